Source: an optimization exercise on an open RTL-to-GDS flow (aim: small area, a short achievable clock period and few clock cycles per item). Production flows keep margins and buffers that such runs may drop. Only simulation tests tie the RTL to the original design; equivalence was not proved. Order is by start time. A run may have started before the one above it ended, and the first run may already hold edits. Not every run is shown, and edits may drop behaviour that the tests do not exercise.

===== flow/run.sh =====
#!/bin/bash
# synth_recipe.tcl (not shown) runs the flow's synth.tcl, then flattens the netlist and writes it again
# the make line also repeats each setting of config.mk as NAME=value (left out here)
make -C /OpenROAD-flow-scripts/flow DESIGN_CONFIG=/design/flow/config.mk WORK_HOME=/design/flow/orfs CLKGATE_MAP_FILE= SYNTH_SCRIPT=/design/flow/synth_recipe.tcl finish

===== flow/config.mk =====
export PLATFORM = sky130hd
export DESIGN_NAME = taylor_cos
export DESIGN_NICKNAME = taylor_cos
export VERILOG_FILES = /design/flow/design.v
export SDC_FILE = /design/flow/constraint.sdc
export NUM_CORES = 4
export LEC_CHECK = 0
export CAP_MARGIN = 20
export CORE_MARGIN = 2
export CORE_UTILIZATION = 40
export SLEW_MARGIN = 20

===== flow/constraint.sdc =====
create_clock -name core_clock -period 12.0 [get_ports {clock}]
set_input_delay 2.4000 -clock core_clock [delete_from_list [all_inputs] [get_ports {clock}]]
set_output_delay 2.4000 -clock core_clock [all_outputs]
set_load 0.01 [all_outputs]

===== flow/design.v =====
package taylor_pkg;
   localparam int unsigned W      = 24;         
   localparam int unsigned FRAC   = 23;         
   localparam int unsigned NTERMS = 7;          
   localparam int unsigned AW     = W + 2;      
   localparam int unsigned KW     = 3;          
   typedef logic signed [AW-1:0] acc_t;
   localparam acc_t ONE = 1 << FRAC;
   localparam logic [NTERMS*AW-1:0] COEF_FLAT = {
      AW'(0),          
      AW'(-2),         
      AW'(208),        
      AW'(-11651),     
      AW'(349525),     
      AW'(-4194304),   
      AW'(8388608)     
   };
   typedef enum logic [1:0] {
      ST_IDLE   = 2'd0,
      ST_SQUARE = 2'd1,
      ST_HORNER = 2'd2,
      ST_DONE   = 2'd3
   } state_t;
endpackage
import taylor_pkg::*;
module fxp_mul
(
   input  logic signed [AW-1:0] a_in,
   input  logic signed [AW-1:0] b_in,
   output logic signed [AW-1:0] p_c
);
   localparam int unsigned PW = 2 * AW;
   logic signed [PW-1:0] prod;
   logic signed [PW-1:0] prod_rnd;
   assign prod = PW'(a_in) * PW'(b_in);
   always_comb begin
      prod_rnd = prod;
   end
   assign p_c = AW'(prod_rnd >>> FRAC);
endmodule
import taylor_pkg::*;
module taylor_cos
(
   input  logic         clock,
   input  logic         reset,
   input  logic         start,
   input  logic [W-1:0] angle_in,
   output logic         ready_out,
   output logic [W-1:0] cos_out
);
   taylor_pkg::state_t   state_q;
   taylor_pkg::state_t   state_d;
   logic [W-1:0]         x_q, x_d;
   logic signed [AW-1:0] x2_q, x2_d;
   logic signed [AW-1:0] acc_q, acc_d;
   logic [KW-1:0]        k_q, k_d;
   logic                 ready_q, ready_d;
   logic [W-1:0]         cos_q, cos_d;
   logic signed [AW-1:0] mul_a, mul_b, mul_p;
   fxp_mul u_mul (
      .a_in (mul_a),
      .b_in (mul_b),
      .p_c  (mul_p)
   );
   always_ff @(posedge clock or posedge reset) begin
      if (reset) begin
         state_q <= ST_IDLE;
      end else begin
         state_q <= state_d;
      end
   end
   always_comb begin
      state_d = state_q;
      unique case (state_q)
         ST_IDLE:   if (start) state_d = ST_SQUARE;
         ST_SQUARE: state_d = ST_HORNER;
         ST_HORNER: if (k_q == '0) state_d = ST_DONE;
         ST_DONE:   state_d = ST_IDLE;
         default:   state_d = ST_IDLE;
      endcase
   end
   always_comb begin
      x_d     = x_q;
      x2_d    = x2_q;
      acc_d   = acc_q;
      k_d     = k_q;
      ready_d = ready_q;
      cos_d   = cos_q;
      mul_a   = AW'(x_q);
      mul_b   = AW'(x_q);
      unique case (state_q)
         ST_IDLE: begin
            if (start) begin
               x_d     = angle_in;
               ready_d = 1'b0;
            end
         end
         ST_SQUARE: begin
            x2_d  = mul_p;
            acc_d = $signed(taylor_pkg::COEF_FLAT[(NTERMS-1)*AW +: AW]);
            k_d   = KW'(NTERMS - 2);
         end
         ST_HORNER: begin
            mul_a = acc_q;
            mul_b = x2_q;
            acc_d = $signed(taylor_pkg::COEF_FLAT[k_q*AW +: AW]) + mul_p;
            if (k_q != '0) k_d = k_q - KW'(1);
         end
         ST_DONE: begin
            if (acc_q < 0)        cos_d = '0;
            else if (acc_q > ONE) cos_d = W'(ONE);
            else                  cos_d = W'(acc_q);
            ready_d = 1'b1;
         end
         default: begin
            ready_d = ready_q;
         end
      endcase
   end
   always_ff @(posedge clock or posedge reset) begin
      if (reset) begin
         x_q     <= '0;
         x2_q    <= '0;
         acc_q   <= '0;
         k_q     <= '0;
         ready_q <= 1'b0;
         cos_q   <= '0;
      end else begin
         x_q     <= x_d;
         x2_q    <= x2_d;
         acc_q   <= acc_d;
         k_q     <= k_d;
         ready_q <= ready_d;
         cos_q   <= cos_d;
      end
   end
   assign ready_out = ready_q;
   assign cos_out   = cos_q;
endmodule

==> flow_metrics.tcl, run 1 <==
set metrics [dict create \
    status "timing/DRC/antenna clean" \
    drv_cap 0 \
    period_share_pct 94.1 \
    reg2reg_slack_ns 0.70 \
    wire_per_inst_um 22.7 \
    async_flop_share_pct 100 \
    layout_common_cells "736 x inv_1, 681 x fa_1, 426 x nand2_1" \
    timing.rr.end "acc_q[23]" \
    rsz0062_at_grt "no" \
    io_buffers 51 \
    cts_hold_buffers 0 \
    cts_setup_buffers 0 \
    core_um2 71400 \
    seq_area_um2 2650 \
    crit_start "state_q[0]" \
    dpl.hpwl_mm 75.7 \
    cp_data_required_time_ns 12.26 \
    critPathMaxStageDelay_ns 0.70 \
    drt_iter0_drc 1852 \
    avgSynthCellArea_um2 9.32 \
    synth_edf_count 0 \
    yosys.area_share.simple_pct 12.1 \
    startpoint_type "register" \
    yosys-top-cells-area "fa_1 47%, inv_1 9.6%, dfrtp_1 9.2%, ha_1 7.7%, nand2_1 5.6%" \
    yosys.area_share.adder_pct 55.1 \
    syn_to_final_growth_pct 7.52 \
    final_nets 3995 \
    die_area_um2 74100 \
    drc_errors 0 \
    yosys.area.top_type "fa_1" \
    grt_max_degree 74 \
    hold_end "cos_q[23]" \
    path_max_fanout 38 \
    grt_pass1_vias 23197 \
    cts_resized 0 \
    critPathTopFamily "adder cells" \
    drive_above_1_share_pct 6.90 \
    regToRegStartpoint "state_q[0]" \
    antenna_found_initial 1 \
    worst-path-buf-inv 7 \
    cts_tree "built" \
    min_period_ns 11.30 \
    synth_cells 3087 \
    ant_nets 0 \
    hold_start "cos_q[23]" \
    finalSetupViolations 0 \
    root_buffer "clkbuf_16" \
    skew_ns 0.0101 \
    synth.cell_area_um2 28800 \
    synth_comb_area_leader "adder cells" \
    min_delay_path_depth 1 \
    ys_ff_latch 106 \
    io_pins 52 \
    grt_pass1_wl_mm 142 \
    drtPass1Iterations 5 \
    dieHeight_um 272 \
    path_clk_slew_ns 0.08 \
    end_kind "register" \
    wl_mm 92.2 \
    start_util_pct 40.3 \
    worst_path_most_repeated_cell "fa_1" \
    synth_top_flop_cell "dfrtp_1" \
    fp.dieW_um 272 \
    tightest_slew_ns 0.966 \
    multiInputGateArea_um2 23000 \
    rows 98 \
    synth-compound-area-share_pct 5.12 \
    synth_cell_type_count 60 \
    grt-ovfl-total 0 \
    slew_viol_final 0 \
    place_congestion 0.999 \
    layout_commonest_cell "inv_1" \
    synth_mux_area_share_pct 5.33 \
    n_fill_cell 7040 \
    clk_latency_ns 0.36 \
    slew_headroom_pct 35.6 \
    ys_warn_count 2 \
    synth_fp_nets 3973 \
    worstPathArrival_ns 11.56 \
    synth.top_cell.area_share_pct 47.4 \
    synth_seq_area_share_pct 9.22 \
    fin_setup_tns_ns 0 \
    drt-vias-per-instance 5.30 \
    htree_levels 3 \
    synthXorXnorAreaFrac_pct 1.98 \
    r2r_cells 35 \
    fmax_mhz 88.5 \
    cts_sinks 106 \
    vias 21562 \
    cts_made_buffers 9 \
    path_class "reg -> reg" \
    min_path_type "reg -> reg" \
    grt.total_usage_pct 25.7 \
    hold_viol_final 0 \
    cts.path.max_buffers 2 \
    cp_slowest_cell "a2111oi_0" \
]
[kinds of logic (layout without fill, tap and decap cells)]
kind of cell             count (synthesis)  count (layout)
other                                    0               1
AND/OR/NAND/NOR                        845             845
XOR/XNOR                                65              65
adder cells (fa/ha/maj)                859             859
AO/OA/AOI/OAI                          221             221
flip-flops                             106             106
multiplexers                           141             141
buffers and inverters                  850             877
[cell usage after synthesis, types with 3 or more instances]
| master | instances |
|---|---|
| nor2_1 | 284 |
| a2111oi_0 | 3 |
| a311oi_1 | 3 |
| nand2b_1 | 5 |
| ha_1 | 178 |
| clkbuf_1 | 104 |
| mux2i_1 | 43 |
| nand3_1 | 23 |
| xor2_1 | 12 |
| nor4_1 | 6 |
| o21a_1 | 9 |
| buf_1 | 6 |
| inv_1 | 737 |
| fa_1 | 681 |
| and2_1 | 19 |
| a22o_1 | 17 |
| nand4_1 | 10 |
| nor2b_1 | 5 |
| o21bai_1 | 11 |
| xnor2_1 | 53 |
| a21o_1 | 24 |
| mux2_2 | 98 |
| nor3_1 | 11 |
| a211oi_1 | 10 |
| and3_1 | 35 |
| o211ai_1 | 6 |
| o21ai_0 | 55 |
| nand2_1 | 426 |
| or2_2 | 12 |
| a31oi_1 | 5 |
| dfrtp_1 | 106 |
| a21oi_1 | 51 |
[stage by stage]
step / hold slack, ns / instance area [um^2] / setup slack [ns] / cells / utilization, %
2_1_floorplan: 0.481 / 28800 / 1.98 / 3087 / -
4_1_cts: 0.519 / 30900 / 0.850 / 4064 / 43.4
6_report: 0.520 / 30900 / 0.704 / 4065 / 43.4
3_5_place_dp: 0.502 / 30700 / 0.926 / 4048 / 43.0
3_3_place_gp: 0.494 / 30600 / 0.957 / 4048 / 42.9
5_1_grt: 0.547 / 30900 / 0.129 / 4064 / 43.4
[sequential cells by signal (all words and copies together), names as in the netlist]
register	count
ready_q	1
k_q	3
acc_q	26
x_q	24
cos_q	24
state_q	2
x2_q	26
[cell type report]
type | instances | share of cell area (%)
antenna | 1 | 0.00809
multi-input combinational | 2131 | 74.3
timing repair buffer | 122 | 3.41
inverter | 739 | 8.97
sequential | 106 | 8.57
clock buffer | 9 | 0.728
tap | 950 | 3.84
clock inverter | 7 | 0.194
[per-layer routing]
| layer | GRT usage [%] | up-vias | share of wire, % |
|---|---|---|---|
| met5 | 0 | - | 0 |
| met2 | 41.8 | 931 | 47 |
| met4 | 11.2 | 0 | 5.2 |
| met3 | 5.27 | 216 | 8.5 |
| met1 | 33.3 | 11163 | 39 |
| li1 | - | 9252 | - |
[worst max-delay path by stage]
| stage | endpoint | slack (ns) | cells after the start |
|---|---|---|---|
| final | acc_q[23] | 0.70 | 35 |
| after global routing | acc_q[23] | 0.13 | 36 |
| after CTS | acc_q[23] | 0.85 | 36 |
| after detailed placement | acc_q[23] | 0.93 | 36 |
| after global placement | acc_q[23] | 0.96 | 34 |
| after floorplan | acc_q[23] | 1.98 | 40 |
Testbench counts, summed over its fixed seeds: cycles 4,608, items 512.
Power of run 1 is not shown: default switching activity piles up to over one toggle a cycle in this logic, so the estimate is an artifact.
==> run 2: changes to the inputs <==
==> flow/design.v (replaced) <==
package taylor_pkg;
   localparam int unsigned W    = 24;    
   localparam int unsigned FRAC = 23;    
endpackage
module fxp_mul
(
   input  logic signed [24:0] a_in,
   input  logic        [24:0] b_in,
   input  logic signed [25:0] c_in,
   output logic        [24:0] p_c
);
   logic signed [50:0] prod;
   assign prod = $signed(a_in) * $signed({1'b0, b_in}) + $signed({c_in, 23'd0});
   assign p_c  = prod[47:23];
endmodule
import taylor_pkg::*;
module taylor_cos
(
   input  logic         clock,
   input  logic         reset,
   input  logic         start,
   input  logic [W-1:0] angle_in,
   output logic         ready_out,
   output logic [W-1:0] cos_out
);
   logic [4:0]         step_q;     
   logic               ready_q;
   logic signed [24:0] a_q;
   logic [24:0]        b_q;
   logic               idle;
   logic               accept;
   logic signed [25:0] coef;
   logic [24:0]        mul_p;
   logic [3:0]         t;
   logic [24:0]        acc4;
   assign idle   = ~|step_q;
   assign accept = idle & start;
   fxp_mul u_mul (
      .a_in (a_q),
      .b_in (b_q),
      .c_in (coef),
      .p_c  (mul_p)
   );
   always_comb begin
      coef = 26'sd0;
      if (step_q[1]) coef = -26'sd11651;
      if (step_q[2]) coef = 26'sd349525;
      if (step_q[3]) coef = -26'sd4194304;
      if (step_q[4]) coef = 26'sd8388608;
   end
   always_comb begin
      t = 4'd0;
      if (a_q >= 25'sd2897)     t = t + 4'd1;
      if (a_q >= 25'sd5931643)  t = t + 4'd1;
      if (a_q >= 25'sd8388609)  t = t + 4'd1;
      if (a_q >= 25'sd10273906) t = t + 4'd1;
      if (a_q >= 25'sd11863284) t = t + 4'd1;
      if (a_q >= 25'sd13263555) t = t + 4'd1;
      if (a_q >= 25'sd14529496) t = t + 4'd1;
      if (a_q >= 25'sd15693649) t = t + 4'd1;
      acc4 = 25'd208 - {21'd0, t};
   end
   always_ff @(posedge clock or posedge reset) begin
      if (reset) begin
         step_q  <= 5'd0;
         ready_q <= 1'b0;
      end else begin
         step_q <= {step_q[3:0], accept};
         if (accept)         ready_q <= 1'b0;
         else if (step_q[4]) ready_q <= 1'b1;
      end
   end
   always_ff @(posedge clock) begin
      if (accept) begin
         a_q <= {1'b0, angle_in};
         b_q <= {1'b0, angle_in};
      end else if (step_q[0]) begin
         a_q <= acc4;
         b_q <= mul_p;
      end else if (!idle) begin
         a_q <= mul_p;
      end
   end
   assign ready_out = ready_q;
   assign cos_out   = a_q[24] ? {W{1'b0}} : a_q[W-1:0];
endmodule
==> run 2 against run 1 <==
Count of clock-buffer cells in the layout decreased by 3. Via count decreased by 18%. Global-route usage decreased by 2.4 points. Wire length decreased by 27%. Final area decreased by 18%. First-iteration DRC count decreased by 33%. Non-clock buffer count decreased by 17. Utilization decreased by 0.41 points. Die area decreased by 17%. Critical path type unchanged. Cell count decreased by 17%.
==> flow_metrics.tcl, run 2 <==
set metrics [dict create \
    status "timing/DRC/antenna clean" \
    start_util_pct 40.3 \
    met3_length_mm 4.11 \
    io_pins 52 \
    cts_hold_buffers 0 \
    min_period_ns 8.60 \
    rows 89 \
    finalSetupViolations 0 \
    grt-ovfl-total 0 \
    ant_nets 0 \
    cts.path.max_buffers 2 \
    ys_ff_latch 56 \
    synth.top_cell.area_share_pct 46.0 \
    syn_to_final_growth_pct 6.52 \
    place_congestion 0.913 \
    n_antenna_cell 0 \
    fp.dieW_um 247 \
    slew_headroom_pct 31.8 \
    end_kind "register" \
    cts_resized 0 \
    synth_cells 2633 \
    wl_met1_mm 27.4 \
    wl_mm 67.7 \
    top_regs "a_q x25, b_q x25, step_q x5" \
    worst-path-buf-inv 6 \
    cts_sinks 56 \
    synth_top_flop_cell "edfxtp_1" \
    path_class "reg -> reg" \
    dp_cells 3371 \
    grt_pass1_wl_mm 109 \
    yosys.area.top_type "fa_1" \
    dpl.hpwl_mm 51.1 \
    core_um2 58800 \
    drt-vias-per-instance 5.22 \
    clk_latency_ns 0.31 \
    place_area_um2 25100 \
    layout_setup_ws_ns 3.40 \
    htree_levels 2 \
    yosysMostFrequentCell "inv_1" \
    die_area_um2 61200 \
    grt_pass1_vias 19625 \
    worstPathArrival_ns 8.67 \
    antenna_found_initial 2 \
    path_max_fanout 20 \
    drive_above_1_share_pct 3.45 \
    hold_viol_final 0 \
    final_area_um2 25300 \
    fmax_mhz 116 \
    async_flop_share_pct 10.7 \
    avgSynthCellArea_um2 9.00 \
    worst_path_most_repeated_cell "fa_1" \
    skew_ns 0.00936 \
    layout_common_cells "651 x inv_1, 545 x fa_1, 383 x nand2_1" \
    seq_area_um2 1630 \
    top_layer_used "met5" \
    wl_met2_mm 33.6 \
    grt.total_usage_pct 23.3 \
    instances_no_fill 3379 \
    drc_errors 0 \
    cts_tree "built" \
    synth_seq_area_share_pct 6.88 \
    vias 17637 \
    drv_cap 0 \
    path_clk_slew_ns 0.08 \
    wire_per_inst_um 20.0 \
    cp_data_required_time_ns 12.07 \
    tightest_slew_ns 1.02 \
    fin_setup_tns_ns 0 \
    synth_cell_type_count 72 \
    cp_slowest_cell "edfxtp_1" \
    drt_iter0_drc 1240 \
    root_buffer "clkbuf_16" \
    rsz0062_at_grt "no" \
    grt_max_degree 42 \
    dieHeight_um 247 \
    final_nets 3363 \
    synth.cell_area_um2 23700 \
    synth_edf_count 48 \
    period_share_pct 71.7 \
    ys_warn_count 1 \
    multiInputGateArea_um2 19100 \
    cts_setup_buffers 0 \
    yosys-top-cells-area "fa_1 46%, inv_1 10%, ha_1 9.8%, and2_1 7.4%, edfxtp_1 6.1%" \
    synthTopCellsByCount "651 x inv_1, 545 x fa_1, 384 x nand2_1" \
    slew_viol_final 0 \
    min_path_type "reg -> reg" \
    synth_fp_nets 3391 \
    drtPass1Iterations 5 \
    startpoint_type "register" \
    pre_cts_slack_ns 3.54 \
    critPathTopFamily "adder cells" \
    layout_commonest_cell "inv_1" \
    cts_made_buffers 5 \
    critPathMaxStageDelay_ns 0.96 \
    n_fill_cell 5812 \
    io_buffers 51 \
]
## run 2: cell types whose count changed in the layout (fill, tap and decap cells not counted), moves of 85 or more
cell and delta:
fa_1 -136, nor2_1 -249, mux2_2 -89, and2_1 +263
dfrtp_1 -100, inv_1 -85
## run 2: layout make-up
| type | instances | area share [%] |
|---|---|---|
| timing repair buffer | 105 | 3.71 |
| multi-input combinational | 1784 | 75.6 |
| inverter | 653 | 9.71 |
| sequential | 56 | 6.47 |
| clock inverter | 2 | 0.154 |
| tap | 773 | 3.83 |
| clock buffer | 6 | 0.510 |
## run 2: cell families (layout without fill, tap and decap cells)
logic type,count (synthesis),in the layout,share of synthesized area [%]
XOR/XNOR,43,43,1.71
adder cells (fa/ha/maj),731,731,55.8
multiplexers,13,13,0.649
flip-flops,56,56,6.88
AO/OA/AOI/OAI,152,152,4.48
buffers and inverters,793,766,12.6
AND/OR/NAND/NOR,845,845,17.9
## run 2: through the flow
stage / util (%) / hold slack, ns
CTS: 42.9 / 0.420
detailed placement: 42.7 / 0.409
finish: 42.9 / 0.415
floorplan: - / 0.375
global route: 42.9 / 0.439
global placement: 42.6 / 0.391
## run 2: path summary, 6_finish.rpt
kind	startpoint	end	slack, ns	cells past startpoint
hold reg to reg	step_q[3]	step_q[4]	0.42	0
setup / recovery	a_q[18]	b_q[20]	3.40	26
setup reg to reg	a_q[18]	b_q[20]	3.40	26
min in group asynchronous	reset	step_q[3]	2.37	2
max in group asynchronous	reset	step_q[0]	9.45	2
hold / removal	step_q[3]	step_q[4]	0.42	0
## run 2: routing by layer
layer  vias to the layer above  GRT usage (%)
met5                         -              0
met2                       671           40.7
met3                       160           2.31
li1                       7662              -
met1                      9142           30.1
met4                         2           8.33
Testbench counts for the RTL of run 2, summed over its fixed seeds: cycles 3,072, items 512.
Power of run 2 is left out for the same reason.
==> run 3: changes to the inputs <==
==> flow/design.v (replaced) <==
package taylor_pkg;
   localparam int unsigned W    = 24;    
   localparam int unsigned FRAC = 23;    
endpackage
module fxp_mul
(
   input  logic [24:0] a_in,
   input  logic [24:0] b_in,
   input  logic [47:0] k_in,
   output logic [24:0] p_c
);
   logic [26:0] bx;
   assign bx = {1'd0, b_in, 1'b0};
   logic [26:0] ax;
   assign ax = {a_in[24], a_in, 1'b0};
   logic neg0, one0, two0;
   assign neg0 = bx[2];
   assign one0 = bx[1] ^ bx[0];
   assign two0 = (bx[2] & ~bx[1] & ~bx[0]) | (~bx[2] & bx[1] & bx[0]);
   logic [25:0] pp0;
   assign pp0 = ({26{one0}} & ax[26:1] | {26{two0}} & ax[25:0]) ^ {26{neg0}};
   logic neg1, one1, two1;
   assign neg1 = bx[4];
   assign one1 = bx[3] ^ bx[2];
   assign two1 = (bx[4] & ~bx[3] & ~bx[2]) | (~bx[4] & bx[3] & bx[2]);
   logic [25:0] pp1;
   assign pp1 = ({26{one1}} & ax[26:1] | {26{two1}} & ax[25:0]) ^ {26{neg1}};
   logic neg2, one2, two2;
   assign neg2 = bx[6];
   assign one2 = bx[5] ^ bx[4];
   assign two2 = (bx[6] & ~bx[5] & ~bx[4]) | (~bx[6] & bx[5] & bx[4]);
   logic [25:0] pp2;
   assign pp2 = ({26{one2}} & ax[26:1] | {26{two2}} & ax[25:0]) ^ {26{neg2}};
   logic neg3, one3, two3;
   assign neg3 = bx[8];
   assign one3 = bx[7] ^ bx[6];
   assign two3 = (bx[8] & ~bx[7] & ~bx[6]) | (~bx[8] & bx[7] & bx[6]);
   logic [25:0] pp3;
   assign pp3 = ({26{one3}} & ax[26:1] | {26{two3}} & ax[25:0]) ^ {26{neg3}};
   logic neg4, one4, two4;
   assign neg4 = bx[10];
   assign one4 = bx[9] ^ bx[8];
   assign two4 = (bx[10] & ~bx[9] & ~bx[8]) | (~bx[10] & bx[9] & bx[8]);
   logic [25:0] pp4;
   assign pp4 = ({26{one4}} & ax[26:1] | {26{two4}} & ax[25:0]) ^ {26{neg4}};
   logic neg5, one5, two5;
   assign neg5 = bx[12];
   assign one5 = bx[11] ^ bx[10];
   assign two5 = (bx[12] & ~bx[11] & ~bx[10]) | (~bx[12] & bx[11] & bx[10]);
   logic [25:0] pp5;
   assign pp5 = ({26{one5}} & ax[26:1] | {26{two5}} & ax[25:0]) ^ {26{neg5}};
   logic neg6, one6, two6;
   assign neg6 = bx[14];
   assign one6 = bx[13] ^ bx[12];
   assign two6 = (bx[14] & ~bx[13] & ~bx[12]) | (~bx[14] & bx[13] & bx[12]);
   logic [25:0] pp6;
   assign pp6 = ({26{one6}} & ax[26:1] | {26{two6}} & ax[25:0]) ^ {26{neg6}};
   logic neg7, one7, two7;
   assign neg7 = bx[16];
   assign one7 = bx[15] ^ bx[14];
   assign two7 = (bx[16] & ~bx[15] & ~bx[14]) | (~bx[16] & bx[15] & bx[14]);
   logic [25:0] pp7;
   assign pp7 = ({26{one7}} & ax[26:1] | {26{two7}} & ax[25:0]) ^ {26{neg7}};
   logic neg8, one8, two8;
   assign neg8 = bx[18];
   assign one8 = bx[17] ^ bx[16];
   assign two8 = (bx[18] & ~bx[17] & ~bx[16]) | (~bx[18] & bx[17] & bx[16]);
   logic [25:0] pp8;
   assign pp8 = ({26{one8}} & ax[26:1] | {26{two8}} & ax[25:0]) ^ {26{neg8}};
   logic neg9, one9, two9;
   assign neg9 = bx[20];
   assign one9 = bx[19] ^ bx[18];
   assign two9 = (bx[20] & ~bx[19] & ~bx[18]) | (~bx[20] & bx[19] & bx[18]);
   logic [25:0] pp9;
   assign pp9 = ({26{one9}} & ax[26:1] | {26{two9}} & ax[25:0]) ^ {26{neg9}};
   logic neg10, one10, two10;
   assign neg10 = bx[22];
   assign one10 = bx[21] ^ bx[20];
   assign two10 = (bx[22] & ~bx[21] & ~bx[20]) | (~bx[22] & bx[21] & bx[20]);
   logic [25:0] pp10;
   assign pp10 = ({26{one10}} & ax[26:1] | {26{two10}} & ax[25:0]) ^ {26{neg10}};
   logic neg11, one11, two11;
   assign neg11 = bx[24];
   assign one11 = bx[23] ^ bx[22];
   assign two11 = (bx[24] & ~bx[23] & ~bx[22]) | (~bx[24] & bx[23] & bx[22]);
   logic [25:0] pp11;
   assign pp11 = ({26{one11}} & ax[26:1] | {26{two11}} & ax[25:0]) ^ {26{neg11}};
   logic neg12, one12, two12;
   assign neg12 = bx[26];
   assign one12 = bx[25] ^ bx[24];
   assign two12 = (bx[26] & ~bx[25] & ~bx[24]) | (~bx[26] & bx[25] & bx[24]);
   logic [25:0] pp12;
   assign pp12 = ({26{one12}} & ax[26:1] | {26{two12}} & ax[25:0]) ^ {26{neg12}};
   logic t1;
   logic t2;
   logic t3;
   logic t4;
   logic t5;
   logic t6;
   logic t7;
   logic t8;
   logic t9;
   logic t10;
   logic t11;
   logic t12;
   logic t13;
   logic t14;
   logic t15;
   logic t16;
   logic t17;
   logic t18;
   logic t19;
   logic t20;
   logic t21;
   logic t22;
   logic t23;
   logic t24;
   logic t25;
   logic t26;
   logic t27;
   logic t28;
   logic t29;
   logic t30;
   logic t31;
   logic t32;
   logic t33;
   logic t34;
   logic t35;
   logic t36;
   logic t37;
   logic t38;
   logic t39;
   logic t40;
   logic t41;
   logic t42;
   logic t43;
   logic t44;
   logic t45;
   logic t46;
   logic t47;
   logic t48;
   logic t49;
   logic t50;
   logic t51;
   logic t52;
   logic t53;
   logic t54;
   logic t55;
   logic t56;
   logic t57;
   logic t58;
   logic t59;
   logic t60;
   logic t61;
   logic t62;
   logic t63;
   logic t64;
   logic t65;
   logic t66;
   logic t67;
   logic t68;
   logic t69;
   logic t70;
   logic t71;
   logic t72;
   logic t73;
   logic t74;
   logic t75;
   logic t76;
   logic t77;
   logic t78;
   logic t79;
   logic t80;
   logic t81;
   logic t82;
   logic t83;
   logic t84;
   logic t85;
   logic t86;
   logic t87;
   logic t88;
   logic t89;
   logic t90;
   logic t91;
   logic t92;
   logic t93;
   logic t94;
   logic t95;
   logic t96;
   logic t97;
   logic t98;
   logic t99;
   logic t100;
   logic t101;
   logic t102;
   logic t103;
   logic t104;
   logic t105;
   logic t106;
   logic t107;
   logic t108;
   logic t109;
   logic t110;
   logic t111;
   logic t112;
   logic t113;
   logic t114;
   logic t115;
   logic t116;
   logic t117;
   logic t118;
   logic t119;
   logic t120;
   logic t121;
   logic t122;
   logic t123;
   logic t124;
   logic t125;
   logic t126;
   logic t127;
   logic t128;
   logic t129;
   logic t130;
   logic t131;
   logic t132;
   logic t133;
   logic t134;
   logic t135;
   logic t136;
   logic t137;
   logic t138;
   logic t139;
   logic t140;
   logic t141;
   logic t142;
   logic t143;
   logic t144;
   logic t145;
   logic t146;
   logic t147;
   logic t148;
   logic t149;
   logic t150;
   logic t151;
   logic t152;
   logic t153;
   logic t154;
   logic t155;
   logic t156;
   logic t157;
   logic t158;
   logic t159;
   logic t160;
   logic t161;
   logic t162;
   logic t163;
   logic t164;
   logic t165;
   logic t166;
   logic t167;
   logic t168;
   logic t169;
   logic t170;
   logic t171;
   logic t172;
   logic t173;
   logic t174;
   logic t175;
   logic t176;
   logic t177;
   logic t178;
   logic t179;
   logic t180;
   logic t181;
   logic t182;
   logic t183;
   logic t184;
   logic t185;
   logic t186;
   logic t187;
   logic t188;
   logic t189;
   logic t190;
   logic t191;
   logic t192;
   logic t193;
   logic t194;
   logic t195;
   logic t196;
   logic t197;
   logic t198;
   logic t199;
   logic t200;
   logic t201;
   logic t202;
   logic t203;
   logic t204;
   logic t205;
   logic t206;
   logic t207;
   logic t208;
   logic t209;
   logic t210;
   logic t211;
   logic t212;
   logic t213;
   logic t214;
   logic t215;
   logic t216;
   logic t217;
   logic t218;
   logic t219;
   logic t220;
   logic t221;
   logic t222;
   logic t223;
   logic t224;
   logic t225;
   logic t226;
   logic t227;
   logic t228;
   logic t229;
   logic t230;
   logic t231;
   logic t232;
   logic t233;
   logic t234;
   logic t235;
   logic t236;
   logic t237;
   logic t238;
   logic t239;
   logic t240;
   logic t241;
   logic t242;
   logic t243;
   logic t244;
   logic t245;
   logic t246;
   logic t247;
   logic t248;
   logic t249;
   logic t250;
   logic t251;
   logic t252;
   logic t253;
   logic t254;
   logic t255;
   logic t256;
   logic t257;
   logic t258;
   logic t259;
   logic t260;
   logic t261;
   logic t262;
   logic t263;
   logic t264;
   logic t265;
   logic t266;
   logic t267;
   logic t268;
   logic t269;
   logic t270;
   logic t271;
   logic t272;
   logic t273;
   logic t274;
   logic t275;
   logic t276;
   logic t277;
   logic t278;
   logic t279;
   logic t280;
   logic t281;
   logic t282;
   logic t283;
   logic t284;
   logic t285;
   logic t286;
   logic t287;
   logic t288;
   logic t289;
   logic t290;
   logic t291;
   logic t292;
   logic t293;
   logic t294;
   logic t295;
   logic t296;
   logic t297;
   logic t298;
   logic t299;
   logic t300;
   logic t301;
   logic t302;
   logic t303;
   logic t304;
   logic t305;
   logic t306;
   logic t307;
   logic t308;
   logic t309;
   logic t310;
   logic t311;
   logic t312;
   logic t313;
   logic t314;
   logic t315;
   logic t316;
   logic t317;
   logic t318;
   logic t319;
   logic t320;
   logic t321;
   logic t322;
   logic t323;
   logic t324;
   logic t325;
   logic t326;
   logic t327;
   logic t328;
   logic t329;
   logic t330;
   logic t331;
   logic t332;
   logic t333;
   logic t334;
   logic t335;
   logic t336;
   logic t337;
   logic t338;
   logic t339;
   logic t340;
   logic t341;
   logic t342;
   logic t343;
   logic t344;
   logic t345;
   logic t346;
   logic t347;
   logic t348;
   logic t349;
   logic t350;
   logic t351;
   logic t352;
   logic t353;
   logic t354;
   logic t355;
   logic t356;
   logic t357;
   logic t358;
   logic t359;
   logic t360;
   logic t361;
   logic t362;
   logic t363;
   logic t364;
   logic t365;
   logic t366;
   logic t367;
   logic t368;
   logic t369;
   logic t370;
   logic t371;
   logic t372;
   logic t373;
   logic t374;
   logic t375;
   logic t376;
   logic t377;
   logic t378;
   logic t379;
   logic t380;
   logic t381;
   logic t382;
   logic t383;
   logic t384;
   logic t385;
   logic t386;
   logic t387;
   logic t388;
   logic t389;
   logic t390;
   logic t391;
   logic t392;
   logic t393;
   logic t394;
   logic t395;
   logic t396;
   logic t397;
   logic t398;
   logic t399;
   logic t400;
   logic t401;
   logic t402;
   logic t403;
   logic t404;
   logic t405;
   logic t406;
   logic t407;
   logic t408;
   logic t409;
   logic t410;
   logic t411;
   logic t412;
   logic t413;
   logic t414;
   logic t415;
   logic t416;
   logic t417;
   logic t418;
   logic t419;
   logic t420;
   logic t421;
   logic t422;
   logic t423;
   logic t424;
   logic t425;
   logic t426;
   logic t427;
   logic t428;
   logic t429;
   logic t430;
   logic t431;
   logic t432;
   logic t433;
   logic t434;
   logic t435;
   logic t436;
   logic t437;
   logic t438;
   logic t439;
   logic t440;
   logic t441;
   logic t442;
   logic t443;
   logic t444;
   logic t445;
   logic t446;
   logic t447;
   logic t448;
   logic t449;
   logic t450;
   logic t451;
   logic t452;
   logic t453;
   logic t454;
   logic t455;
   logic t456;
   logic t457;
   logic t458;
   logic t459;
   logic t460;
   logic t461;
   logic t462;
   logic t463;
   logic t464;
   logic t465;
   logic t466;
   logic t467;
   logic t468;
   logic t469;
   logic t470;
   logic t471;
   logic t472;
   logic t473;
   logic t474;
   logic t475;
   logic t476;
   logic t477;
   logic t478;
   logic t479;
   logic t480;
   logic t481;
   logic t482;
   logic t483;
   logic t484;
   logic t485;
   logic t486;
   logic t487;
   logic t488;
   logic t489;
   logic t490;
   logic t491;
   logic t492;
   logic t493;
   logic t494;
   logic t495;
   logic t496;
   logic t497;
   logic t498;
   logic t499;
   logic t500;
   logic t501;
   logic t502;
   logic t503;
   logic t504;
   logic t505;
   logic t506;
   logic t507;
   logic t508;
   logic t509;
   logic t510;
   logic t511;
   logic t512;
   logic t513;
   logic t514;
   logic t515;
   logic t516;
   logic t517;
   logic t518;
   logic t519;
   logic t520;
   logic t521;
   logic t522;
   logic t523;
   logic t524;
   logic t525;
   logic t526;
   logic t527;
   logic t528;
   logic t529;
   logic t530;
   logic t531;
   logic t532;
   logic t533;
   logic t534;
   logic t535;
   logic t536;
   logic t537;
   logic t538;
   logic t539;
   logic t540;
   logic t541;
   logic t542;
   logic t543;
   logic t544;
   logic t545;
   logic t546;
   logic t547;
   logic t548;
   logic t549;
   logic t550;
   logic t551;
   logic t552;
   logic t553;
   logic t554;
   logic t555;
   logic t556;
   logic t557;
   logic t558;
   logic t559;
   logic t560;
   logic t561;
   logic t562;
   logic t563;
   logic t564;
   logic t565;
   logic t566;
   logic t567;
   logic t568;
   logic t569;
   logic t570;
   logic t571;
   logic t572;
   logic t573;
   logic t574;
   logic t575;
   logic t576;
   logic t577;
   logic t578;
   logic t579;
   logic t580;
   logic t581;
   logic t582;
   logic t583;
   logic t584;
   logic t585;
   logic t586;
   logic t587;
   logic t588;
   logic t589;
   logic t590;
   logic t591;
   logic t592;
   logic t593;
   logic t594;
   logic t595;
   logic t596;
   logic t597;
   logic t598;
   logic t599;
   logic t600;
   logic t601;
   logic t602;
   logic t603;
   logic t604;
   logic t605;
   logic t606;
   logic t607;
   logic t608;
   logic t609;
   logic t610;
   logic t611;
   logic t612;
   logic t613;
   logic t614;
   logic t615;
   logic t616;
   logic t617;
   logic t618;
   logic t619;
   logic t620;
   logic t621;
   logic t622;
   logic t623;
   logic t624;
   logic t625;
   logic t626;
   logic t627;
   logic t628;
   logic t629;
   logic t630;
   logic t631;
   logic t632;
   logic t633;
   logic t634;
   logic t635;
   logic t636;
   logic t637;
   logic t638;
   logic t639;
   logic t640;
   logic t641;
   logic t642;
   logic t643;
   logic t644;
   logic t645;
   logic t646;
   logic t647;
   logic t648;
   logic t649;
   logic t650;
   logic t651;
   logic t652;
   logic t653;
   logic t654;
   logic t655;
   logic t656;
   logic t657;
   logic t658;
   logic t659;
   logic t660;
   logic t661;
   logic t662;
   logic t663;
   logic t664;
   logic t665;
   logic t666;
   logic t667;
   logic t668;
   logic t669;
   logic t670;
   logic t671;
   logic t672;
   assign t1 = pp0[22] ^ pp1[20];
   assign t2 = pp0[22] & pp1[20];
   assign t3 = pp0[23] ^ pp1[21];
   assign t4 = pp0[23] & pp1[21];
   assign t5 = pp0[24] ^ pp1[22] ^ pp2[20];
   assign t6 = (pp0[24] & pp1[22]) | (pp0[24] & pp2[20]) | (pp1[22] & pp2[20]);
   assign t7 = pp3[18] ^ pp4[16];
   assign t8 = pp3[18] & pp4[16];
   assign t9 = ~pp0[25] ^ pp1[23] ^ pp2[21];
   assign t10 = (~pp0[25] & pp1[23]) | (~pp0[25] & pp2[21]) | (pp1[23] & pp2[21]);
   assign t11 = pp3[19] ^ pp4[17];
   assign t12 = pp3[19] & pp4[17];
   assign t13 = pp1[24] ^ pp2[22] ^ pp3[20];
   assign t14 = (pp1[24] & pp2[22]) | (pp1[24] & pp3[20]) | (pp2[22] & pp3[20]);
   assign t15 = ~pp1[25] ^ pp2[23];
   assign t16 = ~pp1[25] & pp2[23];
   assign t17 = pp0[14] ^ pp1[12];
   assign t18 = pp0[14] & pp1[12];
   assign t19 = pp0[15] ^ pp1[13];
   assign t20 = pp0[15] & pp1[13];
   assign t21 = pp0[16] ^ pp1[14] ^ pp2[12];
   assign t22 = (pp0[16] & pp1[14]) | (pp0[16] & pp2[12]) | (pp1[14] & pp2[12]);
   assign t23 = pp3[10] ^ pp4[8];
   assign t24 = pp3[10] & pp4[8];
   assign t25 = pp0[17] ^ pp1[15] ^ pp2[13];
   assign t26 = (pp0[17] & pp1[15]) | (pp0[17] & pp2[13]) | (pp1[15] & pp2[13]);
   assign t27 = pp3[11] ^ pp4[9];
   assign t28 = pp3[11] & pp4[9];
   assign t29 = pp0[18] ^ pp1[16] ^ pp2[14];
   assign t30 = (pp0[18] & pp1[16]) | (pp0[18] & pp2[14]) | (pp1[16] & pp2[14]);
   assign t31 = pp3[12] ^ pp4[10] ^ pp5[8];
   assign t32 = (pp3[12] & pp4[10]) | (pp3[12] & pp5[8]) | (pp4[10] & pp5[8]);
   assign t33 = pp6[6] ^ pp7[4];
   assign t34 = pp6[6] & pp7[4];
   assign t35 = pp0[19] ^ pp1[17] ^ pp2[15];
   assign t36 = (pp0[19] & pp1[17]) | (pp0[19] & pp2[15]) | (pp1[17] & pp2[15]);
   assign t37 = pp3[13] ^ pp4[11] ^ pp5[9];
   assign t38 = (pp3[13] & pp4[11]) | (pp3[13] & pp5[9]) | (pp4[11] & pp5[9]);
   assign t39 = pp6[7] ^ pp7[5];
   assign t40 = pp6[7] & pp7[5];
   assign t41 = pp0[20] ^ pp1[18] ^ pp2[16];
   assign t42 = (pp0[20] & pp1[18]) | (pp0[20] & pp2[16]) | (pp1[18] & pp2[16]);
   assign t43 = pp3[14] ^ pp4[12] ^ pp5[10];
   assign t44 = (pp3[14] & pp4[12]) | (pp3[14] & pp5[10]) | (pp4[12] & pp5[10]);
   assign t45 = pp6[8] ^ pp7[6] ^ pp8[4];
   assign t46 = (pp6[8] & pp7[6]) | (pp6[8] & pp8[4]) | (pp7[6] & pp8[4]);
   assign t47 = pp9[2] ^ pp10[0];
   assign t48 = pp9[2] & pp10[0];
   assign t49 = pp0[21] ^ pp1[19] ^ pp2[17];
   assign t50 = (pp0[21] & pp1[19]) | (pp0[21] & pp2[17]) | (pp1[19] & pp2[17]);
   assign t51 = pp3[15] ^ pp4[13] ^ pp5[11];
   assign t52 = (pp3[15] & pp4[13]) | (pp3[15] & pp5[11]) | (pp4[13] & pp5[11]);
   assign t53 = pp6[9] ^ pp7[7] ^ pp8[5];
   assign t54 = (pp6[9] & pp7[7]) | (pp6[9] & pp8[5]) | (pp7[7] & pp8[5]);
   assign t55 = pp9[3] ^ pp10[1];
   assign t56 = pp9[3] & pp10[1];
   assign t57 = pp2[18] ^ pp3[16] ^ pp4[14];
   assign t58 = (pp2[18] & pp3[16]) | (pp2[18] & pp4[14]) | (pp3[16] & pp4[14]);
   assign t59 = pp5[12] ^ pp6[10] ^ pp7[8];
   assign t60 = (pp5[12] & pp6[10]) | (pp5[12] & pp7[8]) | (pp6[10] & pp7[8]);
   assign t61 = pp8[6] ^ pp9[4] ^ pp10[2];
   assign t62 = (pp8[6] & pp9[4]) | (pp8[6] & pp10[2]) | (pp9[4] & pp10[2]);
   assign t63 = pp11[0] ^ neg11 ^ k_in[22];
   assign t64 = (pp11[0] & neg11) | (pp11[0] & k_in[22]) | (neg11 & k_in[22]);
   assign t65 = pp2[19] ^ pp3[17] ^ pp4[15];
   assign t66 = (pp2[19] & pp3[17]) | (pp2[19] & pp4[15]) | (pp3[17] & pp4[15]);
   assign t67 = pp5[13] ^ pp6[11] ^ pp7[9];
   assign t68 = (pp5[13] & pp6[11]) | (pp5[13] & pp7[9]) | (pp6[11] & pp7[9]);
   assign t69 = pp8[7] ^ pp9[5] ^ pp10[3];
   assign t70 = (pp8[7] & pp9[5]) | (pp8[7] & pp10[3]) | (pp9[5] & pp10[3]);
   assign t71 = pp11[1] ^ k_in[23] ^ t2;
   assign t72 = (pp11[1] & k_in[23]) | (pp11[1] & t2) | (k_in[23] & t2);
   assign t73 = pp5[14] ^ pp6[12] ^ pp7[10];
   assign t74 = (pp5[14] & pp6[12]) | (pp5[14] & pp7[10]) | (pp6[12] & pp7[10]);
   assign t75 = pp8[8] ^ pp9[6] ^ pp10[4];
   assign t76 = (pp8[8] & pp9[6]) | (pp8[8] & pp10[4]) | (pp9[6] & pp10[4]);
   assign t77 = pp11[2] ^ pp12[0] ^ neg12;
   assign t78 = (pp11[2] & pp12[0]) | (pp11[2] & neg12) | (pp12[0] & neg12);
   assign t79 = k_in[24] ^ t4 ^ t5;
   assign t80 = (k_in[24] & t4) | (k_in[24] & t5) | (t4 & t5);
   assign t81 = pp5[15] ^ pp6[13] ^ pp7[11];
   assign t82 = (pp5[15] & pp6[13]) | (pp5[15] & pp7[11]) | (pp6[13] & pp7[11]);
   assign t83 = pp8[9] ^ pp9[7] ^ pp10[5];
   assign t84 = (pp8[9] & pp9[7]) | (pp8[9] & pp10[5]) | (pp9[7] & pp10[5]);
   assign t85 = pp11[3] ^ pp12[1] ^ k_in[25];
   assign t86 = (pp11[3] & pp12[1]) | (pp11[3] & k_in[25]) | (pp12[1] & k_in[25]);
   assign t87 = t6 ^ t8 ^ t9;
   assign t88 = (t6 & t8) | (t6 & t9) | (t8 & t9);
   assign t89 = pp4[18] ^ pp5[16] ^ pp6[14];
   assign t90 = (pp4[18] & pp5[16]) | (pp4[18] & pp6[14]) | (pp5[16] & pp6[14]);
   assign t91 = pp7[12] ^ pp8[10] ^ pp9[8];
   assign t92 = (pp7[12] & pp8[10]) | (pp7[12] & pp9[8]) | (pp8[10] & pp9[8]);
   assign t93 = pp10[6] ^ pp11[4] ^ pp12[2];
   assign t94 = (pp10[6] & pp11[4]) | (pp10[6] & pp12[2]) | (pp11[4] & pp12[2]);
   assign t95 = k_in[26] ^ t10 ^ t12;
   assign t96 = (k_in[26] & t10) | (k_in[26] & t12) | (t10 & t12);
   assign t97 = pp3[21] ^ pp4[19] ^ pp5[17];
   assign t98 = (pp3[21] & pp4[19]) | (pp3[21] & pp5[17]) | (pp4[19] & pp5[17]);
   assign t99 = pp6[15] ^ pp7[13] ^ pp8[11];
   assign t100 = (pp6[15] & pp7[13]) | (pp6[15] & pp8[11]) | (pp7[13] & pp8[11]);
   assign t101 = pp9[9] ^ pp10[7] ^ pp11[5];
   assign t102 = (pp9[9] & pp10[7]) | (pp9[9] & pp11[5]) | (pp10[7] & pp11[5]);
   assign t103 = pp12[3] ^ k_in[27] ^ t14;
   assign t104 = (pp12[3] & k_in[27]) | (pp12[3] & t14) | (k_in[27] & t14);
   assign t105 = pp2[24] ^ pp3[22] ^ pp4[20];
   assign t106 = (pp2[24] & pp3[22]) | (pp2[24] & pp4[20]) | (pp3[22] & pp4[20]);
   assign t107 = pp5[18] ^ pp6[16] ^ pp7[14];
   assign t108 = (pp5[18] & pp6[16]) | (pp5[18] & pp7[14]) | (pp6[16] & pp7[14]);
   assign t109 = pp8[12] ^ pp9[10] ^ pp10[8];
   assign t110 = (pp8[12] & pp9[10]) | (pp8[12] & pp10[8]) | (pp9[10] & pp10[8]);
   assign t111 = pp11[6] ^ pp12[4] ^ k_in[28];
   assign t112 = (pp11[6] & pp12[4]) | (pp11[6] & k_in[28]) | (pp12[4] & k_in[28]);
   assign t113 = ~pp2[25] ^ pp3[23] ^ pp4[21];
   assign t114 = (~pp2[25] & pp3[23]) | (~pp2[25] & pp4[21]) | (pp3[23] & pp4[21]);
   assign t115 = pp5[19] ^ pp6[17] ^ pp7[15];
   assign t116 = (pp5[19] & pp6[17]) | (pp5[19] & pp7[15]) | (pp6[17] & pp7[15]);
   assign t117 = pp8[13] ^ pp9[11] ^ pp10[9];
   assign t118 = (pp8[13] & pp9[11]) | (pp8[13] & pp10[9]) | (pp9[11] & pp10[9]);
   assign t119 = pp11[7] ^ pp12[5];
   assign t120 = pp11[7] & pp12[5];
   assign t121 = pp3[24] ^ pp4[22] ^ pp5[20];
   assign t122 = (pp3[24] & pp4[22]) | (pp3[24] & pp5[20]) | (pp4[22] & pp5[20]);
   assign t123 = pp6[18] ^ pp7[16] ^ pp8[14];
   assign t124 = (pp6[18] & pp7[16]) | (pp6[18] & pp8[14]) | (pp7[16] & pp8[14]);
   assign t125 = pp9[12] ^ pp10[10] ^ pp11[8];
   assign t126 = (pp9[12] & pp10[10]) | (pp9[12] & pp11[8]) | (pp10[10] & pp11[8]);
   assign t127 = ~pp3[25] ^ pp4[23] ^ pp5[21];
   assign t128 = (~pp3[25] & pp4[23]) | (~pp3[25] & pp5[21]) | (pp4[23] & pp5[21]);
   assign t129 = pp6[19] ^ pp7[17] ^ pp8[15];
   assign t130 = (pp6[19] & pp7[17]) | (pp6[19] & pp8[15]) | (pp7[17] & pp8[15]);
   assign t131 = pp9[13] ^ pp10[11];
   assign t132 = pp9[13] & pp10[11];
   assign t133 = pp4[24] ^ pp5[22] ^ pp6[20];
   assign t134 = (pp4[24] & pp5[22]) | (pp4[24] & pp6[20]) | (pp5[22] & pp6[20]);
   assign t135 = pp7[18] ^ pp8[16] ^ pp9[14];
   assign t136 = (pp7[18] & pp8[16]) | (pp7[18] & pp9[14]) | (pp8[16] & pp9[14]);
   assign t137 = ~pp4[25] ^ pp5[23] ^ pp6[21];
   assign t138 = (~pp4[25] & pp5[23]) | (~pp4[25] & pp6[21]) | (pp5[23] & pp6[21]);
   assign t139 = pp7[19] ^ pp8[17];
   assign t140 = pp7[19] & pp8[17];
   assign t141 = pp5[24] ^ pp6[22] ^ pp7[20];
   assign t142 = (pp5[24] & pp6[22]) | (pp5[24] & pp7[20]) | (pp6[22] & pp7[20]);
   assign t143 = ~pp5[25] ^ pp6[23];
   assign t144 = ~pp5[25] & pp6[23];
   assign t145 = pp0[8] ^ pp1[6];
   assign t146 = pp0[8] & pp1[6];
   assign t147 = pp0[9] ^ pp1[7];
   assign t148 = pp0[9] & pp1[7];
   assign t149 = pp0[10] ^ pp1[8] ^ pp2[6];
   assign t150 = (pp0[10] & pp1[8]) | (pp0[10] & pp2[6]) | (pp1[8] & pp2[6]);
   assign t151 = pp3[4] ^ pp4[2];
   assign t152 = pp3[4] & pp4[2];
   assign t153 = pp0[11] ^ pp1[9] ^ pp2[7];
   assign t154 = (pp0[11] & pp1[9]) | (pp0[11] & pp2[7]) | (pp1[9] & pp2[7]);
   assign t155 = pp3[5] ^ pp4[3];
   assign t156 = pp3[5] & pp4[3];
   assign t157 = pp0[12] ^ pp1[10] ^ pp2[8];
   assign t158 = (pp0[12] & pp1[10]) | (pp0[12] & pp2[8]) | (pp1[10] & pp2[8]);
   assign t159 = pp3[6] ^ pp4[4] ^ pp5[2];
   assign t160 = (pp3[6] & pp4[4]) | (pp3[6] & pp5[2]) | (pp4[4] & pp5[2]);
   assign t161 = pp6[0] ^ neg6;
   assign t162 = pp6[0] & neg6;
   assign t163 = pp0[13] ^ pp1[11] ^ pp2[9];
   assign t164 = (pp0[13] & pp1[11]) | (pp0[13] & pp2[9]) | (pp1[11] & pp2[9]);
   assign t165 = pp3[7] ^ pp4[5] ^ pp5[3];
   assign t166 = (pp3[7] & pp4[5]) | (pp3[7] & pp5[3]) | (pp4[5] & pp5[3]);
   assign t167 = pp6[1] ^ k_in[13];
   assign t168 = pp6[1] & k_in[13];
   assign t169 = pp2[10] ^ pp3[8] ^ pp4[6];
   assign t170 = (pp2[10] & pp3[8]) | (pp2[10] & pp4[6]) | (pp3[8] & pp4[6]);
   assign t171 = pp5[4] ^ pp6[2] ^ pp7[0];
   assign t172 = (pp5[4] & pp6[2]) | (pp5[4] & pp7[0]) | (pp6[2] & pp7[0]);
   assign t173 = neg7 ^ k_in[14] ^ t17;
   assign t174 = (neg7 & k_in[14]) | (neg7 & t17) | (k_in[14] & t17);
   assign t175 = pp2[11] ^ pp3[9] ^ pp4[7];
   assign t176 = (pp2[11] & pp3[9]) | (pp2[11] & pp4[7]) | (pp3[9] & pp4[7]);
   assign t177 = pp5[5] ^ pp6[3] ^ pp7[1];
   assign t178 = (pp5[5] & pp6[3]) | (pp5[5] & pp7[1]) | (pp6[3] & pp7[1]);
   assign t179 = k_in[15] ^ t18 ^ t19;
   assign t180 = (k_in[15] & t18) | (k_in[15] & t19) | (t18 & t19);
   assign t181 = pp5[6] ^ pp6[4] ^ pp7[2];
   assign t182 = (pp5[6] & pp6[4]) | (pp5[6] & pp7[2]) | (pp6[4] & pp7[2]);
   assign t183 = pp8[0] ^ neg8 ^ k_in[16];
   assign t184 = (pp8[0] & neg8) | (pp8[0] & k_in[16]) | (neg8 & k_in[16]);
   assign t185 = t20 ^ t21 ^ t23;
   assign t186 = (t20 & t21) | (t20 & t23) | (t21 & t23);
   assign t187 = pp5[7] ^ pp6[5] ^ pp7[3];
   assign t188 = (pp5[7] & pp6[5]) | (pp5[7] & pp7[3]) | (pp6[5] & pp7[3]);
   assign t189 = pp8[1] ^ k_in[17] ^ t22;
   assign t190 = (pp8[1] & k_in[17]) | (pp8[1] & t22) | (k_in[17] & t22);
   assign t191 = t24 ^ t25 ^ t27;
   assign t192 = (t24 & t25) | (t24 & t27) | (t25 & t27);
   assign t193 = pp8[2] ^ pp9[0] ^ neg9;
   assign t194 = (pp8[2] & pp9[0]) | (pp8[2] & neg9) | (pp9[0] & neg9);
   assign t195 = k_in[18] ^ t26 ^ t28;
   assign t196 = (k_in[18] & t26) | (k_in[18] & t28) | (t26 & t28);
   assign t197 = t29 ^ t31 ^ t33;
   assign t198 = (t29 & t31) | (t29 & t33) | (t31 & t33);
   assign t199 = pp8[3] ^ pp9[1] ^ k_in[19];
   assign t200 = (pp8[3] & pp9[1]) | (pp8[3] & k_in[19]) | (pp9[1] & k_in[19]);
   assign t201 = t30 ^ t32 ^ t34;
   assign t202 = (t30 & t32) | (t30 & t34) | (t32 & t34);
   assign t203 = t35 ^ t37 ^ t39;
   assign t204 = (t35 & t37) | (t35 & t39) | (t37 & t39);
   assign t205 = neg10 ^ k_in[20] ^ t36;
   assign t206 = (neg10 & k_in[20]) | (neg10 & t36) | (k_in[20] & t36);
   assign t207 = t38 ^ t40 ^ t41;
   assign t208 = (t38 & t40) | (t38 & t41) | (t40 & t41);
   assign t209 = t43 ^ t45 ^ t47;
   assign t210 = (t43 & t45) | (t43 & t47) | (t45 & t47);
   assign t211 = k_in[21] ^ t42 ^ t44;
   assign t212 = (k_in[21] & t42) | (k_in[21] & t44) | (t42 & t44);
   assign t213 = t46 ^ t48 ^ t49;
   assign t214 = (t46 & t48) | (t46 & t49) | (t48 & t49);
   assign t215 = t51 ^ t53 ^ t55;
   assign t216 = (t51 & t53) | (t51 & t55) | (t53 & t55);
   assign t217 = t1 ^ t50 ^ t52;
   assign t218 = (t1 & t50) | (t1 & t52) | (t50 & t52);
   assign t219 = t54 ^ t56 ^ t57;
   assign t220 = (t54 & t56) | (t54 & t57) | (t56 & t57);
   assign t221 = t59 ^ t61 ^ t63;
   assign t222 = (t59 & t61) | (t59 & t63) | (t61 & t63);
   assign t223 = t3 ^ t58 ^ t60;
   assign t224 = (t3 & t58) | (t3 & t60) | (t58 & t60);
   assign t225 = t62 ^ t64 ^ t65;
   assign t226 = (t62 & t64) | (t62 & t65) | (t64 & t65);
   assign t227 = t67 ^ t69 ^ t71;
   assign t228 = (t67 & t69) | (t67 & t71) | (t69 & t71);
   assign t229 = t7 ^ t66 ^ t68;
   assign t230 = (t7 & t66) | (t7 & t68) | (t66 & t68);
   assign t231 = t70 ^ t72 ^ t73;
   assign t232 = (t70 & t72) | (t70 & t73) | (t72 & t73);
   assign t233 = t75 ^ t77 ^ t79;
   assign t234 = (t75 & t77) | (t75 & t79) | (t77 & t79);
   assign t235 = t11 ^ t74 ^ t76;
   assign t236 = (t11 & t74) | (t11 & t76) | (t74 & t76);
   assign t237 = t78 ^ t80 ^ t81;
   assign t238 = (t78 & t80) | (t78 & t81) | (t80 & t81);
   assign t239 = t83 ^ t85 ^ t87;
   assign t240 = (t83 & t85) | (t83 & t87) | (t85 & t87);
   assign t241 = t13 ^ t82 ^ t84;
   assign t242 = (t13 & t82) | (t13 & t84) | (t82 & t84);
   assign t243 = t86 ^ t88 ^ t89;
   assign t244 = (t86 & t88) | (t86 & t89) | (t88 & t89);
   assign t245 = t91 ^ t93 ^ t95;
   assign t246 = (t91 & t93) | (t91 & t95) | (t93 & t95);
   assign t247 = t15 ^ t90 ^ t92;
   assign t248 = (t15 & t90) | (t15 & t92) | (t90 & t92);
   assign t249 = t94 ^ t96 ^ t97;
   assign t250 = (t94 & t96) | (t94 & t97) | (t96 & t97);
   assign t251 = t99 ^ t101 ^ t103;
   assign t252 = (t99 & t101) | (t99 & t103) | (t101 & t103);
   assign t253 = t16 ^ t98 ^ t100;
   assign t254 = (t16 & t98) | (t16 & t100) | (t98 & t100);
   assign t255 = t102 ^ t104 ^ t105;
   assign t256 = (t102 & t104) | (t102 & t105) | (t104 & t105);
   assign t257 = t107 ^ t109 ^ t111;
   assign t258 = (t107 & t109) | (t107 & t111) | (t109 & t111);
   assign t259 = k_in[29] ^ t106 ^ t108;
   assign t260 = (k_in[29] & t106) | (k_in[29] & t108) | (t106 & t108);
   assign t261 = t110 ^ t112 ^ t113;
   assign t262 = (t110 & t112) | (t110 & t113) | (t112 & t113);
   assign t263 = t115 ^ t117 ^ t119;
   assign t264 = (t115 & t117) | (t115 & t119) | (t117 & t119);
   assign t265 = pp12[6] ^ k_in[30] ^ t114;
   assign t266 = (pp12[6] & k_in[30]) | (pp12[6] & t114) | (k_in[30] & t114);
   assign t267 = t116 ^ t118 ^ t120;
   assign t268 = (t116 & t118) | (t116 & t120) | (t118 & t120);
   assign t269 = t121 ^ t123 ^ t125;
   assign t270 = (t121 & t123) | (t121 & t125) | (t123 & t125);
   assign t271 = pp11[9] ^ pp12[7] ^ k_in[31];
   assign t272 = (pp11[9] & pp12[7]) | (pp11[9] & k_in[31]) | (pp12[7] & k_in[31]);
   assign t273 = t122 ^ t124 ^ t126;
   assign t274 = (t122 & t124) | (t122 & t126) | (t124 & t126);
   assign t275 = t127 ^ t129 ^ t131;
   assign t276 = (t127 & t129) | (t127 & t131) | (t129 & t131);
   assign t277 = pp10[12] ^ pp11[10] ^ pp12[8];
   assign t278 = (pp10[12] & pp11[10]) | (pp10[12] & pp12[8]) | (pp11[10] & pp12[8]);
   assign t279 = k_in[32] ^ t128 ^ t130;
   assign t280 = (k_in[32] & t128) | (k_in[32] & t130) | (t128 & t130);
   assign t281 = t132 ^ t133 ^ t135;
   assign t282 = (t132 & t133) | (t132 & t135) | (t133 & t135);
   assign t283 = pp9[15] ^ pp10[13] ^ pp11[11];
   assign t284 = (pp9[15] & pp10[13]) | (pp9[15] & pp11[11]) | (pp10[13] & pp11[11]);
   assign t285 = pp12[9] ^ k_in[33] ^ t134;
   assign t286 = (pp12[9] & k_in[33]) | (pp12[9] & t134) | (k_in[33] & t134);
   assign t287 = t136 ^ t137 ^ t139;
   assign t288 = (t136 & t137) | (t136 & t139) | (t137 & t139);
   assign t289 = pp8[18] ^ pp9[16] ^ pp10[14];
   assign t290 = (pp8[18] & pp9[16]) | (pp8[18] & pp10[14]) | (pp9[16] & pp10[14]);
   assign t291 = pp11[12] ^ pp12[10] ^ k_in[34];
   assign t292 = (pp11[12] & pp12[10]) | (pp11[12] & k_in[34]) | (pp12[10] & k_in[34]);
   assign t293 = t138 ^ t140 ^ t141;
   assign t294 = (t138 & t140) | (t138 & t141) | (t140 & t141);
   assign t295 = pp7[21] ^ pp8[19] ^ pp9[17];
   assign t296 = (pp7[21] & pp8[19]) | (pp7[21] & pp9[17]) | (pp8[19] & pp9[17]);
   assign t297 = pp10[15] ^ pp11[13] ^ pp12[11];
   assign t298 = (pp10[15] & pp11[13]) | (pp10[15] & pp12[11]) | (pp11[13] & pp12[11]);
   assign t299 = k_in[35] ^ t142 ^ t143;
   assign t300 = (k_in[35] & t142) | (k_in[35] & t143) | (t142 & t143);
   assign t301 = pp6[24] ^ pp7[22] ^ pp8[20];
   assign t302 = (pp6[24] & pp7[22]) | (pp6[24] & pp8[20]) | (pp7[22] & pp8[20]);
   assign t303 = pp9[18] ^ pp10[16] ^ pp11[14];
   assign t304 = (pp9[18] & pp10[16]) | (pp9[18] & pp11[14]) | (pp10[16] & pp11[14]);
   assign t305 = pp12[12] ^ k_in[36] ^ t144;
   assign t306 = (pp12[12] & k_in[36]) | (pp12[12] & t144) | (k_in[36] & t144);
   assign t307 = ~pp6[25] ^ pp7[23] ^ pp8[21];
   assign t308 = (~pp6[25] & pp7[23]) | (~pp6[25] & pp8[21]) | (pp7[23] & pp8[21]);
   assign t309 = pp9[19] ^ pp10[17] ^ pp11[15];
   assign t310 = (pp9[19] & pp10[17]) | (pp9[19] & pp11[15]) | (pp10[17] & pp11[15]);
   assign t311 = pp12[13] ^ k_in[37];
   assign t312 = pp12[13] & k_in[37];
   assign t313 = pp7[24] ^ pp8[22] ^ pp9[20];
   assign t314 = (pp7[24] & pp8[22]) | (pp7[24] & pp9[20]) | (pp8[22] & pp9[20]);
   assign t315 = pp10[18] ^ pp11[16] ^ pp12[14];
   assign t316 = (pp10[18] & pp11[16]) | (pp10[18] & pp12[14]) | (pp11[16] & pp12[14]);
   assign t317 = ~pp7[25] ^ pp8[23] ^ pp9[21];
   assign t318 = (~pp7[25] & pp8[23]) | (~pp7[25] & pp9[21]) | (pp8[23] & pp9[21]);
   assign t319 = pp10[19] ^ pp11[17];
   assign t320 = pp10[19] & pp11[17];
   assign t321 = pp8[24] ^ pp9[22] ^ pp10[20];
   assign t322 = (pp8[24] & pp9[22]) | (pp8[24] & pp10[20]) | (pp9[22] & pp10[20]);
   assign t323 = ~pp8[25] ^ pp9[23];
   assign t324 = ~pp8[25] & pp9[23];
   assign t325 = pp0[4] ^ pp1[2];
   assign t326 = pp0[4] & pp1[2];
   assign t327 = pp0[5] ^ pp1[3];
   assign t328 = pp0[5] & pp1[3];
   assign t329 = pp0[6] ^ pp1[4] ^ pp2[2];
   assign t330 = (pp0[6] & pp1[4]) | (pp0[6] & pp2[2]) | (pp1[4] & pp2[2]);
   assign t331 = pp3[0] ^ neg3;
   assign t332 = pp3[0] & neg3;
   assign t333 = pp0[7] ^ pp1[5] ^ pp2[3];
   assign t334 = (pp0[7] & pp1[5]) | (pp0[7] & pp2[3]) | (pp1[5] & pp2[3]);
   assign t335 = pp3[1] ^ k_in[7];
   assign t336 = pp3[1] & k_in[7];
   assign t337 = pp2[4] ^ pp3[2] ^ pp4[0];
   assign t338 = (pp2[4] & pp3[2]) | (pp2[4] & pp4[0]) | (pp3[2] & pp4[0]);
   assign t339 = neg4 ^ k_in[8] ^ t145;
   assign t340 = (neg4 & k_in[8]) | (neg4 & t145) | (k_in[8] & t145);
   assign t341 = pp2[5] ^ pp3[3] ^ pp4[1];
   assign t342 = (pp2[5] & pp3[3]) | (pp2[5] & pp4[1]) | (pp3[3] & pp4[1]);
   assign t343 = k_in[9] ^ t146 ^ t147;
   assign t344 = (k_in[9] & t146) | (k_in[9] & t147) | (t146 & t147);
   assign t345 = pp5[0] ^ neg5 ^ k_in[10];
   assign t346 = (pp5[0] & neg5) | (pp5[0] & k_in[10]) | (neg5 & k_in[10]);
   assign t347 = t148 ^ t149 ^ t151;
   assign t348 = (t148 & t149) | (t148 & t151) | (t149 & t151);
   assign t349 = pp5[1] ^ k_in[11] ^ t150;
   assign t350 = (pp5[1] & k_in[11]) | (pp5[1] & t150) | (k_in[11] & t150);
   assign t351 = t152 ^ t153 ^ t155;
   assign t352 = (t152 & t153) | (t152 & t155) | (t153 & t155);
   assign t353 = k_in[12] ^ t154 ^ t156;
   assign t354 = (k_in[12] & t154) | (k_in[12] & t156) | (t154 & t156);
   assign t355 = t157 ^ t159 ^ t161;
   assign t356 = (t157 & t159) | (t157 & t161) | (t159 & t161);
   assign t357 = t158 ^ t160 ^ t162;
   assign t358 = (t158 & t160) | (t158 & t162) | (t160 & t162);
   assign t359 = t163 ^ t165 ^ t167;
   assign t360 = (t163 & t165) | (t163 & t167) | (t165 & t167);
   assign t361 = t164 ^ t166 ^ t168;
   assign t362 = (t164 & t166) | (t164 & t168) | (t166 & t168);
   assign t363 = t169 ^ t171 ^ t173;
   assign t364 = (t169 & t171) | (t169 & t173) | (t171 & t173);
   assign t365 = t170 ^ t172 ^ t174;
   assign t366 = (t170 & t172) | (t170 & t174) | (t172 & t174);
   assign t367 = t175 ^ t177 ^ t179;
   assign t368 = (t175 & t177) | (t175 & t179) | (t177 & t179);
   assign t369 = t176 ^ t178 ^ t180;
   assign t370 = (t176 & t178) | (t176 & t180) | (t178 & t180);
   assign t371 = t181 ^ t183 ^ t185;
   assign t372 = (t181 & t183) | (t181 & t185) | (t183 & t185);
   assign t373 = t182 ^ t184 ^ t186;
   assign t374 = (t182 & t184) | (t182 & t186) | (t184 & t186);
   assign t375 = t187 ^ t189 ^ t191;
   assign t376 = (t187 & t189) | (t187 & t191) | (t189 & t191);
   assign t377 = t188 ^ t190 ^ t192;
   assign t378 = (t188 & t190) | (t188 & t192) | (t190 & t192);
   assign t379 = t193 ^ t195 ^ t197;
   assign t380 = (t193 & t195) | (t193 & t197) | (t195 & t197);
   assign t381 = t194 ^ t196 ^ t198;
   assign t382 = (t194 & t196) | (t194 & t198) | (t196 & t198);
   assign t383 = t199 ^ t201 ^ t203;
   assign t384 = (t199 & t201) | (t199 & t203) | (t201 & t203);
   assign t385 = t200 ^ t202 ^ t204;
   assign t386 = (t200 & t202) | (t200 & t204) | (t202 & t204);
   assign t387 = t205 ^ t207 ^ t209;
   assign t388 = (t205 & t207) | (t205 & t209) | (t207 & t209);
   assign t389 = t206 ^ t208 ^ t210;
   assign t390 = (t206 & t208) | (t206 & t210) | (t208 & t210);
   assign t391 = t211 ^ t213 ^ t215;
   assign t392 = (t211 & t213) | (t211 & t215) | (t213 & t215);
   assign t393 = t212 ^ t214 ^ t216;
   assign t394 = (t212 & t214) | (t212 & t216) | (t214 & t216);
   assign t395 = t217 ^ t219 ^ t221;
   assign t396 = (t217 & t219) | (t217 & t221) | (t219 & t221);
   assign t397 = t218 ^ t220 ^ t222;
   assign t398 = (t218 & t220) | (t218 & t222) | (t220 & t222);
   assign t399 = t223 ^ t225 ^ t227;
   assign t400 = (t223 & t225) | (t223 & t227) | (t225 & t227);
   assign t401 = t224 ^ t226 ^ t228;
   assign t402 = (t224 & t226) | (t224 & t228) | (t226 & t228);
   assign t403 = t229 ^ t231 ^ t233;
   assign t404 = (t229 & t231) | (t229 & t233) | (t231 & t233);
   assign t405 = t230 ^ t232 ^ t234;
   assign t406 = (t230 & t232) | (t230 & t234) | (t232 & t234);
   assign t407 = t235 ^ t237 ^ t239;
   assign t408 = (t235 & t237) | (t235 & t239) | (t237 & t239);
   assign t409 = t236 ^ t238 ^ t240;
   assign t410 = (t236 & t238) | (t236 & t240) | (t238 & t240);
   assign t411 = t241 ^ t243 ^ t245;
   assign t412 = (t241 & t243) | (t241 & t245) | (t243 & t245);
   assign t413 = t242 ^ t244 ^ t246;
   assign t414 = (t242 & t244) | (t242 & t246) | (t244 & t246);
   assign t415 = t247 ^ t249 ^ t251;
   assign t416 = (t247 & t249) | (t247 & t251) | (t249 & t251);
   assign t417 = t248 ^ t250 ^ t252;
   assign t418 = (t248 & t250) | (t248 & t252) | (t250 & t252);
   assign t419 = t253 ^ t255 ^ t257;
   assign t420 = (t253 & t255) | (t253 & t257) | (t255 & t257);
   assign t421 = t254 ^ t256 ^ t258;
   assign t422 = (t254 & t256) | (t254 & t258) | (t256 & t258);
   assign t423 = t259 ^ t261 ^ t263;
   assign t424 = (t259 & t261) | (t259 & t263) | (t261 & t263);
   assign t425 = t260 ^ t262 ^ t264;
   assign t426 = (t260 & t262) | (t260 & t264) | (t262 & t264);
   assign t427 = t265 ^ t267 ^ t269;
   assign t428 = (t265 & t267) | (t265 & t269) | (t267 & t269);
   assign t429 = t266 ^ t268 ^ t270;
   assign t430 = (t266 & t268) | (t266 & t270) | (t268 & t270);
   assign t431 = t271 ^ t273 ^ t275;
   assign t432 = (t271 & t273) | (t271 & t275) | (t273 & t275);
   assign t433 = t272 ^ t274 ^ t276;
   assign t434 = (t272 & t274) | (t272 & t276) | (t274 & t276);
   assign t435 = t277 ^ t279 ^ t281;
   assign t436 = (t277 & t279) | (t277 & t281) | (t279 & t281);
   assign t437 = t278 ^ t280 ^ t282;
   assign t438 = (t278 & t280) | (t278 & t282) | (t280 & t282);
   assign t439 = t283 ^ t285 ^ t287;
   assign t440 = (t283 & t285) | (t283 & t287) | (t285 & t287);
   assign t441 = t284 ^ t286 ^ t288;
   assign t442 = (t284 & t286) | (t284 & t288) | (t286 & t288);
   assign t443 = t289 ^ t291 ^ t293;
   assign t444 = (t289 & t291) | (t289 & t293) | (t291 & t293);
   assign t445 = t290 ^ t292 ^ t294;
   assign t446 = (t290 & t292) | (t290 & t294) | (t292 & t294);
   assign t447 = t295 ^ t297 ^ t299;
   assign t448 = (t295 & t297) | (t295 & t299) | (t297 & t299);
   assign t449 = t296 ^ t298 ^ t300;
   assign t450 = (t296 & t298) | (t296 & t300) | (t298 & t300);
   assign t451 = t301 ^ t303 ^ t305;
   assign t452 = (t301 & t303) | (t301 & t305) | (t303 & t305);
   assign t453 = t302 ^ t304 ^ t306;
   assign t454 = (t302 & t304) | (t302 & t306) | (t304 & t306);
   assign t455 = t307 ^ t309 ^ t311;
   assign t456 = (t307 & t309) | (t307 & t311) | (t309 & t311);
   assign t457 = k_in[38] ^ t308 ^ t310;
   assign t458 = (k_in[38] & t308) | (k_in[38] & t310) | (t308 & t310);
   assign t459 = t312 ^ t313 ^ t315;
   assign t460 = (t312 & t313) | (t312 & t315) | (t313 & t315);
   assign t461 = pp12[15] ^ k_in[39] ^ t314;
   assign t462 = (pp12[15] & k_in[39]) | (pp12[15] & t314) | (k_in[39] & t314);
   assign t463 = t316 ^ t317 ^ t319;
   assign t464 = (t316 & t317) | (t316 & t319) | (t317 & t319);
   assign t465 = pp11[18] ^ pp12[16] ^ k_in[40];
   assign t466 = (pp11[18] & pp12[16]) | (pp11[18] & k_in[40]) | (pp12[16] & k_in[40]);
   assign t467 = t318 ^ t320 ^ t321;
   assign t468 = (t318 & t320) | (t318 & t321) | (t320 & t321);
   assign t469 = pp10[21] ^ pp11[19] ^ pp12[17];
   assign t470 = (pp10[21] & pp11[19]) | (pp10[21] & pp12[17]) | (pp11[19] & pp12[17]);
   assign t471 = k_in[41] ^ t322 ^ t323;
   assign t472 = (k_in[41] & t322) | (k_in[41] & t323) | (t322 & t323);
   assign t473 = pp9[24] ^ pp10[22] ^ pp11[20];
   assign t474 = (pp9[24] & pp10[22]) | (pp9[24] & pp11[20]) | (pp10[22] & pp11[20]);
   assign t475 = pp12[18] ^ k_in[42] ^ t324;
   assign t476 = (pp12[18] & k_in[42]) | (pp12[18] & t324) | (k_in[42] & t324);
   assign t477 = ~pp9[25] ^ pp10[23] ^ pp11[21];
   assign t478 = (~pp9[25] & pp10[23]) | (~pp9[25] & pp11[21]) | (pp10[23] & pp11[21]);
   assign t479 = pp12[19] ^ k_in[43];
   assign t480 = pp12[19] & k_in[43];
   assign t481 = pp10[24] ^ pp11[22] ^ pp12[20];
   assign t482 = (pp10[24] & pp11[22]) | (pp10[24] & pp12[20]) | (pp11[22] & pp12[20]);
   assign t483 = ~pp10[25] ^ pp11[23];
   assign t484 = ~pp10[25] & pp11[23];
   assign t485 = pp0[2] ^ pp1[0];
   assign t486 = pp0[2] & pp1[0];
   assign t487 = pp0[3] ^ pp1[1];
   assign t488 = pp0[3] & pp1[1];
   assign t489 = pp2[0] ^ neg2 ^ k_in[4];
   assign t490 = (pp2[0] & neg2) | (pp2[0] & k_in[4]) | (neg2 & k_in[4]);
   assign t491 = pp2[1] ^ k_in[5] ^ t326;
   assign t492 = (pp2[1] & k_in[5]) | (pp2[1] & t326) | (k_in[5] & t326);
   assign t493 = k_in[6] ^ t328 ^ t329;
   assign t494 = (k_in[6] & t328) | (k_in[6] & t329) | (t328 & t329);
   assign t495 = t330 ^ t332 ^ t333;
   assign t496 = (t330 & t332) | (t330 & t333) | (t332 & t333);
   assign t497 = t334 ^ t336 ^ t337;
   assign t498 = (t334 & t336) | (t334 & t337) | (t336 & t337);
   assign t499 = t338 ^ t340 ^ t341;
   assign t500 = (t338 & t340) | (t338 & t341) | (t340 & t341);
   assign t501 = t342 ^ t344 ^ t345;
   assign t502 = (t342 & t344) | (t342 & t345) | (t344 & t345);
   assign t503 = t346 ^ t348 ^ t349;
   assign t504 = (t346 & t348) | (t346 & t349) | (t348 & t349);
   assign t505 = t350 ^ t352 ^ t353;
   assign t506 = (t350 & t352) | (t350 & t353) | (t352 & t353);
   assign t507 = t354 ^ t356 ^ t357;
   assign t508 = (t354 & t356) | (t354 & t357) | (t356 & t357);
   assign t509 = t358 ^ t360 ^ t361;
   assign t510 = (t358 & t360) | (t358 & t361) | (t360 & t361);
   assign t511 = t362 ^ t364 ^ t365;
   assign t512 = (t362 & t364) | (t362 & t365) | (t364 & t365);
   assign t513 = t366 ^ t368 ^ t369;
   assign t514 = (t366 & t368) | (t366 & t369) | (t368 & t369);
   assign t515 = t370 ^ t372 ^ t373;
   assign t516 = (t370 & t372) | (t370 & t373) | (t372 & t373);
   assign t517 = t374 ^ t376 ^ t377;
   assign t518 = (t374 & t376) | (t374 & t377) | (t376 & t377);
   assign t519 = t378 ^ t380 ^ t381;
   assign t520 = (t378 & t380) | (t378 & t381) | (t380 & t381);
   assign t521 = t382 ^ t384 ^ t385;
   assign t522 = (t382 & t384) | (t382 & t385) | (t384 & t385);
   assign t523 = t386 ^ t388 ^ t389;
   assign t524 = (t386 & t388) | (t386 & t389) | (t388 & t389);
   assign t525 = t390 ^ t392 ^ t393;
   assign t526 = (t390 & t392) | (t390 & t393) | (t392 & t393);
   assign t527 = t394 ^ t396 ^ t397;
   assign t528 = (t394 & t396) | (t394 & t397) | (t396 & t397);
   assign t529 = t398 ^ t400 ^ t401;
   assign t530 = (t398 & t400) | (t398 & t401) | (t400 & t401);
   assign t531 = t402 ^ t404 ^ t405;
   assign t532 = (t402 & t404) | (t402 & t405) | (t404 & t405);
   assign t533 = t406 ^ t408 ^ t409;
   assign t534 = (t406 & t408) | (t406 & t409) | (t408 & t409);
   assign t535 = t410 ^ t412 ^ t413;
   assign t536 = (t410 & t412) | (t410 & t413) | (t412 & t413);
   assign t537 = t414 ^ t416 ^ t417;
   assign t538 = (t414 & t416) | (t414 & t417) | (t416 & t417);
   assign t539 = t418 ^ t420 ^ t421;
   assign t540 = (t418 & t420) | (t418 & t421) | (t420 & t421);
   assign t541 = t422 ^ t424 ^ t425;
   assign t542 = (t422 & t424) | (t422 & t425) | (t424 & t425);
   assign t543 = t426 ^ t428 ^ t429;
   assign t544 = (t426 & t428) | (t426 & t429) | (t428 & t429);
   assign t545 = t430 ^ t432 ^ t433;
   assign t546 = (t430 & t432) | (t430 & t433) | (t432 & t433);
   assign t547 = t434 ^ t436 ^ t437;
   assign t548 = (t434 & t436) | (t434 & t437) | (t436 & t437);
   assign t549 = t438 ^ t440 ^ t441;
   assign t550 = (t438 & t440) | (t438 & t441) | (t440 & t441);
   assign t551 = t442 ^ t444 ^ t445;
   assign t552 = (t442 & t444) | (t442 & t445) | (t444 & t445);
   assign t553 = t446 ^ t448 ^ t449;
   assign t554 = (t446 & t448) | (t446 & t449) | (t448 & t449);
   assign t555 = t450 ^ t452 ^ t453;
   assign t556 = (t450 & t452) | (t450 & t453) | (t452 & t453);
   assign t557 = t454 ^ t456 ^ t457;
   assign t558 = (t454 & t456) | (t454 & t457) | (t456 & t457);
   assign t559 = t458 ^ t460 ^ t461;
   assign t560 = (t458 & t460) | (t458 & t461) | (t460 & t461);
   assign t561 = t462 ^ t464 ^ t465;
   assign t562 = (t462 & t464) | (t462 & t465) | (t464 & t465);
   assign t563 = t466 ^ t468 ^ t469;
   assign t564 = (t466 & t468) | (t466 & t469) | (t468 & t469);
   assign t565 = t470 ^ t472 ^ t473;
   assign t566 = (t470 & t472) | (t470 & t473) | (t472 & t473);
   assign t567 = t474 ^ t476 ^ t477;
   assign t568 = (t474 & t476) | (t474 & t477) | (t476 & t477);
   assign t569 = k_in[44] ^ t478 ^ t480;
   assign t570 = (k_in[44] & t478) | (k_in[44] & t480) | (t478 & t480);
   assign t571 = pp12[21] ^ k_in[45] ^ t482;
   assign t572 = (pp12[21] & k_in[45]) | (pp12[21] & t482) | (k_in[45] & t482);
   assign t573 = pp11[24] ^ pp12[22] ^ k_in[46];
   assign t574 = (pp11[24] & pp12[22]) | (pp11[24] & k_in[46]) | (pp12[22] & k_in[46]);
   assign t575 = ~pp11[25] ^ pp12[23];
   assign t576 = ~pp11[25] & pp12[23];
   assign t577 = pp0[0] ^ neg0;
   assign t578 = pp0[0] & neg0;
   assign t579 = pp0[1] ^ k_in[1];
   assign t580 = pp0[1] & k_in[1];
   assign t581 = neg1 ^ k_in[2] ^ t485;
   assign t582 = (neg1 & k_in[2]) | (neg1 & t485) | (k_in[2] & t485);
   assign t583 = k_in[3] ^ t486 ^ t487;
   assign t584 = (k_in[3] & t486) | (k_in[3] & t487) | (t486 & t487);
   assign t585 = t325 ^ t488 ^ t489;
   assign t586 = (t325 & t488) | (t325 & t489) | (t488 & t489);
   assign t587 = t327 ^ t490 ^ t491;
   assign t588 = (t327 & t490) | (t327 & t491) | (t490 & t491);
   assign t589 = t331 ^ t492 ^ t493;
   assign t590 = (t331 & t492) | (t331 & t493) | (t492 & t493);
   assign t591 = t335 ^ t494 ^ t495;
   assign t592 = (t335 & t494) | (t335 & t495) | (t494 & t495);
   assign t593 = t339 ^ t496 ^ t497;
   assign t594 = (t339 & t496) | (t339 & t497) | (t496 & t497);
   assign t595 = t343 ^ t498 ^ t499;
   assign t596 = (t343 & t498) | (t343 & t499) | (t498 & t499);
   assign t597 = t347 ^ t500 ^ t501;
   assign t598 = (t347 & t500) | (t347 & t501) | (t500 & t501);
   assign t599 = t351 ^ t502 ^ t503;
   assign t600 = (t351 & t502) | (t351 & t503) | (t502 & t503);
   assign t601 = t355 ^ t504 ^ t505;
   assign t602 = (t355 & t504) | (t355 & t505) | (t504 & t505);
   assign t603 = t359 ^ t506 ^ t507;
   assign t604 = (t359 & t506) | (t359 & t507) | (t506 & t507);
   assign t605 = t363 ^ t508 ^ t509;
   assign t606 = (t363 & t508) | (t363 & t509) | (t508 & t509);
   assign t607 = t367 ^ t510 ^ t511;
   assign t608 = (t367 & t510) | (t367 & t511) | (t510 & t511);
   assign t609 = t371 ^ t512 ^ t513;
   assign t610 = (t371 & t512) | (t371 & t513) | (t512 & t513);
   assign t611 = t375 ^ t514 ^ t515;
   assign t612 = (t375 & t514) | (t375 & t515) | (t514 & t515);
   assign t613 = t379 ^ t516 ^ t517;
   assign t614 = (t379 & t516) | (t379 & t517) | (t516 & t517);
   assign t615 = t383 ^ t518 ^ t519;
   assign t616 = (t383 & t518) | (t383 & t519) | (t518 & t519);
   assign t617 = t387 ^ t520 ^ t521;
   assign t618 = (t387 & t520) | (t387 & t521) | (t520 & t521);
   assign t619 = t391 ^ t522 ^ t523;
   assign t620 = (t391 & t522) | (t391 & t523) | (t522 & t523);
   assign t621 = t395 ^ t524 ^ t525;
   assign t622 = (t395 & t524) | (t395 & t525) | (t524 & t525);
   assign t623 = t399 ^ t526 ^ t527;
   assign t624 = (t399 & t526) | (t399 & t527) | (t526 & t527);
   assign t625 = t403 ^ t528 ^ t529;
   assign t626 = (t403 & t528) | (t403 & t529) | (t528 & t529);
   assign t627 = t407 ^ t530 ^ t531;
   assign t628 = (t407 & t530) | (t407 & t531) | (t530 & t531);
   assign t629 = t411 ^ t532 ^ t533;
   assign t630 = (t411 & t532) | (t411 & t533) | (t532 & t533);
   assign t631 = t415 ^ t534 ^ t535;
   assign t632 = (t415 & t534) | (t415 & t535) | (t534 & t535);
   assign t633 = t419 ^ t536 ^ t537;
   assign t634 = (t419 & t536) | (t419 & t537) | (t536 & t537);
   assign t635 = t423 ^ t538 ^ t539;
   assign t636 = (t423 & t538) | (t423 & t539) | (t538 & t539);
   assign t637 = t427 ^ t540 ^ t541;
   assign t638 = (t427 & t540) | (t427 & t541) | (t540 & t541);
   assign t639 = t431 ^ t542 ^ t543;
   assign t640 = (t431 & t542) | (t431 & t543) | (t542 & t543);
   assign t641 = t435 ^ t544 ^ t545;
   assign t642 = (t435 & t544) | (t435 & t545) | (t544 & t545);
   assign t643 = t439 ^ t546 ^ t547;
   assign t644 = (t439 & t546) | (t439 & t547) | (t546 & t547);
   assign t645 = t443 ^ t548 ^ t549;
   assign t646 = (t443 & t548) | (t443 & t549) | (t548 & t549);
   assign t647 = t447 ^ t550 ^ t551;
   assign t648 = (t447 & t550) | (t447 & t551) | (t550 & t551);
   assign t649 = t451 ^ t552 ^ t553;
   assign t650 = (t451 & t552) | (t451 & t553) | (t552 & t553);
   assign t651 = t455 ^ t554 ^ t555;
   assign t652 = (t455 & t554) | (t455 & t555) | (t554 & t555);
   assign t653 = t459 ^ t556 ^ t557;
   assign t654 = (t459 & t556) | (t459 & t557) | (t556 & t557);
   assign t655 = t463 ^ t558 ^ t559;
   assign t656 = (t463 & t558) | (t463 & t559) | (t558 & t559);
   assign t657 = t467 ^ t560 ^ t561;
   assign t658 = (t467 & t560) | (t467 & t561) | (t560 & t561);
   assign t659 = t471 ^ t562 ^ t563;
   assign t660 = (t471 & t562) | (t471 & t563) | (t562 & t563);
   assign t661 = t475 ^ t564 ^ t565;
   assign t662 = (t475 & t564) | (t475 & t565) | (t564 & t565);
   assign t663 = t479 ^ t566 ^ t567;
   assign t664 = (t479 & t566) | (t479 & t567) | (t566 & t567);
   assign t665 = t481 ^ t568 ^ t569;
   assign t666 = (t481 & t568) | (t481 & t569) | (t568 & t569);
   assign t667 = t483 ^ t570 ^ t571;
   assign t668 = (t483 & t570) | (t483 & t571) | (t570 & t571);
   assign t669 = t484 ^ t572 ^ t573;
   assign t670 = (t484 & t572) | (t484 & t573) | (t572 & t573);
   assign t671 = k_in[47] ^ t574 ^ t575;
   assign t672 = (k_in[47] & t574) | (k_in[47] & t575) | (t574 & t575);
   logic [47:0] r0, r1, sum;
   assign r0 = {t670, t668, t666, t664, t662, t660, t658, t656, t654, t652, t650, t648, t646, t644, t642, t640, t638, t636, t634, t632, t630, t628, t626, t624, t622, t620, t618, t616, t614, t612, t610, t608, t606, t604, t602, t600, t598, t596, t594, t592, t590, t588, t586, t584, t582, t580, t578, k_in[0]};
   assign r1 = {t671, t669, t667, t665, t663, t661, t659, t657, t655, t653, t651, t649, t647, t645, t643, t641, t639, t637, t635, t633, t631, t629, t627, t625, t623, t621, t619, t617, t615, t613, t611, t609, t607, t605, t603, t601, t599, t597, t595, t593, t591, t589, t587, t585, t583, t581, t579, t577};
   assign sum = r0 + r1;
   assign p_c = sum[47:23];
endmodule
import taylor_pkg::*;
module taylor_cos
(
   input  logic         clock,
   input  logic         reset,
   input  logic         start,
   input  logic [W-1:0] angle_in,
   output logic         ready_out,
   output logic [W-1:0] cos_out
);
   logic [4:0]  step_q;     
   logic        ready_q;
   logic [24:0] a_q;        
   logic [24:0] b_q;        
   logic        idle;
   logic        accept;
   logic [47:0] k;
   logic [24:0] mul_p;
   logic [3:0]  t;
   logic [24:0] acc4;
   assign idle   = ~|step_q;
   assign accept = idle & start;
   fxp_mul u_mul (
      .a_in (a_q),
      .b_in (b_q),
      .k_in (k),
      .p_c  (mul_p)
   );
   always_comb begin
      k = 48'h555556000000;                   
      if (step_q[1]) k = 48'h553e94800000;    
      if (step_q[2]) k = 48'h580000800000;    
      if (step_q[3]) k = 48'h355556000000;    
      if (step_q[4]) k = 48'h955556000000;    
   end
   always_comb begin
      t = 4'd0;
      if (a_q >= 25'd2897)     t = t + 4'd1;
      if (a_q >= 25'd5931643)  t = t + 4'd1;
      if (a_q >= 25'd8388609)  t = t + 4'd1;
      if (a_q >= 25'd10273906) t = t + 4'd1;
      if (a_q >= 25'd11863284) t = t + 4'd1;
      if (a_q >= 25'd13263555) t = t + 4'd1;
      if (a_q >= 25'd14529496) t = t + 4'd1;
      if (a_q >= 25'd15693649) t = t + 4'd1;
      acc4 = 25'd208 - {21'd0, t};
   end
   always_ff @(posedge clock or posedge reset) begin
      if (reset) begin
         step_q  <= 5'd0;
         ready_q <= 1'b0;
      end else begin
         step_q <= {step_q[3:0], accept};
         if (accept)         ready_q <= 1'b0;
         else if (step_q[4]) ready_q <= 1'b1;
      end
   end
   always_ff @(posedge clock) begin
      if (accept) begin
         a_q <= {1'b0, angle_in};
         b_q <= {1'b0, angle_in};
      end else if (step_q[0]) begin
         a_q <= acc4;
         b_q <= mul_p;
      end else if (!idle) begin
         a_q <= mul_p;
      end
   end
   assign ready_out = ready_q;
   assign cos_out   = a_q[24] ? {W{1'b0}} : a_q[W-1:0];
endmodule
--- a/flow/config.mk
+++ b/flow/config.mk
@@ -5,7 +5,8 @@
 export SDC_FILE = /design/flow/constraint.sdc
 export NUM_CORES = 4
 export LEC_CHECK = 0
+export ABC_AREA = 1
 export CAP_MARGIN = 20
 export CORE_MARGIN = 2
-export CORE_UTILIZATION = 40
+export CORE_UTILIZATION = 65
 export SLEW_MARGIN = 20
==> run 3 against run 2 <==
Via count increased by 5.8%. Global-route usage increased by 23 points. Setup slack got worse by 0.45 ns. Count of clock-buffer cells in the layout decreased by 1. Final area decreased by 20%. Wire length increased by 4.4%. Worst hold slack got worse by 0.0015 ns. Critical path depth decreased by 1. Still clean. First-iteration DRC count increased by 96%. Flip-flop and latch count unchanged. Maximum frequency decreased by 5.0%. Synthesized cell count decreased by 3.8%. Highest routed layer is now met4.
==> flow_metrics.tcl, run 3 <==
set metrics [dict create \
    clk_latency_ns 0.31 \
    io_buffers 51 \
    finalCoreUtilization_pct 68.6 \
    cts_hold_buffers 0 \
    synth_edf_count 48 \
    period_share_pct 75.4 \
    antenna_found_initial 1 \
    cts_made_buffers 5 \
    min_path_type "reg -> reg" \
    cp.depth 25 \
    skew_ns 0.0107 \
    drv_cap 0 \
    drt_iter0_drc 2433 \
    path_class "reg -> reg" \
    finalSetupViolations 0 \
    slew_headroom_pct 19.3 \
    ys_warn_count 1 \
    layout_setup_ws_ns 2.95 \
    hold_viol_final 0 \
    worstPathArrival_ns 9.06 \
    yosysMostFrequentCell "inv_1" \
    vias 18664 \
    synth_cell_type_count 49 \
    dpl.hpwl_mm 52.8 \
    synth-compound-area-share_pct 16.5 \
    yosys.area.top_type "fa_1" \
    cts_sinks 56 \
    io_pins 52 \
    min_period_ns 9.05 \
    fp.dieW_um 177 \
    r2r_cells 25 \
    synth_seq_area_share_pct 8.40 \
    final_nets 2879 \
    grt-ovfl-total 0 \
    htree_levels 2 \
    critPathMaxStageDelay_ns 1.13 \
    slew_viol_final 0 \
    grt_max_degree 38 \
    yosys-top-cells-area "fa_1 28%, xor2_1 14%, o22ai_1 10%, inv_1 9.4%, edfxtp_1 7.4%" \
    ys_ff_latch 56 \
    cp_data_required_time_ns 12.01 \
    synthXorXnorAreaFrac_pct 14.2 \
    wl_mm 70.7 \
    layout_commonest_cell "inv_1" \
    grt_pass1_vias 18731 \
    rows 63 \
    grt_pass1_wl_mm 108 \
    synth_comb_area_leader "adder cells" \
    start_util_pct 65.7 \
    path_clk_slew_ns 0.08 \
    drtPass1Iterations 7 \
    drt-vias-per-instance 6.52 \
    cts_tree "built" \
    synth_top_flop_cell "edfxtp_1" \
    core_um2 29600 \
    dieHeight_um 177 \
    pre_cts_slack_ns 3.38 \
    cts_resized 0 \
    status "timing/DRC/antenna clean" \
    end_kind "register" \
    yosys.area_share.adder_pct 35.0 \
    die_area_um2 31300 \
    syn_to_final_growth_pct 4.43 \
    drc_errors 0 \
    synth_cells 2534 \
    worst-path-buf-inv 5 \
    grt.total_usage_pct 46.1 \
    critPathTopFamily "adder cells" \
    tightest_slew_ns 1.21 \
    synth_mux_area_share_pct 0 \
    startpoint_type "register" \
    synth_fp_nets 2943 \
    drive_above_1_share_pct 4.69 \
    fmax_mhz 110 \
    cp_slowest_cell "edfxtp_1" \
    rsz0062_at_grt "no" \
    avgSynthCellArea_um2 7.66 \
    dp_cells 2851 \
    worst_path_most_repeated_cell "fa_1" \
    min_delay_path_depth 0 \
    async_flop_share_pct 10.7 \
    synth.top_cell.area_share_pct 27.7 \
    root_buffer "clkbuf_16" \
    instances_no_fill 2862 \
    wire_per_inst_um 24.7 \
    top_regs "a_q x25, b_q x25, step_q x5" \
    layout_common_cells "484 x inv_1, 310 x o22ai_1, 303 x xor2_1" \
    cts.path.max_buffers 2 \
    ant_nets 0 \
    fin_setup_tns_ns 0 \
    yosys.area_share.simple_pct 12.7 \
    synth.cell_area_um2 19400 \
    synthTopCellsByCount "484 x inv_1, 310 x o22ai_1, 303 x xor2_1" \
    place_congestion 1.01 \
    cts_setup_buffers 0 \
    path_max_fanout 18 \
]
-- run 3: changes by cell type after synthesis, moves of 32 or more --
cell / change
o22ai_1: +309
xor2_1: +293
and2_1: -280
fa_1: -276
inv_1: -167
nand2_1: -116
nor2_1: +115
ha_1: -73
a21oi_1: +59
nand3_1: +59
buf_1: +49
o21ai_0: +48
nor2b_1: -38
clkbuf_1: -32
-- run 3: cell type report --
type,count,area (um^2)
multi-input combinational,1802,15200
timing repair buffer,96,863
antenna,1,2.50
clock buffer,5,125
sequential,56,1630
fill,2591,9280
clock inverter,3,22.5
inverter,509,1910
tap,390,488
-- run 3: worst register-to-register path, delay by kind of cell (launching register included) --
family | cells | cell delay [ns]
xor+xnor | 1 | 0.19
compound gates | 9 | 2.56
buf+inv | 5 | 1.58
simple gates | 4 | 0.64
fa+ha+maj | 6 | 2.68
flops | 1 | 1.13
-- run 3: final timing paths --
kind                                start         to  slack (ns)
worst max-delay path              b_q[17]    b_q[16]        2.95
worst min-delay path            step_q[3]  step_q[4]        0.41
worst max register to register    b_q[17]    b_q[16]        2.95
worst min register to register  step_q[3]  step_q[4]        0.41
max in group asynchronous           reset  step_q[1]        9.51
min in group asynchronous           reset    ready_q        2.30
-- run 3: logic make-up after synthesis --
family	count (synthesis)
buffers and inverters	676
and+or+nand+nor	565
xor gates and xnor gates	315
DFF	56
adders and majority gates	382
AOI/OAI and AO/OA	540
-- run 3: metal layers --
layer,global-route usage [%],up-vias,wire [um]
met5,0,-,0
met4,28.3,0,5250
met3,12.5,343,9730
met2,70.0,1437,30400
met1,58.8,8844,25300
li1,-,8040,-
-- run 3: through the flow --
step	hold slack, ns	area (um^2)
6_report	0.414	20300
5_1_grt	0.418	20300
4_1_cts	0.415	20200
3_5_place_dp	0.395	20100
3_3_place_gp	0.396	20100
2_1_floorplan	0.374	19400
Testbench counts for the RTL of run 3, summed over its fixed seeds: cycles 3,072, items 512.
Power of run 3 is left out for the same reason.
==> run 4: changes to the inputs <==
--- a/flow/config.mk
+++ b/flow/config.mk
@@ -8,5 +8,5 @@
 export ABC_AREA = 1
 export CAP_MARGIN = 20
 export CORE_MARGIN = 2
-export CORE_UTILIZATION = 65
+export CORE_UTILIZATION = 40
 export SLEW_MARGIN = 20
==> run 4 against run 3 <==
Die area up 61%. Cell count up 8.1%. Clock skew up 0.0096 ns. Worst hold slack better by 0.0010 ns. Flip-flop and latch count unchanged. Final area up 1.6%. Critical endpoint is now b_q[19]. Utilization down 26 points. Register-to-register slack better by 1.1 ns. Global-route usage down 17 points. Non-clock buffer count up 8. Area after synthesis unchanged.
==> flow_metrics.tcl, run 4 <==
set metrics [dict create \
    status "timing/DRC/antenna clean" \
    htree_levels 2 \
    rsz0062_at_grt "no" \
    grt.total_usage_pct 29.4 \
    io_pins 52 \
    root_buffer "clkbuf_16" \
    worst-path-buf-inv 9 \
    dieHeight_um 224 \
    cts_hold_buffers 0 \
    layout_commonest_cell "inv_1" \
    top_regs "a_q x25, b_q x25, step_q x5" \
    startpoint_type "register" \
    wire_per_inst_um 23.8 \
    die_area_um2 50300 \
    core_um2 47800 \
    period_share_pct 66.4 \
    drive_above_1_share_pct 5.08 \
    ant_nets 0 \
    finalSetupViolations 0 \
    cts_tree "built" \
    yosys.area.top_type "fa_1" \
    n_antenna_cell 0 \
    worstPathArrival_ns 8.03 \
    min_period_ns 7.97 \
    clk_latency_ns 0.33 \
    critPathMaxStageDelay_ns 0.85 \
    syn_to_final_growth_pct 6.12 \
    grt_max_degree 38 \
    synth.top_cell.area_share_pct 27.7 \
    end_kind "register" \
    drc_errors 0 \
    rows 80 \
    synth_seq_area_share_pct 8.40 \
    tightest_slew_ns 1.15 \
    cts.path.max_buffers 2 \
    drtPass1Iterations 6 \
    start_util_pct 40.6 \
    synth_cell_type_count 49 \
    skew_ns 0.0203 \
    fp.dieW_um 224 \
    ys_warn_count 1 \
    synth_edf_count 48 \
    ys_ff_latch 56 \
    hold_viol_final 0 \
    cts_made_buffers 5 \
    cts_resized 0 \
    synth.cell_area_um2 19400 \
    path_class "reg -> reg" \
    yosys-top-cells-area "fa_1 28%, xor2_1 14%, o22ai_1 10%, inv_1 9.4%, edfxtp_1 7.4%" \
    place_congestion 0.978 \
    path_max_fanout 24 \
    critPathTopFamily "adder cells" \
    slew_viol_final 0 \
    io_buffers 51 \
    min_delay_path_depth 0 \
    cp_data_required_time_ns 12.05 \
    drv_cap 0 \
    avgSynthCellArea_um2 7.66 \
    layout_common_cells "484 x inv_1, 310 x o22ai_1, 303 x xor2_1" \
    final_nets 2887 \
    antenna_found_initial 0 \
    synthTopCellsByCount "484 x inv_1, 310 x o22ai_1, 303 x xor2_1" \
    min_path_type "reg -> reg" \
    yosysMostFrequentCell "inv_1" \
    async_flop_share_pct 10.7 \
    r2r_cells 26 \
    wl_mm 73.6 \
    dpl.hpwl_mm 53.7 \
    drt-vias-per-instance 5.91 \
    cts_setup_buffers 0 \
    grt_pass1_wl_mm 112 \
    synth_top_flop_cell "edfxtp_1" \
    cp_slowest_cell "clkinv_1" \
    reg2reg_slack_ns 4.03 \
    fmax_mhz 125 \
    slew_headroom_pct 23.3 \
    path_clk_slew_ns 0.08 \
    worst_path_most_repeated_cell "inv_1" \
    fin_setup_tns_ns 0 \
    synth_fp_nets 2943 \
    synth_cells 2534 \
    cts_sinks 56 \
    vias 18300 \
    grt_pass1_vias 18656 \
    grt-ovfl-total 0 \
    drt_iter0_drc 2055 \
    cp.depth 26 \
]
==> run 4: per-layer routing <==
layer	share of wire [%]	track usage [%]
met4	5.1	13.5
met1	40	39.5
met5	0	0
met3	9.7	4.76
met2	45	46.6
==> run 4: path summary, 6_finish.rpt <==
path | endpoint | startpoint
max | b_q[19] | b_q[17]
min | step_q[3] | step_q[2]
max in group asynchronous | step_q[0] | reset
max reg2reg | b_q[19] | b_q[17]
min reg2reg | step_q[3] | step_q[2]
min in group asynchronous | ready_q | reset
==> run 4: final cells by class <==
class	instances	area [um^2]
inverter	509	1910
fill	4936	27200
multi-input combinational	1802	15200
clock inverter	3	22.5
sequential	56	1630
timing repair buffer	104	908
tap	615	769
clock buffer	5	125
==> run 4: logic make-up after synthesis <==
logic type,synth area share (%)
buf+inv,13.2
flops,8.40
fa+ha+maj,35.0
xor+xnor,14.2
simple gates,12.7
compound gates,16.5
==> run 4: metrics by stage <==
stage | area, um^2 | setup slack (ns) | util, % | std cells | hold WS (ns)
final | 20600 | 4.03 | 43.1 | 3094 | 0.415
after global routing | 20600 | 3.61 | 43.1 | 3094 | 0.422
after CTS | 20600 | 4.22 | 43.1 | 3094 | 0.412
after detailed placement | 20500 | 4.26 | 42.8 | 3086 | 0.392
after global placement | 20500 | 4.29 | 42.8 | 3086 | 0.394
after floorplan | 19400 | 5.49 | - | 2534 | 0.374
Power of run 4 is left out for the same reason.
==> run 5: changes to the inputs <==
--- a/flow/config.mk
+++ b/flow/config.mk
@@ -9,4 +9,5 @@
 export CAP_MARGIN = 20
 export CORE_MARGIN = 2
 export CORE_UTILIZATION = 40
+export SETUP_SLACK_MARGIN = 5
 export SLEW_MARGIN = 20
==> run 5 against run 4 <==
Sequential share of layout area is 0.20 points lower. Clock skew hardly changed. Utilization is 1.1 points higher. Synthesized cell count stayed put. Via count is 0.85% higher. First-iteration DRC count is 3.4% lower. Setup slack better by 1.2 ns. Final area is 2.6% higher. Cell count is 0.71% higher. Die area stayed put.
==> flow_metrics.tcl, run 5 <==
set metrics [dict create \
    ant_nets 0 \
    yosys-top-cells-area "fa_1 28%, xor2_1 14%, o22ai_1 10%, inv_1 9.4%, edfxtp_1 7.4%" \
    rows 80 \
    die_area_um2 50300 \
    tightest_slew_ns 1.04 \
    dpl.hpwl_mm 53.7 \
    path_class "reg -> reg" \
    yosys.area_share.simple_pct 12.7 \
    wl_met1_mm 29.4 \
    fmax_mhz 147 \
    drive_above_1_share_pct 7.52 \
    min_path_type "reg -> reg" \
    drc_errors 0 \
    slew_headroom_pct 30.6 \
    n_fill_cell 4892 \
    drv_cap 0 \
    critPathMaxStageDelay_ns 0.49 \
    yosys.area.top_type "fa_1" \
    synth_fp_nets 2943 \
    worst_path_most_repeated_cell "fa_1" \
    synth_cell_type_count 49 \
    cts.path.max_buffers 2 \
    drtPass1Iterations 6 \
    path_max_fanout 19 \
    synth_top_flop_cell "edfxtp_1" \
    path_clk_slew_ns 0.09 \
    wire_per_inst_um 23.8 \
    min_period_ns 6.80 \
    synth_mux_area_share_pct 0 \
    top_layer_used "met4" \
    clk_latency_ns 0.32 \
    antenna_found_initial 0 \
    grt.total_usage_pct 29.5 \
    synth-compound-area-share_pct 16.5 \
    synth_edf_count 48 \
    grt_pass1_vias 18677 \
    synth.top_cell.area_share_pct 27.7 \
    ys_ff_latch 56 \
    core_um2 47800 \
    syn_to_final_growth_pct 8.87 \
    period_share_pct 56.7 \
    worstPathArrival_ns 6.93 \
    finalSetupViolations 0 \
    cts_made_buffers 5 \
    synth_cells 2534 \
    rsz0062_at_grt "yes" \
    async_flop_share_pct 10.7 \
    seq_area_um2 1630 \
    synthTopCellsByCount "484 x inv_1, 310 x o22ai_1, 303 x xor2_1" \
    pre_cts_slack_ns 4.26 \
    end_kind "register" \
    fp.dieW_um 224 \
    io_pins 52 \
    synth_seq_area_share_pct 8.40 \
    layout_commonest_cell "inv_1" \
    place_area_um2 20500 \
    cts_tree "built" \
    slew_viol_final 0 \
    startpoint_type "register" \
    top_regs "a_q x25, b_q x25, step_q x5" \
    synth.cell_area_um2 19400 \
    cts_sinks 56 \
    io_buffers 51 \
    fin_setup_tns_ns 0 \
    htree_levels 2 \
    hold_viol_final 0 \
    start_util_pct 40.6 \
    avgSynthCellArea_um2 7.66 \
    grt_max_degree 38 \
    cp_data_required_time_ns 12.13 \
    final_area_um2 21100 \
    multiInputGateArea_um2 15500 \
    status "timing/DRC/antenna clean" \
    n_antenna_cell 0 \
    whs_ns 0.418 \
    grt-ovfl-total 0 \
    dieHeight_um 224 \
    met3_length_mm 7.75 \
    synthXorXnorAreaFrac_pct 14.2 \
    cp_slowest_cell "fa_1" \
    wl_mm 74.0 \
    root_buffer "clkbuf_16" \
    vias 18455 \
    yosys.area_share.adder_pct 35.0 \
    grt_pass1_wl_mm 113 \
    skew_ns 0.0206 \
    layout_setup_ws_ns 5.20 \
    final_nets 2909 \
    drt_iter0_drc 1985 \
    layout_common_cells "478 x inv_1, 310 x o22ai_1, 303 x xor2_1" \
    place_congestion 0.978 \
    synth_comb_area_leader "adder cells" \
    wl_met2_mm 33.3 \
    ys_warn_count 1 \
    yosysMostFrequentCell "inv_1" \
    drt-vias-per-instance 5.92 \
]
-- run 5: area by class of cell --
type                       instances  share of cell area (%)
inverter                         509                    9.32
sequential                        56                    7.72
tap                              615                    3.64
timing repair buffer             126                    5.52
clock inverter                     3                   0.107
clock buffer                       5                   0.592
multi-input combinational       1802                    73.1
-- run 5: path summary, 6_finish.rpt --
check / start / endpoint / slack [ns] / depth (start not counted)
worst max-delay path: b_q[3] / a_q[18] / 5.20 / 28
worst min-delay path: step_q[2] / step_q[3] / 0.42 / 0
worst max register to register: b_q[3] / a_q[18] / 5.20 / 28
worst min register to register: step_q[2] / step_q[3] / 0.42 / 0
max in group asynchronous: reset / step_q[0] / 9.52 / 2
min in group asynchronous: reset / step_q[4] / 2.30 / 2
-- run 5: repair_timing --
action | CTS | global route
endpoints found under the setup margin | 48 | 41
setup buffers | 6 | 16
hold buffers | 0 | 0
pin swaps | 1 | 5
gates resized for setup | 40 | 55
-- run 5: critical path: cells and delay by family, from the launching register on --
family          cells  cell delay [ns]
fa+ha+maj           7             2.91
compound gates      7             1.14
simple gates        6             0.98
buf+inv             6             0.85
flops               1             0.37
xor+xnor            2             0.36
-- run 5: through the flow --
stage	util (%)	std cells
global route	44.2	3116
finish	44.2	3116
floorplan	-	2534
global placement	42.8	3086
detailed placement	42.8	3086
CTS	43.4	3100
-- run 5: per-layer routing --
metal	vias to the layer above	GRT usage, %
met1	8985	39.6
met2	1159	47.0
met3	217	4.82
li1	8094	-
met5	-	0
met4	0	12.8
-- run 5: logic make-up (layout without fill, tap and decap cells) --
family                   count (synthesis)  count (layout)
flip-flops                              56              56
AO/OA/AOI/OAI                          540             540
buffers and inverters                  676             643
adder cells (fa/ha/maj)                382             382
XOR/XNOR                               315             315
AND/OR/NAND/NOR                        565             565
Power of run 5 is left out for the same reason.
==> run 6: too many edits to list; what changed since run 5 <==
flow/design.v: 1514 -> 1952 lines; modules unchanged: 0
  fxp_mul: edited, 1439 -> 1870 lines, shown in part
  taylor_cos: edited, 70 -> 77 lines, not shown
==> module fxp_mul, changes in run 6, first 46 of 1939 lines <==
@@ -1,92 +1,87 @@
 module fxp_mul
 (
-   input  logic [24:0] a_in,
+   input  logic [23:0] a_in,
    input  logic [24:0] b_in,
-   input  logic [47:0] k_in,
+   input  logic [24:0] s_in,
+   input  logic        e_in,
    output logic [24:0] p_c
 );
+   logic [24:0] ax;
+   assign ax = {a_in, 1'b0};
    logic [26:0] bx;
-   assign bx = {1'd0, b_in, 1'b0};
-   logic [26:0] ax;
-   assign ax = {a_in[24], a_in, 1'b0};
+   assign bx = {1'b0, b_in, 1'b0};
    logic neg0, one0, two0;
-   assign neg0 = bx[2];
-   assign one0 = bx[1] ^ bx[0];
-   assign two0 = (bx[2] & ~bx[1] & ~bx[0]) | (~bx[2] & bx[1] & bx[0]);
+   assign neg0 = ax[2];
+   assign one0 = ax[1] ^ ax[0];
+   assign two0 = (ax[2] & ~ax[1] & ~ax[0]) | (~ax[2] & ax[1] & ax[0]);
    logic [25:0] pp0;
-   assign pp0 = ({26{one0}} & ax[26:1] | {26{two0}} & ax[25:0]) ^ {26{neg0}};
+   assign pp0 = ({26{one0}} & bx[26:1] | {26{two0}} & bx[25:0]) ^ {26{neg0}};
    logic neg1, one1, two1;
-   assign neg1 = bx[4];
-   assign one1 = bx[3] ^ bx[2];
-   assign two1 = (bx[4] & ~bx[3] & ~bx[2]) | (~bx[4] & bx[3] & bx[2]);
+   assign neg1 = ax[4];
+   assign one1 = ax[3] ^ ax[2];
+   assign two1 = (ax[4] & ~ax[3] & ~ax[2]) | (~ax[4] & ax[3] & ax[2]);
    logic [25:0] pp1;
-   assign pp1 = ({26{one1}} & ax[26:1] | {26{two1}} & ax[25:0]) ^ {26{neg1}};
+   assign pp1 = ({26{one1}} & bx[26:1] | {26{two1}} & bx[25:0]) ^ {26{neg1}};
    logic neg2, one2, two2;
-   assign neg2 = bx[6];
-   assign one2 = bx[5] ^ bx[4];
-   assign two2 = (bx[6] & ~bx[5] & ~bx[4]) | (~bx[6] & bx[5] & bx[4]);
+   assign neg2 = ax[6];
+   assign one2 = ax[5] ^ ax[4];
+   assign two2 = (ax[6] & ~ax[5] & ~ax[4]) | (~ax[6] & ax[5] & ax[4]);
    logic [25:0] pp2;
--- a/flow/config.mk
+++ b/flow/config.mk
@@ -9,5 +9,4 @@
 export CAP_MARGIN = 20
 export CORE_MARGIN = 2
 export CORE_UTILIZATION = 40
-export SETUP_SLACK_MARGIN = 5
 export SLEW_MARGIN = 20
==> run 6 against run 5 <==
Critical path type unchanged. Die area is 5.2% lower. Setup slack worse by 1.2 ns. Cell count is 8.0% lower. Maximum frequency is 15% lower. Largest cell class unchanged.
==> flow_metrics.tcl, run 6 <==
set metrics [dict create \
    avgSynthCellArea_um2 7.95 \
    cts.path.max_buffers 2 \
    n_fill_cell 4597 \
    synthTopCellsByCount "312 x xor2_1, 311 x inv_1, 288 x o22ai_1" \
    grt.total_usage_pct 31.4 \
    drt_iter0_drc 2152 \
    root_buffer "clkbuf_16" \
    rows 78 \
    path_clk_slew_ns 0.05 \
    wl_met1_mm 29.8 \
    min_delay_path_depth 0 \
    dpl.hpwl_mm 52.3 \
    fin_setup_tns_ns 0 \
    clk_latency_ns 0.33 \
    whs_ns 0.472 \
    antenna_found_initial 0 \
    multiInputGateArea_um2 14800 \
    drv_cap 0 \
    drt-vias-per-instance 6.10 \
    place_congestion 0.980 \
    rsz0062_at_grt "no" \
    grt_pass1_wl_mm 111 \
    dieHeight_um 218 \
    hold_start "step_q[3]" \
    layout_common_cells "312 x xor2_1, 311 x inv_1, 288 x o22ai_1" \
    reg2reg_slack_ns 4.01 \
    layout_commonest_cell "xor2_1" \
    tightest_slew_ns 1.08 \
    io_buffers 51 \
    fmax_mhz 125 \
    top_regs "a_q x25, b_q x25, step_q x5" \
    yosysMostFrequentCell "xor2_1" \
    cts_tree "built" \
    end_kind "register" \
    wire_per_inst_um 26.1 \
    cts_sinks 57 \
    synth_seq_area_share_pct 8.92 \
    regToRegStartpoint "a_q[11]" \
    ys_warn_count 1 \
    status "timing/DRC/antenna clean" \
    drtPass1Iterations 8 \
    cts_setup_buffers 0 \
    yosys-top-cells-area "fa_1 28%, xor2_1 15%, o22ai_1 9.8%, edfxtp_1 7.7%, ha_1 6.8%" \
    min_period_ns 7.99 \
    vias 17490 \
    slew_viol_final 0 \
    synth_cell_type_count 60 \
    grt-ovfl-total 0 \
    ant_nets 0 \
    min_path_type "reg -> reg" \
    synth.top_cell.area_share_pct 28.3 \
    finalCoreUtilization_pct 43.4 \
    wl_met2_mm 33.0 \
    path_max_fanout 30 \
    dp_cells 2851 \
    ys_ff_latch 57 \
    synth_cells 2314 \
    hold_viol_final 0 \
    seq_area_um2 1640 \
    met3_length_mm 8.33 \
    cp_data_required_time_ns 12.04 \
    startpoint_type "register" \
    cts_made_buffers 9 \
    period_share_pct 66.6 \
    skew_ns 0.00507 \
    start_util_pct 40.5 \
    drc_errors 0 \
    top_layer_used "met4" \
    io_pins 52 \
    instances_no_fill 2867 \
    fp.dieW_um 218 \
    die_area_um2 47700 \
    yosys.area.top_type "fa_1" \
    wl_mm 74.9 \
    slew_headroom_pct 27.8 \
    synth_top_flop_cell "edfxtp_1" \
    core_um2 45400 \
    htree_levels 3 \
    final_nets 2649 \
    r2r_cells 24 \
    grt_pass1_vias 17691 \
    drive_above_1_share_pct 7.10 \
    crit_start "a_q[11]" \
    cts_hold_buffers 0 \
    synth_fp_nets 2701 \
    synth_edf_count 47 \
    synth.cell_area_um2 18400 \
    syn_to_final_growth_pct 6.92 \
    n_antenna_cell 0 \
    cts_resized 0 \
    path_class "reg -> reg" \
    async_flop_share_pct 10.5 \
    finalSetupViolations 0 \
    grt_max_degree 39 \
    worstPathArrival_ns 8.03 \
]
run 6: cell types whose count changed in the layout (fill, tap and decap cells not counted), moves of 10 or more:
| cell | before | now |
|---|---|---|
| inv_2 | 11 | 26 |
| nor3_1 | 5 | 19 |
| ha_1 | 110 | 100 |
| a21oi_1 | 89 | 74 |
| o21ai_0 | 68 | 81 |
| inv_1 | 478 | 311 |
| buf_4 | 58 | 46 |
| buf_6 | 12 | 0 |
| a211oi_1 | 11 | 1 |
| o22ai_1 | 310 | 288 |
run 6: routing by layer:
metal / GRT usage, % / up-vias
li1: - / 7514
met1: 42.3 / 8568
met2: 48.5 / 1177
met3: 6.46 / 231
met4: 13.8 / 0
met5: 0 / -
run 6: metrics by stage:
step | instance area (um^2) | worst slack [ns]
6_report | 19700 | 4.01
3_5_place_dp | 19400 | 4.22
4_1_cts | 19700 | 4.20
5_1_grt | 19700 | 3.78
3_3_place_gp | 19400 | 4.28
2_1_floorplan | 18400 | 5.37
run 6: path summary, 6_finish.rpt:
| kind | to |
|---|---|
| worst max register to register | a_q[19] |
| worst min register to register | step_q[4] |
| worst min-delay path | step_q[4] |
| max in group asynchronous | step_q[2] |
| worst max-delay path | a_q[19] |
| min in group asynchronous | step_q[3] |
run 6: logic make-up (layout without fill, tap and decap cells):
group / Yosys count / after routing / share of synthesized area, %
xor gates and xnor gates: 320 / 320 / 15.2
and+or+nand+nor: 562 / 562 / 13.4
DFF: 57 / 57 / 8.92
muxes: 1 / 1 / 0.0612
buffers and inverters: 509 / 462 / 11.0
AOI/OAI and AO/OA: 505 / 505 / 16.4
adders and majority gates: 360 / 360 / 35.1
run 6: worst max-delay path: stages, from the launching register on:
cell and delay [ns]:
edfxtp_1 0.67, clkinv_2 0.75, ha_1 0.57, inv_1 0.06, buf_4 0.40, o22ai_1 0.16, xor2_1 0.20, fa_1 0.60
fa_1 0.44, fa_1 0.41, fa_1 0.51, fa_1 0.49, inv_1 0.04, ha_1 0.38, nand2_1 0.15, nor2_1 0.18
inv_1 0.08, nor2_1 0.16, nand3_1 0.09, o21ai_0 0.50, nand2_1 0.13, nand2_1 0.19, a21oi_1 0.13, xor2_1 0.22
o21ai_0 0.16
run 6: cell type report:
| cell class | count | area share [%] |
|---|---|---|
| inverter | 349 | 6.77 |
| multi-input combinational | 1748 | 75.3 |
| clock inverter | 6 | 0.299 |
| timing repair buffer | 97 | 4.35 |
| clock buffer | 10 | 1.16 |
| tap | 600 | 3.82 |
| sequential | 57 | 8.34 |
Testbench counts for the RTL of run 6, summed over its fixed seeds: cycles 3,072, items 512.
Power of run 6 is left out for the same reason.
==> run 7: changes to the inputs <==
==> flow/flow/run.sh (new file) <==
#!/bin/bash
set -euo pipefail
bash standard.sh SETUP_SLACK_MARGIN=6.5 finish > flow.log 2>&1
==> flow/standard.sh (new file) <==
#!/bin/bash
# synth_recipe.tcl (not shown) runs the flow's synth.tcl, then flattens the netlist and writes it again
# the make line also repeats each setting of config.mk as NAME=value (left out here)
make -C /OpenROAD-flow-scripts/flow DESIGN_CONFIG=/design/flow/config.mk WORK_HOME=/design/flow/orfs CLKGATE_MAP_FILE= SYNTH_SCRIPT=/design/flow/synth_recipe.tcl "${@:-finish}"
removed: flow/run.sh
==> run 7 against run 6 <==
Sequential share of layout area shrank 1.7 points. Count of clock-buffer cells in the layout shrank 1. Register-to-register slack gained 1.8 ns. Critical path type unchanged. First-iteration DRC count grew 16%. Worst hold slack lost 0.030 ns. Die area is the same. Synthesized cell count is the same. Flip-flop and latch count is the same. Still clean on timing, DRC and antenna. Highest routed layer is now met5.
==> flow_metrics.tcl, run 7 <==
set metrics [dict create \
    wire_per_inst_um 28.3 \
    fin_setup_tns_ns 0 \
    yosysMostFrequentCell "xor2_1" \
    end_kind "register" \
    fmax_mhz 163 \
    root_buffer "clkbuf_16" \
    synthTopCellsByCount "312 x xor2_1, 311 x inv_1, 288 x o22ai_1" \
    top_regs "a_q x25, b_q x25, step_q x5" \
    synth_fp_nets 2701 \
    dieHeight_um 218 \
    drc_errors 0 \
    synth.top_cell.area_share_pct 28.3 \
    synth_edf_count 47 \
    drt-vias-per-instance 6.24 \
    path_max_fanout 13 \
    path_class "reg -> reg" \
    cts_sinks 57 \
    worstPathArrival_ns 6.21 \
    dpl.hpwl_mm 53.9 \
    io_pins 52 \
    synth_cell_type_count 60 \
    n_antenna_cell 0 \
    layout_common_cells "292 x xor2_1, 273 x inv_1, 243 x o22ai_1" \
    timing.rr.end "b_q[15]" \
    regToRegStartpoint "a_q[15]" \
    grt_max_degree 39 \
    grt_pass1_wl_mm 125 \
    slew_headroom_pct 36.3 \
    rsz0062_at_grt "yes" \
    layout_commonest_cell "xor2_1" \
    drtPass1Iterations 6 \
    synth.cell_area_um2 18400 \
    synth_cells 2314 \
    grt.total_usage_pct 35.9 \
    antenna_found_initial 1 \
    grt-ovfl-total 0 \
    startpoint_type "register" \
    ys_ff_latch 57 \
    setup.worst_path.end "b_q[15]" \
    final_nets 2848 \
    period_share_pct 51.2 \
    skew_ns 0.00907 \
    crit_start "a_q[15]" \
    hold_viol_final 0 \
    syn_to_final_growth_pct 34.7 \
    yosys-top-cells-area "fa_1 28%, xor2_1 15%, o22ai_1 9.8%, edfxtp_1 7.7%, ha_1 6.8%" \
    tightest_slew_ns 0.954 \
    hold_start "step_q[3]" \
    wl_mm 86.8 \
    fp.dieW_um 218 \
    rows 78 \
    synth_top_flop_cell "edfxtp_1" \
    htree_levels 3 \
    cts.path.max_buffers 2 \
    start_util_pct 40.5 \
    ys_warn_count 1 \
    path_clk_slew_ns 0.06 \
    ant_nets 0 \
    synth_seq_area_share_pct 8.92 \
    io_buffers 51 \
    status "timing/DRC/antenna clean" \
    place_congestion 1.02 \
    drive_above_1_share_pct 30.6 \
    core_um2 45400 \
    min_path_type "reg -> reg" \
    avgSynthCellArea_um2 7.95 \
    yosys.area.top_type "fa_1" \
    reg2reg_slack_ns 5.86 \
    grt_pass1_vias 19412 \
    cts_tree "built" \
    slew_viol_final 0 \
    cp_data_required_time_ns 12.07 \
    r2r_cells 23 \
    cts_made_buffers 9 \
    finalSetupViolations 0 \
    vias 19129 \
    min_period_ns 6.14 \
    drt_iter0_drc 2494 \
    async_flop_share_pct 10.5 \
    drv_cap 0 \
    die_area_um2 47700 \
    clk_latency_ns 0.34 \
]
-- run 7: cell types whose count changed in the layout (fill, tap and decap cells not counted), moves of 33 or more --
cell,delta
buf_4,+102
fa_1,-66
fa_2,+66
o22ai_1,-45
nand2_1,-40
nor2_1,-39
inv_1,-38
o21ai_0,-38
buf_6,+37
a21oi_1,-36
o22ai_2,+35
buf_12,+34
ha_1,-33
-- run 7: worst min path at each step --
stage / to / slack, ns / depth (start not counted)
CTS: step_q[3] / 0.44 / 0
floorplan: step_q[3] / 0.40 / 0
global placement: step_q[3] / 0.42 / 0
detailed placement: step_q[3] / 0.43 / 0
global route: step_q[4] / 0.47 / 0
finish: step_q[4] / 0.44 / 0
-- run 7: cell families after synthesis --
group | after synthesis | share of synthesized area (%)
DFF | 57 | 8.92
AOI/OAI and AO/OA | 505 | 16.4
xor gates and xnor gates | 320 | 15.2
buffers and inverters | 509 | 11.0
muxes | 1 | 0.0612
adders and majority gates | 360 | 35.1
and+or+nand+nor | 562 | 13.4
-- run 7: timing repair --
| item | 4_1_cts | 5_1_grt |
|---|---|---|
| cloned | 21 | 2 |
| pin swaps | 123 | 97 |
| setup buffers | 142 | 35 |
| hold endpoints to repair | 0 | 0 |
| endpoints found under the setup margin | 73 | 90 |
| hold buffers | 0 | 0 |
| resized for setup | 383 | 201 |
-- run 7: worst max-delay path: stages (launching register included) --
cell,delay (ns)
edfxtp_1,0.54
buf_6,0.16
inv_2,0.06
ha_4,0.28
buf_12,0.17
o22ai_1,0.11
xor2_1,0.21
fa_1,0.50
fa_2,0.43
fa_2,0.60
fa_1,0.45
fa_1,0.51
inv_2,0.06
ha_4,0.24
buf_4,0.16
a21oi_1,0.15
inv_1,0.12
a31oi_4,0.18
nand2_1,0.10
nor2_1,0.15
nand2_2,0.12
a31oi_4,0.23
xor2_2,0.22
o21ai_0,0.10
-- run 7: final cells by class --
cell class	instances	area [um^2]
multi-input cells	1748	17200
inverters	349	1520
repair inverters	5	40.0
clock inverters	7	125
flip-flops and latches	57	1640
clock buffers	9	225
well taps	600	751
fillers	4000	20600
repair buffers	291	3280
-- run 7: per-layer routing --
layer,track usage (%),part of all wire (%),wire (um),vias up
li1,-,-,-,7917
met5,0.208,0.012,10,-
met4,25.4,8.5,7370,2
met1,44.3,36,31600,9238
met3,10.6,13,11000,468
met2,53.4,42,36800,1504
-- run 7: through the flow --
step / setup slack (ns) / hold slack (ns) / area [um^2] / instances / util [%]
3_5_place_dp: 4.72 / 0.430 / 19900 / 2850 / 43.9
4_1_cts: 5.94 / 0.445 / 23600 / 3029 / 51.9
6_report: 5.86 / 0.443 / 24800 / 3066 / 54.6
2_1_floorplan: 6.15 / 0.396 / 19200 / 2314 / -
3_3_place_gp: 4.78 / 0.422 / 19900 / 2850 / 43.9
5_1_grt: 5.65 / 0.473 / 24800 / 3066 / 54.6
Power of run 7 is left out for the same reason.
==> run 8: changes to the inputs <==
==> flow/run.sh (new file) <==
#!/bin/bash
# synth_recipe.tcl (not shown) runs the flow's synth.tcl, then flattens the netlist and writes it again
# the make line also repeats each setting of config.mk as NAME=value (left out here)
make -C /OpenROAD-flow-scripts/flow DESIGN_CONFIG=/design/flow/config.mk WORK_HOME=/design/flow/orfs CLKGATE_MAP_FILE= SYNTH_SCRIPT=/design/flow/synth_recipe.tcl finish
--- a/flow/config.mk
+++ b/flow/config.mk
@@ -9,4 +9,5 @@
 export CAP_MARGIN = 20
 export CORE_MARGIN = 2
 export CORE_UTILIZATION = 40
+export SETUP_SLACK_MARGIN = 5
 export SLEW_MARGIN = 20
removed: flow/flow/run.sh
removed: flow/standard.sh
==> run 8 against run 7 <==
Die area did not move. Clock skew fell by 0.0058 ns. Wire length fell by 13%. Cell count fell by 5.9%. Via count fell by 7.7%. Global-route usage fell by 4.2 points. Flip-flop and latch count did not move. Setup slack got worse by 0.76 ns. Critical endpoint is now a_q[19].
==> flow_metrics.tcl, run 8 <==
set metrics [dict create \
    cts_hold_buffers 0 \
    yosys.area.top_type "fa_1" \
    antenna_found_initial 0 \
    ys_warn_count 1 \
    reg2reg_slack_ns 5.10 \
    rsz0062_at_grt "yes" \
    regToRegStartpoint "a_q[11]" \
    core_um2 45400 \
    end_kind "register" \
    wl_mm 75.8 \
    n_fill_cell 4580 \
    start_util_pct 40.5 \
    path_clk_slew_ns 0.05 \
    finalSetupViolations 0 \
    synth_fp_nets 2701 \
    synth.cell_area_um2 18400 \
    fmax_mhz 145 \
    status "timing/DRC/antenna clean" \
    path_max_fanout 30 \
    synth_cell_type_count 60 \
    grt.total_usage_pct 31.7 \
    slew_viol_final 0 \
    drive_above_1_share_pct 8.27 \
    whs_ns 0.466 \
    synth_seq_area_share_pct 8.92 \
    period_share_pct 57.5 \
    synthTopCellsByCount "312 x xor2_1, 311 x inv_1, 288 x o22ai_1" \
    die_area_um2 47700 \
    hold_end "step_q[4]" \
    critPathMaxStageDelay_ns 0.58 \
    drt_iter0_drc 2177 \
    clk_latency_ns 0.33 \
    ys_ff_latch 57 \
    top_regs "a_q x25, b_q x25, step_q x5" \
    tightest_slew_ns 1.05 \
    multiInputGateArea_um2 14900 \
    root_buffer "clkbuf_16" \
    yosysMostFrequentCell "xor2_1" \
    cp_slowest_cell "fa_1" \
    worst_path_most_repeated_cell "fa_1" \
    grt-ovfl-total 0 \
    cts_sinks 57 \
    synth_cells 2314 \
    synth.top_cell.area_share_pct 28.3 \
    min_path_type "reg -> reg" \
    grt_pass1_vias 17821 \
    avgSynthCellArea_um2 7.95 \
    startpoint_type "register" \
    drt-vias-per-instance 6.12 \
    r2r_cells 22 \
    dpl.hpwl_mm 52.3 \
    htree_levels 3 \
    path_class "reg -> reg" \
    place_congestion 0.980 \
    ant_nets 0 \
    drtPass1Iterations 6 \
    cp_data_required_time_ns 12.04 \
    min_delay_path_depth 0 \
    io_buffers 51 \
    async_flop_share_pct 10.5 \
    hold_viol_final 0 \
    syn_to_final_growth_pct 8.33 \
    hold_start "step_q[3]" \
    critPathTopFamily "adder cells" \
    slew_headroom_pct 29.8 \
    layout_setup_ws_ns 5.10 \
    drv_cap 0 \
    vias 17653 \
    layout_commonest_cell "xor2_1" \
    timing.rr.end "a_q[19]" \
    drc_errors 0 \
    fp.dieW_um 218 \
    min_period_ns 6.90 \
    grt_max_degree 39 \
    worst-path-buf-inv 4 \
    io_pins 52 \
    yosys-top-cells-area "fa_1 28%, xor2_1 15%, o22ai_1 9.8%, edfxtp_1 7.7%, ha_1 6.8%" \
    final_nets 2666 \
    worstPathArrival_ns 6.93 \
    grt_pass1_wl_mm 112 \
    fin_setup_tns_ns 0 \
    cts_made_buffers 9 \
    cts.path.max_buffers 2 \
    skew_ns 0.00326 \
    rows 78 \
    seq_area_um2 1640 \
    wire_per_inst_um 26.3 \
    synth_top_flop_cell "edfxtp_1" \
    pre_cts_slack_ns 4.22 \
    dieHeight_um 218 \
    crit_chain "clkinv_8 > ha_1 > inv_1 > buf_6 > o22ai_1 > xor2_1 > fa_1 > fa_1 > fa_1 > fa_1 > fa_1 > inv_1 > ha_1 > a21oi_1 > o21ai_0 > a221oi_1 > o21ai_1 > nand2_1 > nand2_1 > a21oi_1 > xor2_1 > o21ai_0" \
    cts_tree "built" \
    synth_edf_count 47 \
    layout_common_cells "311 x xor2_1, 310 x inv_1, 288 x o22ai_1" \
]
run 8: cell count changes in the layout (fill, tap and decap cells not counted), sizes merged:
cell	delta
diode	+1
clkinvlp	-1
nor2	+1
clkbuf	-1
bufbuf	-10
buf	-167
clkinv	+2
inv	-3
bufinv	-3
run 8: worst max path at each step:
stage / start / endpoint / cells past startpoint
floorplan: a_q[3] / b_q[18] / 26
global placement: a_q[11] / a_q[19] / 22
detailed placement: a_q[11] / a_q[19] / 22
CTS: a_q[1] / a_q[19] / 23
global route: a_q[3] / a_q[19] / 23
finish: a_q[11] / a_q[19] / 22
run 8: repair_timing:
item                                    in CTS  in global routing
endpoints found under the setup margin      50                 28
cloned                                       2                  0
resized for setup                           13                 20
endpoints found under the hold margin        0                  0
setup buffers                               11                  4
pin swaps                                    1                  0
run 8: cell families after synthesis:
logic type | share of synthesized area [%]
DFF | 8.92
adders and majority gates | 35.1
buffers and inverters | 11.0
AOI/OAI and AO/OA | 16.4
muxes | 0.0612
xor gates and xnor gates | 15.2
and+or+nand+nor | 13.4
run 8: per-layer routing:
layer  wire length, um  track usage, %  share of wire, %
met5                 0               0                 0
met1             30000            42.6                40
met3              8530            6.97                11
met4              4220            15.1               5.6
met2             33000            48.4                44
run 8: stage by stage:
stage               instance area, um^2  cells  utilization (%)
global placement                  19400   2851             42.7
finish                            19900   2885             43.9
CTS                               19800   2880             43.7
detailed placement                19400   2851             42.7
global route                      19900   2884             43.9
floorplan                         18400   2314                -
run 8: layout make-up:
type	count	area share, %
antenna	1	0.0126
clock inverter	6	0.295
timing repair inverter	1	0.0251
inverter	349	6.89
multi-input combinational	1749	74.6
clock buffer	10	1.15
timing repair buffer	112	5.02
sequential	57	8.23
tap	600	3.77
Power of run 8 is left out for the same reason.
==> run 9: changes to the inputs <==
==> flow/flow/run.sh (new file) <==
#!/bin/bash
set -euo pipefail
bash standard.sh SETUP_SLACK_MARGIN=6 finish > flow.log 2>&1
==> flow/standard.sh (new file) <==
#!/bin/bash
# synth_recipe.tcl (not shown) runs the flow's synth.tcl, then flattens the netlist and writes it again
# the make line also repeats each setting of config.mk as NAME=value (left out here)
make -C /OpenROAD-flow-scripts/flow DESIGN_CONFIG=/design/flow/config.mk WORK_HOME=/design/flow/orfs CLKGATE_MAP_FILE= SYNTH_SCRIPT=/design/flow/synth_recipe.tcl "${@:-finish}"
--- a/flow/config.mk
+++ b/flow/config.mk
@@ -9,5 +9,4 @@
 export CAP_MARGIN = 20
 export CORE_MARGIN = 2
 export CORE_UTILIZATION = 40
-export SETUP_SLACK_MARGIN = 5
 export SLEW_MARGIN = 20
removed: flow/run.sh
==> run 9 against run 8 <==
Synthesized cell count unchanged. Global-route usage up 2.9 points. Clock skew up 0.0022 ns. Die area unchanged. Flip-flop and latch count unchanged. Sequential share of layout area down 1.4 points. Utilization up 9.4 points. Cell count up 5.2%. Count of clock-buffer cells in the layout up 4. Via count up 6.4%. Register-to-register slack better by 0.79 ns. Worst hold slack better by 0.014 ns. Highest routed layer unchanged.
==> flow_metrics.tcl, run 9 <==
set metrics [dict create \
    hold_viol_final 0 \
    reg2reg_slack_ns 5.90 \
    n_antenna_cell 0 \
    vias 18789 \
    synth_top_flop_cell "edfxtp_1" \
    drive_above_1_share_pct 27.3 \
    fmax_mhz 164 \
    met3_length_mm 9.91 \
    skew_ns 0.00545 \
    wl_met2_mm 37.3 \
    drt_iter0_drc 2324 \
    top_regs "a_q x25, b_q x25, step_q x5" \
    dp_cells 2849 \
    async_flop_share_pct 10.5 \
    yosys.area.top_type "fa_1" \
    syn_to_final_growth_pct 31.5 \
    synth_fp_nets 2701 \
    min_path_type "reg -> reg" \
    tightest_slew_ns 1.05 \
    rows 78 \
    wl_mm 85.5 \
    whs_ns 0.480 \
    instances_no_fill 3036 \
    layout_commonest_cell "xor2_1" \
    grt_pass1_wl_mm 122 \
    rsz0062_at_grt "yes" \
    synthTopCellsByCount "312 x xor2_1, 311 x inv_1, 288 x o22ai_1" \
    cts_tree "built" \
    start_util_pct 40.5 \
    status "timing/DRC/antenna clean" \
    path_max_fanout 8 \
    wire_per_inst_um 28.2 \
    synth.top_cell.area_share_pct 28.3 \
    grt_max_degree 39 \
    path_class "reg -> reg" \
    finalSetupViolations 0 \
    period_share_pct 50.9 \
    place_congestion 0.940 \
    htree_levels 3 \
    drc_errors 0 \
    top_layer_used "met4" \
    root_buffer "clkbuf_16" \
    startpoint_type "register" \
    slew_viol_final 0 \
    drtPass1Iterations 6 \
    synth_cells 2314 \
    dieHeight_um 218 \
    cts_made_buffers 9 \
    drv_cap 0 \
    cts_sinks 57 \
    place_area_um2 19500 \
    final_area_um2 24200 \
    avgSynthCellArea_um2 7.95 \
    io_buffers 51 \
    grt-ovfl-total 0 \
    antenna_found_initial 1 \
    synth.cell_area_um2 18400 \
    layout_common_cells "289 x xor2_1, 286 x inv_1, 228 x o22ai_1" \
    cts.path.max_buffers 2 \
    ys_warn_count 1 \
    grt_pass1_vias 19047 \
    yosys-top-cells-area "fa_1 28%, xor2_1 15%, o22ai_1 9.8%, edfxtp_1 7.7%, ha_1 6.8%" \
    synth_edf_count 47 \
    io_pins 52 \
    final_nets 2818 \
    synth_seq_area_share_pct 8.92 \
    core_um2 45400 \
    fin_setup_tns_ns 0 \
    wl_met1_mm 31.9 \
    min_period_ns 6.10 \
    path_clk_slew_ns 0.05 \
    cts_hold_buffers 0 \
    cp_data_required_time_ns 12.09 \
    die_area_um2 47700 \
    drt-vias-per-instance 6.19 \
    dpl.hpwl_mm 52.5 \
    yosysMostFrequentCell "xor2_1" \
    end_kind "register" \
    fp.dieW_um 218 \
    ant_nets 0 \
    slew_headroom_pct 29.7 \
    grt.total_usage_pct 34.6 \
    synth_cell_type_count 60 \
    ys_ff_latch 57 \
    worstPathArrival_ns 6.19 \
    clk_latency_ns 0.34 \
]
[run 9: critical path, stage by stage, from the launching register on]
cell and delay [ns]:
edfxtp_1 0.53, clkinvlp_4 0.31, ha_4 0.50, o22ai_2 0.14, xor2_2 0.19, fa_2 0.61
fa_2 0.45, fa_2 0.36, fa_1 0.49, fa_1 0.50, inv_1 0.06, ha_4 0.32
nand2_1 0.11, nor2_1 0.11, inv_1 0.09, nor2_2 0.16, nand4_1 0.11, nand2_2 0.13
nand2_2 0.08, nand3_4 0.08, a21oi_2 0.07, or2_2 0.29, nand3_1 0.07, nand2_1 0.08
[run 9: routing by layer]
layer / vias up / GRT usage [%]
met5: - / 0
met4: 0 / 20.3
met3: 414 / 8.31
met2: 1411 / 53.6
met1: 9122 / 43.8
li1: 7842 / -
[run 9: logic make-up (layout without fill, tap and decap cells)]
group                      Yosys count  in the layout  synth area share, %
AOI/OAI and AO/OA                  505            506                 16.4
and+or+nand+nor                    562            563                 13.4
muxes                                1              1               0.0612
xor gates and xnor gates           320            320                 15.2
DFF                                 57             57                 8.92
adders and majority gates          360            360                 35.1
buffers and inverters              509            629                 11.0
[run 9: cell type report]
cell class,instances,area (um^2)
clock buffers,14,285
repair inverters,8,73.8
inverters,349,1500
multi-input cells,1750,16900
flip-flops and latches,57,1640
well taps,600,751
fillers,4134,21200
repair buffers,256,3030
clock inverters,2,10.0
[run 9: path summary, 6_finish.rpt]
path / start / endpoint / depth (start not counted)
worst min register to register: step_q[2] / step_q[3] / 0
worst min-delay path: step_q[2] / step_q[3] / 0
min in group asynchronous: reset / ready_q / 2
max in group asynchronous: reset / step_q[2] / 2
worst max-delay path: a_q[22] / b_q[20] / 23
worst max register to register: a_q[22] / b_q[20] / 23
[run 9: through the flow]
step	worst slack, ns	util [%]
finish	5.90	53.3
global route	5.79	53.3
CTS	5.95	48.3
detailed placement	4.03	42.9
global placement	4.17	42.8
floorplan	5.99	-
[run 9: what timing repair did]
| action | in CTS | in global routing |
|---|---|---|
| setup endpoints to repair | 50 | 49 |
| gates resized for setup | 278 | 319 |
| gates cloned | 19 | 13 |
| pin swaps | 81 | 149 |
| setup buffers | 67 | 72 |
Power of run 9 is left out for the same reason.
==> run 10: changes to the inputs <==
==> flow/flow/run.sh (replaced) <==
#!/bin/bash
set -euo pipefail
bash standard.sh SETUP_SLACK_MARGIN=5.5 finish > flow.log 2>&1
==> run 10 against run 9 <==
Worst hold slack got worse by 0.054 ns. Sequential share of layout area up 1.0 points. Global-route usage down 1.5 points. Cell count decreased by 3.7%. Die area unchanged. Flip-flop and latch count unchanged. Register-to-register slack lost 0.26 ns. Via count down 4.8%. Maximum frequency shrank 4.1%. Count of clock-buffer cells in the layout fell by 5. Clock skew rose by 0.0061 ns.
==> flow_metrics.tcl, run 10 <==
set metrics [dict create \
    status "timing/DRC/antenna clean" \
    cts_made_buffers 9 \
    yosys.area.top_type "fa_1" \
    hold_viol_final 0 \
    drv_cap 0 \
    synth_edf_count 47 \
    rsz0062_at_grt "yes" \
    synth_top_flop_cell "edfxtp_1" \
    layout_common_cells "308 x xor2_1, 304 x inv_1, 286 x o22ai_1" \
    vias 17882 \
    synth_seq_area_share_pct 8.92 \
    cts_hold_buffers 0 \
    grt_pass1_vias 18316 \
    async_flop_share_pct 10.5 \
    path_clk_slew_ns 0.06 \
    tightest_slew_ns 1.03 \
    fp.dieW_um 218 \
    wire_per_inst_um 27.3 \
    syn_to_final_growth_pct 14.1 \
    fmax_mhz 157 \
    slew_viol_final 0 \
    ant_nets 0 \
    final_nets 2706 \
    dieHeight_um 218 \
    n_antenna_cell 0 \
    rows 78 \
    synth.cell_area_um2 18400 \
    core_um2 45400 \
    period_share_pct 53.0 \
    drtPass1Iterations 6 \
    clk_latency_ns 0.34 \
    min_path_type "reg -> reg" \
    synth_fp_nets 2701 \
    yosys-top-cells-area "fa_1 28%, xor2_1 15%, o22ai_1 9.8%, edfxtp_1 7.7%, ha_1 6.8%" \
    io_pins 52 \
    drive_above_1_share_pct 12.8 \
    drt_iter0_drc 2037 \
    cts_tree "built" \
    antenna_found_initial 1 \
    synth_cells 2314 \
    grt_max_degree 39 \
    place_congestion 0.972 \
    grt_pass1_wl_mm 117 \
    die_area_um2 47700 \
    finalSetupViolations 0 \
    ys_warn_count 1 \
    synth.top_cell.area_share_pct 28.3 \
    start_util_pct 40.5 \
    io_buffers 51 \
    dp_cells 2853 \
    path_max_fanout 25 \
    avgSynthCellArea_um2 7.95 \
    grt-ovfl-total 0 \
    top_regs "a_q x25, b_q x25, step_q x5" \
    wl_mm 79.9 \
    yosysMostFrequentCell "xor2_1" \
    layout_commonest_cell "xor2_1" \
    layout_setup_ws_ns 5.64 \
    ys_ff_latch 57 \
    pre_cts_slack_ns 4.02 \
    min_period_ns 6.36 \
    htree_levels 3 \
    synth_cell_type_count 60 \
    dpl.hpwl_mm 53.7 \
    worstPathArrival_ns 6.45 \
    synthTopCellsByCount "312 x xor2_1, 311 x inv_1, 288 x o22ai_1" \
    slew_headroom_pct 31.5 \
    end_kind "register" \
    grt.total_usage_pct 33.1 \
    root_buffer "clkbuf_16" \
    fin_setup_tns_ns 0 \
    skew_ns 0.0115 \
    cp_data_required_time_ns 12.09 \
    path_class "reg -> reg" \
    drc_errors 0 \
    drt-vias-per-instance 6.12 \
    instances_no_fill 2924 \
    cts.path.max_buffers 2 \
    startpoint_type "register" \
    cts_sinks 57 \
    finalCoreUtilization_pct 46.3 \
]
[run 10: changes by cell type in the layout (fill, tap and decap cells not counted), moves of 20 or more]
cell     previous run  this run
o21ai_1            25         5
o21ai_0            47        76
nand2_1           225       253
o22ai_2            48         2
buf_12             40        13
buf_4             131        58
fa_2               50         5
ha_1               67        90
o22ai_1           228       286
nor2_1            107       127
fa_1              210       255
ha_4               30         6
[run 10: worst max-delay path, cell delays in order (launching register included)]
cell	delay, ns
edfxtp_1	0.41
buf_12	0.18
inv_8	0.12
ha_1	0.27
buf_8	0.19
o22ai_2	0.22
xor2_2	0.14
fa_1	0.55
inv_1	0.05
fa_1	0.43
fa_1	0.52
fa_1	0.43
fa_1	0.53
inv_1	0.06
ha_1	0.35
nand2_1	0.14
nor2_1	0.07
inv_2	0.10
o21a_1	0.13
o221a_2	0.18
nand2_2	0.10
a21oi_1	0.28
xor2_1	0.37
or2_2	0.20
nand3_1	0.06
[run 10: repair_timing]
action,CTS,global route
gates cloned,6,7
setup buffers,16,26
pin swaps,3,22
gates resized for setup,82,112
endpoints found under the setup margin,50,47
[run 10: final timing paths]
kind,startpoint,end,slack (ns),cells after the start
max in group asynchronous,reset,step_q[2],9.48,2
min in group asynchronous,reset,step_q[3],2.29,2
worst max-delay path,a_q[9],a_q[6],5.64,24
worst min register to register,step_q[2],step_q[3],0.43,0
worst max register to register,a_q[9],a_q[6],5.64,24
worst min-delay path,step_q[2],step_q[3],0.43,0
[run 10: stage by stage]
step	hold WS (ns)	cell area, um^2
after floorplan	0.396	18400
after CTS	0.426	20200
after global placement	0.406	19400
after detailed placement	0.416	19400
after global routing	0.440	21000
final	0.426	21000
[run 10: per-layer routing]
layer	up-vias	part of all wire, %	GRT usage (%)
li1	7634	-	-
met1	8756	39	43.2
met3	306	11	7.11
met4	0	6.3	18.2
met5	-	0	0
met2	1186	44	51.1
[run 10: logic make-up after synthesis]
group | after synthesis | share of synthesized area [%]
multiplexers | 1 | 0.0612
flip-flops | 57 | 8.92
buffers and inverters | 509 | 11.0
AO/OA/AOI/OAI | 505 | 16.4
AND/OR/NAND/NOR | 562 | 13.4
XOR/XNOR | 320 | 15.2
adder cells (fa/ha/maj) | 360 | 35.1
[run 10: area by class of cell]
class	count	area, um^2
inverter	349	1460
multi-input combinational	1749	15200
sequential	57	1640
fill	4491	24400
clock inverter	7	61.3
tap	600	751
timing repair buffer	148	1630
timing repair inverter	5	38.8
clock buffer	9	225
Power of run 10 is left out for the same reason.
==> run 11: changes to the inputs <==
==> flow/flow/run.sh (replaced) <==
#!/bin/bash
set -euo pipefail
bash standard.sh SETUP_SLACK_MARGIN=5.75 finish > flow.log 2>&1
==> run 11 against run 10 <==
Wire length is 2.5% higher. Setup slack improved by 0.20 ns. Register-to-register slack improved by 0.20 ns. Die area unchanged. Global-route usage is essentially flat. Via count is 4.0% higher. Synthesized cell count is the same. Critical path depth down 1. Highest routed layer unchanged. Count of clock-buffer cells in the layout is the same.
==> flow_metrics.tcl, run 11 <==
set metrics [dict create \
    finalSetupViolations 0 \
    hold_viol_final 0 \
    grt_pass1_wl_mm 117 \
    cts_hold_buffers 0 \
    rsz0062_at_grt "yes" \
    skew_ns 0.00779 \
    fin_setup_tns_ns 0 \
    die_area_um2 47700 \
    yosys-top-cells-area "fa_1 28%, xor2_1 15%, o22ai_1 9.8%, edfxtp_1 7.7%, ha_1 6.8%" \
    crit_chain "bufinv_16 > buf_16 > ha_4 > buf_12 > o22ai_1 > xor2_1 > fa_1 > fa_1 > fa_2 > fa_1 > fa_1 > inv_1 > ha_4 > nand2_1 > nor2_1 > inv_1 > nor2_1 > inv_1 > o21ai_2 > a21oi_2 > or2_2 > nand3_1 > a21oi_1" \
    yosysMostFrequentCell "xor2_1" \
    grt-ovfl-total 0 \
    drive_above_1_share_pct 19.7 \
    min_path_type "reg -> reg" \
    cts_made_buffers 9 \
    status "timing/DRC/antenna clean" \
    ys_warn_count 1 \
    r2r_cells 23 \
    dpl.hpwl_mm 52.5 \
    drv_cap 0 \
    n_antenna_cell 0 \
    dieHeight_um 218 \
    htree_levels 3 \
    synthTopCellsByCount "312 x xor2_1, 311 x inv_1, 288 x o22ai_1" \
    io_buffers 51 \
    synth.top_cell.area_share_pct 28.3 \
    path_clk_slew_ns 0.06 \
    min_period_ns 6.17 \
    slew_viol_final 0 \
    fmax_mhz 162 \
    synth_edf_count 47 \
    synth_cells 2314 \
    cp_slowest_cell "fa_2" \
    cts.path.max_buffers 2 \
    worstPathArrival_ns 6.24 \
    place_congestion 0.993 \
    yosys.area.top_type "fa_1" \
    place_area_um2 19400 \
    start_util_pct 40.5 \
    rows 78 \
    cp.depth 23 \
    ys_ff_latch 57 \
    synth_cell_type_count 60 \
    grt.total_usage_pct 33.2 \
    syn_to_final_growth_pct 22.1 \
    synth_top_flop_cell "edfxtp_1" \
    grt_max_degree 39 \
    finalCoreUtilization_pct 49.5 \
    vias 18591 \
    clk_latency_ns 0.34 \
    worst-path-buf-inv 6 \
    end_kind "register" \
    synth.cell_area_um2 18400 \
    synth_fp_nets 2701 \
    layout_commonest_cell "xor2_1" \
    wl_mm 81.8 \
    critPathMaxStageDelay_ns 0.54 \
    path_max_fanout 13 \
    worst_path_most_repeated_cell "fa_1" \
    avgSynthCellArea_um2 7.95 \
    final_area_um2 22500 \
    min_delay_path_depth 0 \
    core_um2 45400 \
    wire_per_inst_um 27.4 \
    root_buffer "clkbuf_16" \
    drt_iter0_drc 2264 \
    io_pins 52 \
    path_class "reg -> reg" \
    slew_headroom_pct 29.3 \
    cts_sinks 57 \
    antenna_found_initial 0 \
    grt_pass1_vias 18406 \
    cts_tree "built" \
    startpoint_type "register" \
    cp_data_required_time_ns 12.08 \
    whs_ns 0.459 \
    drtPass1Iterations 8 \
    critPathTopFamily "adder cells" \
    fp.dieW_um 218 \
    drc_errors 0 \
    synth_seq_area_share_pct 8.92 \
    layout_common_cells "304 x xor2_1, 296 x inv_1, 261 x o22ai_1" \
    async_flop_share_pct 10.5 \
    final_nets 2768 \
    tightest_slew_ns 1.05 \
    period_share_pct 51.4 \
    ant_nets 0 \
    top_regs "a_q x25, b_q x25, step_q x5" \
    drt-vias-per-instance 6.23 \
]
[run 11: cell counts after synthesis]
No cell type changed its count.
[run 11: worst paths after layout]
check	from	endpoint	slack, ns
max in group asynchronous	reset	step_q[2]	9.51
min in group asynchronous	reset	step_q[3]	2.28
max reg2reg	a_q[19]	a_q[8]	5.83
min	step_q[3]	step_q[4]	0.46
max	a_q[19]	a_q[8]	5.83
min reg2reg	step_q[3]	step_q[4]	0.46
[run 11: per-stage QoR]
step / cells / setup WS [ns]
global placement: 2850 / 4.06
floorplan: 2314 / 5.77
finish: 2986 / 5.83
detailed placement: 2850 / 4.08
global route: 2986 / 5.67
CTS: 2911 / 5.72
[run 11: area by class of cell]
type,count,area [um^2]
clock buffer,9,225
clock inverter,7,85.1
fill,4317,22900
inverter,349,1500
multi-input combinational,1750,15900
sequential,57,1640
tap,600,751
timing repair buffer,208,2310
timing repair inverter,6,50.0
[run 11: cell families after synthesis]
kind of cell / after synthesis / synth area share (%)
flip-flops: 57 / 8.92
adder cells (fa/ha/maj): 360 / 35.1
buffers and inverters: 509 / 11.0
multiplexers: 1 / 0.0612
AO/OA/AOI/OAI: 505 / 16.4
XOR/XNOR: 320 / 15.2
AND/OR/NAND/NOR: 562 / 13.4
[run 11: metal layers]
layer  routed length, um  track usage (%)  up-vias  part of all wire [%]
met5                   0                0        -                     0
met4                6060             19.2        0                   7.4
met3               10600             7.75      371                    13
met2               34800             50.4     1460                    42
met1               30400             43.1     8996                    37
li1                    -                -     7764                     -
[run 11: timing repair]
action,in CTS,in global routing
setup buffers,37,64
resized for setup,134,229
cloned,8,11
setup endpoints to repair,50,50
pin swaps,20,98
Power of run 11 is left out for the same reason.
==> run 12: changes to the inputs <==
==> flow/flow/run.sh (replaced) <==
#!/bin/bash
set -euo pipefail
bash standard.sh SETUP_SLACK_MARGIN=5.5 finish > flow.log 2>&1
--- a/flow/config.mk
+++ b/flow/config.mk
@@ -9,4 +9,5 @@
 export CAP_MARGIN = 20
 export CORE_MARGIN = 2
 export CORE_UTILIZATION = 40
+export PLACE_DENSITY = 0.8
 export SLEW_MARGIN = 20
==> run 12 against run 11 <==
Still clean on timing, DRC and antenna. Non-clock buffer count down 55. Cell count down 1.9%. Wire length down 12%. Sequential share of layout area up 0.49 points. Final area down 6.3%. Register-to-register slack worse by 0.20 ns. First-iteration DRC count up 48%. Clock skew about the same. Die area unchanged. Highest routed layer is now met5.
==> flow_metrics.tcl, run 12 <==
set metrics [dict create \
    vias 18512 \
    synth_cell_type_count 60 \
    drv_cap 0 \
    place_congestion 1.01 \
    ys_warn_count 1 \
    skew_ns 0.00786 \
    clk_latency_ns 0.34 \
    critPathTopFamily "adder cells" \
    rows 78 \
    dieHeight_um 218 \
    pre_cts_slack_ns 4.10 \
    end_kind "register" \
    root_buffer "clkbuf_16" \
    cp_slowest_cell "fa_2" \
    r2r_cells 25 \
    cts_made_buffers 9 \
    yosys-top-cells-area "fa_1 28%, xor2_1 15%, o22ai_1 9.8%, edfxtp_1 7.7%, ha_1 6.8%" \
    io_buffers 51 \
    cp.depth 25 \
    fin_setup_tns_ns 0 \
    synth.cell_area_um2 18400 \
    grt_max_degree 39 \
    die_area_um2 47700 \
    path_clk_slew_ns 0.06 \
    min_period_ns 6.37 \
    synthXorXnorAreaFrac_pct 15.2 \
    wire_per_inst_um 24.5 \
    slew_viol_final 0 \
    wl_met1_mm 24.7 \
    start_util_pct 40.5 \
    n_fill_cell 4229 \
    dpl.hpwl_mm 46.9 \
    synth_edf_count 47 \
    yosys.area_share.simple_pct 13.4 \
    top_layer_used "met5" \
    hold_viol_final 0 \
    synth_fp_nets 2701 \
    cts_sinks 57 \
    grt.total_usage_pct 29.0 \
    min_delay_path_depth 0 \
    htree_levels 3 \
    avgSynthCellArea_um2 7.95 \
    path_max_fanout 8 \
    cp_data_required_time_ns 12.06 \
    core_um2 45400 \
    synth_mux_area_share_pct 0.0612 \
    status "timing/DRC/antenna clean" \
    min_path_type "reg -> reg" \
    layout_common_cells "309 x xor2_1, 302 x inv_1, 281 x o22ai_1" \
    yosys.area_share.adder_pct 35.1 \
    grt_pass1_wl_mm 105 \
    synth.top_cell.area_share_pct 28.3 \
    syn_to_final_growth_pct 14.4 \
    synth_seq_area_share_pct 8.92 \
    cts.path.max_buffers 2 \
    drive_above_1_share_pct 13.1 \
    yosysMostFrequentCell "xor2_1" \
    top_regs "a_q x25, b_q x25, step_q x5" \
    layout_setup_ws_ns 5.63 \
    final_nets 2711 \
    cts_tree "built" \
    slew_headroom_pct 20.8 \
    ys_ff_latch 57 \
    critPathMaxStageDelay_ns 0.62 \
    grt-ovfl-total 0 \
    drt-vias-per-instance 6.32 \
    worstPathArrival_ns 6.43 \
    n_antenna_cell 0 \
    startpoint_type "register" \
    synth_top_flop_cell "edfxtp_1" \
    yosys.area.top_type "fa_1" \
    cts_hold_buffers 0 \
    layout_commonest_cell "xor2_1" \
    path_class "reg -> reg" \
    io_pins 52 \
    ant_nets 0 \
    met3_length_mm 11.3 \
    period_share_pct 53.1 \
    finalSetupViolations 0 \
    synth_cells 2314 \
    rsz0062_at_grt "yes" \
    synth_comb_area_leader "adder cells" \
    async_flop_share_pct 10.5 \
    fmax_mhz 157 \
    fp.dieW_um 218 \
    drt_iter0_drc 3362 \
    worst-path-buf-inv 7 \
    synth-compound-area-share_pct 16.4 \
    finalCoreUtilization_pct 46.4 \
    drc_errors 0 \
    tightest_slew_ns 1.19 \
    whs_ns 0.455 \
    wl_met2_mm 29.7 \
    grt_pass1_vias 18204 \
    drtPass1Iterations 9 \
    antenna_found_initial 0 \
    synthTopCellsByCount "312 x xor2_1, 311 x inv_1, 288 x o22ai_1" \
    wl_mm 71.6 \
]
==> run 12: cell counts after synthesis <==
No cell type changed its count.
==> run 12: cell families (layout without fill, tap and decap cells) <==
kind of cell | count (synthesis) | after routing
simple gates | 562 | 562
xor+xnor | 320 | 320
buf+inv | 509 | 521
mux | 1 | 1
compound gates | 505 | 508
fa+ha+maj | 360 | 360
flops | 57 | 57
==> run 12: path summary, 6_finish.rpt <==
check / from / to / slack (ns)
setup / recovery: a_q[3] / a_q[15] / 5.63
hold / removal: step_q[2] / step_q[3] / 0.45
setup reg to reg: a_q[3] / a_q[15] / 5.63
hold reg to reg: step_q[2] / step_q[3] / 0.45
max in group asynchronous: reset / step_q[2] / 9.54
min in group asynchronous: reset / ready_q / 2.28
==> run 12: per-stage QoR <==
step / instance area (um^2) / instances
after floorplan: 18400 / 2314
after global placement: 19400 / 2849
after detailed placement: 19400 / 2849
after CTS: 20000 / 2881
after global routing: 21000 / 2929
final: 21000 / 2929
==> run 12: final cells by class <==
cell class,count,area [um^2],area share (%)
clock buffer,11,253,1.20
multi-input combinational,1751,15200,72.4
inverter,349,1480,7.01
sequential,57,1640,7.81
clock inverter,5,30.0,0.143
tap,600,751,3.57
timing repair buffer,153,1630,7.72
timing repair inverter,3,21.3,0.101
==> run 12: worst reg2reg max path, cell delays in order, from the launching register on <==
cell        delay [ns]
edfxtp_1          0.41
buf_12            0.15
clkinvlp_4        0.13
buf_12            0.16
ha_4              0.34
buf_4             0.19
o22ai_1           0.11
xor2_1            0.20
fa_2              0.63
fa_2              0.47
fa_1              0.41
fa_1              0.49
fa_1              0.57
inv_1             0.09
ha_4              0.32
nand2_1           0.11
nor2_2            0.13
inv_1             0.08
nor2_1            0.10
inv_1             0.08
nor3_4            0.17
nand2_1           0.08
nand2_1           0.12
a31oi_1           0.12
xor2_1            0.31
o21ai_0           0.13
==> run 12: per-layer routing <==
layer	GRT usage, %	up-vias
met5	1.25	-
met4	19.0	2
met3	9.28	462
met2	42.6	1764
met1	36.5	8644
li1	-	7640
==> run 12: timing repair <==
action | in CTS | in global routing
gates resized for setup | 52 | 143
setup buffers | 11 | 44
pin swaps | 4 | 38
gates cloned | 5 | 4
hold endpoints to repair | 0 | 0
setup endpoints to repair | 50 | 47
Power of run 12 is left out for the same reason.
==> run 13: changes to the inputs <==
--- a/flow/config.mk
+++ b/flow/config.mk
@@ -8,6 +8,5 @@
 export ABC_AREA = 1
 export CAP_MARGIN = 20
 export CORE_MARGIN = 2
-export CORE_UTILIZATION = 40
-export PLACE_DENSITY = 0.8
+export CORE_UTILIZATION = 55
 export SLEW_MARGIN = 20
==> run 13 against run 12 <==
First-iteration DRC count decreased by 21%. Sequential share of layout area decreased by 0.067 points. Register-to-register slack got worse by 0.03 ns. Final area up 0.95%. Utilization up 19 points. Flip-flop and latch count unchanged. Wire length grew 13%. Critical endpoint is now b_q[16]. Largest cell class unchanged.
==> flow_metrics.tcl, run 13 <==
set metrics [dict create \
    grt-ovfl-total 0 \
    path_clk_slew_ns 0.05 \
    synth_cells 2314 \
    finalSetupViolations 0 \
    yosys.area_share.adder_pct 35.1 \
    cts_tree "built" \
    core_um2 32700 \
    fp.dieW_um 187 \
    pre_cts_slack_ns 3.90 \
    place_area_um2 19200 \
    antenna_found_initial 0 \
    drt-vias-per-instance 6.69 \
    layout_commonest_cell "xor2_1" \
    vias 18699 \
    fin_setup_tns_ns 0 \
    synthXorXnorAreaFrac_pct 15.2 \
    slew_headroom_pct 32.7 \
    layout_common_cells "310 x xor2_1, 305 x inv_1, 284 x o22ai_1" \
    synth_fp_nets 2701 \
    startpoint_type "register" \
    io_pins 52 \
    drv_cap 0 \
    dp_cells 2694 \
    drt_iter0_drc 2663 \
    die_area_um2 34900 \
    ys_warn_count 1 \
    crit_chain "buf_4 > nor2_4 > a21oi_4 > buf_12 > buf_4 > o22ai_1 > xor2_1 > fa_1 > fa_1 > fa_1 > fa_1 > fa_1 > inv_1 > ha_4 > a21oi_1 > o21ai_1 > a21oi_1 > o21ai_4 > a21oi_2 > o21bai_2 > or2_2 > nand3_1 > nand2_1" \
    synth_edf_count 47 \
    syn_to_final_growth_pct 15.4 \
    place_congestion 1.05 \
    grt_max_degree 38 \
    io_buffers 51 \
    min_period_ns 6.39 \
    period_share_pct 53.3 \
    root_buffer "clkbuf_16" \
    async_flop_share_pct 10.5 \
    hold_viol_final 0 \
    slew_viol_final 0 \
    ys_ff_latch 57 \
    drc_errors 0 \
    yosys-top-cells-area "fa_1 28%, xor2_1 15%, o22ai_1 9.8%, edfxtp_1 7.7%, ha_1 6.8%" \
    critPathMaxStageDelay_ns 0.63 \
    wire_per_inst_um 29.0 \
    synthTopCellsByCount "312 x xor2_1, 311 x inv_1, 288 x o22ai_1" \
    drtPass1Iterations 9 \
    synth-compound-area-share_pct 16.4 \
    path_class "reg -> reg" \
    grt_pass1_wl_mm 119 \
    synth_mux_area_share_pct 0.0612 \
    worst_path_most_repeated_cell "fa_1" \
    min_delay_path_depth 0 \
    synth_cell_type_count 60 \
    cts_sinks 57 \
    n_fill_cell 2907 \
    cts_hold_buffers 0 \
    synth_comb_area_leader "adder cells" \
    final_nets 2733 \
    htree_levels 3 \
    rows 66 \
    synth_seq_area_share_pct 8.92 \
    ant_nets 0 \
    path_max_fanout 10 \
    yosys.area_share.simple_pct 13.4 \
    avgSynthCellArea_um2 7.95 \
    status "timing/DRC/antenna clean" \
    r2r_cells 23 \
    cts.path.max_buffers 2 \
    tightest_slew_ns 1.01 \
    worstPathArrival_ns 6.48 \
    dieHeight_um 187 \
    instances_no_fill 2794 \
    min_path_type "reg -> reg" \
    synth.cell_area_um2 18400 \
    final_area_um2 21200 \
    fmax_mhz 156 \
    drive_above_1_share_pct 14.2 \
    yosysMostFrequentCell "xor2_1" \
    rsz0062_at_grt "yes" \
    top_regs "a_q x25, b_q x25, step_q x5" \
    end_kind "register" \
    grt.total_usage_pct 45.6 \
    cp_data_required_time_ns 12.08 \
    yosys.area.top_type "fa_1" \
    skew_ns 0.00707 \
    clk_latency_ns 0.34 \
    start_util_pct 56.3 \
    grt_pass1_vias 19100 \
    synth_top_flop_cell "edfxtp_1" \
    cp_slowest_cell "fa_1" \
    layout_setup_ws_ns 5.61 \
    dpl.hpwl_mm 52.1 \
    wl_mm 81.0 \
    cts_made_buffers 9 \
    synth.top_cell.area_share_pct 28.3 \
]
==> run 13: area by class of cell <==
type                    count  area (um^2)  area share [%]
diodes                      1         2.50          0.0118
clock inverters             7         93.8           0.442
flip-flops and latches     57         1640            7.74
repair buffers            172         1830            8.63
well taps                 442          553            2.60
inverters                 349         1530            7.18
repair inverters            6         52.6           0.247
multi-input cells        1751        15300            72.1
clock buffers               9          225            1.06
==> run 13: repair_timing <==
action | CTS | global route
setup endpoints to repair | 50 | 45
pin swaps | 13 | 34
gates resized for setup | 115 | 109
gates cloned | 10 | 5
setup buffers | 27 | 41
==> run 13: kinds of logic after synthesis <==
family | count (synthesis)
and+or+nand+nor | 562
buffers and inverters | 509
AOI/OAI and AO/OA | 505
adders and majority gates | 360
xor gates and xnor gates | 320
DFF | 57
muxes | 1
==> run 13: worst max-delay path: cells and delay by family, from the launching register on <==
family	cells	cell delay, ns
AOI/OAI and AO/OA	8	1.29
adders and majority gates	6	2.70
DFF	1	0.45
and+or+nand+nor	4	0.74
buffers and inverters	4	0.72
xor gates and xnor gates	1	0.24
==> run 13: final timing paths <==
kind,from,end,slack [ns]
worst min-delay path,step_q[2],step_q[3],0.44
max in group asynchronous,reset,step_q[4],9.47
worst max-delay path,a_q[11],b_q[16],5.61
min in group asynchronous,reset,step_q[1],2.32
worst min register to register,step_q[2],step_q[3],0.44
worst max register to register,a_q[11],b_q[16],5.61
==> run 13: layer usage <==
layer,GRT usage [%],wire [um],share of wire [%],up-vias
met5,0,0,0,-
met4,26.0,5680,7.0,0
met3,14.9,12100,15,428
met2,69.0,34500,43,1660
met1,57.4,28700,35,8904
li1,-,-,-,7707
==> run 13: per-stage QoR <==
step	hold slack (ns)	utilization, %
5_1_grt	0.455	64.9
3_3_place_gp	0.409	58.7
4_1_cts	0.435	62.3
2_1_floorplan	0.396	-
6_report	0.441	65.0
3_5_place_dp	0.423	58.7
Power of run 13 is left out for the same reason.
==> run 14: changes to the inputs <==
--- a/flow/config.mk
+++ b/flow/config.mk
@@ -8,5 +8,6 @@
 export ABC_AREA = 1
 export CAP_MARGIN = 20
 export CORE_MARGIN = 2
-export CORE_UTILIZATION = 55
+export CORE_UTILIZATION = 40
 export SLEW_MARGIN = 20
+export TNS_END_PERCENT = 10
==> run 14 against run 13 <==
Still clean. Worst hold slack got worse by 0.017 ns. Cell count rose by 4.2%. Non-clock buffer count fell by 34. Via count fell by 4.1%. Wire length fell by 2.0%. Area after synthesis did not move. Global-route usage fell by 12 points. Count of clock-buffer cells in the layout did not move. Register-to-register slack got worse by 0.02 ns. Maximum frequency fell by 0.31%. First-iteration DRC count fell by 24%. Critical endpoint is now a_q[6].
==> flow_metrics.tcl, run 14 <==
set metrics [dict create \
    rows 78 \
    cts_sinks 57 \
    startpoint_type "register" \
    grt.total_usage_pct 33.1 \
    reg2reg_slack_ns 5.59 \
    start_util_pct 40.5 \
    top_regs "a_q x25, b_q x25, step_q x5" \
    grt_pass1_wl_mm 116 \
    fin_setup_tns_ns 0 \
    path_class "reg -> reg" \
    hold_start "step_q[2]" \
    finalSetupViolations 0 \
    rsz0062_at_grt "yes" \
    final_nets 2694 \
    cts_hold_buffers 0 \
    ys_ff_latch 57 \
    path_max_fanout 25 \
    yosys.area.top_type "fa_1" \
    avgSynthCellArea_um2 7.95 \
    grt_pass1_vias 18271 \
    fmax_mhz 156 \
    slew_viol_final 0 \
    n_antenna_cell 0 \
    synth_edf_count 47 \
    grt_max_degree 39 \
    core_um2 45400 \
    antenna_found_initial 0 \
    timing.rr.end "a_q[6]" \
    worstPathArrival_ns 6.50 \
    vias 17923 \
    hold_end "step_q[3]" \
    tightest_slew_ns 1.05 \
    io_buffers 51 \
    synth_cell_type_count 60 \
    synth_fp_nets 2701 \
    clk_latency_ns 0.34 \
    wire_per_inst_um 27.3 \
    layout_commonest_cell "xor2_1" \
    synth.top_cell.area_share_pct 28.3 \
    dpl.hpwl_mm 53.7 \
    slew_headroom_pct 30.1 \
    period_share_pct 53.4 \
    hold_viol_final 0 \
    pre_cts_slack_ns 4.02 \
    min_path_type "reg -> reg" \
    status "timing/DRC/antenna clean" \
    place_congestion 0.972 \
    whs_ns 0.424 \
    dieHeight_um 218 \
    die_area_um2 47700 \
    yosys-top-cells-area "fa_1 28%, xor2_1 15%, o22ai_1 9.8%, edfxtp_1 7.7%, ha_1 6.8%" \
    min_delay_path_depth 0 \
    io_pins 52 \
    grt-ovfl-total 0 \
    end_kind "register" \
    cts_made_buffers 9 \
    drive_above_1_share_pct 11.6 \
    fp.dieW_um 218 \
    min_period_ns 6.41 \
    ant_nets 0 \
    regToRegStartpoint "a_q[9]" \
    htree_levels 3 \
    synthTopCellsByCount "312 x xor2_1, 311 x inv_1, 288 x o22ai_1" \
    r2r_cells 23 \
    ys_warn_count 1 \
    cts.path.max_buffers 2 \
    cts_tree "built" \
    syn_to_final_growth_pct 12.8 \
    synth_cells 2314 \
    wl_mm 79.4 \
    synth.cell_area_um2 18400 \
    drc_errors 0 \
    drt_iter0_drc 2026 \
    layout_setup_ws_ns 5.59 \
    synth_seq_area_share_pct 8.92 \
    path_clk_slew_ns 0.06 \
    drv_cap 0 \
    cp_data_required_time_ns 12.08 \
    drt-vias-per-instance 6.15 \
    layout_common_cells "308 x xor2_1, 305 x inv_1, 286 x o22ai_1" \
    skew_ns 0.00965 \
    synth_top_flop_cell "edfxtp_1" \
    yosysMostFrequentCell "xor2_1" \
    async_flop_share_pct 10.5 \
    root_buffer "clkbuf_16" \
    drtPass1Iterations 5 \
]
==> run 14: cell families after synthesis <==
kind of cell             count (synthesis)  share of synthesized area [%]
multiplexers                             1                         0.0612
buffers and inverters                  509                           11.0
adder cells (fa/ha/maj)                360                           35.1
AO/OA/AOI/OAI                          505                           16.4
AND/OR/NAND/NOR                        562                           13.4
flip-flops                              57                           8.92
XOR/XNOR                               320                           15.2
==> run 14: repair_timing <==
action / CTS / global route
setup endpoints to repair: 50 / 49
cloned: 5 / 5
gates resized for setup: 71 / 96
setup buffers: 12 / 21
pin swaps: 2 / 14
==> run 14: worst max-delay path: stages, from the launching register on <==
cell      delay, ns
edfxtp_1       0.38
buf_12         0.22
inv_8          0.09
ha_1           0.31
buf_6          0.27
o22ai_2        0.16
xor2_2         0.22
fa_1           0.49
inv_1          0.05
fa_1           0.44
fa_1           0.52
fa_1           0.43
fa_1           0.52
inv_1          0.06
ha_1           0.33
a21oi_1        0.16
o21a_1         0.17
o21a_1         0.12
o221a_2        0.18
nand2_2        0.11
a21oi_1        0.28
xor2_1         0.37
or2_2          0.20
nand3_1        0.06
==> run 14: worst max-delay path by stage <==
stage	depth (start not counted)	from	to	slack [ns]
floorplan	26	a_q[3]	b_q[18]	5.54
global placement	22	a_q[11]	a_q[19]	4.07
detailed placement	22	a_q[11]	a_q[19]	4.02
CTS	25	a_q[9]	a_q[18]	5.40
global route	27	a_q[15]	b_q[21]	5.40
finish	23	a_q[9]	a_q[6]	5.59
==> run 14: final cells by class <==
type | instances | area (um^2)
fill | 4521 | 24600
multi-input combinational | 1748 | 15100
sequential | 57 | 1640
timing repair buffer | 138 | 1520
inverter | 349 | 1440
tap | 600 | 751
clock buffer | 9 | 225
clock inverter | 7 | 61.3
timing repair inverter | 4 | 30.0
==> run 14: stage by stage <==
step,cell area [um^2],utilization [%],std cells
final,20800,45.7,2912
after global placement,19400,42.7,2853
after global routing,20800,45.7,2912
after floorplan,18400,-,2314
after CTS,20100,44.3,2886
after detailed placement,19400,42.8,2853
==> run 14: metal layers <==
layer | share of wire [%] | global-route usage, % | up-vias | wire, um
met5 | 0 | 0 | - | 0
met4 | 6.5 | 18.1 | 0 | 5150
met3 | 11 | 7.18 | 296 | 8540
met2 | 44 | 51.0 | 1263 | 35000
met1 | 39 | 43.2 | 8759 | 30700
li1 | - | - | 7605 | -
Power of run 14 is left out for the same reason.
==> run 15: changes to the inputs <==
--- a/flow/design.v
+++ b/flow/design.v
@@ -1866,11 +1866,397 @@
    assign t890 = t624 ^ t750;
    assign t888 = t890 ^ t752;
    assign t889 = (t624 & t750) | (t890 & t752);
-   logic [47:0] r0, r1, sum;
+   logic [47:0] r0, r1;
    assign r0 = {t886, t883, t880, t877, t874, t871, t868, t865, t862, t859, t856, t853, t850, t847, t844, t841, t838, t835, t832, t829, t826, t823, t820, t817, t814, t811, t808, t805, t802, t799, t796, t793, t790, t787, t784, t781, t778, t775, t772, t769, t766, t763, t760, t758, t756, neg1, pp0[1], pp0[0]};
    assign r1 = {t888, t885, t882, t879, t876, t873, t870, t867, t864, t861, t858, t855, t852, t849, t846, t843, t840, t837, t834, t831, t828, t825, t822, t819, t816, t813, t810, t807, t804, t801, t798, t795, t792, t789, t786, t783, t780, t777, t774, t771, t768, t765, t762, t759, t757, t755, 1'b0, neg0};
-   assign sum = r0 + r1;
-   assign p_c = sum[47:23];
+   logic [47:0] g0, p0;
+   assign g0 = r0 & r1;
+   assign p0 = r0 ^ r1;
+   logic g1_1, p1_1;
+   assign g1_1 = g0[1] | (p0[1] & g0[0]);
+   assign p1_1 = p0[1] & p0[0];
+   logic g1_3, p1_3;
+   assign g1_3 = g0[3] | (p0[3] & g0[2]);
+   assign p1_3 = p0[3] & p0[2];
+   logic g1_5, p1_5;
+   assign g1_5 = g0[5] | (p0[5] & g0[4]);
+   assign p1_5 = p0[5] & p0[4];
+   logic g1_7, p1_7;
+   assign g1_7 = g0[7] | (p0[7] & g0[6]);
+   assign p1_7 = p0[7] & p0[6];
+   logic g1_9, p1_9;
+   assign g1_9 = g0[9] | (p0[9] & g0[8]);
+   assign p1_9 = p0[9] & p0[8];
+   logic g1_11, p1_11;
+   assign g1_11 = g0[11] | (p0[11] & g0[10]);
+   assign p1_11 = p0[11] & p0[10];
+   logic g1_13, p1_13;
+   assign g1_13 = g0[13] | (p0[13] & g0[12]);
+   assign p1_13 = p0[13] & p0[12];
+   logic g1_15, p1_15;
+   assign g1_15 = g0[15] | (p0[15] & g0[14]);
+   assign p1_15 = p0[15] & p0[14];
+   logic g1_17, p1_17;
+   assign g1_17 = g0[17] | (p0[17] & g0[16]);
+   assign p1_17 = p0[17] & p0[16];
+   logic g1_19, p1_19;
+   assign g1_19 = g0[19] | (p0[19] & g0[18]);
+   assign p1_19 = p0[19] & p0[18];
+   logic g1_21, p1_21;
+   assign g1_21 = g0[21] | (p0[21] & g0[20]);
+   assign p1_21 = p0[21] & p0[20];
+   logic g1_23, p1_23;
+   assign g1_23 = g0[23] | (p0[23] & g0[22]);
+   assign p1_23 = p0[23] & p0[22];
+   logic g1_25, p1_25;
+   assign g1_25 = g0[25] | (p0[25] & g0[24]);
+   assign p1_25 = p0[25] & p0[24];
+   logic g1_27, p1_27;
+   assign g1_27 = g0[27] | (p0[27] & g0[26]);
+   assign p1_27 = p0[27] & p0[26];
+   logic g1_29, p1_29;
+   assign g1_29 = g0[29] | (p0[29] & g0[28]);
+   assign p1_29 = p0[29] & p0[28];
+   logic g1_31, p1_31;
+   assign g1_31 = g0[31] | (p0[31] & g0[30]);
+   assign p1_31 = p0[31] & p0[30];
+   logic g1_33, p1_33;
+   assign g1_33 = g0[33] | (p0[33] & g0[32]);
+   assign p1_33 = p0[33] & p0[32];
+   logic g1_35, p1_35;
+   assign g1_35 = g0[35] | (p0[35] & g0[34]);
+   assign p1_35 = p0[35] & p0[34];
+   logic g1_37, p1_37;
+   assign g1_37 = g0[37] | (p0[37] & g0[36]);
+   assign p1_37 = p0[37] & p0[36];
+   logic g1_39, p1_39;
+   assign g1_39 = g0[39] | (p0[39] & g0[38]);
+   assign p1_39 = p0[39] & p0[38];
+   logic g1_41, p1_41;
+   assign g1_41 = g0[41] | (p0[41] & g0[40]);
+   assign p1_41 = p0[41] & p0[40];
+   logic g1_43, p1_43;
+   assign g1_43 = g0[43] | (p0[43] & g0[42]);
+   assign p1_43 = p0[43] & p0[42];
+   logic g1_45, p1_45;
+   assign g1_45 = g0[45] | (p0[45] & g0[44]);
+   assign p1_45 = p0[45] & p0[44];
+   logic g1_47, p1_47;
+   assign g1_47 = g0[47] | (p0[47] & g0[46]);
+   assign p1_47 = p0[47] & p0[46];
+   logic g2_2, p2_2;
+   assign g2_2 = g0[2] | (p0[2] & g1_1);
+   assign p2_2 = p0[2] & p1_1;
+   logic g2_3, p2_3;
+   assign g2_3 = g1_3 | (p1_3 & g1_1);
+   assign p2_3 = p1_3 & p1_1;
+   logic g2_6, p2_6;
+   assign g2_6 = g0[6] | (p0[6] & g1_5);
+   assign p2_6 = p0[6] & p1_5;
+   logic g2_7, p2_7;
+   assign g2_7 = g1_7 | (p1_7 & g1_5);
+   assign p2_7 = p1_7 & p1_5;
+   logic g2_10, p2_10;
+   assign g2_10 = g0[10] | (p0[10] & g1_9);
+   assign p2_10 = p0[10] & p1_9;
+   logic g2_11, p2_11;
+   assign g2_11 = g1_11 | (p1_11 & g1_9);
+   assign p2_11 = p1_11 & p1_9;
+   logic g2_14, p2_14;
+   assign g2_14 = g0[14] | (p0[14] & g1_13);
+   assign p2_14 = p0[14] & p1_13;
+   logic g2_15, p2_15;
+   assign g2_15 = g1_15 | (p1_15 & g1_13);
+   assign p2_15 = p1_15 & p1_13;
+   logic g2_18, p2_18;
+   assign g2_18 = g0[18] | (p0[18] & g1_17);
+   assign p2_18 = p0[18] & p1_17;
+   logic g2_19, p2_19;
+   assign g2_19 = g1_19 | (p1_19 & g1_17);
+   assign p2_19 = p1_19 & p1_17;
+   logic g2_22, p2_22;
+   assign g2_22 = g0[22] | (p0[22] & g1_21);
+   assign p2_22 = p0[22] & p1_21;
+   logic g2_23, p2_23;
+   assign g2_23 = g1_23 | (p1_23 & g1_21);
+   assign p2_23 = p1_23 & p1_21;
+   logic g2_26, p2_26;
+   assign g2_26 = g0[26] | (p0[26] & g1_25);
+   assign p2_26 = p0[26] & p1_25;
+   logic g2_27, p2_27;
+   assign g2_27 = g1_27 | (p1_27 & g1_25);
+   assign p2_27 = p1_27 & p1_25;
+   logic g2_30, p2_30;
+   assign g2_30 = g0[30] | (p0[30] & g1_29);
+   assign p2_30 = p0[30] & p1_29;
+   logic g2_31, p2_31;
+   assign g2_31 = g1_31 | (p1_31 & g1_29);
+   assign p2_31 = p1_31 & p1_29;
+   logic g2_34, p2_34;
+   assign g2_34 = g0[34] | (p0[34] & g1_33);
+   assign p2_34 = p0[34] & p1_33;
+   logic g2_35, p2_35;
+   assign g2_35 = g1_35 | (p1_35 & g1_33);
+   assign p2_35 = p1_35 & p1_33;
+   logic g2_38, p2_38;
+   assign g2_38 = g0[38] | (p0[38] & g1_37);
+   assign p2_38 = p0[38] & p1_37;
+   logic g2_39, p2_39;
+   assign g2_39 = g1_39 | (p1_39 & g1_37);
+   assign p2_39 = p1_39 & p1_37;
+   logic g2_42, p2_42;
+   assign g2_42 = g0[42] | (p0[42] & g1_41);
+   assign p2_42 = p0[42] & p1_41;
+   logic g2_43, p2_43;
+   assign g2_43 = g1_43 | (p1_43 & g1_41);
+   assign p2_43 = p1_43 & p1_41;
+   logic g2_46, p2_46;
+   assign g2_46 = g0[46] | (p0[46] & g1_45);
+   assign p2_46 = p0[46] & p1_45;
+   logic g2_47, p2_47;
+   assign g2_47 = g1_47 | (p1_47 & g1_45);
+   assign p2_47 = p1_47 & p1_45;
+   logic g3_4, p3_4;
+   assign g3_4 = g0[4] | (p0[4] & g2_3);
+   assign p3_4 = p0[4] & p2_3;
+   logic g3_5, p3_5;
+   assign g3_5 = g1_5 | (p1_5 & g2_3);
+   assign p3_5 = p1_5 & p2_3;
+   logic g3_6, p3_6;
+   assign g3_6 = g2_6 | (p2_6 & g2_3);
+   assign p3_6 = p2_6 & p2_3;
+   logic g3_7, p3_7;
+   assign g3_7 = g2_7 | (p2_7 & g2_3);
+   assign p3_7 = p2_7 & p2_3;
+   logic g3_12, p3_12;
+   assign g3_12 = g0[12] | (p0[12] & g2_11);
+   assign p3_12 = p0[12] & p2_11;
+   logic g3_13, p3_13;
+   assign g3_13 = g1_13 | (p1_13 & g2_11);
+   assign p3_13 = p1_13 & p2_11;
+   logic g3_14, p3_14;
+   assign g3_14 = g2_14 | (p2_14 & g2_11);
+   assign p3_14 = p2_14 & p2_11;
+   logic g3_15, p3_15;
+   assign g3_15 = g2_15 | (p2_15 & g2_11);
+   assign p3_15 = p2_15 & p2_11;
+   logic g3_20, p3_20;
+   assign g3_20 = g0[20] | (p0[20] & g2_19);
+   assign p3_20 = p0[20] & p2_19;
+   logic g3_21, p3_21;
+   assign g3_21 = g1_21 | (p1_21 & g2_19);
+   assign p3_21 = p1_21 & p2_19;
+   logic g3_22, p3_22;
+   assign g3_22 = g2_22 | (p2_22 & g2_19);
+   assign p3_22 = p2_22 & p2_19;
+   logic g3_23, p3_23;
+   assign g3_23 = g2_23 | (p2_23 & g2_19);
+   assign p3_23 = p2_23 & p2_19;
+   logic g3_28, p3_28;
+   assign g3_28 = g0[28] | (p0[28] & g2_27);
+   assign p3_28 = p0[28] & p2_27;
+   logic g3_29, p3_29;
+   assign g3_29 = g1_29 | (p1_29 & g2_27);
+   assign p3_29 = p1_29 & p2_27;
+   logic g3_30, p3_30;
+   assign g3_30 = g2_30 | (p2_30 & g2_27);
+   assign p3_30 = p2_30 & p2_27;
+   logic g3_31, p3_31;
+   assign g3_31 = g2_31 | (p2_31 & g2_27);
+   assign p3_31 = p2_31 & p2_27;
+   logic g3_36, p3_36;
+   assign g3_36 = g0[36] | (p0[36] & g2_35);
+   assign p3_36 = p0[36] & p2_35;
+   logic g3_37, p3_37;
+   assign g3_37 = g1_37 | (p1_37 & g2_35);
+   assign p3_37 = p1_37 & p2_35;
+   logic g3_38, p3_38;
+   assign g3_38 = g2_38 | (p2_38 & g2_35);
+   assign p3_38 = p2_38 & p2_35;
+   logic g3_39, p3_39;
+   assign g3_39 = g2_39 | (p2_39 & g2_35);
+   assign p3_39 = p2_39 & p2_35;
+   logic g3_44, p3_44;
+   assign g3_44 = g0[44] | (p0[44] & g2_43);
+   assign p3_44 = p0[44] & p2_43;
+   logic g3_45, p3_45;
+   assign g3_45 = g1_45 | (p1_45 & g2_43);
+   assign p3_45 = p1_45 & p2_43;
+   logic g3_46, p3_46;
+   assign g3_46 = g2_46 | (p2_46 & g2_43);
+   assign p3_46 = p2_46 & p2_43;
+   logic g3_47, p3_47;
+   assign g3_47 = g2_47 | (p2_47 & g2_43);
+   assign p3_47 = p2_47 & p2_43;
+   logic g4_8, p4_8;
+   assign g4_8 = g0[8] | (p0[8] & g3_7);
+   assign p4_8 = p0[8] & p3_7;
+   logic g4_9, p4_9;
+   assign g4_9 = g1_9 | (p1_9 & g3_7);
+   assign p4_9 = p1_9 & p3_7;
+   logic g4_10, p4_10;
+   assign g4_10 = g2_10 | (p2_10 & g3_7);
+   assign p4_10 = p2_10 & p3_7;
+   logic g4_11, p4_11;
+   assign g4_11 = g2_11 | (p2_11 & g3_7);
+   assign p4_11 = p2_11 & p3_7;
+   logic g4_12, p4_12;
+   assign g4_12 = g3_12 | (p3_12 & g3_7);
+   assign p4_12 = p3_12 & p3_7;
+   logic g4_13, p4_13;
+   assign g4_13 = g3_13 | (p3_13 & g3_7);
+   assign p4_13 = p3_13 & p3_7;
+   logic g4_14, p4_14;
+   assign g4_14 = g3_14 | (p3_14 & g3_7);
+   assign p4_14 = p3_14 & p3_7;
+   logic g4_15, p4_15;
+   assign g4_15 = g3_15 | (p3_15 & g3_7);
+   assign p4_15 = p3_15 & p3_7;
+   logic g4_24, p4_24;
+   assign g4_24 = g0[24] | (p0[24] & g3_23);
+   assign p4_24 = p0[24] & p3_23;
+   logic g4_25, p4_25;
+   assign g4_25 = g1_25 | (p1_25 & g3_23);
+   assign p4_25 = p1_25 & p3_23;
+   logic g4_26, p4_26;
+   assign g4_26 = g2_26 | (p2_26 & g3_23);
+   assign p4_26 = p2_26 & p3_23;
+   logic g4_27, p4_27;
+   assign g4_27 = g2_27 | (p2_27 & g3_23);
+   assign p4_27 = p2_27 & p3_23;
+   logic g4_28, p4_28;
+   assign g4_28 = g3_28 | (p3_28 & g3_23);
+   assign p4_28 = p3_28 & p3_23;
+   logic g4_29, p4_29;
+   assign g4_29 = g3_29 | (p3_29 & g3_23);
+   assign p4_29 = p3_29 & p3_23;
+   logic g4_30, p4_30;
+   assign g4_30 = g3_30 | (p3_30 & g3_23);
+   assign p4_30 = p3_30 & p3_23;
+   logic g4_31, p4_31;
+   assign g4_31 = g3_31 | (p3_31 & g3_23);
+   assign p4_31 = p3_31 & p3_23;
+   logic g4_40, p4_40;
+   assign g4_40 = g0[40] | (p0[40] & g3_39);
+   assign p4_40 = p0[40] & p3_39;
+   logic g4_41, p4_41;
+   assign g4_41 = g1_41 | (p1_41 & g3_39);
+   assign p4_41 = p1_41 & p3_39;
+   logic g4_42, p4_42;
+   assign g4_42 = g2_42 | (p2_42 & g3_39);
+   assign p4_42 = p2_42 & p3_39;
+   logic g4_43, p4_43;
+   assign g4_43 = g2_43 | (p2_43 & g3_39);
+   assign p4_43 = p2_43 & p3_39;
+   logic g4_44, p4_44;
+   assign g4_44 = g3_44 | (p3_44 & g3_39);
+   assign p4_44 = p3_44 & p3_39;
+   logic g4_45, p4_45;
+   assign g4_45 = g3_45 | (p3_45 & g3_39);
+   assign p4_45 = p3_45 & p3_39;
+   logic g4_46, p4_46;
+   assign g4_46 = g3_46 | (p3_46 & g3_39);
+   assign p4_46 = p3_46 & p3_39;
+   logic g4_47, p4_47;
+   assign g4_47 = g3_47 | (p3_47 & g3_39);
+   assign p4_47 = p3_47 & p3_39;
+   logic g5_16, p5_16;
+   assign g5_16 = g0[16] | (p0[16] & g4_15);
+   assign p5_16 = p0[16] & p4_15;
+   logic g5_17, p5_17;
+   assign g5_17 = g1_17 | (p1_17 & g4_15);
+   assign p5_17 = p1_17 & p4_15;
+   logic g5_18, p5_18;
+   assign g5_18 = g2_18 | (p2_18 & g4_15);
+   assign p5_18 = p2_18 & p4_15;
+   logic g5_19, p5_19;
+   assign g5_19 = g2_19 | (p2_19 & g4_15);
+   assign p5_19 = p2_19 & p4_15;
+   logic g5_20, p5_20;
+   assign g5_20 = g3_20 | (p3_20 & g4_15);
+   assign p5_20 = p3_20 & p4_15;
+   logic g5_21, p5_21;
+   assign g5_21 = g3_21 | (p3_21 & g4_15);
+   assign p5_21 = p3_21 & p4_15;
+   logic g5_22, p5_22;
+   assign g5_22 = g3_22 | (p3_22 & g4_15);
+   assign p5_22 = p3_22 & p4_15;
+   logic g5_23, p5_23;
+   assign g5_23 = g3_23 | (p3_23 & g4_15);
+   assign p5_23 = p3_23 & p4_15;
+   logic g5_24, p5_24;
+   assign g5_24 = g4_24 | (p4_24 & g4_15);
+   assign p5_24 = p4_24 & p4_15;
+   logic g5_25, p5_25;
+   assign g5_25 = g4_25 | (p4_25 & g4_15);
+   assign p5_25 = p4_25 & p4_15;
+   logic g5_26, p5_26;
+   assign g5_26 = g4_26 | (p4_26 & g4_15);
+   assign p5_26 = p4_26 & p4_15;
+   logic g5_27, p5_27;
+   assign g5_27 = g4_27 | (p4_27 & g4_15);
+   assign p5_27 = p4_27 & p4_15;
+   logic g5_28, p5_28;
+   assign g5_28 = g4_28 | (p4_28 & g4_15);
+   assign p5_28 = p4_28 & p4_15;
+   logic g5_29, p5_29;
+   assign g5_29 = g4_29 | (p4_29 & g4_15);
+   assign p5_29 = p4_29 & p4_15;
+   logic g5_30, p5_30;
+   assign g5_30 = g4_30 | (p4_30 & g4_15);
+   assign p5_30 = p4_30 & p4_15;
+   logic g5_31, p5_31;
+   assign g5_31 = g4_31 | (p4_31 & g4_15);
+   assign p5_31 = p4_31 & p4_15;
+   logic g6_32, p6_32;
+   assign g6_32 = g0[32] | (p0[32] & g5_31);
+   assign p6_32 = p0[32] & p5_31;
+   logic g6_33, p6_33;
+   assign g6_33 = g1_33 | (p1_33 & g5_31);
+   assign p6_33 = p1_33 & p5_31;
+   logic g6_34, p6_34;
+   assign g6_34 = g2_34 | (p2_34 & g5_31);
+   assign p6_34 = p2_34 & p5_31;
+   logic g6_35, p6_35;
+   assign g6_35 = g2_35 | (p2_35 & g5_31);
+   assign p6_35 = p2_35 & p5_31;
+   logic g6_36, p6_36;
+   assign g6_36 = g3_36 | (p3_36 & g5_31);
+   assign p6_36 = p3_36 & p5_31;
+   logic g6_37, p6_37;
+   assign g6_37 = g3_37 | (p3_37 & g5_31);
+   assign p6_37 = p3_37 & p5_31;
+   logic g6_38, p6_38;
+   assign g6_38 = g3_38 | (p3_38 & g5_31);
+   assign p6_38 = p3_38 & p5_31;
+   logic g6_39, p6_39;
+   assign g6_39 = g3_39 | (p3_39 & g5_31);
+   assign p6_39 = p3_39 & p5_31;
+   logic g6_40, p6_40;
+   assign g6_40 = g4_40 | (p4_40 & g5_31);
+   assign p6_40 = p4_40 & p5_31;
+   logic g6_41, p6_41;
+   assign g6_41 = g4_41 | (p4_41 & g5_31);
+   assign p6_41 = p4_41 & p5_31;
+   logic g6_42, p6_42;
+   assign g6_42 = g4_42 | (p4_42 & g5_31);
+   assign p6_42 = p4_42 & p5_31;
+   logic g6_43, p6_43;
+   assign g6_43 = g4_43 | (p4_43 & g5_31);
+   assign p6_43 = p4_43 & p5_31;
+   logic g6_44, p6_44;
+   assign g6_44 = g4_44 | (p4_44 & g5_31);
+   assign p6_44 = p4_44 & p5_31;
+   logic g6_45, p6_45;
+   assign g6_45 = g4_45 | (p4_45 & g5_31);
+   assign p6_45 = p4_45 & p5_31;
+   logic g6_46, p6_46;
+   assign g6_46 = g4_46 | (p4_46 & g5_31);
+   assign p6_46 = p4_46 & p5_31;
+   logic g6_47, p6_47;
+   assign g6_47 = g4_47 | (p4_47 & g5_31);
+   assign p6_47 = p4_47 & p5_31;
+   assign p_c = {(p0[47] ^ g6_46), (p0[46] ^ g6_45), (p0[45] ^ g6_44), (p0[44] ^ g6_43), (p0[43] ^ g6_42), (p0[42] ^ g6_41), (p0[41] ^ g6_40), (p0[40] ^ g6_39), (p0[39] ^ g6_38), (p0[38] ^ g6_37), (p0[37] ^ g6_36), (p0[36] ^ g6_35), (p0[35] ^ g6_34), (p0[34] ^ g6_33), (p0[33] ^ g6_32), (p0[32] ^ g5_31), (p0[31] ^ g5_30), (p0[30] ^ g5_29), (p0[29] ^ g5_28), (p0[28] ^ g5_27), (p0[27] ^ g5_26), (p0[26] ^ g5_25), (p0[25] ^ g5_24), (p0[24] ^ g5_23), (p0[23] ^ g5_22)};
 endmodule
 import taylor_pkg::*;
 module taylor_cos
--- a/flow/config.mk
+++ b/flow/config.mk
@@ -10,4 +10,3 @@
 export CORE_MARGIN = 2
 export CORE_UTILIZATION = 40
 export SLEW_MARGIN = 20
-export TNS_END_PERCENT = 10
==> run 15 against run 14 <==
Still clean. Sequential share of layout area about the same. Area after synthesis down 3.7%. Worst hold slack worse by 0.016 ns. Setup slack better by 0.029 ns. Cell count down 3.5%. Non-clock buffer count up 47. Critical path depth up 3. Synthesized cell count down 6.2%.
==> flow_metrics.tcl, run 15 <==
set metrics [dict create \
    cts_made_buffers 9 \
    grt_max_degree 36 \
    seq_area_um2 1640 \
    cp_data_required_time_ns 12.19 \
    grt_pass1_vias 16800 \
    yosys-top-cells-area "fa_1 29%, xor2_1 15%, o22ai_1 10%, edfxtp_1 8.0%, ha_1 7.1%" \
    cts.path.max_buffers 2 \
    synth.top_cell.area_share_pct 29.5 \
    rows 77 \
    tightest_slew_ns 1.02 \
    synth_top_flop_cell "edfxtp_1" \
    ant_nets 0 \
    cts_hold_buffers 0 \
    synth.cell_area_um2 17700 \
    cp_slowest_cell "fa_2" \
    dpl.hpwl_mm 45.6 \
    min_period_ns 6.39 \
    final_nets 2602 \
    end_kind "register" \
    rsz0062_at_grt "yes" \
    skew_ns 0.00781 \
    fin_setup_tns_ns 0 \
    cts_tree "built" \
    multiInputGateArea_um2 14700 \
    ys_ff_latch 57 \
    fmax_mhz 157 \
    place_congestion 0.935 \
    avgSynthCellArea_um2 8.17 \
    drc_errors 0 \
    slew_viol_final 0 \
    synth_seq_area_share_pct 9.26 \
    startpoint_type "register" \
    synthTopCellsByCount "306 x xor2_1, 303 x inv_1, 289 x o22ai_1" \
    status "timing/DRC/antenna clean" \
    vias 16851 \
    antenna_found_initial 0 \
    path_max_fanout 5 \
    hold_viol_final 0 \
    io_pins 52 \
    io_buffers 51 \
    ys_warn_count 1 \
    drt_iter0_drc 2227 \
    wire_per_inst_um 24.1 \
    cts_sinks 57 \
    htree_levels 3 \
    die_area_um2 46000 \
    critPathTopFamily "adder cells" \
    grt_pass1_wl_mm 101 \
    n_antenna_cell 0 \
    top_regs "a_q x25, b_q x25, step_q x5" \
    worstPathArrival_ns 6.57 \
    grt-ovfl-total 0 \
    yosysMostFrequentCell "xor2_1" \
    synth_cells 2170 \
    critPathMaxStageDelay_ns 0.56 \
    n_fill_cell 4212 \
    slew_headroom_pct 31.6 \
    finalSetupViolations 0 \
    synth_fp_nets 2558 \
    synth_edf_count 47 \
    clk_latency_ns 0.35 \
    drtPass1Iterations 9 \
    layout_commonest_cell "xor2_1" \
    root_buffer "clkbuf_16" \
    synth_cell_type_count 52 \
    async_flop_share_pct 10.5 \
    grt.total_usage_pct 28.6 \
    period_share_pct 53.2 \
    worst_path_most_repeated_cell "fa_1" \
    min_path_type "reg -> reg" \
    drv_cap 0 \
    wl_mm 67.8 \
    drt-vias-per-instance 5.99 \
    worst-path-buf-inv 8 \
    syn_to_final_growth_pct 17.7 \
    start_util_pct 40.4 \
    layout_common_cells "301 x xor2_1, 290 x inv_1, 276 x o22ai_1" \
    drive_above_1_share_pct 15.1 \
    path_clk_slew_ns 0.06 \
    yosys.area.top_type "fa_1" \
    fp.dieW_um 215 \
    core_um2 43900 \
    dieHeight_um 215 \
    path_class "reg -> reg" \
]
## run 15: changes by cell type after synthesis, moves of 6 or more
cell     delta
buf_1       +7
nor2_1     -32
a21oi_1    -32
o21ai_0    -20
inv_1       -8
nand3_1    +21
nand2_1    -41
xor2_1      -6
a31oi_1     -9
## run 15: through the flow
stage	hold slack, ns	util (%)	std cells	worst slack [ns]	area, um^2
floorplan	0.370	-	2170	5.50	17800
global placement	0.396	42.6	2700	3.85	18700
detailed placement	0.392	42.6	2700	3.71	18700
CTS	0.411	45.0	2751	5.50	19800
global route	0.418	47.5	2811	5.45	20900
finish	0.408	47.5	2811	5.61	20900
## run 15: final timing paths
path / to / slack, ns / startpoint / cells after the start
max: a_q[9] / 5.61 / a_q[13] / 26
min: step_q[4] / 0.41 / step_q[3] / 0
max reg2reg: a_q[9] / 5.61 / a_q[13] / 26
min reg2reg: step_q[4] / 0.41 / step_q[3] / 0
max in group asynchronous: step_q[0] / 9.56 / reset / 2
min in group asynchronous: ready_q / 2.26 / reset / 2
## run 15: final cells by class
type / instances / share of cell area, %
multi-input combinational: 1617 / 70.3
timing repair buffer: 185 / 9.45
sequential: 57 / 7.87
inverter: 335 / 6.98
tap: 592 / 3.55
clock buffer: 10 / 1.20
clock inverter: 6 / 0.330
timing repair inverter: 9 / 0.324
## run 15: worst register-to-register path, delay by kind of cell, from the launching register on
family	cells	cell delay (ns)
AO/OA/AOI/OAI	6	0.98
flip-flops	1	0.40
XOR/XNOR	1	0.21
adder cells (fa/ha/maj)	8	3.26
AND/OR/NAND/NOR	3	0.33
buffers and inverters	8	1.02
## run 15: routing by layer
metal  vias up  track usage, %  wire (um)
met5         -               0          0
met4         0            16.4       4460
met3       310            7.42       8490
met2      1181            44.8      30200
met1      8151            35.8      24700
li1       7209               -          -
## run 15: what timing repair did
action | 4_1_cts | 5_1_grt
endpoints found under the setup margin | 50 | 48
setup buffers | 25 | 53
resized for setup | 101 | 124
endpoints found under the hold margin | 0 | 0
pin swaps | 9 | 56
cloned | 10 | 7
## run 15: logic make-up after synthesis
logic type | count (synthesis) | synth area share (%)
AO/OA/AOI/OAI | 431 | 14.6
XOR/XNOR | 312 | 15.4
AND/OR/NAND/NOR | 511 | 13.1
buffers and inverters | 496 | 10.9
multiplexers | 2 | 0.127
adder cells (fa/ha/maj) | 361 | 36.5
flip-flops | 57 | 9.26
Testbench counts for the RTL of run 15, summed over its fixed seeds: cycles 3,072, items 512.
Power of run 15 is left out for the same reason.
==> run 16: changes to the inputs <==
==> flow/design.v: back to that of run 6 <==
--- a/flow/config.mk
+++ b/flow/config.mk
@@ -10,3 +10,4 @@
 export CORE_MARGIN = 2
 export CORE_UTILIZATION = 40
 export SLEW_MARGIN = 20
+export SYNTH_HIERARCHICAL = 1
==> run 16 against run 15 <==
Maximum frequency grew 0.21%. Area after synthesis increased by 15%. Count of clock-buffer cells in the layout unchanged. First-iteration DRC count fell by 4.0%. Highest routed layer is now met5. Non-clock buffer count shrank 66. Clock skew grew 0.0052 ns. Via count is 20% higher.
==> flow_metrics.tcl, run 16 <==
set metrics [dict create \
    clk_latency_ns 0.33 \
    avgSynthCellArea_um2 7.22 \
    yosysMostFrequentCell "nand2_1" \
    timing.rr.end "a_q[13]" \
    slew_headroom_pct 24.5 \
    start_util_pct 40.5 \
    r2r_cells 21 \
    critPathMaxStageDelay_ns 0.58 \
    layout_commonest_cell "nand2_1" \
    hold_end "step_q[4]" \
    period_share_pct 53.1 \
    worstPathArrival_ns 6.53 \
    hold_viol_final 0 \
    syn_to_final_growth_pct 10.0 \
    synthTopCellsByCount "553 x nand2_1, 510 x inv_1, 303 x xor2_1" \
    io_pins 52 \
    cts_hold_buffers 0 \
    place_congestion 1.07 \
    wl_mm 84.2 \
    cts_tree "built" \
    dieHeight_um 229 \
    fp.dieW_um 229 \
    top_regs "a_q x25, b_q x25, step_q x5" \
    status "timing/DRC/antenna clean" \
    slew_viol_final 0 \
    hold_start "step_q[3]" \
    cts.path.max_buffers 2 \
    layout_common_cells "546 x nand2_1, 499 x inv_1, 302 x xor2_1" \
    n_fill_cell 5136 \
    tightest_slew_ns 1.13 \
    io_buffers 51 \
    rsz0062_at_grt "yes" \
    cp_slowest_cell "fa_1" \
    grt-ovfl-total 0 \
    crit_chain "buf_12 > inv_1 > buf_4 > xor2_1 > fa_1 > fa_1 > fa_1 > fa_1 > fa_1 > inv_1 > ha_2 > nand2_1 > nor2_2 > nand2_1 > nor2_1 > nand4_1 > nand3_1 > nand2_1 > nand2_1 > inv_1 > o31ai_1" \
    drtPass1Iterations 6 \
    dpl.hpwl_mm 62.8 \
    synth_fp_nets 3193 \
    yosys-top-cells-area "fa_1 26%, xor2_1 13%, nand2_1 10%, inv_1 9.4%, o22ai_1 8.7%" \
    final_nets 3182 \
    antenna_found_initial 1 \
    synth_edf_count 47 \
    regToRegStartpoint "a_q[9]" \
    drt_iter0_drc 2138 \
    min_path_type "reg -> reg" \
    fin_setup_tns_ns 0 \
    path_class "reg -> reg" \
    synth_cell_type_count 53 \
    path_max_fanout 17 \
    fmax_mhz 157 \
    grt_pass1_vias 20500 \
    startpoint_type "register" \
    worst_path_most_repeated_cell "fa_1" \
    synth_seq_area_share_pct 8.07 \
    ys_warn_count 7 \
    synth_cells 2817 \
    drt-vias-per-instance 5.80 \
    cts_sinks 57 \
    cts_made_buffers 9 \
    root_buffer "clkbuf_16" \
    min_period_ns 6.37 \
    core_um2 50200 \
    finalSetupViolations 0 \
    grt_max_degree 61 \
    skew_ns 0.0130 \
    synth_top_flop_cell "edfxtp_1" \
    path_clk_slew_ns 0.06 \
    ant_nets 0 \
    end_kind "register" \
    drive_above_1_share_pct 9.28 \
    cp_data_required_time_ns 12.16 \
    ys_ff_latch 57 \
    reg2reg_slack_ns 5.63 \
    die_area_um2 52700 \
    min_delay_path_depth 0 \
    yosys.area.top_type "fa_1" \
    synth.cell_area_um2 20300 \
    drv_cap 0 \
    async_flop_share_pct 10.5 \
    synth.top_cell.area_share_pct 25.6 \
    grt.total_usage_pct 31.7 \
    vias 20216 \
    wire_per_inst_um 24.2 \
    rows 82 \
    grt_pass1_wl_mm 127 \
    n_antenna_cell 0 \
    htree_levels 3 \
    drc_errors 0 \
]
[run 16: per-layer routing]
layer	up-vias	GRT usage (%)	part of all wire [%]
met5	-	0	0.0095
met4	2	14.3	5.1
met3	258	6.80	10
met2	1172	49.2	44
met1	9892	42.4	41
li1	8892	-	-
[run 16: worst max-delay path by stage]
| stage | startpoint | end | slack [ns] | cells after the start |
|---|---|---|---|---|
| after floorplan | a_q[1] | a_q[21] | 6.54 | 25 |
| after global placement | a_q[9] | a_q[12] | 4.74 | 24 |
| after detailed placement | a_q[7] | a_q[12] | 4.91 | 23 |
| after CTS | b_q[8] | a_q[12] | 5.50 | 22 |
| after global routing | a_q[9] | a_q[12] | 5.43 | 23 |
| final | a_q[9] | a_q[13] | 5.63 | 21 |
[run 16: repair_timing]
item | CTS | global route
setup buffers | 3 | 19
resized for setup | 49 | 86
cloned | 5 | 3
pin swaps | 4 | 5
setup endpoints to repair | 44 | 47
[run 16: critical path: cells and delay by family (launching register included)]
kind                       cells  cell delay, ns
and+or+nand+nor                8            1.18
buffers and inverters          5            1.20
AOI/OAI and AO/OA              1            0.22
adders and majority gates      6            2.91
xor gates and xnor gates       1            0.23
DFF                            1            0.42
[run 16: layout make-up]
cell class              count  area (um^2)  area share, %
flip-flops and latches     57         1640           7.34
clock inverters             6         35.0          0.157
multi-input cells        2076        16300           72.8
inverters                 540         2120           9.46
clock buffers              10          229           1.02
repair inverters            3         15.0         0.0671
repair buffers            119         1200           5.36
well taps                 672          841           3.76
[run 16: per-module statistics from Yosys, one instance, submodules excluded]
module      area [um^2]  cells  flops+latches  times used
fxp_mul           16100   2205              0           1
taylor_cos         4270    612             57           1
[run 16: cells by family (layout without fill, tap and decap cells)]
group / after synthesis / count (layout) / share of synthesized area (%)
AO/OA/AOI/OAI: 452 / 457 / 13.9
multiplexers: 3 / 3 / 0.148
adder cells (fa/ha/maj): 349 / 349 / 31.1
flip-flops: 57 / 57 / 8.07
buffers and inverters: 689 / 678 / 13.6
AND/OR/NAND/NOR: 952 / 952 / 19.7
XOR/XNOR: 315 / 315 / 13.6
[run 16: metrics by stage]
stage,std cells,utilization [%],hold WS [ns],area [um^2],setup WS [ns]
final,3483,44.6,0.428,22400,5.63
after global routing,3483,44.6,0.422,22400,5.43
after CTS,3461,43.6,0.413,21900,5.50
after detailed placement,3437,42.6,0.402,21400,4.91
after global placement,3434,42.4,0.400,21300,4.74
after floorplan,2817,-,0.349,20300,6.54
Testbench counts for the RTL of run 16, summed over its fixed seeds: cycles 3,072, items 512.
Power of run 16 is left out for the same reason.
==> run 17: changes to the inputs <==
==> flow/design.v: back to that of run 15 <==
==> run 17 against run 16 <==
Global-route usage decreased by 3.7 points. Die area fell by 9.2%. Synthesized cell count is 15% lower. Sequential share of layout area is 0.76 points higher. Critical path type unchanged.
==> flow_metrics.tcl, run 17 <==
set metrics [dict create \
    cts_made_buffers 9 \
    slew_headroom_pct 29.1 \
    wl_mm 66.4 \
    path_max_fanout 23 \
    grt.total_usage_pct 28.0 \
    cp_data_required_time_ns 12.16 \
    io_pins 52 \
    n_fill_cell 4601 \
    yosysMostFrequentCell "inv_1" \
    cts_hold_buffers 0 \
    multiInputGateArea_um2 14800 \
    startpoint_type "register" \
    wire_per_inst_um 22.3 \
    drt-vias-per-instance 5.75 \
    fin_setup_tns_ns 0 \
    synth_top_flop_cell "edfxtp_1" \
    place_area_um2 19500 \
    async_flop_share_pct 10.5 \
    final_area_um2 20300 \
    antenna_found_initial 1 \
    cts.path.max_buffers 2 \
    drc_errors 0 \
    dpl.hpwl_mm 48.8 \
    grt_max_degree 61 \
    yosys.area.top_type "fa_1" \
    fmax_mhz 158 \
    tightest_slew_ns 1.06 \
    min_period_ns 6.31 \
    rows 78 \
    layout_commonest_cell "inv_1" \
    htree_levels 3 \
    path_clk_slew_ns 0.05 \
    regToRegStartpoint "b_q[2]" \
    clk_latency_ns 0.33 \
    synth_cells 2385 \
    n_antenna_cell 0 \
    vias 17138 \
    end_kind "register" \
    final_nets 2755 \
    avgSynthCellArea_um2 7.72 \
    grt-ovfl-total 0 \
    drt_iter0_drc 1789 \
    dieHeight_um 219 \
    synthTopCellsByCount "397 x inv_1, 336 x nand2_1, 300 x xor2_1" \
    synth_fp_nets 2762 \
    min_path_type "reg -> reg" \
    finalSetupViolations 0 \
    die_area_um2 47800 \
    slew_viol_final 0 \
    rsz0062_at_grt "yes" \
    ys_ff_latch 57 \
    drtPass1Iterations 6 \
    period_share_pct 52.6 \
    seq_area_um2 1640 \
    start_util_pct 40.6 \
    synth_seq_area_share_pct 8.91 \
    worstPathArrival_ns 6.48 \
    skew_ns 0.00684 \
    synth_edf_count 47 \
    timing.rr.end "a_q[10]" \
    place_congestion 0.959 \
    ys_warn_count 7 \
    cts_tree "built" \
    synth.top_cell.area_share_pct 28.4 \
    fp.dieW_um 219 \
    crit_start "b_q[2]" \
    syn_to_final_growth_pct 9.97 \
    io_buffers 51 \
    top_regs "a_q x25, b_q x25, step_q x5" \
    synth_cell_type_count 47 \
    reg2reg_slack_ns 5.69 \
    drv_cap 0 \
    grt_pass1_vias 17207 \
    grt_pass1_wl_mm 102 \
    root_buffer "clkbuf_16" \
    drive_above_1_share_pct 8.73 \
    r2r_cells 21 \
    yosys-top-cells-area "fa_1 28%, xor2_1 14%, o22ai_1 9.0%, inv_1 8.1%, edfxtp_1 7.7%" \
    path_class "reg -> reg" \
    cts_sinks 57 \
    synth.cell_area_um2 18400 \
    setup.worst_path.end "a_q[10]" \
    layout_common_cells "390 x inv_1, 329 x nand2_1, 299 x xor2_1" \
    status "timing/DRC/antenna clean" \
    core_um2 45400 \
    hold_viol_final 0 \
    ant_nets 0 \
]
## run 17: Yosys stat by module (local to each module, per instance)
module | flip-flops and latches | cells inside | area, um^2
fxp_mul | 0 | 1773 | 14200
taylor_cos | 57 | 612 | 4270
## run 17: cells by family after synthesis
logic type	count (synthesis)	synth area share, %
compound gates	452	14.8
mux	3	0.163
xor+xnor	306	14.5
simple gates	643	15.0
fa+ha+maj	350	34.4
buf+inv	574	12.1
flops	57	8.91
## run 17: layout make-up
cell class,instances,share of cell area [%]
flip-flops and latches,57,8.10
well taps,600,3.71
repair buffers,127,5.68
multi-input cells,1754,72.8
clock buffers,11,1.15
repair inverters,4,0.148
clock inverters,5,0.229
inverters,425,8.15
## run 17: worst min-delay path by stage
stage | from | end | slack, ns | cells after the start
after floorplan | step_q[0] | step_q[1] | 0.35 | 0
after global placement | step_q[3] | step_q[4] | 0.39 | 0
after detailed placement | step_q[2] | step_q[3] | 0.39 | 0
after CTS | step_q[3] | step_q[4] | 0.41 | 0
after global routing | step_q[3] | step_q[4] | 0.44 | 0
final | step_q[3] | step_q[4] | 0.41 | 0
## run 17: through the flow
stage          hold WS, ns  instances  setup WS, ns  util [%]
2_1_floorplan        0.349       2385          5.93         -
3_3_place_gp         0.387       2936          4.82      42.9
3_5_place_dp         0.393       2936          4.73      42.9
4_1_cts              0.408       2973          5.50      44.1
5_1_grt              0.437       2983          5.44      44.6
6_report             0.409       2983          5.69      44.6
## run 17: timing repair
action / in CTS / in global routing
pin swaps: 1 / 8
resized for setup: 33 / 42
gates cloned: 3 / 1
setup buffers: 18 / 9
setup endpoints to repair: 48 / 32
## run 17: layer usage
metal | global-route usage (%) | share of wire (%) | vias up
li1 | - | - | 7644
met1 | 36.8 | 40 | 8313
met2 | 45.1 | 45 | 984
met3 | 5.57 | 9.5 | 197
met4 | 11.1 | 4.6 | 0
met5 | 0 | 0 | -
## run 17: worst max-delay path, stage by stage, from the launching register on
cell	delay, ns
edfxtp_1	0.47
inv_1	0.78
o22ai_1	0.23
xor2_1	0.22
fa_1	0.48
fa_1	0.50
fa_1	0.43
fa_1	0.49
fa_1	0.49
inv_1	0.05
ha_1	0.38
nand2_2	0.12
nor2_4	0.18
nand2_1	0.10
nor2_1	0.11
nand2_1	0.09
nand2_4	0.10
inv_1	0.05
fa_1	0.37
xnor2_1	0.18
inv_1	0.08
o31ai_1	0.22
Testbench counts for the RTL of run 17, summed over its fixed seeds: cycles 3,072, items 512.
Power of run 17 is left out for the same reason.
==> run 18: changes to the inputs <==
==> flow/flow/run.sh (replaced) <==
#!/bin/bash
set -euo pipefail
bash standard.sh SETUP_SLACK_MARGIN=5.8 finish > flow.log 2>&1
==> run 18 against run 17 <==
Register-to-register slack gained 0.20 ns. Global-route usage grew 0.25 points. Worst hold slack gained 0.0080 ns. Synthesized cell count is the same. Final area grew 5.5%. Critical path depth is the same. Non-clock buffer count grew 51. Clock skew grew 0.0015 ns. Via count grew 1.6%. Cell count grew 1.8%. Critical endpoint is now b_q[9].
==> flow_metrics.tcl, run 18 <==
set metrics [dict create \
    cts_made_buffers 9 \
    start_util_pct 40.6 \
    fin_setup_tns_ns 0 \
    htree_levels 3 \
    min_period_ns 6.12 \
    ys_ff_latch 57 \
    period_share_pct 51.0 \
    ys_warn_count 7 \
    synth_edf_count 47 \
    tightest_slew_ns 1.08 \
    root_buffer "clkbuf_16" \
    cts.path.max_buffers 2 \
    layout_common_cells "385 x inv_1, 320 x nand2_1, 291 x xor2_1" \
    synth_fp_nets 2762 \
    path_class "reg -> reg" \
    rows 78 \
    drive_above_1_share_pct 15.1 \
    drtPass1Iterations 9 \
    cts_tree "built" \
    worstPathArrival_ns 6.17 \
    n_antenna_cell 0 \
    drt-vias-per-instance 5.73 \
    final_nets 2810 \
    end_kind "register" \
    drt_iter0_drc 1849 \
    drv_cap 0 \
    fmax_mhz 163 \
    yosys-top-cells-area "fa_1 28%, xor2_1 14%, o22ai_1 9.0%, inv_1 8.1%, edfxtp_1 7.7%" \
    hold_viol_final 0 \
    grt_pass1_wl_mm 103 \
    place_congestion 0.959 \
    dieHeight_um 219 \
    layout_commonest_cell "inv_1" \
    path_clk_slew_ns 0.05 \
    wl_mm 68.8 \
    avgSynthCellArea_um2 7.72 \
    dpl.hpwl_mm 48.8 \
    multiInputGateArea_um2 15400 \
    slew_viol_final 0 \
    grt.total_usage_pct 28.3 \
    seq_area_um2 1640 \
    die_area_um2 47800 \
    synth_cells 2385 \
    rsz0062_at_grt "yes" \
    async_flop_share_pct 10.5 \
    synthTopCellsByCount "397 x inv_1, 336 x nand2_1, 300 x xor2_1" \
    yosys.area.top_type "fa_1" \
    core_um2 45400 \
    reg2reg_slack_ns 5.88 \
    io_buffers 51 \
    status "timing/DRC/antenna clean" \
    drc_errors 0 \
    synth.top_cell.area_share_pct 28.4 \
    antenna_found_initial 1 \
    slew_headroom_pct 27.9 \
    synth_seq_area_share_pct 8.91 \
    finalSetupViolations 0 \
    wire_per_inst_um 22.6 \
    grt_pass1_vias 17345 \
    cts_hold_buffers 0 \
    io_pins 52 \
    syn_to_final_growth_pct 16.0 \
    grt_max_degree 61 \
    synth.cell_area_um2 18400 \
    cts_sinks 57 \
    min_path_type "reg -> reg" \
    vias 17415 \
    fp.dieW_um 219 \
    startpoint_type "register" \
    skew_ns 0.00838 \
    grt-ovfl-total 0 \
    cp_data_required_time_ns 12.06 \
    clk_latency_ns 0.33 \
    synth_top_flop_cell "edfxtp_1" \
    top_regs "a_q x25, b_q x25, step_q x5" \
    ant_nets 0 \
    synth_cell_type_count 47 \
    path_max_fanout 12 \
    yosysMostFrequentCell "inv_1" \
    n_fill_cell 4491 \
]
[run 18: changes by cell type in the layout (fill, tap and decap cells not counted), moves of 7 or more]
cell     delta
o22ai_2    +19
ha_4        +9
fa_1       -18
o22ai_1    -22
fa_2       +18
nor2_2     +12
nand2_1     -9
nor2_1     -15
buf_12      +7
ha_1        -9
xor2_1      -8
xor2_2      +8
buf_4      +40
[run 18: worst max-delay path: stages (launching register included)]
cell and delay, ns:
edfxtp_1 0.57, clkinvlp_4 0.50, o22ai_1 0.33, xor2_1 0.22, fa_1 0.49, fa_1 0.49, fa_1 0.41, fa_1 0.50
fa_1 0.52, inv_1 0.08, ha_4 0.32, nand2_1 0.10, nor2_4 0.15, nand2_4 0.08, nand3_4 0.16, a21oi_4 0.08
nand2_4 0.09, inv_1 0.05, fa_2 0.51, inv_1 0.04, inv_1 0.06, o21ai_0 0.08
[run 18: repair_timing]
| item | 4_1_cts | 5_1_grt |
|---|---|---|
| cloned | 4 | 7 |
| setup buffers | 26 | 49 |
| hold endpoints to repair | 0 | 0 |
| gates resized for setup | 66 | 154 |
| setup endpoints to repair | 50 | 44 |
| pin swaps | 12 | 57 |
[run 18: modules after synthesis, one instance, submodules excluded]
module | cells inside | flops+latches | times used
fxp_mul | 1773 | 0 | 1
taylor_cos | 612 | 57 | 1
[run 18: kinds of logic after synthesis]
| kind of cell | Yosys count | share of synthesized area (%) |
|---|---|---|
| AO/OA/AOI/OAI | 452 | 14.8 |
| XOR/XNOR | 306 | 14.5 |
| adder cells (fa/ha/maj) | 350 | 34.4 |
| buffers and inverters | 574 | 12.1 |
| flip-flops | 57 | 8.91 |
| multiplexers | 3 | 0.163 |
| AND/OR/NAND/NOR | 643 | 15.0 |
[run 18: per-layer routing]
| layer | part of all wire, % | up-vias | GRT usage (%) |
|---|---|---|---|
| met2 | 46 | 979 | 45.2 |
| met5 | 0 | - | 0 |
| li1 | - | 7749 | - |
| met4 | 4.8 | 0 | 12.3 |
| met3 | 9.4 | 197 | 5.75 |
| met1 | 40 | 8490 | 37.0 |
[run 18: final timing paths]
path / cells past startpoint / start / endpoint
setup reg to reg: 21 / b_q[8] / b_q[9]
hold reg to reg: 0 / step_q[2] / step_q[3]
hold / removal: 0 / step_q[2] / step_q[3]
setup / recovery: 21 / b_q[8] / b_q[9]
max in group asynchronous: 2 / reset / step_q[2]
min in group asynchronous: 2 / reset / step_q[3]
[run 18: final cells by class]
| cell class | instances | area share [%] |
|---|---|---|
| clock buffers | 11 | 1.09 |
| repair inverters | 7 | 0.217 |
| clock inverters | 5 | 0.217 |
| multi-input cells | 1755 | 71.9 |
| inverters | 425 | 7.84 |
| well taps | 600 | 3.51 |
| flip-flops and latches | 57 | 7.68 |
| repair buffers | 178 | 7.57 |
[run 18: through the flow]
step	hold slack (ns)	instance area, um^2	std cells	worst slack (ns)	utilization, %
2_1_floorplan	0.349	18400	2385	5.93	-
3_3_place_gp	0.387	19500	2936	4.82	42.9
3_5_place_dp	0.393	19500	2936	4.73	42.9
4_1_cts	0.408	20300	2982	5.80	44.6
5_1_grt	0.440	21400	3038	5.77	47.1
6_report	0.417	21400	3038	5.88	47.1
Power of run 18 is left out for the same reason.
==> run 19: changes to the inputs <==
==> flow/flow/run.sh (replaced) <==
#!/bin/bash
set -euo pipefail
bash standard.sh SETUP_SLACK_MARGIN=6.1 finish > flow.log 2>&1
==> run 19 against run 18 <==
Still clean on timing, DRC and antenna. Area after synthesis unchanged. Synthesized cell count did not move. Die area did not move. Maximum frequency up 1.4%. Cell count up 3.0%. Flip-flop and latch count stayed put. Critical path depth up 1.
==> flow_metrics.tcl, run 19 <==
set metrics [dict create \
    status "timing/DRC/antenna clean" \
    drt_iter0_drc 2348 \
    drive_above_1_share_pct 24.6 \
    startpoint_type "register" \
    period_share_pct 50.3 \
    skew_ns 0.0104 \
    end_kind "register" \
    dpl.hpwl_mm 49.0 \
    synthXorXnorAreaFrac_pct 14.5 \
    synth.cell_area_um2 18400 \
    synth_mux_area_share_pct 0.163 \
    core_um2 45400 \
    yosys.area_share.adder_pct 34.4 \
    io_buffers 51 \
    finalSetupViolations 0 \
    async_flop_share_pct 10.5 \
    synth-compound-area-share_pct 14.8 \
    synth_fp_nets 2762 \
    antenna_found_initial 0 \
    grt.total_usage_pct 32.0 \
    synth_cells 2385 \
    ys_warn_count 7 \
    synth_comb_area_leader "adder cells" \
    synthTopCellsByCount "397 x inv_1, 336 x nand2_1, 300 x xor2_1" \
    layout_commonest_cell "inv_1" \
    fp.dieW_um 219 \
    cts.path.max_buffers 2 \
    cts_hold_buffers 0 \
    worst_path_most_repeated_cell "fa_1" \
    grt-ovfl-total 0 \
    ant_nets 0 \
    start_util_pct 40.6 \
    finalCoreUtilization_pct 52.3 \
    path_clk_slew_ns 0.06 \
    syn_to_final_growth_pct 28.8 \
    grt_pass1_vias 18683 \
    synth_cell_type_count 47 \
    root_buffer "clkbuf_16" \
    fin_setup_tns_ns 0 \
    layout_setup_ws_ns 5.97 \
    cts_tree "built" \
    grt_max_degree 37 \
    drtPass1Iterations 7 \
    ys_ff_latch 57 \
    yosys.area.top_type "fa_1" \
    clk_latency_ns 0.33 \
    synth_seq_area_share_pct 8.91 \
    rows 78 \
    n_fill_cell 4201 \
    avgSynthCellArea_um2 7.72 \
    yosysMostFrequentCell "inv_1" \
    grt_pass1_wl_mm 115 \
    top_regs "a_q x25, b_q x25, step_q x5" \
    io_pins 52 \
    n_antenna_cell 0 \
    htree_levels 3 \
    vias 18689 \
    rsz0062_at_grt "yes" \
    hold_viol_final 0 \
    pre_cts_slack_ns 4.87 \
    final_nets 2901 \
    drc_errors 0 \
    path_class "reg -> reg" \
    layout_common_cells "361 x inv_1, 306 x nand2_1, 273 x xor2_1" \
    place_congestion 0.994 \
    crit_chain "clkinvlp_4 > buf_4 > o22ai_1 > xor2_1 > fa_1 > fa_2 > fa_1 > fa_1 > fa_1 > inv_2 > ha_4 > nand2_4 > nor2_4 > nand2_2 > nor2_2 > nand2_2 > nand2_4 > inv_2 > fa_2 > xnor2_2 > inv_1 > o21ai_0" \
    path_max_fanout 7 \
    critPathTopFamily "adder cells" \
    cts_sinks 57 \
    worstPathArrival_ns 6.06 \
    drv_cap 0 \
    min_path_type "reg -> reg" \
    synth_edf_count 47 \
    critPathMaxStageDelay_ns 0.61 \
    worst-path-buf-inv 5 \
    yosys.area_share.simple_pct 15.0 \
    slew_headroom_pct 41.1 \
    wl_mm 77.9 \
    tightest_slew_ns 0.882 \
    drt-vias-per-instance 5.97 \
    fmax_mhz 166 \
    cp_slowest_cell "edfxtp_1" \
    min_period_ns 6.03 \
    slew_viol_final 0 \
    dieHeight_um 219 \
    cp_data_required_time_ns 12.02 \
    wire_per_inst_um 24.9 \
    cts_made_buffers 9 \
    die_area_um2 47800 \
    synth.top_cell.area_share_pct 28.4 \
    synth_top_flop_cell "edfxtp_1" \
    yosys-top-cells-area "fa_1 28%, xor2_1 14%, o22ai_1 9.0%, inv_1 8.1%, edfxtp_1 7.7%" \
]
## run 19: timing repair
item / 4_1_cts / 5_1_grt
pin swaps: 59 / 111
hold endpoints to repair: 0 / 0
setup buffers: 107 / 42
cloned: 29 / 2
setup endpoints to repair: 50 / 49
resized for setup: 270 / 222
## run 19: final timing paths
| kind | from | end | slack [ns] | cells past startpoint |
|---|---|---|---|---|
| min in group asynchronous | reset | step_q[3] | 2.29 | 2 |
| worst max-delay path | b_q[10] | b_q[10] | 5.97 | 22 |
| worst min-delay path | step_q[2] | step_q[3] | 0.43 | 0 |
| worst min register to register | step_q[2] | step_q[3] | 0.43 | 0 |
| max in group asynchronous | reset | step_q[0] | 9.52 | 2 |
| worst max register to register | b_q[10] | b_q[10] | 5.97 | 22 |
## run 19: per-layer routing
metal	GRT usage (%)	vias up	wire (um)	part of all wire [%]
met2	49.3	1285	33800	43
met5	0	-	0	0
li1	-	7945	-	-
met1	40.4	9079	28200	36
met4	16.2	0	5560	7.1
met3	9.97	380	10400	13
## run 19: per-module statistics from Yosys (local to each module, per instance)
module      flip-flops and latches  copies in the design
taylor_cos                      57                     1
fxp_mul                          0                     1
## run 19: per-stage QoR
step	std cells	hold WS [ns]	cell area, um^2
2_1_floorplan	2385	0.349	18500
3_3_place_gp	2932	0.395	19500
3_5_place_dp	2933	0.384	19500
4_1_cts	3085	0.424	22300
5_1_grt	3129	0.435	23700
6_report	3129	0.425	23700
## run 19: layout make-up
cell class	count	area (um^2)	share of cell area [%]
multi-input combinational	1758	16300	68.9
timing repair buffer	257	2830	11.9
inverter	425	1730	7.29
sequential	57	1640	6.92
tap	600	751	3.16
clock buffer	9	225	0.949
timing repair inverter	16	113	0.475
clock inverter	7	85.1	0.359
## run 19: logic make-up after synthesis
logic type                 Yosys count
AOI/OAI and AO/OA                  452
adders and majority gates          350
DFF                                 57
buffers and inverters              574
muxes                                3
and+or+nand+nor                    643
xor gates and xnor gates           306
## run 19: worst reg2reg max path, delay by kind of cell, from the launching register on
family | cells | cell delay [ns]
flip-flops | 1 | 0.61
AND/OR/NAND/NOR | 6 | 0.57
adder cells (fa/ha/maj) | 7 | 3.07
buffers and inverters | 5 | 0.77
XOR/XNOR | 2 | 0.36
AO/OA/AOI/OAI | 2 | 0.34
Power of run 19 is left out for the same reason.
--- run 20: outline of the changes from run 19 ---
flow/design.v: 2338 -> 2338 lines; modules unchanged: 1
  fxp_mul: edited, 2256 -> 2256 lines, shown in part
==> module fxp_mul, changes in run 20, first 37 of 725 lines <==
@@ -15,73 +15,73 @@
    assign one0 = ax[1] ^ ax[0];
    assign two0 = (ax[2] & ~ax[1] & ~ax[0]) | (~ax[2] & ax[1] & ax[0]);
    logic [25:0] pp0;
-   assign pp0 = ({26{one0}} & bx[26:1] | {26{two0}} & bx[25:0]) ^ {26{neg0}};
+   assign pp0 = ({26{one0}} & bx[26:1] | {26{two0}} & bx[25:0]) ~^ {26{neg0}};
    logic neg1, one1, two1;
    assign neg1 = ax[4];
    assign one1 = ax[3] ^ ax[2];
    assign two1 = (ax[4] & ~ax[3] & ~ax[2]) | (~ax[4] & ax[3] & ax[2]);
    logic [25:0] pp1;
-   assign pp1 = ({26{one1}} & bx[26:1] | {26{two1}} & bx[25:0]) ^ {26{neg1}};
+   assign pp1 = ({26{one1}} & bx[26:1] | {26{two1}} & bx[25:0]) ~^ {26{neg1}};
    logic neg2, one2, two2;
    assign neg2 = ax[6];
    assign one2 = ax[5] ^ ax[4];
    assign two2 = (ax[6] & ~ax[5] & ~ax[4]) | (~ax[6] & ax[5] & ax[4]);
    logic [25:0] pp2;
-   assign pp2 = ({26{one2}} & bx[26:1] | {26{two2}} & bx[25:0]) ^ {26{neg2}};
+   assign pp2 = ({26{one2}} & bx[26:1] | {26{two2}} & bx[25:0]) ~^ {26{neg2}};
    logic neg3, one3, two3;
    assign neg3 = ax[8];
    assign one3 = ax[7] ^ ax[6];
    assign two3 = (ax[8] & ~ax[7] & ~ax[6]) | (~ax[8] & ax[7] & ax[6]);
    logic [25:0] pp3;
-   assign pp3 = ({26{one3}} & bx[26:1] | {26{two3}} & bx[25:0]) ^ {26{neg3}};
+   assign pp3 = ({26{one3}} & bx[26:1] | {26{two3}} & bx[25:0]) ~^ {26{neg3}};
    logic neg4, one4, two4;
    assign neg4 = ax[10];
    assign one4 = ax[9] ^ ax[8];
    assign two4 = (ax[10] & ~ax[9] & ~ax[8]) | (~ax[10] & ax[9] & ax[8]);
    logic [25:0] pp4;
-   assign pp4 = ({26{one4}} & bx[26:1] | {26{two4}} & bx[25:0]) ^ {26{neg4}};
+   assign pp4 = ({26{one4}} & bx[26:1] | {26{two4}} & bx[25:0]) ~^ {26{neg4}};
    logic neg5, one5, two5;
    assign neg5 = ax[12];
    assign one5 = ax[11] ^ ax[10];
==> flow/flow/run.sh (replaced) <==
#!/bin/bash
set -euo pipefail
bash standard.sh SETUP_SLACK_MARGIN=5.5 finish > flow.log 2>&1
==> run 20 against run 19 <==
Still clean. Area after synthesis fell by 1.2%. Register-to-register slack worse by 0.27 ns. First-iteration DRC count decreased by 26%. Wire length shrank 15%.
==> flow_metrics.tcl, run 20 <==
set metrics [dict create \
    synth_seq_area_share_pct 9.02 \
    seq_area_um2 1640 \
    fmax_mhz 159 \
    wl_mm 66.6 \
    wl_met2_mm 30.5 \
    startpoint_type "register" \
    top_regs "a_q x25, b_q x25, step_q x5" \
    n_fill_cell 4457 \
    place_area_um2 19200 \
    dieHeight_um 217 \
    yosysMostFrequentCell "inv_1" \
    finalCoreUtilization_pct 45.7 \
    synth_fp_nets 2689 \
    cts_sinks 57 \
    io_buffers 51 \
    layout_commonest_cell "inv_1" \
    cts.path.max_buffers 2 \
    cp_data_required_time_ns 12.17 \
    period_share_pct 52.5 \
    grt_pass1_vias 17549 \
    drv_cap 0 \
    grt-ovfl-total 0 \
    slew_headroom_pct 25.3 \
    place_congestion 0.944 \
    core_um2 45200 \
    cts_made_buffers 9 \
    fin_setup_tns_ns 0 \
    cts_hold_buffers 0 \
    syn_to_final_growth_pct 13.4 \
    skew_ns 0.0149 \
    wl_met1_mm 26.5 \
    top_layer_used "met5" \
    synth_cell_type_count 49 \
    met3_length_mm 6.84 \
    cts_tree "built" \
    synth.cell_area_um2 18200 \
    worstPathArrival_ns 6.47 \
    drive_above_1_share_pct 10.9 \
    min_delay_path_depth 0 \
    synth_top_flop_cell "edfxtp_1" \
    io_pins 52 \
    path_clk_slew_ns 0.06 \
    rows 78 \
    rsz0062_at_grt "no" \
    avgSynthCellArea_um2 7.87 \
    vias 17173 \
    whs_ns 0.424 \
    hold_viol_final 0 \
    drt_iter0_drc 1728 \
    grt_max_degree 61 \
    path_max_fanout 24 \
    ys_warn_count 7 \
    antenna_found_initial 2 \
    grt.total_usage_pct 27.5 \
    ys_ff_latch 57 \
    ant_nets 0 \
    start_util_pct 40.3 \
    synthTopCellsByCount "348 x inv_1, 329 x nand2_1, 300 x xor2_1" \
    final_area_um2 20600 \
    drc_errors 0 \
    end_kind "register" \
    min_period_ns 6.30 \
    die_area_um2 47200 \
    dpl.hpwl_mm 45.2 \
    synth_edf_count 47 \
    wire_per_inst_um 22.7 \
    root_buffer "clkbuf_16" \
    layout_common_cells "337 x inv_1, 322 x nand2_1, 299 x xor2_1" \
    clk_latency_ns 0.35 \
    yosys.area.top_type "fa_1" \
    status "timing/DRC/antenna clean" \
    tightest_slew_ns 1.12 \
    async_flop_share_pct 10.5 \
    final_nets 2705 \
    grt_pass1_wl_mm 100 \
    path_class "reg -> reg" \
    synth_cells 2312 \
    synth.top_cell.area_share_pct 28.7 \
    htree_levels 3 \
    slew_viol_final 0 \
    drtPass1Iterations 6 \
    r2r_cells 21 \
    fp.dieW_um 217 \
    min_path_type "reg -> reg" \
    yosys-top-cells-area "fa_1 29%, xor2_1 14%, o22ai_1 9.9%, edfxtp_1 7.8%, inv_1 7.2%" \
    finalSetupViolations 0 \
    multiInputGateArea_um2 14900 \
    drt-vias-per-instance 5.85 \
]
run 20: final cells by class:
class / instances / area share, %
Sequential cell: 57 / 7.95
Timing Repair inverter: 6 / 0.206
Multi-Input combinational cell: 1740 / 71.9
Tap cell: 600 / 3.64
Inverter: 365 / 6.96
Clock inverter: 7 / 0.376
Clock buffer: 9 / 1.09
Antenna cell: 1 / 0.0121
Timing Repair Buffer: 149 / 7.84
run 20: final timing paths:
path                           start        end  slack (ns)
min in group asynchronous      reset    ready_q        2.28
max in group asynchronous      reset  step_q[4]        9.52
hold / removal             step_q[2]  step_q[3]        0.42
hold reg to reg            step_q[2]  step_q[3]        0.42
setup / recovery             b_q[10]    a_q[10]        5.70
setup reg to reg             b_q[10]    a_q[10]        5.70
run 20: repair_timing:
item                                    4_1_cts  5_1_grt
gates cloned                                  7        8
endpoints found under the setup margin       48       34
gates resized for setup                      59       76
setup buffers                                13       32
pin swaps                                     3       21
run 20: worst max-delay path: stages (launching register included):
cell and delay [ns]:
edfxtp_1 0.38, inv_1 0.82, o22ai_1 0.26, xor2_1 0.23
fa_1 0.60, fa_1 0.45, fa_1 0.40, fa_1 0.49
fa_1 0.50, inv_1 0.05, ha_1 0.34, nand2_1 0.12
nor2_4 0.13, nand2_1 0.08, nor2_1 0.12, nand2_2 0.10
nand2_8 0.15, inv_1 0.07, fa_1 0.37, xor2_1 0.15
inv_1 0.06, o31ai_1 0.22
run 20: modules after synthesis (local to each module, per instance):
module / flip-flops and latches / cell area [um^2] / cells inside / copies in the design
taylor_cos: 57 / 4250 / 611 / 1
fxp_mul: 0 / 14000 / 1701 / 1
run 20: per-stage QoR:
step                setup WS (ns)  instances
floorplan                    5.91       2312
global route                 5.50       2933
detailed placement           4.79       2857
global placement             4.80       2857
finish                       5.70       2934
CTS                          5.49       2893
run 20: layer usage:
| metal | vias up | GRT usage, % |
|---|---|---|
| met3 | 222 | 5.38 |
| li1 | 7550 | - |
| met2 | 1009 | 44.5 |
| met5 | - | 0 |
| met1 | 8390 | 36.8 |
| met4 | 2 | 9.82 |
run 20: cell families after synthesis:
group	synth area share (%)
simple gates	15.0
flops	9.02
compound gates	15.3
fa+ha+maj	34.8
buf+inv	11.1
xor+xnor	14.8
Testbench counts for the RTL of run 20, summed over its fixed seeds: cycles 3,072, items 512.
Power of run 20 is left out for the same reason.
--- run 21: outline of the changes from run 20 ---
flow/design.v: 2338 -> 2218 lines; modules unchanged: 1
  fxp_mul: edited, 2256 -> 2136 lines, shown in part
==> module fxp_mul, changes in run 21, first 37 of 1163 lines <==
@@ -15,73 +15,73 @@
    assign one0 = ax[1] ^ ax[0];
    assign two0 = (ax[2] & ~ax[1] & ~ax[0]) | (~ax[2] & ax[1] & ax[0]);
    logic [25:0] pp0;
-   assign pp0 = ({26{one0}} & bx[26:1] | {26{two0}} & bx[25:0]) ~^ {26{neg0}};
+   assign pp0 = ({26{one0}} & bx[26:1] | {26{two0}} & bx[25:0]) ^ {26{neg0}};
    logic neg1, one1, two1;
    assign neg1 = ax[4];
    assign one1 = ax[3] ^ ax[2];
    assign two1 = (ax[4] & ~ax[3] & ~ax[2]) | (~ax[4] & ax[3] & ax[2]);
    logic [25:0] pp1;
-   assign pp1 = ({26{one1}} & bx[26:1] | {26{two1}} & bx[25:0]) ~^ {26{neg1}};
+   assign pp1 = ({26{one1}} & bx[26:1] | {26{two1}} & bx[25:0]) ^ {26{neg1}};
    logic neg2, one2, two2;
    assign neg2 = ax[6];
    assign one2 = ax[5] ^ ax[4];
    assign two2 = (ax[6] & ~ax[5] & ~ax[4]) | (~ax[6] & ax[5] & ax[4]);
    logic [25:0] pp2;
-   assign pp2 = ({26{one2}} & bx[26:1] | {26{two2}} & bx[25:0]) ~^ {26{neg2}};
+   assign pp2 = ({26{one2}} & bx[26:1] | {26{two2}} & bx[25:0]) ^ {26{neg2}};
    logic neg3, one3, two3;
    assign neg3 = ax[8];
    assign one3 = ax[7] ^ ax[6];
    assign two3 = (ax[8] & ~ax[7] & ~ax[6]) | (~ax[8] & ax[7] & ax[6]);
    logic [25:0] pp3;
-   assign pp3 = ({26{one3}} & bx[26:1] | {26{two3}} & bx[25:0]) ~^ {26{neg3}};
+   assign pp3 = ({26{one3}} & bx[26:1] | {26{two3}} & bx[25:0]) ^ {26{neg3}};
    logic neg4, one4, two4;
    assign neg4 = ax[10];
    assign one4 = ax[9] ^ ax[8];
    assign two4 = (ax[10] & ~ax[9] & ~ax[8]) | (~ax[10] & ax[9] & ax[8]);
    logic [25:0] pp4;
-   assign pp4 = ({26{one4}} & bx[26:1] | {26{two4}} & bx[25:0]) ~^ {26{neg4}};
+   assign pp4 = ({26{one4}} & bx[26:1] | {26{two4}} & bx[25:0]) ^ {26{neg4}};
    logic neg5, one5, two5;
    assign neg5 = ax[12];
    assign one5 = ax[11] ^ ax[10];
==> run 21 against run 20 <==
Largest cell class unchanged. Global-route usage increased by 1.8 points. Utilization rose by 3.5 points. Critical path type unchanged. Clock skew down 0.0073 ns. Setup slack worse by 0.22 ns. Cell count grew 0.44%.
==> flow_metrics.tcl, run 21 <==
set metrics [dict create \
    n_antenna_cell 0 \
    antenna_found_initial 1 \
    critPathMaxStageDelay_ns 0.54 \
    clk_latency_ns 0.35 \
    hold_viol_final 0 \
    yosys-top-cells-area "fa_1 30%, xor2_1 15%, o22ai_1 9.1%, edfxtp_1 7.7%, inv_1 7.6%" \
    layout_common_cells "350 x inv_1, 303 x xor2_1, 235 x o22ai_1" \
    end_kind "register" \
    yosys.area.top_type "fa_1" \
    synth.top_cell.area_share_pct 29.9 \
    rows 78 \
    wl_mm 70.9 \
    synth.cell_area_um2 18200 \
    cts_sinks 57 \
    drtPass1Iterations 8 \
    critPathTopFamily "adder cells" \
    ant_nets 0 \
    worst-path-buf-inv 4 \
    fmax_mhz 153 \
    n_fill_cell 4256 \
    path_class "reg -> reg" \
    core_um2 45200 \
    status "timing/DRC/antenna clean" \
    rsz0062_at_grt "yes" \
    cp_slowest_cell "edfxtp_1" \
    io_buffers 51 \
    fin_setup_tns_ns 0 \
    period_share_pct 54.3 \
    grt_pass1_wl_mm 106 \
    synthTopCellsByCount "370 x inv_1, 317 x xor2_1, 272 x fa_1" \
    fp.dieW_um 217 \
    drive_above_1_share_pct 22.0 \
    final_nets 2729 \
    grt.total_usage_pct 29.4 \
    avgSynthCellArea_um2 8.23 \
    slew_viol_final 0 \
    seq_area_um2 1650 \
    die_area_um2 47300 \
    vias 17418 \
    synth_fp_nets 2602 \
    synth_edf_count 47 \
    multiInputGateArea_um2 15300 \
    io_pins 52 \
    dieHeight_um 217 \
    cp_data_required_time_ns 12.21 \
    cts.path.max_buffers 2 \
    grt-ovfl-total 0 \
    layout_commonest_cell "inv_1" \
    drc_errors 0 \
    grt_max_degree 44 \
    min_path_type "reg -> reg" \
    worst_path_most_repeated_cell "nand2_2" \
    synth_top_flop_cell "edfxtp_1" \
    wire_per_inst_um 24.0 \
    finalSetupViolations 0 \
    yosysMostFrequentCell "inv_1" \
    htree_levels 3 \
    cts_made_buffers 9 \
    synth_cell_type_count 52 \
    cts_hold_buffers 0 \
    drt_iter0_drc 2168 \
    worstPathArrival_ns 6.73 \
    place_congestion 0.940 \
    slew_headroom_pct 42.0 \
    cts_tree "built" \
    drt-vias-per-instance 5.91 \
    start_util_pct 40.3 \
    async_flop_share_pct 10.5 \
    top_regs "a_q x25, b_q x25, step_q x5" \
    tightest_slew_ns 0.869 \
    dpl.hpwl_mm 44.4 \
    grt_pass1_vias 17731 \
    ys_warn_count 7 \
    ys_ff_latch 57 \
    path_clk_slew_ns 0.06 \
    syn_to_final_growth_pct 22.0 \
    synth_seq_area_share_pct 9.01 \
    min_period_ns 6.52 \
    path_max_fanout 13 \
    startpoint_type "register" \
    drv_cap 0 \
    synth_cells 2215 \
    root_buffer "clkbuf_16" \
    skew_ns 0.00764 \
]
run 21: changes by cell type after synthesis, moves of 19 or more:
cell,before,now
clkbuf_1,55,35
inv_1,348,370
nand2_1,329,229
nand3_1,76,57
o22ai_1,287,265
o22ai_2,1,23
run 21: final timing paths:
check                      startpoint        end  slack, ns  cells after the start
max in group asynchronous       reset  step_q[1]       9.55                      2
min                         step_q[2]  step_q[3]       0.42                      0
max                           a_q[15]    a_q[24]       5.48                     30
max reg2reg                   a_q[15]    a_q[24]       5.48                     30
min in group asynchronous       reset    ready_q       2.25                      2
min reg2reg                 step_q[2]  step_q[3]       0.42                      0
run 21: per-module statistics from Yosys (local to each module, per instance):
module | cell area (um^2) | cells | flip-flops and latches | times used
fxp_mul | 14000 | 1603 | 0 | 1
taylor_cos | 4270 | 612 | 57 | 1
run 21: metrics by stage:
step	hold slack, ns	setup WS (ns)	std cells	instance area (um^2)	utilization [%]
floorplan	0.349	5.77	2215	18200	-
global placement	0.408	4.32	2765	19200	42.4
detailed placement	0.410	4.29	2765	19200	42.4
CTS	0.416	5.49	2870	20900	46.4
global route	0.438	5.21	2947	22200	49.2
finish	0.417	5.48	2947	22200	49.2
run 21: cells by family after synthesis:
family / after synthesis / synth area share, %
multiplexers: 3 / 0.165
adder cells (fa/ha/maj): 360 / 35.9
buffers and inverters: 549 / 12.1
XOR/XNOR: 324 / 15.6
AO/OA/AOI/OAI: 430 / 15.4
flip-flops: 57 / 9.01
AND/OR/NAND/NOR: 492 / 11.9
run 21: final cells by class:
type / count / area share (%)
Clock buffer: 13 / 1.32
Clock inverter: 3 / 0.0844
Inverter: 403 / 7.59
Multi-Input combinational cell: 1614 / 69.0
Sequential cell: 57 / 7.41
Tap cell: 600 / 3.38
Timing Repair Buffer: 240 / 10.7
Timing Repair inverter: 17 / 0.523
run 21: worst register-to-register path: cells and delay by family (launching register included):
family	cells	cell delay [ns]
AOI/OAI and AO/OA	6	0.99
xor gates and xnor gates	4	0.66
adders and majority gates	7	3.01
buffers and inverters	4	0.57
DFF	1	0.54
and+or+nand+nor	9	0.64
run 21: repair_timing:
| item | 4_1_cts | 5_1_grt |
|---|---|---|
| resized for setup | 161 | 152 |
| setup buffers | 73 | 68 |
| endpoints found under the hold margin | 0 | 0 |
| cloned | 16 | 9 |
| endpoints found under the setup margin | 50 | 42 |
| pin swaps | 48 | 68 |
run 21: routing by layer:
layer	global-route usage, %	up-vias	wire length, um	part of all wire (%)
li1	-	7392	-	-
met4	15.8	2	4940	7.0
met3	9.09	400	9300	13
met5	0	-	32	0.045
met1	37.1	8366	25900	37
met2	44.9	1258	30700	43
Testbench counts for the RTL of run 21, summed over its fixed seeds: cycles 3,072, items 512.
Power of run 21 is left out for the same reason.
==> run 22: changes to the inputs <==
==> flow/design.v: back to that of run 15 <==
==> flow/flow/run.sh (replaced) <==
#!/bin/bash
set -euo pipefail
bash standard.sh SETUP_SLACK_MARGIN=5.5 "BUFFER_PORTS_ARGS=-buffer_cell sky130_fd_sc_hd__buf_1" finish > flow.log 2>&1
==> run 22 against run 21 <==
Final area down 9.0%. Synthesized cell count increased by 7.7%. Area after synthesis rose by 1.1%. Sequential share of layout area grew 0.71 points. Count of clock-buffer cells in the layout decreased by 4. Via count decreased by 1.1%. Global-route usage fell by 1.2 points. Clock skew is 0.00072 ns lower. Critical endpoint is now a_q[10].
==> flow_metrics.tcl, run 22 <==
set metrics [dict create \
    async_flop_share_pct 10.5 \
    grt_max_degree 61 \
    dpl.hpwl_mm 48.5 \
    synth.top_cell.area_share_pct 28.4 \
    slew_headroom_pct 29.4 \
    drt-vias-per-instance 5.74 \
    min_period_ns 6.30 \
    antenna_found_initial 0 \
    grt_pass1_vias 17424 \
    cts.path.max_buffers 2 \
    end_kind "register" \
    crit_chain "buf_4 > or2_2 > nand2_4 > o22ai_2 > xor2_1 > fa_1 > fa_1 > fa_1 > fa_1 > fa_1 > inv_1 > ha_1 > nand2_1 > nor2_4 > nand2_1 > nor2_1 > nand2_1 > nand2_4 > inv_1 > fa_1 > xnor2_1 > inv_1 > o31ai_1" \
    synth_fp_nets 2762 \
    grt-ovfl-total 0 \
    drtPass1Iterations 6 \
    synth_top_flop_cell "edfxtp_1" \
    status "timing/DRC/antenna clean" \
    drt_iter0_drc 1885 \
    period_share_pct 52.5 \
    io_buffers 51 \
    slew_viol_final 0 \
    yosysMostFrequentCell "inv_1" \
    layout_commonest_cell "inv_1" \
    synth_seq_area_share_pct 8.91 \
    vias 17225 \
    core_um2 45400 \
    dieHeight_um 219 \
    fmax_mhz 159 \
    clk_latency_ns 0.33 \
    hold_viol_final 0 \
    fp.dieW_um 219 \
    die_area_um2 47800 \
    startpoint_type "register" \
    tightest_slew_ns 1.06 \
    synthTopCellsByCount "397 x inv_1, 336 x nand2_1, 300 x xor2_1" \
    fin_setup_tns_ns 0 \
    cts_tree "built" \
    syn_to_final_growth_pct 9.77 \
    rows 78 \
    worstPathArrival_ns 6.45 \
    yosys.area.top_type "fa_1" \
    top_regs "a_q x25, b_q x25, step_q x5" \
    ys_warn_count 7 \
    skew_ns 0.00692 \
    n_antenna_cell 0 \
    critPathMaxStageDelay_ns 0.54 \
    drv_cap 0 \
    drc_errors 0 \
    synth_cells 2385 \
    ant_nets 0 \
    place_congestion 0.950 \
    ys_ff_latch 57 \
    grt.total_usage_pct 28.2 \
    grt_pass1_wl_mm 103 \
    rsz0062_at_grt "yes" \
    htree_levels 3 \
    synth_cell_type_count 47 \
    layout_common_cells "389 x inv_1, 329 x nand2_1, 299 x xor2_1" \
    synth_edf_count 47 \
    io_pins 52 \
    path_class "reg -> reg" \
    final_nets 2772 \
    wire_per_inst_um 22.4 \
    drive_above_1_share_pct 10.5 \
    cts_sinks 57 \
    start_util_pct 40.6 \
    wl_mm 67.2 \
    path_clk_slew_ns 0.06 \
    finalSetupViolations 0 \
    path_max_fanout 25 \
    cp_slowest_cell "fa_1" \
    cp_data_required_time_ns 12.15 \
    yosys-top-cells-area "fa_1 28%, xor2_1 14%, o22ai_1 9.0%, inv_1 8.1%, edfxtp_1 7.7%" \
    synth.cell_area_um2 18400 \
    min_path_type "reg -> reg" \
    worst_path_most_repeated_cell "fa_1" \
    root_buffer "clkbuf_16" \
    avgSynthCellArea_um2 7.72 \
    finalCoreUtilization_pct 44.6 \
    cts_made_buffers 9 \
]
run 22: changes by cell type in the layout (fill, tap and decap cells not counted), moves of 39 or more:
cell	change
buf_4	-71
o22ai_2	-42
nand2_1	+115
inv_1	+39
fa_2	-40
clkdlybuf4s50_1	-51
buf_1	+51
run 22: final timing paths:
path / endpoint / slack [ns] / cells after the start / startpoint
worst max-delay path: a_q[10] / 5.70 / 23 / a_q[9]
worst min-delay path: step_q[3] / 0.41 / 0 / step_q[2]
worst max register to register: a_q[10] / 5.70 / 23 / a_q[9]
worst min register to register: step_q[3] / 0.41 / 0 / step_q[2]
max in group asynchronous: step_q[2] / 9.85 / 2 / reset
min in group asynchronous: ready_q / 1.95 / 2 / reset
run 22: stage by stage:
step | setup WS [ns] | cell area [um^2] | hold slack [ns] | instances
after global routing | 5.46 | 20200 | 0.431 | 3000
after floorplan | 5.93 | 18400 | 0.349 | 2385
after CTS | 5.52 | 19800 | 0.408 | 2981
final | 5.70 | 20200 | 0.414 | 3000
after detailed placement | 4.30 | 19100 | 0.390 | 2937
after global placement | 4.42 | 19100 | 0.388 | 2937
run 22: per-module statistics from Yosys, one instance, submodules excluded:
module      cells inside  cell area (um^2)  flip-flops and latches
taylor_cos           612              4270                      57
fxp_mul             1773             14200                       0
run 22: cell families (layout without fill, tap and decap cells):
group / after synthesis / count (layout) / synth area share, %
multiplexers: 3 / 3 / 0.163
AND/OR/NAND/NOR: 643 / 643 / 15.0
buffers and inverters: 574 / 589 / 12.1
adder cells (fa/ha/maj): 350 / 350 / 34.4
AO/OA/AOI/OAI: 452 / 452 / 14.8
XOR/XNOR: 306 / 306 / 14.5
flip-flops: 57 / 57 / 8.91
run 22: area by class of cell:
type | count | area (um^2)
Clock buffer | 9 | 225
Clock inverter | 7 | 56.3
Fill cell | 4622 | 25200
Inverter | 425 | 1650
Multi-Input combinational cell | 1754 | 14900
Sequential cell | 57 | 1640
Tap cell | 600 | 751
Timing Repair Buffer | 142 | 998
Timing Repair inverter | 6 | 35.0
run 22: what timing repair did:
| action | in CTS | in global routing |
|---|---|---|
| endpoints found under the setup margin | 50 | 37 |
| cloned | 4 | 5 |
| hold buffers | 0 | 0 |
| gates resized for setup | 31 | 68 |
| setup buffers | 24 | 14 |
| pin swaps | 4 | 16 |
run 22: critical path: cells and delay by family, from the launching register on:
kind                       cells  cell delay (ns)
DFF                            1             0.38
adders and majority gates      7             3.21
and+or+nand+nor                8             1.39
AOI/OAI and AO/OA              2             0.36
xor gates and xnor gates       2             0.34
buffers and inverters          4             0.39
run 22: metal layers:
layer / wire length, um / GRT usage, %
met3: 7010 / 6.00
met2: 29900 / 44.2
met1: 26500 / 37.3
met4: 3690 / 12.9
met5: 0 / 0
Testbench counts for the RTL of run 22, summed over its fixed seeds: cycles 3,072, items 512.
Power of run 22 is left out for the same reason.
## Run 23: large edit since run 22, in outline
flow/design.v: 2338 -> 2629 lines; modules unchanged: 1
  fxp_mul: edited, 2256 -> 2547 lines, shown in part
==> module fxp_mul, changes in run 23, first 53 of 842 lines <==
@@ -1871,386 +1871,677 @@
    logic g1_1, p1_1;
    assign g1_1 = g0[1] | (p0[1] & g0[0]);
    assign p1_1 = p0[1] & p0[0];
+   logic g1_2, p1_2;
+   assign g1_2 = g0[2] | (p0[2] & g0[1]);
+   assign p1_2 = p0[2] & p0[1];
    logic g1_3, p1_3;
    assign g1_3 = g0[3] | (p0[3] & g0[2]);
    assign p1_3 = p0[3] & p0[2];
+   logic g1_4, p1_4;
+   assign g1_4 = g0[4] | (p0[4] & g0[3]);
+   assign p1_4 = p0[4] & p0[3];
    logic g1_5, p1_5;
    assign g1_5 = g0[5] | (p0[5] & g0[4]);
    assign p1_5 = p0[5] & p0[4];
+   logic g1_6, p1_6;
+   assign g1_6 = g0[6] | (p0[6] & g0[5]);
+   assign p1_6 = p0[6] & p0[5];
    logic g1_7, p1_7;
    assign g1_7 = g0[7] | (p0[7] & g0[6]);
    assign p1_7 = p0[7] & p0[6];
+   logic g1_8, p1_8;
+   assign g1_8 = g0[8] | (p0[8] & g0[7]);
+   assign p1_8 = p0[8] & p0[7];
    logic g1_9, p1_9;
    assign g1_9 = g0[9] | (p0[9] & g0[8]);
    assign p1_9 = p0[9] & p0[8];
+   logic g1_10, p1_10;
+   assign g1_10 = g0[10] | (p0[10] & g0[9]);
+   assign p1_10 = p0[10] & p0[9];
    logic g1_11, p1_11;
    assign g1_11 = g0[11] | (p0[11] & g0[10]);
    assign p1_11 = p0[11] & p0[10];
+   logic g1_12, p1_12;
+   assign g1_12 = g0[12] | (p0[12] & g0[11]);
+   assign p1_12 = p0[12] & p0[11];
    logic g1_13, p1_13;
    assign g1_13 = g0[13] | (p0[13] & g0[12]);
    assign p1_13 = p0[13] & p0[12];
+   logic g1_14, p1_14;
+   assign g1_14 = g0[14] | (p0[14] & g0[13]);
+   assign p1_14 = p0[14] & p0[13];
    logic g1_15, p1_15;
    assign g1_15 = g0[15] | (p0[15] & g0[14]);
    assign p1_15 = p0[15] & p0[14];
+   logic g1_16, p1_16;
+   assign g1_16 = g0[16] | (p0[16] & g0[15]);
+   assign p1_16 = p0[16] & p0[15];
    logic g1_17, p1_17;
    assign g1_17 = g0[17] | (p0[17] & g0[16]);
    assign p1_17 = p0[17] & p0[16];
+   logic g1_18, p1_18;
==> flow/flow/run.sh (replaced) <==
#!/bin/bash
set -euo pipefail
bash standard.sh SETUP_SLACK_MARGIN=5.5 finish > flow.log 2>&1
==> run 23 against run 22 <==
Still clean. Critical path depth rose by 4. Final area rose by 6.4%. Via count rose by 12%. Area after synthesis rose by 6.5%. Non-clock buffer count fell by 25. Cell count rose by 8.1%. First-iteration DRC count rose by 22%. Worst hold slack got worse by 0.0081 ns. Critical path type unchanged. Largest cell class unchanged.
==> flow_metrics.tcl, run 23 <==
set metrics [dict create \
    fmax_mhz 157 \
    async_flop_share_pct 10.5 \
    synth_seq_area_share_pct 8.37 \
    synth_top_flop_cell "edfxtp_1" \
    synthTopCellsByCount "426 x inv_1, 412 x nand2_1, 306 x xor2_1" \
    cts_made_buffers 9 \
    htree_levels 3 \
    synth_cells 2629 \
    multiInputGateArea_um2 15800 \
    cp_data_required_time_ns 12.16 \
    synth_edf_count 47 \
    hold_viol_final 0 \
    end_kind "register" \
    yosys-top-cells-area "fa_1 27%, xor2_1 14%, o22ai_1 9.1%, inv_1 8.1%, nand2_1 7.9%" \
    cts_sinks 57 \
    grt_max_degree 61 \
    skew_ns 0.0123 \
    wire_per_inst_um 24.3 \
    io_buffers 51 \
    startpoint_type "register" \
    synth_fp_nets 3005 \
    synth.top_cell.area_share_pct 26.5 \
    layout_commonest_cell "inv_1" \
    synth_mux_area_share_pct 0.153 \
    synth_comb_area_leader "adder cells" \
    drv_cap 0 \
    layout_setup_ws_ns 5.65 \
    yosys.area_share.simple_pct 16.9 \
    avgSynthCellArea_um2 7.46 \
    ant_nets 0 \
    grt.total_usage_pct 30.9 \
    synth.cell_area_um2 19600 \
    yosys.area.top_type "fa_1" \
    grt_pass1_vias 18964 \
    die_area_um2 50800 \
    n_antenna_cell 0 \
    rows 81 \
    top_regs "a_q x25, b_q x25, step_q x5" \
    path_class "reg -> reg" \
    root_buffer "clkbuf_16" \
    rsz0062_at_grt "yes" \
    period_share_pct 52.9 \
    dpl.hpwl_mm 58.6 \
    synth_cell_type_count 53 \
    slew_headroom_pct 24.3 \
    dieHeight_um 225 \
    cts_tree "built" \
    final_nets 2992 \
    min_period_ns 6.35 \
    synthXorXnorAreaFrac_pct 14.0 \
    path_clk_slew_ns 0.06 \
    grt-ovfl-total 0 \
    syn_to_final_growth_pct 9.66 \
    ys_ff_latch 57 \
    yosysMostFrequentCell "inv_1" \
    cts_hold_buffers 0 \
    seq_area_um2 1640 \
    fp.dieW_um 225 \
    core_um2 48600 \
    start_util_pct 40.3 \
    drtPass1Iterations 6 \
    status "timing/DRC/antenna clean" \
    instances_no_fill 3243 \
    layout_common_cells "410 x inv_1, 408 x nand2_1, 305 x xor2_1" \
    grt_pass1_wl_mm 118 \
    antenna_found_initial 1 \
    ys_warn_count 7 \
    tightest_slew_ns 1.13 \
    wl_mm 78.7 \
    synth-compound-area-share_pct 16.1 \
    drt-vias-per-instance 5.94 \
    n_fill_cell 4932 \
    min_path_type "reg -> reg" \
    dp_cells 3192 \
    worstPathArrival_ns 6.51 \
    drt_iter0_drc 2303 \
    io_pins 52 \
    clk_latency_ns 0.33 \
    path_max_fanout 25 \
    place_congestion 1.00 \
    slew_viol_final 0 \
    whs_ns 0.405 \
    finalSetupViolations 0 \
    drc_errors 0 \
    yosys.area_share.adder_pct 32.2 \
    pre_cts_slack_ns 4.80 \
    fin_setup_tns_ns 0 \
    drive_above_1_share_pct 9.08 \
    vias 19252 \
    cts.path.max_buffers 2 \
]
## run 23: worst paths after layout
| kind | startpoint | to | slack (ns) | depth (start not counted) |
|---|---|---|---|---|
| setup / recovery | a_q[5] | a_q[15] | 5.65 | 27 |
| hold / removal | step_q[3] | step_q[4] | 0.41 | 0 |
| setup reg to reg | a_q[5] | a_q[15] | 5.65 | 27 |
| hold reg to reg | step_q[3] | step_q[4] | 0.41 | 0 |
| max in group asynchronous | reset | step_q[3] | 9.45 | 2 |
| min in group asynchronous | reset | ready_q | 2.31 | 2 |
## run 23: layer usage
metal | GRT usage (%) | vias to the layer above | share of wire [%]
met5 | 0 | - | 0.062
met4 | 10.7 | 2 | 3.9
met3 | 6.40 | 192 | 11
met2 | 47.8 | 1210 | 44
met1 | 42.8 | 9381 | 40
li1 | - | 8467 | -
## run 23: through the flow
step / util (%) / area [um^2]
finish: 44.2 / 21500
CTS: 43.4 / 21100
detailed placement: 42.2 / 20500
global route: 44.2 / 21500
floorplan: - / 19600
global placement: 42.2 / 20500
## run 23: logic make-up (layout without fill, tap and decap cells)
| group | Yosys count | in the layout |
|---|---|---|
| compound gates | 524 | 525 |
| xor+xnor | 313 | 313 |
| fa+ha+maj | 349 | 349 |
| buf+inv | 604 | 593 |
| flops | 57 | 57 |
| mux | 3 | 3 |
| simple gates | 779 | 781 |
## run 23: per-module statistics from Yosys, one instance, submodules excluded
module      cells inside  flops+latches  cell area, um^2
taylor_cos           612             57             4270
fxp_mul             2017              0            15400
## run 23: repair_timing
action,CTS,global route
pin swaps,1,9
setup buffers,11,15
gates cloned,6,3
gates resized for setup,35,81
endpoints found under the setup margin,50,46
## run 23: layout make-up
class | count | share of cell area [%]
Inverter | 454 | 8.47
Timing Repair inverter | 6 | 0.186
Tap cell | 622 | 3.62
Multi-Input combinational cell | 1971 | 73.6
Timing Repair Buffer | 117 | 5.03
Clock buffer | 10 | 1.11
Sequential cell | 57 | 7.63
Clock inverter | 6 | 0.378
## run 23: worst max-delay path, cell delays in order, from the launching register on
cell and delay, ns:
edfxtp_1 0.32, buf_4 0.31, nand2_1 0.19, inv_1 0.10
nor2_1 0.05, bufinv_8 0.33, o22ai_1 0.13, xor2_1 0.19
fa_1 0.55, inv_1 0.07, fa_1 0.45, fa_1 0.52
fa_1 0.50, fa_1 0.53, inv_1 0.04, ha_1 0.37
nand2_1 0.15, nor2_2 0.23, nand2_1 0.13, nor2_1 0.16
nand3_1 0.08, nor2_1 0.16, nor2_1 0.08, nand2_1 0.07
nand2_1 0.05, nand2_1 0.12, inv_1 0.07, o31ai_1 0.23
Testbench counts for the RTL of run 23, summed over its fixed seeds: cycles 3,072, items 512.
Power of run 23 is left out for the same reason.
==> run 24: changes to the inputs <==
==> flow/design.v: back to that of run 15 <==
==> flow/flow/run.sh (replaced) <==
#!/bin/bash
set -euo pipefail
bash standard.sh SETUP_SLACK_MARGIN=5.35 "BUFFER_PORTS_ARGS=-buffer_cell sky130_fd_sc_hd__buf_1" finish > flow.log 2>&1
==> run 24 against run 23 <==
Area after synthesis decreased by 6.1%. Flip-flop and latch count unchanged. Non-clock buffer count increased by 18. Synthesized cell count decreased by 9.3%. Worst hold slack better by 0.0030 ns. Count of clock-buffer cells in the layout is 1 lower. Cell count shrank 7.7%. Setup slack got worse by 0.053 ns. Final area shrank 7.3%. Via count decreased by 11%.
==> flow_metrics.tcl, run 24 <==
set metrics [dict create \
    cts.path.max_buffers 2 \
    synth_top_flop_cell "edfxtp_1" \
    synth_cells 2385 \
    min_period_ns 6.41 \
    end_kind "register" \
    min_path_type "reg -> reg" \
    syn_to_final_growth_pct 8.29 \
    synth_fp_nets 2762 \
    dpl.hpwl_mm 48.5 \
    cp_slowest_cell "inv_1" \
    drt_iter0_drc 1867 \
    skew_ns 0.00623 \
    setup.worst_path.end "a_q[10]" \
    finalSetupViolations 0 \
    start_util_pct 40.6 \
    root_buffer "clkbuf_16" \
    drive_above_1_share_pct 8.99 \
    crit_start "b_q[8]" \
    cp.depth 21 \
    worst-path-buf-inv 4 \
    tightest_slew_ns 1.15 \
    die_area_um2 47800 \
    drtPass1Iterations 6 \
    layout_common_cells "392 x inv_1, 332 x nand2_1, 300 x xor2_1" \
    wl_mm 66.8 \
    status "timing/DRC/antenna clean" \
    top_regs "a_q x25, b_q x25, step_q x5" \
    async_flop_share_pct 10.5 \
    ys_warn_count 7 \
    io_buffers 51 \
    crit_chain "inv_1 > o22ai_1 > xor2_1 > fa_1 > fa_1 > fa_1 > fa_1 > fa_1 > inv_1 > ha_1 > nand2_1 > nor2_1 > nand2_1 > nor2_1 > nand2_1 > nand2_4 > inv_1 > fa_1 > xnor2_1 > inv_1 > o31ai_1" \
    slew_headroom_pct 23.1 \
    fin_setup_tns_ns 0 \
    ant_nets 0 \
    drv_cap 0 \
    regToRegStartpoint "b_q[8]" \
    fmax_mhz 156 \
    synth.cell_area_um2 18400 \
    grt_max_degree 61 \
    vias 17110 \
    critPathMaxStageDelay_ns 0.86 \
    critPathTopFamily "adder cells" \
    synthTopCellsByCount "397 x inv_1, 336 x nand2_1, 300 x xor2_1" \
    final_nets 2764 \
    clk_latency_ns 0.33 \
    r2r_cells 21 \
    antenna_found_initial 1 \
    worst_path_most_repeated_cell "fa_1" \
    dieHeight_um 219 \
    layout_commonest_cell "inv_1" \
    cts_hold_buffers 0 \
    yosysMostFrequentCell "inv_1" \
    worstPathArrival_ns 6.56 \
    fp.dieW_um 219 \
    grt-ovfl-total 0 \
    rows 78 \
    path_clk_slew_ns 0.05 \
    ys_ff_latch 57 \
    path_class "reg -> reg" \
    synth_edf_count 47 \
    path_max_fanout 23 \
    core_um2 45400 \
    grt_pass1_vias 17454 \
    avgSynthCellArea_um2 7.72 \
    yosys-top-cells-area "fa_1 28%, xor2_1 14%, o22ai_1 9.0%, inv_1 8.1%, edfxtp_1 7.7%" \
    multiInputGateArea_um2 14700 \
    io_pins 52 \
    synth.top_cell.area_share_pct 28.4 \
    timing.rr.end "a_q[10]" \
    seq_area_um2 1640 \
    hold_viol_final 0 \
    n_fill_cell 4648 \
    synth_seq_area_share_pct 8.91 \
    startpoint_type "register" \
    period_share_pct 53.4 \
    synth_cell_type_count 47 \
    cts_tree "built" \
    place_congestion 0.950 \
    grt_pass1_wl_mm 103 \
    cts_sinks 57 \
    drc_errors 0 \
    wire_per_inst_um 22.3 \
    reg2reg_slack_ns 5.59 \
    yosys.area.top_type "fa_1" \
    drt-vias-per-instance 5.72 \
    htree_levels 3 \
    slew_viol_final 0 \
    cts_made_buffers 9 \
    grt.total_usage_pct 28.2 \
    rsz0062_at_grt "no" \
    cp_data_required_time_ns 12.15 \
]
-- run 24: cell count changes in the layout (fill, tap and decap cells not counted), moves of 8 or more --
cell / before / now
clkinvlp_4: 21 / 11
nor2_2: 32 / 16
o22ai_1: 284 / 265
buf_4: 52 / 75
inv_1: 410 / 392
nand2_1: 408 / 332
buf_1: 0 / 51
clkdlybuf4s50_1: 51 / 0
a21oi_1: 102 / 54
nor2_1: 173 / 148
o211ai_1: 2 / 10
-- run 24: timing repair --
| action | CTS | global route |
|---|---|---|
| endpoints found under the setup margin | 50 | 36 |
| gates cloned | 4 | 2 |
| pin swaps | 1 | 7 |
| gates resized for setup | 25 | 29 |
| setup buffers | 22 | 11 |
-- run 24: logic make-up (layout without fill, tap and decap cells) --
| logic type | count (synthesis) | in the layout | synth area share, % |
|---|---|---|---|
| and+or+nand+nor | 643 | 643 | 15.0 |
| buffers and inverters | 574 | 581 | 12.1 |
| AOI/OAI and AO/OA | 452 | 452 | 14.8 |
| adders and majority gates | 350 | 350 | 34.4 |
| xor gates and xnor gates | 306 | 306 | 14.5 |
| DFF | 57 | 57 | 8.91 |
| muxes | 3 | 3 | 0.163 |
| other | 0 | 1 | 0 |
-- run 24: how the worst min path moves through the flow --
stage                    from         to  depth (start not counted)
CTS                 step_q[3]  step_q[4]                          0
detailed placement  step_q[3]  step_q[4]                          0
global placement    step_q[2]  step_q[3]                          0
floorplan           step_q[0]  step_q[1]                          0
finish              step_q[2]  step_q[3]                          0
global route        step_q[2]  step_q[3]                          0
-- run 24: metal layers --
metal | GRT usage, % | share of wire [%]
met1 | 37.3 | 40
met2 | 44.3 | 45
met3 | 5.97 | 9.9
met4 | 12.4 | 4.8
met5 | 0 | 0
-- run 24: worst reg2reg max path: stages, from the launching register on --
cell,delay [ns]
edfxtp_1,0.45
inv_1,0.86
o22ai_1,0.28
xor2_1,0.21
fa_1,0.51
fa_1,0.52
fa_1,0.41
fa_1,0.48
fa_1,0.50
inv_1,0.04
ha_1,0.35
nand2_1,0.07
nor2_1,0.12
nand2_1,0.20
nor2_1,0.14
nand2_1,0.10
nand2_4,0.11
inv_1,0.05
fa_1,0.37
xnor2_1,0.17
inv_1,0.07
o31ai_1,0.23
-- run 24: through the flow --
step	cell area [um^2]	worst slack, ns	utilization, %	std cells	hold slack, ns
detailed placement	19100	4.30	42.2	2937	0.390
floorplan	18400	5.93	-	2385	0.349
CTS	19700	5.35	43.4	2979	0.408
finish	20000	5.59	44.0	2993	0.408
global placement	19100	4.42	42.2	2937	0.388
global route	19900	5.33	44.0	2992	0.431
-- run 24: per-module statistics from Yosys, one instance, submodules excluded --
| module | cells | copies in the design | flops+latches | cell area, um^2 |
|---|---|---|---|---|
| fxp_mul | 1773 | 1 | 0 | 14200 |
| taylor_cos | 612 | 1 | 57 | 4270 |
-- run 24: area by class of cell --
cell class	instances	area share, %
well taps	600	3.76
inverters	425	8.13
diodes	1	0.0125
flip-flops and latches	57	8.23
repair buffers	135	4.43
clock inverters	7	0.282
repair inverters	5	0.151
clock buffers	9	1.13
multi-input cells	1754	73.9
Testbench counts for the RTL of run 24, summed over its fixed seeds: cycles 3,072, items 512.
Power of run 24 is left out for the same reason.
==> run 25: changes to the inputs <==
==> flow/flow/run.sh (replaced) <==
#!/bin/bash
set -euo pipefail
bash standard.sh SETUP_SLACK_MARGIN=5.5 "BUFFER_PORTS_ARGS=-buffer_cell sky130_fd_sc_hd__buf_1" finish > flow.log 2>&1
--- a/flow/config.mk
+++ b/flow/config.mk
@@ -9,5 +9,6 @@
 export CAP_MARGIN = 20
 export CORE_MARGIN = 2
 export CORE_UTILIZATION = 40
+export GPL_ROUTABILITY_DRIVEN = 0
 export SLEW_MARGIN = 20
 export SYNTH_HIERARCHICAL = 1
==> run 25 against run 24 <==
Worst hold slack improved by 0.0037 ns. Cell count rose by 0.17%. Setup slack improved by 0.062 ns. Area after synthesis unchanged. Final area is 0.89% higher. Still clean on timing, DRC and antenna. Highest routed layer unchanged. Largest cell class unchanged. Wire length is 0.73% lower. Flip-flop and latch count is the same. Register-to-register slack better by 0.06 ns.
==> flow_metrics.tcl, run 25 <==
set metrics [dict create \
    reg2reg_slack_ns 5.65 \
    syn_to_final_growth_pct 9.26 \
    layout_common_cells "392 x inv_1, 330 x nand2_1, 299 x xor2_1" \
    timing.rr.end "a_q[11]" \
    grt-ovfl-total 0 \
    path_max_fanout 18 \
    start_util_pct 40.6 \
    cts_made_buffers 9 \
    drt-vias-per-instance 5.75 \
    async_flop_share_pct 10.5 \
    path_clk_slew_ns 0.05 \
    dieHeight_um 219 \
    cp_data_required_time_ns 12.14 \
    io_buffers 51 \
    final_nets 2770 \
    root_buffer "clkbuf_16" \
    core_um2 45400 \
    ys_ff_latch 57 \
    drc_errors 0 \
    fin_setup_tns_ns 0 \
    hold_start "step_q[3]" \
    layout_commonest_cell "inv_1" \
    startpoint_type "register" \
    clk_latency_ns 0.33 \
    hold_viol_final 0 \
    vias 17242 \
    drt_iter0_drc 2023 \
    end_kind "register" \
    path_class "reg -> reg" \
    die_area_um2 47800 \
    wl_mm 66.3 \
    drive_above_1_share_pct 9.72 \
    fmax_mhz 158 \
    r2r_cells 24 \
    yosysMostFrequentCell "inv_1" \
    worstPathArrival_ns 6.49 \
    top_regs "a_q x25, b_q x25, step_q x5" \
    yosys.area.top_type "fa_1" \
    period_share_pct 52.9 \
    skew_ns 0.00902 \
    synth_fp_nets 2762 \
    dpl.hpwl_mm 48.2 \
    setup.worst_path.end "a_q[11]" \
    synth.top_cell.area_share_pct 28.4 \
    antenna_found_initial 0 \
    min_path_type "reg -> reg" \
    synth_cell_type_count 47 \
    cts_sinks 57 \
    min_period_ns 6.35 \
    grt_max_degree 61 \
    drtPass1Iterations 8 \
    grt_pass1_vias 17321 \
    fp.dieW_um 219 \
    yosys-top-cells-area "fa_1 28%, xor2_1 14%, o22ai_1 9.0%, inv_1 8.1%, edfxtp_1 7.7%" \
    seq_area_um2 1640 \
    regToRegStartpoint "a_q[9]" \
    cts.path.max_buffers 2 \
    grt_pass1_wl_mm 101 \
    synth_edf_count 47 \
    synth.cell_area_um2 18400 \
    multiInputGateArea_um2 14800 \
    n_antenna_cell 0 \
    synthTopCellsByCount "397 x inv_1, 336 x nand2_1, 300 x xor2_1" \
    cts_tree "built" \
    synth_seq_area_share_pct 8.91 \
    tightest_slew_ns 0.862 \
    htree_levels 3 \
    status "timing/DRC/antenna clean" \
    slew_viol_final 0 \
    slew_headroom_pct 42.4 \
    synth_cells 2385 \
    synth_top_flop_cell "edfxtp_1" \
    crit_start "a_q[9]" \
    n_fill_cell 4545 \
    ant_nets 0 \
    grt.total_usage_pct 27.8 \
    ys_warn_count 7 \
    wire_per_inst_um 22.1 \
    cts_hold_buffers 0 \
    drv_cap 0 \
    rsz0062_at_grt "yes" \
    avgSynthCellArea_um2 7.72 \
    io_pins 52 \
    finalSetupViolations 0 \
    rows 78 \
]
-- run 25: cell count changes in the layout (fill, tap and decap cells not counted), moves of 2 or more --
cell        delta
clkinv_4       -2
buf_4          +2
clkinv_2       +3
clkinvlp_2     -2
buf_12         +2
ha_2           +2
nand2_1        -2
nand2_2        +2
nor2_2         +2
ha_1           -3
nor2_1         -3
-- run 25: worst max-delay path, stage by stage (launching register included) --
cell	delay [ns]
edfxtp_1	0.41
buf_4	0.18
or2_2	0.32
nor2_1	0.12
nor2_2	0.10
buf_4	0.25
o22ai_1	0.22
xor2_1	0.24
fa_1	0.47
fa_1	0.51
fa_1	0.40
fa_1	0.48
fa_1	0.49
inv_1	0.04
ha_1	0.33
a21oi_1	0.28
nand3_4	0.20
a21oi_2	0.23
nand2_4	0.08
buf_12	0.15
nand2_1	0.09
nand3_1	0.09
nand2_2	0.14
inv_1	0.07
o31ai_1	0.25
-- run 25: final cells by class --
cell class	count	area share (%)
clock inverters	6	0.292
inverters	425	8.12
multi-input cells	1754	73.6
clock buffers	10	1.14
repair buffers	141	4.79
well taps	600	3.73
repair inverters	5	0.174
flip-flops and latches	57	8.16
-- run 25: logic make-up after synthesis --
kind of cell | after synthesis | share of synthesized area (%)
buffers and inverters | 574 | 12.1
xor gates and xnor gates | 306 | 14.5
adders and majority gates | 350 | 34.4
muxes | 3 | 0.163
and+or+nand+nor | 643 | 15.0
AOI/OAI and AO/OA | 452 | 14.8
DFF | 57 | 8.91
-- run 25: routing by layer --
layer  vias up  part of all wire [%]  track usage [%]
met4         0                   5.8             12.7
met5         -                     0                0
met2      1054                    44             43.0
li1       7674                     -                -
met1      8264                    39             36.4
met3       250                    12             7.21
-- run 25: how the worst min path moves through the flow --
stage / cells after the start / slack, ns / endpoint
floorplan: 0 / 0.35 / step_q[1]
global placement: 0 / 0.39 / step_q[3]
detailed placement: 0 / 0.40 / step_q[4]
CTS: 0 / 0.41 / step_q[4]
global route: 0 / 0.42 / step_q[4]
finish: 0 / 0.41 / step_q[4]
-- run 25: timing repair --
item	CTS	global route
setup buffers	21	11
resized for setup	39	46
endpoints found under the setup margin	44	39
pin swaps	3	8
hold endpoints to repair	0	0
gates cloned	5	1
-- run 25: Yosys stat by module (local to each module, per instance) --
module / copies in the design / flops+latches / cells / area, um^2
fxp_mul: 1 / 0 / 1773 / 14200
taylor_cos: 1 / 57 / 612 / 4270
-- run 25: per-stage QoR --
step | setup slack [ns] | std cells | hold WS (ns) | area, um^2 | util [%]
after detailed placement | 4.81 | 2944 | 0.396 | 19200 | 42.3
after global placement | 4.91 | 2943 | 0.394 | 19200 | 42.3
final | 5.65 | 2998 | 0.412 | 20100 | 44.4
after floorplan | 5.93 | 2385 | 0.349 | 18400 | -
after CTS | 5.51 | 2986 | 0.409 | 19800 | 43.7
after global routing | 5.44 | 2998 | 0.422 | 20100 | 44.4
Power of run 25 is left out for the same reason.
==> run 26: changes to the inputs <==
--- a/flow/design.v
+++ b/flow/design.v
@@ -2271,7 +2271,7 @@
    logic [4:0]  step_q;     
    logic        ready_q;
    logic [24:0] a_q;        
-   logic [24:0] b_q;        
+   logic [24:0] nb_q;       
    logic        x23_q;      
    logic        idle;
    logic        accept;
@@ -2284,13 +2284,13 @@
    assign accept = idle & start;
    fxp_mul u_mul (
       .a_in (a_q[23:0]),
-      .b_in (b_q),
+      .b_in (~nb_q),
       .s_in (s_row),
       .e_in (e_bit),
       .p_c  (mul_p)
    );
    always_comb begin
-      s_row = {1'b0, {23{x23_q}} & b_q[22:0], 1'b0};
+      s_row = {1'b0, {23{x23_q}} & ~nb_q[22:0], 1'b0};
       if (step_q[1]) s_row = 25'h1ffd27d;    
       if (step_q[2]) s_row = 25'h0055555;    
       if (step_q[3]) s_row = 25'h1c00000;    
@@ -2324,11 +2324,11 @@
    always_ff @(posedge clock) begin
       if (accept) begin
          a_q   <= {2'b0, angle_in[22:0]};
-         b_q   <= {2'b0, angle_in[22:0]};
+         nb_q  <= ~{2'b0, angle_in[22:0]};
          x23_q <= angle_in[23];
       end else if (step_q[0]) begin
          a_q <= acc4;
-         b_q <= mul_p;
+         nb_q <= ~mul_p;
       end else if (!idle) begin
          a_q <= mul_p;
       end
--- a/flow/config.mk
+++ b/flow/config.mk
@@ -9,6 +9,5 @@
 export CAP_MARGIN = 20
 export CORE_MARGIN = 2
 export CORE_UTILIZATION = 40
-export GPL_ROUTABILITY_DRIVEN = 0
 export SLEW_MARGIN = 20
 export SYNTH_HIERARCHICAL = 1
==> run 26 against run 25 <==
Wire length is 7.4% lower. Count of clock-buffer cells in the layout up 1. Non-clock buffer count fell by 13. Clock skew shrank 0.0020 ns. Register-to-register slack about the same. Sequential share of layout area is 0.13 points higher. Maximum frequency about the same. Cell count fell by 1.8%. Final area down 0.36%. Via count is 4.2% lower. Utilization fell by 0.35 points. Highest routed layer is now met5.
==> flow_metrics.tcl, run 26 <==
set metrics [dict create \
    vias 16518 \
    wire_per_inst_um 20.9 \
    clk_latency_ns 0.34 \
    top_regs "a_q x25, nb_q x25, step_q x5" \
    grt.total_usage_pct 25.9 \
    synth_edf_count 49 \
    timing.rr.end "a_q[10]" \
    grt_max_degree 30 \
    ys_ff_latch 57 \
    slew_viol_final 0 \
    path_clk_slew_ns 0.06 \
    drive_above_1_share_pct 10.0 \
    yosysMostFrequentCell "inv_1" \
    path_max_fanout 25 \
    finalSetupViolations 0 \
    end_kind "register" \
    fp.dieW_um 219 \
    yosys-top-cells-area "fa_1 28%, xor2_1 14%, o22ai_1 9.7%, inv_1 8.4%, edfxtp_1 7.9%" \
    die_area_um2 48100 \
    r2r_cells 24 \
    synth.cell_area_um2 18600 \
    dieHeight_um 219 \
    period_share_pct 52.8 \
    place_area_um2 19200 \
    layout_commonest_cell "inv_1" \
    fin_setup_tns_ns 0 \
    fmax_mhz 158 \
    cts.path.max_buffers 2 \
    final_area_um2 20100 \
    start_util_pct 40.7 \
    drv_cap 0 \
    regToRegStartpoint "a_q[9]" \
    ys_warn_count 7 \
    synth_seq_area_share_pct 8.95 \
    synth_top_flop_cell "edfxtp_1" \
    cts_tree "built" \
    cp_data_required_time_ns 12.08 \
    skew_ns 0.00697 \
    grt_pass1_vias 17120 \
    synth_cells 2338 \
    instances_no_fill 2944 \
    cts_hold_buffers 0 \
    reg2reg_slack_ns 5.66 \
    cts_made_buffers 9 \
    synth_cell_type_count 52 \
    worst_path_most_repeated_cell "fa_1" \
    drt_iter0_drc 1660 \
    yosys.area.top_type "fa_1" \
    place_congestion 0.905 \
    wl_mm 61.4 \
    hold_start "step_q[3]" \
    antenna_found_initial 1 \
    critPathMaxStageDelay_ns 0.54 \
    syn_to_final_growth_pct 8.07 \
    htree_levels 3 \
    grt_pass1_wl_mm 96.5 \
    io_pins 52 \
    path_class "reg -> reg" \
    worstPathArrival_ns 6.42 \
    root_buffer "clkbuf_16" \
    core_um2 45600 \
    grt-ovfl-total 0 \
    cts_sinks 57 \
    layout_common_cells "409 x inv_1, 306 x xor2_1, 283 x o22ai_1" \
    io_buffers 51 \
    n_antenna_cell 0 \
    min_delay_path_depth 0 \
    hold_end "step_q[4]" \
    async_flop_share_pct 10.5 \
    hold_viol_final 0 \
    drtPass1Iterations 8 \
    rows 78 \
    tightest_slew_ns 1.13 \
    crit_chain "buf_6 > or2_1 > nand2_1 > buf_4 > o22ai_1 > xor2_1 > fa_1 > fa_1 > fa_1 > fa_1 > fa_1 > inv_1 > ha_1 > nand2_2 > nor2_4 > nand2_2 > nor2_2 > nand2_4 > nand2_8 > inv_1 > fa_1 > xnor2_1 > mux2i_1 > nor2_1" \
    final_nets 2716 \
    cp_slowest_cell "fa_1" \
    ant_nets 0 \
    slew_headroom_pct 24.6 \
    startpoint_type "register" \
    synth.top_cell.area_share_pct 28.2 \
    dp_cells 2882 \
    rsz0062_at_grt "yes" \
    drc_errors 0 \
    dpl.hpwl_mm 44.9 \
    synth_fp_nets 2715 \
    min_path_type "reg -> reg" \
    min_period_ns 6.34 \
    synthTopCellsByCount "417 x inv_1, 307 x xor2_1, 287 x o22ai_1" \
    drt-vias-per-instance 5.61 \
    avgSynthCellArea_um2 7.94 \
    status "timing/DRC/antenna clean" \
]
==> run 26: cell count changes after synthesis, moves of 16 or more <==
cell,delta
mux2i_1,+16
o21ai_0,-29
o22ai_1,+22
nor2_1,+16
nand2_1,-78
inv_1,+20
clkbuf_1,-24
==> run 26: layout make-up <==
class | count | area [um^2]
Multi-Input combinational cell | 1694 | 14800
Inverter | 445 | 1730
Fill cell | 4556 | 25500
Timing Repair inverter | 4 | 25.0
Tap cell | 600 | 751
Timing Repair Buffer | 128 | 827
Clock inverter | 5 | 56.3
Clock buffer | 11 | 233
Sequential cell | 57 | 1660
==> run 26: critical path, delay by kind of cell, from the launching register on <==
family / cells / cell delay (ns)
multiplexers: 1 / 0.17
XOR/XNOR: 2 / 0.36
flip-flops: 1 / 0.37
AND/OR/NAND/NOR: 9 / 1.15
buffers and inverters: 4 / 0.66
adder cells (fa/ha/maj): 7 / 3.19
AO/OA/AOI/OAI: 1 / 0.14
==> run 26: logic make-up after synthesis <==
group	after synthesis	synth area share [%]
compound gates	419	13.8
xor+xnor	315	14.9
fa+ha+maj	350	34.2
buf+inv	588	12.5
flops	57	8.95
mux	19	1.02
simple gates	590	14.7
==> run 26: worst max path at each step <==
stage               startpoint  endpoint  slack (ns)  cells past startpoint
floorplan               a_q[1]    a_q[9]        5.84                     27
global route            a_q[1]    a_q[9]        5.40                     26
CTS                    nb_q[6]   a_q[10]        5.50                     22
detailed placement     a_q[13]   a_q[10]        4.54                     24
finish                  a_q[9]   a_q[10]        5.66                     24
global placement       a_q[13]    a_q[9]        4.71                     24
==> run 26: Yosys stat by module, one instance, submodules excluded <==
module,flops+latches,cell area (um^2),times used,cells
taylor_cos,57,4280,1,578
fxp_mul,0,14300,1,1760
==> run 26: routing by layer <==
metal | up-vias | GRT usage, % | share of wire (%)
met3 | 166 | 3.89 | 8.2
met2 | 838 | 42.8 | 47
li1 | 7486 | - | -
met1 | 8026 | 33.4 | 40
met5 | - | 0 | 0.029
met4 | 2 | 12.2 | 4.9
==> run 26: per-stage QoR <==
| step | worst slack (ns) | hold WS, ns | util (%) |
|---|---|---|---|
| after CTS | 5.50 | 0.416 | 43.3 |
| after global routing | 5.40 | 0.429 | 44.0 |
| after global placement | 4.71 | 0.389 | 42.0 |
| after detailed placement | 4.54 | 0.391 | 42.0 |
| after floorplan | 5.84 | 0.349 | - |
| final | 5.66 | 0.420 | 44.0 |
==> run 26: repair_timing <==
item | in CTS | in global routing
pin swaps | 1 | 9
endpoints found under the hold margin | 0 | 0
gates cloned | 5 | 0
setup endpoints to repair | 49 | 43
gates resized for setup | 27 | 39
setup buffers | 24 | 17
Testbench counts for the RTL of run 26, summed over its fixed seeds: cycles 3,072, items 512.
Power of run 26 is left out for the same reason.
==> run 27: changes to the inputs <==
--- a/flow/design.v
+++ b/flow/design.v
@@ -2271,7 +2271,7 @@
    logic [4:0]  step_q;     
    logic        ready_q;
    logic [24:0] a_q;        
-   logic [24:0] nb_q;       
+   logic [24:0] b_q;        
    logic        x23_q;      
    logic        idle;
    logic        accept;
@@ -2280,37 +2280,39 @@
    logic [24:0] mul_p;
    logic [3:0]  t;
    logic [24:0] acc4;
+   logic [23:0] x;
+   assign x = {x23_q, a_q[22:0]};
    assign idle   = ~|step_q;
    assign accept = idle & start;
    fxp_mul u_mul (
       .a_in (a_q[23:0]),
-      .b_in (~nb_q),
+      .b_in (b_q),
       .s_in (s_row),
       .e_in (e_bit),
       .p_c  (mul_p)
    );
    always_comb begin
-      s_row = {1'b0, {23{x23_q}} & ~nb_q[22:0], 1'b0};
+      s_row = {1'b0, {23{x23_q}} & b_q[22:0], 1'b0};
       if (step_q[1]) s_row = 25'h1ffd27d;    
       if (step_q[2]) s_row = 25'h0055555;    
       if (step_q[3]) s_row = 25'h1c00000;    
       if (step_q[4]) s_row = 25'h0800000;    
    end
    assign e_bit = step_q[0] & x23_q;
-   logic [23:0] x;
-   assign x = {x23_q, a_q[22:0]};
-   always_comb begin
-      t = 4'd0;
-      if (x >= 24'd2897)     t = t + 4'd1;
-      if (x >= 24'd5931643)  t = t + 4'd1;
-      if (x >= 24'd8388609)  t = t + 4'd1;
-      if (x >= 24'd10273906) t = t + 4'd1;
-      if (x >= 24'd11863284) t = t + 4'd1;
-      if (x >= 24'd13263555) t = t + 4'd1;
-      if (x >= 24'd14529496) t = t + 4'd1;
-      if (x >= 24'd15693649) t = t + 4'd1;
-      acc4 = 25'd208 - {21'd0, t};
-   end
+   logic [7:0] c;
+   assign c[0] = x >= 24'd2897;
+   assign c[1] = x >= 24'd5931643;
+   assign c[2] = x >= 24'd8388609;
+   assign c[3] = x >= 24'd10273906;
+   assign c[4] = x >= 24'd11863284;
+   assign c[5] = x >= 24'd13263555;
+   assign c[6] = x >= 24'd14529496;
+   assign c[7] = x >= 24'd15693649;
+   assign t[3] = c[7];
+   assign t[2] = c[3] & ~c[7];
+   assign t[1] = (c[1] & ~c[3]) | (c[5] & ~c[7]);
+   assign t[0] = (c[0] & ~c[1]) | (c[2] & ~c[3]) | (c[4] & ~c[5]) | (c[6] & ~c[7]);
+   assign acc4 = 25'd208 - {21'd0, t};
    always_ff @(posedge clock or posedge reset) begin
       if (reset) begin
          step_q  <= 5'd0;
@@ -2324,11 +2326,11 @@
    always_ff @(posedge clock) begin
       if (accept) begin
          a_q   <= {2'b0, angle_in[22:0]};
-         nb_q  <= ~{2'b0, angle_in[22:0]};
+         b_q   <= {2'b0, angle_in[22:0]};
          x23_q <= angle_in[23];
       end else if (step_q[0]) begin
          a_q <= acc4;
-         nb_q <= ~mul_p;
+         b_q <= mul_p;
       end else if (!idle) begin
          a_q <= mul_p;
       end
==> run 27 against run 26 <==
Final area down 1.9%. Register-to-register slack worse by 0.03 ns. Sequential share of layout area up 0.058 points. Area after synthesis down 3.7%. Non-clock buffer count up 17. Setup slack worse by 0.031 ns. Clock skew down 0.0024 ns. Critical path type unchanged. Largest cell class unchanged.
==> flow_metrics.tcl, run 27 <==
set metrics [dict create \
    final_nets 2630 \
    ys_ff_latch 57 \
    wl_mm 62.1 \
    core_um2 44100 \
    die_area_um2 46400 \
    yosys-top-cells-area "fa_1 29%, xor2_1 15%, o22ai_1 10%, inv_1 8.2%, edfxtp_1 7.9%" \
    drc_errors 0 \
    status "timing/DRC/antenna clean" \
    grt_pass1_vias 16750 \
    dieHeight_um 215 \
    reg2reg_slack_ns 5.63 \
    ys_warn_count 7 \
    crit_start "b_q[18]" \
    dpl.hpwl_mm 43.1 \
    startpoint_type "register" \
    synthTopCellsByCount "390 x inv_1, 306 x xor2_1, 287 x o22ai_1" \
    finalSetupViolations 0 \
    slew_headroom_pct 22.6 \
    hold_viol_final 0 \
    synth.top_cell.area_share_pct 29.2 \
    r2r_cells 21 \
    synth_fp_nets 2617 \
    place_area_um2 18500 \
    drtPass1Iterations 8 \
    cts.path.max_buffers 2 \
    layout_commonest_cell "inv_1" \
    final_area_um2 19700 \
    clk_latency_ns 0.35 \
    timing.rr.end "a_q[10]" \
    yosys.area.top_type "fa_1" \
    io_pins 52 \
    path_max_fanout 24 \
    drive_above_1_share_pct 11.1 \
    slew_viol_final 0 \
    grt-ovfl-total 0 \
    htree_levels 3 \
    rsz0062_at_grt "yes" \
    cts_sinks 57 \
    pre_cts_slack_ns 4.96 \
    wire_per_inst_um 21.7 \
    synth_cell_type_count 48 \
    synth_cells 2247 \
    path_class "reg -> reg" \
    place_congestion 0.949 \
    fp.dieW_um 215 \
    yosysMostFrequentCell "inv_1" \
    drv_cap 0 \
    avgSynthCellArea_um2 7.95 \
    antenna_found_initial 1 \
    root_buffer "clkbuf_16" \
    path_clk_slew_ns 0.05 \
    period_share_pct 53.1 \
    layout_common_cells "381 x inv_1, 304 x xor2_1, 286 x o22ai_1" \
    fin_setup_tns_ns 0 \
    n_fill_cell 4511 \
    cts_tree "built" \
    min_path_type "reg -> reg" \
    grt_max_degree 67 \
    grt.total_usage_pct 26.6 \
    io_buffers 51 \
    min_period_ns 6.37 \
    ant_nets 0 \
    top_regs "a_q x25, b_q x25, step_q x5" \
    skew_ns 0.00462 \
    drt_iter0_drc 1627 \
    start_util_pct 40.5 \
    vias 16452 \
    fmax_mhz 157 \
    synth_top_flop_cell "edfxtp_1" \
    tightest_slew_ns 1.16 \
    end_kind "register" \
    grt_pass1_wl_mm 95.6 \
    synth.cell_area_um2 17900 \
    regToRegStartpoint "b_q[18]" \
    syn_to_final_growth_pct 10.1 \
    cts_made_buffers 9 \
    worstPathArrival_ns 6.55 \
    rows 77 \
    cp_data_required_time_ns 12.18 \
    n_antenna_cell 0 \
    async_flop_share_pct 10.5 \
    setup.worst_path.end "a_q[10]" \
    layout_setup_ws_ns 5.63 \
    synth_edf_count 47 \
    synth_seq_area_share_pct 9.19 \
    drt-vias-per-instance 5.76 \
]
[run 27: cell types whose count changed after synthesis, moves of 6 or more]
cell      before  now
ha_1          89   82
mux2i_1       19    3
nand3_2       11    4
o31ai_1        3   17
nand3_1       66   56
nand2_2       18   28
clkbuf_1      38   44
nand2_4       16    2
o21ai_1        2   10
buf_4          2    8
inv_1        417  390
nor2_1       172  155
[run 27: logic make-up after synthesis]
logic type | count (synthesis) | share of synthesized area [%]
flops | 57 | 9.19
compound gates | 431 | 14.7
simple gates | 539 | 13.1
buf+inv | 562 | 12.6
mux | 3 | 0.168
xor+xnor | 312 | 15.3
fa+ha+maj | 343 | 35.0
[run 27: how the worst min path moves through the flow]
stage,startpoint,end,slack [ns],cells past startpoint
finish,step_q[3],step_q[4],0.46,0
detailed placement,step_q[3],step_q[4],0.44,0
global placement,step_q[3],step_q[4],0.44,0
floorplan,step_q[0],step_q[1],0.35,0
global route,step_q[3],step_q[4],0.47,0
CTS,step_q[3],step_q[4],0.46,0
[run 27: worst max-delay path, stage by stage, from the launching register on]
cell and delay [ns]:
edfxtp_1 0.39, inv_1 0.84, o22ai_1 0.24, xor2_1 0.22, fa_1 0.52, fa_1 0.46, fa_1 0.53, fa_1 0.43
fa_1 0.54, inv_1 0.06, ha_2 0.38, nand2_1 0.12, nor2_2 0.15, nand2_1 0.08, nor2_1 0.14, nand2_2 0.11
nand2_8 0.10, inv_1 0.05, fa_1 0.37, xnor2_1 0.16, inv_1 0.07, o31ai_1 0.21
[run 27: what timing repair did]
action,in CTS,in global routing
gates resized for setup,33,82
setup endpoints to repair,44,42
setup buffers,21,24
pin swaps,1,17
endpoints found under the hold margin,0,0
cloned,4,3
hold buffers,0,0
[run 27: per-module statistics from Yosys (local to each module, per instance)]
| module | cell area, um^2 | times used | cells | flops+latches |
|---|---|---|---|---|
| fxp_mul | 14200 | 1 | 1760 | 0 |
| taylor_cos | 3640 | 1 | 487 | 57 |
[run 27: final cells by class]
class | instances | area [um^2] | area share, %
clock buffer | 10 | 229 | 1.16
multi-input combinational | 1629 | 14300 | 72.6
sequential | 57 | 1640 | 8.34
tap | 592 | 741 | 3.76
timing repair inverter | 4 | 25.0 | 0.127
timing repair buffer | 145 | 1080 | 5.48
clock inverter | 6 | 58.8 | 0.299
inverter | 414 | 1620 | 8.22
[run 27: per-layer routing]
metal | part of all wire (%) | vias to the layer above | wire [um] | track usage [%]
met5 | 0.021 | - | 13 | 0
met4 | 6.4 | 2 | 3990 | 15.5
met3 | 11 | 256 | 6620 | 6.81
met2 | 46 | 928 | 28300 | 42.1
met1 | 37 | 8025 | 23200 | 33.0
li1 | - | 7241 | - | -
[run 27: per-stage QoR]
stage | utilization (%) | std cells | hold slack [ns]
3_5_place_dp | 41.9 | 2789 | 0.444
3_3_place_gp | 41.9 | 2789 | 0.444
6_report | 44.6 | 2857 | 0.459
2_1_floorplan | - | 2247 | 0.349
4_1_cts | 43.3 | 2830 | 0.460
5_1_grt | 44.6 | 2857 | 0.472
Testbench counts for the RTL of run 27, summed over its fixed seeds: cycles 3,072, items 512.
Power of run 27 is left out for the same reason.
==> run 28: changes to the inputs <==
--- a/flow/design.v
+++ b/flow/design.v
@@ -7,7 +7,6 @@
    input  logic [23:0] a_in,
    input  logic [24:0] b_in,
    input  logic [24:0] s_in,
-   input  logic        e_in,
    output logic [24:0] p_c
 );
    logic [24:0] ax;
@@ -973,9 +972,6 @@
    logic t885;
    logic t886;
    logic t887;
-   logic t888;
-   logic t889;
-   logic t890;
    assign t1 = pp0[16] ^ pp1[14];
    assign t2 = pp0[16] & pp1[14];
    assign t3 = pp0[17] ^ pp1[15];
@@ -1598,277 +1594,274 @@
    assign t619 = (~neg9 & pp10[24]) | (t620 & pp11[22]);
    assign t621 = pp10[25] ^ pp11[23];
    assign t622 = pp10[25] & pp11[23];
-   assign t623 = ~neg10 ^ pp11[24];
-   assign t624 = ~neg10 & pp11[24];
-   assign t625 = pp0[4] ^ pp1[2];
-   assign t626 = pp0[4] & pp1[2];
-   assign t627 = pp0[5] ^ pp1[3];
-   assign t628 = pp0[5] & pp1[3];
-   assign t631 = pp2[2] ^ pp3[0];
-   assign t629 = t631 ^ neg3;
-   assign t630 = (pp2[2] & pp3[0]) | (t631 & neg3);
-   assign t634 = pp2[3] ^ pp3[1];
-   assign t632 = t634 ^ t402;
-   assign t633 = (pp2[3] & pp3[1]) | (t634 & t402);
-   assign t637 = neg4 ^ t404;
-   assign t635 = t637 ^ t405;
-   assign t636 = (neg4 & t404) | (t637 & t405);
-   assign t640 = t406 ^ t409;
-   assign t638 = t640 ^ t410;
-   assign t639 = (t406 & t409) | (t640 & t410);
-   assign t643 = t411 ^ t414;
-   assign t641 = t643 ^ t415;
-   assign t642 = (t411 & t414) | (t643 & t415);
-   assign t646 = t416 ^ t419;
-   assign t644 = t646 ^ t421;
-   assign t645 = (t416 & t419) | (t646 & t421);
-   assign t649 = t422 ^ t425;
-   assign t647 = t649 ^ t427;
-   assign t648 = (t422 & t425) | (t649 & t427);
-   assign t652 = t428 ^ t431;
-   assign t650 = t652 ^ t433;
-   assign t651 = (t428 & t431) | (t652 & t433);
-   assign t655 = t434 ^ t437;
-   assign t653 = t655 ^ t439;
-   assign t654 = (t434 & t437) | (t655 & t439);
-   assign t658 = t440 ^ t443;
-   assign t656 = t658 ^ t445;
-   assign t657 = (t440 & t443) | (t658 & t445);
-   assign t661 = t446 ^ t449;
-   assign t659 = t661 ^ t451;
-   assign t660 = (t446 & t449) | (t661 & t451);
-   assign t664 = t452 ^ t455;
-   assign t662 = t664 ^ t457;
-   assign t663 = (t452 & t455) | (t664 & t457);
-   assign t667 = t458 ^ t461;
-   assign t665 = t667 ^ t463;
-   assign t666 = (t458 & t461) | (t667 & t463);
-   assign t670 = t464 ^ t467;
-   assign t668 = t670 ^ t469;
-   assign t669 = (t464 & t467) | (t670 & t469);
-   assign t673 = t470 ^ t473;
-   assign t671 = t673 ^ t475;
-   assign t672 = (t470 & t473) | (t673 & t475);
-   assign t676 = t476 ^ t479;
-   assign t674 = t676 ^ t481;
-   assign t675 = (t476 & t479) | (t676 & t481);
-   assign t679 = t482 ^ t485;
-   assign t677 = t679 ^ t487;
-   assign t678 = (t482 & t485) | (t679 & t487);
-   assign t682 = t488 ^ t491;
-   assign t680 = t682 ^ t493;
-   assign t681 = (t488 & t491) | (t682 & t493);
-   assign t685 = t494 ^ t497;
-   assign t683 = t685 ^ t499;
-   assign t684 = (t494 & t497) | (t685 & t499);
-   assign t688 = t500 ^ t503;
-   assign t686 = t688 ^ t505;
-   assign t687 = (t500 & t503) | (t688 & t505);
-   assign t691 = t506 ^ t509;
-   assign t689 = t691 ^ t511;
-   assign t690 = (t506 & t509) | (t691 & t511);
-   assign t694 = t512 ^ t515;
-   assign t692 = t694 ^ t517;
-   assign t693 = (t512 & t515) | (t694 & t517);
-   assign t697 = t518 ^ t521;
-   assign t695 = t697 ^ t523;
-   assign t696 = (t518 & t521) | (t697 & t523);
-   assign t700 = t524 ^ t527;
-   assign t698 = t700 ^ t529;
-   assign t699 = (t524 & t527) | (t700 & t529);
-   assign t703 = t530 ^ t533;
-   assign t701 = t703 ^ t535;
-   assign t702 = (t530 & t533) | (t703 & t535);
-   assign t706 = t536 ^ t539;
-   assign t704 = t706 ^ t541;
-   assign t705 = (t536 & t539) | (t706 & t541);
-   assign t709 = t542 ^ t545;
-   assign t707 = t709 ^ t547;
-   assign t708 = (t542 & t545) | (t709 & t547);
-   assign t712 = t548 ^ t551;
-   assign t710 = t712 ^ t553;
-   assign t711 = (t548 & t551) | (t712 & t553);
-   assign t715 = t554 ^ t557;
-   assign t713 = t715 ^ t559;
-   assign t714 = (t554 & t557) | (t715 & t559);
-   assign t718 = t560 ^ t563;
-   assign t716 = t718 ^ t565;
-   assign t717 = (t560 & t563) | (t718 & t565);
-   assign t721 = t566 ^ t569;
-   assign t719 = t721 ^ t571;
-   assign t720 = (t566 & t569) | (t721 & t571);
-   assign t724 = t572 ^ t575;
-   assign t722 = t724 ^ t577;
-   assign t723 = (t572 & t575) | (t724 & t577);
-   assign t727 = t578 ^ t581;
-   assign t725 = t727 ^ t583;
-   assign t726 = (t578 & t581) | (t727 & t583);
-   assign t730 = t584 ^ t587;
-   assign t728 = t730 ^ t589;
-   assign t729 = (t584 & t587) | (t730 & t589);
-   assign t733 = t590 ^ t593;
-   assign t731 = t733 ^ t595;
-   assign t732 = (t590 & t593) | (t733 & t595);
-   assign t736 = t596 ^ t599;
-   assign t734 = t736 ^ t601;
-   assign t735 = (t596 & t599) | (t736 & t601);
-   assign t739 = t602 ^ t605;
-   assign t737 = t739 ^ t607;
-   assign t738 = (t602 & t605) | (t739 & t607);
-   assign t742 = t608 ^ t611;
-   assign t740 = t742 ^ t613;
-   assign t741 = (t608 & t611) | (t742 & t613);
-   assign t745 = s_in[21] ^ t614;
-   assign t743 = t745 ^ t617;
-   assign t744 = (s_in[21] & t614) | (t745 & t617);
-   assign t748 = s_in[22] ^ 1'b1;
-   assign t746 = t748 ^ t619;
-   assign t747 = (s_in[22] & 1'b1) | (t748 & t619);
-   assign t751 = s_in[23] ^ e_in;
-   assign t749 = t751 ^ t622;
-   assign t750 = (s_in[23] & e_in) | (t751 & t622);
-   assign t754 = pp11[25] ^ s_in[24];
-   assign t752 = t754 ^ 1'b1;
-   assign t753 = (pp11[25] & s_in[24]) | (t754 & 1'b1);
-   assign t755 = pp0[2] ^ pp1[0];
-   assign t756 = pp0[2] & pp1[0];
-   assign t757 = pp0[3] ^ pp1[1];
-   assign t758 = pp0[3] & pp1[1];
-   assign t761 = pp2[0] ^ neg2;
+   assign t623 = pp0[4] ^ pp1[2];
+   assign t624 = pp0[4] & pp1[2];
+   assign t625 = pp0[5] ^ pp1[3];
+   assign t626 = pp0[5] & pp1[3];
+   assign t629 = pp2[2] ^ pp3[0];
+   assign t627 = t629 ^ neg3;
+   assign t628 = (pp2[2] & pp3[0]) | (t629 & neg3);
+   assign t632 = pp2[3] ^ pp3[1];
+   assign t630 = t632 ^ t402;
+   assign t631 = (pp2[3] & pp3[1]) | (t632 & t402);
+   assign t635 = neg4 ^ t404;
+   assign t633 = t635 ^ t405;
+   assign t634 = (neg4 & t404) | (t635 & t405);
+   assign t638 = t406 ^ t409;
+   assign t636 = t638 ^ t410;
+   assign t637 = (t406 & t409) | (t638 & t410);
+   assign t641 = t411 ^ t414;
+   assign t639 = t641 ^ t415;
+   assign t640 = (t411 & t414) | (t641 & t415);
+   assign t644 = t416 ^ t419;
+   assign t642 = t644 ^ t421;
+   assign t643 = (t416 & t419) | (t644 & t421);
+   assign t647 = t422 ^ t425;
+   assign t645 = t647 ^ t427;
+   assign t646 = (t422 & t425) | (t647 & t427);
+   assign t650 = t428 ^ t431;
+   assign t648 = t650 ^ t433;
+   assign t649 = (t428 & t431) | (t650 & t433);
+   assign t653 = t434 ^ t437;
+   assign t651 = t653 ^ t439;
+   assign t652 = (t434 & t437) | (t653 & t439);
+   assign t656 = t440 ^ t443;
+   assign t654 = t656 ^ t445;
+   assign t655 = (t440 & t443) | (t656 & t445);
+   assign t659 = t446 ^ t449;
+   assign t657 = t659 ^ t451;
+   assign t658 = (t446 & t449) | (t659 & t451);
+   assign t662 = t452 ^ t455;
+   assign t660 = t662 ^ t457;
+   assign t661 = (t452 & t455) | (t662 & t457);
+   assign t665 = t458 ^ t461;
+   assign t663 = t665 ^ t463;
+   assign t664 = (t458 & t461) | (t665 & t463);
+   assign t668 = t464 ^ t467;
+   assign t666 = t668 ^ t469;
+   assign t667 = (t464 & t467) | (t668 & t469);
+   assign t671 = t470 ^ t473;
+   assign t669 = t671 ^ t475;
+   assign t670 = (t470 & t473) | (t671 & t475);
+   assign t674 = t476 ^ t479;
+   assign t672 = t674 ^ t481;
+   assign t673 = (t476 & t479) | (t674 & t481);
+   assign t677 = t482 ^ t485;
+   assign t675 = t677 ^ t487;
+   assign t676 = (t482 & t485) | (t677 & t487);
+   assign t680 = t488 ^ t491;
+   assign t678 = t680 ^ t493;
+   assign t679 = (t488 & t491) | (t680 & t493);
+   assign t683 = t494 ^ t497;
+   assign t681 = t683 ^ t499;
+   assign t682 = (t494 & t497) | (t683 & t499);
+   assign t686 = t500 ^ t503;
+   assign t684 = t686 ^ t505;
+   assign t685 = (t500 & t503) | (t686 & t505);
+   assign t689 = t506 ^ t509;
+   assign t687 = t689 ^ t511;
+   assign t688 = (t506 & t509) | (t689 & t511);
+   assign t692 = t512 ^ t515;
+   assign t690 = t692 ^ t517;
+   assign t691 = (t512 & t515) | (t692 & t517);
+   assign t695 = t518 ^ t521;
+   assign t693 = t695 ^ t523;
+   assign t694 = (t518 & t521) | (t695 & t523);
+   assign t698 = t524 ^ t527;
+   assign t696 = t698 ^ t529;
+   assign t697 = (t524 & t527) | (t698 & t529);
+   assign t701 = t530 ^ t533;
+   assign t699 = t701 ^ t535;
+   assign t700 = (t530 & t533) | (t701 & t535);
+   assign t704 = t536 ^ t539;
+   assign t702 = t704 ^ t541;
+   assign t703 = (t536 & t539) | (t704 & t541);
+   assign t707 = t542 ^ t545;
+   assign t705 = t707 ^ t547;
+   assign t706 = (t542 & t545) | (t707 & t547);
+   assign t710 = t548 ^ t551;
+   assign t708 = t710 ^ t553;
+   assign t709 = (t548 & t551) | (t710 & t553);
+   assign t713 = t554 ^ t557;
+   assign t711 = t713 ^ t559;
+   assign t712 = (t554 & t557) | (t713 & t559);
+   assign t716 = t560 ^ t563;
+   assign t714 = t716 ^ t565;
+   assign t715 = (t560 & t563) | (t716 & t565);
+   assign t719 = t566 ^ t569;
+   assign t717 = t719 ^ t571;
+   assign t718 = (t566 & t569) | (t719 & t571);
+   assign t722 = t572 ^ t575;
+   assign t720 = t722 ^ t577;
+   assign t721 = (t572 & t575) | (t722 & t577);
+   assign t725 = t578 ^ t581;
+   assign t723 = t725 ^ t583;
+   assign t724 = (t578 & t581) | (t725 & t583);
+   assign t728 = t584 ^ t587;
+   assign t726 = t728 ^ t589;
+   assign t727 = (t584 & t587) | (t728 & t589);
+   assign t731 = t590 ^ t593;
+   assign t729 = t731 ^ t595;
+   assign t730 = (t590 & t593) | (t731 & t595);
+   assign t734 = t596 ^ t599;
+   assign t732 = t734 ^ t601;
+   assign t733 = (t596 & t599) | (t734 & t601);
+   assign t737 = t602 ^ t605;
+   assign t735 = t737 ^ t607;
+   assign t736 = (t602 & t605) | (t737 & t607);
+   assign t740 = t608 ^ t611;
+   assign t738 = t740 ^ t613;
+   assign t739 = (t608 & t611) | (t740 & t613);
+   assign t743 = s_in[21] ^ t614;
+   assign t741 = t743 ^ t617;
+   assign t742 = (s_in[21] & t614) | (t743 & t617);
+   assign t746 = s_in[22] ^ 1'b1;
+   assign t744 = t746 ^ t619;
+   assign t745 = (s_in[22] & 1'b1) | (t746 & t619);
+   assign t749 = ~neg10 ^ pp11[24];
+   assign t747 = t749 ^ s_in[23];
+   assign t748 = (~neg10 & pp11[24]) | (t749 & s_in[23]);
+   assign t750 = pp11[25] ^ s_in[24];
+   assign t751 = pp11[25] & s_in[24];
+   assign t752 = pp0[2] ^ pp1[0];
+   assign t753 = pp0[2] & pp1[0];
+   assign t754 = pp0[3] ^ pp1[1];
+   assign t755 = pp0[3] & pp1[1];
+   assign t758 = pp2[0] ^ neg2;
+   assign t756 = t758 ^ t623;
+   assign t757 = (pp2[0] & neg2) | (t758 & t623);
+   assign t761 = pp2[1] ^ t624;
    assign t759 = t761 ^ t625;
-   assign t760 = (pp2[0] & neg2) | (t761 & t625);
-   assign t764 = pp2[1] ^ t626;
+   assign t760 = (pp2[1] & t624) | (t761 & t625);
+   assign t764 = t401 ^ t626;
    assign t762 = t764 ^ t627;
-   assign t763 = (pp2[1] & t626) | (t764 & t627);
-   assign t767 = t401 ^ t628;
-   assign t765 = t767 ^ t629;
-   assign t766 = (t401 & t628) | (t767 & t629);
-   assign t770 = t403 ^ t630;
-   assign t768 = t770 ^ t632;
-   assign t769 = (t403 & t630) | (t770 & t632);
-   assign t773 = t408 ^ t633;
-   assign t771 = t773 ^ t635;
-   assign t772 = (t408 & t633) | (t773 & t635);
-   assign t776 = t413 ^ t636;
-   assign t774 = t776 ^ t638;
-   assign t775 = (t413 & t636) | (t776 & t638);
-   assign t779 = t418 ^ t639;
-   assign t777 = t779 ^ t641;
-   assign t778 = (t418 & t639) | (t779 & t641);
-   assign t782 = t424 ^ t642;
-   assign t780 = t782 ^ t644;
-   assign t781 = (t424 & t642) | (t782 & t644);
-   assign t785 = t430 ^ t645;
-   assign t783 = t785 ^ t647;
-   assign t784 = (t430 & t645) | (t785 & t647);
-   assign t788 = t436 ^ t648;
-   assign t786 = t788 ^ t650;
-   assign t787 = (t436 & t648) | (t788 & t650);
-   assign t791 = t442 ^ t651;
-   assign t789 = t791 ^ t653;
-   assign t790 = (t442 & t651) | (t791 & t653);
-   assign t794 = t448 ^ t654;
-   assign t792 = t794 ^ t656;
-   assign t793 = (t448 & t654) | (t794 & t656);
-   assign t797 = t454 ^ t657;
-   assign t795 = t797 ^ t659;
-   assign t796 = (t454 & t657) | (t797 & t659);
-   assign t800 = t460 ^ t660;
-   assign t798 = t800 ^ t662;
-   assign t799 = (t460 & t660) | (t800 & t662);
-   assign t803 = t466 ^ t663;
-   assign t801 = t803 ^ t665;
-   assign t802 = (t466 & t663) | (t803 & t665);
-   assign t806 = t472 ^ t666;
-   assign t804 = t806 ^ t668;
-   assign t805 = (t472 & t666) | (t806 & t668);
-   assign t809 = t478 ^ t669;
-   assign t807 = t809 ^ t671;
-   assign t808 = (t478 & t669) | (t809 & t671);
-   assign t812 = t484 ^ t672;
-   assign t810 = t812 ^ t674;
-   assign t811 = (t484 & t672) | (t812 & t674);
-   assign t815 = t490 ^ t675;
-   assign t813 = t815 ^ t677;
-   assign t814 = (t490 & t675) | (t815 & t677);
-   assign t818 = t496 ^ t678;
-   assign t816 = t818 ^ t680;
-   assign t817 = (t496 & t678) | (t818 & t680);
-   assign t821 = t502 ^ t681;
-   assign t819 = t821 ^ t683;
-   assign t820 = (t502 & t681) | (t821 & t683);
-   assign t824 = t508 ^ t684;
-   assign t822 = t824 ^ t686;
-   assign t823 = (t508 & t684) | (t824 & t686);
-   assign t827 = t514 ^ t687;
-   assign t825 = t827 ^ t689;
-   assign t826 = (t514 & t687) | (t827 & t689);
-   assign t830 = t520 ^ t690;
-   assign t828 = t830 ^ t692;
-   assign t829 = (t520 & t690) | (t830 & t692);
-   assign t833 = t526 ^ t693;
-   assign t831 = t833 ^ t695;
-   assign t832 = (t526 & t693) | (t833 & t695);
-   assign t836 = t532 ^ t696;
-   assign t834 = t836 ^ t698;
-   assign t835 = (t532 & t696) | (t836 & t698);
-   assign t839 = t538 ^ t699;
-   assign t837 = t839 ^ t701;
-   assign t838 = (t538 & t699) | (t839 & t701);
-   assign t842 = t544 ^ t702;
-   assign t840 = t842 ^ t704;
-   assign t841 = (t544 & t702) | (t842 & t704);
-   assign t845 = t550 ^ t705;
-   assign t843 = t845 ^ t707;
-   assign t844 = (t550 & t705) | (t845 & t707);
-   assign t848 = t556 ^ t708;
-   assign t846 = t848 ^ t710;
-   assign t847 = (t556 & t708) | (t848 & t710);
-   assign t851 = t562 ^ t711;
-   assign t849 = t851 ^ t713;
-   assign t850 = (t562 & t711) | (t851 & t713);
-   assign t854 = t568 ^ t714;
-   assign t852 = t854 ^ t716;
-   assign t853 = (t568 & t714) | (t854 & t716);
-   assign t857 = t574 ^ t717;
-   assign t855 = t857 ^ t719;
-   assign t856 = (t574 & t717) | (t857 & t719);
-   assign t860 = t580 ^ t720;
-   assign t858 = t860 ^ t722;
-   assign t859 = (t580 & t720) | (t860 & t722);
-   assign t863 = t586 ^ t723;
-   assign t861 = t863 ^ t725;
-   assign t862 = (t586 & t723) | (t863 & t725);
-   assign t866 = t592 ^ t726;
-   assign t864 = t866 ^ t728;
-   assign t865 = (t592 & t726) | (t866 & t728);
-   assign t869 = t598 ^ t729;
-   assign t867 = t869 ^ t731;
-   assign t868 = (t598 & t729) | (t869 & t731);
-   assign t872 = t604 ^ t732;
-   assign t870 = t872 ^ t734;
-   assign t871 = (t604 & t732) | (t872 & t734);
-   assign t875 = t610 ^ t735;
-   assign t873 = t875 ^ t737;
-   assign t874 = (t610 & t735) | (t875 & t737);
-   assign t878 = t616 ^ t738;
-   assign t876 = t878 ^ t740;
-   assign t877 = (t616 & t738) | (t878 & t740);
-   assign t881 = t618 ^ t741;
-   assign t879 = t881 ^ t743;
-   assign t880 = (t618 & t741) | (t881 & t743);
-   assign t884 = t621 ^ t744;
-   assign t882 = t884 ^ t746;
-   assign t883 = (t621 & t744) | (t884 & t746);
-   assign t887 = t623 ^ t747;
-   assign t885 = t887 ^ t749;
-   assign t886 = (t623 & t747) | (t887 & t749);
-   assign t890 = t624 ^ t750;
-   assign t888 = t890 ^ t752;
-   assign t889 = (t624 & t750) | (t890 & t752);
+   assign t763 = (t401 & t626) | (t764 & t627);
+   assign t767 = t403 ^ t628;
+   assign t765 = t767 ^ t630;
+   assign t766 = (t403 & t628) | (t767 & t630);
+   assign t770 = t408 ^ t631;
+   assign t768 = t770 ^ t633;
+   assign t769 = (t408 & t631) | (t770 & t633);
+   assign t773 = t413 ^ t634;
+   assign t771 = t773 ^ t636;
+   assign t772 = (t413 & t634) | (t773 & t636);
+   assign t776 = t418 ^ t637;
+   assign t774 = t776 ^ t639;
+   assign t775 = (t418 & t637) | (t776 & t639);
+   assign t779 = t424 ^ t640;
+   assign t777 = t779 ^ t642;
+   assign t778 = (t424 & t640) | (t779 & t642);
+   assign t782 = t430 ^ t643;
+   assign t780 = t782 ^ t645;
+   assign t781 = (t430 & t643) | (t782 & t645);
+   assign t785 = t436 ^ t646;
+   assign t783 = t785 ^ t648;
+   assign t784 = (t436 & t646) | (t785 & t648);
+   assign t788 = t442 ^ t649;
+   assign t786 = t788 ^ t651;
+   assign t787 = (t442 & t649) | (t788 & t651);
+   assign t791 = t448 ^ t652;
+   assign t789 = t791 ^ t654;
+   assign t790 = (t448 & t652) | (t791 & t654);
+   assign t794 = t454 ^ t655;
+   assign t792 = t794 ^ t657;
+   assign t793 = (t454 & t655) | (t794 & t657);
+   assign t797 = t460 ^ t658;
+   assign t795 = t797 ^ t660;
+   assign t796 = (t460 & t658) | (t797 & t660);
+   assign t800 = t466 ^ t661;
+   assign t798 = t800 ^ t663;
+   assign t799 = (t466 & t661) | (t800 & t663);
+   assign t803 = t472 ^ t664;
+   assign t801 = t803 ^ t666;
+   assign t802 = (t472 & t664) | (t803 & t666);
+   assign t806 = t478 ^ t667;
+   assign t804 = t806 ^ t669;
+   assign t805 = (t478 & t667) | (t806 & t669);
+   assign t809 = t484 ^ t670;
+   assign t807 = t809 ^ t672;
+   assign t808 = (t484 & t670) | (t809 & t672);
+   assign t812 = t490 ^ t673;
+   assign t810 = t812 ^ t675;
+   assign t811 = (t490 & t673) | (t812 & t675);
+   assign t815 = t496 ^ t676;
+   assign t813 = t815 ^ t678;
+   assign t814 = (t496 & t676) | (t815 & t678);
+   assign t818 = t502 ^ t679;
+   assign t816 = t818 ^ t681;
+   assign t817 = (t502 & t679) | (t818 & t681);
+   assign t821 = t508 ^ t682;
+   assign t819 = t821 ^ t684;
+   assign t820 = (t508 & t682) | (t821 & t684);
+   assign t824 = t514 ^ t685;
+   assign t822 = t824 ^ t687;
+   assign t823 = (t514 & t685) | (t824 & t687);
+   assign t827 = t520 ^ t688;
+   assign t825 = t827 ^ t690;
+   assign t826 = (t520 & t688) | (t827 & t690);
+   assign t830 = t526 ^ t691;
+   assign t828 = t830 ^ t693;
+   assign t829 = (t526 & t691) | (t830 & t693);
+   assign t833 = t532 ^ t694;
+   assign t831 = t833 ^ t696;
+   assign t832 = (t532 & t694) | (t833 & t696);
+   assign t836 = t538 ^ t697;
+   assign t834 = t836 ^ t699;
+   assign t835 = (t538 & t697) | (t836 & t699);
+   assign t839 = t544 ^ t700;
+   assign t837 = t839 ^ t702;
+   assign t838 = (t544 & t700) | (t839 & t702);
+   assign t842 = t550 ^ t703;
+   assign t840 = t842 ^ t705;
+   assign t841 = (t550 & t703) | (t842 & t705);
+   assign t845 = t556 ^ t706;
+   assign t843 = t845 ^ t708;
+   assign t844 = (t556 & t706) | (t845 & t708);
+   assign t848 = t562 ^ t709;
+   assign t846 = t848 ^ t711;
+   assign t847 = (t562 & t709) | (t848 & t711);
+   assign t851 = t568 ^ t712;
+   assign t849 = t851 ^ t714;
+   assign t850 = (t568 & t712) | (t851 & t714);
+   assign t854 = t574 ^ t715;
+   assign t852 = t854 ^ t717;
+   assign t853 = (t574 & t715) | (t854 & t717);
+   assign t857 = t580 ^ t718;
+   assign t855 = t857 ^ t720;
+   assign t856 = (t580 & t718) | (t857 & t720);
+   assign t860 = t586 ^ t721;
+   assign t858 = t860 ^ t723;
+   assign t859 = (t586 & t721) | (t860 & t723);
+   assign t863 = t592 ^ t724;
+   assign t861 = t863 ^ t726;
+   assign t862 = (t592 & t724) | (t863 & t726);
+   assign t866 = t598 ^ t727;
+   assign t864 = t866 ^ t729;
+   assign t865 = (t598 & t727) | (t866 & t729);
+   assign t869 = t604 ^ t730;
+   assign t867 = t869 ^ t732;
+   assign t868 = (t604 & t730) | (t869 & t732);
+   assign t872 = t610 ^ t733;
+   assign t870 = t872 ^ t735;
+   assign t871 = (t610 & t733) | (t872 & t735);
+   assign t875 = t616 ^ t736;
+   assign t873 = t875 ^ t738;
+   assign t874 = (t616 & t736) | (t875 & t738);
+   assign t878 = t618 ^ t739;
+   assign t876 = t878 ^ t741;
+   assign t877 = (t618 & t739) | (t878 & t741);
+   assign t881 = t621 ^ t742;
+   assign t879 = t881 ^ t744;
+   assign t880 = (t621 & t742) | (t881 & t744);
+   assign t884 = t622 ^ t745;
+   assign t882 = t884 ^ t747;
+   assign t883 = (t622 & t745) | (t884 & t747);
+   assign t887 = 1'b1 ^ t748;
+   assign t885 = t887 ^ t750;
+   assign t886 = (1'b1 & t748) | (t887 & t750);
    logic [47:0] r0, r1;
-   assign r0 = {t886, t883, t880, t877, t874, t871, t868, t865, t862, t859, t856, t853, t850, t847, t844, t841, t838, t835, t832, t829, t826, t823, t820, t817, t814, t811, t808, t805, t802, t799, t796, t793, t790, t787, t784, t781, t778, t775, t772, t769, t766, t763, t760, t758, t756, neg1, pp0[1], pp0[0]};
-   assign r1 = {t888, t885, t882, t879, t876, t873, t870, t867, t864, t861, t858, t855, t852, t849, t846, t843, t840, t837, t834, t831, t828, t825, t822, t819, t816, t813, t810, t807, t804, t801, t798, t795, t792, t789, t786, t783, t780, t777, t774, t771, t768, t765, t762, t759, t757, t755, 1'b0, neg0};
+   assign r0 = {t883, t880, t877, t874, t871, t868, t865, t862, t859, t856, t853, t850, t847, t844, t841, t838, t835, t832, t829, t826, t823, t820, t817, t814, t811, t808, t805, t802, t799, t796, t793, t790, t787, t784, t781, t778, t775, t772, t769, t766, t763, t760, t757, t755, t753, neg1, pp0[1], pp0[0]};
+   assign r1 = {t885, t882, t879, t876, t873, t870, t867, t864, t861, t858, t855, t852, t849, t846, t843, t840, t837, t834, t831, t828, t825, t822, t819, t816, t813, t810, t807, t804, t801, t798, t795, t792, t789, t786, t783, t780, t777, t774, t771, t768, t765, t762, t759, t756, t754, t752, 1'b0, neg0};
    logic [47:0] g0, p0;
    assign g0 = r0 & r1;
    assign p0 = r0 ^ r1;
@@ -2272,33 +2265,29 @@
    logic        ready_q;
    logic [24:0] a_q;        
    logic [24:0] b_q;        
-   logic        x23_q;      
    logic        idle;
    logic        accept;
    logic [24:0] s_row;
-   logic        e_bit;
    logic [24:0] mul_p;
    logic [3:0]  t;
    logic [24:0] acc4;
    logic [23:0] x;
-   assign x = {x23_q, a_q[22:0]};
+   assign x = a_q[23:0];
    assign idle   = ~|step_q;
    assign accept = idle & start;
    fxp_mul u_mul (
       .a_in (a_q[23:0]),
       .b_in (b_q),
       .s_in (s_row),
-      .e_in (e_bit),
       .p_c  (mul_p)
    );
    always_comb begin
-      s_row = {1'b0, {23{x23_q}} & b_q[22:0], 1'b0};
+      s_row = {{24{b_q[23]}} & b_q[23:0], 1'b0};
       if (step_q[1]) s_row = 25'h1ffd27d;    
       if (step_q[2]) s_row = 25'h0055555;    
       if (step_q[3]) s_row = 25'h1c00000;    
       if (step_q[4]) s_row = 25'h0800000;    
    end
-   assign e_bit = step_q[0] & x23_q;
    logic [7:0] c;
    assign c[0] = x >= 24'd2897;
    assign c[1] = x >= 24'd5931643;
@@ -2325,9 +2314,8 @@
    end
    always_ff @(posedge clock) begin
       if (accept) begin
-         a_q   <= {2'b0, angle_in[22:0]};
-         b_q   <= {2'b0, angle_in[22:0]};
-         x23_q <= angle_in[23];
+         a_q   <= {1'b0, angle_in};
+         b_q   <= {1'b0, angle_in};
       end else if (step_q[0]) begin
          a_q <= acc4;
          b_q <= mul_p;
==> run 28 against run 27 <==
Clock skew grew 0.012 ns. Global-route usage decreased by 0.19 points. Still clean. Critical path depth grew 3. Final area fell by 1.4%. Cell count shrank 0.81%. Maximum frequency rose by 2.2%. Flip-flop and latch count shrank 1. Synthesized cell count down 0.22%. Utilization shrank 0.54 points. Critical path type unchanged.
==> flow_metrics.tcl, run 28 <==
set metrics [dict create \
    slew_viol_final 0 \
    tightest_slew_ns 1.07 \
    final_area_um2 19400 \
    drc_errors 0 \
    finalSetupViolations 0 \
    grt_pass1_vias 16630 \
    min_path_type "reg -> reg" \
    place_area_um2 18300 \
    synthTopCellsByCount "389 x inv_1, 302 x xor2_1, 286 x o22ai_1" \
    die_area_um2 46100 \
    layout_commonest_cell "inv_1" \
    period_share_pct 52.0 \
    startpoint_type "register" \
    synth_mux_area_share_pct 0.169 \
    synth_fp_nets 2611 \
    ys_warn_count 7 \
    dieHeight_um 215 \
    synth_top_flop_cell "edfxtp_1" \
    synth.top_cell.area_share_pct 29.4 \
    io_buffers 51 \
    cts_made_buffers 5 \
    grt-ovfl-total 0 \
    synth_edf_count 48 \
    yosys.area_share.simple_pct 12.9 \
    cts_tree "built" \
    n_fill_cell 4430 \
    avgSynthCellArea_um2 7.93 \
    yosys-top-cells-area "fa_1 29%, xor2_1 15%, o22ai_1 10%, inv_1 8.2%, edfxtp_1 8.1%" \
    htree_levels 2 \
    syn_to_final_growth_pct 9.11 \
    vias 16086 \
    layout_common_cells "372 x inv_1, 301 x xor2_1, 279 x o22ai_1" \
    cts_sinks 56 \
    status "timing/DRC/antenna clean" \
    synthXorXnorAreaFrac_pct 15.2 \
    skew_ns 0.0167 \
    yosys.area_share.adder_pct 35.1 \
    min_period_ns 6.24 \
    synth.cell_area_um2 17800 \
    grt_pass1_wl_mm 95.1 \
    fmax_mhz 160 \
    async_flop_share_pct 10.7 \
    cp_data_required_time_ns 12.13 \
    top_regs "a_q x25, b_q x25, step_q x5" \
    yosys.area.top_type "fa_1" \
    fin_setup_tns_ns 0 \
    fp.dieW_um 215 \
    synth_cell_type_count 49 \
    cts_hold_buffers 0 \
    dpl.hpwl_mm 43.2 \
    drive_above_1_share_pct 9.59 \
    ys_ff_latch 56 \
    min_delay_path_depth 0 \
    place_congestion 0.934 \
    synth_comb_area_leader "adder cells" \
    r2r_cells 24 \
    antenna_found_initial 0 \
    drtPass1Iterations 8 \
    path_clk_slew_ns 0.09 \
    drt-vias-per-instance 5.68 \
    root_buffer "clkbuf_16" \
    rsz0062_at_grt "no" \
    path_class "reg -> reg" \
    drt_iter0_drc 1806 \
    io_pins 52 \
    yosysMostFrequentCell "inv_1" \
    cts.path.max_buffers 2 \
    end_kind "register" \
    hold_viol_final 0 \
    core_um2 44000 \
    drv_cap 0 \
    slew_headroom_pct 28.3 \
    synth-compound-area-share_pct 14.9 \
    ant_nets 0 \
    wl_mm 61.5 \
    rows 77 \
    wire_per_inst_um 21.7 \
    synth_seq_area_share_pct 9.18 \
    grt_max_degree 67 \
    clk_latency_ns 0.33 \
    final_nets 2610 \
    start_util_pct 40.4 \
    grt.total_usage_pct 26.4 \
    path_max_fanout 17 \
    worstPathArrival_ns 6.37 \
    n_antenna_cell 0 \
    synth_cells 2242 \
]
-- run 28: changes by cell type after synthesis, sizes merged, moves of 2 or more --
cell    previous run  this run
a21oi             62        67
buf              104        98
clkbuf            44        48
dfxtp              4         2
inv              412       407
nand4             10        12
o21ai             44        41
xor2             306       302
-- run 28: logic make-up after synthesis --
kind of cell,Yosys count
XOR/XNOR,308
AND/OR/NAND/NOR,545
adder cells (fa/ha/maj),342
buffers and inverters,555
AO/OA/AOI/OAI,433
flip-flops,56
multiplexers,3
-- run 28: layout make-up --
cell class / instances / area, um^2 / area share (%)
flip-flops and latches: 56 / 1630 / 8.42
repair buffers: 130 / 970 / 5.00
repair inverters: 8 / 42.5 / 0.219
inverters: 409 / 1680 / 8.67
clock inverters: 2 / 13.8 / 0.0710
well taps: 592 / 741 / 3.82
multi-input cells: 1631 / 14200 / 73.1
clock buffers: 6 / 129 / 0.665
-- run 28: routing by layer --
layer | global-route usage (%) | wire length, um | part of all wire [%]
met1 | 34.6 | 23800 | 39
met5 | 0 | 0 | 0
met2 | 41.7 | 27800 | 45
met3 | 4.36 | 6090 | 9.9
met4 | 14.6 | 3820 | 6.2
-- run 28: critical path: stages (launching register included) --
cell        delay, ns
edfxtp_1         0.39
buf_6            0.20
nand2_1          0.10
inv_1            0.07
nor2_4           0.19
clkinvlp_4       0.10
buf_4            0.22
o22ai_1          0.22
xor2_1           0.21
fa_1             0.50
fa_1             0.52
fa_1             0.41
fa_1             0.49
fa_1             0.50
inv_1            0.07
ha_4             0.29
nand2_1          0.05
nor2_1           0.13
nand2_1          0.15
inv_1            0.19
nand2_1          0.07
nand2_1          0.11
xor2_1           0.41
inv_1            0.12
o311ai_0         0.33
-- run 28: worst paths after layout --
kind | from | endpoint | slack (ns)
min in group asynchronous | reset | step_q[0] | 1.96
worst min register to register | step_q[2] | step_q[3] | 0.46
worst max-delay path | a_q[7] | a_q[1] | 5.76
worst min-delay path | step_q[2] | step_q[3] | 0.46
max in group asynchronous | reset | step_q[3] | 9.83
worst max register to register | a_q[7] | a_q[1] | 5.76
-- run 28: what timing repair did --
action,in CTS,in global routing
setup buffers,19,18
endpoints found under the setup margin,49,35
pin swaps,0,18
cloned,5,4
gates resized for setup,45,90
-- run 28: Yosys stat by module, one instance, submodules excluded --
module      times used  flops+latches
taylor_cos           1             56
fxp_mul              1              0
-- run 28: stage by stage --
stage	util [%]	hold WS [ns]	cells	setup WS, ns
after floorplan	-	0.403	2242	5.90
after global placement	41.6	0.451	2778	4.84
after detailed placement	41.6	0.446	2778	4.81
after CTS	42.6	0.464	2810	5.45
after global routing	44.0	0.475	2834	5.48
final	44.0	0.458	2834	5.76
Testbench counts for the RTL of run 28, summed over its fixed seeds: cycles 3,072, items 512.
Power of run 28 is left out for the same reason.
==> run 29: changes to the inputs <==
--- a/flow/design.v
+++ b/flow/design.v
@@ -18,73 +18,73 @@
    assign one0 = ax[1] ^ ax[0];
    assign two0 = (ax[2] & ~ax[1] & ~ax[0]) | (~ax[2] & ax[1] & ax[0]);
    logic [25:0] pp0;
-   assign pp0 = ({26{one0}} & bx[26:1] | {26{two0}} & bx[25:0]) ^ {26{neg0}};
+   assign pp0 = ({26{one0}} & bx[26:1] | {26{two0}} & bx[25:0]) ~^ {26{neg0}};
    logic neg1, one1, two1;
    assign neg1 = ax[4];
    assign one1 = ax[3] ^ ax[2];
    assign two1 = (ax[4] & ~ax[3] & ~ax[2]) | (~ax[4] & ax[3] & ax[2]);
    logic [25:0] pp1;
-   assign pp1 = ({26{one1}} & bx[26:1] | {26{two1}} & bx[25:0]) ^ {26{neg1}};
+   assign pp1 = ({26{one1}} & bx[26:1] | {26{two1}} & bx[25:0]) ~^ {26{neg1}};
    logic neg2, one2, two2;
    assign neg2 = ax[6];
    assign one2 = ax[5] ^ ax[4];
    assign two2 = (ax[6] & ~ax[5] & ~ax[4]) | (~ax[6] & ax[5] & ax[4]);
    logic [25:0] pp2;
-   assign pp2 = ({26{one2}} & bx[26:1] | {26{two2}} & bx[25:0]) ^ {26{neg2}};
+   assign pp2 = ({26{one2}} & bx[26:1] | {26{two2}} & bx[25:0]) ~^ {26{neg2}};
    logic neg3, one3, two3;
    assign neg3 = ax[8];
    assign one3 = ax[7] ^ ax[6];
    assign two3 = (ax[8] & ~ax[7] & ~ax[6]) | (~ax[8] & ax[7] & ax[6]);
    logic [25:0] pp3;
-   assign pp3 = ({26{one3}} & bx[26:1] | {26{two3}} & bx[25:0]) ^ {26{neg3}};
+   assign pp3 = ({26{one3}} & bx[26:1] | {26{two3}} & bx[25:0]) ~^ {26{neg3}};
    logic neg4, one4, two4;
    assign neg4 = ax[10];
    assign one4 = ax[9] ^ ax[8];
    assign two4 = (ax[10] & ~ax[9] & ~ax[8]) | (~ax[10] & ax[9] & ax[8]);
    logic [25:0] pp4;
-   assign pp4 = ({26{one4}} & bx[26:1] | {26{two4}} & bx[25:0]) ^ {26{neg4}};
+   assign pp4 = ({26{one4}} & bx[26:1] | {26{two4}} & bx[25:0]) ~^ {26{neg4}};
    logic neg5, one5, two5;
    assign neg5 = ax[12];
    assign one5 = ax[11] ^ ax[10];
    assign two5 = (ax[12] & ~ax[11] & ~ax[10]) | (~ax[12] & ax[11] & ax[10]);
    logic [25:0] pp5;
-   assign pp5 = ({26{one5}} & bx[26:1] | {26{two5}} & bx[25:0]) ^ {26{neg5}};
+   assign pp5 = ({26{one5}} & bx[26:1] | {26{two5}} & bx[25:0]) ~^ {26{neg5}};
    logic neg6, one6, two6;
    assign neg6 = ax[14];
    assign one6 = ax[13] ^ ax[12];
    assign two6 = (ax[14] & ~ax[13] & ~ax[12]) | (~ax[14] & ax[13] & ax[12]);
    logic [25:0] pp6;
-   assign pp6 = ({26{one6}} & bx[26:1] | {26{two6}} & bx[25:0]) ^ {26{neg6}};
+   assign pp6 = ({26{one6}} & bx[26:1] | {26{two6}} & bx[25:0]) ~^ {26{neg6}};
    logic neg7, one7, two7;
    assign neg7 = ax[16];
    assign one7 = ax[15] ^ ax[14];
    assign two7 = (ax[16] & ~ax[15] & ~ax[14]) | (~ax[16] & ax[15] & ax[14]);
    logic [25:0] pp7;
-   assign pp7 = ({26{one7}} & bx[26:1] | {26{two7}} & bx[25:0]) ^ {26{neg7}};
+   assign pp7 = ({26{one7}} & bx[26:1] | {26{two7}} & bx[25:0]) ~^ {26{neg7}};
    logic neg8, one8, two8;
    assign neg8 = ax[18];
    assign one8 = ax[17] ^ ax[16];
    assign two8 = (ax[18] & ~ax[17] & ~ax[16]) | (~ax[18] & ax[17] & ax[16]);
    logic [25:0] pp8;
-   assign pp8 = ({26{one8}} & bx[26:1] | {26{two8}} & bx[25:0]) ^ {26{neg8}};
+   assign pp8 = ({26{one8}} & bx[26:1] | {26{two8}} & bx[25:0]) ~^ {26{neg8}};
    logic neg9, one9, two9;
    assign neg9 = ax[20];
    assign one9 = ax[19] ^ ax[18];
    assign two9 = (ax[20] & ~ax[19] & ~ax[18]) | (~ax[20] & ax[19] & ax[18]);
    logic [25:0] pp9;
-   assign pp9 = ({26{one9}} & bx[26:1] | {26{two9}} & bx[25:0]) ^ {26{neg9}};
+   assign pp9 = ({26{one9}} & bx[26:1] | {26{two9}} & bx[25:0]) ~^ {26{neg9}};
    logic neg10, one10, two10;
    assign neg10 = ax[22];
    assign one10 = ax[21] ^ ax[20];
    assign two10 = (ax[22] & ~ax[21] & ~ax[20]) | (~ax[22] & ax[21] & ax[20]);
    logic [25:0] pp10;
-   assign pp10 = ({26{one10}} & bx[26:1] | {26{two10}} & bx[25:0]) ^ {26{neg10}};
+   assign pp10 = ({26{one10}} & bx[26:1] | {26{two10}} & bx[25:0]) ~^ {26{neg10}};
    logic neg11, one11, two11;
    assign neg11 = ax[24];
    assign one11 = ax[23] ^ ax[22];
    assign two11 = (ax[24] & ~ax[23] & ~ax[22]) | (~ax[24] & ax[23] & ax[22]);
    logic [25:0] pp11;
-   assign pp11 = ({26{one11}} & bx[26:1] | {26{two11}} & bx[25:0]) ^ {26{neg11}};
+   assign pp11 = ({26{one11}} & bx[26:1] | {26{two11}} & bx[25:0]) ~^ {26{neg11}};
    logic t1;
    logic t2;
    logic t3;
@@ -972,36 +972,36 @@
    logic t885;
    logic t886;
    logic t887;
-   assign t1 = pp0[16] ^ pp1[14];
-   assign t2 = pp0[16] & pp1[14];
-   assign t3 = pp0[17] ^ pp1[15];
-   assign t4 = pp0[17] & pp1[15];
+   assign t1 = pp0[16] ~^ pp1[14];
+   assign t2 = pp0[16] | pp1[14];
+   assign t3 = pp0[17] ~^ pp1[15];
+   assign t4 = pp0[17] | pp1[15];
    assign t7 = pp0[18] ^ pp1[16];
    assign t5 = t7 ^ pp2[14];
    assign t6 = (pp0[18] & pp1[16]) | (t7 & pp2[14]);
-   assign t8 = pp3[12] ^ pp4[10];
-   assign t9 = pp3[12] & pp4[10];
+   assign t8 = pp3[12] ~^ pp4[10];
+   assign t9 = pp3[12] | pp4[10];
    assign t12 = pp0[19] ^ pp1[17];
    assign t10 = t12 ^ pp2[15];
    assign t11 = (pp0[19] & pp1[17]) | (t12 & pp2[15]);
-   assign t13 = pp3[13] ^ pp4[11];
-   assign t14 = pp3[13] & pp4[11];
+   assign t13 = pp3[13] ~^ pp4[11];
+   assign t14 = pp3[13] | pp4[11];
    assign t17 = pp0[20] ^ pp1[18];
    assign t15 = t17 ^ pp2[16];
    assign t16 = (pp0[20] & pp1[18]) | (t17 & pp2[16]);
    assign t20 = pp3[14] ^ pp4[12];
    assign t18 = t20 ^ pp5[10];
    assign t19 = (pp3[14] & pp4[12]) | (t20 & pp5[10]);
-   assign t21 = pp6[8] ^ pp7[6];
-   assign t22 = pp6[8] & pp7[6];
+   assign t21 = pp6[8] ~^ pp7[6];
+   assign t22 = pp6[8] | pp7[6];
    assign t25 = pp0[21] ^ pp1[19];
    assign t23 = t25 ^ pp2[17];
    assign t24 = (pp0[21] & pp1[19]) | (t25 & pp2[17]);
    assign t28 = pp3[15] ^ pp4[13];
    assign t26 = t28 ^ pp5[11];
    assign t27 = (pp3[15] & pp4[13]) | (t28 & pp5[11]);
-   assign t29 = pp6[9] ^ pp7[7];
-   assign t30 = pp6[9] & pp7[7];
+   assign t29 = pp6[9] ~^ pp7[7];
+   assign t30 = pp6[9] | pp7[7];
    assign t33 = pp0[22] ^ pp1[20];
    assign t31 = t33 ^ pp2[18];
    assign t32 = (pp0[22] & pp1[20]) | (t33 & pp2[18]);
@@ -1011,8 +1011,8 @@
    assign t39 = pp6[10] ^ pp7[8];
    assign t37 = t39 ^ pp8[6];
    assign t38 = (pp6[10] & pp7[8]) | (t39 & pp8[6]);
-   assign t40 = pp9[4] ^ pp10[2];
-   assign t41 = pp9[4] & pp10[2];
+   assign t40 = pp9[4] ~^ pp10[2];
+   assign t41 = pp9[4] | pp10[2];
    assign t44 = pp0[23] ^ pp1[21];
    assign t42 = t44 ^ pp2[19];
    assign t43 = (pp0[23] & pp1[21]) | (t44 & pp2[19]);
@@ -1049,9 +1049,9 @@
    assign t77 = pp9[7] ^ pp10[5];
    assign t75 = t77 ^ pp11[3];
    assign t76 = (pp9[7] & pp10[5]) | (t77 & pp11[3]);
-   assign t80 = neg0 ^ pp1[24];
+   assign t80 = ~neg0 ^ pp1[24];
    assign t78 = t80 ^ pp2[22];
-   assign t79 = (neg0 & pp1[24]) | (t80 & pp2[22]);
+   assign t79 = (~neg0 & pp1[24]) | (t80 & pp2[22]);
    assign t83 = pp3[20] ^ pp4[18];
    assign t81 = t83 ^ pp5[16];
    assign t82 = (pp3[20] & pp4[18]) | (t83 & pp5[16]);
@@ -1061,9 +1061,9 @@
    assign t89 = pp9[8] ^ pp10[6];
    assign t87 = t89 ^ pp11[4];
    assign t88 = (pp9[8] & pp10[6]) | (t89 & pp11[4]);
-   assign t92 = neg0 ^ pp1[25];
+   assign t92 = ~neg0 ^ pp1[25];
    assign t90 = t92 ^ pp2[23];
-   assign t91 = (neg0 & pp1[25]) | (t92 & pp2[23]);
+   assign t91 = (~neg0 & pp1[25]) | (t92 & pp2[23]);
    assign t95 = pp3[21] ^ pp4[19];
    assign t93 = t95 ^ pp5[17];
    assign t94 = (pp3[21] & pp4[19]) | (t95 & pp5[17]);
@@ -1073,9 +1073,9 @@
    assign t101 = pp9[9] ^ pp10[7];
    assign t99 = t101 ^ pp11[5];
    assign t100 = (pp9[9] & pp10[7]) | (t101 & pp11[5]);
-   assign t104 = ~neg0 ^ ~neg1;
+   assign t104 = neg0 ^ neg1;
    assign t102 = t104 ^ pp2[24];
-   assign t103 = (~neg0 & ~neg1) | (t104 & pp2[24]);
+   assign t103 = (neg0 & neg1) | (t104 & pp2[24]);
    assign t107 = pp3[22] ^ pp4[20];
    assign t105 = t107 ^ pp5[18];
    assign t106 = (pp3[22] & pp4[20]) | (t107 & pp5[18]);
@@ -1094,11 +1094,11 @@
    assign t122 = pp8[13] ^ pp9[11];
    assign t120 = t122 ^ pp10[9];
    assign t121 = (pp8[13] & pp9[11]) | (t122 & pp10[9]);
-   assign t123 = pp11[7] ^ s_in[6];
-   assign t124 = pp11[7] & s_in[6];
-   assign t127 = ~neg2 ^ pp3[24];
+   assign t123 = pp11[7] ~^ ~s_in[6];
+   assign t124 = pp11[7] | ~s_in[6];
+   assign t127 = neg2 ^ pp3[24];
    assign t125 = t127 ^ pp4[22];
-   assign t126 = (~neg2 & pp3[24]) | (t127 & pp4[22]);
+   assign t126 = (neg2 & pp3[24]) | (t127 & pp4[22]);
    assign t130 = pp5[20] ^ pp6[18];
    assign t128 = t130 ^ pp7[16];
    assign t129 = (pp5[20] & pp6[18]) | (t130 & pp7[16]);
@@ -1111,63 +1111,63 @@
    assign t139 = pp6[19] ^ pp7[17];
    assign t137 = t139 ^ pp8[15];
    assign t138 = (pp6[19] & pp7[17]) | (t139 & pp8[15]);
-   assign t140 = pp9[13] ^ pp10[11];
-   assign t141 = pp9[13] & pp10[11];
-   assign t144 = ~neg3 ^ pp4[24];
+   assign t140 = pp9[13] ~^ pp10[11];
+   assign t141 = pp9[13] | pp10[11];
+   assign t144 = neg3 ^ pp4[24];
    assign t142 = t144 ^ pp5[22];
-   assign t143 = (~neg3 & pp4[24]) | (t144 & pp5[22]);
+   assign t143 = (neg3 & pp4[24]) | (t144 & pp5[22]);
    assign t147 = pp6[20] ^ pp7[18];
    assign t145 = t147 ^ pp8[16];
    assign t146 = (pp6[20] & pp7[18]) | (t147 & pp8[16]);
    assign t150 = pp4[25] ^ pp5[23];
    assign t148 = t150 ^ pp6[21];
    assign t149 = (pp4[25] & pp5[23]) | (t150 & pp6[21]);
-   assign t151 = pp7[19] ^ pp8[17];
-   assign t152 = pp7[19] & pp8[17];
-   assign t155 = ~neg4 ^ pp5[24];
+   assign t151 = pp7[19] ~^ pp8[17];
+   assign t152 = pp7[19] | pp8[17];
+   assign t155 = neg4 ^ pp5[24];
    assign t153 = t155 ^ pp6[22];
-   assign t154 = (~neg4 & pp5[24]) | (t155 & pp6[22]);
-   assign t156 = pp5[25] ^ pp6[23];
-   assign t157 = pp5[25] & pp6[23];
-   assign t158 = pp0[10] ^ pp1[8];
-   assign t159 = pp0[10] & pp1[8];
-   assign t160 = pp0[11] ^ pp1[9];
-   assign t161 = pp0[11] & pp1[9];
+   assign t154 = (neg4 & pp5[24]) | (t155 & pp6[22]);
+   assign t156 = pp5[25] ~^ pp6[23];
+   assign t157 = pp5[25] | pp6[23];
+   assign t158 = pp0[10] ~^ pp1[8];
+   assign t159 = pp0[10] | pp1[8];
+   assign t160 = pp0[11] ~^ pp1[9];
+   assign t161 = pp0[11] | pp1[9];
    assign t164 = pp0[12] ^ pp1[10];
    assign t162 = t164 ^ pp2[8];
    assign t163 = (pp0[12] & pp1[10]) | (t164 & pp2[8]);
-   assign t165 = pp3[6] ^ pp4[4];
-   assign t166 = pp3[6] & pp4[4];
+   assign t165 = pp3[6] ~^ pp4[4];
+   assign t166 = pp3[6] | pp4[4];
    assign t169 = pp0[13] ^ pp1[11];
    assign t167 = t169 ^ pp2[9];
    assign t168 = (pp0[13] & pp1[11]) | (t169 & pp2[9]);
-   assign t170 = pp3[7] ^ pp4[5];
-   assign t171 = pp3[7] & pp4[5];
+   assign t170 = pp3[7] ~^ pp4[5];
+   assign t171 = pp3[7] | pp4[5];
    assign t174 = pp0[14] ^ pp1[12];
    assign t172 = t174 ^ pp2[10];
    assign t173 = (pp0[14] & pp1[12]) | (t174 & pp2[10]);
    assign t177 = pp3[8] ^ pp4[6];
    assign t175 = t177 ^ pp5[4];
    assign t176 = (pp3[8] & pp4[6]) | (t177 & pp5[4]);
-   assign t178 = pp6[2] ^ pp7[0];
-   assign t179 = pp6[2] & pp7[0];
+   assign t178 = pp6[2] ~^ pp7[0];
+   assign t179 = pp6[2] | pp7[0];
    assign t182 = pp0[15] ^ pp1[13];
    assign t180 = t182 ^ pp2[11];
    assign t181 = (pp0[15] & pp1[13]) | (t182 & pp2[11]);
    assign t185 = pp3[9] ^ pp4[7];
    assign t183 = t185 ^ pp5[5];
    assign t184 = (pp3[9] & pp4[7]) | (t185 & pp5[5]);
-   assign t186 = pp6[3] ^ pp7[1];
-   assign t187 = pp6[3] & pp7[1];
+   assign t186 = pp6[3] ~^ pp7[1];
+   assign t187 = pp6[3] | pp7[1];
    assign t190 = pp2[12] ^ pp3[10];
    assign t188 = t190 ^ pp4[8];
    assign t189 = (pp2[12] & pp3[10]) | (t190 & pp4[8]);
    assign t193 = pp5[6] ^ pp6[4];
    assign t191 = t193 ^ pp7[2];
    assign t192 = (pp5[6] & pp6[4]) | (t193 & pp7[2]);
-   assign t196 = pp8[0] ^ neg8;
+   assign t196 = pp8[0] ^ ~neg8;
    assign t194 = t196 ^ t1;
-   assign t195 = (pp8[0] & neg8) | (t196 & t1);
+   assign t195 = (pp8[0] & ~neg8) | (t196 & t1);
    assign t199 = pp2[13] ^ pp3[11];
    assign t197 = t199 ^ pp4[9];
    assign t198 = (pp2[13] & pp3[11]) | (t199 & pp4[9]);
@@ -1181,8 +1181,8 @@
    assign t206 = t208 ^ pp7[4];
    assign t207 = (pp5[8] & pp6[6]) | (t208 & pp7[4]);
    assign t211 = pp8[2] ^ pp9[0];
-   assign t209 = t211 ^ neg9;
-   assign t210 = (pp8[2] & pp9[0]) | (t211 & neg9);
+   assign t209 = t211 ^ ~neg9;
+   assign t210 = (pp8[2] & pp9[0]) | (t211 & ~neg9);
    assign t214 = t4 ^ t5;
    assign t212 = t214 ^ t8;
    assign t213 = (t4 & t5) | (t214 & t8);
@@ -1198,9 +1198,9 @@
    assign t226 = pp8[4] ^ pp9[2];
    assign t224 = t226 ^ pp10[0];
    assign t225 = (pp8[4] & pp9[2]) | (t226 & pp10[0]);
-   assign t229 = neg10 ^ t11;
+   assign t229 = ~neg10 ^ t11;
    assign t227 = t229 ^ t14;
-   assign t228 = (neg10 & t11) | (t229 & t14);
+   assign t228 = (~neg10 & t11) | (t229 & t14);
    assign t232 = t15 ^ t18;
    assign t230 = t232 ^ t21;
    assign t231 = (t15 & t18) | (t232 & t21);
@@ -1213,90 +1213,90 @@
    assign t241 = t23 ^ t26;
    assign t239 = t241 ^ t29;
    assign t240 = (t23 & t26) | (t241 & t29);
-   assign t244 = pp11[0] ^ neg11;
+   assign t244 = pp11[0] ^ ~neg11;
    assign t242 = t244 ^ t24;
-   assign t243 = (pp11[0] & neg11) | (t244 & t24);
+   assign t243 = (pp11[0] & ~neg11) | (t244 & t24);
    assign t247 = t27 ^ t30;
    assign t245 = t247 ^ t31;
    assign t246 = (t27 & t30) | (t247 & t31);
    assign t250 = t34 ^ t37;
    assign t248 = t250 ^ t40;
    assign t249 = (t34 & t37) | (t250 & t40);
-   assign t253 = s_in[0] ^ t32;
+   assign t253 = ~s_in[0] ^ t32;
    assign t251 = t253 ^ t35;
-   assign t252 = (s_in[0] & t32) | (t253 & t35);
+   assign t252 = (~s_in[0] & t32) | (t253 & t35);
    assign t256 = t38 ^ t41;
    assign t254 = t256 ^ t42;
    assign t255 = (t38 & t41) | (t256 & t42);
    assign t259 = t45 ^ t48;
    assign t257 = t259 ^ t51;
    assign t258 = (t45 & t48) | (t259 & t51);
-   assign t262 = s_in[1] ^ t43;
+   assign t262 = ~s_in[1] ^ t43;
    assign t260 = t262 ^ t46;
-   assign t261 = (s_in[1] & t43) | (t262 & t46);
+   assign t261 = (~s_in[1] & t43) | (t262 & t46);
    assign t265 = t49 ^ t52;
    assign t263 = t265 ^ t54;
    assign t264 = (t49 & t52) | (t265 & t54);
    assign t268 = t57 ^ t60;
    assign t266 = t268 ^ t63;
    assign t267 = (t57 & t60) | (t268 & t63);
-   assign t271 = s_in[2] ^ t55;
+   assign t271 = ~s_in[2] ^ t55;
    assign t269 = t271 ^ t58;
-   assign t270 = (s_in[2] & t55) | (t271 & t58);
+   assign t270 = (~s_in[2] & t55) | (t271 & t58);
    assign t274 = t61 ^ t64;
    assign t272 = t274 ^ t66;
    assign t273 = (t61 & t64) | (t274 & t66);
    assign t277 = t69 ^ t72;
    assign t275 = t277 ^ t75;
    assign t276 = (t69 & t72) | (t277 & t75);
-   assign t280 = s_in[3] ^ t67;
+   assign t280 = ~s_in[3] ^ t67;
    assign t278 = t280 ^ t70;
-   assign t279 = (s_in[3] & t67) | (t280 & t70);
+   assign t279 = (~s_in[3] & t67) | (t280 & t70);
    assign t283 = t73 ^ t76;
    assign t281 = t283 ^ t78;
    assign t282 = (t73 & t76) | (t283 & t78);
    assign t286 = t81 ^ t84;
    assign t284 = t286 ^ t87;
    assign t285 = (t81 & t84) | (t286 & t87);
-   assign t289 = s_in[4] ^ t79;
+   assign t289 = ~s_in[4] ^ t79;
    assign t287 = t289 ^ t82;
-   assign t288 = (s_in[4] & t79) | (t289 & t82);
+   assign t288 = (~s_in[4] & t79) | (t289 & t82);
    assign t292 = t85 ^ t88;
    assign t290 = t292 ^ t90;
    assign t291 = (t85 & t88) | (t292 & t90);
    assign t295 = t93 ^ t96;
    assign t293 = t295 ^ t99;
    assign t294 = (t93 & t96) | (t295 & t99);
-   assign t298 = s_in[5] ^ t91;
+   assign t298 = ~s_in[5] ^ t91;
    assign t296 = t298 ^ t94;
-   assign t297 = (s_in[5] & t91) | (t298 & t94);
+   assign t297 = (~s_in[5] & t91) | (t298 & t94);
    assign t301 = t97 ^ t100;
    assign t299 = t301 ^ t102;
    assign t300 = (t97 & t100) | (t301 & t102);
    assign t304 = t105 ^ t108;
    assign t302 = t304 ^ t111;
    assign t303 = (t105 & t108) | (t304 & t111);
-   assign t307 = 1'b1 ^ t103;
+   assign t307 = 1'b0 ^ t103;
    assign t305 = t307 ^ t106;
-   assign t306 = (1'b1 & t103) | (t307 & t106);
+   assign t306 = (1'b0 & t103) | (t307 & t106);
    assign t310 = t109 ^ t112;
    assign t308 = t310 ^ t114;
    assign t309 = (t109 & t112) | (t310 & t114);
    assign t313 = t117 ^ t120;
    assign t311 = t313 ^ t123;
    assign t312 = (t117 & t120) | (t313 & t123);
-   assign t316 = pp11[8] ^ s_in[7];
+   assign t316 = pp11[8] ^ ~s_in[7];
    assign t314 = t316 ^ t115;
-   assign t315 = (pp11[8] & s_in[7]) | (t316 & t115);
+   assign t315 = (pp11[8] & ~s_in[7]) | (t316 & t115);
    assign t319 = t118 ^ t121;
    assign t317 = t319 ^ t124;
    assign t318 = (t118 & t121) | (t319 & t124);
    assign t322 = t125 ^ t128;
    assign t320 = t322 ^ t131;
    assign t321 = (t125 & t128) | (t322 & t131);
-   assign t325 = pp11[9] ^ s_in[8];
-   assign t323 = t325 ^ 1'b1;
-   assign t324 = (pp11[9] & s_in[8]) | (t325 & 1'b1);
+   assign t325 = pp11[9] ^ ~s_in[8];
+   assign t323 = t325 ^ 1'b0;
+   assign t324 = (pp11[9] & ~s_in[8]) | (t325 & 1'b0);
    assign t328 = t126 ^ t129;
    assign t326 = t328 ^ t132;
    assign t327 = (t126 & t129) | (t328 & t132);
@@ -1306,18 +1306,18 @@
    assign t334 = pp9[14] ^ pp10[12];
    assign t332 = t334 ^ pp11[10];
    assign t333 = (pp9[14] & pp10[12]) | (t334 & pp11[10]);
-   assign t337 = s_in[9] ^ t135;
+   assign t337 = ~s_in[9] ^ t135;
    assign t335 = t337 ^ t138;
-   assign t336 = (s_in[9] & t135) | (t337 & t138);
+   assign t336 = (~s_in[9] & t135) | (t337 & t138);
    assign t340 = t141 ^ t142;
    assign t338 = t340 ^ t145;
    assign t339 = (t141 & t142) | (t340 & t145);
    assign t343 = pp9[15] ^ pp10[13];
    assign t341 = t343 ^ pp11[11];
    assign t342 = (pp9[15] & pp10[13]) | (t343 & pp11[11]);
-   assign t346 = s_in[10] ^ 1'b1;
+   assign t346 = ~s_in[10] ^ 1'b0;
    assign t344 = t346 ^ t143;
-   assign t345 = (s_in[10] & 1'b1) | (t346 & t143);
+   assign t345 = (~s_in[10] & 1'b0) | (t346 & t143);
    assign t349 = t146 ^ t148;
    assign t347 = t349 ^ t151;
    assign t348 = (t146 & t148) | (t349 & t151);
@@ -1325,8 +1325,8 @@
    assign t350 = t352 ^ pp9[16];
    assign t351 = (pp7[20] & pp8[18]) | (t352 & pp9[16]);
    assign t355 = pp10[14] ^ pp11[12];
-   assign t353 = t355 ^ s_in[11];
-   assign t354 = (pp10[14] & pp11[12]) | (t355 & s_in[11]);
+   assign t353 = t355 ^ ~s_in[11];
+   assign t354 = (pp10[14] & pp11[12]) | (t355 & ~s_in[11]);
    assign t358 = t149 ^ t152;
    assign t356 = t358 ^ t153;
    assign t357 = (t149 & t152) | (t358 & t153);
@@ -1334,64 +1334,64 @@
    assign t359 = t361 ^ pp9[17];
    assign t360 = (pp7[21] & pp8[19]) | (t361 & pp9[17]);
    assign t364 = pp10[15] ^ pp11[13];
-   assign t362 = t364 ^ s_in[12];
-   assign t363 = (pp10[15] & pp11[13]) | (t364 & s_in[12]);
-   assign t367 = 1'b1 ^ t154;
+   assign t362 = t364 ^ ~s_in[12];
+   assign t363 = (pp10[15] & pp11[13]) | (t364 & ~s_in[12]);
+   assign t367 = 1'b0 ^ t154;
    assign t365 = t367 ^ t156;
-   assign t366 = (1'b1 & t154) | (t367 & t156);
-   assign t370 = ~neg5 ^ pp6[24];
+   assign t366 = (1'b0 & t154) | (t367 & t156);
+   assign t370 = neg5 ^ pp6[24];
    assign t368 = t370 ^ pp7[22];
-   assign t369 = (~neg5 & pp6[24]) | (t370 & pp7[22]);
+   assign t369 = (neg5 & pp6[24]) | (t370 & pp7[22]);
    assign t373 = pp8[20] ^ pp9[18];
    assign t371 = t373 ^ pp10[16];
    assign t372 = (pp8[20] & pp9[18]) | (t373 & pp10[16]);
-   assign t376 = pp11[14] ^ s_in[13];
+   assign t376 = pp11[14] ^ ~s_in[13];
    assign t374 = t376 ^ t157;
-   assign t375 = (pp11[14] & s_in[13]) | (t376 & t157);
+   assign t375 = (pp11[14] & ~s_in[13]) | (t376 & t157);
    assign t379 = pp6[25] ^ pp7[23];
    assign t377 = t379 ^ pp8[21];
    assign t378 = (pp6[25] & pp7[23]) | (t379 & pp8[21]);
    assign t382 = pp9[19] ^ pp10[17];
    assign t380 = t382 ^ pp11[15];
    assign t381 = (pp9[19] & pp10[17]) | (t382 & pp11[15]);
-   assign t383 = s_in[14] ^ 1'b1;
-   assign t384 = s_in[14] & 1'b1;
-   assign t387 = ~neg6 ^ pp7[24];
+   assign t383 = ~s_in[14] ~^ 1'b0;
+   assign t384 = ~s_in[14] | 1'b0;
+   assign t387 = neg6 ^ pp7[24];
    assign t385 = t387 ^ pp8[22];
-   assign t386 = (~neg6 & pp7[24]) | (t387 & pp8[22]);
+   assign t386 = (neg6 & pp7[24]) | (t387 & pp8[22]);
    assign t390 = pp9[20] ^ pp10[18];
    assign t388 = t390 ^ pp11[16];
    assign t389 = (pp9[20] & pp10[18]) | (t390 & pp11[16]);
    assign t393 = pp7[25] ^ pp8[23];
    assign t391 = t393 ^ pp9[21];
    assign t392 = (pp7[25] & pp8[23]) | (t393 & pp9[21]);
-   assign t394 = pp10[19] ^ pp11[17];
-   assign t395 = pp10[19] & pp11[17];
-   assign t398 = ~neg7 ^ pp8[24];
+   assign t394 = pp10[19] ~^ pp11[17];
+   assign t395 = pp10[19] | pp11[17];
+   assign t398 = neg7 ^ pp8[24];
    assign t396 = t398 ^ pp9[22];
-   assign t397 = (~neg7 & pp8[24]) | (t398 & pp9[22]);
-   assign t399 = pp8[25] ^ pp9[23];
-   assign t400 = pp8[25] & pp9[23];
-   assign t401 = pp0[6] ^ pp1[4];
-   assign t402 = pp0[6] & pp1[4];
-   assign t403 = pp0[7] ^ pp1[5];
-   assign t404 = pp0[7] & pp1[5];
+   assign t397 = (neg7 & pp8[24]) | (t398 & pp9[22]);
+   assign t399 = pp8[25] ~^ pp9[23];
+   assign t400 = pp8[25] | pp9[23];
+   assign t401 = pp0[6] ~^ pp1[4];
+   assign t402 = pp0[6] | pp1[4];
+   assign t403 = pp0[7] ~^ pp1[5];
+   assign t404 = pp0[7] | pp1[5];
    assign t407 = pp0[8] ^ pp1[6];
    assign t405 = t407 ^ pp2[4];
    assign t406 = (pp0[8] & pp1[6]) | (t407 & pp2[4]);
-   assign t408 = pp3[2] ^ pp4[0];
-   assign t409 = pp3[2] & pp4[0];
+   assign t408 = pp3[2] ~^ pp4[0];
+   assign t409 = pp3[2] | pp4[0];
    assign t412 = pp0[9] ^ pp1[7];
    assign t410 = t412 ^ pp2[5];
    assign t411 = (pp0[9] & pp1[7]) | (t412 & pp2[5]);
-   assign t413 = pp3[3] ^ pp4[1];
-   assign t414 = pp3[3] & pp4[1];
+   assign t413 = pp3[3] ~^ pp4[1];
+   assign t414 = pp3[3] | pp4[1];
    assign t417 = pp2[6] ^ pp3[4];
    assign t415 = t417 ^ pp4[2];
    assign t416 = (pp2[6] & pp3[4]) | (t417 & pp4[2]);
-   assign t420 = pp5[0] ^ neg5;
+   assign t420 = pp5[0] ^ ~neg5;
    assign t418 = t420 ^ t158;
-   assign t419 = (pp5[0] & neg5) | (t420 & t158);
+   assign t419 = (pp5[0] & ~neg5) | (t420 & t158);
    assign t423 = pp2[7] ^ pp3[5];
    assign t421 = t423 ^ pp4[3];
    assign t422 = (pp2[7] & pp3[5]) | (t423 & pp4[3]);
@@ -1399,8 +1399,8 @@
    assign t424 = t426 ^ t160;
    assign t425 = (pp5[1] & t159) | (t426 & t160);
    assign t429 = pp5[2] ^ pp6[0];
-   assign t427 = t429 ^ neg6;
-   assign t428 = (pp5[2] & pp6[0]) | (t429 & neg6);
+   assign t427 = t429 ^ ~neg6;
+   assign t428 = (pp5[2] & pp6[0]) | (t429 & ~neg6);
    assign t432 = t161 ^ t162;
    assign t430 = t432 ^ t165;
    assign t431 = (t161 & t162) | (t432 & t165);
@@ -1410,9 +1410,9 @@
    assign t438 = t166 ^ t167;
    assign t436 = t438 ^ t170;
    assign t437 = (t166 & t167) | (t438 & t170);
-   assign t441 = neg7 ^ t168;
+   assign t441 = ~neg7 ^ t168;
    assign t439 = t441 ^ t171;
-   assign t440 = (neg7 & t168) | (t441 & t171);
+   assign t440 = (~neg7 & t168) | (t441 & t171);
    assign t444 = t172 ^ t175;
    assign t442 = t444 ^ t178;
    assign t443 = (t172 & t175) | (t444 & t178);
@@ -1554,59 +1554,59 @@
    assign t582 = t377 ^ t380;
    assign t580 = t582 ^ t383;
    assign t581 = (t377 & t380) | (t582 & t383);
-   assign t585 = s_in[15] ^ t378;
+   assign t585 = ~s_in[15] ^ t378;
    assign t583 = t585 ^ t381;
-   assign t584 = (s_in[15] & t378) | (t585 & t381);
+   assign t584 = (~s_in[15] & t378) | (t585 & t381);
    assign t588 = t384 ^ t385;
    assign t586 = t588 ^ t388;
    assign t587 = (t384 & t385) | (t588 & t388);
-   assign t591 = s_in[16] ^ 1'b1;
+   assign t591 = ~s_in[16] ^ 1'b0;
    assign t589 = t591 ^ t386;
-   assign t590 = (s_in[16] & 1'b1) | (t591 & t386);
+   assign t590 = (~s_in[16] & 1'b0) | (t591 & t386);
    assign t594 = t389 ^ t391;
    assign t592 = t594 ^ t394;
    assign t593 = (t389 & t391) | (t594 & t394);
    assign t597 = pp10[20] ^ pp11[18];
-   assign t595 = t597 ^ s_in[17];
-   assign t596 = (pp10[20] & pp11[18]) | (t597 & s_in[17]);
+   assign t595 = t597 ^ ~s_in[17];
+   assign t596 = (pp10[20] & pp11[18]) | (t597 & ~s_in[17]);
    assign t600 = t392 ^ t395;
    assign t598 = t600 ^ t396;
    assign t599 = (t392 & t395) | (t600 & t396);
    assign t603 = pp10[21] ^ pp11[19];
-   assign t601 = t603 ^ s_in[18];
-   assign t602 = (pp10[21] & pp11[19]) | (t603 & s_in[18]);
-   assign t606 = 1'b1 ^ t397;
+   assign t601 = t603 ^ ~s_in[18];
+   assign t602 = (pp10[21] & pp11[19]) | (t603 & ~s_in[18]);
+   assign t606 = 1'b0 ^ t397;
    assign t604 = t606 ^ t399;
-   assign t605 = (1'b1 & t397) | (t606 & t399);
-   assign t609 = ~neg8 ^ pp9[24];
+   assign t605 = (1'b0 & t397) | (t606 & t399);
+   assign t609 = neg8 ^ pp9[24];
    assign t607 = t609 ^ pp10[22];
-   assign t608 = (~neg8 & pp9[24]) | (t609 & pp10[22]);
-   assign t612 = pp11[20] ^ s_in[19];
+   assign t608 = (neg8 & pp9[24]) | (t609 & pp10[22]);
+   assign t612 = pp11[20] ^ ~s_in[19];
    assign t610 = t612 ^ t400;
-   assign t611 = (pp11[20] & s_in[19]) | (t612 & t400);
+   assign t611 = (pp11[20] & ~s_in[19]) | (t612 & t400);
    assign t615 = pp9[25] ^ pp10[23];
    assign t613 = t615 ^ pp11[21];
    assign t614 = (pp9[25] & pp10[23]) | (t615 & pp11[21]);
-   assign t616 = s_in[20] ^ 1'b1;
-   assign t617 = s_in[20] & 1'b1;
-   assign t620 = ~neg9 ^ pp10[24];
+   assign t616 = ~s_in[20] ~^ 1'b0;
+   assign t617 = ~s_in[20] | 1'b0;
+   assign t620 = neg9 ^ pp10[24];
    assign t618 = t620 ^ pp11[22];
-   assign t619 = (~neg9 & pp10[24]) | (t620 & pp11[22]);
-   assign t621 = pp10[25] ^ pp11[23];
-   assign t622 = pp10[25] & pp11[23];
-   assign t623 = pp0[4] ^ pp1[2];
-   assign t624 = pp0[4] & pp1[2];
-   assign t625 = pp0[5] ^ pp1[3];
-   assign t626 = pp0[5] & pp1[3];
+   assign t619 = (neg9 & pp10[24]) | (t620 & pp11[22]);
+   assign t621 = pp10[25] ~^ pp11[23];
+   assign t622 = pp10[25] | pp11[23];
+   assign t623 = pp0[4] ~^ pp1[2];
+   assign t624 = pp0[4] | pp1[2];
+   assign t625 = pp0[5] ~^ pp1[3];
+   assign t626 = pp0[5] | pp1[3];
    assign t629 = pp2[2] ^ pp3[0];
-   assign t627 = t629 ^ neg3;
-   assign t628 = (pp2[2] & pp3[0]) | (t629 & neg3);
+   assign t627 = t629 ^ ~neg3;
+   assign t628 = (pp2[2] & pp3[0]) | (t629 & ~neg3);
    assign t632 = pp2[3] ^ pp3[1];
    assign t630 = t632 ^ t402;
    assign t631 = (pp2[3] & pp3[1]) | (t632 & t402);
-   assign t635 = neg4 ^ t404;
+   assign t635 = ~neg4 ^ t404;
    assign t633 = t635 ^ t405;
-   assign t634 = (neg4 & t404) | (t635 & t405);
+   assign t634 = (~neg4 & t404) | (t635 & t405);
    assign t638 = t406 ^ t409;
    assign t636 = t638 ^ t410;
    assign t637 = (t406 & t409) | (t638 & t410);
@@ -1712,24 +1712,24 @@
    assign t740 = t608 ^ t611;
    assign t738 = t740 ^ t613;
    assign t739 = (t608 & t611) | (t740 & t613);
-   assign t743 = s_in[21] ^ t614;
+   assign t743 = ~s_in[21] ^ t614;
    assign t741 = t743 ^ t617;
-   assign t742 = (s_in[21] & t614) | (t743 & t617);
-   assign t746 = s_in[22] ^ 1'b1;
+   assign t742 = (~s_in[21] & t614) | (t743 & t617);
+   assign t746 = ~s_in[22] ^ 1'b0;
    assign t744 = t746 ^ t619;
-   assign t745 = (s_in[22] & 1'b1) | (t746 & t619);
-   assign t749 = ~neg10 ^ pp11[24];
-   assign t747 = t749 ^ s_in[23];
-   assign t748 = (~neg10 & pp11[24]) | (t749 & s_in[23]);
-   assign t750 = pp11[25] ^ s_in[24];
-   assign t751 = pp11[25] & s_in[24];
-   assign t752 = pp0[2] ^ pp1[0];
-   assign t753 = pp0[2] & pp1[0];
-   assign t754 = pp0[3] ^ pp1[1];
-   assign t755 = pp0[3] & pp1[1];
-   assign t758 = pp2[0] ^ neg2;
+   assign t745 = (~s_in[22] & 1'b0) | (t746 & t619);
+   assign t749 = neg10 ^ pp11[24];
+   assign t747 = t749 ^ ~s_in[23];
+   assign t748 = (neg10 & pp11[24]) | (t749 & ~s_in[23]);
+   assign t750 = pp11[25] ~^ ~s_in[24];
+   assign t751 = pp11[25] | ~s_in[24];
+   assign t752 = pp0[2] ~^ pp1[0];
+   assign t753 = pp0[2] | pp1[0];
+   assign t754 = pp0[3] ~^ pp1[1];
+   assign t755 = pp0[3] | pp1[1];
+   assign t758 = pp2[0] ^ ~neg2;
    assign t756 = t758 ^ t623;
-   assign t757 = (pp2[0] & neg2) | (t758 & t623);
+   assign t757 = (pp2[0] & ~neg2) | (t758 & t623);
    assign t761 = pp2[1] ^ t624;
    assign t759 = t761 ^ t625;
    assign t760 = (pp2[1] & t624) | (t761 & t625);
@@ -1856,14 +1856,14 @@
    assign t884 = t622 ^ t745;
    assign t882 = t884 ^ t747;
    assign t883 = (t622 & t745) | (t884 & t747);
-   assign t887 = 1'b1 ^ t748;
+   assign t887 = 1'b0 ^ t748;
    assign t885 = t887 ^ t750;
-   assign t886 = (1'b1 & t748) | (t887 & t750);
+   assign t886 = (1'b0 & t748) | (t887 & t750);
    logic [47:0] r0, r1;
-   assign r0 = {t883, t880, t877, t874, t871, t868, t865, t862, t859, t856, t853, t850, t847, t844, t841, t838, t835, t832, t829, t826, t823, t820, t817, t814, t811, t808, t805, t802, t799, t796, t793, t790, t787, t784, t781, t778, t775, t772, t769, t766, t763, t760, t757, t755, t753, neg1, pp0[1], pp0[0]};
-   assign r1 = {t885, t882, t879, t876, t873, t870, t867, t864, t861, t858, t855, t852, t849, t846, t843, t840, t837, t834, t831, t828, t825, t822, t819, t816, t813, t810, t807, t804, t801, t798, t795, t792, t789, t786, t783, t780, t777, t774, t771, t768, t765, t762, t759, t756, t754, t752, 1'b0, neg0};
+   assign r0 = {t883, t880, t877, t874, t871, t868, t865, t862, t859, t856, t853, t850, t847, t844, t841, t838, t835, t832, t829, t826, t823, t820, t817, t814, t811, t808, t805, t802, t799, t796, t793, t790, t787, t784, t781, t778, t775, t772, t769, t766, t763, t760, t757, t755, t753, ~neg1, pp0[1], pp0[0]};
+   assign r1 = {t885, t882, t879, t876, t873, t870, t867, t864, t861, t858, t855, t852, t849, t846, t843, t840, t837, t834, t831, t828, t825, t822, t819, t816, t813, t810, t807, t804, t801, t798, t795, t792, t789, t786, t783, t780, t777, t774, t771, t768, t765, t762, t759, t756, t754, t752, 1'b1, ~neg0};
    logic [47:0] g0, p0;
-   assign g0 = r0 & r1;
+   assign g0 = {r0[47:1] & r1[47:1], r0[0] | r1[0]};
    assign p0 = r0 ^ r1;
    logic g1_1, p1_1;
    assign g1_1 = g0[1] | (p0[1] & g0[0]);
@@ -2249,7 +2249,7 @@
    logic g6_47, p6_47;
    assign g6_47 = g4_47 | (p4_47 & g5_31);
    assign p6_47 = p4_47 & p5_31;
-   assign p_c = {(p0[47] ^ g6_46), (p0[46] ^ g6_45), (p0[45] ^ g6_44), (p0[44] ^ g6_43), (p0[43] ^ g6_42), (p0[42] ^ g6_41), (p0[41] ^ g6_40), (p0[40] ^ g6_39), (p0[39] ^ g6_38), (p0[38] ^ g6_37), (p0[37] ^ g6_36), (p0[36] ^ g6_35), (p0[35] ^ g6_34), (p0[34] ^ g6_33), (p0[33] ^ g6_32), (p0[32] ^ g5_31), (p0[31] ^ g5_30), (p0[30] ^ g5_29), (p0[29] ^ g5_28), (p0[28] ^ g5_27), (p0[27] ^ g5_26), (p0[26] ^ g5_25), (p0[25] ^ g5_24), (p0[24] ^ g5_23), (p0[23] ^ g5_22)};
+   assign p_c = {(p0[47] ~^ g6_46), (p0[46] ~^ g6_45), (p0[45] ~^ g6_44), (p0[44] ~^ g6_43), (p0[43] ~^ g6_42), (p0[42] ~^ g6_41), (p0[41] ~^ g6_40), (p0[40] ~^ g6_39), (p0[39] ~^ g6_38), (p0[38] ~^ g6_37), (p0[37] ~^ g6_36), (p0[36] ~^ g6_35), (p0[35] ~^ g6_34), (p0[34] ~^ g6_33), (p0[33] ~^ g6_32), (p0[32] ~^ g5_31), (p0[31] ~^ g5_30), (p0[30] ~^ g5_29), (p0[29] ~^ g5_28), (p0[28] ~^ g5_27), (p0[27] ~^ g5_26), (p0[26] ~^ g5_25), (p0[25] ~^ g5_24), (p0[24] ~^ g5_23), (p0[23] ~^ g5_22)};
 endmodule
 import taylor_pkg::*;
 module taylor_cos
==> run 29 against run 28 <==
Still clean. First-iteration DRC count increased by 5.7%. Register-to-register slack got worse by 0.12 ns. Clock skew shrank 0.0095 ns. Cell count down 2.4%. Maximum frequency decreased by 1.8%. Area after synthesis fell by 1.6%. Largest cell class unchanged.
==> flow_metrics.tcl, run 29 <==
set metrics [dict create \
    status "timing/DRC/antenna clean" \
    rows 76 \
    htree_levels 2 \
    ant_nets 0 \
    crit_chain "buf_12 > nor2_1 > a21oi_4 > buf_4 > o22ai_1 > xor2_1 > fa_1 > fa_1 > fa_1 > fa_1 > fa_1 > inv_1 > ha_1 > nand2_1 > nor2_1 > nand2_1 > nand3_4 > a21oi_2 > nand2_4 > inv_1 > fa_1 > xor2_1 > inv_1 > o31ai_1" \
    start_util_pct 40.6 \
    rsz0062_at_grt "no" \
    grt_max_degree 66 \
    drive_above_1_share_pct 8.62 \
    layout_commonest_cell "inv_1" \
    core_um2 43100 \
    worstPathArrival_ns 6.48 \
    die_area_um2 45400 \
    wl_mm 62.4 \
    period_share_pct 52.9 \
    startpoint_type "register" \
    vias 16218 \
    synthTopCellsByCount "330 x inv_1, 299 x xor2_1, 289 x nand2_1" \
    final_nets 2550 \
    async_flop_share_pct 10.7 \
    grt.total_usage_pct 27.5 \
    synth.top_cell.area_share_pct 29.9 \
    slew_viol_final 0 \
    end_kind "register" \
    dp_cells 2718 \
    yosys.area.top_type "fa_1" \
    place_area_um2 18100 \
    cts.path.max_buffers 2 \
    hold_viol_final 0 \
    wire_per_inst_um 22.6 \
    io_buffers 51 \
    synth.cell_area_um2 17500 \
    cts_sinks 56 \
    drc_errors 0 \
    root_buffer "clkbuf_16" \
    cts_tree "built" \
    critPathMaxStageDelay_ns 0.57 \
    slew_headroom_pct 23.5 \
    worst_path_most_repeated_cell "fa_1" \
    finalSetupViolations 0 \
    path_clk_slew_ns 0.08 \
    drt-vias-per-instance 5.86 \
    antenna_found_initial 0 \
    grt_pass1_vias 16554 \
    drv_cap 0 \
    top_regs "a_q x25, b_q x25, step_q x5" \
    drt_iter0_drc 1909 \
    cp_data_required_time_ns 12.13 \
    yosysMostFrequentCell "inv_1" \
    synth_seq_area_share_pct 9.33 \
    path_max_fanout 33 \
    cts_made_buffers 5 \
    multiInputGateArea_um2 14200 \
    min_path_type "reg -> reg" \
    drtPass1Iterations 5 \
    skew_ns 0.00714 \
    synth_edf_count 48 \
    cts_hold_buffers 0 \
    layout_common_cells "323 x inv_1, 298 x xor2_1, 283 x o22ai_1" \
    fmax_mhz 157 \
    instances_no_fill 2767 \
    n_antenna_cell 0 \
    grt-ovfl-total 0 \
    fp.dieW_um 213 \
    place_congestion 0.931 \
    io_pins 52 \
    ys_ff_latch 56 \
    final_area_um2 19200 \
    n_fill_cell 4317 \
    tightest_slew_ns 1.15 \
    synth_fp_nets 2552 \
    dpl.hpwl_mm 42.5 \
    avgSynthCellArea_um2 8.01 \
    synth_cell_type_count 46 \
    clk_latency_ns 0.30 \
    ys_warn_count 7 \
    grt_pass1_wl_mm 95.1 \
    yosys-top-cells-area "fa_1 30%, xor2_1 15%, o22ai_1 10%, edfxtp_1 8.2%, inv_1 7.1%" \
    synth_cells 2183 \
    path_class "reg -> reg" \
    seq_area_um2 1630 \
    min_period_ns 6.35 \
    fin_setup_tns_ns 0 \
    synth_top_flop_cell "edfxtp_1" \
    cp_slowest_cell "fa_1" \
    syn_to_final_growth_pct 9.74 \
    dieHeight_um 213 \
]
-- run 29: cell families after synthesis --
group                      share of synthesized area [%]
and+or+nand+nor                                     13.1
DFF                                                 9.33
AOI/OAI and AO/OA                                   15.1
muxes                                             0.0644
adders and majority gates                           35.7
buffers and inverters                               11.3
xor gates and xnor gates                            15.4
-- run 29: final cells by class --
| class | count | area share (%) |
|---|---|---|
| inverters | 339 | 6.96 |
| repair inverters | 3 | 0.117 |
| repair buffers | 137 | 5.78 |
| flip-flops and latches | 56 | 8.50 |
| clock buffers | 6 | 0.671 |
| well taps | 585 | 3.81 |
| clock inverters | 2 | 0.202 |
| multi-input cells | 1639 | 74.0 |
-- run 29: repair_timing --
item,4_1_cts,5_1_grt
endpoints found under the setup margin,43,34
endpoints found under the hold margin,0,0
gates cloned,6,2
gates resized for setup,57,63
setup buffers,13,20
pin swaps,3,5
-- run 29: critical path: cells and delay by family (launching register included) --
kind / cells / cell delay, ns
AO/OA/AOI/OAI: 4 / 0.76
XOR/XNOR: 2 / 0.38
adder cells (fa/ha/maj): 7 / 3.05
buffers and inverters: 5 / 0.75
flip-flops: 1 / 0.37
AND/OR/NAND/NOR: 6 / 0.84
-- run 29: per-layer routing --
metal / GRT usage [%] / routed length, um
met2: 44.0 / 28400
met5: 0 / 0
met1: 36.1 / 24700
met3: 5.71 / 6440
met4: 11.6 / 2880
-- run 29: final timing paths --
check	slack, ns	endpoint	start	depth (start not counted)
setup / recovery	5.65	a_q[10]	a_q[7]	24
hold / removal	0.47	step_q[3]	step_q[2]	0
setup reg to reg	5.65	a_q[10]	a_q[7]	24
hold reg to reg	0.47	step_q[3]	step_q[2]	0
max in group asynchronous	9.85	step_q[4]	reset	2
min in group asynchronous	1.97	ready_q	reset	2
-- run 29: metrics by stage --
step	worst slack, ns	util [%]	hold WS (ns)
floorplan	5.85	-	0.403
global placement	4.94	42.1	0.467
detailed placement	4.89	42.1	0.468
CTS	5.56	43.4	0.482
global route	5.44	44.6	0.517
finish	5.65	44.6	0.471
-- run 29: modules after synthesis (local to each module, per instance) --
module / cells inside / area, um^2 / flip-flops and latches / times used
taylor_cos: 489 / 3570 / 56 / 1
fxp_mul: 1694 / 13900 / 0 / 1
Testbench counts for the RTL of run 29, summed over its fixed seeds: cycles 3,072, items 512.
Power of run 29 is left out for the same reason.
==> run 30: changes to the inputs <==
--- a/flow/design.v
+++ b/flow/design.v
@@ -2263,7 +2263,7 @@
 );
    logic [4:0]  step_q;     
    logic        ready_q;
-   logic [24:0] a_q;        
+   logic [23:0] a_q;        
    logic [24:0] b_q;        
    logic        idle;
    logic        accept;
@@ -2272,11 +2272,11 @@
    logic [3:0]  t;
    logic [24:0] acc4;
    logic [23:0] x;
-   assign x = a_q[23:0];
+   assign x = a_q;
    assign idle   = ~|step_q;
    assign accept = idle & start;
    fxp_mul u_mul (
-      .a_in (a_q[23:0]),
+      .a_in (a_q),
       .b_in (b_q),
       .s_in (s_row),
       .p_c  (mul_p)
@@ -2314,15 +2314,15 @@
    end
    always_ff @(posedge clock) begin
       if (accept) begin
-         a_q   <= {1'b0, angle_in};
+         a_q   <= angle_in;
          b_q   <= {1'b0, angle_in};
       end else if (step_q[0]) begin
-         a_q <= acc4;
+         a_q <= acc4[23:0];
          b_q <= mul_p;
       end else if (!idle) begin
-         a_q <= mul_p;
+         a_q <= mul_p[23:0];
       end
    end
    assign ready_out = ready_q;
-   assign cos_out   = a_q[24] ? {W{1'b0}} : a_q[W-1:0];
+   assign cos_out   = (a_q[23] & a_q[22]) ? {W{1'b0}} : a_q;
 endmodule
==> run 30 against run 29 <==
Critical endpoint unchanged. Clock skew increased by 0.0055 ns. Synthesized cell count decreased by 0.50%. Highest routed layer unchanged. Area after synthesis decreased by 0.48%. Setup slack got worse by 0.032 ns.
==> flow_metrics.tcl, run 30 <==
set metrics [dict create \
    synth_cells 2172 \
    clk_latency_ns 0.31 \
    dieHeight_um 213 \
    drtPass1Iterations 8 \
    tightest_slew_ns 1.13 \
    timing.rr.end "a_q[10]" \
    synth.cell_area_um2 17400 \
    cp_data_required_time_ns 12.14 \
    io_pins 52 \
    yosys-top-cells-area "fa_1 30%, xor2_1 15%, o22ai_1 10%, edfxtp_1 8.3%, inv_1 7.1%" \
    synth_comb_area_leader "adder cells" \
    yosys.area_share.simple_pct 12.9 \
    die_area_um2 45200 \
    layout_commonest_cell "inv_1" \
    min_path_type "reg -> reg" \
    grt_max_degree 68 \
    grt-ovfl-total 0 \
    min_period_ns 6.38 \
    grt_pass1_wl_mm 93.9 \
    period_share_pct 53.2 \
    synth_fp_nets 2541 \
    synth_edf_count 48 \
    cts_made_buffers 5 \
    synth_top_flop_cell "edfxtp_1" \
    fmax_mhz 157 \
    path_class "reg -> reg" \
    drv_cap 0 \
    vias 16376 \
    drt-vias-per-instance 5.93 \
    syn_to_final_growth_pct 10.7 \
    path_clk_slew_ns 0.08 \
    layout_common_cells "320 x inv_1, 298 x xor2_1, 286 x o22ai_1" \
    ys_warn_count 7 \
    drt_iter0_drc 2058 \
    cts_tree "built" \
    synth.top_cell.area_share_pct 30.0 \
    wire_per_inst_um 22.7 \
    r2r_cells 21 \
    yosys.area.top_type "fa_1" \
    worstPathArrival_ns 6.52 \
    startpoint_type "register" \
    antenna_found_initial 1 \
    synthXorXnorAreaFrac_pct 15.4 \
    final_nets 2545 \
    grt_pass1_vias 16298 \
    avgSynthCellArea_um2 8.01 \
    wl_mm 62.6 \
    crit_start "b_q[7]" \
    root_buffer "clkbuf_16" \
    cts_sinks 55 \
    start_util_pct 40.5 \
    slew_headroom_pct 24.4 \
    cts.path.max_buffers 2 \
    regMostFlops "b_q" \
    end_kind "register" \
    finalSetupViolations 0 \
    skew_ns 0.0126 \
    cts_hold_buffers 0 \
    synth_mux_area_share_pct 0.0647 \
    path_max_fanout 24 \
    fin_setup_tns_ns 0 \
    core_um2 43000 \
    hold_viol_final 0 \
    synth-compound-area-share_pct 15.3 \
    dpl.hpwl_mm 43.2 \
    drive_above_1_share_pct 9.14 \
    top_regs "b_q x25, a_q x24, step_q x5" \
    regToRegStartpoint "b_q[7]" \
    grt.total_usage_pct 27.3 \
    htree_levels 2 \
    largest_reg_flops 25 \
    reg2reg_slack_ns 5.62 \
    fp.dieW_um 213 \
    io_buffers 51 \
    slew_viol_final 0 \
    yosysMostFrequentCell "inv_1" \
    synthTopCellsByCount "328 x inv_1, 299 x xor2_1, 287 x o22ai_1" \
    ant_nets 0 \
    ys_ff_latch 55 \
    synth_seq_area_share_pct 9.26 \
    status "timing/DRC/antenna clean" \
    setup.worst_path.end "a_q[10]" \
    async_flop_share_pct 10.9 \
    rows 76 \
    rsz0062_at_grt "yes" \
    synth_cell_type_count 45 \
    drc_errors 0 \
    yosys.area_share.adder_pct 35.8 \
    place_congestion 0.946 \
]
==> run 30: cell count changes after synthesis, moves of 2 or more <==
cell	previous run	this run
nand3_1	56	59
nor2_4	4	2
inv_1	330	328
o21ai_1	8	10
nand2_1	289	280
nand3b_1	5	3
==> run 30: what timing repair did <==
action                     CTS  global route
pin swaps                    2            26
setup buffers               10            27
gates cloned                 5             7
setup endpoints to repair   45            33
gates resized for setup     63            70
==> run 30: worst min path at each step <==
stage                          from   endpoint  slack, ns  cells past startpoint
final                     step_q[2]  step_q[3]       0.45                      0
after global routing      step_q[2]  step_q[3]       0.46                      0
after CTS                 step_q[2]  step_q[3]       0.45                      0
after detailed placement  step_q[2]  step_q[3]       0.43                      0
after global placement    step_q[2]  step_q[3]       0.44                      0
after floorplan           step_q[0]  step_q[1]       0.35                      0
==> run 30: layout make-up <==
| class | instances | area, um^2 |
|---|---|---|
| fill | 4331 | 23700 |
| multi-input combinational | 1632 | 14200 |
| sequential | 55 | 1610 |
| inverter | 338 | 1330 |
| timing repair buffer | 142 | 1200 |
| tap | 585 | 732 |
| clock buffer | 5 | 125 |
| clock inverter | 3 | 23.8 |
| timing repair inverter | 2 | 15.0 |
| antenna | 1 | 2.50 |
==> run 30: Yosys stat by module, one instance, submodules excluded <==
module / flip-flops and latches / cells / times used
fxp_mul: 0 / 1694 / 1
taylor_cos: 55 / 478 / 1
==> run 30: layer usage <==
layer  GRT usage, %  up-vias  routed length, um
met5              0        -                  0
met4           10.9        0               2940
met3           4.40      242               6690
met2           43.6     1104              28200
met1           36.9     7949              24800
li1               -     7081                  -
==> run 30: logic make-up (layout without fill, tap and decap cells) <==
group,after synthesis,count (layout)
buf+inv,488,490
mux,1,1
other cells,0,1
compound gates,439,442
fa+ha+maj,342,342
simple gates,540,540
flops,55,55
xor+xnor,307,307
==> run 30: per-stage QoR <==
step | cells | utilization [%] | hold slack, ns | area, um^2 | worst slack [ns]
final | 2763 | 44.8 | 0.453 | 19300 | 5.62
after global placement | 2705 | 42.0 | 0.437 | 18000 | 4.81
after floorplan | 2172 | - | 0.355 | 17400 | 5.91
after CTS | 2728 | 43.2 | 0.449 | 18600 | 5.51
after global routing | 2762 | 44.8 | 0.460 | 19300 | 5.42
after detailed placement | 2705 | 42.0 | 0.430 | 18000 | 4.77
==> run 30: critical path, cell delays in order (launching register included) <==
cell	delay (ns)
edfxtp_1	0.44
inv_1	0.81
o22ai_1	0.24
xor2_1	0.27
fa_1	0.47
fa_1	0.49
fa_1	0.41
fa_1	0.42
fa_1	0.53
inv_1	0.05
ha_1	0.35
nand2_2	0.12
nor2_4	0.17
nand2_1	0.12
nor2_2	0.15
nand2_2	0.11
nand2_8	0.12
inv_1	0.06
fa_1	0.37
xor2_1	0.20
inv_1	0.08
o31ai_2	0.22
Testbench counts for the RTL of run 30, summed over its fixed seeds: cycles 3,072, items 512.
Power of run 30 is left out for the same reason.
## Run 31: large edit since run 30, in outline
flow/design.v: 2328 -> 2328 lines; modules unchanged: 1
  fxp_mul: edited, 2249 -> 2249 lines, not shown
--- a/flow/config.mk
+++ b/flow/config.mk
@@ -9,5 +9,6 @@
 export CAP_MARGIN = 20
 export CORE_MARGIN = 2
 export CORE_UTILIZATION = 40
+export CTS_BUF_LIST = sky130_fd_sc_hd__clkbuf_4 sky130_fd_sc_hd__clkbuf_8
 export SLEW_MARGIN = 20
 export SYNTH_HIERARCHICAL = 1
==> run 31 against run 30 <==
Maximum frequency is 1.6% higher. Via count is 0.64% lower. Critical path type unchanged. Setup slack better by 0.10 ns. Cell count is 3.0% higher. Largest cell class unchanged. Non-clock buffer count is 2 higher.
==> flow_metrics.tcl, run 31 <==
set metrics [dict create \
    regMostFlops "b_q" \
    die_area_um2 46000 \
    core_um2 43900 \
    synth.top_cell.area_share_pct 29.5 \
    drt_iter0_drc 1646 \
    min_period_ns 6.28 \
    timing.rr.end "a_q[10]" \
    synth_mux_area_share_pct 0.170 \
    critPathTopFamily "adder cells" \
    grt-ovfl-total 0 \
    path_class "reg -> reg" \
    cp_data_required_time_ns 12.19 \
    grt_pass1_wl_mm 94.3 \
    io_buffers 51 \
    drt-vias-per-instance 5.72 \
    ys_warn_count 7 \
    antenna_found_initial 0 \
    io_pins 52 \
    start_util_pct 40.3 \
    wl_met2_mm 28.4 \
    wl_met1_mm 24.0 \
    grt_max_degree 68 \
    layout_common_cells "377 x inv_1, 306 x xor2_1, 281 x o22ai_1" \
    synth_top_flop_cell "edfxtp_1" \
    largest_reg_flops 25 \
    cts.path.max_buffers 2 \
    met3_length_mm 5.83 \
    crit_chain "buf_12 > buf_4 > a21oi_4 > o22ai_1 > xor2_1 > fa_1 > fa_1 > fa_1 > fa_1 > fa_1 > inv_1 > ha_1 > nand2_2 > nor2_4 > nand2_1 > nor2_1 > nand2_2 > nand2_8 > inv_1 > fa_1 > xnor2_1 > inv_1 > o31ai_1" \
    dpl.hpwl_mm 43.4 \
    slew_headroom_pct 30.7 \
    drtPass1Iterations 5 \
    path_clk_slew_ns 0.11 \
    vias 16271 \
    n_antenna_cell 0 \
    drv_cap 0 \
    fmax_mhz 159 \
    yosys.area.top_type "fa_1" \
    reg2reg_slack_ns 5.72 \
    clk_latency_ns 0.37 \
    synth_cells 2236 \
    yosys-top-cells-area "fa_1 30%, xor2_1 15%, o22ai_1 10%, inv_1 8.4%, edfxtp_1 8.1%" \
    status "timing/DRC/antenna clean" \
    synth_comb_area_leader "adder cells" \
    worst-path-buf-inv 5 \
    yosys.area_share.simple_pct 12.7 \
    synth_seq_area_share_pct 9.10 \
    critPathMaxStageDelay_ns 0.55 \
    synth_fp_nets 2605 \
    synth.cell_area_um2 17700 \
    min_path_type "reg -> reg" \
    top_layer_used "met4" \
    dieHeight_um 214 \
    path_max_fanout 15 \
    cts_made_buffers 5 \
    end_kind "register" \
    place_area_um2 18300 \
    period_share_pct 52.3 \
    grt_pass1_vias 16414 \
    slew_viol_final 0 \
    r2r_cells 23 \
    final_area_um2 19400 \
    rsz0062_at_grt "no" \
    htree_levels 2 \
    synthTopCellsByCount "394 x inv_1, 307 x xor2_1, 286 x o22ai_1" \
    ant_nets 0 \
    finalSetupViolations 0 \
    startpoint_type "register" \
    yosysMostFrequentCell "inv_1" \
    min_delay_path_depth 0 \
    synth-compound-area-share_pct 14.8 \
    worstPathArrival_ns 6.47 \
    skew_ns 0.0140 \
    drive_above_1_share_pct 9.94 \
    avgSynthCellArea_um2 7.92 \
    async_flop_share_pct 10.9 \
    grt.total_usage_pct 26.3 \
    place_congestion 0.927 \
    drc_errors 0 \
    hold_viol_final 0 \
    wl_mm 61.7 \
    regToRegStartpoint "a_q[9]" \
    synth_cell_type_count 47 \
    cp_slowest_cell "fa_1" \
    layout_commonest_cell "inv_1" \
    root_buffer "clkbuf_8" \
    ys_ff_latch 55 \
    syn_to_final_growth_pct 9.59 \
    crit_start "a_q[9]" \
    fin_setup_tns_ns 0 \
    top_regs "b_q x25, a_q x24, step_q x5" \
    tightest_slew_ns 1.04 \
    worst_path_most_repeated_cell "fa_1" \
    yosys.area_share.adder_pct 35.2 \
    setup.worst_path.end "a_q[10]" \
    cts_sinks 55 \
    fp.dieW_um 214 \
    wire_per_inst_um 21.7 \
    cp.depth 23 \
    synth_edf_count 48 \
    cts_tree "built" \
    synthXorXnorAreaFrac_pct 15.4 \
    final_nets 2621 \
    rows 77 \
]
-- run 31: cell count changes in the layout (fill, tap and decap cells not counted), sizes merged, moves of 6 or more --
cell,delta
inv,+58
clkinv,+7
o21ai,-8
a21oi,-6
nor2,+12
xor2,+8
clkinvlp,+14
buf,+8
nand2,-13
-- run 31: cell families after synthesis --
group,after synthesis
and+or+nand+nor,539
DFF,55
buffers and inverters,558
xor gates and xnor gates,312
muxes,3
adders and majority gates,342
AOI/OAI and AO/OA,427
-- run 31: layout make-up --
class,instances,area [um^2]
clock buffer,6,76.3
clock inverter,2,17.5
fill,4450,24500
inverter,413,1730
multi-input combinational,1624,14200
sequential,55,1610
tap,592,741
timing repair buffer,144,1020
timing repair inverter,9,50.0
-- run 31: how the worst min path moves through the flow --
| stage | from | end |
|---|---|---|
| finish | step_q[3] | step_q[4] |
| global route | step_q[2] | step_q[3] |
| CTS | step_q[2] | step_q[3] |
| detailed placement | step_q[2] | step_q[3] |
| global placement | step_q[2] | step_q[3] |
| floorplan | step_q[0] | step_q[1] |
-- run 31: stage by stage --
stage | hold WS (ns) | util (%) | worst slack [ns] | cells
final | 0.461 | 44.2 | 5.72 | 2845
after CTS | 0.456 | 42.8 | 5.47 | 2817
after global routing | 0.465 | 44.2 | 5.49 | 2845
after detailed placement | 0.420 | 41.6 | 4.55 | 2772
after global placement | 0.416 | 41.6 | 4.41 | 2772
after floorplan | 0.355 | - | 5.87 | 2236
-- run 31: per-module statistics from Yosys, one instance, submodules excluded --
module | times used | cells inside | cell area, um^2
taylor_cos | 1 | 478 | 3490
fxp_mul | 1 | 1758 | 14200
-- run 31: layer usage --
metal  global-route usage [%]  vias to the layer above
met1                     33.9                     7988
met3                     4.31                      197
met5                        0                        -
met4                     13.4                        0
li1                         -                     7204
met2                     42.8                      882
-- run 31: repair_timing --
| item | in CTS | in global routing |
|---|---|---|
| gates resized for setup | 44 | 91 |
| endpoints found under the setup margin | 49 | 36 |
| setup buffers | 30 | 23 |
| hold buffers | 0 | 0 |
| pin swaps | 1 | 27 |
| cloned | 7 | 5 |
Testbench counts for the RTL of run 31, summed over its fixed seeds: cycles 3,072, items 512.
Power of run 31 is left out for the same reason.
==> run 32: changes to the inputs <==
--- a/flow/design.v
+++ b/flow/design.v
@@ -2263,7 +2263,7 @@
 );
    logic [4:0]  step_q;     
    logic        ready_q;
-   logic [23:0] a_q;        
+   logic [24:0] a_q;        
    logic [24:0] b_q;        
    logic        idle;
    logic        accept;
@@ -2272,11 +2272,11 @@
    logic [3:0]  t;
    logic [24:0] acc4;
    logic [23:0] x;
-   assign x = a_q;
+   assign x = a_q[23:0];
    assign idle   = ~|step_q;
    assign accept = idle & start;
    fxp_mul u_mul (
-      .a_in (a_q),
+      .a_in (a_q[23:0]),
       .b_in (b_q),
       .s_in (s_row),
       .p_c  (mul_p)
@@ -2288,19 +2288,16 @@
       if (step_q[3]) s_row = 25'h1c00000;    
       if (step_q[4]) s_row = 25'h0800000;    
    end
-   logic [7:0] c;
+   logic [4:0] c;
    assign c[0] = x >= 24'd2897;
    assign c[1] = x >= 24'd5931643;
    assign c[2] = x >= 24'd8388609;
    assign c[3] = x >= 24'd10273906;
    assign c[4] = x >= 24'd11863284;
-   assign c[5] = x >= 24'd13263555;
-   assign c[6] = x >= 24'd14529496;
-   assign c[7] = x >= 24'd15693649;
-   assign t[3] = c[7];
-   assign t[2] = c[3] & ~c[7];
-   assign t[1] = (c[1] & ~c[3]) | (c[5] & ~c[7]);
-   assign t[0] = (c[0] & ~c[1]) | (c[2] & ~c[3]) | (c[4] & ~c[5]) | (c[6] & ~c[7]);
+   assign t[3] = 1'b0;
+   assign t[2] = c[3];
+   assign t[1] = c[1] & ~c[3];
+   assign t[0] = (c[0] & ~c[1]) | (c[2] & ~c[3]) | c[4];
    assign acc4 = 25'd208 - {21'd0, t};
    always_ff @(posedge clock or posedge reset) begin
       if (reset) begin
@@ -2314,15 +2311,15 @@
    end
    always_ff @(posedge clock) begin
       if (accept) begin
-         a_q   <= angle_in;
+         a_q   <= {1'b0, angle_in};
          b_q   <= {1'b0, angle_in};
       end else if (step_q[0]) begin
-         a_q <= acc4[23:0];
+         a_q <= acc4;
          b_q <= mul_p;
       end else if (!idle) begin
-         a_q <= mul_p[23:0];
+         a_q <= mul_p;
       end
    end
    assign ready_out = ready_q;
-   assign cos_out   = (a_q[23] & a_q[22]) ? {W{1'b0}} : a_q;
+   assign cos_out   = a_q[24] ? {W{1'b0}} : a_q[W-1:0];
 endmodule
--- a/flow/config.mk
+++ b/flow/config.mk
@@ -9,6 +9,5 @@
 export CAP_MARGIN = 20
 export CORE_MARGIN = 2
 export CORE_UTILIZATION = 40
-export CTS_BUF_LIST = sky130_fd_sc_hd__clkbuf_4 sky130_fd_sc_hd__clkbuf_8
 export SLEW_MARGIN = 20
 export SYNTH_HIERARCHICAL = 1
==> run 32 against run 31 <==
Still clean on timing, DRC and antenna. Die area shrank 0.88%. Area after synthesis shrank 0.89%. Count of clock-buffer cells in the layout stayed put. Sequential share of layout area up 0.24 points. Utilization is 0.11 points higher. Via count fell by 2.2%. Setup slack gained 0.0081 ns. Wire length fell by 2.4%. First-iteration DRC count down 11%. Maximum frequency increased by 0.13%. Critical path depth shrank 2. Clock skew shrank 0.0072 ns. Critical endpoint unchanged.
==> flow_metrics.tcl, run 32 <==
set metrics [dict create \
    critPathMaxStageDelay_ns 0.73 \
    synth.cell_area_um2 17500 \
    n_fill_cell 4442 \
    layout_commonest_cell "inv_1" \
    grt_max_degree 67 \
    path_clk_slew_ns 0.08 \
    wl_mm 60.2 \
    rsz0062_at_grt "yes" \
    synth_top_flop_cell "edfxtp_1" \
    core_um2 43200 \
    status "timing/DRC/antenna clean" \
    grt_pass1_wl_mm 92.9 \
    syn_to_final_growth_pct 8.94 \
    drive_above_1_share_pct 10.1 \
    finalSetupViolations 0 \
    grt-ovfl-total 0 \
    drv_cap 0 \
    rows 76 \
    tightest_slew_ns 0.966 \
    slew_headroom_pct 35.5 \
    dieHeight_um 213 \
    layout_common_cells "360 x inv_1, 301 x xor2_1, 282 x o22ai_1" \
    min_path_type "reg -> reg" \
    top_regs "a_q x25, b_q x25, step_q x5" \
    synth.top_cell.area_share_pct 29.8 \
    fmax_mhz 159 \
    crit_chain "inv_1 > o22ai_1 > xor2_1 > fa_1 > fa_1 > fa_1 > fa_1 > fa_1 > inv_1 > ha_2 > a21oi_4 > o21ai_4 > nand2_1 > nand2_1 > a21oi_4 > nand2_8 > inv_1 > fa_1 > xnor2_1 > inv_1 > o31ai_1" \
    skew_ns 0.00680 \
    die_area_um2 45500 \
    synth_cell_type_count 46 \
    synth_fp_nets 2542 \
    layout_setup_ws_ns 5.73 \
    n_antenna_cell 0 \
    cp_slowest_cell "inv_1" \
    drt-vias-per-instance 5.74 \
    start_util_pct 40.6 \
    fin_setup_tns_ns 0 \
    io_buffers 51 \
    worst_path_most_repeated_cell "fa_1" \
    worstPathArrival_ns 6.43 \
    grt.total_usage_pct 26.8 \
    reg2reg_slack_ns 5.73 \
    cts_made_buffers 5 \
    cp_data_required_time_ns 12.15 \
    yosysMostFrequentCell "inv_1" \
    yosys.area.top_type "fa_1" \
    place_congestion 0.935 \
    ys_ff_latch 56 \
    drt_iter0_drc 1466 \
    slew_viol_final 0 \
    startpoint_type "register" \
    io_pins 52 \
    vias 15919 \
    min_period_ns 6.27 \
    synth_edf_count 48 \
    hold_viol_final 0 \
    async_flop_share_pct 10.7 \
    grt_pass1_vias 16196 \
    drtPass1Iterations 7 \
    path_max_fanout 24 \
    ys_warn_count 7 \
    wire_per_inst_um 21.7 \
    cts_hold_buffers 0 \
    yosys-top-cells-area "fa_1 30%, xor2_1 15%, o22ai_1 10%, edfxtp_1 8.2%, inv_1 8.0%" \
    clk_latency_ns 0.32 \
    cts_sinks 56 \
    synth_cells 2172 \
    cts.path.max_buffers 2 \
    synth_seq_area_share_pct 9.30 \
    drc_errors 0 \
    htree_levels 2 \
    cts_tree "built" \
    pre_cts_slack_ns 4.81 \
    final_nets 2556 \
    root_buffer "clkbuf_16" \
    synthTopCellsByCount "372 x inv_1, 303 x xor2_1, 287 x o22ai_1" \
    avgSynthCellArea_um2 8.08 \
    end_kind "register" \
    dpl.hpwl_mm 43.5 \
    ant_nets 0 \
    period_share_pct 52.3 \
    fp.dieW_um 213 \
    antenna_found_initial 0 \
    path_class "reg -> reg" \
]
-- run 32: worst paths after layout --
check                           from         to  cells after the start
max                          b_q[11]    a_q[10]                     21
min                        step_q[2]  step_q[3]                      0
max reg2reg                  b_q[11]    a_q[10]                     21
min reg2reg                step_q[2]  step_q[3]                      0
max in group asynchronous      reset  step_q[4]                      2
min in group asynchronous      reset    ready_q                      2
-- run 32: repair_timing --
| action | 4_1_cts | 5_1_grt |
|---|---|---|
| setup endpoints to repair | 46 | 34 |
| setup buffers | 19 | 30 |
| gates cloned | 3 | 1 |
| pin swaps | 2 | 20 |
| resized for setup | 35 | 65 |
-- run 32: worst max-delay path: cells and delay by family, from the launching register on --
kind	cells	cell delay (ns)
buffers and inverters	4	0.90
flip-flops	1	0.44
XOR/XNOR	2	0.34
AO/OA/AOI/OAI	5	0.81
adder cells (fa/ha/maj)	7	3.25
AND/OR/NAND/NOR	3	0.33
-- run 32: layout make-up --
type | count | area, um^2 | area share, %
multi-input combinational | 1577 | 14000 | 73.4
sequential | 56 | 1630 | 8.54
inverter | 392 | 1550 | 8.10
timing repair buffer | 150 | 1000 | 5.25
tap | 585 | 732 | 3.83
clock buffer | 6 | 129 | 0.674
timing repair inverter | 4 | 27.5 | 0.144
clock inverter | 2 | 16.3 | 0.0851
-- run 32: cell families (layout without fill, tap and decap cells) --
group,after synthesis,count (layout),share of synthesized area (%)
buf+inv,539,554,12.3
flops,56,56,9.30
xor+xnor,310,310,15.5
simple gates,484,484,11.9
compound gates,437,437,15.3
fa+ha+maj,343,343,35.6
mux,3,3,0.171
-- run 32: modules after synthesis, one instance, submodules excluded --
module,cells,copies in the design,flip-flops and latches
fxp_mul,1747,1,0
taylor_cos,425,1,56
-- run 32: through the flow --
step	instances	cell area [um^2]	hold slack, ns	util, %
floorplan	2172	17500	0.369	-
global placement	2711	18200	0.425	42.1
detailed placement	2711	18200	0.420	42.1
CTS	2741	18600	0.446	43.1
global route	2772	19100	0.458	44.3
finish	2772	19100	0.442	44.3
-- run 32: metal layers --
metal	track usage, %	wire length, um	vias to the layer above
met5	0	0	-
met4	14.2	3470	0
met3	4.34	4960	236
met2	44.4	28400	898
met1	33.7	23400	7760
li1	-	-	7025
Testbench counts for the RTL of run 32, summed over its fixed seeds: cycles 3,072, items 512.
Power of run 32 is left out for the same reason.
==> run 33: changes to the inputs <==
==> flow/flow/run.sh (replaced) <==
#!/bin/bash
set -euo pipefail
bash standard.sh SETUP_SLACK_MARGIN=5.65 "BUFFER_PORTS_ARGS=-buffer_cell sky130_fd_sc_hd__buf_1" finish > flow.log 2>&1
==> run 33 against run 32 <==
Critical path depth is 5 higher. Flip-flop and latch count unchanged. Utilization up 1.4 points. Setup slack gained 0.065 ns. Largest cell class unchanged. Highest routed layer unchanged.
==> flow_metrics.tcl, run 33 <==
set metrics [dict create \
    status "timing/DRC/antenna clean" \
    yosys-top-cells-area "fa_1 30%, xor2_1 15%, o22ai_1 10%, edfxtp_1 8.2%, inv_1 8.0%" \
    synth_cells 2172 \
    cts_made_buffers 5 \
    n_fill_cell 4380 \
    drtPass1Iterations 5 \
    n_antenna_cell 0 \
    path_max_fanout 15 \
    synth_top_flop_cell "edfxtp_1" \
    grt_pass1_vias 16228 \
    cp_data_required_time_ns 12.15 \
    slew_headroom_pct 44.3 \
    synth_edf_count 48 \
    ys_ff_latch 56 \
    worst_path_most_repeated_cell "fa_1" \
    critPathTopFamily "adder cells" \
    drt_iter0_drc 1543 \
    drive_above_1_share_pct 13.0 \
    finalSetupViolations 0 \
    grt_pass1_wl_mm 93.1 \
    grt-ovfl-total 0 \
    core_um2 43200 \
    fp.dieW_um 213 \
    io_pins 52 \
    drv_cap 0 \
    reg2reg_slack_ns 5.79 \
    yosysMostFrequentCell "inv_1" \
    avgSynthCellArea_um2 8.08 \
    hold_start "step_q[2]" \
    hold_viol_final 0 \
    r2r_cells 26 \
    start_util_pct 40.6 \
    synth.cell_area_um2 17500 \
    dpl.hpwl_mm 43.5 \
    place_congestion 0.935 \
    layout_commonest_cell "inv_1" \
    cts_tree "built" \
    skew_ns 0.00896 \
    min_period_ns 6.21 \
    slew_viol_final 0 \
    rsz0062_at_grt "yes" \
    grt.total_usage_pct 26.8 \
    fmax_mhz 161 \
    startpoint_type "register" \
    wl_mm 61.7 \
    cts_sinks 56 \
    drt-vias-per-instance 5.73 \
    cts.path.max_buffers 2 \
    cp_slowest_cell "fa_1" \
    synth_seq_area_share_pct 9.30 \
    hold_end "step_q[3]" \
    io_buffers 51 \
    period_share_pct 51.7 \
    root_buffer "clkbuf_16" \
    vias 15988 \
    fin_setup_tns_ns 0 \
    wire_per_inst_um 22.1 \
    yosys.area.top_type "fa_1" \
    ys_warn_count 7 \
    min_path_type "reg -> reg" \
    synth.top_cell.area_share_pct 29.8 \
    tightest_slew_ns 0.834 \
    grt_max_degree 67 \
    layout_common_cells "359 x inv_1, 296 x xor2_1, 271 x o22ai_1" \
    async_flop_share_pct 10.7 \
    ant_nets 0 \
    worst-path-buf-inv 7 \
    synth_cell_type_count 46 \
    end_kind "register" \
    clk_latency_ns 0.32 \
    final_nets 2576 \
    critPathMaxStageDelay_ns 0.51 \
    drc_errors 0 \
    syn_to_final_growth_pct 12.3 \
    synthTopCellsByCount "372 x inv_1, 303 x xor2_1, 287 x o22ai_1" \
    htree_levels 2 \
    antenna_found_initial 0 \
    timing.rr.end "a_q[10]" \
    worstPathArrival_ns 6.36 \
    regToRegStartpoint "a_q[13]" \
    min_delay_path_depth 0 \
    top_regs "a_q x25, b_q x25, step_q x5" \
    die_area_um2 45500 \
    path_class "reg -> reg" \
    synth_fp_nets 2542 \
    path_clk_slew_ns 0.08 \
    rows 76 \
    dieHeight_um 213 \
]
## run 33: changes by cell type in the layout (fill, tap and decap cells not counted), moves of 4 or more
cell and change:
ha_4 +6, o22ai_1 -11, fa_1 -12, fa_2 +12, buf_4 +5, buf_12 +6, ha_1 -6, nor2_4 +5
xor2_1 -5, xor2_2 +5, nor2_1 -4, o22ai_2 +10
## run 33: per-module statistics from Yosys, one instance, submodules excluded
module      cell area, um^2  copies in the design
taylor_cos             3300                     1
fxp_mul               14200                     1
## run 33: repair_timing
| action | CTS | global route |
|---|---|---|
| gates cloned | 4 | 6 |
| resized for setup | 55 | 129 |
| setup buffers | 22 | 41 |
| hold buffers | 0 | 0 |
| pin swaps | 5 | 38 |
| setup endpoints to repair | 48 | 35 |
## run 33: cells by family (layout without fill, tap and decap cells)
| kind of cell | count (synthesis) | count (layout) | share of synthesized area, % |
|---|---|---|---|
| buffers and inverters | 539 | 573 | 12.3 |
| XOR/XNOR | 310 | 310 | 15.5 |
| adder cells (fa/ha/maj) | 343 | 343 | 35.6 |
| AO/OA/AOI/OAI | 437 | 437 | 15.3 |
| AND/OR/NAND/NOR | 484 | 485 | 11.9 |
| flip-flops | 56 | 56 | 9.30 |
| multiplexers | 3 | 3 | 0.171 |
## run 33: worst reg2reg max path: cells and delay by family (launching register included)
kind / cells / cell delay, ns
buffers and inverters: 7 / 0.81
DFF: 1 / 0.41
adders and majority gates: 7 / 3.02
and+or+nand+nor: 8 / 1.03
xor gates and xnor gates: 2 / 0.36
AOI/OAI and AO/OA: 2 / 0.40
## run 33: worst max-delay path by stage
stage | cells after the start | start | end
final | 26 | a_q[13] | a_q[10]
after global routing | 26 | a_q[1] | a_q[10]
after CTS | 26 | a_q[21] | a_q[10]
after detailed placement | 24 | a_q[13] | a_q[10]
after global placement | 24 | a_q[13] | a_q[10]
after floorplan | 27 | a_q[1] | a_q[10]
## run 33: metrics by stage
stage | hold slack [ns] | setup WS [ns] | util, % | std cells | instance area [um^2]
2_1_floorplan | 0.369 | 5.97 | - | 2172 | 17500
5_1_grt | 0.458 | 5.54 | 45.6 | 2792 | 19700
6_report | 0.442 | 5.79 | 45.6 | 2792 | 19700
3_5_place_dp | 0.420 | 4.81 | 42.1 | 2711 | 18200
3_3_place_gp | 0.425 | 4.89 | 42.1 | 2711 | 18200
4_1_cts | 0.446 | 5.65 | 43.4 | 2745 | 18700
## run 33: layer usage
layer | GRT usage [%] | part of all wire [%]
met1 | 33.6 | 39
met2 | 44.4 | 47
met3 | 4.50 | 8.9
met4 | 14.3 | 5.2
met5 | 0 | 0
## run 33: cell type report
type | count | area (um^2) | share of cell area (%)
Sequential cell | 56 | 1630 | 8.29
Timing Repair Buffer | 165 | 1220 | 6.19
Timing Repair inverter | 8 | 53.8 | 0.273
Clock buffer | 6 | 129 | 0.654
Multi-Input combinational cell | 1578 | 14300 | 72.7
Clock inverter | 2 | 16.3 | 0.0826
Inverter | 392 | 1600 | 8.12
Tap cell | 585 | 732 | 3.71
Power of run 33 is left out for the same reason.
==> run 34: changes to the inputs <==
--- a/flow/design.v
+++ b/flow/design.v
@@ -2288,8 +2288,7 @@
       if (step_q[3]) s_row = 25'h1c00000;    
       if (step_q[4]) s_row = 25'h0800000;    
    end
-   logic [4:0] c;
-   assign c[0] = x >= 24'd2897;
+   logic [4:1] c;
    assign c[1] = x >= 24'd5931643;
    assign c[2] = x >= 24'd8388609;
    assign c[3] = x >= 24'd10273906;
@@ -2297,7 +2296,7 @@
    assign t[3] = 1'b0;
    assign t[2] = c[3];
    assign t[1] = c[1] & ~c[3];
-   assign t[0] = (c[0] & ~c[1]) | (c[2] & ~c[3]) | c[4];
+   assign t[0] = ~c[1] | (c[2] & ~c[3]) | c[4];
    assign acc4 = 25'd208 - {21'd0, t};
    always_ff @(posedge clock or posedge reset) begin
       if (reset) begin
==> flow/flow/run.sh (replaced) <==
#!/bin/bash
set -euo pipefail
bash standard.sh SETUP_SLACK_MARGIN=5.5 "BUFFER_PORTS_ARGS=-buffer_cell sky130_fd_sc_hd__buf_1" finish > flow.log 2>&1
==> run 34 against run 33 <==
Setup slack lost 0.072 ns. Via count down 2.4%. Worst hold slack better by 0.016 ns. Utilization fell by 1.1 points. Wire length fell by 2.2%. Critical path depth rose by 1. Sequential share of layout area is 0.24 points higher. Critical path type unchanged. Critical endpoint unchanged.
==> flow_metrics.tcl, run 34 <==
set metrics [dict create \
    timing.rr.end "a_q[10]" \
    min_delay_path_depth 0 \
    root_buffer "clkbuf_16" \
    hold_end "step_q[3]" \
    vias 15605 \
    path_class "reg -> reg" \
    worstPathArrival_ns 6.43 \
    async_flop_share_pct 10.7 \
    slew_viol_final 0 \
    fin_setup_tns_ns 0 \
    drive_above_1_share_pct 11.3 \
    syn_to_final_growth_pct 10.1 \
    path_clk_slew_ns 0.08 \
    cts_tree "built" \
    met3_usage_pct 3.63 \
    layout_commonest_cell "inv_1" \
    start_util_pct 40.5 \
    layout_common_cells "355 x inv_1, 301 x xor2_1, 278 x o22ai_1" \
    path_max_fanout 15 \
    status "timing/DRC/antenna clean" \
    core_um2 43000 \
    fmax_mhz 159 \
    synth.top_cell.area_share_pct 30.0 \
    synth_top_flop_cell "edfxtp_1" \
    dp_cells 2665 \
    slew_headroom_pct 41.7 \
    place_congestion 0.962 \
    drt_iter0_drc 1776 \
    avgSynthCellArea_um2 8.16 \
    startpoint_type "register" \
    final_nets 2514 \
    yosysMostFrequentCell "inv_1" \
    die_area_um2 45200 \
    synth.cell_area_um2 17400 \
    tightest_slew_ns 0.874 \
    r2r_cells 27 \
    yosys-top-cells-area "fa_1 30%, xor2_1 15%, o22ai_1 10%, edfxtp_1 8.3%, inv_1 7.9%" \
    synth_cells 2132 \
    ant_nets 0 \
    hold_start "step_q[2]" \
    cp_data_required_time_ns 12.15 \
    clk_latency_ns 0.33 \
    n_antenna_cell 0 \
    antenna_found_initial 0 \
    dieHeight_um 213 \
    whs_ns 0.458 \
    io_buffers 51 \
    rows 76 \
    min_period_ns 6.28 \
    drv_cap 0 \
    period_share_pct 52.3 \
    grt-ovfl-total 0 \
    reg2reg_slack_ns 5.72 \
    synth_seq_area_share_pct 9.37 \
    min_path_type "reg -> reg" \
    regToRegStartpoint "a_q[13]" \
    end_kind "register" \
    cts_sinks 56 \
    io_pins 52 \
    ys_warn_count 7 \
    rsz0062_at_grt "yes" \
    grt_max_degree 49 \
    finalSetupViolations 0 \
    wire_per_inst_um 22.1 \
    grt_pass1_wl_mm 91.8 \
    cts.path.max_buffers 2 \
    htree_levels 2 \
    dpl.hpwl_mm 42.3 \
    grt_pass1_vias 15717 \
    grt_use_met2_pct 43.7 \
    synth_edf_count 48 \
    synth_fp_nets 2502 \
    grt.total_usage_pct 26.9 \
    instances_no_fill 2730 \
    skew_ns 0.00891 \
    drc_errors 0 \
    synthTopCellsByCount "368 x inv_1, 303 x xor2_1, 286 x o22ai_1" \
    ys_ff_latch 56 \
    top_regs "a_q x25, b_q x25, step_q x5" \
    drtPass1Iterations 8 \
    drt-vias-per-instance 5.72 \
    yosys.area.top_type "fa_1" \
    met1_usage_pct 35.6 \
    synth_cell_type_count 48 \
    grt.busiest_layer "met2" \
    hold_viol_final 0 \
    wl_mm 60.3 \
    cts_made_buffers 5 \
    fp.dieW_um 213 \
]
==> run 34: cell count changes after synthesis, moves of 2 or more <==
cell,previous run,this run
inv_1,372,368
nand2_1,245,206
inv_2,16,19
buf_1,37,41
o21ai_0,36,30
nand2_2,5,12
nor2_1,146,135
a21oi_2,7,5
buf_6,4,2
a21oi_1,64,69
o21ai_1,2,10
buf_2,57,52
nand3b_1,0,2
==> run 34: cells by family (layout without fill, tap and decap cells) <==
logic type | after synthesis | in the layout | share of synthesized area (%)
adder cells (fa/ha/maj) | 343 | 343 | 35.9
flip-flops | 56 | 56 | 9.37
AO/OA/AOI/OAI | 442 | 442 | 15.5
multiplexers | 3 | 3 | 0.173
buffers and inverters | 538 | 551 | 12.3
XOR/XNOR | 310 | 310 | 15.6
AND/OR/NAND/NOR | 440 | 440 | 11.1
==> run 34: critical path, stage by stage (launching register included) <==
cell,delay (ns)
edfxtp_1,0.43
buf_12,0.20
nand2_1,0.09
inv_1,0.07
nor2_4,0.12
buf_12,0.14
clkinvlp_4,0.15
buf_4,0.18
o22ai_1,0.17
xor2_1,0.13
fa_1,0.64
fa_1,0.46
fa_1,0.40
fa_1,0.48
fa_1,0.50
inv_1,0.04
ha_1,0.31
nand2_1,0.11
nor2_2,0.14
nand2_1,0.10
nor2_2,0.12
nand2_2,0.08
nand2_4,0.13
inv_1,0.07
fa_1,0.37
xnor2_1,0.15
inv_1,0.06
o31ai_1,0.22
==> run 34: cell type report <==
class | count | area [um^2]
clock inverters | 2 | 16.3
flip-flops and latches | 56 | 1630
repair inverters | 5 | 32.5
repair buffers | 147 | 1050
inverters | 391 | 1600
multi-input cells | 1538 | 14000
fillers | 4379 | 23800
clock buffers | 6 | 129
well taps | 585 | 732
==> run 34: worst max-delay path by stage <==
stage,slack (ns),startpoint,cells past startpoint,end
detailed placement,4.48,a_q[11],24,a_q[10]
CTS,5.49,a_q[15],25,a_q[10]
global route,5.47,a_q[15],25,a_q[10]
finish,5.72,a_q[13],27,a_q[10]
global placement,4.67,a_q[11],23,a_q[9]
floorplan,5.85,a_q[1],26,a_q[10]
==> run 34: per-module statistics from Yosys (local to each module, per instance) <==
module,area [um^2],copies in the design,flops+latches,cells
fxp_mul,14200,1,0,1747
taylor_cos,3170,1,56,385
==> run 34: timing repair <==
action                                 4_1_cts  5_1_grt
hold buffers                                 0        0
resized for setup                           36       93
cloned                                       3        4
endpoints found under the hold margin        0        0
setup buffers                               21       28
setup endpoints to repair                   50       39
pin swaps                                    1       17
==> run 34: layer usage <==
| metal | part of all wire [%] | vias up | routed length (um) |
|---|---|---|---|
| li1 | - | 6918 | - |
| met1 | 41 | 7673 | 24400 |
| met2 | 46 | 833 | 28000 |
| met3 | 8.2 | 181 | 4980 |
| met4 | 4.8 | 0 | 2910 |
| met5 | 0 | - | 0 |
==> run 34: per-stage QoR <==
stage / setup slack, ns / instance area (um^2) / util, %
finish: 5.72 / 19200 / 44.6
global route: 5.47 / 19200 / 44.6
CTS: 5.49 / 18500 / 43.0
detailed placement: 4.48 / 18000 / 41.9
global placement: 4.67 / 18000 / 41.9
floorplan: 5.85 / 17400 / -
Testbench counts for the RTL of run 34, summed over its fixed seeds: cycles 3,072, items 512.
Power of run 34 is left out for the same reason.
==> run 35: changes to the inputs <==
--- a/flow/design.v
+++ b/flow/design.v
@@ -2263,7 +2263,7 @@
 );
    logic [4:0]  step_q;     
    logic        ready_q;
-   logic [24:0] a_q;        
+   logic [23:0] a_q;        
    logic [24:0] b_q;        
    logic        idle;
    logic        accept;
@@ -2272,11 +2272,11 @@
    logic [3:0]  t;
    logic [24:0] acc4;
    logic [23:0] x;
-   assign x = a_q[23:0];
+   assign x = a_q;
    assign idle   = ~|step_q;
    assign accept = idle & start;
    fxp_mul u_mul (
-      .a_in (a_q[23:0]),
+      .a_in (a_q),
       .b_in (b_q),
       .s_in (s_row),
       .p_c  (mul_p)
@@ -2310,15 +2310,15 @@
    end
    always_ff @(posedge clock) begin
       if (accept) begin
-         a_q   <= {1'b0, angle_in};
+         a_q   <= angle_in;
          b_q   <= {1'b0, angle_in};
       end else if (step_q[0]) begin
-         a_q <= acc4;
+         a_q <= acc4[23:0];
          b_q <= mul_p;
       end else if (!idle) begin
-         a_q <= mul_p;
+         a_q <= mul_p[23:0];
       end
    end
    assign ready_out = ready_q;
-   assign cos_out   = a_q[24] ? {W{1'b0}} : a_q[W-1:0];
+   assign cos_out   = (a_q[23] & a_q[22]) ? {W{1'b0}} : a_q;
 endmodule
==> run 35 against run 34 <==
Worst hold slack got worse by 0.013 ns. Critical endpoint is now a_q[4]. Maximum frequency is 0.28% lower. Non-clock buffer count shrank 10. Sequential share of layout area is 0.092 points lower. Flip-flop and latch count fell by 1. Utilization shrank 0.064 points. Setup slack got worse by 0.017 ns. Still clean.
==> flow_metrics.tcl, run 35 <==
set metrics [dict create \
    final_area_um2 19100 \
    synth_top_flop_cell "edfxtp_1" \
    ys_ff_latch 55 \
    period_share_pct 52.5 \
    synth_mux_area_share_pct 0.173 \
    drt_iter0_drc 1574 \
    cts_sinks 55 \
    cp_data_required_time_ns 12.09 \
    end_kind "register" \
    synthTopCellsByCount "371 x inv_1, 303 x xor2_1, 286 x o22ai_1" \
    largest_reg_flops 25 \
    slew_headroom_pct 40.7 \
    min_period_ns 6.30 \
    final_nets 2503 \
    fin_setup_tns_ns 0 \
    grt_pass1_wl_mm 94.3 \
    layout_commonest_cell "inv_1" \
    top_regs "b_q x25, a_q x24, step_q x5" \
    skew_ns 0.00637 \
    start_util_pct 40.5 \
    drv_cap 0 \
    io_pins 52 \
    dp_cells 2667 \
    synth.cell_area_um2 17400 \
    finalSetupViolations 0 \
    yosys.area.top_type "fa_1" \
    n_antenna_cell 0 \
    instances_no_fill 2719 \
    wl_mm 61.5 \
    startpoint_type "register" \
    pre_cts_slack_ns 4.61 \
    regMostFlops "b_q" \
    worstPathArrival_ns 6.38 \
    synth_edf_count 48 \
    status "timing/DRC/antenna clean" \
    root_buffer "clkbuf_16" \
    hold_viol_final 0 \
    syn_to_final_growth_pct 10.0 \
    yosys.area_share.adder_pct 35.9 \
    crit_start "b_q[13]" \
    yosysMostFrequentCell "inv_1" \
    rows 76 \
    cts.path.max_buffers 2 \
    htree_levels 2 \
    yosys-top-cells-area "fa_1 30%, xor2_1 15%, o22ai_1 10%, edfxtp_1 8.3%, inv_1 8.0%" \
    yosys.area_share.simple_pct 11.1 \
    place_area_um2 18000 \
    timing.rr.end "a_q[4]" \
    dieHeight_um 213 \
    layout_common_cells "356 x inv_1, 299 x xor2_1, 277 x o22ai_1" \
    synth_cell_type_count 47 \
    path_clk_slew_ns 0.08 \
    tightest_slew_ns 0.888 \
    r2r_cells 20 \
    drtPass1Iterations 6 \
    ys_warn_count 7 \
    fmax_mhz 159 \
    synth_cells 2130 \
    async_flop_share_pct 10.9 \
    io_buffers 51 \
    synth_fp_nets 2500 \
    clk_latency_ns 0.32 \
    ant_nets 0 \
    layout_setup_ws_ns 5.70 \
    vias 15608 \
    path_class "reg -> reg" \
    synth_seq_area_share_pct 9.27 \
    grt_max_degree 67 \
    cts_made_buffers 5 \
    cts_hold_buffers 0 \
    dpl.hpwl_mm 43.1 \
    die_area_um2 45200 \
    cts_tree "built" \
    grt_pass1_vias 16221 \
    grt-ovfl-total 0 \
    place_congestion 0.977 \
    drive_above_1_share_pct 11.3 \
    min_path_type "reg -> reg" \
    wire_per_inst_um 22.6 \
    core_um2 43000 \
    fp.dieW_um 213 \
    rsz0062_at_grt "yes" \
    avgSynthCellArea_um2 8.16 \
    synth_comb_area_leader "adder cells" \
    synth-compound-area-share_pct 15.5 \
    synth.top_cell.area_share_pct 30.0 \
    synthXorXnorAreaFrac_pct 15.6 \
    setup.worst_path.end "a_q[4]" \
    path_max_fanout 12 \
    antenna_found_initial 1 \
    grt.total_usage_pct 27.7 \
    regToRegStartpoint "b_q[13]" \
    drc_errors 0 \
    drt-vias-per-instance 5.74 \
    reg2reg_slack_ns 5.70 \
    slew_viol_final 0 \
]
## run 35: cell types whose count changed in the layout (fill, tap and decap cells not counted), moves of 4 or more
cell,delta
o21ai_1,-6
nor2_4,+4
nor2_2,-4
buf_4,-10
nand2_1,+10
o21ai_2,+7
## run 35: cell type report
class	count	area, um^2
repair buffers	137	991
repair inverters	4	26.3
fillers	4342	23900
inverters	393	1620
multi-input cells	1537	14000
flip-flops and latches	55	1610
clock buffers	5	125
well taps	585	732
clock inverters	3	23.8
## run 35: metal layers
layer / routed length (um) / global-route usage (%) / up-vias
li1: - / - / 6859
met1: 23600 / 35.0 / 7608
met2: 28600 / 44.5 / 915
met3: 5600 / 5.04 / 224
met4: 3760 / 16.0 / 2
met5: 13 / 0 / -
## run 35: logic make-up (layout without fill, tap and decap cells)
logic type                 count (synthesis)  in the layout
muxes                                      3              3
DFF                                       55             55
AOI/OAI and AO/OA                        437            437
xor gates and xnor gates                 310            310
buffers and inverters                    539            542
adders and majority gates                343            343
and+or+nand+nor                          443            444
## run 35: per-stage QoR
stage	hold slack, ns	utilization (%)
floorplan	0.374	-
global placement	0.416	41.9
detailed placement	0.423	41.9
CTS	0.441	42.9
global route	0.458	44.5
finish	0.445	44.5
## run 35: critical path, stage by stage, from the launching register on
cell	delay, ns
edfxtp_1	0.58
clkinvlp_2	0.74
o22ai_1	0.43
xor2_1	0.10
ha_1	0.29
inv_1	0.06
fa_2	0.40
fa_1	0.53
fa_1	0.54
inv_1	0.07
fa_1	0.45
ha_1	0.29
nand2_1	0.10
nor2_4	0.17
nand2_2	0.13
inv_1	0.25
nand3_1	0.12
nand2_1	0.09
xor2_1	0.22
inv_1	0.10
o311ai_1	0.41
## run 35: repair_timing
item,4_1_cts,5_1_grt
gates cloned,2,6
setup endpoints to repair,47,39
pin swaps,2,35
resized for setup,28,119
setup buffers,20,16
## run 35: how the worst min path moves through the flow
stage | startpoint | to | slack, ns | depth (start not counted)
finish | step_q[2] | step_q[3] | 0.44 | 0
global route | step_q[2] | step_q[3] | 0.46 | 0
CTS | step_q[2] | step_q[3] | 0.44 | 0
detailed placement | step_q[2] | step_q[3] | 0.42 | 0
global placement | step_q[2] | step_q[3] | 0.42 | 0
floorplan | step_q[0] | step_q[1] | 0.37 | 0
## run 35: per-module statistics from Yosys (local to each module, per instance)
module / copies in the design / cells inside / cell area [um^2] / flip-flops and latches
taylor_cos: 1 / 383 / 3160 / 55
fxp_mul: 1 / 1747 / 14200 / 0
Testbench counts for the RTL of run 35, summed over its fixed seeds: cycles 3,072, items 512.
Power of run 35 is left out for the same reason.
==> run 36: changes to the inputs <==
--- a/flow/design.v
+++ b/flow/design.v
@@ -2263,7 +2263,7 @@
 );
    logic [4:0]  step_q;     
    logic        ready_q;
-   logic [23:0] a_q;        
+   logic [24:0] a_q;        
    logic [24:0] b_q;        
    logic        idle;
    logic        accept;
@@ -2272,11 +2272,11 @@
    logic [3:0]  t;
    logic [24:0] acc4;
    logic [23:0] x;
-   assign x = a_q;
+   assign x = a_q[23:0];
    assign idle   = ~|step_q;
    assign accept = idle & start;
    fxp_mul u_mul (
-      .a_in (a_q),
+      .a_in (a_q[23:0]),
       .b_in (b_q),
       .s_in (s_row),
       .p_c  (mul_p)
@@ -2288,7 +2288,8 @@
       if (step_q[3]) s_row = 25'h1c00000;    
       if (step_q[4]) s_row = 25'h0800000;    
    end
-   logic [4:1] c;
+   logic [4:0] c;
+   assign c[0] = x >= 24'd2897;
    assign c[1] = x >= 24'd5931643;
    assign c[2] = x >= 24'd8388609;
    assign c[3] = x >= 24'd10273906;
@@ -2296,7 +2297,7 @@
    assign t[3] = 1'b0;
    assign t[2] = c[3];
    assign t[1] = c[1] & ~c[3];
-   assign t[0] = ~c[1] | (c[2] & ~c[3]) | c[4];
+   assign t[0] = (c[0] & ~c[1]) | (c[2] & ~c[3]) | c[4];
    assign acc4 = 25'd208 - {21'd0, t};
    always_ff @(posedge clock or posedge reset) begin
       if (reset) begin
@@ -2310,15 +2311,15 @@
    end
    always_ff @(posedge clock) begin
       if (accept) begin
-         a_q   <= angle_in;
+         a_q   <= {1'b0, angle_in};
          b_q   <= {1'b0, angle_in};
       end else if (step_q[0]) begin
-         a_q <= acc4[23:0];
+         a_q <= acc4;
          b_q <= mul_p;
       end else if (!idle) begin
-         a_q <= mul_p[23:0];
+         a_q <= mul_p;
       end
    end
    assign ready_out = ready_q;
-   assign cos_out   = (a_q[23] & a_q[22]) ? {W{1'b0}} : a_q;
+   assign cos_out   = a_q[24] ? {W{1'b0}} : a_q[W-1:0];
 endmodule
==> flow/run.sh (new file) <==
#!/bin/bash
# synth_recipe.tcl (not shown) runs the flow's synth.tcl, then flattens the netlist and writes it again
# the make line also repeats each setting of config.mk as NAME=value (left out here)
make -C /OpenROAD-flow-scripts/flow DESIGN_CONFIG=/design/flow/config.mk WORK_HOME=/design/flow/orfs CLKGATE_MAP_FILE= SYNTH_SCRIPT=/design/flow/synth_recipe.tcl finish
--- a/flow/config.mk
+++ b/flow/config.mk
@@ -9,5 +9,6 @@
 export CAP_MARGIN = 20
 export CORE_MARGIN = 2
 export CORE_UTILIZATION = 40
+export SETUP_SLACK_MARGIN = 5
 export SLEW_MARGIN = 20
 export SYNTH_HIERARCHICAL = 1
removed: flow/flow/run.sh
removed: flow/standard.sh
==> run 36 against run 35 <==
Clock skew is essentially flat. Synthesized cell count grew 2.0%. Global-route usage is 0.14 points lower. Critical path depth is 4 higher. Cell count is 0.96% higher. Worst hold slack better by 0.0058 ns.
==> flow_metrics.tcl, run 36 <==
set metrics [dict create \
    status "timing/DRC/antenna clean" \
    layout_commonest_cell "inv_1" \
    drt-vias-per-instance 5.71 \
    rsz0062_at_grt "yes" \
    wire_per_inst_um 22.2 \
    vias 15682 \
    clk_latency_ns 0.32 \
    io_pins 52 \
    finalSetupViolations 0 \
    path_clk_slew_ns 0.08 \
    drive_above_1_share_pct 7.18 \
    place_congestion 0.985 \
    cts_made_buffers 5 \
    fin_setup_tns_ns 0 \
    synth_fp_nets 2542 \
    cp_data_required_time_ns 12.15 \
    htree_levels 2 \
    tightest_slew_ns 1.10 \
    crit_chain "buf_4 > nor2_2 > nor2_1 > inv_4 > o22ai_1 > xor2_1 > fa_1 > fa_1 > fa_1 > fa_1 > fa_1 > inv_1 > ha_1 > nand2_2 > nor2_4 > nand2_2 > nor2_4 > nand2_4 > nand2_8 > inv_1 > fa_1 > xnor2_1 > inv_1 > o31ai_1" \
    n_antenna_cell 0 \
    cts_sinks 56 \
    synth_top_flop_cell "edfxtp_1" \
    syn_to_final_growth_pct 8.15 \
    end_kind "register" \
    start_util_pct 40.6 \
    yosysMostFrequentCell "inv_1" \
    worst_path_most_repeated_cell "fa_1" \
    grt-ovfl-total 0 \
    fmax_mhz 148 \
    top_regs "a_q x25, b_q x25, step_q x5" \
    slew_viol_final 0 \
    synth.cell_area_um2 17500 \
    fp.dieW_um 213 \
    root_buffer "clkbuf_16" \
    startpoint_type "register" \
    yosys.area.top_type "fa_1" \
    yosys-top-cells-area "fa_1 30%, xor2_1 15%, o22ai_1 10%, edfxtp_1 8.2%, inv_1 8.0%" \
    synthTopCellsByCount "372 x inv_1, 303 x xor2_1, 287 x o22ai_1" \
    skew_ns 0.00616 \
    slew_headroom_pct 26.5 \
    drv_cap 0 \
    n_fill_cell 4422 \
    synth_seq_area_share_pct 9.30 \
    grt.total_usage_pct 27.5 \
    ys_warn_count 7 \
    io_buffers 51 \
    rows 76 \
    drc_errors 0 \
    avgSynthCellArea_um2 8.08 \
    min_path_type "reg -> reg" \
    drt_iter0_drc 1429 \
    antenna_found_initial 0 \
    critPathMaxStageDelay_ns 0.54 \
    cts_tree "built" \
    worstPathArrival_ns 6.91 \
    die_area_um2 45500 \
    grt_max_degree 68 \
    cts_hold_buffers 0 \
    dpl.hpwl_mm 43.5 \
    core_um2 43200 \
    hold_viol_final 0 \
    synth_cells 2172 \
    ant_nets 0 \
    synth.top_cell.area_share_pct 29.8 \
    cts.path.max_buffers 2 \
    drtPass1Iterations 6 \
    synth_edf_count 48 \
    final_nets 2529 \
    synth_cell_type_count 46 \
    dieHeight_um 213 \
    period_share_pct 56.4 \
    async_flop_share_pct 10.7 \
    ys_ff_latch 56 \
    layout_common_cells "369 x inv_1, 303 x xor2_1, 287 x o22ai_1" \
    cp_slowest_cell "fa_1" \
    grt_pass1_wl_mm 95.0 \
    wl_mm 61.0 \
    path_class "reg -> reg" \
    min_period_ns 6.77 \
    path_max_fanout 24 \
    grt_pass1_vias 16509 \
]
## run 36: per-layer routing
layer / share of wire [%] / vias up / global-route usage (%)
met2: 47 / 831 / 45.4
met1: 39 / 7688 / 35.0
li1: - / 6961 / -
met5: 0 / - / 0
met3: 8.6 / 202 / 4.83
met4: 5.1 / 0 / 13.5
## run 36: worst max-delay path, delay by kind of cell, from the launching register on
family | cells | cell delay (ns)
and+or+nand+nor | 8 | 1.45
DFF | 1 | 0.36
adders and majority gates | 7 | 3.23
xor gates and xnor gates | 2 | 0.34
AOI/OAI and AO/OA | 2 | 0.37
buffers and inverters | 5 | 0.80
## run 36: layout make-up
| type | count | area, um^2 | area share [%] |
|---|---|---|---|
| multi-input combinational | 1578 | 13800 | 73.0 |
| sequential | 56 | 1630 | 8.60 |
| inverter | 392 | 1500 | 7.89 |
| timing repair buffer | 123 | 1100 | 5.82 |
| tap | 585 | 732 | 3.86 |
| clock buffer | 6 | 129 | 0.679 |
| timing repair inverter | 3 | 17.5 | 0.0923 |
| clock inverter | 2 | 16.3 | 0.0857 |
## run 36: what timing repair did
item | 4_1_cts | 5_1_grt
gates resized for setup | 8 | 20
setup endpoints to repair | 11 | 35
gates cloned | 2 | 2
setup buffers | 12 | 10
## run 36: final timing paths
kind                       startpoint         to  slack [ns]  cells past startpoint
min in group asynchronous       reset  step_q[1]        2.29                      2
hold / removal              step_q[2]  step_q[3]        0.45                      0
max in group asynchronous       reset  step_q[3]        9.52                      2
setup reg to reg               a_q[7]    a_q[10]        5.23                     24
hold reg to reg             step_q[2]  step_q[3]        0.45                      0
setup / recovery               a_q[7]    a_q[10]        5.23                     24
## run 36: cell families after synthesis
group	count (synthesis)	synth area share [%]
buffers and inverters	539	12.3
and+or+nand+nor	484	11.9
AOI/OAI and AO/OA	437	15.3
adders and majority gates	343	35.6
xor gates and xnor gates	310	15.5
DFF	56	9.30
muxes	3	0.171
## run 36: per-stage QoR
| step | instance area (um^2) | hold WS [ns] | setup slack, ns | cells | utilization, % |
|---|---|---|---|---|---|
| 3_3_place_gp | 18500 | 0.411 | 4.85 | 2710 | 42.8 |
| 4_1_cts | 18800 | 0.451 | 4.99 | 2732 | 43.5 |
| 2_1_floorplan | 17500 | 0.369 | 5.97 | 2172 | - |
| 3_5_place_dp | 18500 | 0.430 | 4.73 | 2710 | 42.8 |
| 5_1_grt | 19000 | 0.464 | 4.97 | 2745 | 43.9 |
| 6_report | 19000 | 0.450 | 5.23 | 2745 | 43.9 |
## run 36: Yosys stat by module (local to each module, per instance)
| module | times used | flip-flops and latches | area (um^2) |
|---|---|---|---|
| taylor_cos | 1 | 56 | 3300 |
| fxp_mul | 1 | 0 | 14200 |
Testbench counts for the RTL of run 36, summed over its fixed seeds: cycles 3,072, items 512.
Power of run 36 is left out for the same reason.
==> run 37: changes to the inputs <==
==> flow/flow/run.sh (new file) <==
#!/bin/bash
set -euo pipefail
bash standard.sh SETUP_SLACK_MARGIN=5.5 "BUFFER_PORTS_ARGS=-buffer_cell sky130_fd_sc_hd__buf_1" finish > flow.log 2>&1
==> flow/standard.sh (new file) <==
#!/bin/bash
# synth_recipe.tcl (not shown) runs the flow's synth.tcl, then flattens the netlist and writes it again
# the make line also repeats each setting of config.mk as NAME=value (left out here)
make -C /OpenROAD-flow-scripts/flow DESIGN_CONFIG=/design/flow/config.mk WORK_HOME=/design/flow/orfs CLKGATE_MAP_FILE= SYNTH_SCRIPT=/design/flow/synth_recipe.tcl "${@:-finish}"
--- a/flow/config.mk
+++ b/flow/config.mk
@@ -9,6 +9,6 @@
 export CAP_MARGIN = 20
 export CORE_MARGIN = 2
 export CORE_UTILIZATION = 40
-export SETUP_SLACK_MARGIN = 5
+export PLACE_DENSITY = 0.7
 export SLEW_MARGIN = 20
 export SYNTH_HIERARCHICAL = 1
removed: flow/run.sh
==> run 37 against run 36 <==
Die area unchanged. Still clean on timing, DRC and antenna. Cell count grew 0.62%. Wire length decreased by 1.5%. Area after synthesis stayed put. Critical path type unchanged. Worst hold slack worse by 0.0057 ns. Setup slack improved by 0.34 ns. Global-route usage shrank 0.96 points. Non-clock buffer count is 15 higher. Via count rose by 3.1%. Critical path depth decreased by 3. Clock skew is 0.0039 ns higher.
==> flow_metrics.tcl, run 37 <==
set metrics [dict create \
    path_max_fanout 24 \
    antenna_found_initial 0 \
    async_flop_share_pct 10.7 \
    die_area_um2 45500 \
    finalSetupViolations 0 \
    io_buffers 51 \
    grt-ovfl-total 0 \
    layout_common_cells "358 x inv_1, 302 x xor2_1, 284 x o22ai_1" \
    htree_levels 2 \
    period_share_pct 53.6 \
    synth_fp_nets 2542 \
    synth_cell_type_count 46 \
    drc_errors 0 \
    cp_data_required_time_ns 12.12 \
    slew_headroom_pct 25.0 \
    wire_per_inst_um 21.7 \
    dieHeight_um 213 \
    hold_viol_final 0 \
    worstPathArrival_ns 6.55 \
    ant_nets 0 \
    slew_viol_final 0 \
    start_util_pct 40.6 \
    synth_edf_count 48 \
    end_kind "register" \
    top_regs "a_q x25, b_q x25, step_q x5" \
    root_buffer "clkbuf_16" \
    met3_usage_pct 5.54 \
    synth_top_flop_cell "edfxtp_1" \
    tightest_slew_ns 1.12 \
    clk_latency_ns 0.32 \
    syn_to_final_growth_pct 9.12 \
    drv_cap 0 \
    cts_made_buffers 5 \
    synthTopCellsByCount "372 x inv_1, 303 x xor2_1, 287 x o22ai_1" \
    avgSynthCellArea_um2 8.08 \
    cts_sinks 56 \
    grt.busiest_layer "met2" \
    rows 76 \
    synth.cell_area_um2 17500 \
    fp.dieW_um 213 \
    ys_warn_count 7 \
    fmax_mhz 156 \
    yosys.area.top_type "fa_1" \
    drive_above_1_share_pct 9.78 \
    status "timing/DRC/antenna clean" \
    worst_path_most_repeated_cell "fa_1" \
    cts.path.max_buffers 2 \
    grt_max_degree 67 \
    n_antenna_cell 0 \
    dp_cells 2702 \
    startpoint_type "register" \
    dpl.hpwl_mm 41.6 \
    drt-vias-per-instance 5.85 \
    ys_ff_latch 56 \
    yosys-top-cells-area "fa_1 30%, xor2_1 15%, o22ai_1 10%, edfxtp_1 8.2%, inv_1 8.0%" \
    yosysMostFrequentCell "inv_1" \
    rsz0062_at_grt "no" \
    instances_no_fill 2762 \
    met1_usage_pct 33.8 \
    grt.total_usage_pct 26.6 \
    synth.top_cell.area_share_pct 29.8 \
    synth_seq_area_share_pct 9.30 \
    path_class "reg -> reg" \
    grt_use_met2_pct 42.0 \
    drt_iter0_drc 1829 \
    grt_pass1_vias 16475 \
    layout_commonest_cell "inv_1" \
    cts_tree "built" \
    synth_cells 2172 \
    min_period_ns 6.43 \
    min_path_type "reg -> reg" \
    crit_chain "inv_1 > o22ai_1 > xor2_1 > fa_1 > fa_1 > fa_1 > fa_1 > fa_1 > inv_1 > ha_1 > nand2_1 > nor2_2 > nand2_2 > nor2_4 > nand2_4 > nand2_8 > inv_1 > fa_1 > xnor2_1 > inv_1 > o31ai_1" \
    fin_setup_tns_ns 0 \
    final_nets 2546 \
    drtPass1Iterations 7 \
    core_um2 43200 \
    cp_slowest_cell "inv_1" \
    grt_pass1_wl_mm 92.2 \
    place_congestion 0.986 \
    path_clk_slew_ns 0.08 \
    io_pins 52 \
    cts_hold_buffers 0 \
    vias 16165 \
    skew_ns 0.0100 \
    critPathMaxStageDelay_ns 0.82 \
    wl_mm 60.1 \
]
[run 37: cell counts after synthesis]
No cell type changed its count.
[run 37: kinds of logic (layout without fill, tap and decap cells)]
group	count (synthesis)	after routing	synth area share, %
buffers and inverters	539	543	12.3
AND/OR/NAND/NOR	484	484	11.9
AO/OA/AOI/OAI	437	438	15.3
adder cells (fa/ha/maj)	343	343	35.6
XOR/XNOR	310	310	15.5
flip-flops	56	56	9.30
multiplexers	3	3	0.171
[run 37: final timing paths]
path,slack [ns],endpoint,from,cells after the start
worst max-delay path,5.57,a_q[10],b_q[17],21
worst min-delay path,0.44,step_q[3],step_q[2],0
worst max register to register,5.57,a_q[10],b_q[17],21
worst min register to register,0.44,step_q[3],step_q[2],0
max in group asynchronous,9.84,step_q[4],reset,2
min in group asynchronous,1.96,step_q[3],reset,2
[run 37: layout make-up]
| type | instances | area, um^2 |
|---|---|---|
| Fill cell | 4257 | 24000 |
| Multi-Input combinational cell | 1578 | 14000 |
| Sequential cell | 56 | 1630 |
| Inverter | 392 | 1590 |
| Timing Repair Buffer | 138 | 976 |
| Tap cell | 585 | 732 |
| Clock buffer | 6 | 129 |
| Clock inverter | 2 | 38.8 |
| Timing Repair inverter | 5 | 27.5 |
[run 37: repair_timing]
item,in CTS,in global routing
gates cloned,5,4
gates resized for setup,62,54
endpoints found under the setup margin,48,35
setup buffers,26,17
pin swaps,4,15
[run 37: layer usage]
layer / vias to the layer above / share of wire, % / wire length [um]
met4: 0 / 6.9 / 4130
li1: 7008 / - / -
met3: 292 / 12 / 6920
met1: 7778 / 37 / 22200
met2: 1087 / 45 / 26800
met5: - / 0 / 0
[run 37: critical path: cells and delay by family, from the launching register on]
family	cells	cell delay [ns]
flops	1	0.38
xor+xnor	2	0.37
buf+inv	4	0.99
fa+ha+maj	7	3.24
simple gates	6	0.71
compound gates	2	0.52
[run 37: per-stage QoR]
step / setup WS, ns / hold slack, ns / utilization [%] / cell area (um^2)
finish: 5.57 / 0.445 / 44.3 / 19100
global route: 5.45 / 0.463 / 44.3 / 19100
CTS: 5.53 / 0.448 / 43.4 / 18800
detailed placement: 4.69 / 0.430 / 41.9 / 18100
global placement: 4.92 / 0.413 / 41.9 / 18100
floorplan: 5.97 / 0.369 / - / 17500
[run 37: Yosys stat by module (local to each module, per instance)]
module,copies in the design,cells,flops+latches
fxp_mul,1,1747,0
taylor_cos,1,425,56
Power of run 37 is left out for the same reason.

[port drivers added, routing unchanged]
The results above use ideal ports. As a check the final layouts listed here were re-extracted and re-timed, cells and wires unchanged. Step 1 assumes that a clkbuf_16 drives the clock port and a buf_2 every other input. Step 2 times the ports against the registers' clock, not the clock port: input delays grow and output delays shrink by t, the midpoint of the rising clock arrivals with the driver on. a / b / c = ideal / step 1 / step 2; a / b = the first two.
run | t, ns | setup WS [ns] | worst hold slack (ns) | worst setup path after step 2
run 1 | 0.402 | 0.704 / 0.704 / 0.704 | 0.520 / 0.520 / 0.520 | register to register
run 2 | 0.344 | 3.401 / 3.401 / 3.401 | 0.415 / 0.415 / 0.415 | register to register
run 3 | 0.342 | 2.950 / 2.950 / 2.950 | 0.414 / 0.414 / 0.414 | register to register
run 4 | 0.354 | 4.027 / 4.027 / 4.027 | 0.415 / 0.415 / 0.415 | register to register
run 5 | 0.350 | 5.200 / 5.200 / 5.200 | 0.418 / 0.418 / 0.418 | register to register
run 6 | 0.361 | 4.011 / 4.011 / 4.011 | 0.472 / 0.472 / 0.472 | register to register
run 7 | 0.379 | 5.860 / 5.860 / 5.860 | 0.443 / 0.443 / 0.443 | register to register
run 8 | 0.357 | 5.102 / 5.102 / 5.102 | 0.466 / 0.466 / 0.466 | register to register
run 9 | 0.376 | 5.897 / 5.897 / 5.897 | 0.480 / 0.480 / 0.480 | register to register
run 10 | 0.379 | 5.638 / 5.638 / 5.638 | 0.426 / 0.426 / 0.426 | register to register
run 11 | 0.370 | 5.835 / 5.835 / 5.835 | 0.459 / 0.459 / 0.459 | register to register
run 12 | 0.365 | 5.633 / 5.633 / 5.633 | 0.455 / 0.455 / 0.455 | register to register
run 13 | 0.379 | 5.606 / 5.606 / 5.606 | 0.441 / 0.441 / 0.441 | register to register
run 14 | 0.375 | 5.586 / 5.586 / 5.586 | 0.424 / 0.424 / 0.424 | register to register
run 15 | 0.395 | 5.615 / 5.615 / 5.615 | 0.408 / 0.408 / 0.408 | register to register
run 16 | 0.364 | 5.628 / 5.628 / 5.628 | 0.428 / 0.428 / 0.428 | register to register
run 17 | 0.363 | 5.686 / 5.686 / 5.686 | 0.409 / 0.409 / 0.409 | register to register
run 18 | 0.361 | 5.883 / 5.883 / 5.883 | 0.417 / 0.417 / 0.417 | register to register
run 19 | 0.358 | 5.969 / 5.969 / 5.969 | 0.425 / 0.425 / 0.425 | register to register
run 20 | 0.377 | 5.700 / 5.700 / 5.700 | 0.424 / 0.424 / 0.424 | register to register
run 21 | 0.394 | 5.482 / 5.482 / 5.482 | 0.417 / 0.417 / 0.417 | register to register
run 22 | 0.359 | 5.703 / 5.703 / 5.703 | 0.414 / 0.414 / 0.414 | register to register
run 23 | 0.371 | 5.646 / 5.646 / 5.646 | 0.405 / 0.405 / 0.405 | register to register
run 24 | 0.360 | 5.593 / 5.593 / 5.593 | 0.408 / 0.408 / 0.408 | register to register
run 25 | 0.359 | 5.655 / 5.655 / 5.655 | 0.412 / 0.412 / 0.412 | register to register
run 26 | 0.381 | 5.661 / 5.661 / 5.661 | 0.420 / 0.420 / 0.420 | register to register
run 27 | 0.390 | 5.629 / 5.629 / 5.629 | 0.459 / 0.459 / 0.459 | register to register
run 28 | 0.366 | 5.764 / 5.764 / 5.764 | 0.458 / 0.458 / 0.458 | register to register
run 29 | 0.335 | 5.649 / 5.649 / 5.649 | 0.471 / 0.471 / 0.471 | register to register
run 30 | 0.340 | 5.617 / 5.617 / 5.617 | 0.453 / 0.453 / 0.453 | register to register
run 31 | 0.399 | 5.718 / 5.718 / 5.718 | 0.461 / 0.461 / 0.461 | register to register
run 32 | 0.363 | 5.726 / 5.726 / 5.726 | 0.442 / 0.442 / 0.442 | register to register
run 33 | 0.364 | 5.791 / 5.791 / 5.791 | 0.442 / 0.442 / 0.442 | register to register
run 34 | 0.369 | 5.719 / 5.719 / 5.719 | 0.458 / 0.458 / 0.458 | register to register
run 35 | 0.368 | 5.702 / 5.702 / 5.702 | 0.445 / 0.445 / 0.445 | register to register
run 36 | 0.365 | 5.234 / 5.234 / 5.234 | 0.450 / 0.450 / 0.450 | register to register
run 37 | 0.360 | 5.572 / 5.572 / 5.572 | 0.445 / 0.445 / 0.445 | register to register
After both steps every run listed still meets setup and hold.
